This is an optimization exercise on Yosys and OpenROAD, whose aim is small area, a short achievable clock period and few clock cycles per item, not a production implementation.
RTL that was checked went through simulation tests only; none was proved equivalent to the original.
Runs are listed by start time; runs that overlapped did not see each other's results, and the first one shown may already differ from the original design.
Some runs may be left out. An edit can pass the tests and still lose a function that they never use.
The RTL of runs 2, 3, 5 to 12 and 16 was laid out without a check of its function.

**flow/config.mk**
```make
export PLATFORM = sky130hd
export DESIGN_NAME = softmax_normalizer
export DESIGN_NICKNAME = softmax_normalizer
export VERILOG_FILES = /design/flow/design.v
export SDC_FILE = /design/flow/constraint.sdc
export NUM_CORES = 4
export LEC_CHECK = 0
export CAP_MARGIN = 20
export CORE_MARGIN = 2
export CORE_UTILIZATION = 40
export SLEW_MARGIN = 20
```
**flow/constraint.sdc**
```tcl
create_clock -name core_clock -period 11.0 [get_ports {i_clk}]
set_input_delay 2.2000 -clock core_clock [delete_from_list [all_inputs] [get_ports {i_clk}]]
set_output_delay 2.2000 -clock core_clock [all_outputs]
set_load 0.01 [all_outputs]
```
**flow/design.v**
```verilog
package softmax_pkg;
    typedef enum logic [1:0] {
        ST_IDLE     = 2'd0,
        ST_WAIT_SUM = 2'd1,
        ST_DIV      = 2'd2,
        ST_SCALE    = 2'd3
    } state_e;
    localparam int unsigned IN_FRAC    = 12;
    localparam int unsigned SUM_FRAC   = 26;
    localparam int unsigned RECIP_FRAC = 16;
    localparam int unsigned OUT_FRAC   = 15;
    localparam int unsigned PROD_SHIFT = IN_FRAC + RECIP_FRAC - OUT_FRAC;
    localparam int unsigned SAT_EXP    = 10;
    localparam int unsigned SAT_THRESH = 1 << SAT_EXP;
endpackage
module recip_divider
#(
    parameter int unsigned SUM_W   = 32,
    parameter int unsigned RECIP_W = 32
) (
    input  logic               i_clk,
    input  logic               i_rst_n,
    input  logic               i_start,
    input  logic [SUM_W-1:0]   i_sum,
    output logic               o_done,
    output logic [RECIP_W-1:0] o_recip,
    output logic               o_sat
);
    localparam int unsigned CNT_W = $clog2(RECIP_W + 1);
    logic               busy_q,  busy_d;
    logic [CNT_W-1:0]   cnt_q,   cnt_d;
    logic [SUM_W-1:0]   div_q,   div_d;
    logic [SUM_W-1:0]   rem_q,   rem_d;
    logic [RECIP_W-2:0] quot_q,  quot_d;
    logic [RECIP_W-1:0] recip_q, recip_d;
    logic               sat_q,   sat_d;
    logic [SUM_W:0]     trial;
    logic [SUM_W:0]     diff;
    logic               ge;
    logic [RECIP_W-1:0] quot_next;
    always_comb begin
        trial     = {rem_q, 1'b0};
        diff      = trial - {1'b0, div_q};
        ge        = ~diff[SUM_W];
        quot_next = {quot_q, ge};
        o_done  = busy_q && (cnt_q == CNT_W'(1));
        busy_d  = busy_q;
        cnt_d   = cnt_q;
        div_d   = div_q;
        rem_d   = rem_q;
        quot_d  = quot_q;
        recip_d = recip_q;
        sat_d   = sat_q;
        if (i_start) begin
            busy_d = 1'b1;
            cnt_d  = CNT_W'(RECIP_W);
            div_d  = i_sum;
            rem_d  = SUM_W'(softmax_pkg::SAT_THRESH);
            quot_d = '0;
            sat_d  = 1'b0;
        end else if (busy_q) begin
            rem_d  = ge ? diff[SUM_W-1:0] : trial[SUM_W-1:0];
            quot_d = quot_next[RECIP_W-2:0];
            cnt_d  = cnt_q - 1'b1;
            if (o_done) begin
                busy_d  = 1'b0;
                sat_d   = (div_q <= SUM_W'(softmax_pkg::SAT_THRESH));
                recip_d = sat_d ? '1 : quot_next;
            end
        end
    end
    always_ff @(posedge i_clk or negedge i_rst_n) begin
        if (!i_rst_n) begin
            busy_q  <= 1'b0;
            cnt_q   <= '0;
            div_q   <= '0;
            rem_q   <= '0;
            quot_q  <= '0;
            recip_q <= '0;
            sat_q   <= 1'b0;
        end else begin
            busy_q  <= busy_d;
            cnt_q   <= cnt_d;
            div_q   <= div_d;
            rem_q   <= rem_d;
            quot_q  <= quot_d;
            recip_q <= recip_d;
            sat_q   <= sat_d;
        end
    end
    assign o_recip = recip_q;
    assign o_sat   = sat_q;
endmodule
module softmax_normalizer
#(
    parameter int unsigned N             = 32,
    parameter int unsigned IN_BIT_WIDTH  = 16,
    parameter int unsigned SUM_BIT_WIDTH = 32,
    parameter int unsigned RECIP_W       = 32,
    parameter int unsigned OUT_BIT_WIDTH = 16
) (
    input  logic                        i_clk,
    input  logic                        i_rst_n,
    input  logic                        i_vec_valid,
    output logic                        o_vec_ready,
    input  logic [IN_BIT_WIDTH*N-1:0]   i_data,
    input  logic                        i_sum_valid,
    input  logic [SUM_BIT_WIDTH-1:0]    i_sum,
    output logic                        o_valid,
    input  logic                        i_ready,
    output logic [OUT_BIT_WIDTH-1:0]    o_prob,
    output logic [$clog2(N)-1:0]        o_idx,
    output logic                        o_last,
    output logic                        o_busy,
    output logic                        o_recip_sat
);
    localparam int unsigned IDX_W  = $clog2(N);
    localparam int unsigned XW     = IN_BIT_WIDTH - 1;
    localparam int unsigned PROD_W = XW + RECIP_W;
    softmax_pkg::state_e                   state_q, state_d;
    logic [XW-1:0]            x_q [N];
    logic [XW-1:0]            x_d [N];
    logic                     valid_q, valid_d;
    logic                     last_q,  last_d;
    logic [OUT_BIT_WIDTH-1:0] prob_q,  prob_d;
    logic [IDX_W-1:0]         idx_q,   idx_d;
    logic                     div_start;
    logic                     div_done;
    logic [RECIP_W-1:0]       recip;
    logic                     recip_sat;
    logic [IDX_W-1:0]         nidx;
    logic [PROD_W-1:0]        prod;
    logic [PROD_W-1:0]        prod_sh;
    logic [OUT_BIT_WIDTH-1:0] prob_n;
    recip_divider #(
        .SUM_W   (SUM_BIT_WIDTH),
        .RECIP_W (RECIP_W)
    ) u_recip_divider (
        .i_clk   (i_clk),
        .i_rst_n (i_rst_n),
        .i_start (div_start),
        .i_sum   (i_sum),
        .o_done  (div_done),
        .o_recip (recip),
        .o_sat   (recip_sat)
    );
    always_comb begin
        nidx    = valid_q ? idx_q + 1'b1 : '0;
        prod    = PROD_W'(x_q[nidx]) * PROD_W'(recip);
        prod_sh = prod >> softmax_pkg::PROD_SHIFT;
        prob_n  = (|prod_sh[PROD_W-1:OUT_BIT_WIDTH]) ? '1 : prod_sh[OUT_BIT_WIDTH-1:0];
        state_d   = state_q;
        for (int i = 0; i < int'(N); i++) begin
            x_d[i] = x_q[i];
        end
        valid_d   = valid_q;
        last_d    = last_q;
        prob_d    = prob_q;
        idx_d     = idx_q;
        div_start = 1'b0;
        case (state_q)
            softmax_pkg::ST_IDLE: begin
                if (i_vec_valid) begin
                    for (int i = 0; i < int'(N); i++) begin
                        x_d[i] = i_data[i*IN_BIT_WIDTH + IN_BIT_WIDTH - 1]
                                 ? '0 : i_data[i*IN_BIT_WIDTH +: XW];
                    end
                    if (i_sum_valid) begin
                        div_start = 1'b1;
                        state_d   = softmax_pkg::ST_DIV;
                    end else begin
                        state_d   = softmax_pkg::ST_WAIT_SUM;
                    end
                end
            end
            softmax_pkg::ST_WAIT_SUM: begin
                if (i_sum_valid) begin
                    div_start = 1'b1;
                    state_d   = softmax_pkg::ST_DIV;
                end
            end
            softmax_pkg::ST_DIV: begin
                if (div_done) begin
                    state_d = softmax_pkg::ST_SCALE;
                end
            end
            softmax_pkg::ST_SCALE: begin
                if (valid_q && i_ready && last_q) begin
                    valid_d = 1'b0;
                    last_d  = 1'b0;
                    prob_d  = '0;
                    idx_d   = '0;
                    state_d = softmax_pkg::ST_IDLE;
                end else if (!valid_q || i_ready) begin
                    valid_d = 1'b1;
                    prob_d  = prob_n;
                    idx_d   = nidx;
                    last_d  = (nidx == IDX_W'(N - 1));
                end
            end
            default: state_d = softmax_pkg::ST_IDLE;
        endcase
    end
    always_ff @(posedge i_clk or negedge i_rst_n) begin
        if (!i_rst_n) begin
            state_q <= softmax_pkg::ST_IDLE;
            for (int i = 0; i < int'(N); i++) begin
                x_q[i] <= '0;
            end
            valid_q <= 1'b0;
            last_q  <= 1'b0;
            prob_q  <= '0;
            idx_q   <= '0;
        end else begin
            state_q <= state_d;
            for (int i = 0; i < int'(N); i++) begin
                x_q[i] <= x_d[i];
            end
            valid_q <= valid_d;
            last_q  <= last_d;
            prob_q  <= prob_d;
            idx_q   <= idx_d;
        end
    end
    assign o_vec_ready = (state_q == softmax_pkg::ST_IDLE);
    assign o_busy      = (state_q != softmax_pkg::ST_IDLE);
    assign o_valid     = valid_q;
    assign o_last      = last_q;
    assign o_prob      = prob_q;
    assign o_idx       = idx_q;
    assign o_recip_sat = recip_sat;
endmodule
```
**flow/run.sh**
```bash
#!/bin/bash
# synth_recipe.tcl (not shown) runs the flow's synth.tcl, then flattens the netlist and writes it again
# the make line also repeats each setting of config.mk as NAME=value (left out here)
make -C /OpenROAD-flow-scripts/flow DESIGN_CONFIG=/design/flow/config.mk WORK_HOME=/design/flow/orfs CLKGATE_MAP_FILE= SYNTH_SCRIPT=/design/flow/synth_recipe.tcl finish
```
==> run notes, run 1 <==
post-synthesis net count around 6.1k; die footprint approximately 120000 sq um; via count of the first global-routing pass 40.0k; setup TNS after final layout 0 ns; number of flops mapped to enable cells by yosys 0; total length of routed wires approximately 200000 um; Mapped Area approximately 46000 sq um; clock slew at the register clock pins of the worst setup and hold paths 0.06 ns; total of warnings raised by yosys 4; Synth Register Bits between 600 and 700; total half-perimeter wirelength after legalization and detailed placement ~160000 um; CTS max path bufs 3; source-to-sink clock delay at the later pin of the worst-skew pair roughly 0.67 ns; required time worst endpoint 11.54 ns; Max Fanout on Critical Path 21; post-synthesis to final-layout area growth 23.1%; share of the clock period used by the worst path after layout a little over nine tenths; Vias ~40k; outcome timing/DRC/antenna clean; final setup violation count 0; TritonCTS clock tree done; worst clock skew approximately 0.026 ns; number of nets with antenna violations after detailed routing 0; number of buffers inserted during clock tree synthesis between 70 and 80; actual transition at the worst max-transition pin roughly 1.3 ns; starting density of the core 40.2%; average footprint of a synthesized cell 9.09 sq um; routed via count divided by cell count approximately 5.7; Critical Path Sink Type flip-flop; classification of the worst-slack hold path flip-flop to flip-flop; Layout Nets about 6.6k; most frequent cell on the critical path sky130_fd_sc_hd__fa_1; Fillers ~11k; Site Rows about 120; CP Data Arrival Time between 10 and 15 ns; # DRC 0; cell at the root of the clock tree sky130_fd_sc_hd__clkbuf_16; total congestion overflow after global routing 0; GRT Total Usage approximately a third; fraction of layout instances using a drive strength above 1 6.15%; number of max-cap violations 0; endpoints failing hold 0; wire length of the first global-routing pass between 200000 and 300000 um; Netlist cell types 86; pins over their slew limit 0; most frequent standard cell in the layout excluding fill and tap cells sky130_fd_sc_hd__nand2_1; share of flip-flops with an asynchronous set or reset after synthesis 100%; largest net degree at the start of global routing between 200 and 250; cell with the biggest individual delay on the critical path sky130_fd_sc_hd__a222oi_1; setup repair after global routing missed its margin false; instance count of the mapped netlist 5049; post-route minimum period approximately 11 ns; number of port buffers between 500 and 600; length of the first detailed-routing pass in iterations 7; peak per-stage delay on the critical path just under 0.9 ns; part of the Yosys area used for sequential elements about a third; horizontal extent of the die 343 um; Post-synth top flop sky130_fd_sc_hd__dfrtp_1; DP Cell Count about 7k; Core Footprint roughly 110000 sq um; number of DRC markers after the initial detailed-route iteration about 4.8k; number of standard cells in the layout, taps in and fillers out between 7k and 8k; overall die height 343 um; hold_buf cts 0; wire length per cell roughly 28 um; Critical Path Start Type flip-flop; number of antenna violations at the first check in global routing 13; clock tree sinks 640; weighted congestion at the end of routability-driven global placement between 0.9 and 1; highest-count cells in the layout ignoring fill and taps sky130_fd_sc_hd__nand2_1, sky130_fd_sc_hd__dfrtp_1, sky130_fd_sc_hd__clkdlybuf4s50_1; Max Freq a little over 0.09 GHz; category of the most critical setup path flip-flop to flip-flop; htree depth 3; Worst slew margin 13.7%; number of top-level pins around 580
## logic make-up after synthesis
group | Yosys count | synth area share (%)
AND/OR/NAND/NOR | 2395 | 25.6
buffers and inverters | 733 | 6.08
flip-flops | 640 | 34.9
AO/OA/AOI/OAI | 621 | 9.82
adder cells (fa/ha/maj) | 534 | 20.9
multiplexers | 73 | 1.61
XOR/XNOR | 53 | 1.01
## final timing paths
path | start | to | slack (ns) | cells after the start
worst max register to register | idx_q[1] | prob_q[0] | 0.26 | 35
min in group asynchronous | i_rst_n | x_q[19][1] | 1.57 | 1
worst min register to register | x_q[8][9] | x_q[8][9] | 0.47 | 2
worst max-delay path | idx_q[1] | prob_q[0] | 0.26 | 35
max in group asynchronous | i_rst_n | x_q[3][10] | 7.17 | 3
worst min-delay path | x_q[8][9] | x_q[8][9] | 0.47 | 2
## per-stage QoR
| stage | instance area (sq um) | hold slack (ns) | worst slack (ns) | utilization (%) |
|---|---|---|---|---|
| 3_5_place_dp | 53700 | 0.456 | -0.0714 | 47.1 |
| 6_report | 56500 | 0.467 | 0.264 | 49.5 |
| 2_1_floorplan | 45900 | 0.430 | 1.21 | - |
| 5_1_grt | 56500 | 0.482 | 0.0392 | 49.5 |
| 3_3_place_gp | 53600 | 0.450 | -0.0782 | 47.0 |
| 4_1_cts | 56300 | 0.469 | 0.0141 | 49.4 |
## per-layer routing
metal / share of wire [%] / vias up / track usage [%] / wire (um)
met1: 43 / 20500 / 48.0 / 85100
li1: - / 17600 / - / -
met3: 8.4 / 377 / 5.83 / 16800
met2: 44 / 1952 / 50.4 / 87000
met5: 0.030 / - / 0 / 59
met4: 5.1 / 8 / 14.9 / 10100
## synthesized netlist by cell type, types with 5 or more instances
cell type                   count  area [sq um]
sky130_fd_sc_hd__o32a_1        12           120
sky130_fd_sc_hd__a21boi_0       8          60.1
sky130_fd_sc_hd__o31ai_1       12          90.1
sky130_fd_sc_hd__clkbuf_1     291          1090
sky130_fd_sc_hd__a31oi_1       11          68.8
sky130_fd_sc_hd__nor2_1       186           698
sky130_fd_sc_hd__xnor2_1       39           342
sky130_fd_sc_hd__nand2b_1      12          75.1
sky130_fd_sc_hd__buf_2          9          45.0
sky130_fd_sc_hd__nor4_2         9           113
sky130_fd_sc_hd__dfrtp_1      640         16000
sky130_fd_sc_hd__o21bai_1       7          52.6
sky130_fd_sc_hd__a211oi_1      27           203
sky130_fd_sc_hd__nand3_1       30           150
sky130_fd_sc_hd__fa_1         388          7770
sky130_fd_sc_hd__a21oi_1       73           365
sky130_fd_sc_hd__o211ai_1       9          67.6
sky130_fd_sc_hd__or3_1          7          43.8
sky130_fd_sc_hd__buf_1          6          22.5
sky130_fd_sc_hd__a221oi_1      66           578
sky130_fd_sc_hd__o2111ai_1      7          61.3
sky130_fd_sc_hd__a21o_1        25           188
sky130_fd_sc_hd__o21a_1         5          37.5
sky130_fd_sc_hd__nand4_1       40           250
sky130_fd_sc_hd__and2_1       175          1090
sky130_fd_sc_hd__a22oi_1       67           503
sky130_fd_sc_hd__nor2b_1       19           119
sky130_fd_sc_hd__mux2i_1       68           681
sky130_fd_sc_hd__nor3_1        25           125
sky130_fd_sc_hd__nand3b_1     483          3630
sky130_fd_sc_hd__inv_1        423          1590
sky130_fd_sc_hd__or2_2          7          43.8
sky130_fd_sc_hd__nor4_1        16           100
sky130_fd_sc_hd__a222oi_1      14           140
sky130_fd_sc_hd__o21ai_1       13          65.1
sky130_fd_sc_hd__o22ai_1        5          31.3
sky130_fd_sc_hd__a22o_1        67           587
sky130_fd_sc_hd__o21ai_0      141           706
sky130_fd_sc_hd__a211o_1        5          43.8
sky130_fd_sc_hd__ha_1         146          1830
sky130_fd_sc_hd__xor2_1        14           123
sky130_fd_sc_hd__and3_1        15          93.8
sky130_fd_sc_hd__nand2_1     1355          5090
## flip-flops by register name, summed over array words and instances (netlist names)
register                 count
u_recip_divider.recip_q     32
state_q                      2
valid_q                      1
u_recip_divider.cnt_q        6
u_recip_divider.div_q       32
last_q                       1
u_recip_divider.rem_q       32
idx_q                        5
u_recip_divider.quot_q      31
u_recip_divider.sat_q        1
x_q                        480
u_recip_divider.busy_q       1
prob_q                      16
## critical path, delay by kind of cell (launching register included)
family                   cells  cell delay [ns]
adder cells (fa/ha/maj)      8             3.50
AO/OA/AOI/OAI                9             2.82
AND/OR/NAND/NOR             12             2.71
buffers and inverters        6             1.04
flip-flops                   1             0.46
## cell type report
class | count | area (sq um) | share of cell area [%]
repair buffers | 712 | 7050 | 12.5
clock buffers | 102 | 2080 | 3.68
flip-flops and latches | 640 | 16000 | 28.4
multi-input cells | 3676 | 27300 | 48.4
inverters | 423 | 1590 | 2.81
diodes | 10 | 25.0 | 0.0443
clock inverters | 37 | 487 | 0.862
well taps | 1512 | 1890 | 3.35
## repair_timing
action / in CTS / in global routing
pin swaps: 1 / 4
setup buffers: 3 / 0
setup endpoints to repair: 16 / 16
gates resized for setup: 4 / 31
Testbench counts, summed over its fixed seeds: cycles 25,344, vectors 384.
Power of run 1 is not shown: default switching activity piles up to over one toggle a cycle in this logic, so the estimate is an artifact.
==> run 2: changes to the inputs <==
==> flow/design.v (replaced) <==
package softmax_pkg;
    typedef enum logic [1:0] {
        ST_IDLE     = 2'd0,
        ST_WAIT_SUM = 2'd1,
        ST_DIV      = 2'd2,
        ST_SCALE    = 2'd3
    } state_e;
    localparam int unsigned IN_FRAC    = 12;
    localparam int unsigned SUM_FRAC   = 26;
    localparam int unsigned RECIP_FRAC = 16;
    localparam int unsigned OUT_FRAC   = 15;
    localparam int unsigned PROD_SHIFT = IN_FRAC + RECIP_FRAC - OUT_FRAC;
    localparam int unsigned SAT_EXP    = 10;
    localparam int unsigned SAT_THRESH = 1 << SAT_EXP;
endpackage
module recip_divider
#(
    parameter int unsigned SUM_W   = 32,
    parameter int unsigned RECIP_W = 32
) (
    input  logic               i_clk,
    input  logic               i_rst_n,
    input  logic               i_start,
    input  logic [SUM_W-1:0]   i_sum,
    input  logic               i_take,
    input  logic               i_abort,
    output logic               o_free,
    output logic               o_ready,
    output logic [RECIP_W-1:0] o_recip,
    output logic               o_sat
);
    logic        norm_q;      
    logic        run_q;       
    logic [31:0] div_q;
    logic [31:0] rem_q;
    logic [32:0] quot_q;
    logic        sat_q;
    logic        sat_n;
    logic [32:0] pfx;         
    logic [31:0] hsb;         
    logic [31:0] rem_init;
    logic [32:0] quot_init;
    logic [32:0] trial;
    logic [32:0] diff;
    logic        ge;
    always_comb begin
        sat_n = (div_q[31:11] == '0) && (!div_q[10] || (div_q[9:0] == '0));
        pfx[32] = 1'b0;
        for (int i = 31; i >= 0; i--) pfx[i] = pfx[i+1] | div_q[i];
        for (int i = 0; i < 32; i++) hsb[i] = div_q[i] & ~pfx[i+1];
        rem_init = '0;
        for (int i = 10; i < 31; i++) rem_init[i] = hsb[i+1];
        rem_init[10] = rem_init[10] | ~pfx[11];
        quot_init = '0;
        for (int i = 0; i <= 20; i++) quot_init[i] = hsb[i+11];
        quot_init[0] = quot_init[0] | ~pfx[11];
        trial = {rem_q, 1'b0};
        diff  = trial - {1'b0, div_q};
        ge    = ~diff[32];
    end
    always_ff @(posedge i_clk or negedge i_rst_n) begin
        if (!i_rst_n) begin
            norm_q <= 1'b0;
            run_q  <= 1'b0;
        end else begin
            norm_q <= i_start;
            if (i_abort) begin
                norm_q <= 1'b0;
                run_q  <= 1'b0;
            end else if (norm_q)
                run_q <= 1'b1;
            else if (i_take)
                run_q <= 1'b0;
        end
    end
    always_ff @(posedge i_clk) begin
        if (!norm_q && !run_q)
            div_q <= i_sum;
        rem_q <= norm_q ? rem_init : (ge ? diff[31:0] : trial[31:0]);
        if (norm_q) begin
            quot_q <= sat_n ? {1'b1, 32'hFFFF_FFFF} : quot_init;
            sat_q  <= sat_n;
        end else if (!quot_q[32]) begin
            quot_q <= {quot_q[31:0], ge};
        end
    end
    assign o_free  = !norm_q && !run_q;
    assign o_ready = run_q && quot_q[32];
    assign o_recip = quot_q[31:0];
    assign o_sat   = sat_q;
endmodule
module softmax_normalizer
#(
    parameter int unsigned N             = 32,
    parameter int unsigned IN_BIT_WIDTH  = 16,
    parameter int unsigned SUM_BIT_WIDTH = 32,
    parameter int unsigned RECIP_W       = 32,
    parameter int unsigned OUT_BIT_WIDTH = 16
) (
    input  logic                        i_clk,
    input  logic                        i_rst_n,
    input  logic                        i_vec_valid,
    output logic                        o_vec_ready,
    input  logic [IN_BIT_WIDTH*N-1:0]   i_data,
    input  logic                        i_sum_valid,
    input  logic [SUM_BIT_WIDTH-1:0]    i_sum,
    output logic                        o_valid,
    input  logic                        i_ready,
    output logic [OUT_BIT_WIDTH-1:0]    o_prob,
    output logic [$clog2(N)-1:0]        o_idx,
    output logic                        o_last,
    output logic                        o_busy,
    output logic                        o_recip_sat
);
    localparam int unsigned IDX_W = $clog2(N);
    logic [IN_BIT_WIDTH-1:0] xb_q [N];
    logic                    full_q;        
    logic                    xb_new_q;      
    logic [N-1:0]            rd_q;          
    logic                    vready_q;      
    logic                    accept;
    logic [7:0]              xa1_q;         
    logic [6:0]              xa2_q, xa3_q;
    logic                    xa_v_q;
    logic                    xa_wait_q;     
    logic [28:0]             cs0_q, cs1_q;
    logic [5:0]              cs_ovf_q;      
    logic                    cs_hi_q;       
    logic                    cs_rs_q;       
    logic                    cs_v_q;
    logic [OUT_BIT_WIDTH-1:0] prob_q, sk_prob_q;
    logic                    out_rs_q, sk_rs_q;
    logic                    out_v_q, sk_v_q;
    logic [IDX_W-1:0]        idx_q;
    logic [1:0]              nvec_q;
    logic [RECIP_W-1:0]      r_q;           
    logic [RECIP_W+1:0]      r3_q;          
    logic                    rs_q;
    logic                    r_next_q;      
    logic                    stall, push, xfer, xfer_last, out_take;
    logic                    cs_free, xa_go, xa_free;
    logic                    rd_go, byp_go, new0, r_load, has_r;
    logic [IN_BIT_WIDTH-1:0] rd_data, xa_raw;
    logic [7:0]              xa1_d;
    logic [6:0]              xa2_d, xa3_d;
    logic [28:0]             row0, row1;
    logic [5:0]              povf;
    logic                    phi;
    logic [OUT_BIT_WIDTH-1:0] prob_n;
    logic                    offer_q;       
    logic                    pend_q;        
    logic                    sum_offer, sum_later, abort;
    logic                    div_start, div_free, div_ready;
    logic [RECIP_W-1:0]      div_recip;
    logic                    div_sat;
    assign accept      = i_vec_valid & ~full_q;
    assign o_vec_ready = vready_q;
    assign sum_offer = i_vec_valid & i_sum_valid & ~offer_q;
    assign sum_later = pend_q & i_sum_valid;
    assign div_start = div_free & (sum_offer | sum_later);
    assign abort     = accept & offer_q & ~i_sum_valid;
    recip_divider #(
        .SUM_W   (SUM_BIT_WIDTH),
        .RECIP_W (RECIP_W)
    ) u_div (
        .i_clk   (i_clk),
        .i_rst_n (i_rst_n),
        .i_start (div_start),
        .i_sum   (i_sum),
        .i_take  (r_load),
        .i_abort (abort),
        .o_free  (div_free),
        .o_ready (div_ready),
        .o_recip (div_recip),
        .o_sat   (div_sat)
    );
    always_comb begin
        stall     = out_v_q & sk_v_q;
        push      = cs_v_q & ~stall;
        cs_free   = ~cs_v_q | ~stall;
        xa_go     = xa_v_q & ~xa_wait_q & cs_free;
        xa_free   = ~xa_v_q | xa_go;
        rd_go     = full_q & xa_free;
        byp_go    = accept & xa_free;
        new0      = byp_go | (rd_go & rd_q[0]);
        r_load    = div_ready & (~full_q | xb_new_q) & (xa_free | xa_wait_q);
        has_r     = ~abort & (r_next_q | r_load);
        xfer      = out_v_q & i_ready;
        xfer_last = xfer & (idx_q == IDX_W'(N - 1));
        out_take  = ~out_v_q | i_ready;
        rd_data = '0;
        for (int i = 0; i < int'(N); i++)
            rd_data = rd_data | (xb_q[i] & {IN_BIT_WIDTH{rd_q[i]}});
        xa_raw  = full_q ? rd_data : i_data[IN_BIT_WIDTH-1:0];
        for (int i = 0; i < 7; i++) begin
            xa1_d[i] = ~xa_raw[15] &  xa_raw[2*i] & ~xa_raw[2*i+1];
            xa2_d[i] = ~xa_raw[15] & ~xa_raw[2*i] &  xa_raw[2*i+1];
            xa3_d[i] = ~xa_raw[15] &  xa_raw[2*i] &  xa_raw[2*i+1];
        end
        xa1_d[7] = ~xa_raw[15] & xa_raw[14];
    end
    softmax_mul_s1 u_s1 (
        .i_s1   (xa1_q),
        .i_s2   (xa2_q),
        .i_s3   (xa3_q),
        .i_r    (r_q),
        .i_r3   (r3_q),
        .o_row0 (row0),
        .o_row1 (row1),
        .o_ovf  (povf),
        .o_sat  (phi)
    );
    softmax_mul_s2 u_s2 (
        .i_row0 (cs0_q),
        .i_row1 (cs1_q),
        .i_ovf  (cs_ovf_q),
        .i_sat  (cs_hi_q),
        .o_prob (prob_n)
    );
    always_ff @(posedge i_clk) begin
        if (~full_q)
            for (int i = 0; i < int'(N); i++)
                xb_q[i] <= i_data[i*IN_BIT_WIDTH +: IN_BIT_WIDTH];
        if (xa_free) begin
            xa1_q <= xa1_d;
            xa2_q <= xa2_d;
            xa3_q <= xa3_d;
        end
        if (r_load) begin
            r_q  <= div_recip;
            r3_q <= {2'b00, div_recip} + {1'b0, div_recip, 1'b0};
            rs_q <= div_sat;
        end
        if (cs_free) begin
            cs0_q    <= row0;
            cs1_q    <= row1;
            cs_ovf_q <= povf;
            cs_hi_q  <= phi;
            cs_rs_q  <= rs_q;
        end
        if (push) begin
            sk_prob_q <= prob_n;
            sk_rs_q   <= cs_rs_q;
        end
        if (out_take) begin
            prob_q   <= sk_v_q ? sk_prob_q : prob_n;
            out_rs_q <= sk_v_q ? sk_rs_q : cs_rs_q;
        end
        if (~full_q)
            rd_q <= xa_free ? N'(2) : N'(1);
        else if (rd_go)
            rd_q <= {rd_q[N-2:0], rd_q[N-1]};
    end
    always_ff @(posedge i_clk or negedge i_rst_n) begin
        if (!i_rst_n) begin
            full_q    <= 1'b0;
            vready_q  <= 1'b1;
            xb_new_q  <= 1'b0;
            xa_v_q    <= 1'b0;
            xa_wait_q <= 1'b0;
            r_next_q  <= 1'b0;
            cs_v_q    <= 1'b0;
            out_v_q   <= 1'b0;
            sk_v_q    <= 1'b0;
            idx_q     <= '0;
            nvec_q    <= '0;
            offer_q   <= 1'b0;
            pend_q    <= 1'b0;
        end else begin
            if (accept) begin
                full_q   <= 1'b1;
                vready_q <= 1'b0;
            end else if (rd_go && rd_q[N-1]) begin
                full_q   <= 1'b0;
                vready_q <= 1'b1;
            end
            if (accept)
                xb_new_q <= ~has_r;
            else if (r_load)
                xb_new_q <= 1'b0;
            if (xa_free)
                xa_v_q <= rd_go | byp_go;
            if (byp_go) begin
                xa_wait_q <= ~has_r;
                r_next_q  <= 1'b0;
            end else if (accept) begin
                r_next_q  <= has_r;
            end else if (new0) begin
                xa_wait_q <= ~(r_next_q | r_load);
                r_next_q  <= 1'b0;
            end else if (r_load) begin
                if (xa_wait_q)
                    xa_wait_q <= 1'b0;
                else
                    r_next_q  <= 1'b1;
            end
            if (cs_free)
                cs_v_q <= xa_go;
            if (out_take)
                out_v_q <= sk_v_q | push;
            sk_v_q <= push ? (out_v_q & (~i_ready | sk_v_q)) : (sk_v_q & ~i_ready);
            if (xfer)
                idx_q <= idx_q + 1'b1;
            nvec_q <= nvec_q + {1'b0, accept} - {1'b0, xfer_last};
            if (accept)
                offer_q <= 1'b0;
            else if (div_start && sum_offer)
                offer_q <= 1'b1;
            if (accept)
                pend_q <= ~i_sum_valid;
            else if (sum_later)
                pend_q <= 1'b0;
        end
    end
    assign o_valid     = out_v_q;
    assign o_prob      = prob_q;
    assign o_idx       = idx_q;
    assign o_last      = (idx_q == IDX_W'(N - 1));
    assign o_busy      = (nvec_q != 2'd0);
    assign o_recip_sat = out_rs_q;
endmodule
module softmax_mul_s1 (
    input  logic [7:0]  i_s1,     
    input  logic [6:0]  i_s2,     
    input  logic [6:0]  i_s3,     
    input  logic [31:0] i_r,
    input  logic [33:0] i_r3,     
    output logic [28:0] o_row0,
    output logic [28:0] o_row1,
    output logic [5:0]  o_ovf,   
    output logic        o_sat    
);
    logic [33:0] r1, r2;
    logic [33:0] h1, h2, h3;    
    logic [33:0] v [8];
    logic [28:0] pp0;
    logic [26:0] pp1;
    logic [24:0] pp2;
    logic [22:0] pp3;
    logic [20:0] pp4;
    logic [18:0] pp5;
    logic [16:0] pp6;
    logic [14:0] pp7;
    logic        hi;
    always_comb begin
        r1 = {2'b00, i_r};
        r2 = {1'b0, i_r, 1'b0};
        for (int i = 0; i < 8; i++)
            v[i] = (r1 & {34{i_s1[i]}})
                 | (i < 7 ? (r2 & {34{i_s2[i < 7 ? i : 0]}}) | (i_r3 & {34{i_s3[i < 7 ? i : 0]}}) : 34'd0);
        h1 = '0; h2 = '0; h3 = '0;
        h1[29] = |r1[33:29]; h2[29] = |r2[33:29]; h3[29] = |i_r3[33:29];
        h1[27] = |r1[33:27]; h2[27] = |r2[33:27]; h3[27] = |i_r3[33:27];
        h1[25] = |r1[33:25]; h2[25] = |r2[33:25]; h3[25] = |i_r3[33:25];
        h1[23] = |r1[33:23]; h2[23] = |r2[33:23]; h3[23] = |i_r3[33:23];
        h1[21] = |r1[33:21]; h2[21] = |r2[33:21]; h3[21] = |i_r3[33:21];
        h1[19] = |r1[33:19]; h2[19] = |r2[33:19]; h3[19] = |i_r3[33:19];
        h1[17] = |r1[33:17]; h2[17] = |r2[33:17]; h3[17] = |i_r3[33:17];
        h1[15] = |r1[33:15]; h2[15] = |r2[33:15]; h3[15] = |i_r3[33:15];
    end
    assign hi = |{(i_s1[0] & h1[29]), (i_s2[0] & h2[29]), (i_s3[0] & h3[29]), (i_s1[1] & h1[27]), (i_s2[1] & h2[27]), (i_s3[1] & h3[27]), (i_s1[2] & h1[25]), (i_s2[2] & h2[25]), (i_s3[2] & h3[25]), (i_s1[3] & h1[23]), (i_s2[3] & h2[23]), (i_s3[3] & h3[23]), (i_s1[4] & h1[21]), (i_s2[4] & h2[21]), (i_s3[4] & h3[21]), (i_s1[5] & h1[19]), (i_s2[5] & h2[19]), (i_s3[5] & h3[19]), (i_s1[6] & h1[17]), (i_s2[6] & h2[17]), (i_s3[6] & h3[17]), (i_s1[7] & h1[15])};
    assign pp0 = v[0][28:0];
    assign pp1 = v[1][26:0];
    assign pp2 = v[2][24:0];
    assign pp3 = v[3][22:0];
    assign pp4 = v[4][20:0];
    assign pp5 = v[5][18:0];
    assign pp6 = v[6][16:0];
    assign pp7 = v[7][14:0];
    wire hs1 = pp0[12] ^ pp1[10];
    wire hc2 = pp0[12] & pp1[10];
    wire fs3 = pp0[13] ^ pp1[11] ^ pp2[9];
    wire fc4 = (pp0[13] & pp1[11]) | (pp0[13] & pp2[9]) | (pp1[11] & pp2[9]);
    wire fs5 = pp0[14] ^ pp1[12] ^ pp2[10];
    wire fc6 = (pp0[14] & pp1[12]) | (pp0[14] & pp2[10]) | (pp1[12] & pp2[10]);
    wire hs7 = pp3[8] ^ pp4[6];
    wire hc8 = pp3[8] & pp4[6];
    wire fs9 = pp0[15] ^ pp1[13] ^ pp2[11];
    wire fc10 = (pp0[15] & pp1[13]) | (pp0[15] & pp2[11]) | (pp1[13] & pp2[11]);
    wire fs11 = pp3[9] ^ pp4[7] ^ pp5[5];
    wire fc12 = (pp3[9] & pp4[7]) | (pp3[9] & pp5[5]) | (pp4[7] & pp5[5]);
    wire fs13 = pp0[16] ^ pp1[14] ^ pp2[12];
    wire fc14 = (pp0[16] & pp1[14]) | (pp0[16] & pp2[12]) | (pp1[14] & pp2[12]);
    wire fs15 = pp3[10] ^ pp4[8] ^ pp5[6];
    wire fc16 = (pp3[10] & pp4[8]) | (pp3[10] & pp5[6]) | (pp4[8] & pp5[6]);
    wire fs17 = pp0[17] ^ pp1[15] ^ pp2[13];
    wire fc18 = (pp0[17] & pp1[15]) | (pp0[17] & pp2[13]) | (pp1[15] & pp2[13]);
    wire fs19 = pp3[11] ^ pp4[9] ^ pp5[7];
    wire fc20 = (pp3[11] & pp4[9]) | (pp3[11] & pp5[7]) | (pp4[9] & pp5[7]);
    wire fs21 = pp0[18] ^ pp1[16] ^ pp2[14];
    wire fc22 = (pp0[18] & pp1[16]) | (pp0[18] & pp2[14]) | (pp1[16] & pp2[14]);
    wire fs23 = pp3[12] ^ pp4[10] ^ pp5[8];
    wire fc24 = (pp3[12] & pp4[10]) | (pp3[12] & pp5[8]) | (pp4[10] & pp5[8]);
    wire fs25 = pp0[19] ^ pp1[17] ^ pp2[15];
    wire fc26 = (pp0[19] & pp1[17]) | (pp0[19] & pp2[15]) | (pp1[17] & pp2[15]);
    wire fs27 = pp3[13] ^ pp4[11] ^ pp5[9];
    wire fc28 = (pp3[13] & pp4[11]) | (pp3[13] & pp5[9]) | (pp4[11] & pp5[9]);
    wire fs29 = pp0[20] ^ pp1[18] ^ pp2[16];
    wire fc30 = (pp0[20] & pp1[18]) | (pp0[20] & pp2[16]) | (pp1[18] & pp2[16]);
    wire fs31 = pp3[14] ^ pp4[12] ^ pp5[10];
    wire fc32 = (pp3[14] & pp4[12]) | (pp3[14] & pp5[10]) | (pp4[12] & pp5[10]);
    wire fs33 = pp0[21] ^ pp1[19] ^ pp2[17];
    wire fc34 = (pp0[21] & pp1[19]) | (pp0[21] & pp2[17]) | (pp1[19] & pp2[17]);
    wire fs35 = pp3[15] ^ pp4[13] ^ pp5[11];
    wire fc36 = (pp3[15] & pp4[13]) | (pp3[15] & pp5[11]) | (pp4[13] & pp5[11]);
    wire fs37 = pp0[22] ^ pp1[20] ^ pp2[18];
    wire fc38 = (pp0[22] & pp1[20]) | (pp0[22] & pp2[18]) | (pp1[20] & pp2[18]);
    wire fs39 = pp3[16] ^ pp4[14] ^ pp5[12];
    wire fc40 = (pp3[16] & pp4[14]) | (pp3[16] & pp5[12]) | (pp4[14] & pp5[12]);
    wire fs41 = pp0[23] ^ pp1[21] ^ pp2[19];
    wire fc42 = (pp0[23] & pp1[21]) | (pp0[23] & pp2[19]) | (pp1[21] & pp2[19]);
    wire fs43 = pp3[17] ^ pp4[15] ^ pp5[13];
    wire fc44 = (pp3[17] & pp4[15]) | (pp3[17] & pp5[13]) | (pp4[15] & pp5[13]);
    wire fs45 = pp0[24] ^ pp1[22] ^ pp2[20];
    wire fc46 = (pp0[24] & pp1[22]) | (pp0[24] & pp2[20]) | (pp1[22] & pp2[20]);
    wire fs47 = pp3[18] ^ pp4[16] ^ pp5[14];
    wire fc48 = (pp3[18] & pp4[16]) | (pp3[18] & pp5[14]) | (pp4[16] & pp5[14]);
    wire fs49 = pp0[25] ^ pp1[23] ^ pp2[21];
    wire fc50 = (pp0[25] & pp1[23]) | (pp0[25] & pp2[21]) | (pp1[23] & pp2[21]);
    wire fs51 = pp3[19] ^ pp4[17] ^ pp5[15];
    wire fc52 = (pp3[19] & pp4[17]) | (pp3[19] & pp5[15]) | (pp4[17] & pp5[15]);
    wire fs53 = pp0[26] ^ pp1[24] ^ pp2[22];
    wire fc54 = (pp0[26] & pp1[24]) | (pp0[26] & pp2[22]) | (pp1[24] & pp2[22]);
    wire fs55 = pp3[20] ^ pp4[18] ^ pp5[16];
    wire fc56 = (pp3[20] & pp4[18]) | (pp3[20] & pp5[16]) | (pp4[18] & pp5[16]);
    wire fs57 = pp0[27] ^ pp1[25] ^ pp2[23];
    wire fc58 = (pp0[27] & pp1[25]) | (pp0[27] & pp2[23]) | (pp1[25] & pp2[23]);
    wire fs59 = pp3[21] ^ pp4[19] ^ pp5[17];
    wire fc60 = (pp3[21] & pp4[19]) | (pp3[21] & pp5[17]) | (pp4[19] & pp5[17]);
    wire fs61 = pp0[28] ^ pp1[26] ^ pp2[24];
    wire fc62 = (pp0[28] & pp1[26]) | (pp0[28] & pp2[24]) | (pp1[26] & pp2[24]);
    wire fs63 = pp3[22] ^ pp4[20] ^ pp5[18];
    wire fc64 = (pp3[22] & pp4[20]) | (pp3[22] & pp5[18]) | (pp4[20] & pp5[18]);
    wire hs65 = pp0[8] ^ pp1[6];
    wire hc66 = pp0[8] & pp1[6];
    wire fs67 = pp0[9] ^ pp1[7] ^ pp2[5];
    wire fc68 = (pp0[9] & pp1[7]) | (pp0[9] & pp2[5]) | (pp1[7] & pp2[5]);
    wire fs69 = pp0[10] ^ pp1[8] ^ pp2[6];
    wire fc70 = (pp0[10] & pp1[8]) | (pp0[10] & pp2[6]) | (pp1[8] & pp2[6]);
    wire hs71 = pp3[4] ^ pp4[2];
    wire hc72 = pp3[4] & pp4[2];
    wire fs73 = pp0[11] ^ pp1[9] ^ pp2[7];
    wire fc74 = (pp0[11] & pp1[9]) | (pp0[11] & pp2[7]) | (pp1[9] & pp2[7]);
    wire fs75 = pp3[5] ^ pp4[3] ^ pp5[1];
    wire fc76 = (pp3[5] & pp4[3]) | (pp3[5] & pp5[1]) | (pp4[3] & pp5[1]);
    wire fs77 = hs1 ^ pp2[8] ^ pp3[6];
    wire fc78 = (hs1 & pp2[8]) | (hs1 & pp3[6]) | (pp2[8] & pp3[6]);
    wire fs79 = pp4[4] ^ pp5[2] ^ pp6[0];
    wire fc80 = (pp4[4] & pp5[2]) | (pp4[4] & pp6[0]) | (pp5[2] & pp6[0]);
    wire fs81 = hc2 ^ fs3 ^ pp3[7];
    wire fc82 = (hc2 & fs3) | (hc2 & pp3[7]) | (fs3 & pp3[7]);
    wire fs83 = pp4[5] ^ pp5[3] ^ pp6[1];
    wire fc84 = (pp4[5] & pp5[3]) | (pp4[5] & pp6[1]) | (pp5[3] & pp6[1]);
    wire fs85 = fc4 ^ fs5 ^ hs7;
    wire fc86 = (fc4 & fs5) | (fc4 & hs7) | (fs5 & hs7);
    wire fs87 = pp5[4] ^ pp6[2] ^ pp7[0];
    wire fc88 = (pp5[4] & pp6[2]) | (pp5[4] & pp7[0]) | (pp6[2] & pp7[0]);
    wire fs89 = fc6 ^ hc8 ^ fs9;
    wire fc90 = (fc6 & hc8) | (fc6 & fs9) | (hc8 & fs9);
    wire fs91 = fs11 ^ pp6[3] ^ pp7[1];
    wire fc92 = (fs11 & pp6[3]) | (fs11 & pp7[1]) | (pp6[3] & pp7[1]);
    wire fs93 = fc10 ^ fc12 ^ fs13;
    wire fc94 = (fc10 & fc12) | (fc10 & fs13) | (fc12 & fs13);
    wire fs95 = fs15 ^ pp6[4] ^ pp7[2];
    wire fc96 = (fs15 & pp6[4]) | (fs15 & pp7[2]) | (pp6[4] & pp7[2]);
    wire fs97 = fc14 ^ fc16 ^ fs17;
    wire fc98 = (fc14 & fc16) | (fc14 & fs17) | (fc16 & fs17);
    wire fs99 = fs19 ^ pp6[5] ^ pp7[3];
    wire fc100 = (fs19 & pp6[5]) | (fs19 & pp7[3]) | (pp6[5] & pp7[3]);
    wire fs101 = fc18 ^ fc20 ^ fs21;
    wire fc102 = (fc18 & fc20) | (fc18 & fs21) | (fc20 & fs21);
    wire fs103 = fs23 ^ pp6[6] ^ pp7[4];
    wire fc104 = (fs23 & pp6[6]) | (fs23 & pp7[4]) | (pp6[6] & pp7[4]);
    wire fs105 = fc22 ^ fc24 ^ fs25;
    wire fc106 = (fc22 & fc24) | (fc22 & fs25) | (fc24 & fs25);
    wire fs107 = fs27 ^ pp6[7] ^ pp7[5];
    wire fc108 = (fs27 & pp6[7]) | (fs27 & pp7[5]) | (pp6[7] & pp7[5]);
    wire fs109 = fc26 ^ fc28 ^ fs29;
    wire fc110 = (fc26 & fc28) | (fc26 & fs29) | (fc28 & fs29);
    wire fs111 = fs31 ^ pp6[8] ^ pp7[6];
    wire fc112 = (fs31 & pp6[8]) | (fs31 & pp7[6]) | (pp6[8] & pp7[6]);
    wire fs113 = fc30 ^ fc32 ^ fs33;
    wire fc114 = (fc30 & fc32) | (fc30 & fs33) | (fc32 & fs33);
    wire fs115 = fs35 ^ pp6[9] ^ pp7[7];
    wire fc116 = (fs35 & pp6[9]) | (fs35 & pp7[7]) | (pp6[9] & pp7[7]);
    wire fs117 = fc34 ^ fc36 ^ fs37;
    wire fc118 = (fc34 & fc36) | (fc34 & fs37) | (fc36 & fs37);
    wire fs119 = fs39 ^ pp6[10] ^ pp7[8];
    wire fc120 = (fs39 & pp6[10]) | (fs39 & pp7[8]) | (pp6[10] & pp7[8]);
    wire fs121 = fc38 ^ fc40 ^ fs41;
    wire fc122 = (fc38 & fc40) | (fc38 & fs41) | (fc40 & fs41);
    wire fs123 = fs43 ^ pp6[11] ^ pp7[9];
    wire fc124 = (fs43 & pp6[11]) | (fs43 & pp7[9]) | (pp6[11] & pp7[9]);
    wire fs125 = fc42 ^ fc44 ^ fs45;
    wire fc126 = (fc42 & fc44) | (fc42 & fs45) | (fc44 & fs45);
    wire fs127 = fs47 ^ pp6[12] ^ pp7[10];
    wire fc128 = (fs47 & pp6[12]) | (fs47 & pp7[10]) | (pp6[12] & pp7[10]);
    wire fs129 = fc46 ^ fc48 ^ fs49;
    wire fc130 = (fc46 & fc48) | (fc46 & fs49) | (fc48 & fs49);
    wire fs131 = fs51 ^ pp6[13] ^ pp7[11];
    wire fc132 = (fs51 & pp6[13]) | (fs51 & pp7[11]) | (pp6[13] & pp7[11]);
    wire fs133 = fc50 ^ fc52 ^ fs53;
    wire fc134 = (fc50 & fc52) | (fc50 & fs53) | (fc52 & fs53);
    wire fs135 = fs55 ^ pp6[14] ^ pp7[12];
    wire fc136 = (fs55 & pp6[14]) | (fs55 & pp7[12]) | (pp6[14] & pp7[12]);
    wire fs137 = fc54 ^ fc56 ^ fs57;
    wire fc138 = (fc54 & fc56) | (fc54 & fs57) | (fc56 & fs57);
    wire fs139 = fs59 ^ pp6[15] ^ pp7[13];
    wire fc140 = (fs59 & pp6[15]) | (fs59 & pp7[13]) | (pp6[15] & pp7[13]);
    wire fs141 = fc58 ^ fc60 ^ fs61;
    wire fc142 = (fc58 & fc60) | (fc58 & fs61) | (fc60 & fs61);
    wire fs143 = fs63 ^ pp6[16] ^ pp7[14];
    wire fc144 = (fs63 & pp6[16]) | (fs63 & pp7[14]) | (pp6[16] & pp7[14]);
    wire hs145 = pp0[6] ^ pp1[4];
    wire hc146 = pp0[6] & pp1[4];
    wire fs147 = pp0[7] ^ pp1[5] ^ pp2[3];
    wire fc148 = (pp0[7] & pp1[5]) | (pp0[7] & pp2[3]) | (pp1[5] & pp2[3]);
    wire fs149 = hs65 ^ pp2[4] ^ pp3[2];
    wire fc150 = (hs65 & pp2[4]) | (hs65 & pp3[2]) | (pp2[4] & pp3[2]);
    wire fs151 = hc66 ^ fs67 ^ pp3[3];
    wire fc152 = (hc66 & fs67) | (hc66 & pp3[3]) | (fs67 & pp3[3]);
    wire fs153 = fc68 ^ fs69 ^ hs71;
    wire fc154 = (fc68 & fs69) | (fc68 & hs71) | (fs69 & hs71);
    wire fs155 = fc70 ^ hc72 ^ fs73;
    wire fc156 = (fc70 & hc72) | (fc70 & fs73) | (hc72 & fs73);
    wire fs157 = fc74 ^ fc76 ^ fs77;
    wire fc158 = (fc74 & fc76) | (fc74 & fs77) | (fc76 & fs77);
    wire fs159 = fc78 ^ fc80 ^ fs81;
    wire fc160 = (fc78 & fc80) | (fc78 & fs81) | (fc80 & fs81);
    wire fs161 = fc82 ^ fc84 ^ fs85;
    wire fc162 = (fc82 & fc84) | (fc82 & fs85) | (fc84 & fs85);
    wire fs163 = fc86 ^ fc88 ^ fs89;
    wire fc164 = (fc86 & fc88) | (fc86 & fs89) | (fc88 & fs89);
    wire fs165 = fc90 ^ fc92 ^ fs93;
    wire fc166 = (fc90 & fc92) | (fc90 & fs93) | (fc92 & fs93);
    wire fs167 = fc94 ^ fc96 ^ fs97;
    wire fc168 = (fc94 & fc96) | (fc94 & fs97) | (fc96 & fs97);
    wire fs169 = fc98 ^ fc100 ^ fs101;
    wire fc170 = (fc98 & fc100) | (fc98 & fs101) | (fc100 & fs101);
    wire fs171 = fc102 ^ fc104 ^ fs105;
    wire fc172 = (fc102 & fc104) | (fc102 & fs105) | (fc104 & fs105);
    wire fs173 = fc106 ^ fc108 ^ fs109;
    wire fc174 = (fc106 & fc108) | (fc106 & fs109) | (fc108 & fs109);
    wire fs175 = fc110 ^ fc112 ^ fs113;
    wire fc176 = (fc110 & fc112) | (fc110 & fs113) | (fc112 & fs113);
    wire fs177 = fc114 ^ fc116 ^ fs117;
    wire fc178 = (fc114 & fc116) | (fc114 & fs117) | (fc116 & fs117);
    wire fs179 = fc118 ^ fc120 ^ fs121;
    wire fc180 = (fc118 & fc120) | (fc118 & fs121) | (fc120 & fs121);
    wire fs181 = fc122 ^ fc124 ^ fs125;
    wire fc182 = (fc122 & fc124) | (fc122 & fs125) | (fc124 & fs125);
    wire fs183 = fc126 ^ fc128 ^ fs129;
    wire fc184 = (fc126 & fc128) | (fc126 & fs129) | (fc128 & fs129);
    wire fs185 = fc130 ^ fc132 ^ fs133;
    wire fc186 = (fc130 & fc132) | (fc130 & fs133) | (fc132 & fs133);
    wire fs187 = fc134 ^ fc136 ^ fs137;
    wire fc188 = (fc134 & fc136) | (fc134 & fs137) | (fc136 & fs137);
    wire fs189 = fc138 ^ fc140 ^ fs141;
    wire fc190 = (fc138 & fc140) | (fc138 & fs141) | (fc140 & fs141);
    wire hs191 = pp0[4] ^ pp1[2];
    wire hc192 = pp0[4] & pp1[2];
    wire fs193 = pp0[5] ^ pp1[3] ^ pp2[1];
    wire fc194 = (pp0[5] & pp1[3]) | (pp0[5] & pp2[1]) | (pp1[3] & pp2[1]);
    wire fs195 = hs145 ^ pp2[2] ^ pp3[0];
    wire fc196 = (hs145 & pp2[2]) | (hs145 & pp3[0]) | (pp2[2] & pp3[0]);
    wire fs197 = hc146 ^ fs147 ^ pp3[1];
    wire fc198 = (hc146 & fs147) | (hc146 & pp3[1]) | (fs147 & pp3[1]);
    wire fs199 = fc148 ^ fs149 ^ pp4[0];
    wire fc200 = (fc148 & fs149) | (fc148 & pp4[0]) | (fs149 & pp4[0]);
    wire fs201 = fc150 ^ fs151 ^ pp4[1];
    wire fc202 = (fc150 & fs151) | (fc150 & pp4[1]) | (fs151 & pp4[1]);
    wire fs203 = fc152 ^ fs153 ^ pp5[0];
    wire fc204 = (fc152 & fs153) | (fc152 & pp5[0]) | (fs153 & pp5[0]);
    wire fs205 = fc154 ^ fs155 ^ fs75;
    wire fc206 = (fc154 & fs155) | (fc154 & fs75) | (fs155 & fs75);
    wire fs207 = fc156 ^ fs157 ^ fs79;
    wire fc208 = (fc156 & fs157) | (fc156 & fs79) | (fs157 & fs79);
    wire fs209 = fc158 ^ fs159 ^ fs83;
    wire fc210 = (fc158 & fs159) | (fc158 & fs83) | (fs159 & fs83);
    wire fs211 = fc160 ^ fs161 ^ fs87;
    wire fc212 = (fc160 & fs161) | (fc160 & fs87) | (fs161 & fs87);
    wire fs213 = fc162 ^ fs163 ^ fs91;
    wire fc214 = (fc162 & fs163) | (fc162 & fs91) | (fs163 & fs91);
    wire fs215 = fc164 ^ fs165 ^ fs95;
    wire fc216 = (fc164 & fs165) | (fc164 & fs95) | (fs165 & fs95);
    wire fs217 = fc166 ^ fs167 ^ fs99;
    wire fc218 = (fc166 & fs167) | (fc166 & fs99) | (fs167 & fs99);
    wire fs219 = fc168 ^ fs169 ^ fs103;
    wire fc220 = (fc168 & fs169) | (fc168 & fs103) | (fs169 & fs103);
    wire fs221 = fc170 ^ fs171 ^ fs107;
    wire fc222 = (fc170 & fs171) | (fc170 & fs107) | (fs171 & fs107);
    wire fs223 = fc172 ^ fs173 ^ fs111;
    wire fc224 = (fc172 & fs173) | (fc172 & fs111) | (fs173 & fs111);
    wire fs225 = fc174 ^ fs175 ^ fs115;
    wire fc226 = (fc174 & fs175) | (fc174 & fs115) | (fs175 & fs115);
    wire fs227 = fc176 ^ fs177 ^ fs119;
    wire fc228 = (fc176 & fs177) | (fc176 & fs119) | (fs177 & fs119);
    wire fs229 = fc178 ^ fs179 ^ fs123;
    wire fc230 = (fc178 & fs179) | (fc178 & fs123) | (fs179 & fs123);
    wire fs231 = fc180 ^ fs181 ^ fs127;
    wire fc232 = (fc180 & fs181) | (fc180 & fs127) | (fs181 & fs127);
    wire fs233 = fc182 ^ fs183 ^ fs131;
    wire fc234 = (fc182 & fs183) | (fc182 & fs131) | (fs183 & fs131);
    wire fs235 = fc184 ^ fs185 ^ fs135;
    wire fc236 = (fc184 & fs185) | (fc184 & fs135) | (fs185 & fs135);
    wire fs237 = fc186 ^ fs187 ^ fs139;
    wire fc238 = (fc186 & fs187) | (fc186 & fs139) | (fs187 & fs139);
    wire fs239 = fc188 ^ fs189 ^ fs143;
    wire fc240 = (fc188 & fs189) | (fc188 & fs143) | (fs189 & fs143);
    assign o_row0 = {fc238, fc236, fc234, fc232, fc230, fc228, fc226, fc224, fc222, fc220, fc218, fc216, fc214, fc212, fc210, fc208, fc206, fc204, fc202, fc200, fc198, fc196, fc194, hc192, hs191, pp0[3], pp0[2], pp0[1], pp0[0]};
    assign o_row1 = {fs239, fs237, fs235, fs233, fs231, fs229, fs227, fs225, fs223, fs221, fs219, fs217, fs215, fs213, fs211, fs209, fs207, fs205, fs203, fs201, fs199, fs197, fs195, fs193, pp2[0], pp1[1], pp1[0], 1'b0, 1'b0};
    assign o_ovf = {fc62, fc64, fc142, fc144, fc190, fc240};
    assign o_sat = hi;
endmodule
module softmax_mul_s2 (
    input  logic [28:0] i_row0,
    input  logic [28:0] i_row1,
    input  logic [5:0]  i_ovf,
    input  logic        i_sat,
    output logic [15:0] o_prob
);
    logic [28:0] a, b;
    logic [29:0] s;
    logic sat;
    assign a = {i_row0[28], i_row0[27], i_row0[26], i_row0[25], i_row0[24], i_row0[23], i_row0[22], i_row0[21], i_row0[20], i_row0[19], i_row0[18], i_row0[17], i_row0[16], i_row0[15], i_row0[14], i_row0[13], i_row0[12], i_row0[11], i_row0[10], i_row0[9], i_row0[8], i_row0[7], i_row0[6], i_row0[5], i_row0[4], i_row0[3], i_row0[2], i_row0[1], i_row0[0]};
    assign b = {i_row1[28], i_row1[27], i_row1[26], i_row1[25], i_row1[24], i_row1[23], i_row1[22], i_row1[21], i_row1[20], i_row1[19], i_row1[18], i_row1[17], i_row1[16], i_row1[15], i_row1[14], i_row1[13], i_row1[12], i_row1[11], i_row1[10], i_row1[9], i_row1[8], i_row1[7], i_row1[6], i_row1[5], i_row1[4], i_row1[3], i_row1[2], 1'b0, 1'b0};
    assign s = {1'b0, a} + {1'b0, b};
    assign sat = i_sat | (|i_ovf) | s[29];
    assign o_prob = sat ? 16'hFFFF : s[28:13];
endmodule
==> flow/flow/run.sh (new file) <==
#!/bin/bash
# The standard layout, with every input and output port buffered by the
# smallest buffer (buf_1) instead of the tool's default pick; the resizer
# still upsizes any port buffer that needs more drive.
set -euo pipefail
export BUFFER_PORTS_ARGS="-buffer_cell sky130_fd_sc_hd__buf_1"
bash standard.sh > make.log 2>&1
==> flow/standard.sh (new file) <==
#!/bin/bash
# synth_recipe.tcl (not shown) runs the flow's synth.tcl, then flattens the netlist and writes it again
# the make line also repeats each setting of config.mk as NAME=value (left out here)
make -C /OpenROAD-flow-scripts/flow DESIGN_CONFIG=/design/flow/config.mk WORK_HOME=/design/flow/orfs CLKGATE_MAP_FILE= SYNTH_SCRIPT=/design/flow/synth_recipe.tcl "${@:-finish}"
--- a/flow/config.mk
+++ b/flow/config.mk
@@ -6,6 +6,8 @@
 export NUM_CORES = 4
 export LEC_CHECK = 0
+export ABC_CLOCK_PERIOD_IN_PS = 3000
 export CAP_MARGIN = 20
 export CORE_MARGIN = 2
 export CORE_UTILIZATION = 40
+export PLACE_DENSITY = 0.45
 export SLEW_MARGIN = 20
removed: flow/run.sh
==> run 2 against run 1 <==
  * Final cell count shrank 33%
  * Area after synthesis shrank 14%
  * Synthesized cell count shrank 44%
  * Flip-flop and latch count grew 206
  * Highest routed layer unchanged
  * Register-to-register slack gained 6.6 ns
  * Still clean
==> run notes, run 2 <==
outcome timing/DRC/antenna clean; Site Rows around 110; Critical Path Start Type flip-flop; Reg-to-Reg Start u_div.div_q[2]; setup TNS after final layout 0 ns; actual transition at the worst max-transition pin about 1.1 ns; routed via count divided by cell count 5.83; post-synthesis net count 3581; number of max-cap violations 0; CP Data Arrival Time about 4.6 ns; pins over their slew limit 0; wire length of the first global-routing pass between 150000 and 200000 um; total of warnings raised by yosys 5; number of standard cells in the layout, taps in and fillers out between 4k and 5k; total length of routed wires roughly 130000 um; most frequent cells after synthesis sky130_fd_sc_hd__edfxtp_1, sky130_fd_sc_hd__inv_1, sky130_fd_sc_hd__a222oi_1, sky130_fd_sc_hd__clkbuf_1, sky130_fd_sc_hd__nand2_1; Mapped Area roughly 40000 sq um; top-area cell type share of the netlist area 60.6%; peak per-stage delay on the critical path about 0.62 ns; share of the clock period used by the worst path after layout approximately 37%; part of the Yosys area used for sequential elements between 60 and 70%; Critical Path Sink Type flip-flop; most frequent standard cell in the layout excluding fill and tap cells sky130_fd_sc_hd__edfxtp_1; number of flops mapped to enable cells by yosys a little under 800; number of port buffers around 570; die footprint about 100000 sq um; hold_buf cts 0; # DRC 0; post-route minimum period approximately 4.1 ns; Reg2Reg Capture Point u_div.rem_q[14]; number of setup buffers added after CTS 0; category of the most critical setup path flip-flop to flip-flop; Worst slew margin between 20% and 30%; largest net degree at the start of global routing roughly 210; htree depth 3; number of cells traversed by the worst register-to-register path 13; number of gates resized after CTS 0; number of buffers inserted during clock tree synthesis between 90 and 100; required time worst endpoint 11.53 ns; classification of the worst-slack hold path flip-flop to flip-flop; total half-perimeter wirelength after legalization and detailed placement ~96000 um; clock tree sinks about 850; CTS max path bufs 3; biggest area consumer among synthesized cells sky130_fd_sc_hd__edfxtp_1; Core Footprint roughly 97000 sq um; number of flip-flops in the largest register 512; endpoints failing hold 0; register with the highest flop count xb_q; highest-count cells in the layout ignoring fill and taps sky130_fd_sc_hd__edfxtp_1, sky130_fd_sc_hd__buf_1, sky130_fd_sc_hd__inv_1; Core Util, Final between 40% and 50%; instance count of the mapped netlist 2816; weighted congestion at the end of routability-driven global placement 0.889; biggest regs xb_q: 512 flops, r3_q: 33 flops, u_div.quot_q: 33 flops; fraction of layout instances using a drive strength above 1 under 10%; most used standard cell by instance count after synthesis sky130_fd_sc_hd__edfxtp_1; Synth Register Bits about 850; via count of the first global-routing pass about 28k; post-synthesis to final-layout area growth 17.4%; total congestion overflow after global routing 0; cell with the biggest individual delay on the critical path sky130_fd_sc_hd__a21oi_4; number of top-level pins about 580; Max Fanout on Critical Path 18; average footprint of a synthesized cell about 14 sq um; TritonCTS clock tree done; horizontal extent of the die ~320 um; worst clock skew 0.0222 ns; worst path cell trace inv_1 > ha_1 > nor2b_1 > o31ai_1 > a21oi_1 > a31o_2 > a211oi_1 > nor2_1 > a221o_1 > a21oi_4 > buf_4 > mux2i_1 > o21ai_0; GRT Total Usage between 20% and 30%; reg-to-reg slack, setup a little under 7 ns; number of DRC markers after the initial detailed-route iteration between 4k and 5k; Layout Nets ~4.1k; Post-synth top flop sky130_fd_sc_hd__edfxtp_1; Vias between 20k and 30k; source-to-sink clock delay at the later pin of the worst-skew pair between 0.6 and 0.7 ns; setup repair after global routing missed its margin false; share of flip-flops with an asynchronous set or reset after synthesis under 10%; Max Freq about 0.24 GHz; starting density of the core slightly above 40%; worst setup path startpoint u_div.div_q[2]; Netlist cell types 70; DP Cell Count ~4.6k; clock slew at the register clock pins of the worst setup and hold paths about 0.060 ns; CP Capture Point u_div.rem_q[14]; Min-Delay Path Depth 0; number of nets with antenna violations after detailed routing 0; cell at the root of the clock tree sky130_fd_sc_hd__clkbuf_16; final-layout worst hold slack 0.441 ns; number of antenna violations at the first check in global routing 39; ranking of synthesized cells by area sky130_fd_sc_hd__edfxtp_1, sky130_fd_sc_hd__fa_1, sky130_fd_sc_hd__a222oi_1; length of the first detailed-routing pass in iterations 14; overall die height roughly 320 um; wire length per cell roughly 28 um; final setup violation count 0
run 2: cell count changes in the layout (fill, tap and decap cells not counted), moves of 78 or more:
cell | before | now
sky130_fd_sc_hd__nand2_1 | 1354 | 155
sky130_fd_sc_hd__nand3b_1 | 483 | 1
sky130_fd_sc_hd__buf_1 | 0 | 574
sky130_fd_sc_hd__dfrtp_1 | 637 | 18
sky130_fd_sc_hd__and2_1 | 174 | 34
sky130_fd_sc_hd__inv_1 | 423 | 227
sky130_fd_sc_hd__edfxtp_1 | 0 | 793
sky130_fd_sc_hd__fa_1 | 388 | 116
sky130_fd_sc_hd__clkdlybuf4s50_1 | 572 | 0
sky130_fd_sc_hd__nor2_1 | 175 | 97
sky130_fd_sc_hd__a222oi_1 | 14 | 170
run 2: layer usage:
layer | vias to the layer above | track usage (%) | wire [um]
li1 | 12200 | - | -
met1 | 14000 | 36.4 | 57100
met2 | 1294 | 43.7 | 64400
met3 | 199 | 4.92 | 10300
met4 | 22 | 6.54 | 2980
met5 | - | 0 | 146
run 2: through the flow:
| step | worst slack (ns) | instance area [sq um] |
|---|---|---|
| 4_1_cts | 6.83 | 46000 |
| 3_3_place_gp | 6.88 | 42800 |
| 5_1_grt | 6.51 | 46100 |
| 2_1_floorplan | 0.673 | 39300 |
| 3_5_place_dp | 6.84 | 42900 |
| 6_report | 6.91 | 46100 |
run 2: how the worst min path moves through the flow:
stage / slack, ns / endpoint / start
finish: 0.44 / rs_q / u_div.sat_q
global placement: 0.41 / rs_q / u_div.sat_q
detailed placement: 0.44 / rs_q / u_div.sat_q
global route: 0.47 / rs_q / u_div.sat_q
floorplan: 0.40 / cs_rs_q / rs_q
CTS: 0.45 / rs_q / u_div.sat_q
run 2: worst max-delay path: cells and delay by family, from the launching register on:
kind | cells | cell delay [ns]
buffers and inverters | 2 | 0.51
AND/OR/NAND/NOR | 2 | 0.31
multiplexers | 1 | 0.21
flip-flops | 1 | 0.39
adder cells (fa/ha/maj) | 1 | 0.27
AO/OA/AOI/OAI | 7 | 2.25
run 2: kinds of logic (layout without fill, tap and decap cells):
family	Yosys count	in the layout	synth area share (%)
AOI/OAI and AO/OA	701	701	13.9
xor gates and xnor gates	72	72	1.61
adders and majority gates	216	216	9.10
buffers and inverters	398	1037	3.86
DFF	846	846	63.6
muxes	48	48	1.28
other	0	21	0
and+or+nand+nor	535	535	6.66
run 2: area by class of cell:
cell class / count / area (sq um)
Timing Repair Buffer: 632 / 2640
Sequential cell: 846 / 25000
Antenna cell: 21 / 52.6
Inverter: 229 / 863
Clock buffer: 116 / 2500
Fill cell: 8812 / 50900
Clock inverter: 60 / 664
Multi-Input combinational cell: 1572 / 12800
Tap cell: 1276 / 1600
Power of run 2 is not shown: the default activity estimate is doubtful for this run.
==> run 3: changes to the inputs <==
--- a/flow/design.v
+++ b/flow/design.v
@@ -115,4 +115,7 @@
     localparam int unsigned IDX_W = $clog2(N);
     logic [IN_BIT_WIDTH-1:0] xb_q [N];
+    localparam int unsigned NG = 4;         
+    localparam int unsigned GS = N / NG;
+    logic [NG-1:0]           gfull_q;       
     logic                    full_q;        
     logic                    xb_new_q;      
@@ -134,4 +137,6 @@
     logic [IDX_W-1:0]        idx_q;
     logic [1:0]              nvec_q;
+    logic                    last_q;        
+    logic                    busy_q;        
     logic [RECIP_W-1:0]      r_q;           
     logic [RECIP_W+1:0]      r3_q;          
@@ -187,5 +192,5 @@
         has_r     = ~abort & (r_next_q | r_load);
         xfer      = out_v_q & i_ready;
-        xfer_last = xfer & (idx_q == IDX_W'(N - 1));
+        xfer_last = xfer & last_q;
         out_take  = ~out_v_q | i_ready;
         rd_data = '0;
@@ -219,6 +224,6 @@
     );
     always_ff @(posedge i_clk) begin
-        if (~full_q)
-            for (int i = 0; i < int'(N); i++)
+        for (int i = 0; i < int'(N); i++)
+            if (~gfull_q[i / GS])
                 xb_q[i] <= i_data[i*IN_BIT_WIDTH +: IN_BIT_WIDTH];
         if (xa_free) begin
@@ -255,4 +260,5 @@
         if (!i_rst_n) begin
             full_q    <= 1'b0;
+            gfull_q   <= '0;
             vready_q  <= 1'b1;
             xb_new_q  <= 1'b0;
@@ -264,5 +270,7 @@
             sk_v_q    <= 1'b0;
             idx_q     <= '0;
+            last_q    <= 1'b0;
             nvec_q    <= '0;
+            busy_q    <= 1'b0;
             offer_q   <= 1'b0;
             pend_q    <= 1'b0;
@@ -270,8 +278,14 @@
             if (accept) begin
                 full_q   <= 1'b1;
+                gfull_q  <= '1;
                 vready_q <= 1'b0;
-            end else if (rd_go && rd_q[N-1]) begin
-                full_q   <= 1'b0;
-                vready_q <= 1'b1;
+            end else if (rd_go) begin
+                for (int g = 0; g < int'(NG); g++)
+                    if (rd_q[g*GS + GS - 1])
+                        gfull_q[g] <= 1'b0;
+                if (rd_q[N-1]) begin
+                    full_q   <= 1'b0;
+                    vready_q <= 1'b1;
+                end
             end
             if (accept)
@@ -300,7 +314,10 @@
                 out_v_q <= sk_v_q | push;
             sk_v_q <= push ? (out_v_q & (~i_ready | sk_v_q)) : (sk_v_q & ~i_ready);
-            if (xfer)
-                idx_q <= idx_q + 1'b1;
+            if (xfer) begin
+                idx_q  <= idx_q + 1'b1;
+                last_q <= (idx_q == IDX_W'(N - 2));
+            end
             nvec_q <= nvec_q + {1'b0, accept} - {1'b0, xfer_last};
+            busy_q <= (nvec_q + {1'b0, accept} - {1'b0, xfer_last}) != 2'd0;
             if (accept)
                 offer_q <= 1'b0;
@@ -316,6 +333,6 @@
     assign o_prob      = prob_q;
     assign o_idx       = idx_q;
-    assign o_last      = (idx_q == IDX_W'(N - 1));
-    assign o_busy      = (nvec_q != 2'd0);
+    assign o_last      = last_q;
+    assign o_busy      = busy_q;
     assign o_recip_sat = out_rs_q;
 endmodule
==> flow/flow/run.sh (replaced) <==
#!/bin/bash
# The standard layout (standard.sh, standard synthesis unchanged), with
#  - every input and output port buffered by the smallest buffer (buf_1)
#    instead of the tool's default pick; the resizer still upsizes any port
#    buffer that needs more drive;
#  - repair_timing asked for a setup margin of 7.5 ns, so that it keeps
#    sizing and buffering paths until they are 7.5 ns inside the 11 ns clock.
# The SDC (clock period, I/O delays, loads) is the standard flow's, unchanged.
set -euo pipefail
export BUFFER_PORTS_ARGS="-buffer_cell sky130_fd_sc_hd__buf_1"
export SETUP_SLACK_MARGIN=7.5
bash standard.sh > make.log 2>&1
--- a/flow/config.mk
+++ b/flow/config.mk
@@ -8,4 +8,5 @@
 export ABC_CLOCK_PERIOD_IN_PS = 3000
 export CAP_MARGIN = 20
+export CELL_PAD_IN_SITES_DETAIL_PLACEMENT = 1
 export CORE_MARGIN = 2
 export CORE_UTILIZATION = 40
==> run 3 against run 2 <==
  * Still clean
  * Fmax up 13%
  * Worst setup slack better by 0.48 ns
  * Clock-buffer cell count is 15 higher
  * First-iteration DRC count is 18% lower
  * Sequential share of layout area decreased by 1.3 points
  * Via count rose by 4.6%
  * Cell area rose by 3.0%
  * Final cell count up 3.2%
  * Utilization grew 0.79 points
  * Hold slack gained 0.0054 ns
  * Critical endpoint is now o_vec_ready
==> run notes, run 3 <==
outcome timing/DRC/antenna clean; average footprint of a synthesized cell 13.9 sq um; number of max-cap violations 0; via count of the first global-routing pass roughly 31k; wire length per cell 30.9 um; number of flip-flops in the largest register approximately 510; reg-to-reg slack, setup between 7 and 8 ns; weighted congestion at the end of routability-driven global placement roughly 0.87; Post-synth top flop sky130_fd_sc_hd__edfxtp_1; clock tree sinks roughly 850; cell family with the largest share of critical-path delay flip-flops; most frequent cells after synthesis sky130_fd_sc_hd__edfxtp_1, sky130_fd_sc_hd__inv_1, sky130_fd_sc_hd__a222oi_1, sky130_fd_sc_hd__clkbuf_1, sky130_fd_sc_hd__nand2_1; number of flops mapped to enable cells by yosys 793; most frequent standard cell in the layout excluding fill and tap cells sky130_fd_sc_hd__edfxtp_1; GRT Total Usage between 20% and 30%; total non-filler cell area in the finished layout 47500 sq um; pins over their slew limit 0; classification of the worst-slack hold path flip-flop to flip-flop; CP Data Arrival Time approximately 1.4 ns; worst path cell trace buf_6; horizontal extent of the die between 300 and 400 um; fraction of layout instances using a drive strength above 1 between 10% and 20%; length of the first detailed-routing pass in iterations 17; # DRC 0; final setup violation count 0; routed via count divided by cell count slightly below 6; source-to-sink clock delay at the later pin of the worst-skew pair 0.71 ns; Core Footprint 98300 sq um; total congestion overflow after global routing 0; Critical Path Sink Type output pin; die footprint around 100000 sq um; highest-count cells in the layout ignoring fill and taps sky130_fd_sc_hd__edfxtp_1, sky130_fd_sc_hd__buf_1, sky130_fd_sc_hd__inv_1; Mapped Area 39600 sq um; Layout Nets ~4.3k; TritonCTS clock tree done; Fillers between 10k and 15k; post-route minimum period ~3.6 ns; clock slew at the register clock pins of the worst setup and hold paths around 0.06 ns; setup TNS after final layout 0 ns; most used standard cell by instance count after synthesis sky130_fd_sc_hd__edfxtp_1; Max Fanout on Critical Path 2; ranking of synthesized cells by area sky130_fd_sc_hd__edfxtp_1, sky130_fd_sc_hd__fa_1, sky130_fd_sc_hd__a222oi_1; post-synthesis to final-layout area growth 19.8%; Max Freq between 0.2 and 0.3 GHz; post-detailed-placement cell area between 40000 and 50000 sq um; number of port buffers ~570; part of the Yosys area used for sequential elements between 60% and 70%; actual transition at the worst max-transition pin 1.01 ns; hold_buf cts 0; biggest area consumer among synthesized cells sky130_fd_sc_hd__edfxtp_1; register with the highest flop count xb_q; number of top-level pins roughly 580; CTS max path bufs 3; post-synthesis net count ~3.6k; overall die height between 300 and 400 um; cell with the biggest individual delay on the critical path sky130_fd_sc_hd__dfstp_2; htree depth 3; number of DRC markers after the initial detailed-route iteration between 3k and 4k; wire length of the first global-routing pass 215000 um; share of flip-flops with an asynchronous set or reset after synthesis 2.94%; number of buffers inserted during clock tree synthesis between 90 and 100; Worst slew margin 32.6%; Buffers & Inverters on Critical Path 1; Site Rows about 120; Vias ~29k; peak per-stage delay on the critical path between 0.5 and 0.6 ns; setup repair after global routing missed its margin true; instance count of the mapped netlist about 2.9k; Synth Register Bits roughly 850; worst clock skew 0.0321 ns; share of the clock period used by the worst path after layout 32.8%; cell at the root of the clock tree sky130_fd_sc_hd__clkbuf_16; number of antenna violations at the first check in global routing 44; total half-perimeter wirelength after legalization and detailed placement roughly 110000 um; required time worst endpoint between 8 and 9 ns; total length of routed wires between 150000 and 200000 um; top-area cell type share of the netlist area between 60% and 70%; largest net degree at the start of global routing 79; category of the most critical setup path flip-flop to output pin; setup slack after layout 7.39 ns; Critical Path Start Type flip-flop; number of nets with antenna violations after detailed routing 0; endpoints failing hold 0; worst slack at placement around 7.1 ns; total of warnings raised by yosys 5; starting density of the core between 40 and 50%; biggest regs xb_q: 512 flops, r3_q: 33 flops, u_div.quot_q: 33 flops; Netlist cell types 83
## run 3: cell types whose count changed after synthesis, moves of 6 or more
cell / before / now
sky130_fd_sc_hd__a21o_1: 29 / 41
sky130_fd_sc_hd__a21oi_1: 88 / 107
sky130_fd_sc_hd__a31oi_1: 12 / 19
sky130_fd_sc_hd__inv_1: 228 / 240
sky130_fd_sc_hd__mux2_2: 19 / 11
sky130_fd_sc_hd__nand3_1: 91 / 85
sky130_fd_sc_hd__nand4_1: 25 / 32
sky130_fd_sc_hd__nor2_1: 100 / 85
sky130_fd_sc_hd__o21ai_0: 77 / 65
sky130_fd_sc_hd__xnor2_1: 53 / 44
sky130_fd_sc_hd__xor2_1: 19 / 26
## run 3: stage by stage
| step | utilization, % | cells | hold slack, ns |
|---|---|---|---|
| after CTS | 47.7 | 4830 | 0.446 |
| after floorplan | - | 2859 | 0.400 |
| after global placement | 43.9 | 4591 | 0.421 |
| after detailed placement | 43.9 | 4591 | 0.427 |
| after global routing | 48.3 | 4899 | 0.455 |
| final | 48.3 | 4903 | 0.446 |
## run 3: layout make-up
class,count,area (sq um),share of cell area [%]
Sequential cell,851,25100,52.9
Timing Repair Buffer,735,3640,7.67
Antenna cell,25,62.6,0.132
Multi-Input combinational cell,1590,13000,27.5
Clock inverter,42,479,1.01
Tap cell,1287,1610,3.39
Inverter,242,932,1.96
Clock buffer,131,2620,5.52
## run 3: worst paths after layout
check,end,cells past startpoint,from
min,rs_q,0,u_div.sat_q
max in group asynchronous,full_q,1,i_rst_n
min in group asynchronous,idx_q[2],1,i_rst_n
max,o_vec_ready,1,vready_q
max reg2reg,cs1_q[26],7,r_q[19]
min reg2reg,rs_q,0,u_div.sat_q
## run 3: metal layers
| layer | wire length (um) | vias to the layer above | track usage (%) |
|---|---|---|---|
| li1 | - | 12500 | - |
| met1 | 61200 | 14800 | 36.8 |
| met2 | 72900 | 1327 | 49.1 |
| met3 | 11300 | 316 | 6.74 |
| met4 | 5500 | 48 | 9.90 |
| met5 | 321 | - | 0 |
## run 3: cells by family after synthesis
family	share of synthesized area (%)
flops	63.3
compound gates	14.5
simple gates	6.56
buf+inv	4.00
fa+ha+maj	9.01
xor+xnor	1.55
mux	1.02
## run 3: timing repair
action                                  CTS  global route
pin swaps                                 1            29
cloned                                    0             2
resized for setup                        16            17
endpoints found under the setup margin   99            60
setup buffers                            66            43
Power of run 3 is not shown: the default activity estimate is doubtful for this run.
==> run 4: changes to the inputs <==
--- a/flow/design.v
+++ b/flow/design.v
@@ -120,5 +120,5 @@
     logic                    full_q;        
     logic                    xb_new_q;      
-    logic [N-1:0]            rd_q;          
+    logic [IDX_W-1:0]        rd_q;          
     logic                    vready_q;      
     logic                    accept;
@@ -188,5 +188,5 @@
         rd_go     = full_q & xa_free;
         byp_go    = accept & xa_free;
-        new0      = byp_go | (rd_go & rd_q[0]);
+        new0      = byp_go | (rd_go & (rd_q == '0));
         r_load    = div_ready & (~full_q | xb_new_q) & (xa_free | xa_wait_q);
         has_r     = ~abort & (r_next_q | r_load);
@@ -194,7 +194,5 @@
         xfer_last = xfer & last_q;
         out_take  = ~out_v_q | i_ready;
-        rd_data = '0;
-        for (int i = 0; i < int'(N); i++)
-            rd_data = rd_data | (xb_q[i] & {IN_BIT_WIDTH{rd_q[i]}});
+        rd_data = xb_q[rd_q];
         xa_raw  = full_q ? rd_data : i_data[IN_BIT_WIDTH-1:0];
         for (int i = 0; i < 7; i++) begin
@@ -253,7 +251,7 @@
         end
         if (~full_q)
-            rd_q <= xa_free ? N'(2) : N'(1);
+            rd_q <= xa_free ? IDX_W'(1) : '0;
         else if (rd_go)
-            rd_q <= {rd_q[N-2:0], rd_q[N-1]};
+            rd_q <= rd_q + 1'b1;
     end
     always_ff @(posedge i_clk or negedge i_rst_n) begin
@@ -282,7 +280,7 @@
             end else if (rd_go) begin
                 for (int g = 0; g < int'(NG); g++)
-                    if (rd_q[g*GS + GS - 1])
+                    if (rd_q == IDX_W'(g*GS + GS - 1))
                         gfull_q[g] <= 1'b0;
-                if (rd_q[N-1]) begin
+                if (rd_q == IDX_W'(N - 1)) begin
                     full_q   <= 1'b0;
                     vready_q <= 1'b1;
==> run 4 against run 3 <==
  * Still clean on timing, DRC and antenna
  * Clock skew increased by 0.020 ns
  * Critical path depth unchanged
  * Register-to-register slack got worse by 0.02 ns
  * Cell area decreased by 0.28%
  * Die area decreased by 1.8%
  * Hold slack got worse by 0.032 ns
  * Utilization increased by 0.72 points
  * Highest routed layer unchanged
==> run notes, run 4 <==
outcome timing/DRC/antenna clean; biggest regs xb_q: 512 flops, r3_q: 33 flops, u_div.quot_q: 33 flops; highest-count cells in the layout ignoring fill and taps sky130_fd_sc_hd__edfxtp_1, sky130_fd_sc_hd__buf_1, sky130_fd_sc_hd__inv_1; Core Util, Final 49.0%; most frequent standard cell in the layout excluding fill and tap cells sky130_fd_sc_hd__edfxtp_1; largest net degree at the start of global routing a little under 90; peak per-stage delay on the critical path approximately 0.53 ns; number of flops mapped to enable cells by yosys approximately 770; Post-synth top flop sky130_fd_sc_hd__edfxtp_1; via count of the first global-routing pass around 30k; total half-perimeter wirelength after legalization and detailed placement 109000 um; starting density of the core roughly two fifths; pins over their slew limit 0; required time worst endpoint 8.80 ns; most used standard cell by instance count after synthesis sky130_fd_sc_hd__edfxtp_1; die footprint approximately 100000 sq um; category of the most critical setup path flip-flop to output pin; actual transition at the worst max-transition pin around 1.1 ns; cell family with the largest share of critical-path delay flip-flops; final-layout worst hold slack ~0.41 ns; number of cells traversed by the worst register-to-register path 11; clock tree sinks between 800 and 900; register with the highest flop count xb_q; cell at the root of the clock tree sky130_fd_sc_hd__clkbuf_16; Reg-to-Reg Start rd_q[0]; Vias around 29k; clock slew at the register clock pins of the worst setup and hold paths approximately 0.06 ns; Critical Path Sink Type output pin; Register Area about 24000 sq um; length of the first detailed-routing pass in iterations 12; Netlist cell types between 70 and 80; Max Fanout on Critical Path 2; GRT Total Usage between 30 and 40%; Worst slew margin roughly 27%; post-route minimum period 3.52 ns; wire length per cell 31.5 um; overall die height ~320 um; ranking of synthesized cells by area sky130_fd_sc_hd__edfxtp_1, sky130_fd_sc_hd__fa_1, sky130_fd_sc_hd__a222oi_1; instance count of the mapped netlist around 2.8k; worst setup path startpoint vready_q; average footprint of a synthesized cell 13.8 sq um; number of max-cap violations 0; post-synthesis net count around 3.6k; reg-to-reg slack, setup between 7 and 8 ns; share of flip-flops with an asynchronous set or reset after synthesis 3.03%; Core Footprint between 90000 and 100000 sq um; top-area cell type share of the netlist area 59.1%; share of the clock period used by the worst path after layout 32.0%; weighted congestion at the end of routability-driven global placement around 0.9; Layout Nets 4288; Mapped Area between 30000 and 40000 sq um; fraction of layout instances using a drive strength above 1 around an eighth; setup TNS after final layout 0 ns; total length of routed wires 154000 um; post-synthesis to final-layout area growth 21.6%; worst slack at placement 6.74 ns; htree depth 3; Synth Register Bits 824; endpoints failing hold 0; number of port buffers approximately 570; Fillers 9929; number of flip-flops in the largest register slightly above 500; cell with the biggest individual delay on the critical path sky130_fd_sc_hd__dfstp_2; worst clock skew roughly 0.052 ns; Buffers & Inverters on Critical Path 1; part of the Yosys area used for sequential elements ~62%; CP Data Arrival Time roughly 1.3 ns; # DRC 0; total of warnings raised by yosys 5; total congestion overflow after global routing 0; worst path cell trace buf_6; source-to-sink clock delay at the later pin of the worst-skew pair about 0.7 ns; biggest area consumer among synthesized cells sky130_fd_sc_hd__edfxtp_1; number of antenna violations at the first check in global routing 27; number of nets with antenna violations after detailed routing 0; CP Capture Point o_vec_ready; Critical Path Start Type flip-flop; number of cells on the critical path 1; classification of the worst-slack hold path flip-flop to flip-flop; Max Freq between 0.2 and 0.3 GHz; setup repair after global routing missed its margin true; TritonCTS clock tree done; CTS max path bufs 3; most frequent cells after synthesis sky130_fd_sc_hd__edfxtp_1, sky130_fd_sc_hd__inv_1, sky130_fd_sc_hd__a222oi_1, sky130_fd_sc_hd__nand2_1, sky130_fd_sc_hd__clkbuf_1; number of buffers inserted during clock tree synthesis 93; Reg2Reg Capture Point xa1_q[5]; Site Rows 114; hold_buf cts 0; number of top-level pins between 500 and 600; horizontal extent of the die roughly 320 um; routed via count divided by cell count roughly 6; startpoint of the lowest-slack hold path rs_q; wire length of the first global-routing pass approximately 220000 um; setup slack after layout ~7.5 ns; number of DRC markers after the initial detailed-route iteration ~4.4k; area used by multi-input combinational logic between 10000 and 15000 sq um; final setup violation count 0
run 4: worst min path at each step:
stage / endpoint / slack [ns] / cells after the start
after global routing: cs_rs_q / 0.44 / 0
after floorplan: cs_rs_q / 0.40 / 0
after CTS: cs_rs_q / 0.42 / 0
after detailed placement: cs_rs_q / 0.43 / 0
after global placement: cs_rs_q / 0.43 / 0
final: cs_rs_q / 0.41 / 0
run 4: through the flow:
stage	area (sq um)	cells
2_1_floorplan	38900	2829
3_3_place_gp	42500	4572
3_5_place_dp	42500	4572
4_1_cts	46700	4823
5_1_grt	47400	4884
6_report	47400	4885
run 4: per-layer routing:
metal  global-route usage, %  routed length, um  part of all wire (%)
met1                    40.1              61800                    40
met2                    48.7              71600                    47
met3                    5.55              12800                   8.3
met4                    12.9               7450                   4.8
met5                       0                 75                 0.049
run 4: cell families (layout without fill, tap and decap cells):
| family | Yosys count | in the layout | synth area share, % |
|---|---|---|---|
| xor+xnor | 75 | 75 | 1.69 |
| other cells | 0 | 14 | 0 |
| compound gates | 698 | 698 | 14.0 |
| buf+inv | 393 | 1159 | 3.91 |
| fa+ha+maj | 222 | 222 | 9.37 |
| simple gates | 554 | 554 | 6.95 |
| mux | 63 | 63 | 1.71 |
| flops | 824 | 824 | 62.4 |
run 4: layout make-up:
cell class,count,share of cell area (%)
antenna,14,0.0740
clock buffer,108,5.05
clock inverter,65,1.65
inverter,241,1.95
multi-input combinational,1612,28.5
sequential,824,51.3
tap,1276,3.37
timing repair buffer,745,8.05
run 4: timing repair:
item | in CTS | in global routing
pin swaps | 13 | 60
gates resized for setup | 49 | 66
hold endpoints to repair | 0 | 0
setup buffers | 78 | 46
gates cloned | 0 | 2
setup endpoints to repair | 95 | 93
Testbench counts for the RTL of run 4, summed over its fixed seeds: cycles 12,445, vectors 384.
Power of run 4 is not shown: the default activity estimate is doubtful for this run.
==> run 5: changes to the inputs <==
--- a/flow/design.v
+++ b/flow/design.v
@@ -122,4 +122,5 @@
     logic [IDX_W-1:0]        rd_q;          
     logic                    vready_q;      
+    logic                    full_d, sk_v_d;
     logic                    accept;
     logic [7:0]              xa1_q;         
@@ -159,5 +160,5 @@
     logic [RECIP_W-1:0]      div_recip;
     logic                    div_sat;
-    assign accept      = i_vec_valid & ~full_q;
+    assign accept      = i_vec_valid & vready_q;
     assign o_vec_ready = vready_q;
     assign sum_offer = i_vec_valid & i_sum_valid & ~offer_q;
@@ -187,8 +188,10 @@
         xa_free   = ~xa_v_q | xa_go;
         rd_go     = full_q & xa_free;
-        byp_go    = accept & xa_free;
-        new0      = byp_go | (rd_go & (rd_q == '0));
+        byp_go    = accept;
+        new0      = accept;
         r_load    = div_ready & (~full_q | xb_new_q) & (xa_free | xa_wait_q);
         has_r     = ~abort & (r_next_q | r_load);
+        full_d    = accept | (full_q & ~(rd_go & (rd_q == IDX_W'(N - 1))));
+        sk_v_d    = push ? (out_v_q & (~i_ready | sk_v_q)) : (sk_v_q & ~i_ready);
         xfer      = out_v_q & i_ready;
         xfer_last = xfer & last_q;
@@ -222,5 +225,5 @@
     );
     always_ff @(posedge i_clk) begin
-        for (int i = 0; i < int'(N); i++)
+        for (int i = 1; i < int'(N); i++)
             if (~gfull_q[i / GS])
                 xb_q[i] <= i_data[i*IN_BIT_WIDTH +: IN_BIT_WIDTH];
@@ -251,5 +254,5 @@
         end
         if (~full_q)
-            rd_q <= xa_free ? IDX_W'(1) : '0;
+            rd_q <= IDX_W'(1);
         else if (rd_go)
             rd_q <= rd_q + 1'b1;
@@ -274,16 +277,12 @@
             pend_q    <= 1'b0;
         end else begin
+            full_q   <= full_d;
+            vready_q <= ~full_d & ~sk_v_d;
             if (accept) begin
-                full_q   <= 1'b1;
                 gfull_q  <= '1;
-                vready_q <= 1'b0;
             end else if (rd_go) begin
                 for (int g = 0; g < int'(NG); g++)
                     if (rd_q == IDX_W'(g*GS + GS - 1))
                         gfull_q[g] <= 1'b0;
-                if (rd_q == IDX_W'(N - 1)) begin
-                    full_q   <= 1'b0;
-                    vready_q <= 1'b1;
-                end
             end
             if (accept)
@@ -293,12 +292,7 @@
             if (xa_free)
                 xa_v_q <= rd_go | byp_go;
-            if (byp_go) begin
+            if (new0) begin
                 xa_wait_q <= ~has_r;
                 r_next_q  <= 1'b0;
-            end else if (accept) begin
-                r_next_q  <= has_r;
-            end else if (new0) begin
-                xa_wait_q <= ~(r_next_q | r_load);
-                r_next_q  <= 1'b0;
             end else if (r_load) begin
                 if (xa_wait_q)
@@ -311,5 +305,5 @@
             if (out_take)
                 out_v_q <= sk_v_q | push;
-            sk_v_q <= push ? (out_v_q & (~i_ready | sk_v_q)) : (sk_v_q & ~i_ready);
+            sk_v_q <= sk_v_d;
             if (xfer) begin
                 idx_q  <= idx_q + 1'b1;
--- a/flow/config.mk
+++ b/flow/config.mk
@@ -11,4 +11,7 @@
 export CORE_MARGIN = 2
 export CORE_UTILIZATION = 40
+export CTS_BUF_LIST = sky130_fd_sc_hd__clkbuf_16
+export CTS_CLUSTER_DIAMETER = 80
+export CTS_CLUSTER_SIZE = 30
 export PLACE_DENSITY = 0.45
 export SLEW_MARGIN = 20
==> run 5 against run 4 <==
  * First-iteration DRC count decreased by 11%
  * Hold slack improved by 0.015 ns
  * Global-route usage increased by 0.68 points
  * Worst setup slack got worse by 0.011 ns
  * Synthesized cell count increased by 2.0%
  * Die area decreased by 0.30%
  * Non-clock buffer count decreased by 5
==> run notes, run 5 <==
outcome timing/DRC/antenna clean; Max Fanout on Critical Path 2; largest net degree at the start of global routing 87; post-synthesis net count about 3.7k; clock slew at the register clock pins of the worst setup and hold paths ~0.090 ns; fraction of layout instances using a drive strength above 1 11.7%; TritonCTS clock tree done; horizontal extent of the die 316 um; number of antenna violations at the first check in global routing 34; total congestion overflow after global routing 0; setup repair after global routing missed its margin true; startpoint of the lowest-slack hold path u_div.sat_q; total of warnings raised by yosys 21; most frequent standard cell in the layout excluding fill and tap cells sky130_fd_sc_hd__edfxtp_1; Critical Path Sink Type output pin; part of the Yosys area used for sequential elements roughly three fifths; instance count of the mapped netlist about 2.9k; Critical Path Start Type flip-flop; number of nets with antenna violations after detailed routing 0; Core Footprint 96400 sq um; wire length of the first global-routing pass 221000 um; Synth Register Bits about 810; source-to-sink clock delay at the later pin of the worst-skew pair around 0.69 ns; final-layout worst hold slack roughly 0.43 ns; htree depth 2; classification of the worst-slack hold path flip-flop to flip-flop; length of the first detailed-routing pass in iterations 13; cell with the biggest individual delay on the critical path sky130_fd_sc_hd__dfstp_2; number of flops mapped to enable cells by yosys about 750; highest-count cells in the layout ignoring fill and taps sky130_fd_sc_hd__edfxtp_1, sky130_fd_sc_hd__buf_1, sky130_fd_sc_hd__inv_1; total length of routed wires 156000 um; weighted congestion at the end of routability-driven global placement 0.943; biggest area consumer among synthesized cells sky130_fd_sc_hd__edfxtp_1; endpoints failing hold 0; worst setup path startpoint vready_q; Worst slew margin between 10% and 20%; overall die height ~320 um; Reg-to-Reg Start u_div.quot_q[13]; cell family with the largest share of critical-path delay flip-flops; biggest regs xb_q: 496 flops, r3_q: 33 flops, u_div.quot_q: 33 flops; die footprint between 90000 and 100000 sq um; clock tree sinks roughly 800; Layout Nets between 4k and 5k; hold_buf cts 0; most frequent cells after synthesis sky130_fd_sc_hd__edfxtp_1, sky130_fd_sc_hd__inv_1, sky130_fd_sc_hd__a222oi_1, sky130_fd_sc_hd__nand2_1, sky130_fd_sc_hd__clkbuf_1; number of DRC markers after the initial detailed-route iteration ~4k; number of port buffers about 570; pins over their slew limit 0; Buffers & Inverters on Critical Path 1; # DRC 0; worst path cell trace buf_6; share of the clock period used by the worst path after layout 32.1%; CTS max path bufs 3; number of top-level pins 575; register with the highest flop count xb_q; DP Cell Count ~4.6k; post-synthesis to final-layout area growth 17.8%; required time worst endpoint between 8 and 9 ns; category of the most critical setup path flip-flop to output pin; setup TNS after final layout 0 ns; Fillers roughly 10k; Netlist cell types 82; routed via count divided by cell count around 6; CP Data Arrival Time around 1.3 ns; Site Rows between 100 and 150; number of max-cap violations 0; actual transition at the worst max-transition pin between 1 and 1.5 ns; GRT Total Usage about 31%; total half-perimeter wirelength after legalization and detailed placement ~120000 um; number of standard cells in the layout, taps in and fillers out 4829; average footprint of a synthesized cell roughly 13 sq um; Max Freq between 0.2 and 0.3 GHz; ranking of synthesized cells by area sky130_fd_sc_hd__edfxtp_1, sky130_fd_sc_hd__fa_1, sky130_fd_sc_hd__a222oi_1; wire length per cell 32.4 um; post-route minimum period 3.53 ns; Mapped Area between 30000 and 40000 sq um; top-area cell type share of the netlist area about 58%; share of flip-flops with an asynchronous set or reset after synthesis ~3.1%; peak per-stage delay on the critical path between 0.5 and 0.6 ns; number of flip-flops in the largest register 496; number of buffers inserted during clock tree synthesis 44; via count of the first global-routing pass a little over 30k; final setup violation count 0; Post-synth top flop sky130_fd_sc_hd__edfxtp_1; worst clock skew approximately 0.054 ns; cell at the root of the clock tree sky130_fd_sc_hd__clkbuf_16; starting density of the core between 40% and 50%; Vias slightly below 30k; most used standard cell by instance count after synthesis sky130_fd_sc_hd__edfxtp_1
-- run 5: cell types whose count changed after synthesis, moves of 21 or more --
cell / previous run / this run
sky130_fd_sc_hd__o21ai_1: 26 / 0
sky130_fd_sc_hd__nor2_1: 124 / 97
sky130_fd_sc_hd__o21ai_0: 42 / 71
sky130_fd_sc_hd__clkbuf_1: 125 / 148
sky130_fd_sc_hd__and3_1: 14 / 36
sky130_fd_sc_hd__mux2i_1: 45 / 9
sky130_fd_sc_hd__edfxtp_1: 766 / 745
-- run 5: cell families after synthesis --
family	Yosys count	share of synthesized area [%]
AO/OA/AOI/OAI	749	15.1
AND/OR/NAND/NOR	583	7.61
XOR/XNOR	69	1.56
buffers and inverters	417	4.09
flip-flops	808	61.2
adder cells (fa/ha/maj)	222	9.40
multiplexers	37	1.07
-- run 5: worst paths after layout --
path	to	slack [ns]	depth (start not counted)
min in group asynchronous	out_v_q	1.56	1
setup reg to reg	r3_q[30]	7.47	11
max in group asynchronous	full_q	8.93	1
hold / removal	rs_q	0.43	0
hold reg to reg	rs_q	0.43	0
setup / recovery	o_vec_ready	7.47	1
-- run 5: timing repair --
action | in CTS | in global routing
cloned | 0 | 2
setup buffers | 73 | 43
pin swaps | 12 | 57
setup endpoints to repair | 95 | 80
resized for setup | 70 | 85
-- run 5: metal layers --
layer / share of wire, % / GRT usage (%) / vias to the layer above / wire length [um]
met5: 0.13 / 0 / - / 204
met4: 4.0 / 11.6 / 30 / 6330
met3: 8.1 / 5.94 / 271 / 12600
met2: 47 / 50.3 / 1403 / 73500
met1: 41 / 41.0 / 15000 / 63800
li1: - / - / 12500 / -
-- run 5: area by class of cell --
class / instances / area [sq um] / share of cell area, %
antenna: 13 / 32.5 / 0.0711
clock buffer: 44 / 1100 / 2.41
clock inverter: 35 / 445 / 0.974
inverter: 252 / 963 / 2.11
multi-input combinational: 1661 / 14100 / 30.7
sequential: 808 / 23800 / 52.0
tap: 1276 / 1600 / 3.49
timing repair buffer: 740 / 3780 / 8.26
-- run 5: through the flow --
step	setup slack (ns)	util [%]	area, sq um
detailed placement	6.49	43.9	42400
finish	7.47	47.4	45700
floorplan	7.51	-	38800
global route	7.37	47.4	45700
CTS	7.43	46.7	45000
global placement	6.52	43.9	42400
-- run 5: worst reg2reg max path: stages (launching register included) --
cell and delay (ns):
sky130_fd_sc_hd__edfxtp_1 0.54, sky130_fd_sc_hd__ha_4 0.30, sky130_fd_sc_hd__buf_4 0.14, sky130_fd_sc_hd__a2111oi_0 0.57, sky130_fd_sc_hd__o21ai_0 0.25, sky130_fd_sc_hd__a2bb2oi_1 0.31
sky130_fd_sc_hd__a21o_1 0.17, sky130_fd_sc_hd__nand2_1 0.10, sky130_fd_sc_hd__a311oi_2 0.49, sky130_fd_sc_hd__o31ai_2 0.13, sky130_fd_sc_hd__a21oi_1 0.20, sky130_fd_sc_hd__xnor2_1 0.09
Power of run 5 is not shown: the default activity estimate is doubtful for this run.
==> run 6: changes to the inputs <==
--- a/flow/config.mk
+++ b/flow/config.mk
@@ -6,4 +6,5 @@
 export NUM_CORES = 4
 export LEC_CHECK = 0
+export ABC_AREA = 1
 export ABC_CLOCK_PERIOD_IN_PS = 3000
 export CAP_MARGIN = 20
@@ -11,7 +12,4 @@
 export CORE_MARGIN = 2
 export CORE_UTILIZATION = 40
-export CTS_BUF_LIST = sky130_fd_sc_hd__clkbuf_16
-export CTS_CLUSTER_DIAMETER = 80
-export CTS_CLUSTER_SIZE = 30
 export PLACE_DENSITY = 0.45
 export SLEW_MARGIN = 20
==> run 6 against run 5 <==
  * Still clean on timing, DRC and antenna
  * Clock-buffer cell count grew 69
  * Wire length grew 9.1%
  * Utilization grew 0.15 points
  * Sequential share of layout area shrank 5.3 points
  * Worst setup slack lost 0.094 ns
  * Critical path depth is the same
  * Final cell count grew 39%
  * Area after synthesis grew 11%
  * First-iteration DRC count shrank 30%
==> run notes, run 6 <==
Post-synth top flop sky130_fd_sc_hd__edfxtp_1; actual transition at the worst max-transition pin 1.12 ns; CP Data Arrival Time 1.42 ns; Mapped Area 43100 sq um; Site Rows 120; TritonCTS clock tree done; Register Area 23800 sq um; post-synthesis to final-layout area growth 18.1%; register with the highest flop count xb_q; Core Footprint between 100000 and 150000 sq um; cell family with the largest share of critical-path delay flip-flops; total length of routed wires approximately 170000 um; via count of the first global-routing pass roughly 36k; GRT Total Usage approximately 30%; wire length per cell 25.4 um; wire length of the first global-routing pass between 200000 and 250000 um; length of the first detailed-routing pass in iterations 9; worst setup path startpoint vready_q; Netlist cell types 55; htree depth 3; total of warnings raised by yosys 21; number of top-level pins around 580; most used standard cell by instance count after synthesis sky130_fd_sc_hd__nand2_1; Max Fanout on Critical Path 2; number of flip-flops in the largest register a little under 500; fraction of layout instances using a drive strength above 1 approximately 6.7%; category of the most critical setup path flip-flop to output pin; Buffers & Inverters on Critical Path 1; part of the Yosys area used for sequential elements 55.1%; number of DRC markers after the initial detailed-route iteration approximately 2.8k; weighted congestion at the end of routability-driven global placement ~0.91; setup TNS after final layout 0 ns; average footprint of a synthesized cell 9.44 sq um; Synth Register Bits approximately 810; area used by multi-input combinational logic approximately 17000 sq um; Fillers 12.4k; horizontal extent of the die around 330 um; number of nets with antenna violations after detailed routing 0; number of antenna violations at the first check in global routing 67; total congestion overflow after global routing 0; biggest regs xb_q: 496 flops, r3_q: 33 flops, u_div.quot_q: 33 flops; cell at the root of the clock tree sky130_fd_sc_hd__clkbuf_16; Critical Path Sink Type output pin; ranking of synthesized cells by area sky130_fd_sc_hd__edfxtp_1, sky130_fd_sc_hd__nand2_1, sky130_fd_sc_hd__fa_1; most frequent standard cell in the layout excluding fill and tap cells sky130_fd_sc_hd__nand2_1; final setup violation count 0; worst clock skew roughly 0.047 ns; required time worst endpoint slightly below 9 ns; outcome timing/DRC/antenna clean; number of max-cap violations 0; hold_buf cts 0; Critical Path Start Type flip-flop; overall die height 332 um; die footprint ~110000 sq um; CTS max path bufs 3; DP Cell Count 6436; peak per-stage delay on the critical path 0.61 ns; Vias about 36k; setup repair after global routing missed its margin true; number of flops mapped to enable cells by yosys approximately 750; endpoints failing hold 0; share of the clock period used by the worst path after layout between 30% and 40%; largest net degree at the start of global routing 81; cell with the biggest individual delay on the critical path sky130_fd_sc_hd__dfstp_2; number of port buffers roughly 570; biggest area consumer among synthesized cells sky130_fd_sc_hd__edfxtp_1; routed via count divided by cell count 5.32; classification of the worst-slack hold path flip-flop to flip-flop; post-synthesis net count 5338; most frequent cells after synthesis sky130_fd_sc_hd__nand2_1, sky130_fd_sc_hd__edfxtp_1, sky130_fd_sc_hd__inv_1, sky130_fd_sc_hd__nor2_1, sky130_fd_sc_hd__nand3_1; startpoint of the lowest-slack hold path u_div.sat_q; clock slew at the register clock pins of the worst setup and hold paths roughly 0.06 ns; number of buffers inserted during clock tree synthesis between 90 and 100; number of standard cells in the layout, taps in and fillers out approximately 6.7k; share of flip-flops with an asynchronous set or reset after synthesis about 3.1%; post-route minimum period roughly 3.6 ns; Layout Nets 5969; Worst slew margin between 20% and 30%; Max Freq 0.276 GHz; instance count of the mapped netlist approximately 4.6k; Reg-to-Reg Start xa3_q[1]; worst path cell trace buf_6; starting density of the core between 40% and 50%; highest-count cells in the layout ignoring fill and taps sky130_fd_sc_hd__nand2_1, sky130_fd_sc_hd__edfxtp_1, sky130_fd_sc_hd__buf_1; total half-perimeter wirelength after legalization and detailed placement approximately 130000 um; clock tree sinks 808; pins over their slew limit 0; source-to-sink clock delay at the later pin of the worst-skew pair approximately 0.70 ns; # DRC 0; top-area cell type share of the netlist area between 50% and 60%
[run 6: cell count changes after synthesis, moves of 31 or more]
cell	change
sky130_fd_sc_hd__xnor2_1	-33
sky130_fd_sc_hd__a21o_1	-31
sky130_fd_sc_hd__a222oi_1	-165
sky130_fd_sc_hd__nand2_1	+1240
sky130_fd_sc_hd__inv_1	+298
sky130_fd_sc_hd__a21oi_1	+121
sky130_fd_sc_hd__a22oi_1	-101
sky130_fd_sc_hd__nor2_1	+314
sky130_fd_sc_hd__a22o_1	+63
sky130_fd_sc_hd__and3_1	-34
sky130_fd_sc_hd__nand3_1	+203
sky130_fd_sc_hd__clkbuf_1	-56
sky130_fd_sc_hd__nand4_1	+68
sky130_fd_sc_hd__a221oi_1	-52
[run 6: final timing paths]
kind                          endpoint  slack, ns  cells past startpoint
max                        o_vec_ready       7.38                      1
min                               rs_q       0.44                      0
max reg2reg                  cs1_q[20]       7.58                     12
min reg2reg                       rs_q       0.44                      0
min in group asynchronous     idx_q[4]       1.59                      1
max in group asynchronous       busy_q       8.85                      1
[run 6: logic make-up after synthesis]
| logic type | after synthesis | synth area share, % |
|---|---|---|
| AND/OR/NAND/NOR | 2307 | 22.4 |
| flip-flops | 808 | 55.1 |
| buffers and inverters | 711 | 6.45 |
| XOR/XNOR | 49 | 0.995 |
| adder cells (fa/ha/maj) | 222 | 8.46 |
| AO/OA/AOI/OAI | 470 | 6.65 |
[run 6: layout make-up]
type / count / area share, %
flip-flops and latches: 808 / 46.7
multi-input cells: 3049 / 32.8
repair buffers: 684 / 6.57
clock buffers: 113 / 4.76
inverters: 562 / 4.21
well taps: 1403 / 3.45
clock inverters: 59 / 1.33
diodes: 44 / 0.216
[run 6: per-stage QoR]
stage	hold WS (ns)	area, sq um	utilization, %	worst slack [ns]
2_1_floorplan	0.400	43100	-	7.51
3_3_place_gp	0.432	46700	43.7	7.24
3_5_place_dp	0.434	46700	43.7	7.13
4_1_cts	0.449	50100	46.8	7.33
5_1_grt	0.453	50900	47.6	7.33
6_report	0.442	50900	47.6	7.38
[run 6: timing repair]
item / 4_1_cts / 5_1_grt
setup buffers: 17 / 43
cloned: 1 / 7
gates resized for setup: 25 / 44
pin swaps: 1 / 14
setup endpoints to repair: 54 / 58
[run 6: metal layers]
| layer | global-route usage (%) | wire, um | up-vias |
|---|---|---|---|
| met5 | 0 | 230 | - |
| met1 | 40.1 | 73300 | 17900 |
| met2 | 49.3 | 81100 | 1098 |
| met3 | 4.97 | 10200 | 267 |
| met4 | 10.8 | 5740 | 38 |
| li1 | - | - | 16500 |
Power of run 6 is not shown: the default activity estimate is doubtful for this run.
==> run 7: changes to the inputs <==
==> flow/flow/run.sh (replaced) <==
#!/bin/bash
# The standard layout (standard.sh, standard synthesis unchanged), with
#  - every input and output port buffered by the smallest buffer (buf_1)
#    instead of the tool's default pick; the resizer still upsizes any port
#    buffer that needs more drive;
#  - repair_timing asked for a setup margin of 8 ns, so that it keeps
#    sizing and buffering paths until they are 8 ns inside the 11 ns clock.
# The SDC (clock period, I/O delays, loads) is the standard flow's, unchanged.
set -euo pipefail
export BUFFER_PORTS_ARGS="-buffer_cell sky130_fd_sc_hd__buf_1"
export SETUP_SLACK_MARGIN=8.0
bash standard.sh > make.log 2>&1
--- a/flow/config.mk
+++ b/flow/config.mk
@@ -6,5 +6,4 @@
 export NUM_CORES = 4
 export LEC_CHECK = 0
-export ABC_AREA = 1
 export ABC_CLOCK_PERIOD_IN_PS = 3000
 export CAP_MARGIN = 20
==> run 7 against run 6 <==
  * Still clean
  * Via count shrank 13%
  * Wire length is 1.7% lower
  * Cell area up 0.29%
  * Highest routed layer unchanged
==> run notes, run 7 <==
post-route minimum period approximately 3.6 ns; Worst slew margin 24.4%; post-synthesis net count 3656; setup repair after global routing missed its margin true; routed via count divided by cell count 6.06; worst clock skew approximately 0.045 ns; Fillers 9849; source-to-sink clock delay at the later pin of the worst-skew pair around 0.70 ns; number of standard cells in the layout, taps in and fillers out between 5k and 6k; most frequent standard cell in the layout excluding fill and tap cells sky130_fd_sc_hd__edfxtp_1; via count of the first global-routing pass 32.1k; cell with the biggest individual delay on the critical path sky130_fd_sc_hd__dfstp_2; number of flip-flops in the largest register roughly 500; number of buffers inserted during clock tree synthesis 91; Vias 31.1k; dominant combinational cell family by area after synthesis compound AO/OA/AOI/OAI gates; share of flip-flops with an asynchronous set or reset after synthesis 3.09%; post-detailed-placement cell area 42600 sq um; biggest area consumer among synthesized cells sky130_fd_sc_hd__edfxtp_1; total congestion overflow after global routing 0; largest net degree at the start of global routing approximately 70; worst path cell trace buf_6; total of warnings raised by yosys 21; instance count of the mapped netlist between 2k and 3k; starting density of the core 40.3%; Site Rows ~110; Synth Register Bits around 810; most used standard cell by instance count after synthesis sky130_fd_sc_hd__edfxtp_1; number of max-cap violations 0; DP Cell Count between 4k and 5k; CTS max path bufs 3; Critical Path Start Type flip-flop; average footprint of a synthesized cell approximately 13 sq um; required time worst endpoint approximately 8.8 ns; die footprint about 100000 sq um; final-layout worst hold slack about 0.43 ns; CP Data Arrival Time about 1.4 ns; length of the first detailed-routing pass in iterations 13; total half-perimeter wirelength after legalization and detailed placement 119000 um; outcome timing/DRC/antenna clean; total length of routed wires between 150000 and 200000 um; share of the clock period used by the worst path after layout roughly 32%; number of antenna violations at the first check in global routing 29; Critical Path Sink Type output pin; worst min-delay path endpoint cs_rs_q; cell family with the largest share of critical-path delay flip-flops; reg-to-reg slack, setup roughly 7.5 ns; Max Freq around 0.28 GHz; setup TNS after final layout 0 ns; fraction of layout instances using a drive strength above 1 24.5%; Reg2Reg Capture Point cs1_q[13]; number of port buffers approximately 570; adder-cell share of the synthesized area approximately a tenth; classification of the worst-slack hold path flip-flop to flip-flop; pins over their slew limit 0; Layout Nets roughly 4.5k; Mapped Area a little under 40000 sq um; weighted congestion at the end of routability-driven global placement a little over 0.9; share of the synthesized area in compound gates (AO/OA/AOI/OAI) ~15%; Reg-to-Reg Start xa1_q[0]; highest-count cells in the layout ignoring fill and taps sky130_fd_sc_hd__edfxtp_1, sky130_fd_sc_hd__buf_1, sky130_fd_sc_hd__buf_4; synthesized-area fraction occupied by and/or/nand/nor cells 7.61%; htree depth 3; Min-Delay Path Depth 0; clock slew at the register clock pins of the worst setup and hold paths 0.06 ns; Netlist cell types slightly above 80; wire length per cell roughly 33 um; Max Fanout on Critical Path 2; biggest regs xb_q: 496 flops, r3_q: 33 flops, u_div.quot_q: 33 flops; TritonCTS clock tree done; register with the highest flop count xb_q; number of DRC markers after the initial detailed-route iteration 4032; peak per-stage delay on the critical path between 0.5 and 0.6 ns; number of top-level pins between 500 and 600; wire length of the first global-routing pass 233000 um; Core Footprint ~96000 sq um; overall die height between 300 and 400 um; GRT Total Usage between 30% and 40%; cell at the root of the clock tree sky130_fd_sc_hd__clkbuf_16; clock tree sinks about 810; part of the Yosys area used for sequential elements approximately three fifths; startpoint of the lowest-slack hold path rs_q; horizontal extent of the die 316 um; post-synthesis share of cell area spent on xor and xnor gates between 1.5 and 2%; final setup violation count 0; ranking of synthesized cells by area sky130_fd_sc_hd__edfxtp_1, sky130_fd_sc_hd__fa_1, sky130_fd_sc_hd__a222oi_1; actual transition at the worst max-transition pin around 1.1 ns; most frequent cells after synthesis sky130_fd_sc_hd__edfxtp_1, sky130_fd_sc_hd__inv_1, sky130_fd_sc_hd__a222oi_1, sky130_fd_sc_hd__nand2_1, sky130_fd_sc_hd__clkbuf_1; endpoints failing hold 0; Buffers & Inverters on Critical Path 1; post-synthesis to final-layout area growth 31.6%; share of synthesized area spent on multiplexers about 1.1%; number of flops mapped to enable cells by yosys around 750; total non-filler cell area in the finished layout around 51000 sq um; category of the most critical setup path flip-flop to output pin; Post-synth top flop sky130_fd_sc_hd__edfxtp_1; number of nets with antenna violations after detailed routing 0; number of cells traversed by the worst register-to-register path 9; # DRC 0; top-area cell type share of the netlist area between 50% and 60%; hold_buf cts 0
-- run 7: cell count changes in the layout (fill, tap and decap cells not counted), moves of 63 or more --
cell	delta
sky130_fd_sc_hd__nor2_1	-331
sky130_fd_sc_hd__buf_4	+166
sky130_fd_sc_hd__a22oi_1	+94
sky130_fd_sc_hd__a22o_1	-63
sky130_fd_sc_hd__a21oi_1	-133
sky130_fd_sc_hd__nand3_1	-215
sky130_fd_sc_hd__a222oi_1	+165
sky130_fd_sc_hd__inv_1	-331
sky130_fd_sc_hd__nand4_1	-68
sky130_fd_sc_hd__nand2_1	-1257
-- run 7: metrics by stage --
stage,worst slack [ns],utilization (%)
2_1_floorplan,7.62,-
3_3_place_gp,6.78,44.1
3_5_place_dp,6.67,44.1
4_1_cts,7.42,51.0
5_1_grt,7.41,53.0
6_report,7.44,53.0
-- run 7: worst max path at each step --
stage,startpoint,endpoint,cells past startpoint
floorplan,i_ready,busy_q,7
global placement,rd_q[2],xa1_q[5],9
detailed placement,rd_q[2],xa1_q[5],9
CTS,vready_q,o_vec_ready,1
global route,vready_q,o_vec_ready,1
finish,vready_q,o_vec_ready,1
-- run 7: worst reg2reg max path, cell delays in order, from the launching register on --
cell                       delay (ns)
sky130_fd_sc_hd__edfxtp_1        0.46
sky130_fd_sc_hd__buf_8           0.18
sky130_fd_sc_hd__a222oi_1        0.30
sky130_fd_sc_hd__inv_1           0.12
sky130_fd_sc_hd__fa_2            0.60
sky130_fd_sc_hd__inv_2           0.04
sky130_fd_sc_hd__fa_2            0.54
sky130_fd_sc_hd__fa_1            0.42
sky130_fd_sc_hd__inv_1           0.09
sky130_fd_sc_hd__fa_2            0.42
-- run 7: logic make-up (layout without fill, tap and decap cells) --
logic type | after synthesis | after routing
adders and majority gates | 222 | 222
buffers and inverters | 417 | 1372
and+or+nand+nor | 583 | 586
other | 0 | 8
AOI/OAI and AO/OA | 749 | 750
DFF | 808 | 808
xor gates and xnor gates | 69 | 69
muxes | 37 | 39
-- run 7: timing repair --
| item | 4_1_cts | 5_1_grt |
|---|---|---|
| cloned | 8 | 6 |
| setup buffers | 224 | 92 |
| resized for setup | 350 | 245 |
| pin swaps | 149 | 143 |
| setup endpoints to repair | 247 | 148 |
-- run 7: layout make-up --
class / instances / area [sq um] / share of cell area, %
inverters: 252 / 973 / 1.91
well taps: 1276 / 1600 / 3.13
repair buffers: 949 / 6050 / 11.8
flip-flops and latches: 808 / 23800 / 46.6
clock buffers: 123 / 2510 / 4.91
diodes: 8 / 20.0 / 0.0392
clock inverters: 48 / 420 / 0.823
multi-input cells: 1666 / 15700 / 30.8
-- run 7: metal layers --
layer  share of wire (%)  global-route usage, %
met1                  39                   42.5
met5                0.17                      0
met4                 5.0                   13.5
met3                 8.5                   6.97
met2                  47                   53.3
Power of run 7 is not shown: the default activity estimate is doubtful for this run.
==> run 8: changes to the inputs <==
==> flow/flow/run.sh (replaced) <==
#!/bin/bash
# The standard layout (standard.sh, standard synthesis unchanged), with
#  - every input and output port buffered by the smallest buffer (buf_1)
#    instead of the tool's default pick; the resizer still upsizes any port
#    buffer that needs more drive;
#  - repair_timing asked for a setup margin of 7.5 ns, so that it keeps
#    sizing and buffering paths until they are 7.5 ns inside the 11 ns clock.
# The SDC (clock period, I/O delays, loads) is the standard flow's, unchanged.
set -euo pipefail
export BUFFER_PORTS_ARGS="-buffer_cell sky130_fd_sc_hd__buf_1"
export SETUP_SLACK_MARGIN=7.5
bash standard.sh > make.log 2>&1
--- a/flow/config.mk
+++ b/flow/config.mk
@@ -11,4 +11,7 @@
 export CORE_MARGIN = 2
 export CORE_UTILIZATION = 40
+export CTS_BUF_LIST = sky130_fd_sc_hd__clkbuf_16
+export CTS_CLUSTER_DIAMETER = 60
+export CTS_CLUSTER_SIZE = 25
 export PLACE_DENSITY = 0.45
 export SLEW_MARGIN = 20
==> run 8 against run 7 <==
  * Clock skew is 0.0044 ns lower
  * Worst setup slack improved by 0.011 ns
  * Global-route usage shrank 1.8 points
  * Die area stayed put
  * Critical path type is now flip-flop to flip-flop
  * Critical endpoint is now cs1_q[25]
  * Synthesized cell count did not move
  * Final cell count down 4.6%
==> run notes, run 8 <==
wire length per cell around 32 um; share of the clock period used by the worst path after layout between 30% and 40%; Critical Path Sink Type flip-flop; number of nets with antenna violations after detailed routing 0; final setup violation count 0; Fillers 10.0k; Layout Nets 4308; number of flops mapped to enable cells by yosys 745; cell family with the largest share of critical-path delay adder cells; worst slack at placement 6.49 ns; cell at the root of the clock tree sky130_fd_sc_hd__clkbuf_16; number of antenna violations at the first check in global routing 37; worst clock skew around 0.040 ns; setup repair after global routing missed its margin true; Core Footprint ~96000 sq um; htree depth 3; Max Freq 0.282 GHz; post-synthesis net count 3656; fraction of layout instances using a drive strength above 1 between 10% and 20%; number of top-level pins roughly 580; CTS max path bufs 3; share of flip-flops with an asynchronous set or reset after synthesis 3.09%; total length of routed wires 157000 um; Max Fanout on Critical Path 6; Netlist cell types 82; instance count of the mapped netlist a little under 3k; number of DRC markers after the initial detailed-route iteration ~3.8k; top-area cell type share of the netlist area roughly 58%; routed via count divided by cell count between 6 and 7; TritonCTS clock tree done; horizontal extent of the die around 320 um; actual transition at the worst max-transition pin ~1.2 ns; average footprint of a synthesized cell around 13 sq um; highest-count cells in the layout ignoring fill and taps sky130_fd_sc_hd__edfxtp_1, sky130_fd_sc_hd__buf_1, sky130_fd_sc_hd__inv_1; area used by multi-input combinational logic roughly 14000 sq um; setup slack after layout 7.45 ns; Mapped Area 38800 sq um; Register Area around 24000 sq um; setup TNS after final layout 0 ns; source-to-sink clock delay at the later pin of the worst-skew pair between 0.6 and 0.7 ns; # DRC 0; required time worst endpoint about 11 ns; post-synthesis to final-layout area growth 21.4%; clock slew at the register clock pins of the worst setup and hold paths 0.08 ns; die footprint roughly 100000 sq um; number of flip-flops in the largest register 496; pins over their slew limit 0; number of max-cap violations 0; part of the Yosys area used for sequential elements between 60% and 70%; Worst slew margin about 18%; Site Rows ~110; number of buffers inserted during clock tree synthesis 81; peak per-stage delay on the critical path ~0.52 ns; post-route minimum period 3.55 ns; category of the most critical setup path flip-flop to flip-flop; ranking of synthesized cells by area sky130_fd_sc_hd__edfxtp_1, sky130_fd_sc_hd__fa_1, sky130_fd_sc_hd__a222oi_1; Buffers & Inverters on Critical Path 5; clock tree sinks just over 800; most frequent standard cell in the layout excluding fill and tap cells sky130_fd_sc_hd__edfxtp_1; via count of the first global-routing pass about 31k; Vias around 30k; total congestion overflow after global routing 0; biggest area consumer among synthesized cells sky130_fd_sc_hd__edfxtp_1; worst path cell trace buf_12 > buf_2 > a222oi_1 > fa_1 > inv_1 > fa_1 > inv_1 > fa_1 > inv_1 > fa_1; largest net degree at the start of global routing 87; CP Data Arrival Time between 3 and 4 ns; classification of the worst-slack hold path flip-flop to flip-flop; number of port buffers about 570; outcome timing/DRC/antenna clean; most used standard cell by instance count after synthesis sky130_fd_sc_hd__edfxtp_1; biggest regs xb_q: 496 flops, r3_q: 33 flops, u_div.quot_q: 33 flops; overall die height about 320 um; starting density of the core around two fifths; GRT Total Usage between 30% and 40%; length of the first detailed-routing pass in iterations 14; Synth Register Bits 808; wire length of the first global-routing pass 221000 um; register with the highest flop count xb_q; cell with the biggest individual delay on the critical path sky130_fd_sc_hd__a222oi_1; most frequent cells after synthesis sky130_fd_sc_hd__edfxtp_1, sky130_fd_sc_hd__inv_1, sky130_fd_sc_hd__a222oi_1, sky130_fd_sc_hd__nand2_1, sky130_fd_sc_hd__clkbuf_1; weighted congestion at the end of routability-driven global placement about 0.94; endpoints failing hold 0; Post-synth top flop sky130_fd_sc_hd__edfxtp_1; total of warnings raised by yosys 21; total half-perimeter wirelength after legalization and detailed placement between 100000 and 150000 um; Critical Path Start Type flip-flop; most frequent cell on the critical path sky130_fd_sc_hd__fa_1
==> run 8: cell types whose count changed in the layout (fill, tap and decap cells not counted), sizes merged, moves of 6 or more <==
cell      previous run  this run
inv                250       283
diode                8        14
clkinvlp             7         1
clkinv              38        30
clkbuf             143        85
buf                928       729
==> run 8: final cells by class <==
class,count,share of cell area (%)
clock inverter,67,1.99
tap,1276,3.39
multi-input combinational,1663,30.0
timing repair buffer,731,7.73
clock buffer,83,4.41
inverter,252,2.04
sequential,808,50.4
antenna,14,0.0743
==> run 8: metal layers <==
metal	track usage, %	vias up	part of all wire (%)
met5	0	-	0.13
met2	50.0	1452	47
met1	41.1	15200	41
li1	-	12700	-
met4	12.1	30	4.0
met3	6.04	304	8.1
==> run 8: metrics by stage <==
step | util [%] | hold slack (ns) | area (sq um) | instances
after detailed placement | 43.9 | 0.406 | 42400 | 4617
after floorplan | - | 0.400 | 38800 | 2885
after CTS | 48.0 | 0.426 | 46300 | 4826
after global routing | 48.9 | 0.430 | 47100 | 4892
after global placement | 43.9 | 0.408 | 42400 | 4616
final | 48.9 | 0.426 | 47100 | 4894
==> run 8: final timing paths <==
kind	startpoint	slack, ns	to	cells past startpoint
setup / recovery	xa1_q[0]	7.45	cs1_q[25]	10
hold / removal	u_div.sat_q	0.43	rs_q	0
setup reg to reg	xa1_q[0]	7.45	cs1_q[25]	10
hold reg to reg	u_div.sat_q	0.43	rs_q	0
max in group asynchronous	i_rst_n	8.93	full_q	1
min in group asynchronous	i_rst_n	1.56	idx_q[0]	1
==> run 8: what timing repair did <==
item,in CTS,in global routing
cloned,0,3
setup endpoints to repair,94,136
gates resized for setup,72,66
setup buffers,59,51
pin swaps,6,34
hold buffers,0,0
==> run 8: cells by family after synthesis <==
logic type                 share of synthesized area (%)
buffers and inverters                               4.09
xor gates and xnor gates                            1.56
adders and majority gates                           9.40
AOI/OAI and AO/OA                                   15.1
and+or+nand+nor                                     7.61
DFF                                                 61.2
muxes                                               1.07
Power of run 8 is not shown: the default activity estimate is doubtful for this run.
==> run 9: changes to the inputs <==
--- a/flow/config.mk
+++ b/flow/config.mk
@@ -10,8 +10,5 @@
 export CELL_PAD_IN_SITES_DETAIL_PLACEMENT = 1
 export CORE_MARGIN = 2
-export CORE_UTILIZATION = 40
-export CTS_BUF_LIST = sky130_fd_sc_hd__clkbuf_16
-export CTS_CLUSTER_DIAMETER = 60
-export CTS_CLUSTER_SIZE = 25
-export PLACE_DENSITY = 0.45
+export CORE_UTILIZATION = 55
+export PLACE_DENSITY = 0.62
 export SLEW_MARGIN = 20
==> run 9 against run 8 <==
  * Global-route usage is 11 points higher
  * Die area is 27% lower
  * Clock-buffer cell count is 29 higher
==> run notes, run 9 <==
weighted congestion at the end of routability-driven global placement ~1.0; part of the Yosys area used for sequential elements 61.2%; reg-to-reg slack, setup between 7 and 8 ns; final-layout worst hold slack about 0.44 ns; TritonCTS clock tree done; Site Rows 97; setup TNS after final layout 0 ns; actual transition at the worst max-transition pin approximately 1.1 ns; biggest regs xb_q: 496 flops, r3_q: 33 flops, u_div.quot_q: 33 flops; final setup violation count 0; starting density of the core a little under three fifths; top-area cell type share of the netlist area just under 60%; classification of the worst-slack hold path flip-flop to flip-flop; highest-count cells in the layout ignoring fill and taps sky130_fd_sc_hd__edfxtp_1, sky130_fd_sc_hd__buf_1, sky130_fd_sc_hd__inv_1; number of flops mapped to enable cells by yosys about 750; number of standard cells in the layout, taps in and fillers out between 4k and 5k; GRT Total Usage between 40% and 50%; post-synthesis to final-layout area growth 19.8%; setup repair after global routing missed its margin true; via count of the first global-routing pass ~32k; Reg-to-Reg Start rd_q[3]; number of DRC markers after the initial detailed-route iteration 5784; worst setup path startpoint rd_q[3]; number of cells traversed by the worst register-to-register path 12; Mapped Area roughly 39000 sq um; total half-perimeter wirelength after legalization and detailed placement approximately 110000 um; number of buffers inserted during clock tree synthesis 86; startpoint of the lowest-slack hold path u_div.sat_q; number of port buffers about 570; DP Cell Count roughly 4.3k; most frequent standard cell in the layout excluding fill and tap cells sky130_fd_sc_hd__edfxtp_1; share of the clock period used by the worst path after layout roughly a third; post-route minimum period between 3 and 4 ns; most used standard cell by instance count after synthesis sky130_fd_sc_hd__edfxtp_1; length of the first detailed-routing pass in iterations 15; ranking of synthesized cells by area sky130_fd_sc_hd__edfxtp_1, sky130_fd_sc_hd__fa_1, sky130_fd_sc_hd__a222oi_1; Critical Path Start Type flip-flop; category of the most critical setup path flip-flop to flip-flop; clock slew at the register clock pins of the worst setup and hold paths about 0.07 ns; pins over their slew limit 0; Core Footprint about 70000 sq um; number of antenna violations at the first check in global routing 52; total of warnings raised by yosys 21; worst clock skew about 0.053 ns; outcome timing/DRC/antenna clean; required time worst endpoint 11.50 ns; CTS max path bufs 3; total congestion overflow after global routing 0; Layout Nets between 4k and 5k; average footprint of a synthesized cell around 13 sq um; Max Freq 0.269 GHz; largest net degree at the start of global routing 80; cell at the root of the clock tree sky130_fd_sc_hd__clkbuf_16; routed via count divided by cell count ~7; number of nets with antenna violations after detailed routing 0; number of top-level pins 575; horizontal extent of the die between 200 and 300 um; wire length of the first global-routing pass 221000 um; Vias around 32k; clock tree sinks 808; post-detailed-placement cell area between 40000 and 50000 sq um; Reg2Reg Capture Point xa3_q[5]; endpoints failing hold 0; Critical Path Sink Type flip-flop; # DRC 0; instance count of the mapped netlist just under 3k; fraction of layout instances using a drive strength above 1 roughly an eighth; register with the highest flop count xb_q; htree depth 3; share of flip-flops with an asynchronous set or reset after synthesis between 3 and 4%; most frequent cells after synthesis sky130_fd_sc_hd__edfxtp_1, sky130_fd_sc_hd__inv_1, sky130_fd_sc_hd__a222oi_1, sky130_fd_sc_hd__nand2_1, sky130_fd_sc_hd__clkbuf_1; die footprint roughly 73000 sq um; Worst slew margin between 20% and 30%; area used by multi-input combinational logic around 14000 sq um; source-to-sink clock delay at the later pin of the worst-skew pair between 0.6 and 0.7 ns; CP Capture Point xa3_q[5]; total length of routed wires around 160000 um; biggest area consumer among synthesized cells sky130_fd_sc_hd__edfxtp_1; total non-filler cell area in the finished layout about 47000 sq um; CP Data Arrival Time between 4 and 5 ns; Fillers ~6.8k; number of max-cap violations 0; Register Area about 24000 sq um; Netlist cell types 82; post-synthesis net count around 3.7k; number of flip-flops in the largest register between 400 and 500; overall die height 270 um; Max Fanout on Critical Path 28; Post-synth top flop sky130_fd_sc_hd__edfxtp_1; wire length per cell roughly 34 um; Synth Register Bits approximately 810
run 9: changes by cell type in the layout (fill, tap and decap cells not counted), moves of 7 or more:
| cell | before | now |
|---|---|---|
| sky130_fd_sc_hd__diode_2 | 14 | 48 |
| sky130_fd_sc_hd__clkbuf_1 | 0 | 21 |
| sky130_fd_sc_hd__clkinv_8 | 21 | 1 |
| sky130_fd_sc_hd__inv_6 | 15 | 4 |
| sky130_fd_sc_hd__inv_8 | 11 | 0 |
| sky130_fd_sc_hd__ha_4 | 15 | 5 |
| sky130_fd_sc_hd__clkinv_1 | 2 | 10 |
| sky130_fd_sc_hd__a221oi_1 | 44 | 51 |
| sky130_fd_sc_hd__a221oi_2 | 8 | 1 |
| sky130_fd_sc_hd__clkinv_2 | 4 | 11 |
| sky130_fd_sc_hd__inv_12 | 7 | 0 |
run 9: layout make-up:
type | count | share of cell area (%)
multi-input cells | 1662 | 29.8
inverters | 252 | 2.07
repair buffers | 736 | 7.89
flip-flops and latches | 808 | 51.1
clock inverters | 46 | 1.41
diodes | 48 | 0.258
well taps | 940 | 2.53
clock buffers | 112 | 4.94
run 9: worst min path at each step:
stage	endpoint	slack (ns)	cells past startpoint
2_1_floorplan	cs_rs_q	0.40	0
3_3_place_gp	rs_q	0.41	0
3_5_place_dp	rs_q	0.41	0
4_1_cts	rs_q	0.44	0
5_1_grt	rs_q	0.45	0
6_report	rs_q	0.44	0
run 9: kinds of logic (layout without fill, tap and decap cells):
| family | after synthesis | after routing | synth area share, % |
|---|---|---|---|
| and+or+nand+nor | 583 | 585 | 7.61 |
| AOI/OAI and AO/OA | 749 | 749 | 15.1 |
| adders and majority gates | 222 | 222 | 9.40 |
| xor gates and xnor gates | 69 | 69 | 1.56 |
| buffers and inverters | 417 | 1146 | 4.09 |
| other | 0 | 48 | 0 |
| DFF | 808 | 808 | 61.2 |
| muxes | 37 | 37 | 1.07 |
run 9: metrics by stage:
stage,utilization (%),setup slack [ns]
2_1_floorplan,-,7.51
3_3_place_gp,59.9,6.65
3_5_place_dp,59.9,6.77
4_1_cts,65.4,7.45
5_1_grt,66.5,7.35
6_report,66.5,7.28
run 9: metal layers:
metal | up-vias | routed length, um | track usage [%]
met1 | 15700 | 54200 | 52.2
li1 | 12700 | - | -
met4 | 14 | 9450 | 21.5
met2 | 2734 | 73200 | 66.4
met3 | 587 | 20500 | 11.9
met5 | - | 90 | 0
run 9: what timing repair did:
| action | 4_1_cts | 5_1_grt |
|---|---|---|
| endpoints found under the setup margin | 92 | 84 |
| pin swaps | 5 | 47 |
| setup buffers | 67 | 51 |
| hold buffers | 0 | 0 |
| cloned | 0 | 2 |
| gates resized for setup | 57 | 55 |
run 9: worst max-delay path, stage by stage, from the launching register on:
cell                       delay (ns)
sky130_fd_sc_hd__dfxtp_1         0.33
sky130_fd_sc_hd__buf_6           0.28
sky130_fd_sc_hd__nand2b_2        0.34
sky130_fd_sc_hd__nor2_2          0.08
sky130_fd_sc_hd__buf_4           0.27
sky130_fd_sc_hd__a222oi_1        0.52
sky130_fd_sc_hd__o21ai_1         0.27
sky130_fd_sc_hd__nor4_2          0.43
sky130_fd_sc_hd__nand4_1         0.23
sky130_fd_sc_hd__buf_4           0.21
sky130_fd_sc_hd__mux2i_4         0.29
sky130_fd_sc_hd__nand2_1         0.10
sky130_fd_sc_hd__nor2_1          0.19
Power of run 9 is not shown: the default activity estimate is doubtful for this run.
==> run 10: changes to the inputs <==
--- a/flow/config.mk
+++ b/flow/config.mk
@@ -10,5 +10,8 @@
 export CELL_PAD_IN_SITES_DETAIL_PLACEMENT = 1
 export CORE_MARGIN = 2
-export CORE_UTILIZATION = 55
-export PLACE_DENSITY = 0.62
+export CORE_UTILIZATION = 40
+export CTS_BUF_LIST = sky130_fd_sc_hd__clkbuf_16
+export CTS_CLUSTER_DIAMETER = 80
+export CTS_CLUSTER_SIZE = 20
+export PLACE_DENSITY = 0.45
 export SLEW_MARGIN = 20
==> run 10 against run 9 <==
  * Fmax rose by 4.7%
  * Wire length fell by 0.87%
  * Sequential share of layout area rose by 0.91 points
  * First-iteration DRC count fell by 33%
  * Synthesized cell count did not move
  * Utilization fell by 19 points
  * Worst setup slack improved by 0.17 ns
  * Critical path type unchanged
  * Cell area fell by 1.8%
  * Via count fell by 7.8%
  * Flip-flop and latch count did not move
  * Critical path depth fell by 2
  * Clock-buffer cell count fell by 61
==> run notes, run 10 <==
overall die height ~320 um; Register Area 23800 sq um; Max Fanout on Critical Path 6; Site Rows 114; most used standard cell by instance count after synthesis sky130_fd_sc_hd__edfxtp_1; number of cells on the critical path 10; Reg2Reg Capture Point cs1_q[14]; cell at the root of the clock tree sky130_fd_sc_hd__clkbuf_16; number of flops mapped to enable cells by yosys around 750; ranking of synthesized cells by area sky130_fd_sc_hd__edfxtp_1, sky130_fd_sc_hd__fa_1, sky130_fd_sc_hd__a222oi_1; horizontal extent of the die 316 um; length of the first detailed-routing pass in iterations 12; clock slew at the register clock pins of the worst setup and hold paths 0.09 ns; Core Footprint between 90000 and 100000 sq um; number of nets with antenna violations after detailed routing 0; CP Data Arrival Time between 3 and 4 ns; worst setup path startpoint xa1_q[0]; total half-perimeter wirelength after legalization and detailed placement approximately 120000 um; weighted congestion at the end of routability-driven global placement ~0.94; number of top-level pins about 580; source-to-sink clock delay at the later pin of the worst-skew pair ~0.70 ns; Critical Path Sink Type flip-flop; Critical Path Start Type flip-flop; Layout Nets roughly 4.3k; worst clock skew roughly 0.063 ns; number of buffers inserted during clock tree synthesis 50; htree depth 2; busiest layer in global routing met2; share of flip-flops with an asynchronous set or reset after synthesis a little over 3%; most frequent cell on the critical path sky130_fd_sc_hd__fa_1; Max Freq about 0.28 GHz; category of the most critical setup path flip-flop to flip-flop; reg-to-reg slack, setup ~7.4 ns; number of port buffers 574; final setup violation count 0; Global Route met3 Usage about 6.5%; routed via count divided by cell count between 6 and 7; largest net degree at the start of global routing 87; Reg-to-Reg Start xa1_q[0]; Synth Register Bits just over 800; cell family with the largest share of critical-path delay adder cells; TritonCTS clock tree done; starting density of the core 40.3%; most frequent cells after synthesis sky130_fd_sc_hd__edfxtp_1, sky130_fd_sc_hd__inv_1, sky130_fd_sc_hd__a222oi_1, sky130_fd_sc_hd__nand2_1, sky130_fd_sc_hd__clkbuf_1; via count of the first global-routing pass around 30k; worst path cell trace buf_12 > buf_4 > a222oi_1 > fa_1 > inv_2 > fa_1 > inv_2 > fa_1 > inv_2 > fa_1; setup TNS after final layout 0 ns; total length of routed wires ~160000 um; post-synthesis net count between 3k and 4k; post-synthesis to final-layout area growth 17.7%; biggest regs xb_q: 496 flops, r3_q: 33 flops, u_div.quot_q: 33 flops; Mapped Area just under 40000 sq um; # DRC 0; total congestion overflow after global routing 0; number of DRC markers after the initial detailed-route iteration roughly 3.9k; highest-count cells in the layout ignoring fill and taps sky130_fd_sc_hd__edfxtp_1, sky130_fd_sc_hd__buf_1, sky130_fd_sc_hd__inv_1; wire length per cell about 32 um; average footprint of a synthesized cell about 13 sq um; Buffers & Inverters on Critical Path 5; clock tree sinks ~810; Fillers 10.1k; GRT Total Usage a little under a third; endpoints failing hold 0; area used by multi-input combinational logic ~14000 sq um; required time worst endpoint around 11 ns; most frequent standard cell in the layout excluding fill and tap cells sky130_fd_sc_hd__edfxtp_1; CTS max path bufs 3; final-layout worst hold slack 0.460 ns; Global Route met2 Usage 50.4%; post-route minimum period ~3.6 ns; peak per-stage delay on the critical path about 0.48 ns; die footprint 99600 sq um; Post-synth top flop sky130_fd_sc_hd__edfxtp_1; number of max-cap violations 0; Worst slew margin between 15 and 20%; classification of the worst-slack hold path flip-flop to flip-flop; number of flip-flops in the largest register ~500; met1 Track Usage GR around 41%; instance count of the mapped netlist a little under 3k; register with the highest flop count xb_q; part of the Yosys area used for sequential elements between 60% and 70%; actual transition at the worst max-transition pin about 1.2 ns; setup repair after global routing missed its margin true; hold_buf cts 0; pins over their slew limit 0; fraction of layout instances using a drive strength above 1 11.2%; number of cells traversed by the worst register-to-register path 10; total of warnings raised by yosys 21; cell with the biggest individual delay on the critical path sky130_fd_sc_hd__fa_1; Vias between 20k and 30k; number of antenna violations at the first check in global routing 34; wire length of the first global-routing pass approximately 220000 um; CP Capture Point cs1_q[14]; Netlist cell types 82; biggest area consumer among synthesized cells sky130_fd_sc_hd__edfxtp_1; outcome timing/DRC/antenna clean; share of the clock period used by the worst path after layout 32.3%; top-area cell type share of the netlist area approximately 58%
## run 10: cell count changes in the layout (fill, tap and decap cells not counted), sizes merged
cell,before,now
clkbuf,113,57
diode,48,14
clkinv,30,4
inv,253,276
bufinv,11,2
clkinvlp,4,1
buf,735,733
and3,38,37
## run 10: per-layer routing
metal / wire length, um / vias up
met5: 174 / -
met3: 12100 / 266
met2: 73300 / 1370
met4: 5950 / 26
li1: - / 12500
met1: 64500 / 15000
## run 10: area by class of cell
cell class	instances	share of cell area, %
inverter	252	2.11
timing repair buffer	739	8.21
clock inverter	31	0.591
multi-input combinational	1661	30.7
clock buffer	51	2.79
antenna	14	0.0766
sequential	808	52.0
tap	1276	3.49
## run 10: cells by family after synthesis
| group | after synthesis | synth area share, % |
|---|---|---|
| AOI/OAI and AO/OA | 749 | 15.1 |
| adders and majority gates | 222 | 9.40 |
| DFF | 808 | 61.2 |
| buffers and inverters | 417 | 4.09 |
| xor gates and xnor gates | 69 | 1.56 |
| and+or+nand+nor | 583 | 7.61 |
| muxes | 37 | 1.07 |
## run 10: worst register-to-register path, stage by stage (launching register included)
cell	delay, ns
sky130_fd_sc_hd__edfxtp_1	0.47
sky130_fd_sc_hd__buf_12	0.18
sky130_fd_sc_hd__buf_4	0.17
sky130_fd_sc_hd__a222oi_1	0.43
sky130_fd_sc_hd__fa_1	0.48
sky130_fd_sc_hd__inv_2	0.07
sky130_fd_sc_hd__fa_1	0.42
sky130_fd_sc_hd__inv_2	0.07
sky130_fd_sc_hd__fa_1	0.46
sky130_fd_sc_hd__inv_2	0.09
sky130_fd_sc_hd__fa_1	0.40
## run 10: worst min path at each step
stage | end | start | depth (start not counted) | slack, ns
floorplan | cs_rs_q | rs_q | 0 | 0.40
detailed placement | rs_q | u_div.sat_q | 0 | 0.41
global route | rs_q | u_div.sat_q | 0 | 0.45
CTS | rs_q | u_div.sat_q | 0 | 0.45
global placement | rs_q | u_div.sat_q | 0 | 0.41
finish | rs_q | u_div.sat_q | 0 | 0.46
## run 10: what timing repair did
| action | CTS | global route |
|---|---|---|
| gates resized for setup | 73 | 79 |
| setup endpoints to repair | 96 | 86 |
| setup buffers | 73 | 44 |
| gates cloned | 0 | 1 |
| pin swaps | 12 | 49 |
| endpoints found under the hold margin | 0 | 0 |
## run 10: per-stage QoR
step / area (sq um) / util, % / instances / setup WS, ns
floorplan: 38800 / - / 2885 / 7.51
finish: 45700 / 47.4 / 4832 / 7.45
global route: 45700 / 47.4 / 4830 / 7.37
CTS: 45000 / 46.7 / 4772 / 7.42
detailed placement: 42400 / 43.9 / 4617 / 6.49
global placement: 42400 / 43.9 / 4616 / 6.52
Power of run 10 is not shown: the default activity estimate is doubtful for this run.
==> run 11: changes to the inputs <==
--- a/flow/design.v
+++ b/flow/design.v
@@ -37,6 +37,5 @@
     logic        sat_q;
     logic        sat_n;
-    logic [32:0] pfx;         
-    logic [31:0] hsb;         
+    logic        big16, big8;
     logic [31:0] rem_init;
     logic [32:0] quot_init;
@@ -46,13 +45,14 @@
     always_comb begin
         sat_n = (div_q[31:11] == '0) && (!div_q[10] || (div_q[9:0] == '0));
-        pfx[32] = 1'b0;
-        for (int i = 31; i >= 0; i--) pfx[i] = pfx[i+1] | div_q[i];
-        for (int i = 0; i < 32; i++) hsb[i] = div_q[i] & ~pfx[i+1];
-        rem_init = '0;
-        for (int i = 10; i < 31; i++) rem_init[i] = hsb[i+1];
-        rem_init[10] = rem_init[10] | ~pfx[11];
-        quot_init = '0;
-        for (int i = 0; i <= 20; i++) quot_init[i] = hsb[i+11];
-        quot_init[0] = quot_init[0] | ~pfx[11];
+        big16 = |div_q[31:27];
+        big8  = |div_q[31:19];
+        rem_init     = '0;
+        rem_init[26] = big16;
+        rem_init[18] = big8 & ~big16;
+        rem_init[10] = ~big8;
+        quot_init     = '0;
+        quot_init[16] = big16;
+        quot_init[8]  = big8 & ~big16;
+        quot_init[0]  = ~big8;
         trial = {rem_q, 1'b0};
         diff  = trial - {1'b0, div_q};
@@ -379,242 +379,242 @@
     wire hs1 = pp0[12] ^ pp1[10];
     wire hc2 = pp0[12] & pp1[10];
-    wire fs3 = pp0[13] ^ pp1[11] ^ pp2[9];
-    wire fc4 = (pp0[13] & pp1[11]) | (pp0[13] & pp2[9]) | (pp1[11] & pp2[9]);
-    wire fs5 = pp0[14] ^ pp1[12] ^ pp2[10];
-    wire fc6 = (pp0[14] & pp1[12]) | (pp0[14] & pp2[10]) | (pp1[12] & pp2[10]);
+    wire fs3 = ((pp0[13] ^ pp1[11]) ? ~pp2[9] : pp2[9]);
+    wire fc4 = ((pp0[13] ^ pp1[11]) ? pp2[9] : pp0[13]);
+    wire fs5 = ((pp0[14] ^ pp1[12]) ? ~pp2[10] : pp2[10]);
+    wire fc6 = ((pp0[14] ^ pp1[12]) ? pp2[10] : pp0[14]);
     wire hs7 = pp3[8] ^ pp4[6];
     wire hc8 = pp3[8] & pp4[6];
-    wire fs9 = pp0[15] ^ pp1[13] ^ pp2[11];
-    wire fc10 = (pp0[15] & pp1[13]) | (pp0[15] & pp2[11]) | (pp1[13] & pp2[11]);
-    wire fs11 = pp3[9] ^ pp4[7] ^ pp5[5];
-    wire fc12 = (pp3[9] & pp4[7]) | (pp3[9] & pp5[5]) | (pp4[7] & pp5[5]);
-    wire fs13 = pp0[16] ^ pp1[14] ^ pp2[12];
-    wire fc14 = (pp0[16] & pp1[14]) | (pp0[16] & pp2[12]) | (pp1[14] & pp2[12]);
-    wire fs15 = pp3[10] ^ pp4[8] ^ pp5[6];
-    wire fc16 = (pp3[10] & pp4[8]) | (pp3[10] & pp5[6]) | (pp4[8] & pp5[6]);
-    wire fs17 = pp0[17] ^ pp1[15] ^ pp2[13];
-    wire fc18 = (pp0[17] & pp1[15]) | (pp0[17] & pp2[13]) | (pp1[15] & pp2[13]);
-    wire fs19 = pp3[11] ^ pp4[9] ^ pp5[7];
-    wire fc20 = (pp3[11] & pp4[9]) | (pp3[11] & pp5[7]) | (pp4[9] & pp5[7]);
-    wire fs21 = pp0[18] ^ pp1[16] ^ pp2[14];
-    wire fc22 = (pp0[18] & pp1[16]) | (pp0[18] & pp2[14]) | (pp1[16] & pp2[14]);
-    wire fs23 = pp3[12] ^ pp4[10] ^ pp5[8];
-    wire fc24 = (pp3[12] & pp4[10]) | (pp3[12] & pp5[8]) | (pp4[10] & pp5[8]);
-    wire fs25 = pp0[19] ^ pp1[17] ^ pp2[15];
-    wire fc26 = (pp0[19] & pp1[17]) | (pp0[19] & pp2[15]) | (pp1[17] & pp2[15]);
-    wire fs27 = pp3[13] ^ pp4[11] ^ pp5[9];
-    wire fc28 = (pp3[13] & pp4[11]) | (pp3[13] & pp5[9]) | (pp4[11] & pp5[9]);
-    wire fs29 = pp0[20] ^ pp1[18] ^ pp2[16];
-    wire fc30 = (pp0[20] & pp1[18]) | (pp0[20] & pp2[16]) | (pp1[18] & pp2[16]);
-    wire fs31 = pp3[14] ^ pp4[12] ^ pp5[10];
-    wire fc32 = (pp3[14] & pp4[12]) | (pp3[14] & pp5[10]) | (pp4[12] & pp5[10]);
-    wire fs33 = pp0[21] ^ pp1[19] ^ pp2[17];
-    wire fc34 = (pp0[21] & pp1[19]) | (pp0[21] & pp2[17]) | (pp1[19] & pp2[17]);
-    wire fs35 = pp3[15] ^ pp4[13] ^ pp5[11];
-    wire fc36 = (pp3[15] & pp4[13]) | (pp3[15] & pp5[11]) | (pp4[13] & pp5[11]);
-    wire fs37 = pp0[22] ^ pp1[20] ^ pp2[18];
-    wire fc38 = (pp0[22] & pp1[20]) | (pp0[22] & pp2[18]) | (pp1[20] & pp2[18]);
-    wire fs39 = pp3[16] ^ pp4[14] ^ pp5[12];
-    wire fc40 = (pp3[16] & pp4[14]) | (pp3[16] & pp5[12]) | (pp4[14] & pp5[12]);
-    wire fs41 = pp0[23] ^ pp1[21] ^ pp2[19];
-    wire fc42 = (pp0[23] & pp1[21]) | (pp0[23] & pp2[19]) | (pp1[21] & pp2[19]);
-    wire fs43 = pp3[17] ^ pp4[15] ^ pp5[13];
-    wire fc44 = (pp3[17] & pp4[15]) | (pp3[17] & pp5[13]) | (pp4[15] & pp5[13]);
-    wire fs45 = pp0[24] ^ pp1[22] ^ pp2[20];
-    wire fc46 = (pp0[24] & pp1[22]) | (pp0[24] & pp2[20]) | (pp1[22] & pp2[20]);
-    wire fs47 = pp3[18] ^ pp4[16] ^ pp5[14];
-    wire fc48 = (pp3[18] & pp4[16]) | (pp3[18] & pp5[14]) | (pp4[16] & pp5[14]);
-    wire fs49 = pp0[25] ^ pp1[23] ^ pp2[21];
-    wire fc50 = (pp0[25] & pp1[23]) | (pp0[25] & pp2[21]) | (pp1[23] & pp2[21]);
-    wire fs51 = pp3[19] ^ pp4[17] ^ pp5[15];
-    wire fc52 = (pp3[19] & pp4[17]) | (pp3[19] & pp5[15]) | (pp4[17] & pp5[15]);
-    wire fs53 = pp0[26] ^ pp1[24] ^ pp2[22];
-    wire fc54 = (pp0[26] & pp1[24]) | (pp0[26] & pp2[22]) | (pp1[24] & pp2[22]);
-    wire fs55 = pp3[20] ^ pp4[18] ^ pp5[16];
-    wire fc56 = (pp3[20] & pp4[18]) | (pp3[20] & pp5[16]) | (pp4[18] & pp5[16]);
-    wire fs57 = pp0[27] ^ pp1[25] ^ pp2[23];
-    wire fc58 = (pp0[27] & pp1[25]) | (pp0[27] & pp2[23]) | (pp1[25] & pp2[23]);
-    wire fs59 = pp3[21] ^ pp4[19] ^ pp5[17];
-    wire fc60 = (pp3[21] & pp4[19]) | (pp3[21] & pp5[17]) | (pp4[19] & pp5[17]);
-    wire fs61 = pp0[28] ^ pp1[26] ^ pp2[24];
-    wire fc62 = (pp0[28] & pp1[26]) | (pp0[28] & pp2[24]) | (pp1[26] & pp2[24]);
-    wire fs63 = pp3[22] ^ pp4[20] ^ pp5[18];
-    wire fc64 = (pp3[22] & pp4[20]) | (pp3[22] & pp5[18]) | (pp4[20] & pp5[18]);
+    wire fs9 = ((pp0[15] ^ pp1[13]) ? ~pp2[11] : pp2[11]);
+    wire fc10 = ((pp0[15] ^ pp1[13]) ? pp2[11] : pp0[15]);
+    wire fs11 = ((pp3[9] ^ pp4[7]) ? ~pp5[5] : pp5[5]);
+    wire fc12 = ((pp3[9] ^ pp4[7]) ? pp5[5] : pp3[9]);
+    wire fs13 = ((pp0[16] ^ pp1[14]) ? ~pp2[12] : pp2[12]);
+    wire fc14 = ((pp0[16] ^ pp1[14]) ? pp2[12] : pp0[16]);
+    wire fs15 = ((pp3[10] ^ pp4[8]) ? ~pp5[6] : pp5[6]);
+    wire fc16 = ((pp3[10] ^ pp4[8]) ? pp5[6] : pp3[10]);
+    wire fs17 = ((pp0[17] ^ pp1[15]) ? ~pp2[13] : pp2[13]);
+    wire fc18 = ((pp0[17] ^ pp1[15]) ? pp2[13] : pp0[17]);
+    wire fs19 = ((pp3[11] ^ pp4[9]) ? ~pp5[7] : pp5[7]);
+    wire fc20 = ((pp3[11] ^ pp4[9]) ? pp5[7] : pp3[11]);
+    wire fs21 = ((pp0[18] ^ pp1[16]) ? ~pp2[14] : pp2[14]);
+    wire fc22 = ((pp0[18] ^ pp1[16]) ? pp2[14] : pp0[18]);
+    wire fs23 = ((pp3[12] ^ pp4[10]) ? ~pp5[8] : pp5[8]);
+    wire fc24 = ((pp3[12] ^ pp4[10]) ? pp5[8] : pp3[12]);
+    wire fs25 = ((pp0[19] ^ pp1[17]) ? ~pp2[15] : pp2[15]);
+    wire fc26 = ((pp0[19] ^ pp1[17]) ? pp2[15] : pp0[19]);
+    wire fs27 = ((pp3[13] ^ pp4[11]) ? ~pp5[9] : pp5[9]);
+    wire fc28 = ((pp3[13] ^ pp4[11]) ? pp5[9] : pp3[13]);
+    wire fs29 = ((pp0[20] ^ pp1[18]) ? ~pp2[16] : pp2[16]);
+    wire fc30 = ((pp0[20] ^ pp1[18]) ? pp2[16] : pp0[20]);
+    wire fs31 = ((pp3[14] ^ pp4[12]) ? ~pp5[10] : pp5[10]);
+    wire fc32 = ((pp3[14] ^ pp4[12]) ? pp5[10] : pp3[14]);
+    wire fs33 = ((pp0[21] ^ pp1[19]) ? ~pp2[17] : pp2[17]);
+    wire fc34 = ((pp0[21] ^ pp1[19]) ? pp2[17] : pp0[21]);
+    wire fs35 = ((pp3[15] ^ pp4[13]) ? ~pp5[11] : pp5[11]);
+    wire fc36 = ((pp3[15] ^ pp4[13]) ? pp5[11] : pp3[15]);
+    wire fs37 = ((pp0[22] ^ pp1[20]) ? ~pp2[18] : pp2[18]);
+    wire fc38 = ((pp0[22] ^ pp1[20]) ? pp2[18] : pp0[22]);
+    wire fs39 = ((pp3[16] ^ pp4[14]) ? ~pp5[12] : pp5[12]);
+    wire fc40 = ((pp3[16] ^ pp4[14]) ? pp5[12] : pp3[16]);
+    wire fs41 = ((pp0[23] ^ pp1[21]) ? ~pp2[19] : pp2[19]);
+    wire fc42 = ((pp0[23] ^ pp1[21]) ? pp2[19] : pp0[23]);
+    wire fs43 = ((pp3[17] ^ pp4[15]) ? ~pp5[13] : pp5[13]);
+    wire fc44 = ((pp3[17] ^ pp4[15]) ? pp5[13] : pp3[17]);
+    wire fs45 = ((pp0[24] ^ pp1[22]) ? ~pp2[20] : pp2[20]);
+    wire fc46 = ((pp0[24] ^ pp1[22]) ? pp2[20] : pp0[24]);
+    wire fs47 = ((pp3[18] ^ pp4[16]) ? ~pp5[14] : pp5[14]);
+    wire fc48 = ((pp3[18] ^ pp4[16]) ? pp5[14] : pp3[18]);
+    wire fs49 = ((pp0[25] ^ pp1[23]) ? ~pp2[21] : pp2[21]);
+    wire fc50 = ((pp0[25] ^ pp1[23]) ? pp2[21] : pp0[25]);
+    wire fs51 = ((pp3[19] ^ pp4[17]) ? ~pp5[15] : pp5[15]);
+    wire fc52 = ((pp3[19] ^ pp4[17]) ? pp5[15] : pp3[19]);
+    wire fs53 = ((pp0[26] ^ pp1[24]) ? ~pp2[22] : pp2[22]);
+    wire fc54 = ((pp0[26] ^ pp1[24]) ? pp2[22] : pp0[26]);
+    wire fs55 = ((pp3[20] ^ pp4[18]) ? ~pp5[16] : pp5[16]);
+    wire fc56 = ((pp3[20] ^ pp4[18]) ? pp5[16] : pp3[20]);
+    wire fs57 = ((pp0[27] ^ pp1[25]) ? ~pp2[23] : pp2[23]);
+    wire fc58 = ((pp0[27] ^ pp1[25]) ? pp2[23] : pp0[27]);
+    wire fs59 = ((pp3[21] ^ pp4[19]) ? ~pp5[17] : pp5[17]);
+    wire fc60 = ((pp3[21] ^ pp4[19]) ? pp5[17] : pp3[21]);
+    wire fs61 = ((pp0[28] ^ pp1[26]) ? ~pp2[24] : pp2[24]);
+    wire fc62 = ((pp0[28] ^ pp1[26]) ? pp2[24] : pp0[28]);
+    wire fs63 = ((pp3[22] ^ pp4[20]) ? ~pp5[18] : pp5[18]);
+    wire fc64 = ((pp3[22] ^ pp4[20]) ? pp5[18] : pp3[22]);
     wire hs65 = pp0[8] ^ pp1[6];
     wire hc66 = pp0[8] & pp1[6];
-    wire fs67 = pp0[9] ^ pp1[7] ^ pp2[5];
-    wire fc68 = (pp0[9] & pp1[7]) | (pp0[9] & pp2[5]) | (pp1[7] & pp2[5]);
-    wire fs69 = pp0[10] ^ pp1[8] ^ pp2[6];
-    wire fc70 = (pp0[10] & pp1[8]) | (pp0[10] & pp2[6]) | (pp1[8] & pp2[6]);
+    wire fs67 = ((pp0[9] ^ pp1[7]) ? ~pp2[5] : pp2[5]);
+    wire fc68 = ((pp0[9] ^ pp1[7]) ? pp2[5] : pp0[9]);
+    wire fs69 = ((pp0[10] ^ pp1[8]) ? ~pp2[6] : pp2[6]);
+    wire fc70 = ((pp0[10] ^ pp1[8]) ? pp2[6] : pp0[10]);
     wire hs71 = pp3[4] ^ pp4[2];
     wire hc72 = pp3[4] & pp4[2];
-    wire fs73 = pp0[11] ^ pp1[9] ^ pp2[7];
-    wire fc74 = (pp0[11] & pp1[9]) | (pp0[11] & pp2[7]) | (pp1[9] & pp2[7]);
-    wire fs75 = pp3[5] ^ pp4[3] ^ pp5[1];
-    wire fc76 = (pp3[5] & pp4[3]) | (pp3[5] & pp5[1]) | (pp4[3] & pp5[1]);
-    wire fs77 = hs1 ^ pp2[8] ^ pp3[6];
-    wire fc78 = (hs1 & pp2[8]) | (hs1 & pp3[6]) | (pp2[8] & pp3[6]);
-    wire fs79 = pp4[4] ^ pp5[2] ^ pp6[0];
-    wire fc80 = (pp4[4] & pp5[2]) | (pp4[4] & pp6[0]) | (pp5[2] & pp6[0]);
-    wire fs81 = hc2 ^ fs3 ^ pp3[7];
-    wire fc82 = (hc2 & fs3) | (hc2 & pp3[7]) | (fs3 & pp3[7]);
-    wire fs83 = pp4[5] ^ pp5[3] ^ pp6[1];
-    wire fc84 = (pp4[5] & pp5[3]) | (pp4[5] & pp6[1]) | (pp5[3] & pp6[1]);
-    wire fs85 = fc4 ^ fs5 ^ hs7;
-    wire fc86 = (fc4 & fs5) | (fc4 & hs7) | (fs5 & hs7);
-    wire fs87 = pp5[4] ^ pp6[2] ^ pp7[0];
-    wire fc88 = (pp5[4] & pp6[2]) | (pp5[4] & pp7[0]) | (pp6[2] & pp7[0]);
-    wire fs89 = fc6 ^ hc8 ^ fs9;
-    wire fc90 = (fc6 & hc8) | (fc6 & fs9) | (hc8 & fs9);
-    wire fs91 = fs11 ^ pp6[3] ^ pp7[1];
-    wire fc92 = (fs11 & pp6[3]) | (fs11 & pp7[1]) | (pp6[3] & pp7[1]);
-    wire fs93 = fc10 ^ fc12 ^ fs13;
-    wire fc94 = (fc10 & fc12) | (fc10 & fs13) | (fc12 & fs13);
-    wire fs95 = fs15 ^ pp6[4] ^ pp7[2];
-    wire fc96 = (fs15 & pp6[4]) | (fs15 & pp7[2]) | (pp6[4] & pp7[2]);
-    wire fs97 = fc14 ^ fc16 ^ fs17;
-    wire fc98 = (fc14 & fc16) | (fc14 & fs17) | (fc16 & fs17);
-    wire fs99 = fs19 ^ pp6[5] ^ pp7[3];
-    wire fc100 = (fs19 & pp6[5]) | (fs19 & pp7[3]) | (pp6[5] & pp7[3]);
-    wire fs101 = fc18 ^ fc20 ^ fs21;
-    wire fc102 = (fc18 & fc20) | (fc18 & fs21) | (fc20 & fs21);
-    wire fs103 = fs23 ^ pp6[6] ^ pp7[4];
-    wire fc104 = (fs23 & pp6[6]) | (fs23 & pp7[4]) | (pp6[6] & pp7[4]);
-    wire fs105 = fc22 ^ fc24 ^ fs25;
-    wire fc106 = (fc22 & fc24) | (fc22 & fs25) | (fc24 & fs25);
-    wire fs107 = fs27 ^ pp6[7] ^ pp7[5];
-    wire fc108 = (fs27 & pp6[7]) | (fs27 & pp7[5]) | (pp6[7] & pp7[5]);
-    wire fs109 = fc26 ^ fc28 ^ fs29;
-    wire fc110 = (fc26 & fc28) | (fc26 & fs29) | (fc28 & fs29);
-    wire fs111 = fs31 ^ pp6[8] ^ pp7[6];
-    wire fc112 = (fs31 & pp6[8]) | (fs31 & pp7[6]) | (pp6[8] & pp7[6]);
-    wire fs113 = fc30 ^ fc32 ^ fs33;
-    wire fc114 = (fc30 & fc32) | (fc30 & fs33) | (fc32 & fs33);
-    wire fs115 = fs35 ^ pp6[9] ^ pp7[7];
-    wire fc116 = (fs35 & pp6[9]) | (fs35 & pp7[7]) | (pp6[9] & pp7[7]);
-    wire fs117 = fc34 ^ fc36 ^ fs37;
-    wire fc118 = (fc34 & fc36) | (fc34 & fs37) | (fc36 & fs37);
-    wire fs119 = fs39 ^ pp6[10] ^ pp7[8];
-    wire fc120 = (fs39 & pp6[10]) | (fs39 & pp7[8]) | (pp6[10] & pp7[8]);
-    wire fs121 = fc38 ^ fc40 ^ fs41;
-    wire fc122 = (fc38 & fc40) | (fc38 & fs41) | (fc40 & fs41);
-    wire fs123 = fs43 ^ pp6[11] ^ pp7[9];
-    wire fc124 = (fs43 & pp6[11]) | (fs43 & pp7[9]) | (pp6[11] & pp7[9]);
-    wire fs125 = fc42 ^ fc44 ^ fs45;
-    wire fc126 = (fc42 & fc44) | (fc42 & fs45) | (fc44 & fs45);
-    wire fs127 = fs47 ^ pp6[12] ^ pp7[10];
-    wire fc128 = (fs47 & pp6[12]) | (fs47 & pp7[10]) | (pp6[12] & pp7[10]);
-    wire fs129 = fc46 ^ fc48 ^ fs49;
-    wire fc130 = (fc46 & fc48) | (fc46 & fs49) | (fc48 & fs49);
-    wire fs131 = fs51 ^ pp6[13] ^ pp7[11];
-    wire fc132 = (fs51 & pp6[13]) | (fs51 & pp7[11]) | (pp6[13] & pp7[11]);
-    wire fs133 = fc50 ^ fc52 ^ fs53;
-    wire fc134 = (fc50 & fc52) | (fc50 & fs53) | (fc52 & fs53);
-    wire fs135 = fs55 ^ pp6[14] ^ pp7[12];
-    wire fc136 = (fs55 & pp6[14]) | (fs55 & pp7[12]) | (pp6[14] & pp7[12]);
-    wire fs137 = fc54 ^ fc56 ^ fs57;
-    wire fc138 = (fc54 & fc56) | (fc54 & fs57) | (fc56 & fs57);
-    wire fs139 = fs59 ^ pp6[15] ^ pp7[13];
-    wire fc140 = (fs59 & pp6[15]) | (fs59 & pp7[13]) | (pp6[15] & pp7[13]);
-    wire fs141 = fc58 ^ fc60 ^ fs61;
-    wire fc142 = (fc58 & fc60) | (fc58 & fs61) | (fc60 & fs61);
-    wire fs143 = fs63 ^ pp6[16] ^ pp7[14];
-    wire fc144 = (fs63 & pp6[16]) | (fs63 & pp7[14]) | (pp6[16] & pp7[14]);
+    wire fs73 = ((pp0[11] ^ pp1[9]) ? ~pp2[7] : pp2[7]);
+    wire fc74 = ((pp0[11] ^ pp1[9]) ? pp2[7] : pp0[11]);
+    wire fs75 = ((pp3[5] ^ pp4[3]) ? ~pp5[1] : pp5[1]);
+    wire fc76 = ((pp3[5] ^ pp4[3]) ? pp5[1] : pp3[5]);
+    wire fs77 = ((hs1 ^ pp2[8]) ? ~pp3[6] : pp3[6]);
+    wire fc78 = ((hs1 ^ pp2[8]) ? pp3[6] : hs1);
+    wire fs79 = ((pp4[4] ^ pp5[2]) ? ~pp6[0] : pp6[0]);
+    wire fc80 = ((pp4[4] ^ pp5[2]) ? pp6[0] : pp4[4]);
+    wire fs81 = ((hc2 ^ fs3) ? ~pp3[7] : pp3[7]);
+    wire fc82 = ((hc2 ^ fs3) ? pp3[7] : hc2);
+    wire fs83 = ((pp4[5] ^ pp5[3]) ? ~pp6[1] : pp6[1]);
+    wire fc84 = ((pp4[5] ^ pp5[3]) ? pp6[1] : pp4[5]);
+    wire fs85 = ((fc4 ^ fs5) ? ~hs7 : hs7);
+    wire fc86 = ((fc4 ^ fs5) ? hs7 : fc4);
+    wire fs87 = ((pp5[4] ^ pp6[2]) ? ~pp7[0] : pp7[0]);
+    wire fc88 = ((pp5[4] ^ pp6[2]) ? pp7[0] : pp5[4]);
+    wire fs89 = ((fc6 ^ hc8) ? ~fs9 : fs9);
+    wire fc90 = ((fc6 ^ hc8) ? fs9 : fc6);
+    wire fs91 = ((fs11 ^ pp6[3]) ? ~pp7[1] : pp7[1]);
+    wire fc92 = ((fs11 ^ pp6[3]) ? pp7[1] : fs11);
+    wire fs93 = ((fc10 ^ fc12) ? ~fs13 : fs13);
+    wire fc94 = ((fc10 ^ fc12) ? fs13 : fc10);
+    wire fs95 = ((fs15 ^ pp6[4]) ? ~pp7[2] : pp7[2]);
+    wire fc96 = ((fs15 ^ pp6[4]) ? pp7[2] : fs15);
+    wire fs97 = ((fc14 ^ fc16) ? ~fs17 : fs17);
+    wire fc98 = ((fc14 ^ fc16) ? fs17 : fc14);
+    wire fs99 = ((fs19 ^ pp6[5]) ? ~pp7[3] : pp7[3]);
+    wire fc100 = ((fs19 ^ pp6[5]) ? pp7[3] : fs19);
+    wire fs101 = ((fc18 ^ fc20) ? ~fs21 : fs21);
+    wire fc102 = ((fc18 ^ fc20) ? fs21 : fc18);
+    wire fs103 = ((fs23 ^ pp6[6]) ? ~pp7[4] : pp7[4]);
+    wire fc104 = ((fs23 ^ pp6[6]) ? pp7[4] : fs23);
+    wire fs105 = ((fc22 ^ fc24) ? ~fs25 : fs25);
+    wire fc106 = ((fc22 ^ fc24) ? fs25 : fc22);
+    wire fs107 = ((fs27 ^ pp6[7]) ? ~pp7[5] : pp7[5]);
+    wire fc108 = ((fs27 ^ pp6[7]) ? pp7[5] : fs27);
+    wire fs109 = ((fc26 ^ fc28) ? ~fs29 : fs29);
+    wire fc110 = ((fc26 ^ fc28) ? fs29 : fc26);
+    wire fs111 = ((fs31 ^ pp6[8]) ? ~pp7[6] : pp7[6]);
+    wire fc112 = ((fs31 ^ pp6[8]) ? pp7[6] : fs31);
+    wire fs113 = ((fc30 ^ fc32) ? ~fs33 : fs33);
+    wire fc114 = ((fc30 ^ fc32) ? fs33 : fc30);
+    wire fs115 = ((fs35 ^ pp6[9]) ? ~pp7[7] : pp7[7]);
+    wire fc116 = ((fs35 ^ pp6[9]) ? pp7[7] : fs35);
+    wire fs117 = ((fc34 ^ fc36) ? ~fs37 : fs37);
+    wire fc118 = ((fc34 ^ fc36) ? fs37 : fc34);
+    wire fs119 = ((fs39 ^ pp6[10]) ? ~pp7[8] : pp7[8]);
+    wire fc120 = ((fs39 ^ pp6[10]) ? pp7[8] : fs39);
+    wire fs121 = ((fc38 ^ fc40) ? ~fs41 : fs41);
+    wire fc122 = ((fc38 ^ fc40) ? fs41 : fc38);
+    wire fs123 = ((fs43 ^ pp6[11]) ? ~pp7[9] : pp7[9]);
+    wire fc124 = ((fs43 ^ pp6[11]) ? pp7[9] : fs43);
+    wire fs125 = ((fc42 ^ fc44) ? ~fs45 : fs45);
+    wire fc126 = ((fc42 ^ fc44) ? fs45 : fc42);
+    wire fs127 = ((fs47 ^ pp6[12]) ? ~pp7[10] : pp7[10]);
+    wire fc128 = ((fs47 ^ pp6[12]) ? pp7[10] : fs47);
+    wire fs129 = ((fc46 ^ fc48) ? ~fs49 : fs49);
+    wire fc130 = ((fc46 ^ fc48) ? fs49 : fc46);
+    wire fs131 = ((fs51 ^ pp6[13]) ? ~pp7[11] : pp7[11]);
+    wire fc132 = ((fs51 ^ pp6[13]) ? pp7[11] : fs51);
+    wire fs133 = ((fc50 ^ fc52) ? ~fs53 : fs53);
+    wire fc134 = ((fc50 ^ fc52) ? fs53 : fc50);
+    wire fs135 = ((fs55 ^ pp6[14]) ? ~pp7[12] : pp7[12]);
+    wire fc136 = ((fs55 ^ pp6[14]) ? pp7[12] : fs55);
+    wire fs137 = ((fc54 ^ fc56) ? ~fs57 : fs57);
+    wire fc138 = ((fc54 ^ fc56) ? fs57 : fc54);
+    wire fs139 = ((fs59 ^ pp6[15]) ? ~pp7[13] : pp7[13]);
+    wire fc140 = ((fs59 ^ pp6[15]) ? pp7[13] : fs59);
+    wire fs141 = ((fc58 ^ fc60) ? ~fs61 : fs61);
+    wire fc142 = ((fc58 ^ fc60) ? fs61 : fc58);
+    wire fs143 = ((fs63 ^ pp6[16]) ? ~pp7[14] : pp7[14]);
+    wire fc144 = ((fs63 ^ pp6[16]) ? pp7[14] : fs63);
     wire hs145 = pp0[6] ^ pp1[4];
     wire hc146 = pp0[6] & pp1[4];
-    wire fs147 = pp0[7] ^ pp1[5] ^ pp2[3];
-    wire fc148 = (pp0[7] & pp1[5]) | (pp0[7] & pp2[3]) | (pp1[5] & pp2[3]);
-    wire fs149 = hs65 ^ pp2[4] ^ pp3[2];
-    wire fc150 = (hs65 & pp2[4]) | (hs65 & pp3[2]) | (pp2[4] & pp3[2]);
-    wire fs151 = hc66 ^ fs67 ^ pp3[3];
-    wire fc152 = (hc66 & fs67) | (hc66 & pp3[3]) | (fs67 & pp3[3]);
-    wire fs153 = fc68 ^ fs69 ^ hs71;
-    wire fc154 = (fc68 & fs69) | (fc68 & hs71) | (fs69 & hs71);
-    wire fs155 = fc70 ^ hc72 ^ fs73;
-    wire fc156 = (fc70 & hc72) | (fc70 & fs73) | (hc72 & fs73);
-    wire fs157 = fc74 ^ fc76 ^ fs77;
-    wire fc158 = (fc74 & fc76) | (fc74 & fs77) | (fc76 & fs77);
-    wire fs159 = fc78 ^ fc80 ^ fs81;
-    wire fc160 = (fc78 & fc80) | (fc78 & fs81) | (fc80 & fs81);
-    wire fs161 = fc82 ^ fc84 ^ fs85;
-    wire fc162 = (fc82 & fc84) | (fc82 & fs85) | (fc84 & fs85);
-    wire fs163 = fc86 ^ fc88 ^ fs89;
-    wire fc164 = (fc86 & fc88) | (fc86 & fs89) | (fc88 & fs89);
-    wire fs165 = fc90 ^ fc92 ^ fs93;
-    wire fc166 = (fc90 & fc92) | (fc90 & fs93) | (fc92 & fs93);
-    wire fs167 = fc94 ^ fc96 ^ fs97;
-    wire fc168 = (fc94 & fc96) | (fc94 & fs97) | (fc96 & fs97);
-    wire fs169 = fc98 ^ fc100 ^ fs101;
-    wire fc170 = (fc98 & fc100) | (fc98 & fs101) | (fc100 & fs101);
-    wire fs171 = fc102 ^ fc104 ^ fs105;
-    wire fc172 = (fc102 & fc104) | (fc102 & fs105) | (fc104 & fs105);
-    wire fs173 = fc106 ^ fc108 ^ fs109;
-    wire fc174 = (fc106 & fc108) | (fc106 & fs109) | (fc108 & fs109);
-    wire fs175 = fc110 ^ fc112 ^ fs113;
-    wire fc176 = (fc110 & fc112) | (fc110 & fs113) | (fc112 & fs113);
-    wire fs177 = fc114 ^ fc116 ^ fs117;
-    wire fc178 = (fc114 & fc116) | (fc114 & fs117) | (fc116 & fs117);
-    wire fs179 = fc118 ^ fc120 ^ fs121;
-    wire fc180 = (fc118 & fc120) | (fc118 & fs121) | (fc120 & fs121);
-    wire fs181 = fc122 ^ fc124 ^ fs125;
-    wire fc182 = (fc122 & fc124) | (fc122 & fs125) | (fc124 & fs125);
-    wire fs183 = fc126 ^ fc128 ^ fs129;
-    wire fc184 = (fc126 & fc128) | (fc126 & fs129) | (fc128 & fs129);
-    wire fs185 = fc130 ^ fc132 ^ fs133;
-    wire fc186 = (fc130 & fc132) | (fc130 & fs133) | (fc132 & fs133);
-    wire fs187 = fc134 ^ fc136 ^ fs137;
-    wire fc188 = (fc134 & fc136) | (fc134 & fs137) | (fc136 & fs137);
-    wire fs189 = fc138 ^ fc140 ^ fs141;
-    wire fc190 = (fc138 & fc140) | (fc138 & fs141) | (fc140 & fs141);
+    wire fs147 = ((pp0[7] ^ pp1[5]) ? ~pp2[3] : pp2[3]);
+    wire fc148 = ((pp0[7] ^ pp1[5]) ? pp2[3] : pp0[7]);
+    wire fs149 = ((hs65 ^ pp2[4]) ? ~pp3[2] : pp3[2]);
+    wire fc150 = ((hs65 ^ pp2[4]) ? pp3[2] : hs65);
+    wire fs151 = ((hc66 ^ fs67) ? ~pp3[3] : pp3[3]);
+    wire fc152 = ((hc66 ^ fs67) ? pp3[3] : hc66);
+    wire fs153 = ((fc68 ^ fs69) ? ~hs71 : hs71);
+    wire fc154 = ((fc68 ^ fs69) ? hs71 : fc68);
+    wire fs155 = ((fc70 ^ hc72) ? ~fs73 : fs73);
+    wire fc156 = ((fc70 ^ hc72) ? fs73 : fc70);
+    wire fs157 = ((fc74 ^ fc76) ? ~fs77 : fs77);
+    wire fc158 = ((fc74 ^ fc76) ? fs77 : fc74);
+    wire fs159 = ((fc78 ^ fc80) ? ~fs81 : fs81);
+    wire fc160 = ((fc78 ^ fc80) ? fs81 : fc78);
+    wire fs161 = ((fc82 ^ fc84) ? ~fs85 : fs85);
+    wire fc162 = ((fc82 ^ fc84) ? fs85 : fc82);
+    wire fs163 = ((fc86 ^ fc88) ? ~fs89 : fs89);
+    wire fc164 = ((fc86 ^ fc88) ? fs89 : fc86);
+    wire fs165 = ((fc90 ^ fc92) ? ~fs93 : fs93);
+    wire fc166 = ((fc90 ^ fc92) ? fs93 : fc90);
+    wire fs167 = ((fc94 ^ fc96) ? ~fs97 : fs97);
+    wire fc168 = ((fc94 ^ fc96) ? fs97 : fc94);
+    wire fs169 = ((fc98 ^ fc100) ? ~fs101 : fs101);
+    wire fc170 = ((fc98 ^ fc100) ? fs101 : fc98);
+    wire fs171 = ((fc102 ^ fc104) ? ~fs105 : fs105);
+    wire fc172 = ((fc102 ^ fc104) ? fs105 : fc102);
+    wire fs173 = ((fc106 ^ fc108) ? ~fs109 : fs109);
+    wire fc174 = ((fc106 ^ fc108) ? fs109 : fc106);
+    wire fs175 = ((fc110 ^ fc112) ? ~fs113 : fs113);
+    wire fc176 = ((fc110 ^ fc112) ? fs113 : fc110);
+    wire fs177 = ((fc114 ^ fc116) ? ~fs117 : fs117);
+    wire fc178 = ((fc114 ^ fc116) ? fs117 : fc114);
+    wire fs179 = ((fc118 ^ fc120) ? ~fs121 : fs121);
+    wire fc180 = ((fc118 ^ fc120) ? fs121 : fc118);
+    wire fs181 = ((fc122 ^ fc124) ? ~fs125 : fs125);
+    wire fc182 = ((fc122 ^ fc124) ? fs125 : fc122);
+    wire fs183 = ((fc126 ^ fc128) ? ~fs129 : fs129);
+    wire fc184 = ((fc126 ^ fc128) ? fs129 : fc126);
+    wire fs185 = ((fc130 ^ fc132) ? ~fs133 : fs133);
+    wire fc186 = ((fc130 ^ fc132) ? fs133 : fc130);
+    wire fs187 = ((fc134 ^ fc136) ? ~fs137 : fs137);
+    wire fc188 = ((fc134 ^ fc136) ? fs137 : fc134);
+    wire fs189 = ((fc138 ^ fc140) ? ~fs141 : fs141);
+    wire fc190 = ((fc138 ^ fc140) ? fs141 : fc138);
     wire hs191 = pp0[4] ^ pp1[2];
     wire hc192 = pp0[4] & pp1[2];
-    wire fs193 = pp0[5] ^ pp1[3] ^ pp2[1];
-    wire fc194 = (pp0[5] & pp1[3]) | (pp0[5] & pp2[1]) | (pp1[3] & pp2[1]);
-    wire fs195 = hs145 ^ pp2[2] ^ pp3[0];
-    wire fc196 = (hs145 & pp2[2]) | (hs145 & pp3[0]) | (pp2[2] & pp3[0]);
-    wire fs197 = hc146 ^ fs147 ^ pp3[1];
-    wire fc198 = (hc146 & fs147) | (hc146 & pp3[1]) | (fs147 & pp3[1]);
-    wire fs199 = fc148 ^ fs149 ^ pp4[0];
-    wire fc200 = (fc148 & fs149) | (fc148 & pp4[0]) | (fs149 & pp4[0]);
-    wire fs201 = fc150 ^ fs151 ^ pp4[1];
-    wire fc202 = (fc150 & fs151) | (fc150 & pp4[1]) | (fs151 & pp4[1]);
-    wire fs203 = fc152 ^ fs153 ^ pp5[0];
-    wire fc204 = (fc152 & fs153) | (fc152 & pp5[0]) | (fs153 & pp5[0]);
-    wire fs205 = fc154 ^ fs155 ^ fs75;
-    wire fc206 = (fc154 & fs155) | (fc154 & fs75) | (fs155 & fs75);
-    wire fs207 = fc156 ^ fs157 ^ fs79;
-    wire fc208 = (fc156 & fs157) | (fc156 & fs79) | (fs157 & fs79);
-    wire fs209 = fc158 ^ fs159 ^ fs83;
-    wire fc210 = (fc158 & fs159) | (fc158 & fs83) | (fs159 & fs83);
-    wire fs211 = fc160 ^ fs161 ^ fs87;
-    wire fc212 = (fc160 & fs161) | (fc160 & fs87) | (fs161 & fs87);
-    wire fs213 = fc162 ^ fs163 ^ fs91;
-    wire fc214 = (fc162 & fs163) | (fc162 & fs91) | (fs163 & fs91);
-    wire fs215 = fc164 ^ fs165 ^ fs95;
-    wire fc216 = (fc164 & fs165) | (fc164 & fs95) | (fs165 & fs95);
-    wire fs217 = fc166 ^ fs167 ^ fs99;
-    wire fc218 = (fc166 & fs167) | (fc166 & fs99) | (fs167 & fs99);
-    wire fs219 = fc168 ^ fs169 ^ fs103;
-    wire fc220 = (fc168 & fs169) | (fc168 & fs103) | (fs169 & fs103);
-    wire fs221 = fc170 ^ fs171 ^ fs107;
-    wire fc222 = (fc170 & fs171) | (fc170 & fs107) | (fs171 & fs107);
-    wire fs223 = fc172 ^ fs173 ^ fs111;
-    wire fc224 = (fc172 & fs173) | (fc172 & fs111) | (fs173 & fs111);
-    wire fs225 = fc174 ^ fs175 ^ fs115;
-    wire fc226 = (fc174 & fs175) | (fc174 & fs115) | (fs175 & fs115);
-    wire fs227 = fc176 ^ fs177 ^ fs119;
-    wire fc228 = (fc176 & fs177) | (fc176 & fs119) | (fs177 & fs119);
-    wire fs229 = fc178 ^ fs179 ^ fs123;
-    wire fc230 = (fc178 & fs179) | (fc178 & fs123) | (fs179 & fs123);
-    wire fs231 = fc180 ^ fs181 ^ fs127;
-    wire fc232 = (fc180 & fs181) | (fc180 & fs127) | (fs181 & fs127);
-    wire fs233 = fc182 ^ fs183 ^ fs131;
-    wire fc234 = (fc182 & fs183) | (fc182 & fs131) | (fs183 & fs131);
-    wire fs235 = fc184 ^ fs185 ^ fs135;
-    wire fc236 = (fc184 & fs185) | (fc184 & fs135) | (fs185 & fs135);
-    wire fs237 = fc186 ^ fs187 ^ fs139;
-    wire fc238 = (fc186 & fs187) | (fc186 & fs139) | (fs187 & fs139);
-    wire fs239 = fc188 ^ fs189 ^ fs143;
-    wire fc240 = (fc188 & fs189) | (fc188 & fs143) | (fs189 & fs143);
+    wire fs193 = ((pp0[5] ^ pp1[3]) ? ~pp2[1] : pp2[1]);
+    wire fc194 = ((pp0[5] ^ pp1[3]) ? pp2[1] : pp0[5]);
+    wire fs195 = ((hs145 ^ pp2[2]) ? ~pp3[0] : pp3[0]);
+    wire fc196 = ((hs145 ^ pp2[2]) ? pp3[0] : hs145);
+    wire fs197 = ((hc146 ^ fs147) ? ~pp3[1] : pp3[1]);
+    wire fc198 = ((hc146 ^ fs147) ? pp3[1] : hc146);
+    wire fs199 = ((fc148 ^ fs149) ? ~pp4[0] : pp4[0]);
+    wire fc200 = ((fc148 ^ fs149) ? pp4[0] : fc148);
+    wire fs201 = ((fc150 ^ fs151) ? ~pp4[1] : pp4[1]);
+    wire fc202 = ((fc150 ^ fs151) ? pp4[1] : fc150);
+    wire fs203 = ((fc152 ^ fs153) ? ~pp5[0] : pp5[0]);
+    wire fc204 = ((fc152 ^ fs153) ? pp5[0] : fc152);
+    wire fs205 = ((fc154 ^ fs155) ? ~fs75 : fs75);
+    wire fc206 = ((fc154 ^ fs155) ? fs75 : fc154);
+    wire fs207 = ((fc156 ^ fs157) ? ~fs79 : fs79);
+    wire fc208 = ((fc156 ^ fs157) ? fs79 : fc156);
+    wire fs209 = ((fc158 ^ fs159) ? ~fs83 : fs83);
+    wire fc210 = ((fc158 ^ fs159) ? fs83 : fc158);
+    wire fs211 = ((fc160 ^ fs161) ? ~fs87 : fs87);
+    wire fc212 = ((fc160 ^ fs161) ? fs87 : fc160);
+    wire fs213 = ((fc162 ^ fs163) ? ~fs91 : fs91);
+    wire fc214 = ((fc162 ^ fs163) ? fs91 : fc162);
+    wire fs215 = ((fc164 ^ fs165) ? ~fs95 : fs95);
+    wire fc216 = ((fc164 ^ fs165) ? fs95 : fc164);
+    wire fs217 = ((fc166 ^ fs167) ? ~fs99 : fs99);
+    wire fc218 = ((fc166 ^ fs167) ? fs99 : fc166);
+    wire fs219 = ((fc168 ^ fs169) ? ~fs103 : fs103);
+    wire fc220 = ((fc168 ^ fs169) ? fs103 : fc168);
+    wire fs221 = ((fc170 ^ fs171) ? ~fs107 : fs107);
+    wire fc222 = ((fc170 ^ fs171) ? fs107 : fc170);
+    wire fs223 = ((fc172 ^ fs173) ? ~fs111 : fs111);
+    wire fc224 = ((fc172 ^ fs173) ? fs111 : fc172);
+    wire fs225 = ((fc174 ^ fs175) ? ~fs115 : fs115);
+    wire fc226 = ((fc174 ^ fs175) ? fs115 : fc174);
+    wire fs227 = ((fc176 ^ fs177) ? ~fs119 : fs119);
+    wire fc228 = ((fc176 ^ fs177) ? fs119 : fc176);
+    wire fs229 = ((fc178 ^ fs179) ? ~fs123 : fs123);
+    wire fc230 = ((fc178 ^ fs179) ? fs123 : fc178);
+    wire fs231 = ((fc180 ^ fs181) ? ~fs127 : fs127);
+    wire fc232 = ((fc180 ^ fs181) ? fs127 : fc180);
+    wire fs233 = ((fc182 ^ fs183) ? ~fs131 : fs131);
+    wire fc234 = ((fc182 ^ fs183) ? fs131 : fc182);
+    wire fs235 = ((fc184 ^ fs185) ? ~fs135 : fs135);
+    wire fc236 = ((fc184 ^ fs185) ? fs135 : fc184);
+    wire fs237 = ((fc186 ^ fs187) ? ~fs139 : fs139);
+    wire fc238 = ((fc186 ^ fs187) ? fs139 : fc186);
+    wire fs239 = ((fc188 ^ fs189) ? ~fs143 : fs143);
+    wire fc240 = ((fc188 ^ fs189) ? fs143 : fc188);
     assign o_row0 = {fc238, fc236, fc234, fc232, fc230, fc228, fc226, fc224, fc222, fc220, fc218, fc216, fc214, fc212, fc210, fc208, fc206, fc204, fc202, fc200, fc198, fc196, fc194, hc192, hs191, pp0[3], pp0[2], pp0[1], pp0[0]};
     assign o_row1 = {fs239, fs237, fs235, fs233, fs231, fs229, fs227, fs225, fs223, fs221, fs219, fs217, fs215, fs213, fs211, fs209, fs207, fs205, fs203, fs201, fs199, fs197, fs195, fs193, pp2[0], pp1[1], pp1[0], 1'b0, 1'b0};
==> run 11 against run 10 <==
  * Critical path depth decreased by 9
  * Die area grew 0.92%
  * Non-clock buffer count decreased by 89
  * Clock-buffer cell count increased by 1
  * Global-route usage shrank 1.8 points
  * Hold slack improved by 0.0049 ns
  * Worst setup slack better by 0.011 ns
  * Fmax up 0.30%
  * Synthesized cell count grew 3.1%
  * Sequential share of layout area increased by 0.81 points
  * Critical endpoint is now o_vec_ready
  * Clock skew shrank 0.0097 ns
==> run notes, run 11 <==
required time worst endpoint between 8 and 9 ns; Core Footprint 96900 sq um; CP Data Arrival Time approximately 1.3 ns; die footprint 100000 sq um; fraction of layout instances using a drive strength above 1 under 10%; most used standard cell by instance count after synthesis sky130_fd_sc_hd__edfxtp_1; register with the highest flop count xb_q; most frequent standard cell in the layout excluding fill and tap cells sky130_fd_sc_hd__edfxtp_1; post-synthesis to final-layout area growth 14.9%; cell with the biggest individual delay on the critical path sky130_fd_sc_hd__dfstp_2; setup repair after global routing missed its margin true; Core Util, Final between 40% and 50%; number of DRC markers after the initial detailed-route iteration around 3.6k; cell at the root of the clock tree sky130_fd_sc_hd__clkbuf_16; actual transition at the worst max-transition pin between 1 and 1.5 ns; # DRC 0; number of nets with antenna violations after detailed routing 0; via count of the first global-routing pass about 30k; Synth Register Bits between 800 and 900; Vias roughly 29k; part of the Yosys area used for sequential elements 60.6%; share of flip-flops with an asynchronous set or reset after synthesis just over 3%; number of max-cap violations 0; clock tree sinks slightly above 800; average footprint of a synthesized cell 13.2 sq um; routed via count divided by cell count a little over 6; TritonCTS clock tree done; horizontal extent of the die around 320 um; outcome timing/DRC/antenna clean; htree depth 2; weighted congestion at the end of routability-driven global placement ~0.95; Max Freq between 0.2 and 0.3 GHz; top-area cell type share of the netlist area a little under three fifths; number of flip-flops in the largest register approximately 500; post-detailed-placement cell area roughly 43000 sq um; peak per-stage delay on the critical path 0.55 ns; starting density of the core about two fifths; largest net degree at the start of global routing 79; source-to-sink clock delay at the later pin of the worst-skew pair 0.68 ns; number of antenna violations at the first check in global routing 21; number of flops mapped to enable cells by yosys 745; instance count of the mapped netlist a little under 3k; highest-count cells in the layout ignoring fill and taps sky130_fd_sc_hd__edfxtp_1, sky130_fd_sc_hd__buf_1, sky130_fd_sc_hd__xnor2_1; share of the clock period used by the worst path after layout 32.2%; setup TNS after final layout 0 ns; ranking of synthesized cells by area sky130_fd_sc_hd__edfxtp_1, sky130_fd_sc_hd__xnor2_1, sky130_fd_sc_hd__a222oi_1; endpoints failing hold 0; clock slew at the register clock pins of the worst setup and hold paths roughly 0.090 ns; category of the most critical setup path flip-flop to output pin; final setup violation count 0; Post-synth top flop sky130_fd_sc_hd__edfxtp_1; number of top-level pins 575; cell family with the largest share of critical-path delay flip-flops; Layout Nets between 4k and 5k; worst clock skew 0.0529 ns; Fillers 10.1k; total congestion overflow after global routing 0; GRT Total Usage 29.0%; biggest area consumer among synthesized cells sky130_fd_sc_hd__edfxtp_1; Critical Path Sink Type output pin; wire length of the first global-routing pass 211000 um; pins over their slew limit 0; number of port buffers between 500 and 600; Worst slew margin about a fifth; wire length per cell between 30 and 40 um; Max Fanout on Critical Path 2; CTS max path bufs 3; number of buffers inserted during clock tree synthesis between 50 and 60; total non-filler cell area in the finished layout about 45000 sq um; Critical Path Start Type flip-flop; Buffers & Inverters on Critical Path 1; biggest regs xb_q: 496 flops, r3_q: 33 flops, u_div.quot_q: 33 flops; Netlist cell types around 80; classification of the worst-slack hold path flip-flop to flip-flop; overall die height about 320 um; most frequent cells after synthesis sky130_fd_sc_hd__edfxtp_1, sky130_fd_sc_hd__xnor2_1, sky130_fd_sc_hd__nand2_1, sky130_fd_sc_hd__nor2_1, sky130_fd_sc_hd__a222oi_1; Site Rows 114; total of warnings raised by yosys 21; total half-perimeter wirelength after legalization and detailed placement between 100000 and 150000 um; Mapped Area between 30000 and 40000 sq um; worst path cell trace buf_6; post-route minimum period around 3.5 ns; post-synthesis net count around 3.6k; total length of routed wires roughly 150000 um; length of the first detailed-routing pass in iterations 9
[run 11: cell count changes after synthesis, moves of 26 or more]
cell and delta:
sky130_fd_sc_hd__xnor2_1 +166, sky130_fd_sc_hd__inv_1 -156, sky130_fd_sc_hd__fa_1 -99, sky130_fd_sc_hd__maj3_1 +79
sky130_fd_sc_hd__mux2i_1 +63, sky130_fd_sc_hd__nor2_1 +56, sky130_fd_sc_hd__nand3_1 -43, sky130_fd_sc_hd__xor2_1 +36
sky130_fd_sc_hd__a21o_1 +31, sky130_fd_sc_hd__a221oi_1 -27, sky130_fd_sc_hd__a22o_1 -26
[run 11: routing by layer]
layer | global-route usage, % | wire length, um | vias up
li1 | - | - | 12700
met1 | 40.4 | 64500 | 15000
met2 | 46.0 | 68500 | 1342
met3 | 5.08 | 12000 | 206
met4 | 9.46 | 5170 | 12
met5 | 0 | 82 | -
[run 11: area by class of cell]
| class | count | area (sq um) | area share (%) |
|---|---|---|---|
| flip-flops and latches | 808 | 23800 | 52.8 |
| clock inverters | 43 | 273 | 0.606 |
| well taps | 1276 | 1600 | 3.55 |
| multi-input cells | 1914 | 14700 | 32.8 |
| repair buffers | 650 | 2930 | 6.50 |
| inverters | 96 | 378 | 0.839 |
| diodes | 11 | 27.5 | 0.0612 |
| clock buffers | 52 | 1300 | 2.89 |
[run 11: path summary, 6_finish.rpt]
path                            cells after the start   startpoint  slack [ns]     endpoint
worst max-delay path                                1     vready_q        7.46  o_vec_ready
worst min-delay path                                0  u_div.sat_q        0.46         rs_q
worst max register to register                     10      rd_q[0]        7.53     xa2_q[5]
worst min register to register                      0  u_div.sat_q        0.46         rs_q
max in group asynchronous                           1      i_rst_n        8.79     idx_q[2]
min in group asynchronous                           1      i_rst_n        1.62     idx_q[0]
[run 11: logic make-up after synthesis]
logic type      after synthesis  synth area share [%]
flops                       808                  60.6
compound gates              734                  14.3
simple gates                596                  7.34
xor+xnor                    271                  6.06
buf+inv                     252                  2.47
fa+ha+maj                   202                  6.27
mux                         110                  2.96
[run 11: timing repair]
item,CTS,global route
gates resized for setup,37,47
cloned,0,2
endpoints found under the setup margin,41,160
hold buffers,0,0
pin swaps,0,7
setup buffers,9,20
[run 11: through the flow]
stage	setup WS [ns]	instances	hold WS (ns)
finish	7.46	4850	0.465
floorplan	7.49	2973	0.400
global route	7.40	4845	0.486
CTS	7.41	4816	0.481
global placement	6.97	4709	0.425
detailed placement	6.73	4712	0.448
Power of run 11 is not shown: the default activity estimate is doubtful for this run.
==> run 12: changes to the inputs <==
==> flow/flow/run.sh (replaced) <==
#!/bin/bash
# The standard layout (standard.sh, standard synthesis unchanged), with
#  - every input and output port buffered by the smallest buffer (buf_1)
#    instead of the tool's default pick; the resizer still upsizes any port
#    buffer that needs more drive;
#  - repair_timing asked for a setup margin of 7.3 ns, so that it keeps
#    sizing and buffering paths until they are 7.3 ns inside the 11 ns clock.
# The SDC (clock period, I/O delays, loads) is the standard flow's, unchanged.
set -euo pipefail
export BUFFER_PORTS_ARGS="-buffer_cell sky130_fd_sc_hd__buf_1"
export SETUP_SLACK_MARGIN=7.3
bash standard.sh > make.log 2>&1
==> run 12 against run 11 <==
  * Largest cell class unchanged
  * Highest routed layer unchanged
  * Sequential share of layout area increased by 0.47 points
  * Final cell count decreased by 0.64%
  * Still clean
  * First-iteration DRC count decreased by 0.25%
  * Non-clock buffer count decreased by 26
  * Synthesized cell count unchanged
  * Utilization decreased by 0.42 points
  * Critical path depth increased by 8
  * Via count decreased by 0.52%
  * Flip-flop and latch count unchanged
==> run notes, run 12 <==
most frequent cell on the critical path sky130_fd_sc_hd__mux2_2; top-area cell type share of the netlist area about 57%; Core Footprint approximately 97000 sq um; Netlist cell types just under 80; horizontal extent of the die about 320 um; post-route minimum period 3.67 ns; worst path cell trace buf_12 > and2_1 > and2_2 > a22oi_1 > nand4_1 > or4_1 > mux2_2 > mux2_2 > nor3_1; source-to-sink clock delay at the later pin of the worst-skew pair between 0.6 and 0.7 ns; starting density of the core between 40% and 50%; Vias a little under 30k; reg-to-reg slack, setup ~7.3 ns; Critical Path Sink Type flip-flop; length of the first detailed-routing pass in iterations 12; overall die height about 320 um; GRT Total Usage ~29%; total congestion overflow after global routing 0; number of nets with antenna violations after detailed routing 0; average footprint of a synthesized cell around 13 sq um; Post-synth top flop sky130_fd_sc_hd__edfxtp_1; cell family with the largest share of critical-path delay simple AND/OR/NAND/NOR gates; clock slew at the register clock pins of the worst setup and hold paths 0.09 ns; number of max-cap violations 0; largest net degree at the start of global routing 90; CTS max path bufs 3; biggest area consumer among synthesized cells sky130_fd_sc_hd__edfxtp_1; Synth Register Bits a little over 800; Layout Nets between 4k and 5k; Max Fanout on Critical Path 43; share of the clock period used by the worst path after layout 33.3%; wire length of the first global-routing pass about 210000 um; required time worst endpoint 11.53 ns; Global Route met2 Usage 45.4%; number of antenna violations at the first check in global routing 38; clock tree sinks a little over 800; Reg2Reg Capture Point xa1_q[3]; Critical Path Start Type flip-flop; number of port buffers about 570; htree depth 2; startpoint of the lowest-slack hold path u_div.sat_q; number of buffers inserted during clock tree synthesis 50; setup repair after global routing missed its margin false; routed via count divided by cell count between 6 and 7; Global Route met3 Usage 5.05%; share of flip-flops with an asynchronous set or reset after synthesis 3.09%; Max Freq 0.273 GHz; biggest regs xb_q: 496 flops, r3_q: 33 flops, u_div.quot_q: 33 flops; CP Data Arrival Time 4.20 ns; fraction of layout instances using a drive strength above 1 between 5 and 6%; endpoints failing hold 0; Reg-to-Reg Start rd_q[4]; pins over their slew limit 0; total half-perimeter wirelength after legalization and detailed placement ~110000 um; worst min-delay path endpoint rs_q; peak per-stage delay on the critical path roughly 0.60 ns; Buffers & Inverters on Critical Path 1; busiest layer in global routing met2; classification of the worst-slack hold path flip-flop to flip-flop; Worst slew margin a little under a fifth; ranking of synthesized cells by area sky130_fd_sc_hd__edfxtp_1, sky130_fd_sc_hd__xnor2_1, sky130_fd_sc_hd__a222oi_1; worst clock skew 0.0600 ns; Min-Delay Path Depth 0; met1 Track Usage GR 40.1%; cell at the root of the clock tree sky130_fd_sc_hd__clkbuf_16; TritonCTS clock tree done; most frequent cells after synthesis sky130_fd_sc_hd__edfxtp_1, sky130_fd_sc_hd__xnor2_1, sky130_fd_sc_hd__nand2_1, sky130_fd_sc_hd__nor2_1, sky130_fd_sc_hd__a222oi_1; category of the most critical setup path flip-flop to flip-flop; total length of routed wires 149000 um; register with the highest flop count xb_q; via count of the first global-routing pass just under 30k; post-synthesis net count 3645; outcome timing/DRC/antenna clean; instance count of the mapped netlist between 2k and 3k; setup TNS after final layout 0 ns; actual transition at the worst max-transition pin about 1.2 ns; die footprint 100000 sq um; number of DRC markers after the initial detailed-route iteration approximately 3.6k; weighted congestion at the end of routability-driven global placement a little under 1; most frequent standard cell in the layout excluding fill and tap cells sky130_fd_sc_hd__edfxtp_1; final setup violation count 0; most used standard cell by instance count after synthesis sky130_fd_sc_hd__edfxtp_1; number of flip-flops in the largest register around 500; # DRC 0; Mapped Area roughly 40000 sq um; post-synthesis to final-layout area growth 13.9%; wire length per cell between 30 and 40 um; highest-count cells in the layout ignoring fill and taps sky130_fd_sc_hd__edfxtp_1, sky130_fd_sc_hd__buf_1, sky130_fd_sc_hd__xnor2_1; cell with the biggest individual delay on the critical path sky130_fd_sc_hd__or4_1; Site Rows around 110; part of the Yosys area used for sequential elements around 61%; number of top-level pins between 500 and 600; total of warnings raised by yosys 21; number of cells traversed by the worst register-to-register path 9; number of flops mapped to enable cells by yosys between 700 and 800
-- run 12: area by class of cell --
class	count	area (sq um)
tap	1276	1600
antenna	16	40.0
sequential	808	23800
clock buffer	51	1280
inverter	96	378
fill	10200	52200
multi-input combinational	1914	14600
clock inverter	34	298
timing repair buffer	624	2630
-- run 12: layer usage --
layer,vias up,wire [um]
met5,-,244
met1,14900,63300
met4,36,5300
li1,12700,-
met3,237,11900
met2,1307,67900
-- run 12: worst reg2reg max path, cell delays in order (launching register included) --
cell and delay, ns:
sky130_fd_sc_hd__dfxtp_4 0.43, sky130_fd_sc_hd__buf_12 0.22, sky130_fd_sc_hd__and2_1 0.38, sky130_fd_sc_hd__and2_2 0.45, sky130_fd_sc_hd__a22oi_1 0.27, sky130_fd_sc_hd__nand4_1 0.18
sky130_fd_sc_hd__or4_1 0.60, sky130_fd_sc_hd__mux2_2 0.33, sky130_fd_sc_hd__mux2_2 0.40, sky130_fd_sc_hd__nor3_1 0.24
-- run 12: what timing repair did --
item                                    CTS  global route
hold endpoints to repair                  0             0
endpoints found under the setup margin   23            29
pin swaps                                 1             1
hold buffers                              0             0
gates cloned                              0             1
resized for setup                        21            16
setup buffers                             0             2
-- run 12: kinds of logic (layout without fill, tap and decap cells) --
logic type / count (synthesis) / count (layout) / share of synthesized area [%]
DFF: 808 / 808 / 60.6
AOI/OAI and AO/OA: 734 / 734 / 14.3
and+or+nand+nor: 596 / 596 / 7.34
xor gates and xnor gates: 271 / 271 / 6.06
buffers and inverters: 252 / 805 / 2.47
adders and majority gates: 202 / 202 / 6.27
muxes: 110 / 111 / 2.96
other: 0 / 16 / 0
-- run 12: metrics by stage --
step           worst slack [ns]  hold WS [ns]  std cells  area, sq um  util, %
2_1_floorplan              7.32         0.400       2973        39200        -
3_3_place_gp               6.82         0.418       4708        42700     44.1
3_5_place_dp               6.74         0.416       4708        42700     44.1
4_1_cts                    7.33         0.436       4793        44400     45.8
5_1_grt                    7.30         0.447       4817        44600     46.1
6_report                   7.33         0.434       4819        44600     46.1
-- run 12: how the worst max path moves through the flow --
stage | start | endpoint | slack (ns) | cells after the start
6_report | rd_q[4] | xa1_q[3] | 7.33 | 9
3_5_place_dp | rd_q[4] | xa1_q[0] | 6.74 | 10
2_1_floorplan | rd_q[3] | xa1_q[1] | 7.32 | 16
5_1_grt | rd_q[4] | xa1_q[2] | 7.30 | 11
3_3_place_gp | rd_q[2] | xa3_q[0] | 6.82 | 9
4_1_cts | vready_q | o_vec_ready | 7.33 | 1
Power of run 12 is not shown: the default activity estimate is doubtful for this run.
==> run 13: changes to the inputs <==
--- a/flow/design.v
+++ b/flow/design.v
@@ -120,5 +120,6 @@
     logic                    full_q;        
     logic                    xb_new_q;      
-    logic [IDX_W-1:0]        rd_q;          
+    logic [GS-1:0]           rdl_q;         
+    logic [NG-1:0]           rdg_q;         
     logic                    vready_q;      
     logic                    full_d, sk_v_d;
@@ -192,10 +193,18 @@
         r_load    = div_ready & (~full_q | xb_new_q) & (xa_free | xa_wait_q);
         has_r     = ~abort & (r_next_q | r_load);
-        full_d    = accept | (full_q & ~(rd_go & (rd_q == IDX_W'(N - 1))));
+        full_d    = accept | (full_q & ~(rd_go & rdg_q[NG-1] & rdl_q[GS-1]));
         sk_v_d    = push ? (out_v_q & (~i_ready | sk_v_q)) : (sk_v_q & ~i_ready);
         xfer      = out_v_q & i_ready;
         xfer_last = xfer & last_q;
         out_take  = ~out_v_q | i_ready;
-        rd_data = xb_q[rd_q];
+        rd_data = '0;
+        for (int g = 0; g < int'(NG); g++) begin
+            logic [IN_BIT_WIDTH-1:0] gd;
+            gd = '0;
+            for (int l = 0; l < int'(GS); l++)
+                if (g*GS + l > 0)
+                    gd = gd | (xb_q[g*GS + l] & {IN_BIT_WIDTH{rdl_q[l]}});
+            rd_data = rd_data | (gd & {IN_BIT_WIDTH{rdg_q[g]}});
+        end
         xa_raw  = full_q ? rd_data : i_data[IN_BIT_WIDTH-1:0];
         for (int i = 0; i < 7; i++) begin
@@ -253,8 +262,12 @@
             out_rs_q <= sk_v_q ? sk_rs_q : cs_rs_q;
         end
-        if (~full_q)
-            rd_q <= IDX_W'(1);
-        else if (rd_go)
-            rd_q <= rd_q + 1'b1;
+        if (~full_q) begin
+            rdl_q <= GS'(2);
+            rdg_q <= NG'(1);
+        end else if (rd_go) begin
+            rdl_q <= {rdl_q[GS-2:0], rdl_q[GS-1]};
+            if (rdl_q[GS-1])
+                rdg_q <= {rdg_q[NG-2:0], rdg_q[NG-1]};
+        end
     end
     always_ff @(posedge i_clk or negedge i_rst_n) begin
@@ -283,5 +296,5 @@
             end else if (rd_go) begin
                 for (int g = 0; g < int'(NG); g++)
-                    if (rd_q == IDX_W'(g*GS + GS - 1))
+                    if (rdg_q[g] && rdl_q[GS-1])
                         gfull_q[g] <= 1'b0;
             end
==> flow/flow/run.sh (replaced) <==
#!/bin/bash
# The standard layout (standard.sh, standard synthesis unchanged), with
#  - every input and output port buffered by the smallest buffer (buf_1)
#    instead of the tool's default pick; the resizer still upsizes any port
#    buffer that needs more drive;
#  - repair_timing asked for a setup margin of 7.5 ns, so that it keeps
#    sizing and buffering paths until they are 7.5 ns inside the 11 ns clock.
# The SDC (clock period, I/O delays, loads) is the standard flow's, unchanged.
set -euo pipefail
export BUFFER_PORTS_ARGS="-buffer_cell sky130_fd_sc_hd__buf_1"
export SETUP_SLACK_MARGIN=7.5
bash standard.sh > make.log 2>&1
==> run 13 against run 12 <==
  * Area after synthesis is 1.1% lower
  * Die area is 1.1% lower
  * Utilization is 0.20 points lower
  * Via count is 4.2% lower
  * Final cell count is 0.19% lower
  * Cell area is 1.0% lower
  * Worst setup slack better by 0.13 ns
  * Synthesized cell count is 0.74% lower
  * Register-to-register slack better by 0.30 ns
  * Still clean
  * Sequential share of layout area is 0.88 points higher
  * Non-clock buffer count is 12 higher
  * Critical path depth is 8 lower
==> run notes, run 13 <==
DP Cell Count 4670; required time worst endpoint a little under 9 ns; Critical Path Sink Type output pin; endpoints failing hold 0; post-route minimum period 3.54 ns; total non-filler cell area in the finished layout between 40000 and 50000 sq um; post-synthesis net count 3614; TritonCTS clock tree done; worst path cell trace buf_6; most frequent cells after synthesis sky130_fd_sc_hd__edfxtp_1, sky130_fd_sc_hd__a22oi_1, sky130_fd_sc_hd__xnor2_1, sky130_fd_sc_hd__nand2_1, sky130_fd_sc_hd__a222oi_1; share of flip-flops with an asynchronous set or reset after synthesis about 3.1%; Buffers & Inverters on Critical Path 1; Layout Nets between 4k and 5k; number of port buffers approximately 570; total congestion overflow after global routing 0; biggest area consumer among synthesized cells sky130_fd_sc_hd__edfxtp_1; Fillers slightly above 10k; ranking of synthesized cells by area sky130_fd_sc_hd__edfxtp_1, sky130_fd_sc_hd__a22oi_1, sky130_fd_sc_hd__xnor2_1; pins over their slew limit 0; peak per-stage delay on the critical path around 0.57 ns; wire length per cell between 20 and 30 um; part of the Yosys area used for sequential elements 61.7%; number of nets with antenna violations after detailed routing 0; Core Footprint ~96000 sq um; CP Data Arrival Time 1.34 ns; largest net degree at the start of global routing 78; setup TNS after final layout 0 ns; Site Rows about 110; cell with the biggest individual delay on the critical path sky130_fd_sc_hd__dfstp_2; clock slew at the register clock pins of the worst setup and hold paths 0.08 ns; Worst slew margin between 30 and 40%; worst clock skew between 0.03 and 0.04 ns; total of warnings raised by yosys 5; actual transition at the worst max-transition pin between 1 and 1.5 ns; Critical Path Start Type flip-flop; via count of the first global-routing pass 29.0k; top-area cell type share of the netlist area slightly below 60%; htree depth 2; Vias roughly 28k; routed via count divided by cell count between 5 and 6; clock tree sinks about 800; die footprint 99300 sq um; overall die height roughly 320 um; category of the most critical setup path flip-flop to output pin; register with the highest flop count xb_q; wire length of the first global-routing pass 194000 um; cell at the root of the clock tree sky130_fd_sc_hd__clkbuf_16; number of buffers inserted during clock tree synthesis 51; classification of the worst-slack hold path flip-flop to flip-flop; number of flip-flops in the largest register 496; average footprint of a synthesized cell between 10 and 15 sq um; source-to-sink clock delay at the later pin of the worst-skew pair 0.67 ns; fraction of layout instances using a drive strength above 1 under 10%; instance count of the mapped netlist ~3.0k; Register Area between 20000 and 25000 sq um; weighted congestion at the end of routability-driven global placement 0.878; number of flops mapped to enable cells by yosys 745; Synth Register Bits between 800 and 900; number of max-cap violations 0; number of DRC markers after the initial detailed-route iteration ~2.8k; number of top-level pins approximately 580; area used by multi-input combinational logic 13900 sq um; post-synthesis to final-layout area growth 14.0%; Max Freq ~0.28 GHz; outcome timing/DRC/antenna clean; starting density of the core between 40 and 50%; Max Fanout on Critical Path 2; cell family with the largest share of critical-path delay flip-flops; Reg-to-Reg Start xa3_q[5]; CTS max path bufs 3; length of the first detailed-routing pass in iterations 10; setup repair after global routing missed its margin true; # DRC 0; startpoint of the lowest-slack hold path u_div.sat_q; horizontal extent of the die ~320 um; Mapped Area 38700 sq um; number of antenna violations at the first check in global routing between 60 and 70; GRT Total Usage a little over a quarter; post-detailed-placement cell area around 42000 sq um; total length of routed wires ~130000 um; biggest regs xb_q: 496 flops, r3_q: 33 flops, u_div.quot_q: 33 flops; worst setup path startpoint vready_q; total half-perimeter wirelength after legalization and detailed placement a little under 100000 um; most frequent standard cell in the layout excluding fill and tap cells sky130_fd_sc_hd__edfxtp_1; most used standard cell by instance count after synthesis sky130_fd_sc_hd__edfxtp_1; highest-count cells in the layout ignoring fill and taps sky130_fd_sc_hd__edfxtp_1, sky130_fd_sc_hd__buf_1, sky130_fd_sc_hd__a22oi_1; hold_buf cts 0; Post-synth top flop sky130_fd_sc_hd__edfxtp_1; Netlist cell types 76; number of standard cells in the layout, taps in and fillers out 4810; final setup violation count 0; share of the clock period used by the worst path after layout about a third
-- run 13: cell count changes after synthesis, sizes merged, moves of 12 or more --
cell and change:
nor2 -40, buf +19, nand4 +30, and2 -16, nor3 -13, mux2i -60, a32o -12, mux2 -25
a221oi -20, nand3 +16, a22o -17, a22oi +162
-- run 13: routing by layer --
layer | GRT usage [%] | up-vias | wire length, um
li1 | - | 12600 | -
met1 | 33.0 | 14100 | 53900
met2 | 45.6 | 921 | 66900
met3 | 4.47 | 203 | 7840
met4 | 8.16 | 34 | 3570
met5 | 0 | - | 247
-- run 13: cell type report --
| class | count | share of cell area, % |
|---|---|---|
| diodes | 37 | 0.210 |
| repair buffers | 636 | 6.07 |
| clock buffers | 51 | 2.89 |
| clock inverters | 35 | 0.720 |
| flip-flops and latches | 815 | 54.2 |
| inverters | 99 | 0.870 |
| well taps | 1276 | 3.62 |
| multi-input cells | 1861 | 31.5 |
-- run 13: per-stage QoR --
step / utilization (%) / setup slack [ns] / hold slack, ns
5_1_grt: 45.9 / 7.42 / 0.434
2_1_floorplan: - / 7.57 / 0.400
4_1_cts: 45.6 / 7.40 / 0.432
6_report: 45.9 / 7.46 / 0.430
3_3_place_gp: 43.8 / 7.26 / 0.403
3_5_place_dp: 43.8 / 7.11 / 0.411
-- run 13: final timing paths --
path | end | slack [ns] | depth (start not counted)
max in group asynchronous | full_q | 8.99 | 1
worst max register to register | cs0_q[24] | 7.63 | 6
worst min-delay path | rs_q | 0.43 | 0
worst min register to register | rs_q | 0.43 | 0
min in group asynchronous | idx_q[0] | 1.55 | 1
worst max-delay path | o_vec_ready | 7.46 | 1
-- run 13: what timing repair did --
item,in CTS,in global routing
setup endpoints to repair,115,116
cloned,0,0
resized for setup,20,15
pin swaps,1,2
setup buffers,8,9
-- run 13: logic make-up after synthesis --
group           after synthesis  share of synthesized area (%)
mux                          24                          0.659
flops                       815                           61.7
xor+xnor                    271                           6.17
buf+inv                     275                           2.74
fa+ha+maj                   192                           5.97
compound gates              818                           15.8
simple gates                556                           6.92
Testbench counts for the RTL of run 13, summed over its fixed seeds: cycles 12,456, vectors 384.
Power of run 13 is not shown: the default activity estimate is doubtful for this run.
==> run 14: changes to the inputs <==
--- a/flow/design.v
+++ b/flow/design.v
@@ -122,5 +122,5 @@
     logic [GS-1:0]           rdl_q;         
     logic [NG-1:0]           rdg_q;         
-    logic                    vready_q;      
+    logic                    vbusy_q;       
     logic                    full_d, sk_v_d;
     logic                    accept;
@@ -161,6 +161,6 @@
     logic [RECIP_W-1:0]      div_recip;
     logic                    div_sat;
-    assign accept      = i_vec_valid & vready_q;
-    assign o_vec_ready = vready_q;
+    assign accept      = i_vec_valid & ~vbusy_q;
+    assign o_vec_ready = ~vbusy_q;
     assign sum_offer = i_vec_valid & i_sum_valid & ~offer_q;
     assign sum_later = pend_q & i_sum_valid;
@@ -275,5 +275,5 @@
             full_q    <= 1'b0;
             gfull_q   <= '0;
-            vready_q  <= 1'b1;
+            vbusy_q   <= 1'b0;
             xb_new_q  <= 1'b0;
             xa_v_q    <= 1'b0;
@@ -291,5 +291,5 @@
         end else begin
             full_q   <= full_d;
-            vready_q <= ~full_d & ~sk_v_d;
+            vbusy_q  <= full_d | sk_v_d;
             if (accept) begin
                 gfull_q  <= '1;
==> run 14 against run 13 <==
  * Still clean on timing, DRC and antenna
  * Synthesized cell count decreased by 2.3%
  * Utilization is 0.38 points higher
  * Global-route usage rose by 0.60 points
  * Final cell count down 1.2%
  * Non-clock buffer count up 1
  * Cell area is 0.21% lower
  * Clock skew hardly changed
  * Via count down 0.40%
  * Flip-flop and latch count unchanged
  * Sequential share of layout area grew 0.11 points
  * Critical path type unchanged
  * Critical endpoint unchanged
  * Largest cell class unchanged
  * Highest routed layer unchanged
==> run notes, run 14 <==
outcome timing/DRC/antenna clean; ranking of synthesized cells by area sky130_fd_sc_hd__edfxtp_1, sky130_fd_sc_hd__a22oi_1, sky130_fd_sc_hd__xnor2_1; share of the clock period used by the worst path after layout 32.0%; CTS max path bufs 3; fraction of layout instances using a drive strength above 1 under 10%; CP Data Arrival Time 1.32 ns; Layout Nets between 4k and 5k; weighted congestion at the end of routability-driven global placement about 0.86; overall die height ~310 um; Reg-to-Reg Start cs0_q[6]; Vias about 28k; final-layout worst hold slack between 0.4 and 0.5 ns; routed via count divided by cell count 5.85; hold_buf cts 0; biggest area consumer among synthesized cells sky130_fd_sc_hd__edfxtp_1; Max Fanout on Critical Path 2; clock tree sinks roughly 820; starting density of the core 40.5%; htree depth 2; total of warnings raised by yosys 5; Netlist cell types 80; most used standard cell by instance count after synthesis sky130_fd_sc_hd__edfxtp_1; number of cells traversed by the worst register-to-register path 11; number of DRC markers after the initial detailed-route iteration about 3.2k; wire length of the first global-routing pass roughly 200000 um; area used by multi-input combinational logic roughly 14000 sq um; setup repair after global routing missed its margin true; average footprint of a synthesized cell 13.4 sq um; number of nets with antenna violations after detailed routing 0; TritonCTS clock tree done; worst setup path startpoint vbusy_q; Worst slew margin a little under a third; via count of the first global-routing pass between 20k and 30k; instance count of the mapped netlist slightly below 3k; cell at the root of the clock tree sky130_fd_sc_hd__clkbuf_16; Critical Path Start Type flip-flop; post-synthesis net count between 3k and 4k; wire length per cell 28.5 um; number of top-level pins 575; die footprint ~99000 sq um; source-to-sink clock delay at the later pin of the worst-skew pair 0.68 ns; total congestion overflow after global routing 0; total length of routed wires approximately 140000 um; most frequent cells after synthesis sky130_fd_sc_hd__edfxtp_1, sky130_fd_sc_hd__a22oi_1, sky130_fd_sc_hd__xnor2_1, sky130_fd_sc_hd__a222oi_1, sky130_fd_sc_hd__nand2_1; required time worst endpoint about 9 ns; Site Rows approximately 110; top-area cell type share of the netlist area ~58%; most frequent standard cell in the layout excluding fill and tap cells sky130_fd_sc_hd__edfxtp_1; number of max-cap violations 0; number of flops mapped to enable cells by yosys 745; category of the most critical setup path flip-flop to output pin; biggest regs xb_q: 496 flops, r3_q: 33 flops, u_div.quot_q: 33 flops; classification of the worst-slack hold path flip-flop to flip-flop; largest net degree at the start of global routing slightly below 80; number of flip-flops in the largest register between 400 and 500; total half-perimeter wirelength after legalization and detailed placement roughly 97000 um; Register Area around 24000 sq um; total non-filler cell area in the finished layout about 44000 sq um; Core Util, Final around 46%; Reg2Reg Capture Point prob_q[14]; setup TNS after final layout 0 ns; share of flip-flops with an asynchronous set or reset after synthesis ~3%; Fillers between 9k and 10k; Post-synth top flop sky130_fd_sc_hd__edfxtp_1; number of antenna violations at the first check in global routing 55; pins over their slew limit 0; length of the first detailed-routing pass in iterations 11; Mapped Area 38600 sq um; post-detailed-placement cell area 42000 sq um; actual transition at the worst max-transition pin approximately 1.0 ns; CP Capture Point o_vec_ready; highest-count cells in the layout ignoring fill and taps sky130_fd_sc_hd__edfxtp_1, sky130_fd_sc_hd__buf_1, sky130_fd_sc_hd__a22oi_1; number of port buffers 574; Synth Register Bits 815; Max Freq 0.284 GHz; Core Footprint 95300 sq um; worst clock skew approximately 0.038 ns; part of the Yosys area used for sequential elements between 60 and 70%; Critical Path Sink Type output pin; post-route minimum period ~3.5 ns; endpoints failing hold 0; register with the highest flop count xb_q; GRT Total Usage about a quarter; reg-to-reg slack, setup around 7.6 ns; # DRC 0; final setup violation count 0; post-synthesis to final-layout area growth 14.2%; horizontal extent of the die approximately 310 um; clock slew at the register clock pins of the worst setup and hold paths 0.08 ns; number of buffers inserted during clock tree synthesis 51
[run 14: cells by family (layout without fill, tap and decap cells)]
| family | after synthesis | after routing | synth area share, % |
|---|---|---|---|
| and+or+nand+nor | 516 | 516 | 6.53 |
| DFF | 815 | 815 | 61.9 |
| other | 0 | 33 | 0 |
| adders and majority gates | 191 | 191 | 5.97 |
| buffers and inverters | 265 | 835 | 2.76 |
| muxes | 52 | 52 | 1.39 |
| xor gates and xnor gates | 273 | 273 | 6.22 |
| AOI/OAI and AO/OA | 771 | 771 | 15.2 |
[run 14: per-stage QoR]
step	cells	setup WS (ns)
finish	4751	7.48
global route	4744	7.44
CTS	4703	7.40
detailed placement	4599	7.20
global placement	4599	7.24
floorplan	2883	7.57
[run 14: cell type report]
class,count,area share [%]
Antenna cell,33,0.187
Clock inverter,43,0.716
Sequential cell,815,54.3
Multi-Input combinational cell,1803,31.1
Tap cell,1265,3.59
Clock buffer,53,3.01
Inverter,102,0.903
Timing Repair Buffer,637,6.17
[run 14: critical path, stage by stage (launching register included)]
cell and delay, ns:
sky130_fd_sc_hd__dfrtp_1 0.40, sky130_fd_sc_hd__inv_4 0.12, sky130_fd_sc_hd__buf_6 0.12
[run 14: per-layer routing]
metal  GRT usage (%)  wire, um
met1            34.7     56500
met2            46.3     67500
met3            4.03      8060
met4            7.74      3200
met5               0       179
[run 14: timing repair]
| action | 4_1_cts | 5_1_grt |
|---|---|---|
| pin swaps | 0 | 4 |
| endpoints found under the setup margin | 54 | 122 |
| resized for setup | 17 | 12 |
| setup buffers | 8 | 15 |
| hold endpoints to repair | 0 | 0 |
[run 14: worst min path at each step]
stage / cells past startpoint / to / start / slack (ns)
global route: 0 / rs_q / u_div.sat_q / 0.43
detailed placement: 0 / rs_q / u_div.sat_q / 0.42
CTS: 0 / rs_q / u_div.sat_q / 0.43
floorplan: 0 / cs_rs_q / rs_q / 0.40
global placement: 0 / rs_q / u_div.sat_q / 0.41
finish: 0 / rs_q / u_div.sat_q / 0.43
Testbench counts for the RTL of run 14, summed over its fixed seeds: cycles 12,456, vectors 384.
Power of run 14 is not shown: the default activity estimate is doubtful for this run.
==> run 15: changes to the inputs <==
==> flow/flow/run.sh (replaced) <==
#!/bin/bash
# The standard layout (standard.sh, standard synthesis unchanged),
# with every input and output port buffered by the smallest buffer (buf_1)
# instead of the tool's default pick; the resizer still upsizes any port
# buffer that needs more drive.
set -euo pipefail
export BUFFER_PORTS_ARGS="-buffer_cell sky130_fd_sc_hd__buf_1"
bash standard.sh > make.log 2>&1
--- a/flow/config.mk
+++ b/flow/config.mk
@@ -15,3 +15,4 @@
 export CTS_CLUSTER_SIZE = 20
 export PLACE_DENSITY = 0.45
+export SETUP_SLACK_MARGIN = 5
 export SLEW_MARGIN = 20
==> run 15 against run 14 <==
  * Still clean
  * Register-to-register slack worse by 0.36 ns
  * Non-clock buffer count is 20 lower
  * Critical path depth is 10 higher
  * Die area stayed put
  * Fmax is 6.3% lower
  * Sequential share of layout area is 0.41 points higher
  * Global-route usage is 0.060 points higher
  * Synthesized cell count stayed put
  * Clock-buffer cell count is 1 lower
  * Via count is 0.75% lower
==> run notes, run 15 <==
outcome timing/DRC/antenna clean; number of flops mapped to enable cells by yosys 745; worst min-delay path endpoint sk_rs_q; share of the clock period used by the worst path after layout between 30% and 40%; post-synthesis to final-layout area growth 13.3%; Synth Register Bits between 800 and 900; clock slew at the register clock pins of the worst setup and hold paths 0.08 ns; Core Util, Final ~46%; required time worst endpoint between 10 and 15 ns; number of flip-flops in the largest register ~500; fraction of layout instances using a drive strength above 1 slightly above 5%; CTS max path bufs 3; post-synthesis net count around 3.5k; register with the highest flop count xb_q; CP Data Arrival Time approximately 4.3 ns; top-area cell type share of the netlist area 58.0%; setup TNS after final layout 0 ns; reg-to-reg slack, setup 7.24 ns; number of gates resized after CTS 0; number of cells traversed by the worst register-to-register path 12; Core Footprint 95300 sq um; number of nets with antenna violations after detailed routing 0; htree depth 2; biggest area consumer among synthesized cells sky130_fd_sc_hd__edfxtp_1; biggest regs xb_q: 496 flops, r3_q: 33 flops, u_div.quot_q: 33 flops; endpoints failing hold 0; Mapped Area ~39000 sq um; total length of routed wires about 140000 um; average footprint of a synthesized cell approximately 13 sq um; number of port buffers between 500 and 600; setup repair after global routing missed its margin false; # DRC 0; Reg2Reg Capture Point u_div.rem_q[10]; total congestion overflow after global routing 0; Worst slew margin 25.1%; most frequent cell on the critical path sky130_fd_sc_hd__mux2i_1; worst path cell trace fa_1 > nor2b_1 > o31a_1 > o31ai_2 > and2_1 > o211a_4 > a211oi_2 > a31oi_1 > nand3_2 > buf_4 > mux2i_1 > mux2i_1; Reg-to-Reg Start u_div.div_q[0]; Max Fanout on Critical Path 21; routed via count divided by cell count 5.85; total half-perimeter wirelength after legalization and detailed placement roughly 100000 um; peak per-stage delay on the critical path slightly below 0.5 ns; wire length per cell approximately 29 um; wire length of the first global-routing pass between 150000 and 200000 um; number of antenna violations at the first check in global routing 55; number of buffers inserted during clock tree synthesis 52; final setup violation count 0; horizontal extent of the die ~310 um; Min-Delay Path Depth 0; number of max-cap violations 0; startpoint of the lowest-slack hold path cs_rs_q; category of the most critical setup path flip-flop to flip-flop; TritonCTS clock tree done; total of warnings raised by yosys 5; most frequent standard cell in the layout excluding fill and tap cells sky130_fd_sc_hd__edfxtp_1; classification of the worst-slack hold path flip-flop to flip-flop; Critical Path Sink Type flip-flop; setup slack after layout 7.24 ns; Max Freq between 0.2 and 0.3 GHz; Layout Nets between 4k and 5k; largest net degree at the start of global routing 88; via count of the first global-routing pass between 20k and 30k; share of flip-flops with an asynchronous set or reset after synthesis under 10%; instance count of the mapped netlist between 2k and 3k; cell with the biggest individual delay on the critical path sky130_fd_sc_hd__fa_1; cell family with the largest share of critical-path delay compound AO/OA/AOI/OAI gates; starting density of the core between 40% and 50%; post-route minimum period ~3.8 ns; die footprint 99000 sq um; highest-count cells in the layout ignoring fill and taps sky130_fd_sc_hd__edfxtp_1, sky130_fd_sc_hd__buf_1, sky130_fd_sc_hd__a22oi_1; worst slack at placement just over 7 ns; most frequent cells after synthesis sky130_fd_sc_hd__edfxtp_1, sky130_fd_sc_hd__a22oi_1, sky130_fd_sc_hd__xnor2_1, sky130_fd_sc_hd__a222oi_1, sky130_fd_sc_hd__nand2_1; Critical Path Start Type flip-flop; Buffers & Inverters on Critical Path 1; number of top-level pins between 500 and 600; pins over their slew limit 0; Post-synth top flop sky130_fd_sc_hd__edfxtp_1; length of the first detailed-routing pass in iterations 12; number of setup buffers added after CTS 0; Vias roughly 28k; most used standard cell by instance count after synthesis sky130_fd_sc_hd__edfxtp_1; part of the Yosys area used for sequential elements 61.9%; cell at the root of the clock tree sky130_fd_sc_hd__clkbuf_16; weighted congestion at the end of routability-driven global placement ~0.85; hold_buf cts 0; worst clock skew 0.0406 ns; actual transition at the worst max-transition pin between 1 and 1.5 ns; Site Rows ~110; clock tree sinks 815; overall die height 315 um; number of DRC markers after the initial detailed-route iteration around 3.2k; Netlist cell types 80; source-to-sink clock delay at the later pin of the worst-skew pair between 0.6 and 0.7 ns; ranking of synthesized cells by area sky130_fd_sc_hd__edfxtp_1, sky130_fd_sc_hd__a22oi_1, sky130_fd_sc_hd__xnor2_1; GRT Total Usage 26.8%
-- run 15: cell counts after synthesis --
Identical to the previous run, type by type.
-- run 15: worst max path at each step --
stage                                  to  cells past startpoint            from
after global routing      u_div.rem_q[10]                     12  u_div.div_q[0]
after detailed placement           busy_q                      8         i_ready
final                     u_div.rem_q[10]                     12  u_div.div_q[0]
after floorplan                  r3_q[10]                      5         out_v_q
after CTS                 u_div.rem_q[10]                     12  u_div.div_q[0]
after global placement             busy_q                      8         i_ready
-- run 15: cell type report --
cell class	instances	area [sq um]
Antenna cell	33	82.6
Clock buffer	52	1300
Clock inverter	30	313
Fill cell	10000	51600
Inverter	102	395
Multi-Input combinational cell	1803	13700
Sequential cell	815	23900
Tap cell	1265	1580
Timing Repair Buffer	617	2480
-- run 15: cell families (layout without fill, tap and decap cells) --
logic type	Yosys count	count (layout)	synth area share (%)
other	0	33	0
multiplexers	52	52	1.39
XOR/XNOR	273	273	6.22
adder cells (fa/ha/maj)	191	191	5.97
buffers and inverters	265	801	2.76
AO/OA/AOI/OAI	771	771	15.2
AND/OR/NAND/NOR	516	516	6.53
flip-flops	815	815	61.9
-- run 15: stage by stage --
| step | area, sq um | std cells | hold slack, ns |
|---|---|---|---|
| global route | 43700 | 4713 | 0.464 |
| CTS | 43600 | 4684 | 0.457 |
| detailed placement | 42000 | 4602 | 0.450 |
| floorplan | 38600 | 2883 | 0.400 |
| global placement | 42000 | 4602 | 0.432 |
| finish | 43700 | 4717 | 0.456 |
-- run 15: per-layer routing --
| layer | part of all wire, % | GRT usage [%] |
|---|---|---|
| met5 | 0.11 | 0 |
| met4 | 2.8 | 8.54 |
| met3 | 5.9 | 4.10 |
| met2 | 50 | 45.8 |
| met1 | 42 | 34.9 |
Power of run 15 is not shown: the default activity estimate is doubtful for this run.
==> run 16: changes to the inputs <==
--- a/flow/design.v
+++ b/flow/design.v
@@ -123,4 +123,5 @@
     logic [NG-1:0]           rdg_q;         
     logic                    vbusy_q;       
+    logic                    vready_q;      
     logic                    full_d, sk_v_d;
     logic                    accept;
@@ -162,5 +163,5 @@
     logic                    div_sat;
     assign accept      = i_vec_valid & ~vbusy_q;
-    assign o_vec_ready = ~vbusy_q;
+    assign o_vec_ready = vready_q;
     assign sum_offer = i_vec_valid & i_sum_valid & ~offer_q;
     assign sum_later = pend_q & i_sum_valid;
@@ -275,5 +276,6 @@
             full_q    <= 1'b0;
             gfull_q   <= '0;
-            vbusy_q   <= 1'b0;
+            vbusy_q   <= 1'b1;
+            vready_q  <= 1'b0;
             xb_new_q  <= 1'b0;
             xa_v_q    <= 1'b0;
@@ -292,4 +294,5 @@
             full_q   <= full_d;
             vbusy_q  <= full_d | sk_v_d;
+            vready_q <= ~full_d & ~sk_v_d;
             if (accept) begin
                 gfull_q  <= '1;
==> flow/flow/run.sh (replaced) <==
#!/bin/bash
# The standard layout (standard.sh, standard synthesis unchanged), with
#  - every input and output port buffered by the smallest buffer (buf_1)
#    instead of the tool's default pick; the resizer still upsizes any port
#    buffer that needs more drive;
#  - repair_timing asked for a setup margin of 7.5 ns, so that it keeps
#    sizing and buffering paths until they are 7.5 ns inside the 11 ns clock.
# The SDC (clock period, I/O delays, loads) is the standard flow's, unchanged.
set -euo pipefail
export BUFFER_PORTS_ARGS="-buffer_cell sky130_fd_sc_hd__buf_1"
export SETUP_SLACK_MARGIN=7.5
bash standard.sh > make.log 2>&1
--- a/flow/config.mk
+++ b/flow/config.mk
@@ -15,4 +15,3 @@
 export CTS_CLUSTER_SIZE = 20
 export PLACE_DENSITY = 0.45
-export SETUP_SLACK_MARGIN = 5
 export SLEW_MARGIN = 20
==> run 16 against run 15 <==
  * Area after synthesis is 0.53% lower
  * Critical path depth decreased by 11
  * Clock-buffer cell count rose by 1
  * Final cell count grew 0.32%
  * Register-to-register slack better by 0.32 ns
  * Fmax up 6.5%
  * Wire length fell by 2.3%
  * Die area down 0.52%
  * Worst setup slack gained 0.23 ns
==> run notes, run 16 <==
total length of routed wires about 130000 um; wire length of the first global-routing pass between 150000 and 200000 um; category of the most critical setup path flip-flop to output pin; Min-Delay Path Depth 0; Critical Path Sink Type output pin; number of top-level pins ~580; number of port buffers around 570; pins over their slew limit 0; Worst slew margin roughly 27%; Buffers & Inverters on Critical Path 1; via count of the first global-routing pass roughly 28k; Vias around 27k; number of buffers inserted during clock tree synthesis 51; TritonCTS clock tree done; Synth Register Bits 816; total non-filler cell area in the finished layout roughly 44000 sq um; total congestion overflow after global routing 0; worst path cell trace buf_1; cell with the biggest individual delay on the critical path sky130_fd_sc_hd__edfxtp_1; wire length per cell 27.9 um; instance count of the mapped netlist 2857; Post-synth top flop sky130_fd_sc_hd__edfxtp_1; part of the Yosys area used for sequential elements 62.3%; number of cells traversed by the worst register-to-register path 10; biggest regs xb_q: 496 flops, r3_q: 33 flops, u_div.quot_q: 33 flops; most used standard cell by instance count after synthesis sky130_fd_sc_hd__edfxtp_1; routed via count divided by cell count 5.80; Max Freq approximately 0.28 GHz; Critical Path Start Type flip-flop; final setup violation count 0; outcome timing/DRC/antenna clean; setup repair after global routing missed its margin true; GRT Total Usage between 20% and 30%; biggest area consumer among synthesized cells sky130_fd_sc_hd__edfxtp_1; weighted congestion at the end of routability-driven global placement around 0.87; largest net degree at the start of global routing roughly 80; post-route minimum period around 3.5 ns; die footprint 98400 sq um; clock slew at the register clock pins of the worst setup and hold paths roughly 0.08 ns; actual transition at the worst max-transition pin 1.08 ns; post-synthesis net count around 3.5k; peak per-stage delay on the critical path around 0.50 ns; number of nets with antenna violations after detailed routing 0; Max Fanout on Critical Path 1; source-to-sink clock delay at the later pin of the worst-skew pair 0.68 ns; total half-perimeter wirelength after legalization and detailed placement 94700 um; Site Rows 113; average footprint of a synthesized cell 13.4 sq um; cell at the root of the clock tree sky130_fd_sc_hd__clkbuf_16; Layout Nets approximately 4.0k; CP Data Arrival Time ~1.3 ns; post-synthesis to final-layout area growth 14.3%; CTS max path bufs 3; post-detailed-placement cell area about 42000 sq um; number of DRC markers after the initial detailed-route iteration between 3k and 4k; most frequent standard cell in the layout excluding fill and tap cells sky130_fd_sc_hd__edfxtp_1; highest-count cells in the layout ignoring fill and taps sky130_fd_sc_hd__edfxtp_1, sky130_fd_sc_hd__buf_1, sky130_fd_sc_hd__a22oi_1; Fillers 10.0k; startpoint of the lowest-slack hold path rs_q; Reg2Reg Capture Point r3_q[23]; required time worst endpoint between 8 and 9 ns; # DRC 0; share of flip-flops with an asynchronous set or reset after synthesis 3.19%; Reg-to-Reg Start u_div.quot_q[1]; worst clock skew around 0.048 ns; starting density of the core between 40% and 50%; top-area cell type share of the netlist area approximately three fifths; overall die height roughly 310 um; register with the highest flop count xb_q; Core Footprint roughly 95000 sq um; most frequent cells after synthesis sky130_fd_sc_hd__edfxtp_1, sky130_fd_sc_hd__a22oi_1, sky130_fd_sc_hd__xnor2_1, sky130_fd_sc_hd__a222oi_1, sky130_fd_sc_hd__nand2_1; setup TNS after final layout 0 ns; total of warnings raised by yosys 5; endpoints failing hold 0; reg-to-reg slack, setup 7.56 ns; number of antenna violations at the first check in global routing 61; classification of the worst-slack hold path flip-flop to flip-flop; cell family with the largest share of critical-path delay flip-flops; fraction of layout instances using a drive strength above 1 roughly 6%; number of flip-flops in the largest register 496; clock tree sinks 816; length of the first detailed-routing pass in iterations 13; ranking of synthesized cells by area sky130_fd_sc_hd__edfxtp_1, sky130_fd_sc_hd__a22oi_1, sky130_fd_sc_hd__xnor2_1; Netlist cell types 76; number of flops mapped to enable cells by yosys 745; worst min-delay path endpoint cs_rs_q; horizontal extent of the die 314 um; number of max-cap violations 0; htree depth 2; Mapped Area 38400 sq um; share of the clock period used by the worst path after layout around a third
[run 16: cell types whose count changed after synthesis, sizes merged, moves of 6 or more]
cell and delta:
nor3 +10, or2 -6, nand4 +8, nand2b -17
nor2 -13, o31ai +6, xnor2 -10, o21bai -18
[run 16: cell type report]
| class | instances | area, sq um | area share (%) |
|---|---|---|---|
| Timing Repair Buffer | 635 | 2700 | 6.15 |
| Multi-Input combinational cell | 1778 | 13600 | 30.9 |
| Sequential cell | 816 | 23900 | 54.6 |
| Antenna cell | 40 | 100 | 0.228 |
| Clock buffer | 53 | 1330 | 3.02 |
| Clock inverter | 42 | 267 | 0.607 |
| Tap cell | 1265 | 1580 | 3.61 |
| Inverter | 103 | 402 | 0.915 |
[run 16: per-layer routing]
metal  share of wire (%)  vias up  global-route usage (%)  wire (um)
met1                  41    13900                    33.1      54100
li1                    -    12400                       -          -
met3                 6.5      210                    4.90       8580
met4                 3.0       32                    8.63       3950
met2                  49      966                    43.7      65200
met5                0.16        -                       0        207
[run 16: stage by stage]
step | std cells | hold slack, ns | utilization [%] | worst slack, ns
floorplan | 2857 | 0.400 | - | 7.57
global placement | 4570 | 0.421 | 44.0 | 7.26
detailed placement | 4570 | 0.422 | 44.0 | 7.22
CTS | 4671 | 0.441 | 45.7 | 7.42
global route | 4725 | 0.434 | 46.2 | 7.36
finish | 4732 | 0.436 | 46.2 | 7.47
[run 16: worst max-delay path by stage]
stage	start	endpoint	slack (ns)	cells after the start
after global placement	i_data[15]	xa1_q[1]	7.26	5
after CTS	out_rs_q	o_recip_sat	7.42	1
final	out_rs_q	o_recip_sat	7.47	1
after detailed placement	i_data[15]	xa1_q[0]	7.22	5
after floorplan	i_ready	busy_q	7.57	7
after global routing	u_div.quot_q[1]	r3_q[31]	7.36	11
[run 16: logic make-up (layout without fill, tap and decap cells)]
logic type      count (synthesis)  count (layout)  synth area share (%)
flops                         816             816                  62.3
compound gates                759             759                  14.9
simple gates                  507             508                  6.52
xor+xnor                      267             267                  6.09
buf+inv                       264             833                  2.68
fa+ha+maj                     193             193                  6.05
mux                            51              51                  1.39
other cells                     0              40                     0
[run 16: what timing repair did]
| item | 4_1_cts | 5_1_grt |
|---|---|---|
| hold buffers | 0 | 0 |
| pin swaps | 0 | 3 |
| gates cloned | 0 | 1 |
| setup buffers | 6 | 19 |
| resized for setup | 14 | 14 |
| setup endpoints to repair | 24 | 83 |
Power of run 16 is not shown: the default activity estimate is doubtful for this run.
==> run 17: changes to the inputs <==
--- a/flow/design.v
+++ b/flow/design.v
@@ -131,5 +131,5 @@
     logic                    xa_wait_q;     
     logic [28:0]             cs0_q, cs1_q;
-    logic [5:0]              cs_ovf_q;      
+    logic                    cs_ovf_q;      
     logic                    cs_hi_q;       
     logic                    cs_rs_q;       
@@ -142,6 +142,7 @@
     logic                    last_q;        
     logic                    busy_q;        
-    logic [RECIP_W-1:0]      r_q;           
-    logic [RECIP_W+1:0]      r3_q;          
+    logic [28:0]             r_q, r3_q;
+    logic                    rh_q, r3h_q;
+    logic [RECIP_W+1:0]      div_r3;
     logic                    rs_q;
     logic                    r_next_q;      
@@ -153,5 +154,5 @@
     logic [6:0]              xa2_d, xa3_d;
     logic [28:0]             row0, row1;
-    logic [5:0]              povf;
+    logic                    povf;
     logic                    phi;
     logic [OUT_BIT_WIDTH-1:0] prob_n;
@@ -196,4 +197,5 @@
         full_d    = accept | (full_q & ~(rd_go & rdg_q[NG-1] & rdl_q[GS-1]));
         sk_v_d    = push ? (out_v_q & (~i_ready | sk_v_q)) : (sk_v_q & ~i_ready);
+        div_r3    = {2'b00, div_recip} + {1'b0, div_recip, 1'b0};
         xfer      = out_v_q & i_ready;
         xfer_last = xfer & last_q;
@@ -220,6 +222,6 @@
         .i_s2   (xa2_q),
         .i_s3   (xa3_q),
-        .i_r    (r_q),
-        .i_r3   (r3_q),
+        .i_r    ({2'b00, rh_q, r_q}),
+        .i_r3   ({4'b0000, r3h_q, r3_q}),
         .o_row0 (row0),
         .o_row1 (row1),
@@ -244,6 +246,8 @@
         end
         if (r_load) begin
-            r_q  <= div_recip;
-            r3_q <= {2'b00, div_recip} + {1'b0, div_recip, 1'b0};
+            r_q   <= div_recip[28:0];
+            rh_q  <= |div_recip[31:29];
+            r3_q  <= div_r3[28:0];
+            r3h_q <= |div_r3[33:29];
             rs_q <= div_sat;
         end
@@ -353,5 +357,5 @@
     output logic [28:0] o_row0,
     output logic [28:0] o_row1,
-    output logic [5:0]  o_ovf,   
+    output logic [0:0]  o_ovf,   
     output logic        o_sat    
 );
@@ -635,11 +639,11 @@
     assign o_row0 = {fc238, fc236, fc234, fc232, fc230, fc228, fc226, fc224, fc222, fc220, fc218, fc216, fc214, fc212, fc210, fc208, fc206, fc204, fc202, fc200, fc198, fc196, fc194, hc192, hs191, pp0[3], pp0[2], pp0[1], pp0[0]};
     assign o_row1 = {fs239, fs237, fs235, fs233, fs231, fs229, fs227, fs225, fs223, fs221, fs219, fs217, fs215, fs213, fs211, fs209, fs207, fs205, fs203, fs201, fs199, fs197, fs195, fs193, pp2[0], pp1[1], pp1[0], 1'b0, 1'b0};
-    assign o_ovf = {fc62, fc64, fc142, fc144, fc190, fc240};
-    assign o_sat = hi;
+    assign o_ovf = {fc240};
+    assign o_sat = |{hi, fc62, fc64, fc142, fc144, fc190};
 endmodule
 module softmax_mul_s2 (
     input  logic [28:0] i_row0,
     input  logic [28:0] i_row1,
-    input  logic [5:0]  i_ovf,
+    input  logic [0:0]  i_ovf,
     input  logic        i_sat,
     output logic [15:0] o_prob
==> flow/flow/run.sh (replaced) <==
#!/bin/bash
# The standard layout (standard.sh, standard synthesis unchanged), with
#  - every input and output port buffered by the smallest buffer (buf_1)
#    instead of the tool's default pick; the resizer still upsizes any port
#    buffer that needs more drive;
#  - repair_timing asked for a setup margin of 7.6 ns, so that it keeps
#    sizing and buffering paths until they are 7.6 ns inside the 11 ns clock.
# The SDC (clock period, I/O delays, loads) is the standard flow's, unchanged.
set -euo pipefail
export BUFFER_PORTS_ARGS="-buffer_cell sky130_fd_sc_hd__buf_1"
export SETUP_SLACK_MARGIN=7.6
bash standard.sh > make.log 2>&1
==> run 17 against run 16 <==
  * Register-to-register slack better by 0.10 ns
  * Die area fell by 0.23%
  * Worst setup slack gained 0.051 ns
  * Final cell count is 1.2% higher
  * Area after synthesis decreased by 0.23%
  * First-iteration DRC count fell by 17%
  * Cell area rose by 0.30%
  * Sequential share of layout area is 0.89 points lower
  * Hold slack improved by 0.023 ns
  * Highest routed layer unchanged
  * Still clean on timing, DRC and antenna
==> run notes, run 17 <==
cell family with the largest share of critical-path delay flip-flops; top-area cell type share of the netlist area between 50% and 60%; worst path cell trace clkbuf_2; TritonCTS clock tree done; Netlist cell types 73; Post-synth top flop sky130_fd_sc_hd__edfxtp_1; biggest regs xb_q: 496 flops, u_div.quot_q: 33 flops; number of top-level pins between 500 and 600; Reg2Reg Capture Point cs_hi_q; most frequent cells after synthesis sky130_fd_sc_hd__edfxtp_1, sky130_fd_sc_hd__a22oi_1, sky130_fd_sc_hd__xnor2_1, sky130_fd_sc_hd__nand2_1, sky130_fd_sc_hd__a222oi_1; source-to-sink clock delay at the later pin of the worst-skew pair between 0.6 and 0.7 ns; Synth Register Bits 805; share of synthesized area spent on multiplexers less than 1%; number of cells traversed by the worst register-to-register path 9; Max Freq 0.288 GHz; Register Area around 24000 sq um; post-route minimum period roughly 3.5 ns; number of port buffers roughly 570; length of the first detailed-routing pass in iterations 10; number of max-cap violations 0; most frequent standard cell in the layout excluding fill and tap cells sky130_fd_sc_hd__edfxtp_1; category of the most critical setup path flip-flop to output pin; actual transition at the worst max-transition pin approximately 1.1 ns; number of cells on the critical path 1; Critical Path Sink Type output pin; CTS max path bufs 3; share of the synthesized area in compound gates (AO/OA/AOI/OAI) around 16%; Fillers roughly 10k; DP Cell Count 4629; setup repair after global routing missed its margin true; worst clock skew between 0.04 and 0.05 ns; post-synthesis to final-layout area growth 14.9%; number of flip-flops in the largest register between 400 and 500; Critical Path Start Type flip-flop; reg-to-reg slack, setup approximately 7.7 ns; GRT Total Usage between 20 and 30%; required time worst endpoint 8.80 ns; hold_buf cts 0; most used standard cell by instance count after synthesis sky130_fd_sc_hd__edfxtp_1; largest net degree at the start of global routing 82; area used by multi-input combinational logic around 14000 sq um; final-layout worst hold slack around 0.46 ns; synthesized-area fraction occupied by and/or/nand/nor cells 6.94%; Core Footprint ~95000 sq um; share of flip-flops with an asynchronous set or reset after synthesis between 3 and 4%; wire length per cell 28.9 um; number of nets with antenna violations after detailed routing 0; wire length of the first global-routing pass around 200000 um; CP Data Arrival Time 1.28 ns; clock slew at the register clock pins of the worst setup and hold paths around 0.09 ns; Layout Nets roughly 4.1k; Vias 28.2k; Buffers & Inverters on Critical Path 1; clock tree sinks 805; number of buffers inserted during clock tree synthesis 49; Max Fanout on Critical Path 1; average footprint of a synthesized cell between 10 and 15 sq um; Site Rows 113; number of antenna violations at the first check in global routing 64; instance count of the mapped netlist between 2k and 3k; cell at the root of the clock tree sky130_fd_sc_hd__clkbuf_16; cell with the biggest individual delay on the critical path sky130_fd_sc_hd__edfxtp_1; CP Capture Point o_prob[13]; starting density of the core 40.4%; number of standard cells in the layout, taps in and fillers out ~4.8k; via count of the first global-routing pass just under 30k; biggest area consumer among synthesized cells sky130_fd_sc_hd__edfxtp_1; post-synthesis share of cell area spent on xor and xnor gates ~5.9%; total congestion overflow after global routing 0; part of the Yosys area used for sequential elements 61.6%; total length of routed wires ~140000 um; outcome timing/DRC/antenna clean; peak per-stage delay on the critical path around 0.44 ns; ranking of synthesized cells by area sky130_fd_sc_hd__edfxtp_1, sky130_fd_sc_hd__a22oi_1, sky130_fd_sc_hd__xnor2_1; worst setup path startpoint prob_q[13]; die footprint around 100000 sq um; number of DRC markers after the initial detailed-route iteration between 2k and 3k; # DRC 0; classification of the worst-slack hold path flip-flop to flip-flop; weighted congestion at the end of routability-driven global placement 0.920; final setup violation count 0; Worst slew margin between 20 and 25%; htree depth 2; routed via count divided by cell count around 6; fraction of layout instances using a drive strength above 1 around 6.9%; dominant combinational cell family by area after synthesis compound AO/OA/AOI/OAI gates; share of the clock period used by the worst path after layout 31.6%; endpoints failing hold 0; total of warnings raised by yosys 5; pins over their slew limit 0; number of flops mapped to enable cells by yosys 734; horizontal extent of the die 313 um; adder-cell share of the synthesized area 5.94%; highest-count cells in the layout ignoring fill and taps sky130_fd_sc_hd__edfxtp_1, sky130_fd_sc_hd__buf_1, sky130_fd_sc_hd__a22oi_1; register with the highest flop count xb_q; Mapped Area 38300 sq um; Reg-to-Reg Start r3h_q; total half-perimeter wirelength after legalization and detailed placement slightly above 100000 um; post-synthesis net count around 3.6k; overall die height between 300 and 400 um; setup TNS after final layout 0 ns
## run 17: changes by cell type after synthesis, moves of 8 or more
| cell | previous run | this run |
|---|---|---|
| sky130_fd_sc_hd__clkbuf_1 | 124 | 139 |
| sky130_fd_sc_hd__edfxtp_1 | 745 | 734 |
| sky130_fd_sc_hd__a21oi_1 | 90 | 119 |
| sky130_fd_sc_hd__mux2i_1 | 35 | 9 |
| sky130_fd_sc_hd__nand2_1 | 146 | 162 |
| sky130_fd_sc_hd__and3_1 | 14 | 22 |
| sky130_fd_sc_hd__nor3b_1 | 12 | 1 |
| sky130_fd_sc_hd__o21a_1 | 14 | 26 |
| sky130_fd_sc_hd__nand3_1 | 37 | 53 |
| sky130_fd_sc_hd__nor2_1 | 115 | 138 |
| sky130_fd_sc_hd__o21ai_0 | 67 | 84 |
## run 17: worst min-delay path by stage
stage,startpoint,to,slack [ns],cells past startpoint
after detailed placement,u_div.sat_q,rs_q,0.45,0
after CTS,u_div.sat_q,rs_q,0.47,0
after global placement,u_div.sat_q,rs_q,0.43,0
after floorplan,rs_q,cs_rs_q,0.40,0
after global routing,u_div.sat_q,rs_q,0.46,0
final,u_div.sat_q,rs_q,0.46,0
## run 17: what timing repair did
| action | 4_1_cts | 5_1_grt |
|---|---|---|
| cloned | 2 | 0 |
| pin swaps | 5 | 10 |
| resized for setup | 42 | 43 |
| setup buffers | 26 | 19 |
| endpoints found under the setup margin | 104 | 82 |
| endpoints found under the hold margin | 0 | 0 |
## run 17: per-stage QoR
step	setup WS, ns	instance area [sq um]	util, %
after CTS	7.46	43500	45.9
after detailed placement	6.84	41600	43.9
after global routing	7.47	44000	46.4
after global placement	6.94	41600	43.9
final	7.52	44000	46.4
after floorplan	7.61	38300	-
## run 17: final cells by class
class,instances,area share [%]
clock inverter,33,0.557
antenna,32,0.182
tap,1265,3.60
clock buffer,49,2.79
inverter,100,0.879
sequential,805,53.7
multi-input combinational,1862,31.8
timing repair buffer,645,6.56
## run 17: kinds of logic (layout without fill, tap and decap cells)
logic type / Yosys count / count (layout)
simple gates: 556 / 557
buf+inv: 279 / 827
compound gates: 833 / 834
other cells: 0 / 32
xor+xnor: 258 / 258
fa+ha+maj: 188 / 188
mux: 25 / 25
flops: 805 / 805
## run 17: routing by layer
layer | share of wire [%] | up-vias | track usage [%]
li1 | - | 12600 | -
met1 | 40 | 14300 | 34.5
met2 | 50 | 995 | 48.0
met3 | 6.4 | 211 | 5.11
met4 | 2.8 | 42 | 8.38
met5 | 0.20 | - | 0
Testbench counts for the RTL of run 17, summed over its fixed seeds: cycles 12,456, vectors 384.
Power of run 17 is not shown: the default activity estimate is doubtful for this run.
==> run 18: changes to the inputs <==
==> flow/flow/run.sh (replaced) <==
#!/bin/bash
# The standard layout (standard.sh, standard synthesis unchanged), with
#  - every input and output port buffered by the smallest buffer (buf_1)
#    instead of the tool's default pick; the resizer still upsizes any port
#    buffer that needs more drive;
#  - repair_timing asked for a setup margin of 7.5 ns, so that it keeps
#    sizing and buffering paths until they are 7.5 ns inside the 11 ns clock.
# The SDC (clock period, I/O delays, loads) is the standard flow's, unchanged.
set -euo pipefail
export BUFFER_PORTS_ARGS="-buffer_cell sky130_fd_sc_hd__buf_1"
export SETUP_SLACK_MARGIN=7.5
bash standard.sh > make.log 2>&1
==> run 18 against run 17 <==
  * Non-clock buffer count decreased by 12
  * Sequential share of layout area is 0.31 points higher
  * Clock skew is 0.0033 ns higher
  * Wire length barely moved
  * Global-route usage down 0.19 points
  * Flip-flop and latch count is the same
  * Via count increased by 0.32%
==> run notes, run 18 <==
Buffers & Inverters on Critical Path 1; register with the highest flop count xb_q; worst path cell trace buf_6; post-route minimum period about 3.5 ns; most frequent standard cell in the layout excluding fill and tap cells sky130_fd_sc_hd__edfxtp_1; source-to-sink clock delay at the later pin of the worst-skew pair 0.68 ns; length of the first detailed-routing pass in iterations 11; highest-count cells in the layout ignoring fill and taps sky130_fd_sc_hd__edfxtp_1, sky130_fd_sc_hd__buf_1, sky130_fd_sc_hd__a22oi_1; setup repair after global routing missed its margin true; peak per-stage delay on the critical path between 0.4 and 0.5 ns; Fillers between 9k and 10k; number of DRC markers after the initial detailed-route iteration ~2.9k; most frequent cells after synthesis sky130_fd_sc_hd__edfxtp_1, sky130_fd_sc_hd__a22oi_1, sky130_fd_sc_hd__xnor2_1, sky130_fd_sc_hd__nand2_1, sky130_fd_sc_hd__a222oi_1; category of the most critical setup path flip-flop to output pin; final setup violation count 0; overall die height approximately 310 um; Synth Register Bits around 810; total half-perimeter wirelength after legalization and detailed placement 102000 um; classification of the worst-slack hold path flip-flop to flip-flop; CTS max path bufs 3; outcome timing/DRC/antenna clean; Max Freq 0.288 GHz; instance count of the mapped netlist 2944; number of flip-flops in the largest register between 400 and 500; wire length per cell between 20 and 30 um; horizontal extent of the die 313 um; most used standard cell by instance count after synthesis sky130_fd_sc_hd__edfxtp_1; Post-synth top flop sky130_fd_sc_hd__edfxtp_1; total length of routed wires approximately 140000 um; Max Fanout on Critical Path 2; Critical Path Start Type flip-flop; pins over their slew limit 0; Worst slew margin about a quarter; Layout Nets between 4k and 5k; TritonCTS clock tree done; cell with the biggest individual delay on the critical path sky130_fd_sc_hd__dfrtp_2; clock slew at the register clock pins of the worst setup and hold paths about 0.09 ns; cell at the root of the clock tree sky130_fd_sc_hd__clkbuf_16; required time worst endpoint 8.80 ns; top-area cell type share of the netlist area between 50% and 60%; routed via count divided by cell count approximately 6; share of the clock period used by the worst path after layout around a third; final-layout worst hold slack between 0.4 and 0.5 ns; share of flip-flops with an asynchronous set or reset after synthesis approximately 3.2%; fraction of layout instances using a drive strength above 1 5.73%; number of flops mapped to enable cells by yosys between 700 and 800; total of warnings raised by yosys 5; via count of the first global-routing pass just under 30k; htree depth 2; number of top-level pins ~580; post-synthesis net count around 3.6k; post-synthesis to final-layout area growth 14.3%; biggest area consumer among synthesized cells sky130_fd_sc_hd__edfxtp_1; worst clock skew ~0.051 ns; actual transition at the worst max-transition pin about 1.1 ns; largest net degree at the start of global routing 77; Core Footprint approximately 95000 sq um; endpoints failing hold 0; GRT Total Usage between 20 and 30%; number of antenna violations at the first check in global routing 66; biggest regs xb_q: 496 flops, u_div.quot_q: 33 flops; number of port buffers approximately 570; cell family with the largest share of critical-path delay flip-flops; # DRC 0; Netlist cell types 73; average footprint of a synthesized cell 13.0 sq um; Mapped Area between 30000 and 40000 sq um; starting density of the core 40.4%; setup TNS after final layout 0 ns; clock tree sinks between 800 and 900; number of nets with antenna violations after detailed routing 0; number of buffers inserted during clock tree synthesis 50; Site Rows around 110; wire length of the first global-routing pass just under 200000 um; part of the Yosys area used for sequential elements 61.6%; total congestion overflow after global routing 0; Vias 28.2k; weighted congestion at the end of routability-driven global placement ~0.90; ranking of synthesized cells by area sky130_fd_sc_hd__edfxtp_1, sky130_fd_sc_hd__a22oi_1, sky130_fd_sc_hd__xnor2_1; Critical Path Sink Type output pin; number of max-cap violations 0; CP Data Arrival Time between 1 and 1.5 ns; die footprint slightly below 100000 sq um
run 18: cell counts after synthesis:
Identical to the previous run, type by type.
run 18: final cells by class:
class	instances	area, sq um	area share [%]
Antenna cell	24	60.1	0.137
Tap cell	1265	1580	3.62
Clock buffer	51	1280	2.92
Multi-Input combinational cell	1862	13800	31.6
Timing Repair Buffer	633	2730	6.23
Clock inverter	41	262	0.598
Sequential cell	805	23600	54.0
Inverter	100	387	0.884
run 18: timing repair:
item,4_1_cts,5_1_grt
gates cloned,2,1
setup buffers,13,20
setup endpoints to repair,86,74
gates resized for setup,21,18
pin swaps,4,10
hold buffers,0,0
endpoints found under the hold margin,0,0
run 18: logic make-up after synthesis:
family	count (synthesis)	synth area share (%)
buf+inv	279	2.77
xor+xnor	258	5.90
flops	805	61.6
simple gates	556	6.94
compound gates	833	16.1
mux	25	0.706
fa+ha+maj	188	5.94
run 18: final timing paths:
check,startpoint,endpoint,slack [ns],cells past startpoint
setup / recovery,out_v_q,o_valid,7.53,1
hold / removal,u_div.sat_q,rs_q,0.46,0
setup reg to reg,u_div.div_q[2],u_div.rem_q[25],7.59,12
hold reg to reg,u_div.sat_q,rs_q,0.46,0
max in group asynchronous,i_rst_n,full_q,8.79,1
min in group asynchronous,i_rst_n,idx_q[0],1.61,1
run 18: per-layer routing:
metal | vias to the layer above | GRT usage (%) | wire, um
li1 | 12600 | - | -
met1 | 14400 | 34.1 | 55900
met2 | 962 | 48.3 | 69600
met3 | 229 | 5.09 | 8640
met4 | 46 | 7.63 | 4050
met5 | - | 0 | 290
run 18: metrics by stage:
step | worst slack [ns] | area, sq um | instances | util [%]
finish | 7.53 | 43800 | 4781 | 46.1
global route | 7.44 | 43700 | 4775 | 46.1
CTS | 7.47 | 43300 | 4734 | 45.7
detailed placement | 6.90 | 41600 | 4627 | 43.9
global placement | 7.07 | 41600 | 4627 | 43.9
floorplan | 7.57 | 38300 | 2944 | -
Power of run 18 is not shown: the default activity estimate is doubtful for this run.
==> run 19: changes to the inputs <==
==> flow/design.v (replaced) <==
package softmax_pkg;
    typedef enum logic [1:0] {
        ST_IDLE     = 2'd0,
        ST_WAIT_SUM = 2'd1,
        ST_DIV      = 2'd2,
        ST_SCALE    = 2'd3
    } state_e;
    localparam int unsigned IN_FRAC    = 12;
    localparam int unsigned SUM_FRAC   = 26;
    localparam int unsigned RECIP_FRAC = 16;
    localparam int unsigned OUT_FRAC   = 15;
    localparam int unsigned PROD_SHIFT = IN_FRAC + RECIP_FRAC - OUT_FRAC;
    localparam int unsigned SAT_EXP    = 10;
    localparam int unsigned SAT_THRESH = 1 << SAT_EXP;
endpackage
module recip_divider
#(
    parameter int unsigned SUM_W   = 32,
    parameter int unsigned RECIP_W = 32
) (
    input  logic               i_clk,
    input  logic               i_rst_n,
    input  logic               i_start,
    input  logic [SUM_W-1:0]   i_sum,
    input  logic               i_take,
    input  logic               i_abort,
    output logic               o_free,
    output logic               o_ready,
    output logic [RECIP_W-1:0] o_recip,
    output logic               o_sat
);
    logic        norm_q;      
    logic        run_q;       
    logic [31:0] div_q;
    logic [31:0] rem_q;
    logic [32:0] quot_q;
    logic        sat_q;
    logic        sat_n;
    logic        big16, big8;
    logic [31:0] rem_init;
    logic [32:0] quot_init;
    logic [32:0] trial;
    logic [32:0] diff;
    logic        ge;
    always_comb begin
        sat_n = (div_q[31:11] == '0) && (!div_q[10] || (div_q[9:0] == '0));
        big16 = |div_q[31:27];
        big8  = |div_q[31:19];
        rem_init     = '0;
        rem_init[26] = big16;
        rem_init[18] = big8 & ~big16;
        rem_init[10] = ~big8;
        quot_init     = '0;
        quot_init[16] = big16;
        quot_init[8]  = big8 & ~big16;
        quot_init[0]  = ~big8;
        trial = {rem_q, 1'b0};
        diff  = trial - {1'b0, div_q};
        ge    = ~diff[32];
    end
    always_ff @(posedge i_clk or negedge i_rst_n) begin
        if (!i_rst_n) begin
            norm_q <= 1'b0;
            run_q  <= 1'b0;
        end else begin
            norm_q <= i_start;
            if (i_abort) begin
                norm_q <= 1'b0;
                run_q  <= 1'b0;
            end else if (norm_q)
                run_q <= 1'b1;
            else if (i_take)
                run_q <= 1'b0;
        end
    end
    always_ff @(posedge i_clk) begin
        if (!norm_q && !run_q)
            div_q <= i_sum;
        rem_q <= norm_q ? rem_init : (ge ? diff[31:0] : trial[31:0]);
        if (norm_q) begin
            quot_q <= sat_n ? {1'b1, 32'hFFFF_FFFF} : quot_init;
            sat_q  <= sat_n;
        end else if (!quot_q[32]) begin
            quot_q <= {quot_q[31:0], ge};
        end
    end
    assign o_free  = !norm_q && !run_q;
    assign o_ready = run_q && quot_q[32];
    assign o_recip = quot_q[31:0];
    assign o_sat   = sat_q;
endmodule
module softmax_normalizer
#(
    parameter int unsigned N             = 32,
    parameter int unsigned IN_BIT_WIDTH  = 16,
    parameter int unsigned SUM_BIT_WIDTH = 32,
    parameter int unsigned RECIP_W       = 32,
    parameter int unsigned OUT_BIT_WIDTH = 16
) (
    input  logic                        i_clk,
    input  logic                        i_rst_n,
    input  logic                        i_vec_valid,
    output logic                        o_vec_ready,
    input  logic [IN_BIT_WIDTH*N-1:0]   i_data,
    input  logic                        i_sum_valid,
    input  logic [SUM_BIT_WIDTH-1:0]    i_sum,
    output logic                        o_valid,
    input  logic                        i_ready,
    output logic [OUT_BIT_WIDTH-1:0]    o_prob,
    output logic [$clog2(N)-1:0]        o_idx,
    output logic                        o_last,
    output logic                        o_busy,
    output logic                        o_recip_sat
);
    localparam int unsigned IDX_W = $clog2(N);
    logic [IN_BIT_WIDTH-1:0] xb_q [N];
    localparam int unsigned NG = 4;         
    localparam int unsigned GS = N / NG;
    logic [NG-1:0]           gfull_q;       
    logic                    full_q;        
    logic                    xb_new_q;      
    logic [GS-1:0]           rdl_q;         
    logic [NG-1:0]           rdg_q;         
    logic                    vbusy_q;       
    logic                    vready_q;      
    logic                    full_d, sk_v_d;
    logic                    accept;
    logic [7:0]              xa1_q;         
    logic [6:0]              xa2_q, xa3_q;
    logic                    xa_v_q;
    logic                    xa_wait_q;     
    logic [16:0]             cs0_q, cs1_q;
    logic                    cs_cin_q;
    logic                    cs_ovf_q;      
    logic                    cs_hi_q;       
    logic                    cs_rs_q;       
    logic                    cs_v_q;
    logic [OUT_BIT_WIDTH-1:0] prob_q, sk_prob_q;
    logic                    out_rs_q, sk_rs_q;
    logic                    out_v_q, sk_v_q;
    logic [IDX_W-1:0]        idx_q;
    logic [1:0]              nvec_q;
    logic                    last_q;        
    logic                    busy_q;        
    logic [28:0]             r_q, r3_q;
    logic                    rh_q, r3h_q;
    logic [RECIP_W+1:0]      div_r3;
    logic                    rs_q;
    logic                    r_next_q;      
    logic                    stall, push, xfer, xfer_last, out_take;
    logic                    cs_free, xa_go, xa_free;
    logic                    rd_go, byp_go, new0, r_load, has_r;
    logic [IN_BIT_WIDTH-1:0] rd_data, xa_raw;
    logic [7:0]              xa1_d;
    logic [6:0]              xa2_d, xa3_d;
    logic [16:0]             row0, row1;
    logic                    pcin;
    logic                    povf;
    logic                    phi;
    logic [OUT_BIT_WIDTH-1:0] prob_n;
    logic                    offer_q;       
    logic                    pend_q;        
    logic                    sum_offer, sum_later, abort;
    logic                    div_start, div_free, div_ready;
    logic [RECIP_W-1:0]      div_recip;
    logic                    div_sat;
    assign accept      = i_vec_valid & ~vbusy_q;
    assign o_vec_ready = vready_q;
    assign sum_offer = i_vec_valid & i_sum_valid & ~offer_q;
    assign sum_later = pend_q & i_sum_valid;
    assign div_start = div_free & (sum_offer | sum_later);
    assign abort     = accept & offer_q & ~i_sum_valid;
    recip_divider #(
        .SUM_W   (SUM_BIT_WIDTH),
        .RECIP_W (RECIP_W)
    ) u_div (
        .i_clk   (i_clk),
        .i_rst_n (i_rst_n),
        .i_start (div_start),
        .i_sum   (i_sum),
        .i_take  (r_load),
        .i_abort (abort),
        .o_free  (div_free),
        .o_ready (div_ready),
        .o_recip (div_recip),
        .o_sat   (div_sat)
    );
    always_comb begin
        stall     = out_v_q & sk_v_q;
        push      = cs_v_q & ~stall;
        cs_free   = ~cs_v_q | ~stall;
        xa_go     = xa_v_q & ~xa_wait_q & cs_free;
        xa_free   = ~xa_v_q | xa_go;
        rd_go     = full_q & xa_free;
        byp_go    = accept;
        new0      = accept;
        r_load    = div_ready & (~full_q | xb_new_q) & (xa_free | xa_wait_q);
        has_r     = ~abort & (r_next_q | r_load);
        full_d    = accept | (full_q & ~(rd_go & rdg_q[NG-1] & rdl_q[GS-1]));
        sk_v_d    = push ? (out_v_q & (~i_ready | sk_v_q)) : (sk_v_q & ~i_ready);
        div_r3    = {2'b00, div_recip} + {1'b0, div_recip, 1'b0};
        xfer      = out_v_q & i_ready;
        xfer_last = xfer & last_q;
        out_take  = ~out_v_q | i_ready;
        rd_data = '0;
        for (int g = 0; g < int'(NG); g++) begin
            logic [IN_BIT_WIDTH-1:0] gd;
            gd = '0;
            for (int l = 0; l < int'(GS); l++)
                if (g*GS + l > 0)
                    gd = gd | (xb_q[g*GS + l] & {IN_BIT_WIDTH{rdl_q[l]}});
            rd_data = rd_data | (gd & {IN_BIT_WIDTH{rdg_q[g]}});
        end
        xa_raw  = full_q ? rd_data : i_data[IN_BIT_WIDTH-1:0];
        for (int i = 0; i < 7; i++) begin
            xa1_d[i] = ~xa_raw[15] &  xa_raw[2*i] & ~xa_raw[2*i+1];
            xa2_d[i] = ~xa_raw[15] & ~xa_raw[2*i] &  xa_raw[2*i+1];
            xa3_d[i] = ~xa_raw[15] &  xa_raw[2*i] &  xa_raw[2*i+1];
        end
        xa1_d[7] = ~xa_raw[15] & xa_raw[14];
    end
    softmax_mul_s1 u_s1 (
        .i_s1   (xa1_q),
        .i_s2   (xa2_q),
        .i_s3   (xa3_q),
        .i_r    ({2'b00, rh_q, r_q}),
        .i_r3   ({4'b0000, r3h_q, r3_q}),
        .o_row0 (row0),
        .o_row1 (row1),
        .o_cin  (pcin),
        .o_ovf  (povf),
        .o_sat  (phi)
    );
    softmax_mul_s2 u_s2 (
        .i_row0 (cs0_q),
        .i_row1 (cs1_q),
        .i_cin  (cs_cin_q),
        .i_ovf  (cs_ovf_q),
        .i_sat  (cs_hi_q),
        .o_prob (prob_n)
    );
    always_ff @(posedge i_clk) begin
        for (int i = 1; i < int'(N); i++)
            if (~gfull_q[i / GS])
                xb_q[i] <= i_data[i*IN_BIT_WIDTH +: IN_BIT_WIDTH];
        if (xa_free) begin
            xa1_q <= xa1_d;
            xa2_q <= xa2_d;
            xa3_q <= xa3_d;
        end
        if (r_load) begin
            r_q   <= div_recip[28:0];
            rh_q  <= |div_recip[31:29];
            r3_q  <= div_r3[28:0];
            r3h_q <= |div_r3[33:29];
            rs_q <= div_sat;
        end
        if (cs_free) begin
            cs0_q    <= row0;
            cs1_q    <= row1;
            cs_cin_q <= pcin;
            cs_ovf_q <= povf;
            cs_hi_q  <= phi;
            cs_rs_q  <= rs_q;
        end
        if (push) begin
            sk_prob_q <= prob_n;
            sk_rs_q   <= cs_rs_q;
        end
        if (out_take) begin
            prob_q   <= sk_v_q ? sk_prob_q : prob_n;
            out_rs_q <= sk_v_q ? sk_rs_q : cs_rs_q;
        end
        if (~full_q) begin
            rdl_q <= GS'(2);
            rdg_q <= NG'(1);
        end else if (rd_go) begin
            rdl_q <= {rdl_q[GS-2:0], rdl_q[GS-1]};
            if (rdl_q[GS-1])
                rdg_q <= {rdg_q[NG-2:0], rdg_q[NG-1]};
        end
    end
    always_ff @(posedge i_clk or negedge i_rst_n) begin
        if (!i_rst_n) begin
            full_q    <= 1'b0;
            gfull_q   <= '0;
            vbusy_q   <= 1'b1;
            vready_q  <= 1'b0;
            xb_new_q  <= 1'b0;
            xa_v_q    <= 1'b0;
            xa_wait_q <= 1'b0;
            r_next_q  <= 1'b0;
            cs_v_q    <= 1'b0;
            out_v_q   <= 1'b0;
            sk_v_q    <= 1'b0;
            idx_q     <= '0;
            last_q    <= 1'b0;
            nvec_q    <= '0;
            busy_q    <= 1'b0;
            offer_q   <= 1'b0;
            pend_q    <= 1'b0;
        end else begin
            full_q   <= full_d;
            vbusy_q  <= full_d | sk_v_d;
            vready_q <= ~full_d & ~sk_v_d;
            if (accept) begin
                gfull_q  <= '1;
            end else if (rd_go) begin
                for (int g = 0; g < int'(NG); g++)
                    if (rdg_q[g] && rdl_q[GS-1])
                        gfull_q[g] <= 1'b0;
            end
            if (accept)
                xb_new_q <= ~has_r;
            else if (r_load)
                xb_new_q <= 1'b0;
            if (xa_free)
                xa_v_q <= rd_go | byp_go;
            if (new0) begin
                xa_wait_q <= ~has_r;
                r_next_q  <= 1'b0;
            end else if (r_load) begin
                if (xa_wait_q)
                    xa_wait_q <= 1'b0;
                else
                    r_next_q  <= 1'b1;
            end
            if (cs_free)
                cs_v_q <= xa_go;
            if (out_take)
                out_v_q <= sk_v_q | push;
            sk_v_q <= sk_v_d;
            if (xfer) begin
                idx_q  <= idx_q + 1'b1;
                last_q <= (idx_q == IDX_W'(N - 2));
            end
            nvec_q <= nvec_q + {1'b0, accept} - {1'b0, xfer_last};
            busy_q <= (nvec_q + {1'b0, accept} - {1'b0, xfer_last}) != 2'd0;
            if (accept)
                offer_q <= 1'b0;
            else if (div_start && sum_offer)
                offer_q <= 1'b1;
            if (accept)
                pend_q <= ~i_sum_valid;
            else if (sum_later)
                pend_q <= 1'b0;
        end
    end
    assign o_valid     = out_v_q;
    assign o_prob      = prob_q;
    assign o_idx       = idx_q;
    assign o_last      = last_q;
    assign o_busy      = busy_q;
    assign o_recip_sat = out_rs_q;
endmodule
module softmax_mul_s1 (
    input  logic [7:0]  i_s1,     
    input  logic [6:0]  i_s2,     
    input  logic [6:0]  i_s3,     
    input  logic [31:0] i_r,
    input  logic [33:0] i_r3,     
    output logic [16:0] o_row0,    
    output logic [16:0] o_row1,    
    output logic        o_cin,    
    output logic [0:0]  o_ovf,   
    output logic        o_sat    
);
    logic [33:0] r1, r2;
    logic [33:0] h1, h2, h3;    
    logic [33:0] v [8];
    logic [28:0] pp0;
    logic [26:0] pp1;
    logic [24:0] pp2;
    logic [22:0] pp3;
    logic [20:0] pp4;
    logic [18:0] pp5;
    logic [16:0] pp6;
    logic [14:0] pp7;
    logic        hi;
    always_comb begin
        r1 = {2'b00, i_r};
        r2 = {1'b0, i_r, 1'b0};
        for (int i = 0; i < 8; i++)
            v[i] = (r1 & {34{i_s1[i]}})
                 | (i < 7 ? (r2 & {34{i_s2[i < 7 ? i : 0]}}) | (i_r3 & {34{i_s3[i < 7 ? i : 0]}}) : 34'd0);
        h1 = '0; h2 = '0; h3 = '0;
        h1[29] = |r1[33:29]; h2[29] = |r2[33:29]; h3[29] = |i_r3[33:29];
        h1[27] = |r1[33:27]; h2[27] = |r2[33:27]; h3[27] = |i_r3[33:27];
        h1[25] = |r1[33:25]; h2[25] = |r2[33:25]; h3[25] = |i_r3[33:25];
        h1[23] = |r1[33:23]; h2[23] = |r2[33:23]; h3[23] = |i_r3[33:23];
        h1[21] = |r1[33:21]; h2[21] = |r2[33:21]; h3[21] = |i_r3[33:21];
        h1[19] = |r1[33:19]; h2[19] = |r2[33:19]; h3[19] = |i_r3[33:19];
        h1[17] = |r1[33:17]; h2[17] = |r2[33:17]; h3[17] = |i_r3[33:17];
        h1[15] = |r1[33:15]; h2[15] = |r2[33:15]; h3[15] = |i_r3[33:15];
    end
    assign hi = |{(i_s1[0] & h1[29]), (i_s2[0] & h2[29]), (i_s3[0] & h3[29]), (i_s1[1] & h1[27]), (i_s2[1] & h2[27]), (i_s3[1] & h3[27]), (i_s1[2] & h1[25]), (i_s2[2] & h2[25]), (i_s3[2] & h3[25]), (i_s1[3] & h1[23]), (i_s2[3] & h2[23]), (i_s3[3] & h3[23]), (i_s1[4] & h1[21]), (i_s2[4] & h2[21]), (i_s3[4] & h3[21]), (i_s1[5] & h1[19]), (i_s2[5] & h2[19]), (i_s3[5] & h3[19]), (i_s1[6] & h1[17]), (i_s2[6] & h2[17]), (i_s3[6] & h3[17]), (i_s1[7] & h1[15])};
    assign pp0 = v[0][28:0];
    assign pp1 = v[1][26:0];
    assign pp2 = v[2][24:0];
    assign pp3 = v[3][22:0];
    assign pp4 = v[4][20:0];
    assign pp5 = v[5][18:0];
    assign pp6 = v[6][16:0];
    assign pp7 = v[7][14:0];
    wire hs1 = pp0[4] ^ pp1[2];
    wire hc2 = pp0[4] & pp1[2];
    wire fs3 = ((pp0[5] ^ pp1[3]) ? ~pp2[1] : pp2[1]);
    wire fc4 = ((pp0[5] ^ pp1[3]) ? pp2[1] : pp0[5]);
    wire fs5 = ((pp0[6] ^ pp1[4]) ? ~pp2[2] : pp2[2]);
    wire fc6 = ((pp0[6] ^ pp1[4]) ? pp2[2] : pp0[6]);
    wire fs7 = ((pp0[7] ^ pp1[5]) ? ~pp2[3] : pp2[3]);
    wire fc8 = ((pp0[7] ^ pp1[5]) ? pp2[3] : pp0[7]);
    wire fs9 = ((pp0[8] ^ pp1[6]) ? ~pp2[4] : pp2[4]);
    wire fc10 = ((pp0[8] ^ pp1[6]) ? pp2[4] : pp0[8]);
    wire hs11 = pp3[2] ^ pp4[0];
    wire hc12 = pp3[2] & pp4[0];
    wire fs13 = ((pp0[9] ^ pp1[7]) ? ~pp2[5] : pp2[5]);
    wire fc14 = ((pp0[9] ^ pp1[7]) ? pp2[5] : pp0[9]);
    wire hs15 = pp3[3] ^ pp4[1];
    wire hc16 = pp3[3] & pp4[1];
    wire fs17 = ((pp0[10] ^ pp1[8]) ? ~pp2[6] : pp2[6]);
    wire fc18 = ((pp0[10] ^ pp1[8]) ? pp2[6] : pp0[10]);
    wire fs19 = ((pp3[4] ^ pp4[2]) ? ~pp5[0] : pp5[0]);
    wire fc20 = ((pp3[4] ^ pp4[2]) ? pp5[0] : pp3[4]);
    wire fs21 = ((pp0[11] ^ pp1[9]) ? ~pp2[7] : pp2[7]);
    wire fc22 = ((pp0[11] ^ pp1[9]) ? pp2[7] : pp0[11]);
    wire fs23 = ((pp3[5] ^ pp4[3]) ? ~pp5[1] : pp5[1]);
    wire fc24 = ((pp3[5] ^ pp4[3]) ? pp5[1] : pp3[5]);
    wire fs25 = ((pp0[12] ^ pp1[10]) ? ~pp2[8] : pp2[8]);
    wire fc26 = ((pp0[12] ^ pp1[10]) ? pp2[8] : pp0[12]);
    wire hs27 = pp3[6] ^ pp4[4];
    wire hc28 = pp3[6] & pp4[4];
    wire fs29 = ((pp0[13] ^ pp1[11]) ? ~pp2[9] : pp2[9]);
    wire fc30 = ((pp0[13] ^ pp1[11]) ? pp2[9] : pp0[13]);
    wire hs31 = pp3[7] ^ pp4[5];
    wire hc32 = pp3[7] & pp4[5];
    wire fs33 = ((pp0[14] ^ pp1[12]) ? ~pp2[10] : pp2[10]);
    wire fc34 = ((pp0[14] ^ pp1[12]) ? pp2[10] : pp0[14]);
    wire fs35 = ((pp3[8] ^ pp4[6]) ? ~pp5[4] : pp5[4]);
    wire fc36 = ((pp3[8] ^ pp4[6]) ? pp5[4] : pp3[8]);
    wire fs37 = ((pp0[15] ^ pp1[13]) ? ~pp2[11] : pp2[11]);
    wire fc38 = ((pp0[15] ^ pp1[13]) ? pp2[11] : pp0[15]);
    wire fs39 = ((pp3[9] ^ pp4[7]) ? ~pp5[5] : pp5[5]);
    wire fc40 = ((pp3[9] ^ pp4[7]) ? pp5[5] : pp3[9]);
    wire fs41 = ((pp0[16] ^ pp1[14]) ? ~pp2[12] : pp2[12]);
    wire fc42 = ((pp0[16] ^ pp1[14]) ? pp2[12] : pp0[16]);
    wire fs43 = ((pp3[10] ^ pp4[8]) ? ~pp5[6] : pp5[6]);
    wire fc44 = ((pp3[10] ^ pp4[8]) ? pp5[6] : pp3[10]);
    wire fs45 = ((pp0[17] ^ pp1[15]) ? ~pp2[13] : pp2[13]);
    wire fc46 = ((pp0[17] ^ pp1[15]) ? pp2[13] : pp0[17]);
    wire fs47 = ((pp3[11] ^ pp4[9]) ? ~pp5[7] : pp5[7]);
    wire fc48 = ((pp3[11] ^ pp4[9]) ? pp5[7] : pp3[11]);
    wire fs49 = ((pp0[18] ^ pp1[16]) ? ~pp2[14] : pp2[14]);
    wire fc50 = ((pp0[18] ^ pp1[16]) ? pp2[14] : pp0[18]);
    wire fs51 = ((pp3[12] ^ pp4[10]) ? ~pp5[8] : pp5[8]);
    wire fc52 = ((pp3[12] ^ pp4[10]) ? pp5[8] : pp3[12]);
    wire fs53 = ((pp0[19] ^ pp1[17]) ? ~pp2[15] : pp2[15]);
    wire fc54 = ((pp0[19] ^ pp1[17]) ? pp2[15] : pp0[19]);
    wire fs55 = ((pp3[13] ^ pp4[11]) ? ~pp5[9] : pp5[9]);
    wire fc56 = ((pp3[13] ^ pp4[11]) ? pp5[9] : pp3[13]);
    wire fs57 = ((pp0[20] ^ pp1[18]) ? ~pp2[16] : pp2[16]);
    wire fc58 = ((pp0[20] ^ pp1[18]) ? pp2[16] : pp0[20]);
    wire fs59 = ((pp3[14] ^ pp4[12]) ? ~pp5[10] : pp5[10]);
    wire fc60 = ((pp3[14] ^ pp4[12]) ? pp5[10] : pp3[14]);
    wire fs61 = ((pp0[21] ^ pp1[19]) ? ~pp2[17] : pp2[17]);
    wire fc62 = ((pp0[21] ^ pp1[19]) ? pp2[17] : pp0[21]);
    wire fs63 = ((pp3[15] ^ pp4[13]) ? ~pp5[11] : pp5[11]);
    wire fc64 = ((pp3[15] ^ pp4[13]) ? pp5[11] : pp3[15]);
    wire fs65 = ((pp0[22] ^ pp1[20]) ? ~pp2[18] : pp2[18]);
    wire fc66 = ((pp0[22] ^ pp1[20]) ? pp2[18] : pp0[22]);
    wire fs67 = ((pp3[16] ^ pp4[14]) ? ~pp5[12] : pp5[12]);
    wire fc68 = ((pp3[16] ^ pp4[14]) ? pp5[12] : pp3[16]);
    wire fs69 = ((pp0[23] ^ pp1[21]) ? ~pp2[19] : pp2[19]);
    wire fc70 = ((pp0[23] ^ pp1[21]) ? pp2[19] : pp0[23]);
    wire fs71 = ((pp3[17] ^ pp4[15]) ? ~pp5[13] : pp5[13]);
    wire fc72 = ((pp3[17] ^ pp4[15]) ? pp5[13] : pp3[17]);
    wire fs73 = ((pp0[24] ^ pp1[22]) ? ~pp2[20] : pp2[20]);
    wire fc74 = ((pp0[24] ^ pp1[22]) ? pp2[20] : pp0[24]);
    wire fs75 = ((pp3[18] ^ pp4[16]) ? ~pp5[14] : pp5[14]);
    wire fc76 = ((pp3[18] ^ pp4[16]) ? pp5[14] : pp3[18]);
    wire fs77 = ((pp0[25] ^ pp1[23]) ? ~pp2[21] : pp2[21]);
    wire fc78 = ((pp0[25] ^ pp1[23]) ? pp2[21] : pp0[25]);
    wire fs79 = ((pp3[19] ^ pp4[17]) ? ~pp5[15] : pp5[15]);
    wire fc80 = ((pp3[19] ^ pp4[17]) ? pp5[15] : pp3[19]);
    wire fs81 = ((pp0[26] ^ pp1[24]) ? ~pp2[22] : pp2[22]);
    wire fc82 = ((pp0[26] ^ pp1[24]) ? pp2[22] : pp0[26]);
    wire fs83 = ((pp3[20] ^ pp4[18]) ? ~pp5[16] : pp5[16]);
    wire fc84 = ((pp3[20] ^ pp4[18]) ? pp5[16] : pp3[20]);
    wire fs85 = ((pp0[27] ^ pp1[25]) ? ~pp2[23] : pp2[23]);
    wire fc86 = ((pp0[27] ^ pp1[25]) ? pp2[23] : pp0[27]);
    wire fs87 = ((pp3[21] ^ pp4[19]) ? ~pp5[17] : pp5[17]);
    wire fc88 = ((pp3[21] ^ pp4[19]) ? pp5[17] : pp3[21]);
    wire fs89 = ((pp0[28] ^ pp1[26]) ? ~pp2[24] : pp2[24]);
    wire fc90 = ((pp0[28] ^ pp1[26]) ? pp2[24] : pp0[28]);
    wire fs91 = ((pp3[22] ^ pp4[20]) ? ~pp5[18] : pp5[18]);
    wire fc92 = ((pp3[22] ^ pp4[20]) ? pp5[18] : pp3[22]);
    wire hs93 = fc4 ^ fs5;
    wire hc94 = fc4 & fs5;
    wire fs95 = ((fc6 ^ fs7) ? ~pp3[1] : pp3[1]);
    wire fc96 = ((fc6 ^ fs7) ? pp3[1] : fc6);
    wire fs97 = ((fc8 ^ fs9) ? ~hs11 : hs11);
    wire fc98 = ((fc8 ^ fs9) ? hs11 : fc8);
    wire fs99 = ((fc10 ^ hc12) ? ~fs13 : fs13);
    wire fc100 = ((fc10 ^ hc12) ? fs13 : fc10);
    wire fs101 = ((fc14 ^ hc16) ? ~fs17 : fs17);
    wire fc102 = ((fc14 ^ hc16) ? fs17 : fc14);
    wire fs103 = ((fc18 ^ fc20) ? ~fs21 : fs21);
    wire fc104 = ((fc18 ^ fc20) ? fs21 : fc18);
    wire fs105 = ((fc22 ^ fc24) ? ~fs25 : fs25);
    wire fc106 = ((fc22 ^ fc24) ? fs25 : fc22);
    wire hs107 = hs27 ^ pp5[2];
    wire hc108 = hs27 & pp5[2];
    wire fs109 = ((fc26 ^ hc28) ? ~fs29 : fs29);
    wire fc110 = ((fc26 ^ hc28) ? fs29 : fc26);
    wire fs111 = ((hs31 ^ pp5[3]) ? ~pp6[1] : pp6[1]);
    wire fc112 = ((hs31 ^ pp5[3]) ? pp6[1] : hs31);
    wire fs113 = ((fc30 ^ hc32) ? ~fs33 : fs33);
    wire fc114 = ((fc30 ^ hc32) ? fs33 : fc30);
    wire fs115 = ((fs35 ^ pp6[2]) ? ~pp7[0] : pp7[0]);
    wire fc116 = ((fs35 ^ pp6[2]) ? pp7[0] : fs35);
    wire fs117 = ((fc34 ^ fc36) ? ~fs37 : fs37);
    wire fc118 = ((fc34 ^ fc36) ? fs37 : fc34);
    wire fs119 = ((fs39 ^ pp6[3]) ? ~pp7[1] : pp7[1]);
    wire fc120 = ((fs39 ^ pp6[3]) ? pp7[1] : fs39);
    wire fs121 = ((fc38 ^ fc40) ? ~fs41 : fs41);
    wire fc122 = ((fc38 ^ fc40) ? fs41 : fc38);
    wire fs123 = ((fs43 ^ pp6[4]) ? ~pp7[2] : pp7[2]);
    wire fc124 = ((fs43 ^ pp6[4]) ? pp7[2] : fs43);
    wire fs125 = ((fc42 ^ fc44) ? ~fs45 : fs45);
    wire fc126 = ((fc42 ^ fc44) ? fs45 : fc42);
    wire fs127 = ((fs47 ^ pp6[5]) ? ~pp7[3] : pp7[3]);
    wire fc128 = ((fs47 ^ pp6[5]) ? pp7[3] : fs47);
    wire fs129 = ((fc46 ^ fc48) ? ~fs49 : fs49);
    wire fc130 = ((fc46 ^ fc48) ? fs49 : fc46);
    wire fs131 = ((fs51 ^ pp6[6]) ? ~pp7[4] : pp7[4]);
    wire fc132 = ((fs51 ^ pp6[6]) ? pp7[4] : fs51);
    wire fs133 = ((fc50 ^ fc52) ? ~fs53 : fs53);
    wire fc134 = ((fc50 ^ fc52) ? fs53 : fc50);
    wire fs135 = ((fs55 ^ pp6[7]) ? ~pp7[5] : pp7[5]);
    wire fc136 = ((fs55 ^ pp6[7]) ? pp7[5] : fs55);
    wire fs137 = ((fc54 ^ fc56) ? ~fs57 : fs57);
    wire fc138 = ((fc54 ^ fc56) ? fs57 : fc54);
    wire fs139 = ((fs59 ^ pp6[8]) ? ~pp7[6] : pp7[6]);
    wire fc140 = ((fs59 ^ pp6[8]) ? pp7[6] : fs59);
    wire fs141 = ((fc58 ^ fc60) ? ~fs61 : fs61);
    wire fc142 = ((fc58 ^ fc60) ? fs61 : fc58);
    wire fs143 = ((fs63 ^ pp6[9]) ? ~pp7[7] : pp7[7]);
    wire fc144 = ((fs63 ^ pp6[9]) ? pp7[7] : fs63);
    wire fs145 = ((fc62 ^ fc64) ? ~fs65 : fs65);
    wire fc146 = ((fc62 ^ fc64) ? fs65 : fc62);
    wire fs147 = ((fs67 ^ pp6[10]) ? ~pp7[8] : pp7[8]);
    wire fc148 = ((fs67 ^ pp6[10]) ? pp7[8] : fs67);
    wire fs149 = ((fc66 ^ fc68) ? ~fs69 : fs69);
    wire fc150 = ((fc66 ^ fc68) ? fs69 : fc66);
    wire fs151 = ((fs71 ^ pp6[11]) ? ~pp7[9] : pp7[9]);
    wire fc152 = ((fs71 ^ pp6[11]) ? pp7[9] : fs71);
    wire fs153 = ((fc70 ^ fc72) ? ~fs73 : fs73);
    wire fc154 = ((fc70 ^ fc72) ? fs73 : fc70);
    wire fs155 = ((fs75 ^ pp6[12]) ? ~pp7[10] : pp7[10]);
    wire fc156 = ((fs75 ^ pp6[12]) ? pp7[10] : fs75);
    wire fs157 = ((fc74 ^ fc76) ? ~fs77 : fs77);
    wire fc158 = ((fc74 ^ fc76) ? fs77 : fc74);
    wire fs159 = ((fs79 ^ pp6[13]) ? ~pp7[11] : pp7[11]);
    wire fc160 = ((fs79 ^ pp6[13]) ? pp7[11] : fs79);
    wire fs161 = ((fc78 ^ fc80) ? ~fs81 : fs81);
    wire fc162 = ((fc78 ^ fc80) ? fs81 : fc78);
    wire fs163 = ((fs83 ^ pp6[14]) ? ~pp7[12] : pp7[12]);
    wire fc164 = ((fs83 ^ pp6[14]) ? pp7[12] : fs83);
    wire fs165 = ((fc82 ^ fc84) ? ~fs85 : fs85);
    wire fc166 = ((fc82 ^ fc84) ? fs85 : fc82);
    wire fs167 = ((fs87 ^ pp6[15]) ? ~pp7[13] : pp7[13]);
    wire fc168 = ((fs87 ^ pp6[15]) ? pp7[13] : fs87);
    wire fs169 = ((fc86 ^ fc88) ? ~fs89 : fs89);
    wire fc170 = ((fc86 ^ fc88) ? fs89 : fc86);
    wire fs171 = ((fs91 ^ pp6[16]) ? ~pp7[14] : pp7[14]);
    wire fc172 = ((fs91 ^ pp6[16]) ? pp7[14] : fs91);
    wire hs173 = fc98 ^ fs99;
    wire hc174 = fc98 & fs99;
    wire fs175 = ((fc100 ^ fs101) ? ~fs19 : fs19);
    wire fc176 = ((fc100 ^ fs101) ? fs19 : fc100);
    wire fs177 = ((fc102 ^ fs103) ? ~fs23 : fs23);
    wire fc178 = ((fc102 ^ fs103) ? fs23 : fc102);
    wire fs179 = ((fc104 ^ fs105) ? ~hs107 : hs107);
    wire fc180 = ((fc104 ^ fs105) ? hs107 : fc104);
    wire fs181 = ((fc106 ^ hc108) ? ~fs109 : fs109);
    wire fc182 = ((fc106 ^ hc108) ? fs109 : fc106);
    wire fs183 = ((fc110 ^ fc112) ? ~fs113 : fs113);
    wire fc184 = ((fc110 ^ fc112) ? fs113 : fc110);
    wire fs185 = ((fc114 ^ fc116) ? ~fs117 : fs117);
    wire fc186 = ((fc114 ^ fc116) ? fs117 : fc114);
    wire fs187 = ((fc118 ^ fc120) ? ~fs121 : fs121);
    wire fc188 = ((fc118 ^ fc120) ? fs121 : fc118);
    wire fs189 = ((fc122 ^ fc124) ? ~fs125 : fs125);
    wire fc190 = ((fc122 ^ fc124) ? fs125 : fc122);
    wire fs191 = ((fc126 ^ fc128) ? ~fs129 : fs129);
    wire fc192 = ((fc126 ^ fc128) ? fs129 : fc126);
    wire fs193 = ((fc130 ^ fc132) ? ~fs133 : fs133);
    wire fc194 = ((fc130 ^ fc132) ? fs133 : fc130);
    wire fs195 = ((fc134 ^ fc136) ? ~fs137 : fs137);
    wire fc196 = ((fc134 ^ fc136) ? fs137 : fc134);
    wire fs197 = ((fc138 ^ fc140) ? ~fs141 : fs141);
    wire fc198 = ((fc138 ^ fc140) ? fs141 : fc138);
    wire fs199 = ((fc142 ^ fc144) ? ~fs145 : fs145);
    wire fc200 = ((fc142 ^ fc144) ? fs145 : fc142);
    wire fs201 = ((fc146 ^ fc148) ? ~fs149 : fs149);
    wire fc202 = ((fc146 ^ fc148) ? fs149 : fc146);
    wire fs203 = ((fc150 ^ fc152) ? ~fs153 : fs153);
    wire fc204 = ((fc150 ^ fc152) ? fs153 : fc150);
    wire fs205 = ((fc154 ^ fc156) ? ~fs157 : fs157);
    wire fc206 = ((fc154 ^ fc156) ? fs157 : fc154);
    wire fs207 = ((fc158 ^ fc160) ? ~fs161 : fs161);
    wire fc208 = ((fc158 ^ fc160) ? fs161 : fc158);
    wire fs209 = ((fc162 ^ fc164) ? ~fs165 : fs165);
    wire fc210 = ((fc162 ^ fc164) ? fs165 : fc162);
    wire fs211 = ((fc166 ^ fc168) ? ~fs169 : fs169);
    wire fc212 = ((fc166 ^ fc168) ? fs169 : fc166);
    wire hs213 = fc178 ^ fs179;
    wire hc214 = fc178 & fs179;
    wire fs215 = ((fc180 ^ fs181) ? ~fs111 : fs111);
    wire fc216 = ((fc180 ^ fs181) ? fs111 : fc180);
    wire fs217 = ((fc182 ^ fs183) ? ~fs115 : fs115);
    wire fc218 = ((fc182 ^ fs183) ? fs115 : fc182);
    wire fs219 = ((fc184 ^ fs185) ? ~fs119 : fs119);
    wire fc220 = ((fc184 ^ fs185) ? fs119 : fc184);
    wire fs221 = ((fc186 ^ fs187) ? ~fs123 : fs123);
    wire fc222 = ((fc186 ^ fs187) ? fs123 : fc186);
    wire fs223 = ((fc188 ^ fs189) ? ~fs127 : fs127);
    wire fc224 = ((fc188 ^ fs189) ? fs127 : fc188);
    wire fs225 = ((fc190 ^ fs191) ? ~fs131 : fs131);
    wire fc226 = ((fc190 ^ fs191) ? fs131 : fc190);
    wire fs227 = ((fc192 ^ fs193) ? ~fs135 : fs135);
    wire fc228 = ((fc192 ^ fs193) ? fs135 : fc192);
    wire fs229 = ((fc194 ^ fs195) ? ~fs139 : fs139);
    wire fc230 = ((fc194 ^ fs195) ? fs139 : fc194);
    wire fs231 = ((fc196 ^ fs197) ? ~fs143 : fs143);
    wire fc232 = ((fc196 ^ fs197) ? fs143 : fc196);
    wire fs233 = ((fc198 ^ fs199) ? ~fs147 : fs147);
    wire fc234 = ((fc198 ^ fs199) ? fs147 : fc198);
    wire fs235 = ((fc200 ^ fs201) ? ~fs151 : fs151);
    wire fc236 = ((fc200 ^ fs201) ? fs151 : fc200);
    wire fs237 = ((fc202 ^ fs203) ? ~fs155 : fs155);
    wire fc238 = ((fc202 ^ fs203) ? fs155 : fc202);
    wire fs239 = ((fc204 ^ fs205) ? ~fs159 : fs159);
    wire fc240 = ((fc204 ^ fs205) ? fs159 : fc204);
    wire fs241 = ((fc206 ^ fs207) ? ~fs163 : fs163);
    wire fc242 = ((fc206 ^ fs207) ? fs163 : fc206);
    wire fs243 = ((fc208 ^ fs209) ? ~fs167 : fs167);
    wire fc244 = ((fc208 ^ fs209) ? fs167 : fc208);
    wire fs245 = ((fc210 ^ fs211) ? ~fs171 : fs171);
    wire fc246 = ((fc210 ^ fs211) ? fs171 : fc210);
    assign o_row0 = {fc244, fc242, fc240, fc238, fc236, fc234, fc232, fc230, fc228, fc226, fc224, fc222, fc220, fc218, fc216, hc214, hs213};
    assign o_row1 = {fs245, fs243, fs241, fs239, fs237, fs235, fs233, fs231, fs229, fs227, fs225, fs223, fs221, fs219, fs217, fs215, pp6[0]};
    logic [12:0] lows;
    assign lows = {1'b0, fc176, hc174, hs173, fc96, hc94, hs93, hc2, hs1, pp0[3], pp0[2], pp0[1], pp0[0]} + {1'b0, fs177, fs175, hs15, fs97, fs95, pp3[0], fs3, pp2[0], pp1[1], pp1[0], 1'b0, 1'b0};
    assign o_cin = lows[12];
    assign o_ovf = {fc246};
    assign o_sat = |{hi, fc90, fc92, fc170, fc172, fc212};
endmodule
module softmax_mul_s2 (
    input  logic [16:0] i_row0,
    input  logic [16:0] i_row1,
    input  logic        i_cin,
    input  logic [0:0]  i_ovf,
    input  logic        i_sat,
    output logic [15:0] o_prob
);
    logic [16:0] a, b;
    logic [17:0] s;
    logic sat;
    assign a = {i_row0[16], i_row0[15], i_row0[14], i_row0[13], i_row0[12], i_row0[11], i_row0[10], i_row0[9], i_row0[8], i_row0[7], i_row0[6], i_row0[5], i_row0[4], i_row0[3], i_row0[2], i_row0[1], i_row0[0]};
    assign b = {i_row1[16], i_row1[15], i_row1[14], i_row1[13], i_row1[12], i_row1[11], i_row1[10], i_row1[9], i_row1[8], i_row1[7], i_row1[6], i_row1[5], i_row1[4], i_row1[3], i_row1[2], i_row1[1], i_row1[0]};
    assign s = {1'b0, a} + {1'b0, b} + {17'd0, i_cin};
    assign sat = i_sat | (|i_ovf) | s[17];
    assign o_prob = sat ? 16'hFFFF : s[16:1];
endmodule
--- a/flow/config.mk
+++ b/flow/config.mk
@@ -6,5 +6,5 @@
 export NUM_CORES = 4
 export LEC_CHECK = 0
-export ABC_CLOCK_PERIOD_IN_PS = 3000
+export ABC_CLOCK_PERIOD_IN_PS = 4500
 export CAP_MARGIN = 20
 export CELL_PAD_IN_SITES_DETAIL_PLACEMENT = 1
==> run 19 against run 18 <==
  * Global-route usage down 0.73 points
  * Clock skew grew 0.0021 ns
  * Area after synthesis is 1.8% lower
  * Hold slack got worse by 0.033 ns
  * Utilization increased by 0.39 points
  * Register-to-register slack better by 0.02 ns
  * Wire length fell by 3.6%
  * Synthesized cell count shrank 2.5%
  * Critical endpoint unchanged
  * Final cell count down 1.3%
  * Worst setup slack worse by 0.0015 ns
  * Flip-flop and latch count down 19
  * Die area decreased by 1.8%
==> run notes, run 19 <==
overall die height a little over 300 um; instance count of the mapped netlist approximately 2.9k; number of nets with antenna violations after detailed routing 0; Buffers & Inverters on Critical Path 1; classification of the worst-slack hold path flip-flop to flip-flop; length of the first detailed-routing pass in iterations 20; number of port buffers approximately 570; number of buffers inserted during clock tree synthesis between 50 and 60; highest-count cells in the layout ignoring fill and taps sky130_fd_sc_hd__edfxtp_1, sky130_fd_sc_hd__buf_1, sky130_fd_sc_hd__a22oi_1; Vias about 28k; source-to-sink clock delay at the later pin of the worst-skew pair slightly below 0.7 ns; average footprint of a synthesized cell 13.1 sq um; hold_buf cts 0; weighted congestion at the end of routability-driven global placement roughly 0.87; Global Route met2 Usage between 40% and 50%; Max Freq approximately 0.29 GHz; share of flip-flops with an asynchronous set or reset after synthesis about 3.3%; cell at the root of the clock tree sky130_fd_sc_hd__clkbuf_16; GRT Total Usage between 20% and 30%; post-synthesis net count about 3.5k; largest net degree at the start of global routing 82; biggest area consumer among synthesized cells sky130_fd_sc_hd__edfxtp_1; total length of routed wires approximately 130000 um; number of max-cap violations 0; worst clock skew between 0.05 and 0.06 ns; most frequent standard cell in the layout excluding fill and tap cells sky130_fd_sc_hd__edfxtp_1; actual transition at the worst max-transition pin between 1 and 1.5 ns; via count of the first global-routing pass ~28k; number of DRC markers after the initial detailed-route iteration 3136; clock slew at the register clock pins of the worst setup and hold paths 0.09 ns; setup repair after global routing missed its margin true; post-synthesis to final-layout area growth 15.3%; Min-Delay Path Depth 0; CP Data Arrival Time 1.27 ns; most used standard cell by instance count after synthesis sky130_fd_sc_hd__edfxtp_1; CTS max path bufs 3; total of warnings raised by yosys 5; wire length per cell around 28 um; post-route minimum period about 3.5 ns; cell with the biggest individual delay on the critical path sky130_fd_sc_hd__dfrtp_2; total half-perimeter wirelength after legalization and detailed placement about 95000 um; Max Fanout on Critical Path 4; Worst slew margin around 28%; number of cells traversed by the worst register-to-register path 6; top-area cell type share of the netlist area approximately 57%; required time worst endpoint between 8 and 9 ns; setup TNS after final layout 0 ns; number of flip-flops in the largest register 496; share of the clock period used by the worst path after layout between 30% and 40%; part of the Yosys area used for sequential elements between 60% and 70%; most frequent cells after synthesis sky130_fd_sc_hd__edfxtp_1, sky130_fd_sc_hd__a22oi_1, sky130_fd_sc_hd__xnor2_1, sky130_fd_sc_hd__a222oi_1, sky130_fd_sc_hd__nand2_1; worst slack at placement slightly above 7 ns; Netlist cell types 72; Critical Path Start Type flip-flop; Layout Nets 4070; outcome timing/DRC/antenna clean; number of cells on the critical path 1; number of top-level pins between 500 and 600; clock tree sinks 786; category of the most critical setup path flip-flop to output pin; routed via count divided by cell count a little under 6; Mapped Area between 30000 and 40000 sq um; biggest regs xb_q: 496 flops, u_div.quot_q: 33 flops; peak per-stage delay on the critical path around 0.45 ns; die footprint just under 100000 sq um; cell family with the largest share of critical-path delay flip-flops; met1 Track Usage GR roughly a third; final setup violation count 0; # DRC 0; register with the highest flop count xb_q; Synth Register Bits between 700 and 800; Site Rows around 110; setup slack after layout between 7 and 8 ns; endpoints failing hold 0; Critical Path Sink Type output pin; number of antenna violations at the first check in global routing 48; Core Footprint roughly 93000 sq um; total non-filler cell area in the finished layout about 43000 sq um; Global Route met3 Usage roughly 4.9%; pins over their slew limit 0; worst path cell trace buf_6; number of flops mapped to enable cells by yosys between 700 and 800; horizontal extent of the die 311 um; wire length of the first global-routing pass just under 200000 um; fraction of layout instances using a drive strength above 1 approximately 6.4%; busiest layer in global routing met2; starting density of the core around two fifths; htree depth 2; TritonCTS clock tree done; total congestion overflow after global routing 0; post-detailed-placement cell area between 40000 and 50000 sq um; ranking of synthesized cells by area sky130_fd_sc_hd__edfxtp_1, sky130_fd_sc_hd__a22oi_1, sky130_fd_sc_hd__xnor2_1; Post-synth top flop sky130_fd_sc_hd__edfxtp_1
## run 19: cell count changes after synthesis, sizes merged, moves of 11 or more
cell | previous run | this run
nand2 | 162 | 139
nor2b | 18 | 38
edfxtp | 734 | 715
maj3 | 73 | 88
mux2 | 16 | 1
nand3 | 53 | 38
nand2b | 14 | 28
nor2 | 138 | 124
o21ai | 85 | 73
and3 | 22 | 11
nor3b | 1 | 12
o21a | 26 | 15
## run 19: cell families after synthesis
| family | share of synthesized area (%) |
|---|---|
| AO/OA/AOI/OAI | 15.8 |
| adder cells (fa/ha/maj) | 6.61 |
| multiplexers | 0.536 |
| XOR/XNOR | 6.11 |
| AND/OR/NAND/NOR | 6.98 |
| flip-flops | 61.3 |
| buffers and inverters | 2.74 |
## run 19: through the flow
| step | std cells | util [%] | hold slack, ns |
|---|---|---|---|
| after CTS | 4670 | 45.9 | 0.432 |
| after global placement | 4559 | 44.0 | 0.408 |
| after floorplan | 2869 | - | 0.400 |
| final | 4719 | 46.5 | 0.429 |
| after global routing | 4714 | 46.5 | 0.436 |
| after detailed placement | 4559 | 44.0 | 0.407 |
## run 19: worst reg2reg max path, cell delays in order, from the launching register on
cell and delay, ns:
sky130_fd_sc_hd__edfxtp_1 0.78, sky130_fd_sc_hd__a222oi_1 0.59, sky130_fd_sc_hd__xor2_1 0.21, sky130_fd_sc_hd__xnor2_1 0.18, sky130_fd_sc_hd__maj3_1 0.43, sky130_fd_sc_hd__fa_1 0.54, sky130_fd_sc_hd__maj3_1 0.37
## run 19: layout make-up
class                      instances  area, sq um
inverter                         103          397
tap                             1254         1570
sequential                       786        23000
antenna                           20         50.0
fill                            9816        49800
clock inverter                    45          308
multi-input combinational       1811        13800
clock buffer                      51         1280
timing repair buffer             649         2950
## run 19: routing by layer
| metal | share of wire, % | up-vias |
|---|---|---|
| met5 | 0.22 | - |
| li1 | - | 12300 |
| met2 | 51 | 957 |
| met3 | 6.7 | 223 |
| met4 | 2.6 | 44 |
| met1 | 40 | 14000 |
## run 19: worst paths after layout
path / from / end / slack [ns]
max reg2reg: xa2_q[4] / cs0_q[16] / 7.61
min: u_div.sat_q / rs_q / 0.43
max in group asynchronous: i_rst_n / u_div.norm_q / 8.95
min in group asynchronous: i_rst_n / idx_q[3] / 1.55
max: out_v_q / o_valid / 7.53
min reg2reg: u_div.sat_q / rs_q / 0.43
## run 19: timing repair
item,4_1_cts,5_1_grt
pin swaps,2,13
setup buffers,15,28
setup endpoints to repair,58,76
resized for setup,28,28
Testbench counts for the RTL of run 19, summed over its fixed seeds: cycles 12,456, vectors 384.
Power of run 19 is not shown: the default activity estimate is doubtful for this run.
==> run 20: changes to the inputs <==
--- a/flow/config.mk
+++ b/flow/config.mk
@@ -6,5 +6,5 @@
 export NUM_CORES = 4
 export LEC_CHECK = 0
-export ABC_CLOCK_PERIOD_IN_PS = 4500
+export ABC_CLOCK_PERIOD_IN_PS = 3000
 export CAP_MARGIN = 20
 export CELL_PAD_IN_SITES_DETAIL_PLACEMENT = 1
==> run 20 against run 19 <==
  * Still clean
  * Hold slack is the same
  * Utilization is the same
  * Sequential share of layout area is the same
  * Largest cell class unchanged
  * Highest routed layer unchanged
==> run notes, run 20 <==
overall die height roughly 310 um; biggest regs xb_q: 496 flops, u_div.quot_q: 33 flops; clock slew at the register clock pins of the worst setup and hold paths roughly 0.09 ns; via count of the first global-routing pass approximately 28k; classification of the worst-slack hold path flip-flop to flip-flop; post-synthesis to final-layout area growth 15.3%; GRT Total Usage 26.5%; instance count of the mapped netlist around 2.9k; TritonCTS clock tree done; Critical Path Sink Type output pin; clock tree sinks roughly 800; CTS max path bufs 3; most used standard cell by instance count after synthesis sky130_fd_sc_hd__edfxtp_1; total half-perimeter wirelength after legalization and detailed placement between 90000 and 100000 um; Mapped Area roughly 38000 sq um; cell at the root of the clock tree sky130_fd_sc_hd__clkbuf_16; length of the first detailed-routing pass in iterations 20; Post-synth top flop sky130_fd_sc_hd__edfxtp_1; Max Freq between 0.2 and 0.3 GHz; CP Data Arrival Time ~1.3 ns; worst clock skew 0.0536 ns; pins over their slew limit 0; horizontal extent of the die a little over 300 um; Core Footprint roughly 93000 sq um; cell family with the largest share of critical-path delay flip-flops; hold_buf cts 0; cell with the biggest individual delay on the critical path sky130_fd_sc_hd__dfrtp_2; htree depth 2; endpoints failing hold 0; average footprint of a synthesized cell ~13 sq um; total length of routed wires between 100000 and 150000 um; total of warnings raised by yosys 5; number of flip-flops in the largest register 496; Worst slew margin 27.8%; biggest area consumer among synthesized cells sky130_fd_sc_hd__edfxtp_1; starting density of the core around 40%; number of buffers inserted during clock tree synthesis 51; Site Rows roughly 110; register with the highest flop count xb_q; most frequent cells after synthesis sky130_fd_sc_hd__edfxtp_1, sky130_fd_sc_hd__a22oi_1, sky130_fd_sc_hd__xnor2_1, sky130_fd_sc_hd__a222oi_1, sky130_fd_sc_hd__nand2_1; share of flip-flops with an asynchronous set or reset after synthesis between 3 and 4%; highest-count cells in the layout ignoring fill and taps sky130_fd_sc_hd__edfxtp_1, sky130_fd_sc_hd__buf_1, sky130_fd_sc_hd__a22oi_1; Critical Path Start Type flip-flop; top-area cell type share of the netlist area around 57%; total congestion overflow after global routing 0; number of flops mapped to enable cells by yosys 715; Vias about 28k; number of port buffers approximately 570; post-synthesis net count between 3k and 4k; ranking of synthesized cells by area sky130_fd_sc_hd__edfxtp_1, sky130_fd_sc_hd__a22oi_1, sky130_fd_sc_hd__xnor2_1; wire length per cell about 28 um; Layout Nets between 4k and 5k; most frequent standard cell in the layout excluding fill and tap cells sky130_fd_sc_hd__edfxtp_1; required time worst endpoint 8.80 ns; category of the most critical setup path flip-flop to output pin; setup TNS after final layout 0 ns; worst path cell trace buf_6; wire length of the first global-routing pass around 190000 um; number of nets with antenna violations after detailed routing 0; die footprint about 96000 sq um; Synth Register Bits between 700 and 800; final setup violation count 0; Buffers & Inverters on Critical Path 1; number of DRC markers after the initial detailed-route iteration 3136; outcome timing/DRC/antenna clean; largest net degree at the start of global routing 82; share of the clock period used by the worst path after layout between 30% and 40%; routed via count divided by cell count between 5 and 6; fraction of layout instances using a drive strength above 1 approximately 6.4%; post-route minimum period around 3.5 ns; Netlist cell types slightly above 70; setup repair after global routing missed its margin true; Fillers a little under 10k; number of top-level pins roughly 580; peak per-stage delay on the critical path ~0.45 ns; part of the Yosys area used for sequential elements 61.3%; number of max-cap violations 0; # DRC 0; source-to-sink clock delay at the later pin of the worst-skew pair between 0.6 and 0.7 ns; weighted congestion at the end of routability-driven global placement between 0.8 and 0.9; Max Fanout on Critical Path 4; number of antenna violations at the first check in global routing 48; actual transition at the worst max-transition pin ~1.1 ns
-- run 20: cell counts in the layout (fill, tap and decap cells not counted) --
Identical to the previous run, type by type.
-- run 20: worst reg2reg max path, stage by stage (launching register included) --
cell and delay (ns):
sky130_fd_sc_hd__edfxtp_1 0.78, sky130_fd_sc_hd__a222oi_1 0.59, sky130_fd_sc_hd__xor2_1 0.21, sky130_fd_sc_hd__xnor2_1 0.18, sky130_fd_sc_hd__maj3_1 0.43, sky130_fd_sc_hd__fa_1 0.54, sky130_fd_sc_hd__maj3_1 0.37
-- run 20: layout make-up --
class	count	area (sq um)	area share (%)
Tap cell	1254	1570	3.62
Clock buffer	51	1280	2.94
Antenna cell	20	50.0	0.115
Multi-Input combinational cell	1811	13800	31.7
Clock inverter	45	308	0.710
Sequential cell	786	23000	53.2
Inverter	103	397	0.915
Timing Repair Buffer	649	2950	6.81
-- run 20: cells by family after synthesis --
| logic type | after synthesis | synth area share (%) |
|---|---|---|
| AOI/OAI and AO/OA | 792 | 15.8 |
| and+or+nand+nor | 530 | 6.98 |
| adders and majority gates | 207 | 6.61 |
| muxes | 20 | 0.536 |
| xor gates and xnor gates | 262 | 6.11 |
| buffers and inverters | 272 | 2.74 |
| DFF | 786 | 61.3 |
-- run 20: path summary, 6_finish.rpt --
check                                 start            to  slack [ns]  depth (start not counted)
worst min-delay path            u_div.sat_q          rs_q        0.43                          0
worst max register to register     xa2_q[4]     cs0_q[16]        7.61                          6
max in group asynchronous           i_rst_n  u_div.norm_q        8.95                          1
worst max-delay path                out_v_q       o_valid        7.53                          1
worst min register to register  u_div.sat_q          rs_q        0.43                          0
min in group asynchronous           i_rst_n      idx_q[3]        1.55                          1
-- run 20: per-layer routing --
layer	vias to the layer above	part of all wire [%]	GRT usage [%]
met5	-	0.22	0
met4	44	2.6	7.41
met3	223	6.7	4.89
met2	957	51	46.7
met1	14000	40	33.4
li1	12300	-	-
-- run 20: through the flow --
step	util, %	setup slack (ns)	instances	hold slack (ns)	area, sq um
final	46.5	7.53	4719	0.429	43300
after detailed placement	44.0	7.20	4559	0.407	41000
after global routing	46.5	7.46	4714	0.436	43300
after global placement	44.0	7.40	4559	0.408	41000
after CTS	45.9	7.48	4670	0.432	42800
after floorplan	-	7.67	2869	0.400	37600
-- run 20: timing repair --
item	in CTS	in global routing
gates resized for setup	28	28
pin swaps	2	13
setup endpoints to repair	58	76
setup buffers	15	28
Power of run 20 is not shown: the default activity estimate is doubtful for this run.
==> run 21: changes to the inputs <==
--- a/flow/config.mk
+++ b/flow/config.mk
@@ -8,5 +8,4 @@
 export ABC_CLOCK_PERIOD_IN_PS = 3000
 export CAP_MARGIN = 20
-export CELL_PAD_IN_SITES_DETAIL_PLACEMENT = 1
 export CORE_MARGIN = 2
 export CORE_UTILIZATION = 40
@@ -14,4 +13,4 @@
 export CTS_CLUSTER_DIAMETER = 80
 export CTS_CLUSTER_SIZE = 20
-export PLACE_DENSITY = 0.45
+export PLACE_DENSITY = 0.55
 export SLEW_MARGIN = 20
==> run 21 against run 20 <==
  * Still clean on timing, DRC and antenna
  * Global-route usage down 3.0 points
  * Die area stayed put
  * Sequential share of layout area up 0.37 points
  * Hold slack got worse by 0.012 ns
  * Via count down 1.1%
  * Utilization down 0.34 points
  * Fmax grew 1.2%
  * Wire length down 11%
  * Final cell count decreased by 0.36%
  * Clock skew is 0.015 ns higher
  * Critical endpoint is now o_idx[1]
  * Highest routed layer unchanged
==> run notes, run 21 <==
outcome timing/DRC/antenna clean; setup TNS after final layout 0 ns; source-to-sink clock delay at the later pin of the worst-skew pair 0.68 ns; via count of the first global-routing pass between 20k and 30k; final setup violation count 0; share of flip-flops with an asynchronous set or reset after synthesis 3.31%; Core Footprint 93200 sq um; register with the highest flop count xb_q; Worst slew margin about a quarter; number of DRC markers after the initial detailed-route iteration 3377; hold_buf cts 0; Buffers & Inverters on Critical Path 1; number of max-cap violations 0; wire length per cell ~25 um; Fillers ~8.4k; clock slew at the register clock pins of the worst setup and hold paths ~0.080 ns; number of antenna violations at the first check in global routing 33; number of flip-flops in the largest register slightly below 500; Core Util, Final between 40% and 50%; Site Rows 112; Mapped Area between 30000 and 40000 sq um; actual transition at the worst max-transition pin between 1 and 1.5 ns; overall die height between 300 and 400 um; Max Freq 0.291 GHz; highest-count cells in the layout ignoring fill and taps sky130_fd_sc_hd__edfxtp_1, sky130_fd_sc_hd__buf_1, sky130_fd_sc_hd__a22oi_1; Post-synth top flop sky130_fd_sc_hd__edfxtp_1; Max Fanout on Critical Path 2; post-synthesis to final-layout area growth 14.5%; most used standard cell by instance count after synthesis sky130_fd_sc_hd__edfxtp_1; number of top-level pins 575; clock tree sinks 786; worst slack at placement about 7.4 ns; required time worst endpoint just under 9 ns; pins over their slew limit 0; fraction of layout instances using a drive strength above 1 under 10%; largest net degree at the start of global routing 80; number of port buffers between 500 and 600; # DRC 0; starting density of the core 40.3%; Synth Register Bits just under 800; number of flops mapped to enable cells by yosys approximately 720; peak per-stage delay on the critical path 0.41 ns; GRT Total Usage between 20% and 30%; post-route minimum period about 3.4 ns; htree depth 2; routed via count divided by cell count around 5.8; length of the first detailed-routing pass in iterations 10; total half-perimeter wirelength after legalization and detailed placement between 80000 and 90000 um; instance count of the mapped netlist 2869; total length of routed wires around 120000 um; share of the clock period used by the worst path after layout a little under a third; total of warnings raised by yosys 5; Netlist cell types between 70 and 80; ranking of synthesized cells by area sky130_fd_sc_hd__edfxtp_1, sky130_fd_sc_hd__a22oi_1, sky130_fd_sc_hd__xnor2_1; average footprint of a synthesized cell 13.1 sq um; cell with the biggest individual delay on the critical path sky130_fd_sc_hd__dfrtp_1; weighted congestion at the end of routability-driven global placement approximately 0.9; CTS max path bufs 3; biggest regs xb_q: 496 flops, u_div.quot_q: 33 flops; Vias roughly 27k; most frequent standard cell in the layout excluding fill and tap cells sky130_fd_sc_hd__edfxtp_1; post-synthesis net count approximately 3.5k; die footprint 96400 sq um; Critical Path Start Type flip-flop; horizontal extent of the die about 310 um; setup slack after layout 7.57 ns; number of buffers inserted during clock tree synthesis 50; Critical Path Sink Type output pin; setup repair after global routing missed its margin true; worst clock skew just under 0.07 ns; worst path cell trace buf_2; top-area cell type share of the netlist area 57.1%; classification of the worst-slack hold path flip-flop to flip-flop; CP Data Arrival Time between 1 and 1.5 ns; total congestion overflow after global routing 0; cell at the root of the clock tree sky130_fd_sc_hd__clkbuf_16; Layout Nets approximately 4.1k; TritonCTS clock tree done; category of the most critical setup path flip-flop to output pin; wire length of the first global-routing pass roughly 170000 um; cell family with the largest share of critical-path delay flip-flops; endpoints failing hold 0; part of the Yosys area used for sequential elements about three fifths; most frequent cells after synthesis sky130_fd_sc_hd__edfxtp_1, sky130_fd_sc_hd__a22oi_1, sky130_fd_sc_hd__xnor2_1, sky130_fd_sc_hd__a222oi_1, sky130_fd_sc_hd__nand2_1; number of nets with antenna violations after detailed routing 0; biggest area consumer among synthesized cells sky130_fd_sc_hd__edfxtp_1
==> run 21: worst paths after layout <==
path                       startpoint         to  slack (ns)  cells after the start
max                          idx_q[1]   o_idx[1]        7.57                      1
min                              rs_q    cs_rs_q        0.42                      0
max reg2reg                  xa2_q[3]  cs0_q[10]        7.60                      6
min reg2reg                      rs_q    cs_rs_q        0.42                      0
max in group asynchronous     i_rst_n    out_v_q        8.93                      1
min in group asynchronous     i_rst_n     cs_v_q        1.58                      1
==> run 21: timing repair <==
item / CTS / global route
setup endpoints to repair: 33 / 65
gates resized for setup: 10 / 13
pin swaps: 4 / 4
cloned: 0 / 0
setup buffers: 6 / 23
==> run 21: cell families (layout without fill, tap and decap cells) <==
| kind of cell | Yosys count | in the layout | synth area share (%) |
|---|---|---|---|
| AO/OA/AOI/OAI | 792 | 792 | 15.8 |
| XOR/XNOR | 262 | 262 | 6.11 |
| adder cells (fa/ha/maj) | 207 | 207 | 6.61 |
| buffers and inverters | 272 | 830 | 2.74 |
| flip-flops | 786 | 786 | 61.3 |
| multiplexers | 20 | 20 | 0.536 |
| other | 0 | 21 | 0 |
| AND/OR/NAND/NOR | 530 | 530 | 6.98 |
==> run 21: cell type report <==
cell class | instances | area (sq um) | share of cell area [%]
Sequential cell | 786 | 23000 | 53.5
Multi-Input combinational cell | 1811 | 13700 | 31.8
Timing Repair Buffer | 634 | 2750 | 6.40
Tap cell | 1254 | 1570 | 3.65
Clock buffer | 50 | 1250 | 2.91
Inverter | 103 | 397 | 0.922
Clock inverter | 43 | 309 | 0.718
Antenna cell | 21 | 52.6 | 0.122
==> run 21: through the flow <==
stage / hold slack, ns / cells / area (sq um)
2_1_floorplan: 0.400 / 2869 / 37600
3_3_place_gp: 0.403 / 4558 / 40900
3_5_place_dp: 0.405 / 4558 / 40900
4_1_cts: 0.419 / 4657 / 42600
5_1_grt: 0.436 / 4700 / 43000
6_report: 0.416 / 4702 / 43000
==> run 21: metal layers <==
metal	GRT usage, %	routed length [um]	up-vias
li1	-	-	12300
met4	8.31	4130	16
met1	30.2	47400	13400
met3	4.61	9350	218
met5	0	107	-
met2	39.7	57800	1269
Power of run 21 is not shown: the default activity estimate is doubtful for this run.
==> run 22: changes to the inputs <==
==> flow/flow/run.sh (replaced) <==
#!/bin/bash
# The standard layout (standard.sh, standard synthesis unchanged),
# with every input and output port buffered by the smallest buffer (buf_1)
# instead of the tool's default pick; the resizer still upsizes any port
# buffer that needs more drive.
set -euo pipefail
export BUFFER_PORTS_ARGS="-buffer_cell sky130_fd_sc_hd__buf_1"
bash standard.sh > make.log 2>&1
--- a/flow/config.mk
+++ b/flow/config.mk
@@ -8,4 +8,5 @@
 export ABC_CLOCK_PERIOD_IN_PS = 3000
 export CAP_MARGIN = 20
+export CELL_PAD_IN_SITES_DETAIL_PLACEMENT = 1
 export CORE_MARGIN = 2
 export CORE_UTILIZATION = 40
@@ -13,4 +14,5 @@
 export CTS_CLUSTER_DIAMETER = 80
 export CTS_CLUSTER_SIZE = 20
-export PLACE_DENSITY = 0.55
+export PLACE_DENSITY = 0.45
+export SETUP_SLACK_MARGIN = 5
 export SLEW_MARGIN = 20
==> run 22 against run 21 <==
  * Hold slack improved by 0.012 ns
  * Register-to-register slack got worse by 0.37 ns
  * Via count decreased by 0.49%
  * Synthesized cell count unchanged
  * Global-route usage increased by 2.8 points
  * Final cell count decreased by 0.40%
  * Utilization decreased by 0.12 points
  * First-iteration DRC count decreased by 14%
  * Critical path type is now flip-flop to flip-flop
==> run notes, run 22 <==
via count of the first global-routing pass between 20k and 30k; classification of the worst-slack hold path flip-flop to flip-flop; length of the first detailed-routing pass in iterations 12; highest-count cells in the layout ignoring fill and taps sky130_fd_sc_hd__edfxtp_1, sky130_fd_sc_hd__buf_1, sky130_fd_sc_hd__a22oi_1; GRT Total Usage between 20% and 30%; number of antenna violations at the first check in global routing 48; number of flip-flops in the largest register a little under 500; overall die height slightly above 300 um; post-synthesis net count around 3.5k; share of the synthesized area in compound gates (AO/OA/AOI/OAI) roughly 16%; total half-perimeter wirelength after legalization and detailed placement around 95000 um; number of port buffers 574; Site Rows between 100 and 150; Mapped Area about 38000 sq um; Vias 27.1k; wire length per cell around 28 um; largest net degree at the start of global routing between 70 and 80; total non-filler cell area in the finished layout between 40000 and 50000 sq um; Max Freq 0.265 GHz; Post-synth top flop sky130_fd_sc_hd__edfxtp_1; Reg-to-Reg Start u_div.div_q[5]; biggest regs xb_q: 496 flops, u_div.quot_q: 33 flops; instance count of the mapped netlist approximately 2.9k; routed via count divided by cell count 5.79; number of cells traversed by the worst register-to-register path 13; Critical Path Sink Type flip-flop; clock slew at the register clock pins of the worst setup and hold paths roughly 0.080 ns; Layout Nets between 4k and 5k; setup TNS after final layout 0 ns; worst clock skew 0.0414 ns; most frequent cells after synthesis sky130_fd_sc_hd__edfxtp_1, sky130_fd_sc_hd__a22oi_1, sky130_fd_sc_hd__xnor2_1, sky130_fd_sc_hd__a222oi_1, sky130_fd_sc_hd__nand2_1; number of setup buffers added after CTS 0; final setup violation count 0; number of buffers inserted during clock tree synthesis 53; TritonCTS clock tree done; wire length of the first global-routing pass 191000 um; adder-cell share of the synthesized area under 10%; Max Fanout on Critical Path 56; source-to-sink clock delay at the later pin of the worst-skew pair ~0.67 ns; CP Capture Point u_div.rem_q[2]; clock tree sinks 786; reg-to-reg slack, setup a little over 7 ns; most frequent standard cell in the layout excluding fill and tap cells sky130_fd_sc_hd__edfxtp_1; number of DRC markers after the initial detailed-route iteration around 2.9k; post-synthesis to final-layout area growth 14.2%; fraction of layout instances using a drive strength above 1 4.47%; endpoints failing hold 0; synthesized-area fraction occupied by and/or/nand/nor cells under 10%; post-route minimum period between 3 and 4 ns; Netlist cell types 72; Fillers between 9k and 10k; required time worst endpoint 11.52 ns; setup repair after global routing missed its margin false; number of top-level pins approximately 580; most used standard cell by instance count after synthesis sky130_fd_sc_hd__edfxtp_1; top-area cell type share of the netlist area 57.1%; weighted congestion at the end of routability-driven global placement 0.862; total congestion overflow after global routing 0; Min-Delay Path Depth 0; # DRC 0; share of the clock period used by the worst path after layout between 30% and 40%; part of the Yosys area used for sequential elements around 60%; share of synthesized area spent on multiplexers 0.536%; Worst slew margin between 20% and 30%; number of gates resized after CTS 0; Synth Register Bits just under 800; actual transition at the worst max-transition pin approximately 1.2 ns; CP Data Arrival Time about 4.3 ns; hold_buf cts 0; post-synthesis share of cell area spent on xor and xnor gates 6.11%; dominant combinational cell family by area after synthesis compound AO/OA/AOI/OAI gates; starting density of the core approximately 40%; horizontal extent of the die 311 um; total of warnings raised by yosys 5; share of flip-flops with an asynchronous set or reset after synthesis approximately 3.3%; pins over their slew limit 0; number of flops mapped to enable cells by yosys between 700 and 800; die footprint 96400 sq um; Critical Path Start Type flip-flop; Reg2Reg Capture Point u_div.rem_q[2]; post-detailed-placement cell area about 41000 sq um; biggest area consumer among synthesized cells sky130_fd_sc_hd__edfxtp_1; htree depth 2; worst setup path startpoint u_div.div_q[5]; number of nets with antenna violations after detailed routing 0; category of the most critical setup path flip-flop to flip-flop; total length of routed wires between 100000 and 150000 um; ranking of synthesized cells by area sky130_fd_sc_hd__edfxtp_1, sky130_fd_sc_hd__a22oi_1, sky130_fd_sc_hd__xnor2_1; register with the highest flop count xb_q; cell at the root of the clock tree sky130_fd_sc_hd__clkbuf_16; outcome timing/DRC/antenna clean; Core Footprint approximately 93000 sq um; CTS max path bufs 3; average footprint of a synthesized cell between 10 and 15 sq um; number of max-cap violations 0
-- run 22: worst max-delay path, cell delays in order (launching register included) --
cell	delay, ns
sky130_fd_sc_hd__edfxtp_1	0.37
sky130_fd_sc_hd__inv_1	0.08
sky130_fd_sc_hd__ha_1	0.31
sky130_fd_sc_hd__a2111oi_0	0.47
sky130_fd_sc_hd__nor3_1	0.10
sky130_fd_sc_hd__o21ai_1	0.25
sky130_fd_sc_hd__a21oi_1	0.18
sky130_fd_sc_hd__o31ai_1	0.48
sky130_fd_sc_hd__a211oi_1	0.20
sky130_fd_sc_hd__a211oi_4	0.18
sky130_fd_sc_hd__buf_4	0.54
sky130_fd_sc_hd__nor3_1	0.16
sky130_fd_sc_hd__a21oi_1	0.21
sky130_fd_sc_hd__nor2_1	0.06
-- run 22: worst min-delay path by stage --
stage,start,endpoint,slack [ns]
2_1_floorplan,rs_q,cs_rs_q,0.40
3_3_place_gp,u_div.sat_q,rs_q,0.41
3_5_place_dp,u_div.sat_q,rs_q,0.41
4_1_cts,u_div.sat_q,rs_q,0.43
5_1_grt,u_div.sat_q,rs_q,0.46
6_report,u_div.sat_q,rs_q,0.43
-- run 22: kinds of logic (layout without fill, tap and decap cells) --
family | Yosys count | in the layout
AOI/OAI and AO/OA | 792 | 792
xor gates and xnor gates | 262 | 262
adders and majority gates | 207 | 207
buffers and inverters | 272 | 806
DFF | 786 | 786
muxes | 20 | 20
other | 0 | 26
and+or+nand+nor | 530 | 530
-- run 22: layout make-up --
cell class | instances | area [sq um] | area share, %
sequential | 786 | 23000 | 53.7
tap | 1254 | 1570 | 3.66
antenna | 26 | 65.1 | 0.152
timing repair buffer | 613 | 2540 | 5.93
clock inverter | 35 | 350 | 0.816
clock buffer | 55 | 1380 | 3.21
inverter | 103 | 397 | 0.924
multi-input combinational | 1811 | 13600 | 31.6
-- run 22: stage by stage --
step,instances,utilization (%),setup WS (ns),hold WS (ns)
floorplan,2869,-,6.82,0.400
global placement,4556,43.9,7.41,0.406
detailed placement,4556,43.9,7.23,0.412
CTS,4646,45.8,7.22,0.431
global route,4677,46.0,6.90,0.460
finish,4683,46.1,7.23,0.429
-- run 22: metal layers --
metal	track usage, %	vias up	routed length [um]
met5	0	-	262
li1	-	12300	-
met4	7.92	40	3200
met2	47.0	847	67000
met1	32.3	13800	51800
met3	4.98	175	8040
Power of run 22 is not shown: the default activity estimate is doubtful for this run.

[static timing again, ports no longer ideal]
Ports are ideal in the flow. The routed layouts listed here were re-timed in OpenROAD.
Step 1 sets driving cells, clkbuf_16 on the clock port and buf_2 on the other inputs (assumed; they add their load-dependent delay and slew).
Step 2 times the ports against the registers' clock, not the clock port: input delays grow and output delays shrink by t, the midpoint of the rising clock arrivals with the driver on.
Three values: ideal ports, drivers, drivers and shift; two values: the first two.
run	shift t [ns]	slack for setup (ns)	worst setup path after step 2	slew at the worst register clock pin (ns)	pins driven straight from the clock port
run 1	0.736	0.264 / 0.264 / 0.264	register to register	0.07 / 0.07	1
run 2	0.741	6.912 / 6.864 / 6.912	register to register	0.06 / 0.06	1
run 3	0.754	7.389 / 7.322 / 7.131	input to register	0.06 / 0.06	1
run 4	0.752	7.482 / 7.413 / 7.157	input to register	0.07 / 0.07	1
run 5	0.734	7.470 / 7.402 / 7.131	input to register	0.12 / 0.12	1
run 6	0.745	7.376 / 7.305 / 7.113	input to register	0.07 / 0.07	1
run 7	0.746	7.439 / 7.366 / 7.244	input to register	0.06 / 0.06	1
run 8	0.738	7.450 / 7.397 / 7.113	input to register	0.09 / 0.09	1
run 9	0.730	7.283 / 7.283 / 7.167	input to register	0.07 / 0.07	1
run 10	0.744	7.450 / 7.395 / 7.131	input to register	0.09 / 0.09	1
run 11	0.726	7.460 / 7.388 / 7.134	input to register	0.10 / 0.10	1
run 12	0.736	7.332 / 7.312 / 7.122	input to register	0.09 / 0.09	1
run 13	0.724	7.459 / 7.390 / 7.331	input to register	0.09 / 0.09	1
run 14	0.728	7.478 / 7.410 / 7.060	input to register	0.09 / 0.09	1
run 15	0.726	7.242 / 7.225 / 7.095	input to register	0.09 / 0.09	1
run 16	0.728	7.473 / 7.404 / 7.252	input to register	0.09 / 0.09	1
run 17	0.735	7.523 / 7.454 / 7.098	input to register	0.09 / 0.09	1
run 18	0.728	7.530 / 7.460 / 7.161	input to register	0.09 / 0.09	1
run 19	0.728	7.528 / 7.458 / 7.391	input to register	0.09 / 0.09	1
run 20	0.728	7.528 / 7.458 / 7.391	input to register	0.09 / 0.09	1
run 21	0.715	7.568 / 7.498 / 7.409	input to register	0.09 / 0.09	1
run 22	0.734	7.229 / 7.229 / 7.229	register to register	0.09 / 0.09	1
After both steps setup and hold are still met in every run listed. For run 17, which loses most, drivers alone change the setup slack by -0.069 ns; drivers and shift together by -0.425 ns.
